This design comes from an exercise in tuning for small area, a short achievable clock period and few clock cycles per item on the open sky130 flow, not from production work. Where RTL was checked, it was by simulation tests only, not by an equivalence proof against the original. The runs stand in the order in which they began. Some may have run side by side, so a run need not build on the results above it, and the first need not be the original design. The series may have gaps, and a smaller design here may also do less where the tests do not look. Function not checked in runs 1 and 29: the RTL went through the layout flow alone. No activity file was given, so power comes from the tool's default toggle rates.

### design.v
package rgb_to_yuv_encoder_pkg;
  typedef enum logic [2:0] {
    S_IDLE  = 3'd0,
    S_READ  = 3'd1,
    S_CALC  = 3'd2,
    S_WRITE = 3'd3,
    S_DONE  = 3'd4
  } enc_state_type;
  localparam logic [17:0] U_BASE_ADDRESS   = 18'd38400;
  localparam logic [17:0] V_BASE_ADDRESS   = 18'd57600;
  localparam logic [17:0] RGB_BASE_ADDRESS = 18'd146944;
  localparam logic signed [31:0] C_YR = 32'sd16843;
  localparam logic signed [31:0] C_YG = 32'sd33030;
  localparam logic signed [31:0] C_YB = 32'sd6423;
  localparam logic signed [31:0] C_UR = -32'sd9699;
  localparam logic signed [31:0] C_UG = -32'sd19071;
  localparam logic signed [31:0] C_UB = 32'sd28770;
  localparam logic signed [31:0] C_VR = 32'sd28770;
  localparam logic signed [31:0] C_VG = -32'sd24117;
  localparam logic signed [31:0] C_VB = -32'sd4653;
  localparam logic signed [31:0] Y_OFFSET  = 32'sd1081344;
  localparam logic signed [31:0] UV_OFFSET = 32'sd16842752;
  localparam logic signed [31:0] U8_MAX    = 32'sd255;
  localparam logic [3:0] STEP_CALC  = 4'd6;
  localparam logic [3:0] STEP_WRITE = 4'd11;
endpackage
import rgb_to_yuv_encoder_pkg::*;
module clip_u8
(
  input  logic signed [31:0] value_i,
  input  logic               shift17_i,
  output logic [7:0]         clipped_o
);
  logic signed [31:0] shifted;
  always_comb begin
    if (shift17_i) shifted = value_i >>> 5'd17;
    else shifted = value_i >>> 5'd16;
    if (shifted < 32'sd0) clipped_o = 8'h00;
    else if (shifted > U8_MAX) clipped_o = 8'hFF;
    else clipped_o = shifted[7:0];
  end
endmodule
import rgb_to_yuv_encoder_pkg::*;
module rgb_to_yuv_encoder
#(
  parameter int NUM_GROUPS = 19200
) (
  input  logic        CLOCK_50_I,
  input  logic        reset,
  input  logic        enable,
  input  logic [15:0] SRAM_read_data,
  output logic [17:0] SRAM_address,
  output logic [15:0] SRAM_write_data,
  output logic        SRAM_we_n,
  output logic        done
);
  localparam logic [17:0] LAST_GROUP = 18'(NUM_GROUPS - 1);
  logic [2:0]  state_q, state_d;
  logic [3:0]  step_q, step_d;
  logic [17:0] group_q, group_d;
  logic [17:0] rgb_addr_q, rgb_addr_d;
  logic [17:0] sram_address_q, sram_address_d;
  logic [15:0] sram_write_data_q, sram_write_data_d;
  logic        sram_we_n_q, sram_we_n_d;
  logic        done_q, done_d;
  logic [3:0][7:0] r_q, r_d, g_q, g_d, b_q, b_d;
  logic [3:0][7:0] y_q, y_d;
  logic [1:0][7:0] u_q, u_d, v_q, v_d;
  logic signed [31:0] acc_y_q, acc_y_d, acc_u_q, acc_u_d, acc_v_q, acc_v_d;
  logic [1:0][8:0] rs, gs, bs;
  logic signed [31:0] coef_a, coef_b, coef_c, offset, mac_sum;
  logic [8:0]  x_a, x_b, x_c;
  logic [7:0]  clip_y, clip_u, clip_v;
  logic [1:0]  yi;
  logic        pi;
  logic [3:0]  step_inc;
  logic [2:0]  phase_inc;
  assign step_inc  = step_q + 4'd1;
  assign phase_inc = (step_inc >= STEP_WRITE) ? S_WRITE
                   : (step_inc >= STEP_CALC) ? S_CALC : S_READ;
  assign rs[0] = {1'b0, r_q[0]} + {1'b0, r_q[1]};
  assign gs[0] = {1'b0, g_q[0]} + {1'b0, g_q[1]};
  assign bs[0] = {1'b0, b_q[0]} + {1'b0, b_q[1]};
  assign rs[1] = {1'b0, r_q[2]} + {1'b0, r_q[3]};
  assign gs[1] = {1'b0, g_q[2]} + {1'b0, g_q[3]};
  assign bs[1] = {1'b0, b_q[2]} + {1'b0, b_q[3]};
  assign yi = {step_q[3], step_q[0]};
  assign pi = step_q[3];
  always_comb begin
    coef_a = 32'sd0; coef_b = 32'sd0; coef_c = 32'sd0; offset = 32'sd0;
    x_a = 9'd0; x_b = 9'd0; x_c = 9'd0;
    case (step_q)
      4'd4, 4'd5, 4'd8, 4'd9: begin
        coef_a = C_YR; coef_b = C_YG; coef_c = C_YB; offset = Y_OFFSET;
        x_a = {1'b0, r_q[yi]}; x_b = {1'b0, g_q[yi]}; x_c = {1'b0, b_q[yi]};
      end
      4'd6, 4'd10: begin
        coef_a = C_UR; coef_b = C_UG; coef_c = C_UB; offset = UV_OFFSET;
        x_a = rs[pi]; x_b = gs[pi]; x_c = bs[pi];
      end
      4'd7, 4'd11: begin
        coef_a = C_VR; coef_b = C_VG; coef_c = C_VB; offset = UV_OFFSET;
        x_a = rs[pi]; x_b = gs[pi]; x_c = bs[pi];
      end
      default: begin
        offset = 32'sd0;
      end
    endcase
  end
  assign mac_sum = coef_a * $signed({23'd0, x_a}) + coef_b * $signed({23'd0, x_b})
                 + coef_c * $signed({23'd0, x_c}) + offset;
  clip_u8 u_clip_y (.value_i(acc_y_q), .shift17_i(1'b0), .clipped_o(clip_y));
  clip_u8 u_clip_u (.value_i(acc_u_q), .shift17_i(1'b1), .clipped_o(clip_u));
  clip_u8 u_clip_v (.value_i(acc_v_q), .shift17_i(1'b1), .clipped_o(clip_v));
  always_comb begin
    state_d = state_q; step_d = step_q; group_d = group_q; rgb_addr_d = rgb_addr_q;
    sram_address_d = sram_address_q; sram_write_data_d = sram_write_data_q;
    sram_we_n_d = 1'b1; done_d = done_q;
    r_d = r_q; g_d = g_q; b_d = b_q; y_d = y_q; u_d = u_q; v_d = v_q;
    acc_y_d = acc_y_q; acc_u_d = acc_u_q; acc_v_d = acc_v_q;
    case (state_q)
      S_IDLE: begin
        done_d = 1'b0;
        if (enable) begin
          state_d = S_READ; step_d = 4'd0; group_d = 18'd0;
          sram_address_d = RGB_BASE_ADDRESS;
          rgb_addr_d = RGB_BASE_ADDRESS + 18'd1;
        end else begin
          state_d = S_IDLE;
        end
      end
      S_READ, S_CALC, S_WRITE: begin
        step_d = step_q + 4'd1;
        state_d = phase_inc;
        case (step_q)
          4'd0, 4'd1, 4'd2, 4'd3, 4'd4: begin
            sram_address_d = rgb_addr_q; rgb_addr_d = rgb_addr_q + 18'd1;
          end
          4'd11: begin
            sram_address_d = {group_q[16:0], 1'b0};
            sram_write_data_d = {y_q[0], y_q[1]}; sram_we_n_d = 1'b0;
          end
          4'd12: begin
            sram_address_d = {group_q[16:0], 1'b1};
            sram_write_data_d = {y_q[2], y_q[3]}; sram_we_n_d = 1'b0;
          end
          4'd13: begin
            sram_address_d = U_BASE_ADDRESS + group_q;
            sram_write_data_d = {u_q[0], u_q[1]}; sram_we_n_d = 1'b0;
          end
          4'd14: begin
            sram_address_d = V_BASE_ADDRESS + group_q;
            sram_write_data_d = {v_q[0], v_q[1]}; sram_we_n_d = 1'b0;
          end
          4'd15: begin
            group_d = group_q + 18'd1;
            if (group_q == LAST_GROUP) begin
              state_d = S_DONE; done_d = 1'b1; step_d = 4'd0;
            end else begin
              sram_address_d = rgb_addr_q; rgb_addr_d = rgb_addr_q + 18'd1;
            end
          end
          default: begin
            sram_we_n_d = 1'b1;
          end
        endcase
        case (step_q)
          4'd2: begin r_d[0] = SRAM_read_data[15:8]; g_d[0] = SRAM_read_data[7:0]; end
          4'd3: begin b_d[0] = SRAM_read_data[15:8]; r_d[1] = SRAM_read_data[7:0]; end
          4'd4: begin g_d[1] = SRAM_read_data[15:8]; b_d[1] = SRAM_read_data[7:0]; end
          4'd5: begin r_d[2] = SRAM_read_data[15:8]; g_d[2] = SRAM_read_data[7:0]; end
          4'd6: begin b_d[2] = SRAM_read_data[15:8]; r_d[3] = SRAM_read_data[7:0]; end
          4'd7: begin g_d[3] = SRAM_read_data[15:8]; b_d[3] = SRAM_read_data[7:0]; end
          default: begin r_d = r_q; end
        endcase
        case (step_q)
          4'd4:  acc_y_d = mac_sum;
          4'd5:  begin y_d[0] = clip_y; acc_y_d = mac_sum; end
          4'd6:  begin y_d[1] = clip_y; acc_u_d = mac_sum; end
          4'd7:  begin u_d[0] = clip_u; acc_v_d = mac_sum; end
          4'd8:  begin v_d[0] = clip_v; acc_y_d = mac_sum; end
          4'd9:  begin y_d[2] = clip_y; acc_y_d = mac_sum; end
          4'd10: begin y_d[3] = clip_y; acc_u_d = mac_sum; end
          4'd11: begin u_d[1] = clip_u; acc_v_d = mac_sum; end
          4'd12: v_d[1] = clip_v;
          default: begin acc_y_d = acc_y_q; end
        endcase
      end
      S_DONE: begin
        if (enable) begin
          done_d = 1'b1;
        end else begin
          state_d = S_IDLE; done_d = 1'b0; step_d = 4'd0;
          group_d = 18'd0; rgb_addr_d = 18'd0;
        end
      end
      default: begin
        state_d = S_IDLE; done_d = 1'b0;
      end
    endcase
  end
  always_ff @(posedge CLOCK_50_I) begin
    if (reset) begin
      state_q <= S_IDLE; step_q <= 4'd0; group_q <= 18'd0; rgb_addr_q <= 18'd0;
      sram_address_q <= 18'd0; sram_write_data_q <= 16'd0; sram_we_n_q <= 1'b1;
      done_q <= 1'b0;
      r_q <= '0; g_q <= '0; b_q <= '0;
      y_q <= '0; u_q <= '0; v_q <= '0;
      acc_y_q <= 32'sd0; acc_u_q <= 32'sd0; acc_v_q <= 32'sd0;
    end else begin
      state_q <= state_d; step_q <= step_d; group_q <= group_d; rgb_addr_q <= rgb_addr_d;
      sram_address_q <= sram_address_d; sram_write_data_q <= sram_write_data_d;
      sram_we_n_q <= sram_we_n_d; done_q <= done_d;
      r_q <= r_d; g_q <= g_d; b_q <= b_d; y_q <= y_d; u_q <= u_d; v_q <= v_d;
      acc_y_q <= acc_y_d; acc_u_q <= acc_u_d; acc_v_q <= acc_v_d;
    end
  end
  assign SRAM_address    = sram_address_q;
  assign SRAM_write_data = sram_write_data_q;
  assign SRAM_we_n       = sram_we_n_q;
  assign done            = done_q;
endmodule
### run.sh
#!/bin/bash
# synth_recipe.tcl (not shown) runs the flow's synth.tcl, then flattens the netlist and writes it again
# the make line also repeats each setting of config.mk as NAME=value (left out here)
make -C /OpenROAD-flow-scripts/flow DESIGN_CONFIG=/design/flow/config.mk WORK_HOME=/design/flow/orfs CLKGATE_MAP_FILE= SYNTH_SCRIPT=/design/flow/synth_recipe.tcl finish
### config.mk
export PLATFORM = sky130hd
export DESIGN_NAME = rgb_to_yuv_encoder
export DESIGN_NICKNAME = rgb_to_yuv_encoder
export VERILOG_FILES = /design/flow/design.v
export SDC_FILE = /design/flow/constraint.sdc
export NUM_CORES = 4
export LEC_CHECK = 0
export CAP_MARGIN = 20
export CORE_MARGIN = 2
export CORE_UTILIZATION = 40
export SLEW_MARGIN = 20
### constraint.sdc
create_clock -name core_clock -period 12.0 [get_ports {CLOCK_50_I}]
set_input_delay 2.4000 -clock core_clock [delete_from_list [all_inputs] [get_ports {CLOCK_50_I}]]
set_output_delay 2.4000 -clock core_clock [all_outputs]
set_load 0.01 [all_outputs]
==> summary.txt, run 1 <==
first-pass GRT wire length about 140000 µm; CTS Buf Count 31; vias per inst 5.31; Critical Path Sink Type flop; Main synth FF type dfxtp_1; Slowest-stage cell, CP o21ai_0; Final period util 0.886; pin count of the biggest net entering global routing 95; count of pins over their slew limit 0; CP required 12490 ps; area post-placement 31200 µm²; Flop pwr share 0.456; ant diodes 0; WL/cell 19.5 µm; Max-Cap Viols 0; DR pass1 iterations 6; multi-input logic area 21000 µm²; power density over the cells between 60 and 70 nW/µm²; HP Class flop to flop; Die H 277 µm; post-CTS sizing 0; final setup vio count 0; placed insts 4374; Min Hold Slack 456 ps; CTS Buffer Depth 3; post-synthesis cell area 29700 µm²; f_max approximately 94 MHz; Clock transition at path regs around 60 ps; Syn Area/Cell 8.56 µm²; drt first-iter violations approximately 2100; hold buffers post-CTS 0; post-synth top area share 0.286; final wirelength slightly below 90000 µm; Layout Cells excl Fill approximately 4400; gr ovfl total 0; unique cell type count in the Yosys netlist 75; number of synthesized register bits 285; Psw 493 µW; register area share after synthesis 0.192; combinational share of power 0.040; Worst Setup Start Kind flop; fin crit period 10630 ps; Worst path max stage delay 960 ps; Area contributors post-synth fa_1 29%, dfxtp_1 19%, ha_1 11%; Final Hold Viols 0; Rel. slew slack 0.210; Async SR Flop Fraction 0; Worst Tran Pin Value 1170 ps; setup TNS 0 ps; CTS Root Cell clkbuf_16; VDD IR-drop max 0.000103 V; fraction of final layout cells sized beyond drive strength 1 0.0426; clock net sink count 285; Post-synth EDFFs 0; Die Wd 277 µm; IO Count 55; dpl hpwl 68500 µm; Post-CTS Setup Bufs 0; DRC viols 0; number of global-route vias before repair 23400; via count 23500; cell-internal power approximately 1.6 mW; Layout Area Growth over Synthesis 8.69%; final RePlAce weighted congestion 0.969; crit-path max FO 33; Final Util 0.441; cells after synthesis 3476; Initial Util 0.406; H-tree levels 1; Net Sw Frac 0.235; Port Buffer Count 54; kind of cell adding the most delay to the critical path adder cells; biggest area consumer among synthesized cells fa_1; LEAKAGE 14.7 nW; Sequential Area 5710 µm²; Fillers 7346; status finished clean; post-route cell area 32300 µm²; initial antenna violation count 0; clk_skew approximately 15 ps; most frequent CP cell fa_1; RSZ-0062 raised after global routing no; Final Net Count 4146; Die Footprint 76600 µm²; Worst EP arrival 11120 ps; Row Count 99; CTS tree built; Syn. warnings 2; Clock Latency Late Sink 600 ps; total global-route track usage 0.228; Worst Path Buf+Inv 8; Crit Path Class flop to flop; ANT nets after route 0; Core Area 73300 µm²; clock share of power 0.504
## power groups by stage
stage | registers, mW | logic (mW) | clock network, mW
after CTS | 0.958 | 0.0830 | 1.08
after global placement | 0.979 | 0.0827 | 0
after global routing | 0.958 | 0.0898 | 1.12
after floorplan | 0.979 | 0.0490 | 0
after detailed placement | 0.979 | 0.0830 | 0
final | 0.958 | 0.0830 | 1.06
## kinds of logic (layout without fill, tap and decap cells)
logic type                 Yosys count  after routing  share of synthesized area
AOI/OAI and AO/OA                  617            617                      0.129
xor gates and xnor gates            57             57                     0.0170
adders and majority gates          679            679                      0.393
buffers and inverters              818            814                      0.104
DFF                                285            285                      0.192
muxes                               51             51                     0.0236
and+or+nand+nor                    969            969                      0.142
## worst reg2reg max path: cells and delay by family, from the launching register on
kind | cells | cell delay, ps
DFF | 1 | 630
xor gates and xnor gates | 1 | 360
adders and majority gates | 9 | 4510
AOI/OAI and AO/OA | 6 | 2600
and+or+nand+nor | 7 | 1300
buffers and inverters | 8 | 1140
## metrics by stage
stage               power, mW  setup slack [ps]
global route             2.17               990
global placement         1.06              1640
CTS                      2.12              1670
finish                   2.10              1370
detailed placement       1.06              1680
floorplan                1.03              2480
## layout make-up
class	instances	share of cell area
well taps	959	0.0371
multi-input cells	2373	0.650
flip-flops and latches	285	0.177
clock buffers	38	0.0260
clock inverters	19	0.00844
repair buffers	86	0.0243
inverters	671	0.0779
## sequential cells by signal (all words and copies together) (netlist names), 18 cells and up
register,count
b_q,32
g_q,32
r_q,32
y_q,32
group_q,18
rgb_addr_q,18
sram_address_q,18
## synthesized netlist by cell type (11+ instances only)
library cell and number:
a211oi_1 11, a21o_1 31, a21oi_1 309, a221oi_1 17, a222oi_1 25, a311oi_1 17, and2_1 16, clkbuf_1 129
dfxtp_1 285, fa_1 425, ha_1 254, inv_1 671, mux2_2 14, mux2i_1 23, mux4_2 14, nand2_1 406
nand2b_1 27, nand3_1 32, nand3b_1 20, nor2_1 310, nor2b_1 17, nor3_1 61, nor3b_1 13, nor4_1 13
o21a_1 11, o21ai_0 87, o21bai_1 11, or3_1 18, xnor2_1 31, xor2_1 25
## cells in the final DEF (no fill, tap or decap), types with 31 or more instances in the layout
cell	n
inv_1	671
fa_1	425
nand2_1	406
a21oi_1	309
nor2_1	305
dfxtp_1	283
ha_1	254
o21ai_0	87
nor3_1	59
clkdlybuf4s50_1	53
nand3_1	32
buf_4	32
xnor2_1	31
a21o_1	31
clkbuf_16	31
## final timing paths
| path | from | endpoint | slack, ps | cells after the start |
|---|---|---|---|---|
| max | step_q[3] | acc_u_q[25] | 1370 | 31 |
| min | v_q[2] | v_q[2] | 460 | 2 |
| max reg2reg | step_q[3] | acc_u_q[25] | 1370 | 31 |
| min reg2reg | v_q[2] | v_q[2] | 460 | 2 |
## per-layer routing
metal	share of wire	GRT usage	routed length, µm	vias to the layer above
met5	0	0	0	-
met4	0.024	0.0537	2110	0
met3	0.072	0.0308	6180	95
met2	0.45	0.362	39000	792
met1	0.45	0.329	39100	11600
li1	-	-	-	11100
==> inputs of run 2 (changes only) <==
==> design.v (replaced) <==
package rgb_to_yuv_encoder_pkg;
  localparam logic [17:0] U_BASE_ADDRESS   = 18'd38400;
  localparam logic [17:0] V_BASE_ADDRESS   = 18'd57600;
  localparam logic [17:0] RGB_BASE_ADDRESS = 18'd146944;
endpackage
module y_calc(input [7:0] r, input [7:0] g, input [7:0] b, output [7:0] o);
  wire t1 = ~r[6] ^ ~r[4]; wire t2 = ~r[6] & ~r[4];
  wire t3 = ~r[7] ^ ~r[5]; wire t4 = ~r[7] & ~r[5];
  wire t5 = ~r[6] ^ r[4]; wire t6 = ~r[6] & r[4];
  wire t7 = ~r[7] ^ r[5]; wire t8 = ~r[7] & r[5];
  wire t9 = ~r[4] ^ ~r[2] ^ r[0]; wire t10 = (~r[4] & ~r[2]) | (~r[4] & r[0]) | (~r[2] & r[0]);
  wire t11 = ~r[5] ^ ~r[3] ^ r[1]; wire t12 = (~r[5] & ~r[3]) | (~r[5] & r[1]) | (~r[3] & r[1]);
  wire t13 = ~g[4] ^ g[2]; wire t14 = ~g[4] & g[2];
  wire t15 = t1 ^ r[2] ^ ~r[0]; wire t16 = (t1 & r[2]) | (t1 & ~r[0]) | (r[2] & ~r[0]);
  wire t17 = ~g[5] ^ g[3] ^ ~b[6]; wire t18 = (~g[5] & g[3]) | (~g[5] & ~b[6]) | (g[3] & ~b[6]);
  wire t19 = ~b[3] ^ b[1]; wire t20 = ~b[3] & b[1];
  wire t21 = t2 ^ t3 ^ r[3]; wire t22 = (t2 & t3) | (t2 & r[3]) | (t3 & r[3]);
  wire t23 = ~r[1] ^ ~g[6] ^ g[4]; wire t24 = (~r[1] & ~g[6]) | (~r[1] & g[4]) | (~g[6] & g[4]);
  wire t25 = ~b[7] ^ ~b[4] ^ b[2]; wire t26 = (~b[7] & ~b[4]) | (~b[7] & b[2]) | (~b[4] & b[2]);
  wire t27 = t4 ^ t5 ^ ~r[2]; wire t28 = (t4 & t5) | (t4 & ~r[2]) | (t5 & ~r[2]);
  wire t29 = ~g[7] ^ g[5] ^ g[0]; wire t30 = (~g[7] & g[5]) | (~g[7] & g[0]) | (g[5] & g[0]);
  wire t31 = ~b[5] ^ b[3] ^ b[0]; wire t32 = (~b[5] & b[3]) | (~b[5] & b[0]) | (b[3] & b[0]);
  wire t33 = t6 ^ t7 ^ ~r[3]; wire t34 = (t6 & t7) | (t6 & ~r[3]) | (t7 & ~r[3]);
  wire t35 = r[0] ^ g[6] ^ g[1]; wire t36 = (r[0] & g[6]) | (r[0] & g[1]) | (g[6] & g[1]);
  wire t37 = ~b[6] ^ b[4] ^ b[1]; wire t38 = (~b[6] & b[4]) | (~b[6] & b[1]) | (b[4] & b[1]);
  wire t39 = t8 ^ r[6] ^ ~r[4]; wire t40 = (t8 & r[6]) | (t8 & ~r[4]) | (r[6] & ~r[4]);
  wire t41 = r[1] ^ g[7] ^ g[2]; wire t42 = (r[1] & g[7]) | (r[1] & g[2]) | (g[7] & g[2]);
  wire t43 = ~b[7] ^ b[5] ^ b[2]; wire t44 = (~b[7] & b[5]) | (~b[7] & b[2]) | (b[5] & b[2]);
  wire t45 = r[7] ^ ~r[5] ^ r[2]; wire t46 = (r[7] & ~r[5]) | (r[7] & r[2]) | (~r[5] & r[2]);
  wire t47 = g[3] ^ b[6] ^ b[3]; wire t48 = (g[3] & b[6]) | (g[3] & b[3]) | (b[6] & b[3]);
  wire t49 = ~b[0] ^ 1'b1; wire t50 = ~b[0] & 1'b1;
  wire t51 = ~r[6] ^ r[3] ^ g[4]; wire t52 = (~r[6] & r[3]) | (~r[6] & g[4]) | (r[3] & g[4]);
  wire t53 = b[7] ^ b[4] ^ ~b[1]; wire t54 = (b[7] & b[4]) | (b[7] & ~b[1]) | (b[4] & ~b[1]);
  wire t55 = ~r[7] ^ r[4] ^ g[5]; wire t56 = (~r[7] & r[4]) | (~r[7] & g[5]) | (r[4] & g[5]);
  wire t57 = b[5] ^ ~b[2]; wire t58 = b[5] & ~b[2];
  wire t59 = r[5] ^ r[0] ^ g[6]; wire t60 = (r[5] & r[0]) | (r[5] & g[6]) | (r[0] & g[6]);
  wire t61 = r[6] ^ r[1] ^ g[7]; wire t62 = (r[6] & r[1]) | (r[6] & g[7]) | (r[1] & g[7]);
  wire t63 = ~r[3] ^ ~r[1] ^ ~g[2]; wire t64 = (~r[3] & ~r[1]) | (~r[3] & ~g[2]) | (~r[1] & ~g[2]);
  wire t65 = t9 ^ ~g[3] ^ g[1]; wire t66 = (t9 & ~g[3]) | (t9 & g[1]) | (~g[3] & g[1]);
  wire t67 = ~b[4] ^ ~b[1]; wire t68 = ~b[4] & ~b[1];
  wire t69 = t10 ^ t11 ^ t13; wire t70 = (t10 & t11) | (t10 & t13) | (t11 & t13);
  wire t71 = ~b[5] ^ ~b[2] ^ b[0]; wire t72 = (~b[5] & ~b[2]) | (~b[5] & b[0]) | (~b[2] & b[0]);
  wire t73 = t12 ^ t14 ^ t15; wire t74 = (t12 & t14) | (t12 & t15) | (t14 & t15);
  wire t75 = t17 ^ t19 ^ 1'b1; wire t76 = (t17 & t19) | (t17 & 1'b1) | (t19 & 1'b1);
  wire t77 = t16 ^ t18 ^ t20; wire t78 = (t16 & t18) | (t16 & t20) | (t18 & t20);
  wire t79 = t21 ^ t23 ^ t25; wire t80 = (t21 & t23) | (t21 & t25) | (t23 & t25);
  wire t81 = t22 ^ t24 ^ t26; wire t82 = (t22 & t24) | (t22 & t26) | (t24 & t26);
  wire t83 = t27 ^ t29 ^ t31; wire t84 = (t27 & t29) | (t27 & t31) | (t29 & t31);
  wire t85 = t28 ^ t30 ^ t32; wire t86 = (t28 & t30) | (t28 & t32) | (t30 & t32);
  wire t87 = t33 ^ t35 ^ t37; wire t88 = (t33 & t35) | (t33 & t37) | (t35 & t37);
  wire t89 = t34 ^ t36 ^ t38; wire t90 = (t34 & t36) | (t34 & t38) | (t36 & t38);
  wire t91 = t39 ^ t41 ^ t43; wire t92 = (t39 & t41) | (t39 & t43) | (t41 & t43);
  wire t93 = t40 ^ t42 ^ t44; wire t94 = (t40 & t42) | (t40 & t44) | (t42 & t44);
  wire t95 = t45 ^ t47 ^ t49; wire t96 = (t45 & t47) | (t45 & t49) | (t47 & t49);
  wire t97 = t46 ^ t48 ^ t50; wire t98 = (t46 & t48) | (t46 & t50) | (t48 & t50);
  wire t99 = t51 ^ t53 ^ 1'b1; wire t100 = (t51 & t53) | (t51 & 1'b1) | (t53 & 1'b1);
  wire t101 = t52 ^ t54 ^ t55; wire t102 = (t52 & t54) | (t52 & t55) | (t54 & t55);
  wire t103 = t57 ^ b[0] ^ 1'b1; wire t104 = (t57 & b[0]) | (t57 & 1'b1) | (b[0] & 1'b1);
  wire t105 = t56 ^ t58 ^ t59; wire t106 = (t56 & t58) | (t56 & t59) | (t58 & t59);
  wire t107 = b[6] ^ ~b[3] ^ b[1]; wire t108 = (b[6] & ~b[3]) | (b[6] & b[1]) | (~b[3] & b[1]);
  wire t109 = t60 ^ t61 ^ g[0]; wire t110 = (t60 & t61) | (t60 & g[0]) | (t61 & g[0]);
  wire t111 = b[7] ^ ~b[4] ^ b[2]; wire t112 = (b[7] & ~b[4]) | (b[7] & b[2]) | (~b[4] & b[2]);
  wire t113 = t62 ^ r[7] ^ r[2]; wire t114 = (t62 & r[7]) | (t62 & r[2]) | (r[7] & r[2]);
  wire t115 = g[1] ^ ~b[5] ^ b[3]; wire t116 = (g[1] & ~b[5]) | (g[1] & b[3]) | (~b[5] & b[3]);
  wire t117 = r[3] ^ g[2] ^ ~b[6]; wire t118 = (r[3] & g[2]) | (r[3] & ~b[6]) | (g[2] & ~b[6]);
  wire t119 = r[4] ^ g[3]; wire t120 = r[4] & g[3];
  wire t121 = r[5] ^ g[4]; wire t122 = r[5] & g[4];
  wire t123 = ~r[2] ^ ~r[0]; wire t124 = ~r[2] & ~r[0];
  wire t125 = t63 ^ g[0] ^ ~b[3]; wire t126 = (t63 & g[0]) | (t63 & ~b[3]) | (g[0] & ~b[3]);
  wire t127 = t64 ^ t65 ^ t67; wire t128 = (t64 & t65) | (t64 & t67) | (t65 & t67);
  wire t129 = t66 ^ t68 ^ t69; wire t130 = (t66 & t68) | (t66 & t69) | (t68 & t69);
  wire t131 = t70 ^ t72 ^ t73; wire t132 = (t70 & t72) | (t70 & t73) | (t72 & t73);
  wire t133 = t74 ^ t76 ^ t77; wire t134 = (t74 & t76) | (t74 & t77) | (t76 & t77);
  wire t135 = t78 ^ t80 ^ t81; wire t136 = (t78 & t80) | (t78 & t81) | (t80 & t81);
  wire t137 = t82 ^ t84 ^ t85; wire t138 = (t82 & t84) | (t82 & t85) | (t84 & t85);
  wire t139 = t86 ^ t88 ^ t89; wire t140 = (t86 & t88) | (t86 & t89) | (t88 & t89);
  wire t141 = t90 ^ t92 ^ t93; wire t142 = (t90 & t92) | (t90 & t93) | (t92 & t93);
  wire t143 = t94 ^ t96 ^ t97; wire t144 = (t94 & t96) | (t94 & t97) | (t96 & t97);
  wire t145 = t98 ^ t100 ^ t101; wire t146 = (t98 & t100) | (t98 & t101) | (t100 & t101);
  wire t147 = t102 ^ t104 ^ t105; wire t148 = (t102 & t104) | (t102 & t105) | (t104 & t105);
  wire t149 = t106 ^ t108 ^ t109; wire t150 = (t106 & t108) | (t106 & t109) | (t108 & t109);
  wire t151 = t110 ^ t112 ^ t113; wire t152 = (t110 & t112) | (t110 & t113) | (t112 & t113);
  wire t153 = t114 ^ t116 ^ t117; wire t154 = (t114 & t116) | (t114 & t117) | (t116 & t117);
  wire t155 = t118 ^ t119 ^ ~b[7]; wire t156 = (t118 & t119) | (t118 & ~b[7]) | (t119 & ~b[7]);
  wire t157 = t120 ^ t121 ^ b[6]; wire t158 = (t120 & t121) | (t120 & b[6]) | (t121 & b[6]);
  wire t159 = t122 ^ r[6] ^ g[5]; wire t160 = (t122 & r[6]) | (t122 & g[5]) | (r[6] & g[5]);
  wire t161 = ~r[1] ^ ~g[0]; wire t162 = ~r[1] & ~g[0];
  wire t163 = t123 ^ ~g[1] ^ ~b[2]; wire t164 = (t123 & ~g[1]) | (t123 & ~b[2]) | (~g[1] & ~b[2]);
  wire t165 = t124 ^ t125 ^ ~b[0]; wire t166 = (t124 & t125) | (t124 & ~b[0]) | (t125 & ~b[0]);
  wire t167 = t126 ^ t127 ^ 1'b1; wire t168 = (t126 & t127) | (t126 & 1'b1) | (t127 & 1'b1);
  wire t169 = t128 ^ t129 ^ t71; wire t170 = (t128 & t129) | (t128 & t71) | (t129 & t71);
  wire t171 = t130 ^ t131 ^ t75; wire t172 = (t130 & t131) | (t130 & t75) | (t131 & t75);
  wire t173 = t132 ^ t133 ^ t79; wire t174 = (t132 & t133) | (t132 & t79) | (t133 & t79);
  wire t175 = t134 ^ t135 ^ t83; wire t176 = (t134 & t135) | (t134 & t83) | (t135 & t83);
  wire t177 = t136 ^ t137 ^ t87; wire t178 = (t136 & t137) | (t136 & t87) | (t137 & t87);
  wire t179 = t138 ^ t139 ^ t91; wire t180 = (t138 & t139) | (t138 & t91) | (t139 & t91);
  wire t181 = t140 ^ t141 ^ t95; wire t182 = (t140 & t141) | (t140 & t95) | (t141 & t95);
  wire t183 = t142 ^ t143 ^ t99; wire t184 = (t142 & t143) | (t142 & t99) | (t143 & t99);
  wire t185 = t144 ^ t145 ^ t103; wire t186 = (t144 & t145) | (t144 & t103) | (t145 & t103);
  wire t187 = t146 ^ t147 ^ t107; wire t188 = (t146 & t147) | (t146 & t107) | (t147 & t107);
  wire t189 = t148 ^ t149 ^ t111; wire t190 = (t148 & t149) | (t148 & t111) | (t149 & t111);
  wire t191 = t150 ^ t151 ^ t115; wire t192 = (t150 & t151) | (t150 & t115) | (t151 & t115);
  wire t193 = t152 ^ t153 ^ b[4]; wire t194 = (t152 & t153) | (t152 & b[4]) | (t153 & b[4]);
  wire t195 = t154 ^ t155 ^ b[5]; wire t196 = (t154 & t155) | (t154 & b[5]) | (t155 & b[5]);
  wire t197 = t156 ^ t157 ^ 1'b1; wire t198 = (t156 & t157) | (t156 & 1'b1) | (t157 & 1'b1);
  wire t199 = t158 ^ t159 ^ b[7]; wire t200 = (t158 & t159) | (t158 & b[7]) | (t159 & b[7]);
  wire t201 = t160 ^ r[7] ^ g[6]; wire t202 = (t160 & r[7]) | (t160 & g[6]) | (r[7] & g[6]);
  wire [23:0] ra = {1'b0, t202, t200, t198, t196, t194, t192, t190, t188, t186, t184, t182, t180, t178, t176, t174, t172, t170, t168, t166, t164, t162, t161, ~r[0]};
  wire [23:0] rb = {1'b0, g[7], t201, t199, t197, t195, t193, t191, t189, t187, t185, t183, t181, t179, t177, t175, t173, t171, t169, t167, t165, t163, ~b[1], ~b[0]};
  wire [23:0] sum = ra + rb;
  assign o = sum[23:16];
endmodule
module u_calc(input [9:0] a, input [9:0] b, output [7:0] o);
  wire t1 = a[8] ^ ~a[4]; wire t2 = a[8] & ~a[4];
  wire t3 = ~a[9] ^ ~a[5] ^ a[3]; wire t4 = (~a[9] & ~a[5]) | (~a[9] & a[3]) | (~a[5] & a[3]);
  wire t5 = ~a[6] ^ a[4]; wire t6 = ~a[6] & a[4];
  wire t7 = ~a[7] ^ a[5]; wire t8 = ~a[7] & a[5];
  wire t9 = ~a[8] ^ a[6] ^ ~a[1]; wire t10 = (~a[8] & a[6]) | (~a[8] & ~a[1]) | (a[6] & ~a[1]);
  wire t11 = a[9] ^ a[7] ^ ~a[2]; wire t12 = (a[9] & a[7]) | (a[9] & ~a[2]) | (a[7] & ~a[2]);
  wire t13 = a[8] ^ ~a[3] ^ a[0]; wire t14 = (a[8] & ~a[3]) | (a[8] & a[0]) | (~a[3] & a[0]);
  wire t15 = ~a[9] ^ ~a[4] ^ a[1]; wire t16 = (~a[9] & ~a[4]) | (~a[9] & a[1]) | (~a[4] & a[1]);
  wire t17 = ~a[5] ^ a[2]; wire t18 = ~a[5] & a[2];
  wire t19 = a[4] ^ ~a[0]; wire t20 = a[4] & ~a[0];
  wire t21 = a[5] ^ ~a[1] ^ ~b[6]; wire t22 = (a[5] & ~a[1]) | (a[5] & ~b[6]) | (~a[1] & ~b[6]);
  wire t23 = b[4] ^ ~b[1]; wire t24 = b[4] & ~b[1];
  wire t25 = a[6] ^ ~a[2] ^ a[0]; wire t26 = (a[6] & ~a[2]) | (a[6] & a[0]) | (~a[2] & a[0]);
  wire t27 = ~b[7] ^ b[5] ^ ~b[2]; wire t28 = (~b[7] & b[5]) | (~b[7] & ~b[2]) | (b[5] & ~b[2]);
  wire t29 = a[7] ^ ~a[3] ^ a[1]; wire t30 = (a[7] & ~a[3]) | (a[7] & a[1]) | (~a[3] & a[1]);
  wire t31 = ~b[8] ^ b[6] ^ ~b[3]; wire t32 = (~b[8] & b[6]) | (~b[8] & ~b[3]) | (b[6] & ~b[3]);
  wire t33 = t1 ^ a[2] ^ b[9]; wire t34 = (t1 & a[2]) | (t1 & b[9]) | (a[2] & b[9]);
  wire t35 = b[7] ^ ~b[4] ^ ~b[0]; wire t36 = (b[7] & ~b[4]) | (b[7] & ~b[0]) | (~b[4] & ~b[0]);
  wire t37 = t2 ^ t3 ^ b[8]; wire t38 = (t2 & t3) | (t2 & b[8]) | (t3 & b[8]);
  wire t39 = ~b[5] ^ ~b[1] ^ 1'b1; wire t40 = (~b[5] & ~b[1]) | (~b[5] & 1'b1) | (~b[1] & 1'b1);
  wire t41 = t4 ^ t5 ^ ~b[9]; wire t42 = (t4 & t5) | (t4 & ~b[9]) | (t5 & ~b[9]);
  wire t43 = ~b[6] ^ ~b[2] ^ b[0]; wire t44 = (~b[6] & ~b[2]) | (~b[6] & b[0]) | (~b[2] & b[0]);
  wire t45 = t6 ^ t7 ^ ~a[0]; wire t46 = (t6 & t7) | (t6 & ~a[0]) | (t7 & ~a[0]);
  wire t47 = ~b[7] ^ ~b[3] ^ b[1]; wire t48 = (~b[7] & ~b[3]) | (~b[7] & b[1]) | (~b[3] & b[1]);
  wire t49 = t8 ^ t9 ^ ~b[8]; wire t50 = (t8 & t9) | (t8 & ~b[8]) | (t9 & ~b[8]);
  wire t51 = ~b[4] ^ b[2] ^ b[0]; wire t52 = (~b[4] & b[2]) | (~b[4] & b[0]) | (b[2] & b[0]);
  wire t53 = t10 ^ t11 ^ b[9]; wire t54 = (t10 & t11) | (t10 & b[9]) | (t11 & b[9]);
  wire t55 = ~b[5] ^ b[3] ^ b[1]; wire t56 = (~b[5] & b[3]) | (~b[5] & b[1]) | (b[3] & b[1]);
  wire t57 = t12 ^ t13 ^ ~b[6]; wire t58 = (t12 & t13) | (t12 & ~b[6]) | (t13 & ~b[6]);
  wire t59 = b[4] ^ b[2] ^ 1'b1; wire t60 = (b[4] & b[2]) | (b[4] & 1'b1) | (b[2] & 1'b1);
  wire t61 = t14 ^ t15 ^ ~b[7]; wire t62 = (t14 & t15) | (t14 & ~b[7]) | (t15 & ~b[7]);
  wire t63 = b[5] ^ b[3] ^ 1'b1; wire t64 = (b[5] & b[3]) | (b[5] & 1'b1) | (b[3] & 1'b1);
  wire t65 = t16 ^ t17 ^ ~b[8]; wire t66 = (t16 & t17) | (t16 & ~b[8]) | (t17 & ~b[8]);
  wire t67 = b[6] ^ b[4] ^ 1'b1; wire t68 = (b[6] & b[4]) | (b[6] & 1'b1) | (b[4] & 1'b1);
  wire t69 = t18 ^ ~a[6] ^ a[3]; wire t70 = (t18 & ~a[6]) | (t18 & a[3]) | (~a[6] & a[3]);
  wire t71 = b[9] ^ b[7] ^ b[5]; wire t72 = (b[9] & b[7]) | (b[9] & b[5]) | (b[7] & b[5]);
  wire t73 = ~a[7] ^ a[4] ^ b[8]; wire t74 = (~a[7] & a[4]) | (~a[7] & b[8]) | (a[4] & b[8]);
  wire t75 = b[6] ^ 1'b1; wire t76 = b[6] & 1'b1;
  wire t77 = ~a[8] ^ a[5] ^ ~b[9]; wire t78 = (~a[8] & a[5]) | (~a[8] & ~b[9]) | (a[5] & ~b[9]);
  wire t79 = t19 ^ ~b[5]; wire t80 = t19 & ~b[5];
  wire t81 = t20 ^ t21 ^ t23; wire t82 = (t20 & t21) | (t20 & t23) | (t21 & t23);
  wire t83 = t22 ^ t24 ^ t25; wire t84 = (t22 & t24) | (t22 & t25) | (t24 & t25);
  wire t85 = t26 ^ t28 ^ t29; wire t86 = (t26 & t28) | (t26 & t29) | (t28 & t29);
  wire t87 = t30 ^ t32 ^ t33; wire t88 = (t30 & t32) | (t30 & t33) | (t32 & t33);
  wire t89 = t34 ^ t36 ^ t37; wire t90 = (t34 & t36) | (t34 & t37) | (t36 & t37);
  wire t91 = t38 ^ t40 ^ t41; wire t92 = (t38 & t40) | (t38 & t41) | (t40 & t41);
  wire t93 = t42 ^ t44 ^ t45; wire t94 = (t42 & t44) | (t42 & t45) | (t44 & t45);
  wire t95 = t46 ^ t48 ^ t49; wire t96 = (t46 & t48) | (t46 & t49) | (t48 & t49);
  wire t97 = t50 ^ t52 ^ t53; wire t98 = (t50 & t52) | (t50 & t53) | (t52 & t53);
  wire t99 = t54 ^ t56 ^ t57; wire t100 = (t54 & t56) | (t54 & t57) | (t56 & t57);
  wire t101 = t58 ^ t60 ^ t61; wire t102 = (t58 & t60) | (t58 & t61) | (t60 & t61);
  wire t103 = t62 ^ t64 ^ t65; wire t104 = (t62 & t64) | (t62 & t65) | (t64 & t65);
  wire t105 = t66 ^ t68 ^ t69; wire t106 = (t66 & t68) | (t66 & t69) | (t68 & t69);
  wire t107 = t70 ^ t72 ^ t73; wire t108 = (t70 & t72) | (t70 & t73) | (t72 & t73);
  wire t109 = t74 ^ t76 ^ t77; wire t110 = (t74 & t76) | (t74 & t77) | (t76 & t77);
  wire t111 = t78 ^ a[9] ^ a[6]; wire t112 = (t78 & a[9]) | (t78 & a[6]) | (a[9] & a[6]);
  wire t113 = a[1] ^ ~b[2]; wire t114 = a[1] & ~b[2];
  wire t115 = a[2] ^ ~b[3] ^ b[1]; wire t116 = (a[2] & ~b[3]) | (a[2] & b[1]) | (~b[3] & b[1]);
  wire t117 = a[3] ^ ~b[4] ^ b[2]; wire t118 = (a[3] & ~b[4]) | (a[3] & b[2]) | (~b[4] & b[2]);
  wire t119 = t79 ^ b[3] ^ ~b[0]; wire t120 = (t79 & b[3]) | (t79 & ~b[0]) | (b[3] & ~b[0]);
  wire t121 = t80 ^ t81 ^ 1'b1; wire t122 = (t80 & t81) | (t80 & 1'b1) | (t81 & 1'b1);
  wire t123 = t82 ^ t83 ^ t27; wire t124 = (t82 & t83) | (t82 & t27) | (t83 & t27);
  wire t125 = t84 ^ t85 ^ t31; wire t126 = (t84 & t85) | (t84 & t31) | (t85 & t31);
  wire t127 = t86 ^ t87 ^ t35; wire t128 = (t86 & t87) | (t86 & t35) | (t87 & t35);
  wire t129 = t88 ^ t89 ^ t39; wire t130 = (t88 & t89) | (t88 & t39) | (t89 & t39);
  wire t131 = t90 ^ t91 ^ t43; wire t132 = (t90 & t91) | (t90 & t43) | (t91 & t43);
  wire t133 = t92 ^ t93 ^ t47; wire t134 = (t92 & t93) | (t92 & t47) | (t93 & t47);
  wire t135 = t94 ^ t95 ^ t51; wire t136 = (t94 & t95) | (t94 & t51) | (t95 & t51);
  wire t137 = t96 ^ t97 ^ t55; wire t138 = (t96 & t97) | (t96 & t55) | (t97 & t55);
  wire t139 = t98 ^ t99 ^ t59; wire t140 = (t98 & t99) | (t98 & t59) | (t99 & t59);
  wire t141 = t100 ^ t101 ^ t63; wire t142 = (t100 & t101) | (t100 & t63) | (t101 & t63);
  wire t143 = t102 ^ t103 ^ t67; wire t144 = (t102 & t103) | (t102 & t67) | (t103 & t67);
  wire t145 = t104 ^ t105 ^ t71; wire t146 = (t104 & t105) | (t104 & t71) | (t105 & t71);
  wire t147 = t106 ^ t107 ^ t75; wire t148 = (t106 & t107) | (t106 & t75) | (t107 & t75);
  wire t149 = t108 ^ t109 ^ b[7]; wire t150 = (t108 & t109) | (t108 & b[7]) | (t109 & b[7]);
  wire t151 = t110 ^ t111 ^ b[8]; wire t152 = (t110 & t111) | (t110 & b[8]) | (t111 & b[8]);
  wire t153 = t112 ^ a[7] ^ ~b[9]; wire t154 = (t112 & a[7]) | (t112 & ~b[9]) | (a[7] & ~b[9]);
  wire t155 = a[8] ^ 1'b1; wire t156 = a[8] & 1'b1;
  wire t157 = ~a[9] ^ 1'b1; wire t158 = ~a[9] & 1'b1;
  wire [24:0] ra = {t156, t154, t152, t150, t148, t146, t144, t142, t140, t138, t136, t134, t132, t130, t128, t126, t124, t122, t120, t118, t116, t114, t113, a[0], ~b[0]};
  wire [24:0] rb = {t157, t155, t153, t151, t149, t147, t145, t143, t141, t139, t137, t135, t133, t131, t129, t127, t125, t123, t121, t119, t117, t115, b[0], ~b[1], 1'b1};
  wire [24:0] sum = ra + rb;
  assign o = sum[24:17];
endmodule
module v_calc(input [9:0] a, input [9:0] b, output [7:0] o);
  wire t1 = ~a[6] ^ a[4]; wire t2 = ~a[6] & a[4];
  wire t3 = ~a[7] ^ a[5] ^ a[3]; wire t4 = (~a[7] & a[5]) | (~a[7] & a[3]) | (a[5] & a[3]);
  wire t5 = ~a[1] ^ ~b[6]; wire t6 = ~a[1] & ~b[6];
  wire t7 = ~a[8] ^ a[6] ^ a[4]; wire t8 = (~a[8] & a[6]) | (~a[8] & a[4]) | (a[6] & a[4]);
  wire t9 = ~a[2] ^ ~b[7]; wire t10 = ~a[2] & ~b[7];
  wire t11 = a[9] ^ a[7] ^ a[5]; wire t12 = (a[9] & a[7]) | (a[9] & a[5]) | (a[7] & a[5]);
  wire t13 = ~a[3] ^ ~a[0] ^ ~b[8]; wire t14 = (~a[3] & ~a[0]) | (~a[3] & ~b[8]) | (~a[0] & ~b[8]);
  wire t15 = a[8] ^ a[6] ^ ~a[4]; wire t16 = (a[8] & a[6]) | (a[8] & ~a[4]) | (a[6] & ~a[4]);
  wire t17 = ~a[1] ^ b[9] ^ b[5]; wire t18 = (~a[1] & b[9]) | (~a[1] & b[5]) | (b[9] & b[5]);
  wire t19 = ~a[9] ^ a[7] ^ ~a[5]; wire t20 = (~a[9] & a[7]) | (~a[9] & ~a[5]) | (a[7] & ~a[5]);
  wire t21 = a[8] ^ ~a[6] ^ ~a[3]; wire t22 = (a[8] & ~a[6]) | (a[8] & ~a[3]) | (~a[6] & ~a[3]);
  wire t23 = ~a[9] ^ ~a[7] ^ ~a[4]; wire t24 = (~a[9] & ~a[7]) | (~a[9] & ~a[4]) | (~a[7] & ~a[4]);
  wire t25 = ~a[1] ^ b[8]; wire t26 = ~a[1] & b[8];
  wire t27 = ~a[8] ^ ~a[5] ^ ~a[2]; wire t28 = (~a[8] & ~a[5]) | (~a[8] & ~a[2]) | (~a[5] & ~a[2]);
  wire t29 = a[9] ^ ~a[6] ^ ~a[3]; wire t30 = (a[9] & ~a[6]) | (a[9] & ~a[3]) | (~a[6] & ~a[3]);
  wire t31 = ~a[7] ^ ~a[4]; wire t32 = ~a[7] & ~a[4];
  wire t33 = ~a[5] ^ a[3]; wire t34 = ~a[5] & a[3];
  wire t35 = t1 ^ a[2] ^ ~a[0]; wire t36 = (t1 & a[2]) | (t1 & ~a[0]) | (a[2] & ~a[0]);
  wire t37 = ~b[5] ^ b[1]; wire t38 = ~b[5] & b[1];
  wire t39 = t2 ^ t3 ^ t5; wire t40 = (t2 & t3) | (t2 & t5) | (t3 & t5);
  wire t41 = b[2] ^ ~b[0] ^ 1'b1; wire t42 = (b[2] & ~b[0]) | (b[2] & 1'b1) | (~b[0] & 1'b1);
  wire t43 = t4 ^ t6 ^ t7; wire t44 = (t4 & t6) | (t4 & t7) | (t6 & t7);
  wire t45 = t9 ^ b[3] ^ ~b[1]; wire t46 = (t9 & b[3]) | (t9 & ~b[1]) | (b[3] & ~b[1]);
  wire t47 = t8 ^ t10 ^ t11; wire t48 = (t8 & t10) | (t8 & t11) | (t10 & t11);
  wire t49 = t13 ^ b[4] ^ ~b[2]; wire t50 = (t13 & b[4]) | (t13 & ~b[2]) | (b[4] & ~b[2]);
  wire t51 = t12 ^ t14 ^ t15; wire t52 = (t12 & t14) | (t12 & t15) | (t14 & t15);
  wire t53 = t17 ^ ~b[3] ^ 1'b1; wire t54 = (t17 & ~b[3]) | (t17 & 1'b1) | (~b[3] & 1'b1);
  wire t55 = t16 ^ t18 ^ t19; wire t56 = (t16 & t18) | (t16 & t19) | (t18 & t19);
  wire t57 = ~a[2] ^ b[6] ^ ~b[4]; wire t58 = (~a[2] & b[6]) | (~a[2] & ~b[4]) | (b[6] & ~b[4]);
  wire t59 = t20 ^ t21 ^ ~a[0]; wire t60 = (t20 & t21) | (t20 & ~a[0]) | (t21 & ~a[0]);
  wire t61 = b[7] ^ ~b[5] ^ b[0]; wire t62 = (b[7] & ~b[5]) | (b[7] & b[0]) | (~b[5] & b[0]);
  wire t63 = t22 ^ t23 ^ t25; wire t64 = (t22 & t23) | (t22 & t25) | (t23 & t25);
  wire t65 = ~b[6] ^ b[1] ^ 1'b1; wire t66 = (~b[6] & b[1]) | (~b[6] & 1'b1) | (b[1] & 1'b1);
  wire t67 = t24 ^ t26 ^ t27; wire t68 = (t24 & t26) | (t24 & t27) | (t26 & t27);
  wire t69 = ~b[9] ^ ~b[7] ^ b[2]; wire t70 = (~b[9] & ~b[7]) | (~b[9] & b[2]) | (~b[7] & b[2]);
  wire t71 = t28 ^ t29 ^ ~b[8]; wire t72 = (t28 & t29) | (t28 & ~b[8]) | (t29 & ~b[8]);
  wire t73 = b[3] ^ ~b[0] ^ 1'b1; wire t74 = (b[3] & ~b[0]) | (b[3] & 1'b1) | (~b[0] & 1'b1);
  wire t75 = t30 ^ t31 ^ b[9]; wire t76 = (t30 & t31) | (t30 & b[9]) | (t31 & b[9]);
  wire t77 = b[4] ^ ~b[1] ^ 1'b1; wire t78 = (b[4] & ~b[1]) | (b[4] & 1'b1) | (~b[1] & 1'b1);
  wire t79 = t32 ^ ~a[8] ^ ~a[5]; wire t80 = (t32 & ~a[8]) | (t32 & ~a[5]) | (~a[8] & ~a[5]);
  wire t81 = b[5] ^ ~b[2] ^ 1'b1; wire t82 = (b[5] & ~b[2]) | (b[5] & 1'b1) | (~b[2] & 1'b1);
  wire t83 = a[9] ^ ~a[6] ^ b[6]; wire t84 = (a[9] & ~a[6]) | (a[9] & b[6]) | (~a[6] & b[6]);
  wire t85 = ~a[7] ^ b[7]; wire t86 = ~a[7] & b[7];
  wire t87 = ~a[8] ^ b[8]; wire t88 = ~a[8] & b[8];
  wire t89 = a[9] ^ ~b[9]; wire t90 = a[9] & ~b[9];
  wire t91 = ~a[4] ^ a[2]; wire t92 = ~a[4] & a[2];
  wire t93 = t33 ^ a[1] ^ ~b[4]; wire t94 = (t33 & a[1]) | (t33 & ~b[4]) | (a[1] & ~b[4]);
  wire t95 = t34 ^ t35 ^ t37; wire t96 = (t34 & t35) | (t34 & t37) | (t35 & t37);
  wire t97 = t36 ^ t38 ^ t39; wire t98 = (t36 & t38) | (t36 & t39) | (t38 & t39);
  wire t99 = t40 ^ t42 ^ t43; wire t100 = (t40 & t42) | (t40 & t43) | (t42 & t43);
  wire t101 = t44 ^ t46 ^ t47; wire t102 = (t44 & t46) | (t44 & t47) | (t46 & t47);
  wire t103 = t48 ^ t50 ^ t51; wire t104 = (t48 & t50) | (t48 & t51) | (t50 & t51);
  wire t105 = t52 ^ t54 ^ t55; wire t106 = (t52 & t54) | (t52 & t55) | (t54 & t55);
  wire t107 = t56 ^ t58 ^ t59; wire t108 = (t56 & t58) | (t56 & t59) | (t58 & t59);
  wire t109 = t60 ^ t62 ^ t63; wire t110 = (t60 & t62) | (t60 & t63) | (t62 & t63);
  wire t111 = t64 ^ t66 ^ t67; wire t112 = (t64 & t66) | (t64 & t67) | (t66 & t67);
  wire t113 = t68 ^ t70 ^ t71; wire t114 = (t68 & t70) | (t68 & t71) | (t70 & t71);
  wire t115 = t72 ^ t74 ^ t75; wire t116 = (t72 & t74) | (t72 & t75) | (t74 & t75);
  wire t117 = t76 ^ t78 ^ t79; wire t118 = (t76 & t78) | (t76 & t79) | (t78 & t79);
  wire t119 = t80 ^ t82 ^ t83; wire t120 = (t80 & t82) | (t80 & t83) | (t82 & t83);
  wire t121 = t84 ^ t85 ^ ~b[4]; wire t122 = (t84 & t85) | (t84 & ~b[4]) | (t85 & ~b[4]);
  wire t123 = t86 ^ t87 ^ ~b[5]; wire t124 = (t86 & t87) | (t86 & ~b[5]) | (t87 & ~b[5]);
  wire t125 = t88 ^ t89 ^ ~b[6]; wire t126 = (t88 & t89) | (t88 & ~b[6]) | (t89 & ~b[6]);
  wire t127 = ~a[1] ^ ~b[0]; wire t128 = ~a[1] & ~b[0];
  wire t129 = ~a[2] ^ a[0] ^ ~b[1]; wire t130 = (~a[2] & a[0]) | (~a[2] & ~b[1]) | (a[0] & ~b[1]);
  wire t131 = ~a[3] ^ a[1] ^ ~b[2]; wire t132 = (~a[3] & a[1]) | (~a[3] & ~b[2]) | (a[1] & ~b[2]);
  wire t133 = t91 ^ a[0] ^ ~b[3]; wire t134 = (t91 & a[0]) | (t91 & ~b[3]) | (a[0] & ~b[3]);
  wire t135 = t92 ^ t93 ^ b[0]; wire t136 = (t92 & t93) | (t92 & b[0]) | (t93 & b[0]);
  wire t137 = t94 ^ t95 ^ 1'b1; wire t138 = (t94 & t95) | (t94 & 1'b1) | (t95 & 1'b1);
  wire t139 = t96 ^ t97 ^ t41; wire t140 = (t96 & t97) | (t96 & t41) | (t97 & t41);
  wire t141 = t98 ^ t99 ^ t45; wire t142 = (t98 & t99) | (t98 & t45) | (t99 & t45);
  wire t143 = t100 ^ t101 ^ t49; wire t144 = (t100 & t101) | (t100 & t49) | (t101 & t49);
  wire t145 = t102 ^ t103 ^ t53; wire t146 = (t102 & t103) | (t102 & t53) | (t103 & t53);
  wire t147 = t104 ^ t105 ^ t57; wire t148 = (t104 & t105) | (t104 & t57) | (t105 & t57);
  wire t149 = t106 ^ t107 ^ t61; wire t150 = (t106 & t107) | (t106 & t61) | (t107 & t61);
  wire t151 = t108 ^ t109 ^ t65; wire t152 = (t108 & t109) | (t108 & t65) | (t109 & t65);
  wire t153 = t110 ^ t111 ^ t69; wire t154 = (t110 & t111) | (t110 & t69) | (t111 & t69);
  wire t155 = t112 ^ t113 ^ t73; wire t156 = (t112 & t113) | (t112 & t73) | (t113 & t73);
  wire t157 = t114 ^ t115 ^ t77; wire t158 = (t114 & t115) | (t114 & t77) | (t115 & t77);
  wire t159 = t116 ^ t117 ^ t81; wire t160 = (t116 & t117) | (t116 & t81) | (t117 & t81);
  wire t161 = t118 ^ t119 ^ ~b[3]; wire t162 = (t118 & t119) | (t118 & ~b[3]) | (t119 & ~b[3]);
  wire t163 = t120 ^ t121 ^ 1'b1; wire t164 = (t120 & t121) | (t120 & 1'b1) | (t121 & 1'b1);
  wire t165 = t122 ^ t123 ^ 1'b1; wire t166 = (t122 & t123) | (t122 & 1'b1) | (t123 & 1'b1);
  wire t167 = t124 ^ t125 ^ 1'b1; wire t168 = (t124 & t125) | (t124 & 1'b1) | (t125 & 1'b1);
  wire t169 = t126 ^ t90 ^ ~b[7]; wire t170 = (t126 & t90) | (t126 & ~b[7]) | (t90 & ~b[7]);
  wire t171 = ~b[8] ^ 1'b1; wire t172 = ~b[8] & 1'b1;
  wire t173 = b[9] ^ 1'b1; wire t174 = b[9] & 1'b1;
  wire [24:0] ra = {t172, t170, t168, t166, t164, t162, t160, t158, t156, t154, t152, t150, t148, t146, t144, t142, t140, t138, t136, t134, t132, t130, t128, t127, ~a[0]};
  wire [24:0] rb = {t173, t171, t169, t167, t165, t163, t161, t159, t157, t155, t153, t151, t149, t147, t145, t143, t141, t139, t137, t135, t133, t131, t129, 1'b1, 1'b1};
  wire [24:0] sum = ra + rb;
  assign o = sum[24:17];
endmodule
import rgb_to_yuv_encoder_pkg::*;
module rgb_to_yuv_encoder
#(
  parameter int NUM_GROUPS = 19200
) (
  input  logic        CLOCK_50_I,
  input  logic        reset,
  input  logic        enable,
  input  logic [15:0] SRAM_read_data,
  output logic [17:0] SRAM_address,
  output logic [15:0] SRAM_write_data,
  output logic        SRAM_we_n,
  output logic        done
);
  localparam logic [14:0] LAST_GROUP = 15'(NUM_GROUPS - 1);
  logic        run_q;         
  logic        done_q;
  logic        we_n_q;
  logic        wr_ok_q;       
  logic [3:0]  slot_q;
  logic [17:0] rp_q;          
  logic [14:0] wg_q;          
  logic [17:0] addr_q;
  logic [15:0] din_q, d1_q;           
  logic [7:0]  yr_q, yg_q, yb_q;      
  logic [9:0]  f1_q, f2_q;            
  logic [7:0]  uo_q, vo_q;            
  logic [7:0]  hu_q, hv_q;            
  logic [15:0] wd_q;                  
  logic       first_pix;
  logic [7:0] y_new;
  assign first_pix = ~slot_q[0];
  y_calc u_y (.r(yr_q), .g(yg_q), .b(yb_q), .o(y_new));
  logic [8:0] rs, gs, bs;
  logic [9:0] f1, f2;
  logic [7:0] u_new, v_new;
  assign rs = {1'b0, yr_q} + {1'b0, d1_q[7:0]};
  assign gs = {1'b0, yg_q} + {1'b0, din_q[15:8]};
  assign bs = {1'b0, yb_q} + {1'b0, din_q[7:0]};
  assign f1 = {1'b0, bs} - {1'b0, gs};
  assign f2 = {1'b0, gs} - {1'b0, rs};
  u_calc u_u (.a(f1_q), .b(f2_q), .o(u_new));
  v_calc u_v (.a(f1_q), .b(f2_q), .o(v_new));
  logic [17:0] u_addr, v_addr;
  assign u_addr = U_BASE_ADDRESS + {3'd0, wg_q};
  assign v_addr = V_BASE_ADDRESS + {3'd0, wg_q};
  logic last_write;
  assign last_write = (slot_q == 4'd5) && (wg_q == LAST_GROUP);
  always_ff @(posedge CLOCK_50_I) begin
    din_q <= SRAM_read_data;
    d1_q  <= din_q;
    if (first_pix) begin
      yr_q <= d1_q[15:8]; yg_q <= d1_q[7:0];  yb_q <= din_q[15:8];
    end else begin
      yr_q <= d1_q[7:0];  yg_q <= din_q[15:8]; yb_q <= din_q[7:0];
    end
    f1_q <= f1;
    f2_q <= f2;
    uo_q <= u_new;
    vo_q <= v_new;
    case (slot_q)
      4'd7: begin hu_q <= uo_q; hv_q <= vo_q; end
      4'd3: hu_q <= vo_q;
      default: ;
    endcase
    case (slot_q)
      4'd5, 4'd1: wd_q[15:8] <= y_new;
      4'd3:       wd_q[15:8] <= hu_q;
      4'd4:       wd_q[15:8] <= hv_q;
      default: ;
    endcase
    case (slot_q)
      4'd6, 4'd2: wd_q[7:0] <= y_new;
      4'd3:       wd_q[7:0] <= uo_q;
      4'd4:       wd_q[7:0] <= hu_q;
      default: ;
    endcase
    if (reset) begin
      run_q  <= 1'b0;
      done_q <= 1'b0;
      we_n_q <= 1'b1;
    end else if (!run_q) begin
      we_n_q <= 1'b1;
      if (done_q) begin
        done_q <= enable;
      end else if (enable) begin
        run_q   <= 1'b1;
        slot_q  <= 4'd0;
        addr_q  <= RGB_BASE_ADDRESS;
        rp_q    <= RGB_BASE_ADDRESS + 18'd1;
        wg_q    <= '1;
        wr_ok_q <= 1'b0;
      end
    end else begin
      slot_q <= (slot_q == 4'd9) ? 4'd0 : slot_q + 4'd1;
      if (slot_q == 4'd9) wr_ok_q <= 1'b1;
      if (slot_q == 4'd5) wg_q <= wg_q + 15'd1;
      case (slot_q)
        4'd9, 4'd0, 4'd1, 4'd5, 4'd6, 4'd7: begin
          addr_q <= rp_q; rp_q <= rp_q + 18'd1; we_n_q <= 1'b1;
        end
        4'd8: begin addr_q <= {2'd0, wg_q, 1'b0}; we_n_q <= 1'b0; end
        4'd2: begin addr_q <= {2'd0, wg_q, 1'b1}; we_n_q <= ~wr_ok_q; end
        4'd3: begin addr_q <= u_addr; we_n_q <= ~wr_ok_q; end
        4'd4: begin addr_q <= v_addr; we_n_q <= ~wr_ok_q; end
        default: we_n_q <= 1'b1;
      endcase
      if (last_write) begin
        run_q  <= 1'b0;
        done_q <= 1'b1;
      end
    end
  end
  assign SRAM_address    = addr_q;
  assign SRAM_write_data = wd_q;
  assign SRAM_we_n       = we_n_q;
  assign done            = done_q;
endmodule
==> summary.txt, run 2 <==
status finished clean; pin count of the biggest net entering global routing 59 (-38%); Post-synth EDFFs 88 (+88); CP required 12160 ps (-330 ps); Slowest-stage cell, CP dfxtp_1; register area share after synthesis 0.282 (+0.0901); Crit Path Class flop to flop; CTS tree built; hold buffers post-CTS 0 (unchanged); Final Hold Viols 0 (unchanged); initial antenna violation count 2 (+2); vias per inst 4.98 (-6.1%); count of pins over their slew limit 0 (unchanged); Worst EP arrival 5380 ps (-5740 ps); ANT nets after route 0 (unchanged); unique cell type count in the Yosys netlist 68 (-9.3%); Max-Cap Viols 0 (unchanged); Syn Area/Cell 10.7 µm² (+25%); Syn. warnings 1 (-1); Clock transition at path regs 70 ps (about the same); Simple-Gate Fraction of Synth Area 0.0748 (-0.0671); number of global-route vias before repair 11300 (-52%); Adder-Cell Fraction of Synth Area 0.406 (+0.0127); post-synthesis cell area 16100 µm² (-46%); WL/cell 17.3 µm (-11%); Worst Path Buf+Inv 3 (-5); Async SR Flop Fraction 0 (unchanged); cells after synthesis 1509 (-57%); most common cell after layout, fill and taps aside inv_1; worst-path cell chain inv_1 -> ha_1 -> fa_1 -> fa_1 -> inv_1 -> fa_1 -> inv_1 -> fa_1 -> ha_1 -> a21o_1 -> a21o_1 -> a21oi_1 -> o21ai_0 -> a32o_1 -> or2_1 -> mux2i_1 -> nand3_1; Worst Tran Pin Value 934 ps (-239 ps); biggest area consumer among synthesized cells fa_1; Clock Latency Late Sink 440 ps (-160 ps); Final period util 0.435 (-0.451); final setup vio count 0 (unchanged); via count 10500 (-56%); fraction of final layout cells sized beyond drive strength 1 0.0476 (+0.00502); Post-CTS Setup Bufs 0 (unchanged); Area contributors post-synth fa_1 28%, edfxtp_1 16%, ha_1 12%; Die H 205 µm (-26%); Layout Area Growth over Synthesis 11.1%; setup TNS 0 ps (unchanged); most common cell in the synthesized netlist inv_1; Rel. slew slack 0.378 (+0.168); IO Count 55 (unchanged); Initial Util 0.406 (about the same); first-pass GRT wire length 59900 µm (-56%); Die Footprint 41900 µm² (-45%); Fillers 3731 (-49%); CTS Root Cell clkbuf_16; DR pass1 iterations 7 (+1); Port Buffer Count 54 (unchanged); H-tree levels 4 (+3); final RePlAce weighted congestion 0.912 (-5.9%); ant diodes 0 (unchanged); post-synthesis xor/xnor area fraction 0.0359 (+0.0188); Worst path max stage delay 520 ps (-440 ps); largest family of logic cells by synthesized area adder cells; CTS Buf Count 17 (-45%); post-synth top area share 0.281 (-0.00538); clock net sink count 183 (-36%); Core Area 39700 µm² (-46%); Critical R2R Capture wd_q[14]; top flop regs addr_q (18), rp_q (18); dpl hpwl 29400 µm (-57%); post-CTS sizing 0 (unchanged); Worst Setup Start Kind flop; most frequent cells in the layout 333 x inv_1, 226 x fa_1, 161 x ha_1; WP depth 17 (-45%); Main synth FF type dfxtp_1; reg2reg path depth 17 (-45%); R2R Path Start yr_q[4]; crit-path max FO 5 (-85%); Final Net Count 1967 (-53%); RSZ-0062 raised after global routing no; crit path to wd_q[14]; DRC viols 0 (unchanged); top cells by count, synth 333 x inv_1, 226 x fa_1, 161 x ha_1; most frequent CP cell fa_1; total global-route track usage 0.185 (-0.0426); Critical Path Source yr_q[4]; kind of cell adding the most delay to the critical path adder cells; final wirelength 36400 µm (-58%); Critical Path Sink Type flop; f_max 191 MHz (+100%); Die Wd 205 µm (-26%); clk_skew 9.52 ps (-5.57 ps); number of synthesized register bits 183 (-36%); CTS Buffer Depth 2 (-1); drt first-iter violations 580 (-72%); gr ovfl total 0 (unchanged); post-synthesis mux area share 0.0179 (-0.00571); post-synthesis compound-gate area fraction 0.0995 (-0.0293); Row Count 73 (-26%); reg2reg setup slack 6780 ps (+5410 ps); fin crit period 5220 ps (-5410 ps); HP Class flop to flop
-- run 2: how the worst min path moves through the flow --
stage	from	end	slack [ps]	depth (start not counted)
after global placement	din_q[10]	d1_q[10]	390	0
after floorplan	din_q[0]	d1_q[0]	350	0
final	din_q[3]	d1_q[3]	390	0
after CTS	din_q[3]	d1_q[3]	400	0
after detailed placement	din_q[3]	d1_q[3]	390	0
after global routing	din_q[3]	d1_q[3]	400	0
-- run 2: through the flow --
step	setup slack, ps	cell area, µm²	std cells	util	hold slack [ps]
final	6780	17900	2099	0.451	393
after global routing	6520	17900	2099	0.451	403
after CTS	6820	17900	2099	0.451	397
after detailed placement	6830	17300	2067	0.435	387
after global placement	6940	17300	2067	0.435	388
after floorplan	7310	16100	1509	-	352
-- run 2: kinds of logic after synthesis --
group / after synthesis
simple gates: 248
xor+xnor: 66
fa+ha+maj: 387
buf+inv: 361
mux: 26
compound gates: 238
flops: 183
-- run 2: layer usage --
metal | up-vias | part of all wire | GRT usage | wire [µm]
met4 | 4 | 0.020 | 0.0492 | 728
met5 | - | 0.00071 | 0 | 26
li1 | 4996 | - | - | -
met2 | 232 | 0.47 | 0.302 | 17000
met1 | 5174 | 0.47 | 0.253 | 16900
met3 | 53 | 0.046 | 0.0340 | 1680
-- run 2: area by class of cell --
class                   count  area (µm²)  share of cell area
clock buffers              17         425              0.0237
repair buffers             61         593              0.0331
multi-input cells         965       10200               0.571
clock inverters            15         214              0.0119
inverters                 333        1250              0.0698
well taps                 525         657              0.0367
flip-flops and latches    183        4540               0.254
Testbench counts for the RTL of run 2, summed over its fixed seeds: cycles 1,536,068, frames 8.
Power of run 2 is not shown: default switching activity piles up to over one toggle a cycle in this logic, so the estimate is an artifact.
==> inputs of run 3 (changes only) <==
==> design.v (replaced) <==
package rgb_to_yuv_encoder_pkg;
  localparam logic [17:0] U_BASE_ADDRESS   = 18'd38400;
  localparam logic [17:0] V_BASE_ADDRESS   = 18'd57600;
  localparam logic [17:0] RGB_BASE_ADDRESS = 18'd146944;
endpackage
module y_calc(input [7:0] r, input [7:0] g, input [7:0] b, output [7:0] o);
  wire t1 = ~r[6] ^ ~r[4]; wire t2 = ~r[6] & ~r[4];
  wire t3 = ~r[7] ^ ~r[5]; wire t4 = ~r[7] & ~r[5];
  wire t5 = ~r[6] ^ r[4]; wire t6 = ~r[6] & r[4];
  wire t7 = ~r[7] ^ r[5]; wire t8 = ~r[7] & r[5];
  wire t9 = ~r[4] ^ ~r[2] ^ r[0]; wire t10 = (~r[4] & ~r[2]) | (~r[4] & r[0]) | (~r[2] & r[0]);
  wire t11 = ~r[5] ^ ~r[3] ^ r[1]; wire t12 = (~r[5] & ~r[3]) | (~r[5] & r[1]) | (~r[3] & r[1]);
  wire t13 = ~g[4] ^ g[2]; wire t14 = ~g[4] & g[2];
  wire t15 = t1 ^ r[2] ^ ~r[0]; wire t16 = (t1 & r[2]) | (t1 & ~r[0]) | (r[2] & ~r[0]);
  wire t17 = ~g[5] ^ g[3] ^ ~b[6]; wire t18 = (~g[5] & g[3]) | (~g[5] & ~b[6]) | (g[3] & ~b[6]);
  wire t19 = ~b[3] ^ b[1]; wire t20 = ~b[3] & b[1];
  wire t21 = t2 ^ t3 ^ r[3]; wire t22 = (t2 & t3) | (t2 & r[3]) | (t3 & r[3]);
  wire t23 = ~r[1] ^ ~g[6] ^ g[4]; wire t24 = (~r[1] & ~g[6]) | (~r[1] & g[4]) | (~g[6] & g[4]);
  wire t25 = ~b[7] ^ ~b[4] ^ b[2]; wire t26 = (~b[7] & ~b[4]) | (~b[7] & b[2]) | (~b[4] & b[2]);
  wire t27 = t4 ^ t5 ^ ~r[2]; wire t28 = (t4 & t5) | (t4 & ~r[2]) | (t5 & ~r[2]);
  wire t29 = ~g[7] ^ g[5] ^ g[0]; wire t30 = (~g[7] & g[5]) | (~g[7] & g[0]) | (g[5] & g[0]);
  wire t31 = ~b[5] ^ b[3] ^ b[0]; wire t32 = (~b[5] & b[3]) | (~b[5] & b[0]) | (b[3] & b[0]);
  wire t33 = t6 ^ t7 ^ ~r[3]; wire t34 = (t6 & t7) | (t6 & ~r[3]) | (t7 & ~r[3]);
  wire t35 = r[0] ^ g[6] ^ g[1]; wire t36 = (r[0] & g[6]) | (r[0] & g[1]) | (g[6] & g[1]);
  wire t37 = ~b[6] ^ b[4] ^ b[1]; wire t38 = (~b[6] & b[4]) | (~b[6] & b[1]) | (b[4] & b[1]);
  wire t39 = t8 ^ r[6] ^ ~r[4]; wire t40 = (t8 & r[6]) | (t8 & ~r[4]) | (r[6] & ~r[4]);
  wire t41 = r[1] ^ g[7] ^ g[2]; wire t42 = (r[1] & g[7]) | (r[1] & g[2]) | (g[7] & g[2]);
  wire t43 = ~b[7] ^ b[5] ^ b[2]; wire t44 = (~b[7] & b[5]) | (~b[7] & b[2]) | (b[5] & b[2]);
  wire t45 = r[7] ^ ~r[5] ^ r[2]; wire t46 = (r[7] & ~r[5]) | (r[7] & r[2]) | (~r[5] & r[2]);
  wire t47 = g[3] ^ b[6] ^ b[3]; wire t48 = (g[3] & b[6]) | (g[3] & b[3]) | (b[6] & b[3]);
  wire t49 = ~b[0] ^ 1'b1; wire t50 = ~b[0] & 1'b1;
  wire t51 = ~r[6] ^ r[3] ^ g[4]; wire t52 = (~r[6] & r[3]) | (~r[6] & g[4]) | (r[3] & g[4]);
  wire t53 = b[7] ^ b[4] ^ ~b[1]; wire t54 = (b[7] & b[4]) | (b[7] & ~b[1]) | (b[4] & ~b[1]);
  wire t55 = ~r[7] ^ r[4] ^ g[5]; wire t56 = (~r[7] & r[4]) | (~r[7] & g[5]) | (r[4] & g[5]);
  wire t57 = b[5] ^ ~b[2]; wire t58 = b[5] & ~b[2];
  wire t59 = r[5] ^ r[0] ^ g[6]; wire t60 = (r[5] & r[0]) | (r[5] & g[6]) | (r[0] & g[6]);
  wire t61 = r[6] ^ r[1] ^ g[7]; wire t62 = (r[6] & r[1]) | (r[6] & g[7]) | (r[1] & g[7]);
  wire t63 = ~r[3] ^ ~r[1] ^ ~g[2]; wire t64 = (~r[3] & ~r[1]) | (~r[3] & ~g[2]) | (~r[1] & ~g[2]);
  wire t65 = t9 ^ ~g[3] ^ g[1]; wire t66 = (t9 & ~g[3]) | (t9 & g[1]) | (~g[3] & g[1]);
  wire t67 = ~b[4] ^ ~b[1]; wire t68 = ~b[4] & ~b[1];
  wire t69 = t10 ^ t11 ^ t13; wire t70 = (t10 & t11) | (t10 & t13) | (t11 & t13);
  wire t71 = ~b[5] ^ ~b[2] ^ b[0]; wire t72 = (~b[5] & ~b[2]) | (~b[5] & b[0]) | (~b[2] & b[0]);
  wire t73 = t12 ^ t14 ^ t15; wire t74 = (t12 & t14) | (t12 & t15) | (t14 & t15);
  wire t75 = t17 ^ t19 ^ 1'b1; wire t76 = (t17 & t19) | (t17 & 1'b1) | (t19 & 1'b1);
  wire t77 = t16 ^ t18 ^ t20; wire t78 = (t16 & t18) | (t16 & t20) | (t18 & t20);
  wire t79 = t21 ^ t23 ^ t25; wire t80 = (t21 & t23) | (t21 & t25) | (t23 & t25);
  wire t81 = t22 ^ t24 ^ t26; wire t82 = (t22 & t24) | (t22 & t26) | (t24 & t26);
  wire t83 = t27 ^ t29 ^ t31; wire t84 = (t27 & t29) | (t27 & t31) | (t29 & t31);
  wire t85 = t28 ^ t30 ^ t32; wire t86 = (t28 & t30) | (t28 & t32) | (t30 & t32);
  wire t87 = t33 ^ t35 ^ t37; wire t88 = (t33 & t35) | (t33 & t37) | (t35 & t37);
  wire t89 = t34 ^ t36 ^ t38; wire t90 = (t34 & t36) | (t34 & t38) | (t36 & t38);
  wire t91 = t39 ^ t41 ^ t43; wire t92 = (t39 & t41) | (t39 & t43) | (t41 & t43);
  wire t93 = t40 ^ t42 ^ t44; wire t94 = (t40 & t42) | (t40 & t44) | (t42 & t44);
  wire t95 = t45 ^ t47 ^ t49; wire t96 = (t45 & t47) | (t45 & t49) | (t47 & t49);
  wire t97 = t46 ^ t48 ^ t50; wire t98 = (t46 & t48) | (t46 & t50) | (t48 & t50);
  wire t99 = t51 ^ t53 ^ 1'b1; wire t100 = (t51 & t53) | (t51 & 1'b1) | (t53 & 1'b1);
  wire t101 = t52 ^ t54 ^ t55; wire t102 = (t52 & t54) | (t52 & t55) | (t54 & t55);
  wire t103 = t57 ^ b[0] ^ 1'b1; wire t104 = (t57 & b[0]) | (t57 & 1'b1) | (b[0] & 1'b1);
  wire t105 = t56 ^ t58 ^ t59; wire t106 = (t56 & t58) | (t56 & t59) | (t58 & t59);
  wire t107 = b[6] ^ ~b[3] ^ b[1]; wire t108 = (b[6] & ~b[3]) | (b[6] & b[1]) | (~b[3] & b[1]);
  wire t109 = t60 ^ t61 ^ g[0]; wire t110 = (t60 & t61) | (t60 & g[0]) | (t61 & g[0]);
  wire t111 = b[7] ^ ~b[4] ^ b[2]; wire t112 = (b[7] & ~b[4]) | (b[7] & b[2]) | (~b[4] & b[2]);
  wire t113 = t62 ^ r[7] ^ r[2]; wire t114 = (t62 & r[7]) | (t62 & r[2]) | (r[7] & r[2]);
  wire t115 = g[1] ^ ~b[5] ^ b[3]; wire t116 = (g[1] & ~b[5]) | (g[1] & b[3]) | (~b[5] & b[3]);
  wire t117 = r[3] ^ g[2] ^ ~b[6]; wire t118 = (r[3] & g[2]) | (r[3] & ~b[6]) | (g[2] & ~b[6]);
  wire t119 = r[4] ^ g[3]; wire t120 = r[4] & g[3];
  wire t121 = r[5] ^ g[4]; wire t122 = r[5] & g[4];
  wire t123 = ~r[2] ^ ~r[0]; wire t124 = ~r[2] & ~r[0];
  wire t125 = t63 ^ g[0] ^ ~b[3]; wire t126 = (t63 & g[0]) | (t63 & ~b[3]) | (g[0] & ~b[3]);
  wire t127 = t64 ^ t65 ^ t67; wire t128 = (t64 & t65) | (t64 & t67) | (t65 & t67);
  wire t129 = t66 ^ t68 ^ t69; wire t130 = (t66 & t68) | (t66 & t69) | (t68 & t69);
  wire t131 = t70 ^ t72 ^ t73; wire t132 = (t70 & t72) | (t70 & t73) | (t72 & t73);
  wire t133 = t74 ^ t76 ^ t77; wire t134 = (t74 & t76) | (t74 & t77) | (t76 & t77);
  wire t135 = t78 ^ t80 ^ t81; wire t136 = (t78 & t80) | (t78 & t81) | (t80 & t81);
  wire t137 = t82 ^ t84 ^ t85; wire t138 = (t82 & t84) | (t82 & t85) | (t84 & t85);
  wire t139 = t86 ^ t88 ^ t89; wire t140 = (t86 & t88) | (t86 & t89) | (t88 & t89);
  wire t141 = t90 ^ t92 ^ t93; wire t142 = (t90 & t92) | (t90 & t93) | (t92 & t93);
  wire t143 = t94 ^ t96 ^ t97; wire t144 = (t94 & t96) | (t94 & t97) | (t96 & t97);
  wire t145 = t98 ^ t100 ^ t101; wire t146 = (t98 & t100) | (t98 & t101) | (t100 & t101);
  wire t147 = t102 ^ t104 ^ t105; wire t148 = (t102 & t104) | (t102 & t105) | (t104 & t105);
  wire t149 = t106 ^ t108 ^ t109; wire t150 = (t106 & t108) | (t106 & t109) | (t108 & t109);
  wire t151 = t110 ^ t112 ^ t113; wire t152 = (t110 & t112) | (t110 & t113) | (t112 & t113);
  wire t153 = t114 ^ t116 ^ t117; wire t154 = (t114 & t116) | (t114 & t117) | (t116 & t117);
  wire t155 = t118 ^ t119 ^ ~b[7]; wire t156 = (t118 & t119) | (t118 & ~b[7]) | (t119 & ~b[7]);
  wire t157 = t120 ^ t121 ^ b[6]; wire t158 = (t120 & t121) | (t120 & b[6]) | (t121 & b[6]);
  wire t159 = t122 ^ r[6] ^ g[5]; wire t160 = (t122 & r[6]) | (t122 & g[5]) | (r[6] & g[5]);
  wire t161 = ~r[1] ^ ~g[0]; wire t162 = ~r[1] & ~g[0];
  wire t163 = t123 ^ ~g[1] ^ ~b[2]; wire t164 = (t123 & ~g[1]) | (t123 & ~b[2]) | (~g[1] & ~b[2]);
  wire t165 = t124 ^ t125 ^ ~b[0]; wire t166 = (t124 & t125) | (t124 & ~b[0]) | (t125 & ~b[0]);
  wire t167 = t126 ^ t127 ^ 1'b1; wire t168 = (t126 & t127) | (t126 & 1'b1) | (t127 & 1'b1);
  wire t169 = t128 ^ t129 ^ t71; wire t170 = (t128 & t129) | (t128 & t71) | (t129 & t71);
  wire t171 = t130 ^ t131 ^ t75; wire t172 = (t130 & t131) | (t130 & t75) | (t131 & t75);
  wire t173 = t132 ^ t133 ^ t79; wire t174 = (t132 & t133) | (t132 & t79) | (t133 & t79);
  wire t175 = t134 ^ t135 ^ t83; wire t176 = (t134 & t135) | (t134 & t83) | (t135 & t83);
  wire t177 = t136 ^ t137 ^ t87; wire t178 = (t136 & t137) | (t136 & t87) | (t137 & t87);
  wire t179 = t138 ^ t139 ^ t91; wire t180 = (t138 & t139) | (t138 & t91) | (t139 & t91);
  wire t181 = t140 ^ t141 ^ t95; wire t182 = (t140 & t141) | (t140 & t95) | (t141 & t95);
  wire t183 = t142 ^ t143 ^ t99; wire t184 = (t142 & t143) | (t142 & t99) | (t143 & t99);
  wire t185 = t144 ^ t145 ^ t103; wire t186 = (t144 & t145) | (t144 & t103) | (t145 & t103);
  wire t187 = t146 ^ t147 ^ t107; wire t188 = (t146 & t147) | (t146 & t107) | (t147 & t107);
  wire t189 = t148 ^ t149 ^ t111; wire t190 = (t148 & t149) | (t148 & t111) | (t149 & t111);
  wire t191 = t150 ^ t151 ^ t115; wire t192 = (t150 & t151) | (t150 & t115) | (t151 & t115);
  wire t193 = t152 ^ t153 ^ b[4]; wire t194 = (t152 & t153) | (t152 & b[4]) | (t153 & b[4]);
  wire t195 = t154 ^ t155 ^ b[5]; wire t196 = (t154 & t155) | (t154 & b[5]) | (t155 & b[5]);
  wire t197 = t156 ^ t157 ^ 1'b1; wire t198 = (t156 & t157) | (t156 & 1'b1) | (t157 & 1'b1);
  wire t199 = t158 ^ t159 ^ b[7]; wire t200 = (t158 & t159) | (t158 & b[7]) | (t159 & b[7]);
  wire t201 = t160 ^ r[7] ^ g[6]; wire t202 = (t160 & r[7]) | (t160 & g[6]) | (r[7] & g[6]);
  wire [23:0] ra = {1'b0, t202, t200, t198, t196, t194, t192, t190, t188, t186, t184, t182, t180, t178, t176, t174, t172, t170, t168, t166, t164, t162, t161, ~r[0]};
  wire [23:0] rb = {1'b0, g[7], t201, t199, t197, t195, t193, t191, t189, t187, t185, t183, t181, t179, t177, t175, t173, t171, t169, t167, t165, t163, ~b[1], ~b[0]};
  wire [23:0] sum = ra + rb;
  assign o = sum[23:16];
endmodule
module uv_calc(input [9:0] x, input [9:0] y, input m, output [7:0] o);
  wire t1 = x[5] ^ ~x[1]; wire t2 = x[5] & ~x[1];
  wire t3 = x[6] ^ ~x[2] ^ x[0]; wire t4 = (x[6] & ~x[2]) | (x[6] & x[0]) | (~x[2] & x[0]);
  wire t5 = ~(y[7] ^ m) ^ (y[5] ^ m); wire t6 = ~(y[7] ^ m) & (y[5] ^ m);
  wire t7 = x[7] ^ ~x[3] ^ x[1]; wire t8 = (x[7] & ~x[3]) | (x[7] & x[1]) | (~x[3] & x[1]);
  wire t9 = ~(y[8] ^ m) ^ (y[6] ^ m); wire t10 = ~(y[8] ^ m) & (y[6] ^ m);
  wire t11 = x[8] ^ ~x[4] ^ x[2]; wire t12 = (x[8] & ~x[4]) | (x[8] & x[2]) | (~x[4] & x[2]);
  wire t13 = (y[9] ^ m) ^ (y[7] ^ m) ^ ~(y[0] ^ m); wire t14 = ((y[9] ^ m) & (y[7] ^ m)) | ((y[9] ^ m) & ~(y[0] ^ m)) | ((y[7] ^ m) & ~(y[0] ^ m));
  wire t15 = ~x[9] ^ ~x[5] ^ x[3]; wire t16 = (~x[9] & ~x[5]) | (~x[9] & x[3]) | (~x[5] & x[3]);
  wire t17 = (y[8] ^ m) ^ ~(y[1] ^ m) ^ ~(m ? y[6] : y[5]); wire t18 = ((y[8] ^ m) & ~(y[1] ^ m)) | ((y[8] ^ m) & ~(m ? y[6] : y[5])) | (~(y[1] ^ m) & ~(m ? y[6] : y[5]));
  wire t19 = ~x[6] ^ x[4] ^ ~(y[9] ^ m); wire t20 = (~x[6] & x[4]) | (~x[6] & ~(y[9] ^ m)) | (x[4] & ~(y[9] ^ m));
  wire t21 = ~x[7] ^ x[5] ^ ~x[0]; wire t22 = (~x[7] & x[5]) | (~x[7] & ~x[0]) | (x[5] & ~x[0]);
  wire t23 = ~x[8] ^ x[6] ^ ~x[1]; wire t24 = (~x[8] & x[6]) | (~x[8] & ~x[1]) | (x[6] & ~x[1]);
  wire t25 = ~(y[4] ^ m) ^ (m ? y[9] : y[2]); wire t26 = ~(y[4] ^ m) & (m ? y[9] : y[2]);
  wire t27 = x[9] ^ x[7] ^ ~x[2]; wire t28 = (x[9] & x[7]) | (x[9] & ~x[2]) | (x[7] & ~x[2]);
  wire t29 = ~(y[5] ^ m) ^ (m ? y[8] : y[9]); wire t30 = ~(y[5] ^ m) & (m ? y[8] : y[9]);
  wire t31 = x[8] ^ ~x[3] ^ x[0]; wire t32 = (x[8] & ~x[3]) | (x[8] & x[0]) | (~x[3] & x[0]);
  wire t33 = ~(y[6] ^ m) ^ ~(y[9] & m) ^ (m ? y[3] : y[4]); wire t34 = (~(y[6] ^ m) & ~(y[9] & m)) | (~(y[6] ^ m) & (m ? y[3] : y[4])) | (~(y[9] & m) & (m ? y[3] : y[4]));
  wire t35 = ~x[9] ^ ~x[4] ^ x[1]; wire t36 = (~x[9] & ~x[4]) | (~x[9] & x[1]) | (~x[4] & x[1]);
  wire t37 = ~(y[7] ^ m) ^ (m ? y[4] : y[5]); wire t38 = ~(y[7] ^ m) & (m ? y[4] : y[5]);
  wire t39 = ~x[5] ^ x[2] ^ ~(y[8] ^ m); wire t40 = (~x[5] & x[2]) | (~x[5] & ~(y[8] ^ m)) | (x[2] & ~(y[8] ^ m));
  wire t41 = x[3] ^ ~(y[4] ^ m); wire t42 = x[3] & ~(y[4] ^ m);
  wire t43 = x[4] ^ ~x[0] ^ ~(y[5] ^ m); wire t44 = (x[4] & ~x[0]) | (x[4] & ~(y[5] ^ m)) | (~x[0] & ~(y[5] ^ m));
  wire t45 = (y[3] ^ m) ^ ~(m ? y[1] : y[0]); wire t46 = (y[3] ^ m) & ~(m ? y[1] : y[0]);
  wire t47 = t1 ^ ~(y[6] ^ m) ^ (y[4] ^ m); wire t48 = (t1 & ~(y[6] ^ m)) | (t1 & (y[4] ^ m)) | (~(y[6] ^ m) & (y[4] ^ m));
  wire t49 = ~(m ? y[2] : y[1]) ^ (y[0] & m) ^ m; wire t50 = (~(m ? y[2] : y[1]) & (y[0] & m)) | (~(m ? y[2] : y[1]) & m) | ((y[0] & m) & m);
  wire t51 = t2 ^ t3 ^ t5; wire t52 = (t2 & t3) | (t2 & t5) | (t3 & t5);
  wire t53 = ~(m ? y[3] : y[2]) ^ (y[1] & m) ^ m; wire t54 = (~(m ? y[3] : y[2]) & (y[1] & m)) | (~(m ? y[3] : y[2]) & m) | ((y[1] & m) & m);
  wire t55 = t4 ^ t6 ^ t7; wire t56 = (t4 & t6) | (t4 & t7) | (t6 & t7);
  wire t57 = t9 ^ ~(m ? y[4] : y[3]) ^ (y[2] & m); wire t58 = (t9 & ~(m ? y[4] : y[3])) | (t9 & (y[2] & m)) | (~(m ? y[4] : y[3]) & (y[2] & m));
  wire t59 = t8 ^ t10 ^ t11; wire t60 = (t8 & t10) | (t8 & t11) | (t10 & t11);
  wire t61 = t13 ^ ~(m ? y[5] : y[4]) ^ (y[3] & m); wire t62 = (t13 & ~(m ? y[5] : y[4])) | (t13 & (y[3] & m)) | (~(m ? y[5] : y[4]) & (y[3] & m));
  wire t63 = t12 ^ t14 ^ t15; wire t64 = (t12 & t14) | (t12 & t15) | (t14 & t15);
  wire t65 = t17 ^ (y[4] & m) ^ 1'b1; wire t66 = (t17 & (y[4] & m)) | (t17 & 1'b1) | ((y[4] & m) & 1'b1);
  wire t67 = t16 ^ t18 ^ t19; wire t68 = (t16 & t18) | (t16 & t19) | (t18 & t19);
  wire t69 = ~(y[2] ^ m) ^ ~(m ? y[7] : y[6]) ^ (m ? y[5] : y[0]); wire t70 = (~(y[2] ^ m) & ~(m ? y[7] : y[6])) | (~(y[2] ^ m) & (m ? y[5] : y[0])) | (~(m ? y[7] : y[6]) & (m ? y[5] : y[0]));
  wire t71 = t20 ^ t21 ^ ~(y[3] ^ m); wire t72 = (t20 & t21) | (t20 & ~(y[3] ^ m)) | (t21 & ~(y[3] ^ m));
  wire t73 = ~(m ? y[8] : y[7]) ^ (m ? y[6] : y[1]) ^ (y[0] & m); wire t74 = (~(m ? y[8] : y[7]) & (m ? y[6] : y[1])) | (~(m ? y[8] : y[7]) & (y[0] & m)) | ((m ? y[6] : y[1]) & (y[0] & m));
  wire t75 = t22 ^ t23 ^ t25; wire t76 = (t22 & t23) | (t22 & t25) | (t23 & t25);
  wire t77 = (m ? y[7] : y[0]) ^ (y[1] & m) ^ ~(y[8] & ~m); wire t78 = ((m ? y[7] : y[0]) & (y[1] & m)) | ((m ? y[7] : y[0]) & ~(y[8] & ~m)) | ((y[1] & m) & ~(y[8] & ~m));
  wire t79 = t24 ^ t26 ^ t27; wire t80 = (t24 & t26) | (t24 & t27) | (t26 & t27);
  wire t81 = t29 ^ (m ? y[2] : y[3]) ^ (y[1] & ~m); wire t82 = (t29 & (m ? y[2] : y[3])) | (t29 & (y[1] & ~m)) | ((m ? y[2] : y[3]) & (y[1] & ~m));
  wire t83 = t28 ^ t30 ^ t31; wire t84 = (t28 & t30) | (t28 & t31) | (t30 & t31);
  wire t85 = t33 ^ (y[2] & ~m) ^ m; wire t86 = (t33 & (y[2] & ~m)) | (t33 & m) | ((y[2] & ~m) & m);
  wire t87 = t32 ^ t34 ^ t35; wire t88 = (t32 & t34) | (t32 & t35) | (t34 & t35);
  wire t89 = t37 ^ (y[3] & ~m) ^ 1'b1; wire t90 = (t37 & (y[3] & ~m)) | (t37 & 1'b1) | ((y[3] & ~m) & 1'b1);
  wire t91 = t36 ^ t38 ^ t39; wire t92 = (t36 & t38) | (t36 & t39) | (t38 & t39);
  wire t93 = (m ? y[5] : y[6]) ^ (y[4] & ~m) ^ 1'b1; wire t94 = ((m ? y[5] : y[6]) & (y[4] & ~m)) | ((m ? y[5] : y[6]) & 1'b1) | ((y[4] & ~m) & 1'b1);
  wire t95 = t40 ^ ~x[6] ^ x[3]; wire t96 = (t40 & ~x[6]) | (t40 & x[3]) | (~x[6] & x[3]);
  wire t97 = (y[9] ^ m) ^ (m ? y[6] : y[7]) ^ (y[5] & ~m); wire t98 = ((y[9] ^ m) & (m ? y[6] : y[7])) | ((y[9] ^ m) & (y[5] & ~m)) | ((m ? y[6] : y[7]) & (y[5] & ~m));
  wire t99 = ~x[7] ^ x[4] ^ (m ? y[7] : y[8]); wire t100 = (~x[7] & x[4]) | (~x[7] & (m ? y[7] : y[8])) | (x[4] & (m ? y[7] : y[8]));
  wire t101 = (y[6] & ~m) ^ 1'b1; wire t102 = (y[6] & ~m) & 1'b1;
  wire t103 = ~x[8] ^ x[5] ^ ~(y[9] & ~m); wire t104 = (~x[8] & x[5]) | (~x[8] & ~(y[9] & ~m)) | (x[5] & ~(y[9] & ~m));
  wire t105 = x[9] ^ x[6] ^ ~(y[9] & m); wire t106 = (x[9] & x[6]) | (x[9] & ~(y[9] & m)) | (x[6] & ~(y[9] & m));
  wire t107 = t41 ^ (y[2] ^ m); wire t108 = t41 & (y[2] ^ m);
  wire t109 = t42 ^ t43 ^ t45; wire t110 = (t42 & t43) | (t42 & t45) | (t43 & t45);
  wire t111 = t44 ^ t46 ^ t47; wire t112 = (t44 & t46) | (t44 & t47) | (t46 & t47);
  wire t113 = t48 ^ t50 ^ t51; wire t114 = (t48 & t50) | (t48 & t51) | (t50 & t51);
  wire t115 = t52 ^ t54 ^ t55; wire t116 = (t52 & t54) | (t52 & t55) | (t54 & t55);
  wire t117 = t56 ^ t58 ^ t59; wire t118 = (t56 & t58) | (t56 & t59) | (t58 & t59);
  wire t119 = t60 ^ t62 ^ t63; wire t120 = (t60 & t62) | (t60 & t63) | (t62 & t63);
  wire t121 = t64 ^ t66 ^ t67; wire t122 = (t64 & t66) | (t64 & t67) | (t66 & t67);
  wire t123 = t68 ^ t70 ^ t71; wire t124 = (t68 & t70) | (t68 & t71) | (t70 & t71);
  wire t125 = t72 ^ t74 ^ t75; wire t126 = (t72 & t74) | (t72 & t75) | (t74 & t75);
  wire t127 = t76 ^ t78 ^ t79; wire t128 = (t76 & t78) | (t76 & t79) | (t78 & t79);
  wire t129 = t80 ^ t82 ^ t83; wire t130 = (t80 & t82) | (t80 & t83) | (t82 & t83);
  wire t131 = t84 ^ t86 ^ t87; wire t132 = (t84 & t86) | (t84 & t87) | (t86 & t87);
  wire t133 = t88 ^ t90 ^ t91; wire t134 = (t88 & t90) | (t88 & t91) | (t90 & t91);
  wire t135 = t92 ^ t94 ^ t95; wire t136 = (t92 & t94) | (t92 & t95) | (t94 & t95);
  wire t137 = t96 ^ t98 ^ t99; wire t138 = (t96 & t98) | (t96 & t99) | (t98 & t99);
  wire t139 = t100 ^ t102 ^ t103; wire t140 = (t100 & t102) | (t100 & t103) | (t102 & t103);
  wire t141 = t104 ^ t105 ^ (y[8] & ~m); wire t142 = (t104 & t105) | (t104 & (y[8] & ~m)) | (t105 & (y[8] & ~m));
  wire t143 = t106 ^ x[7] ^ ~(y[9] & ~m); wire t144 = (t106 & x[7]) | (t106 & ~(y[9] & ~m)) | (x[7] & ~(y[9] & ~m));
  wire t145 = x[0] ^ ~(y[1] ^ m); wire t146 = x[0] & ~(y[1] ^ m);
  wire t147 = x[1] ^ ~(y[2] ^ m) ^ (y[0] ^ m); wire t148 = (x[1] & ~(y[2] ^ m)) | (x[1] & (y[0] ^ m)) | (~(y[2] ^ m) & (y[0] ^ m));
  wire t149 = x[2] ^ ~(y[3] ^ m) ^ (y[1] ^ m); wire t150 = (x[2] & ~(y[3] ^ m)) | (x[2] & (y[1] ^ m)) | (~(y[3] ^ m) & (y[1] ^ m));
  wire t151 = t107 ^ ~(y[0] & m) ^ ~m; wire t152 = (t107 & ~(y[0] & m)) | (t107 & ~m) | (~(y[0] & m) & ~m);
  wire t153 = t108 ^ t109 ^ ~m; wire t154 = (t108 & t109) | (t108 & ~m) | (t109 & ~m);
  wire t155 = t110 ^ t111 ^ t49; wire t156 = (t110 & t111) | (t110 & t49) | (t111 & t49);
  wire t157 = t112 ^ t113 ^ t53; wire t158 = (t112 & t113) | (t112 & t53) | (t113 & t53);
  wire t159 = t114 ^ t115 ^ t57; wire t160 = (t114 & t115) | (t114 & t57) | (t115 & t57);
  wire t161 = t116 ^ t117 ^ t61; wire t162 = (t116 & t117) | (t116 & t61) | (t117 & t61);
  wire t163 = t118 ^ t119 ^ t65; wire t164 = (t118 & t119) | (t118 & t65) | (t119 & t65);
  wire t165 = t120 ^ t121 ^ t69; wire t166 = (t120 & t121) | (t120 & t69) | (t121 & t69);
  wire t167 = t122 ^ t123 ^ t73; wire t168 = (t122 & t123) | (t122 & t73) | (t123 & t73);
  wire t169 = t124 ^ t125 ^ t77; wire t170 = (t124 & t125) | (t124 & t77) | (t125 & t77);
  wire t171 = t126 ^ t127 ^ t81; wire t172 = (t126 & t127) | (t126 & t81) | (t127 & t81);
  wire t173 = t128 ^ t129 ^ t85; wire t174 = (t128 & t129) | (t128 & t85) | (t129 & t85);
  wire t175 = t130 ^ t131 ^ t89; wire t176 = (t130 & t131) | (t130 & t89) | (t131 & t89);
  wire t177 = t132 ^ t133 ^ t93; wire t178 = (t132 & t133) | (t132 & t93) | (t133 & t93);
  wire t179 = t134 ^ t135 ^ t97; wire t180 = (t134 & t135) | (t134 & t97) | (t135 & t97);
  wire t181 = t136 ^ t137 ^ t101; wire t182 = (t136 & t137) | (t136 & t101) | (t137 & t101);
  wire t183 = t138 ^ t139 ^ (m ? y[8] : y[7]); wire t184 = (t138 & t139) | (t138 & (m ? y[8] : y[7])) | (t139 & (m ? y[8] : y[7]));
  wire t185 = t140 ^ t141 ^ 1'b1; wire t186 = (t140 & t141) | (t140 & 1'b1) | (t141 & 1'b1);
  wire t187 = t142 ^ t143 ^ 1'b1; wire t188 = (t142 & t143) | (t142 & 1'b1) | (t143 & 1'b1);
  wire t189 = t144 ^ x[8]; wire t190 = t144 & x[8];
  wire t191 = ~x[9] ^ 1'b1; wire t192 = ~x[9] & 1'b1;
  wire [24:0] ra = {t190, t188, t186, t184, t182, t180, t178, t176, t174, t172, t170, t168, t166, t164, t162, t160, t158, t156, t154, t152, t150, t148, t146, t145, ~(y[0] ^ m)};
  wire [24:0] rb = {t191, t189, t187, t185, t183, t181, t179, t177, t175, t173, t171, t169, t167, t165, t163, t161, t159, t157, t155, t153, t151, t149, t147, m, 1'b1};
  wire [24:0] sum = ra + rb;
  assign o = sum[24:17];
endmodule
import rgb_to_yuv_encoder_pkg::*;
module rgb_to_yuv_encoder
#(
  parameter int NUM_GROUPS = 19200
) (
  input  logic        CLOCK_50_I,
  input  logic        reset,
  input  logic        enable,
  input  logic [15:0] SRAM_read_data,
  output logic [17:0] SRAM_address,
  output logic [15:0] SRAM_write_data,
  output logic        SRAM_we_n,
  output logic        done
);
  localparam logic [14:0] LAST_GROUP = 15'(NUM_GROUPS - 1);
  logic        run_q;         
  logic        done_q;
  logic        we_n_q;
  logic        wr_ok_q;       
  logic [3:0]  slot_q;
  logic [17:0] rp_q;          
  logic [14:0] wg_q;          
  logic [17:0] addr_q;
  logic [15:0] din_q, d1_q;           
  logic [7:0]  yr_q, yg_q, yb_q;      
  logic [9:0]  cx_q, cy_q;            
  logic        cm_q;                  
  logic [7:0]  uvo_q;                 
  logic [7:0]  hu_q, hv_q;            
  logic [15:0] wd_q;                  
  logic       first_pix;
  logic [7:0] y_new;
  assign first_pix = ~slot_q[0];
  y_calc u_y (.r(yr_q), .g(yg_q), .b(yb_q), .o(y_new));
  logic [8:0] rs, gs, bs;
  logic [9:0] f1, f2;
  logic [7:0] uv_new;
  assign rs = {1'b0, yr_q} + {1'b0, d1_q[7:0]};
  assign gs = {1'b0, yg_q} + {1'b0, din_q[15:8]};
  assign bs = {1'b0, yb_q} + {1'b0, din_q[7:0]};
  assign f1 = {1'b0, bs} - {1'b0, gs};
  assign f2 = {1'b0, gs} - {1'b0, rs};
  uv_calc u_uv (.x(cx_q), .y(cy_q), .m(cm_q), .o(uv_new));
  logic [17:0] u_addr, v_addr;
  assign u_addr = U_BASE_ADDRESS + {3'd0, wg_q};
  assign v_addr = V_BASE_ADDRESS + {3'd0, wg_q};
  logic last_write;
  assign last_write = (slot_q == 4'd5) && (wg_q == LAST_GROUP);
  always_ff @(posedge CLOCK_50_I) begin
    din_q <= SRAM_read_data;
    d1_q  <= din_q;
    if (first_pix) begin
      yr_q <= d1_q[15:8]; yg_q <= d1_q[7:0];  yb_q <= din_q[15:8];
    end else begin
      yr_q <= d1_q[7:0];  yg_q <= din_q[15:8]; yb_q <= din_q[7:0];
    end
    if (slot_q == 4'd6 || slot_q == 4'd2) begin
      cx_q <= ~cy_q; cy_q <= ~cx_q; cm_q <= 1'b1;
    end else begin
      cx_q <= f1;    cy_q <= f2;    cm_q <= 1'b0;
    end
    uvo_q <= uv_new;
    if (slot_q == 4'd7) hu_q <= uvo_q;
    if (slot_q == 4'd8) hv_q <= uvo_q;
    case (slot_q)
      4'd5, 4'd1: wd_q[15:8] <= y_new;
      4'd3:       wd_q[15:8] <= hu_q;
      4'd4:       wd_q[15:8] <= hv_q;
      default: ;
    endcase
    case (slot_q)
      4'd6, 4'd2: wd_q[7:0] <= y_new;
      4'd3, 4'd4: wd_q[7:0] <= uvo_q;
      default: ;
    endcase
    if (reset) begin
      run_q  <= 1'b0;
      done_q <= 1'b0;
      we_n_q <= 1'b1;
    end else if (!run_q) begin
      we_n_q <= 1'b1;
      if (done_q) begin
        done_q <= enable;
      end else if (enable) begin
        run_q   <= 1'b1;
        slot_q  <= 4'd0;
        addr_q  <= RGB_BASE_ADDRESS;
        rp_q    <= RGB_BASE_ADDRESS + 18'd1;
        wg_q    <= '1;
        wr_ok_q <= 1'b0;
      end
    end else begin
      slot_q <= (slot_q == 4'd9) ? 4'd0 : slot_q + 4'd1;
      if (slot_q == 4'd9) wr_ok_q <= 1'b1;
      if (slot_q == 4'd5) wg_q <= wg_q + 15'd1;
      case (slot_q)
        4'd9, 4'd0, 4'd1, 4'd5, 4'd6, 4'd7: begin
          addr_q <= rp_q; rp_q <= rp_q + 18'd1; we_n_q <= 1'b1;
        end
        4'd8: begin addr_q <= {2'd0, wg_q, 1'b0}; we_n_q <= 1'b0; end
        4'd2: begin addr_q <= {2'd0, wg_q, 1'b1}; we_n_q <= ~wr_ok_q; end
        4'd3: begin addr_q <= u_addr; we_n_q <= ~wr_ok_q; end
        4'd4: begin addr_q <= v_addr; we_n_q <= ~wr_ok_q; end
        default: we_n_q <= 1'b1;
      endcase
      if (last_write) begin
        run_q  <= 1'b0;
        done_q <= 1'b1;
      end
    end
  end
  assign SRAM_address    = addr_q;
  assign SRAM_write_data = wd_q;
  assign SRAM_we_n       = we_n_q;
  assign done            = done_q;
endmodule
==> summary.txt, run 3 <==
Async SR Flop Fraction 0 (unchanged); CTS tree built; count of pins over their slew limit 0 (unchanged); WHS Endpoint d1_q[14]; reg2reg setup slack 6460 ps (-320 ps); final worst setup slack 6460 ps (-323 ps); Post-CTS Setup Bufs 0 (unchanged); post-synthesis cell area 14800 µm² (-8.1%); DRC viols 0 (unchanged); H-tree levels 4 (unchanged); Clock transition at path regs 70 ps (about the same); cells after synthesis 1452 (-3.8%); Row Count 70 (-4.1%); final setup vio count 0 (unchanged); Rel. slew slack 0.443 (+0.0652); Die H 196 µm (-4.0%); Worst Setup Start Kind flop; CP required 12330 ps (+170 ps); ANT nets after route 0 (unchanged); top cells by count, synth 290 x inv_1, 172 x fa_1, 134 x ha_1; Final Hold Viols 0 (unchanged); Worst Tran Pin Value 830 ps (-103 ps); first-pass GRT wire length 55800 µm (-6.9%); initial antenna violation count 0 (-2); CTS Root Cell clkbuf_16; RSZ-0062 raised after global routing no; clock net sink count 176 (-3.8%); WL/cell 17.0 µm (-2.2%); DR pass1 iterations 5 (-2); Critical R2R Capture uvo_q[7]; Syn Area/Cell 10.2 µm² (-4.5%); Crit Path Class flop to flop; critical hold path startpoint din_q[14]; post-route cell area 16500 µm² (-7.9%); gr ovfl total 0 (unchanged); unique cell type count in the Yosys netlist 65 (-4.4%); post-CTS sizing 0 (unchanged); Clock Latency Late Sink 440 ps (about the same); fin crit period 5540 ps (+323 ps); R2R Path Start cm_q; register area share after synthesis 0.297 (+0.0153); Initial Util 0.406 (about the same); HP Class flop to flop; status finished clean; Core Area 36500 µm² (-8.1%); most frequent cells in the layout 290 x inv_1, 172 x fa_1, 134 x ha_1; total global-route track usage 0.184 (-0.00132); Final Net Count 1822 (-7.4%); drt first-iter violations 735 (+27%); setup TNS 0 ps (unchanged); area post-placement 15900 µm² (-8.1%); f_max 180 MHz (-5.8%); hold buffers post-CTS 0 (unchanged); IO Count 55 (unchanged); crit-path max FO 38 (+33); most common cell in the synthesized netlist inv_1; Hold Path Cell Cnt 0 (unchanged); Area contributors post-synth fa_1 23%, edfxtp_1 18%, dfxtp_1 12%; Final Util 0.452 (+0.000772); Layout Area Growth over Synthesis 11.3%; Main synth FF type edfxtp_1; ant diodes 0 (unchanged); top flop regs addr_q (18), rp_q (18); post-synth top area share 0.232 (-0.0483); Die Footprint 38600 µm² (-7.9%); dpl hpwl 27300 µm (-7.4%); Port Buffer Count 54 (unchanged); Critical Path Sink Type flop; clk_skew 11.6 ps (+2.04 ps); most common cell after layout, fill and taps aside inv_1; Syn. warnings 1 (unchanged); CTS Buf Count 17 (unchanged); pin count of the biggest net entering global routing 39 (-34%); final RePlAce weighted congestion 0.893 (-2.1%); final wirelength 33500 µm (-7.8%); Max-Cap Viols 0 (unchanged); Worst EP arrival 5870 ps (+490 ps); Die Wd 196 µm (-4.0%); fraction of final layout cells sized beyond drive strength 1 0.0510 (+0.00334); via count 10200 (-2.9%); Post-synth EDFFs 88 (unchanged); DP Worst Slack 6470 ps (-367 ps); biggest area consumer among synthesized cells fa_1; CTS Buffer Depth 2 (unchanged); vias per inst 5.14 (+3.1%); Final period util 0.462 (+0.0269); number of global-route vias before repair 10600 (-6.2%); reg2reg path depth 18 (+1); number of synthesized register bits 176 (-3.8%)
-- run 3: cell count changes in the layout (fill, tap and decap cells not counted), moves of 8 or more --
cell	delta
fa_1	-54
a21oi_1	+15
nand2_1	-8
inv_1	-43
mux2i_1	+8
nor3_1	+9
o21ai_0	+14
o21bai_1	-8
a21o_1	-18
ha_1	-27
nor2b_1	+8
xnor2_1	-12
-- run 3: worst max-delay path, cell delays in order, from the launching register on --
cell      delay, ps
dfxtp_1         310
buf_4           360
inv_1           350
ha_1            470
nor2b_1         170
o21ai_0         140
fa_1            520
inv_1            50
fa_1            470
inv_1            60
fa_1            510
inv_1            50
ha_1            350
and4_1          260
o2111a_1        140
a221oi_2        410
o22ai_2         210
or4_1           410
and3_1          170
-- run 3: worst max path at each step --
stage,startpoint,depth (start not counted),slack (ps),endpoint
floorplan,cm_q,18,7000,uvo_q[7]
global placement,cm_q,18,6660,uvo_q[7]
detailed placement,cm_q,18,6470,uvo_q[7]
CTS,cm_q,18,6470,uvo_q[7]
global route,cm_q,18,6090,uvo_q[2]
finish,cm_q,18,6460,uvo_q[7]
-- run 3: cell type report --
| type | instances | area, µm² |
|---|---|---|
| fillers | 3411 | 20000 |
| multi-input cells | 948 | 9190 |
| flip-flops and latches | 176 | 4400 |
| inverters | 290 | 1090 |
| repair buffers | 64 | 616 |
| well taps | 468 | 586 |
| clock buffers | 19 | 433 |
| clock inverters | 13 | 180 |
-- run 3: layer usage --
layer	vias up	global-route usage	part of all wire
li1	4951	-	-
met1	4944	0.260	0.49
met2	230	0.298	0.46
met3	34	0.0258	0.040
met4	0	0.0460	0.015
met5	-	0	0
-- run 3: cell families after synthesis --
kind of cell	count (synthesis)	share of synthesized area
flip-flops	176	0.297
AND/OR/NAND/NOR	288	0.0975
AO/OA/AOI/OAI	266	0.118
buffers and inverters	328	0.0838
adder cells (fa/ha/maj)	307	0.346
XOR/XNOR	49	0.0290
multiplexers	38	0.0279
-- run 3: stage by stage --
step	hold WS, ps	instances
after detailed placement	384	1946
after global routing	405	1978
after CTS	397	1978
after global placement	388	1946
final	390	1978
after floorplan	352	1452
Testbench counts for the RTL of run 3, summed over its fixed seeds: cycles 1,536,068, frames 8.
Power of run 3 is left out for the same reason.
==> inputs of run 4 (changes only) <==
==> design.v (replaced) <==
package rgb_to_yuv_encoder_pkg;
  localparam logic [17:0] U_BASE_ADDRESS   = 18'd38400;
  localparam logic [17:0] V_BASE_ADDRESS   = 18'd57600;
  localparam logic [17:0] RGB_BASE_ADDRESS = 18'd146944;
endpackage
module y_calc_tree(input [7:0] r, input [7:0] g, input [7:0] b, output [19:0] ha, output [19:0] hb, output c);
  wire t1 = ~r[6] ^ ~r[4]; wire t2 = ~r[6] & ~r[4];
  wire t3 = ~r[7] ^ ~r[5]; wire t4 = ~r[7] & ~r[5];
  wire t5 = ~r[6] ^ r[4]; wire t6 = ~r[6] & r[4];
  wire t7 = ~r[7] ^ r[5]; wire t8 = ~r[7] & r[5];
  wire t9 = ~r[4] ^ ~r[2] ^ r[0]; wire t10 = (~r[4] & ~r[2]) | (~r[4] & r[0]) | (~r[2] & r[0]);
  wire t11 = ~r[5] ^ ~r[3] ^ r[1]; wire t12 = (~r[5] & ~r[3]) | (~r[5] & r[1]) | (~r[3] & r[1]);
  wire t13 = ~g[4] ^ g[2]; wire t14 = ~g[4] & g[2];
  wire t15 = t1 ^ r[2] ^ ~r[0]; wire t16 = (t1 & r[2]) | (t1 & ~r[0]) | (r[2] & ~r[0]);
  wire t17 = ~g[5] ^ g[3] ^ ~b[6]; wire t18 = (~g[5] & g[3]) | (~g[5] & ~b[6]) | (g[3] & ~b[6]);
  wire t19 = ~b[3] ^ b[1]; wire t20 = ~b[3] & b[1];
  wire t21 = t2 ^ t3 ^ r[3]; wire t22 = (t2 & t3) | (t2 & r[3]) | (t3 & r[3]);
  wire t23 = ~r[1] ^ ~g[6] ^ g[4]; wire t24 = (~r[1] & ~g[6]) | (~r[1] & g[4]) | (~g[6] & g[4]);
  wire t25 = ~b[7] ^ ~b[4] ^ b[2]; wire t26 = (~b[7] & ~b[4]) | (~b[7] & b[2]) | (~b[4] & b[2]);
  wire t27 = t4 ^ t5 ^ ~r[2]; wire t28 = (t4 & t5) | (t4 & ~r[2]) | (t5 & ~r[2]);
  wire t29 = ~g[7] ^ g[5] ^ g[0]; wire t30 = (~g[7] & g[5]) | (~g[7] & g[0]) | (g[5] & g[0]);
  wire t31 = ~b[5] ^ b[3] ^ b[0]; wire t32 = (~b[5] & b[3]) | (~b[5] & b[0]) | (b[3] & b[0]);
  wire t33 = t6 ^ t7 ^ ~r[3]; wire t34 = (t6 & t7) | (t6 & ~r[3]) | (t7 & ~r[3]);
  wire t35 = r[0] ^ g[6] ^ g[1]; wire t36 = (r[0] & g[6]) | (r[0] & g[1]) | (g[6] & g[1]);
  wire t37 = ~b[6] ^ b[4] ^ b[1]; wire t38 = (~b[6] & b[4]) | (~b[6] & b[1]) | (b[4] & b[1]);
  wire t39 = t8 ^ r[6] ^ ~r[4]; wire t40 = (t8 & r[6]) | (t8 & ~r[4]) | (r[6] & ~r[4]);
  wire t41 = r[1] ^ g[7] ^ g[2]; wire t42 = (r[1] & g[7]) | (r[1] & g[2]) | (g[7] & g[2]);
  wire t43 = ~b[7] ^ b[5] ^ b[2]; wire t44 = (~b[7] & b[5]) | (~b[7] & b[2]) | (b[5] & b[2]);
  wire t45 = r[7] ^ ~r[5] ^ r[2]; wire t46 = (r[7] & ~r[5]) | (r[7] & r[2]) | (~r[5] & r[2]);
  wire t47 = g[3] ^ b[6] ^ b[3]; wire t48 = (g[3] & b[6]) | (g[3] & b[3]) | (b[6] & b[3]);
  wire t49 = ~b[0] ^ 1'b1; wire t50 = ~b[0] & 1'b1;
  wire t51 = ~r[6] ^ r[3] ^ g[4]; wire t52 = (~r[6] & r[3]) | (~r[6] & g[4]) | (r[3] & g[4]);
  wire t53 = b[7] ^ b[4] ^ ~b[1]; wire t54 = (b[7] & b[4]) | (b[7] & ~b[1]) | (b[4] & ~b[1]);
  wire t55 = ~r[7] ^ r[4] ^ g[5]; wire t56 = (~r[7] & r[4]) | (~r[7] & g[5]) | (r[4] & g[5]);
  wire t57 = b[5] ^ ~b[2]; wire t58 = b[5] & ~b[2];
  wire t59 = r[5] ^ r[0] ^ g[6]; wire t60 = (r[5] & r[0]) | (r[5] & g[6]) | (r[0] & g[6]);
  wire t61 = r[6] ^ r[1] ^ g[7]; wire t62 = (r[6] & r[1]) | (r[6] & g[7]) | (r[1] & g[7]);
  wire t63 = ~r[3] ^ ~r[1] ^ ~g[2]; wire t64 = (~r[3] & ~r[1]) | (~r[3] & ~g[2]) | (~r[1] & ~g[2]);
  wire t65 = t9 ^ ~g[3] ^ g[1]; wire t66 = (t9 & ~g[3]) | (t9 & g[1]) | (~g[3] & g[1]);
  wire t67 = ~b[4] ^ ~b[1]; wire t68 = ~b[4] & ~b[1];
  wire t69 = t10 ^ t11 ^ t13; wire t70 = (t10 & t11) | (t10 & t13) | (t11 & t13);
  wire t71 = ~b[5] ^ ~b[2] ^ b[0]; wire t72 = (~b[5] & ~b[2]) | (~b[5] & b[0]) | (~b[2] & b[0]);
  wire t73 = t12 ^ t14 ^ t15; wire t74 = (t12 & t14) | (t12 & t15) | (t14 & t15);
  wire t75 = t17 ^ t19 ^ 1'b1; wire t76 = (t17 & t19) | (t17 & 1'b1) | (t19 & 1'b1);
  wire t77 = t16 ^ t18 ^ t20; wire t78 = (t16 & t18) | (t16 & t20) | (t18 & t20);
  wire t79 = t21 ^ t23 ^ t25; wire t80 = (t21 & t23) | (t21 & t25) | (t23 & t25);
  wire t81 = t22 ^ t24 ^ t26; wire t82 = (t22 & t24) | (t22 & t26) | (t24 & t26);
  wire t83 = t27 ^ t29 ^ t31; wire t84 = (t27 & t29) | (t27 & t31) | (t29 & t31);
  wire t85 = t28 ^ t30 ^ t32; wire t86 = (t28 & t30) | (t28 & t32) | (t30 & t32);
  wire t87 = t33 ^ t35 ^ t37; wire t88 = (t33 & t35) | (t33 & t37) | (t35 & t37);
  wire t89 = t34 ^ t36 ^ t38; wire t90 = (t34 & t36) | (t34 & t38) | (t36 & t38);
  wire t91 = t39 ^ t41 ^ t43; wire t92 = (t39 & t41) | (t39 & t43) | (t41 & t43);
  wire t93 = t40 ^ t42 ^ t44; wire t94 = (t40 & t42) | (t40 & t44) | (t42 & t44);
  wire t95 = t45 ^ t47 ^ t49; wire t96 = (t45 & t47) | (t45 & t49) | (t47 & t49);
  wire t97 = t46 ^ t48 ^ t50; wire t98 = (t46 & t48) | (t46 & t50) | (t48 & t50);
  wire t99 = t51 ^ t53 ^ 1'b1; wire t100 = (t51 & t53) | (t51 & 1'b1) | (t53 & 1'b1);
  wire t101 = t52 ^ t54 ^ t55; wire t102 = (t52 & t54) | (t52 & t55) | (t54 & t55);
  wire t103 = t57 ^ b[0] ^ 1'b1; wire t104 = (t57 & b[0]) | (t57 & 1'b1) | (b[0] & 1'b1);
  wire t105 = t56 ^ t58 ^ t59; wire t106 = (t56 & t58) | (t56 & t59) | (t58 & t59);
  wire t107 = b[6] ^ ~b[3] ^ b[1]; wire t108 = (b[6] & ~b[3]) | (b[6] & b[1]) | (~b[3] & b[1]);
  wire t109 = t60 ^ t61 ^ g[0]; wire t110 = (t60 & t61) | (t60 & g[0]) | (t61 & g[0]);
  wire t111 = b[7] ^ ~b[4] ^ b[2]; wire t112 = (b[7] & ~b[4]) | (b[7] & b[2]) | (~b[4] & b[2]);
  wire t113 = t62 ^ r[7] ^ r[2]; wire t114 = (t62 & r[7]) | (t62 & r[2]) | (r[7] & r[2]);
  wire t115 = g[1] ^ ~b[5] ^ b[3]; wire t116 = (g[1] & ~b[5]) | (g[1] & b[3]) | (~b[5] & b[3]);
  wire t117 = r[3] ^ g[2] ^ ~b[6]; wire t118 = (r[3] & g[2]) | (r[3] & ~b[6]) | (g[2] & ~b[6]);
  wire t119 = r[4] ^ g[3]; wire t120 = r[4] & g[3];
  wire t121 = r[5] ^ g[4]; wire t122 = r[5] & g[4];
  wire t123 = ~r[2] ^ ~r[0]; wire t124 = ~r[2] & ~r[0];
  wire t125 = t63 ^ g[0] ^ ~b[3]; wire t126 = (t63 & g[0]) | (t63 & ~b[3]) | (g[0] & ~b[3]);
  wire t127 = t64 ^ t65 ^ t67; wire t128 = (t64 & t65) | (t64 & t67) | (t65 & t67);
  wire t129 = t66 ^ t68 ^ t69; wire t130 = (t66 & t68) | (t66 & t69) | (t68 & t69);
  wire t131 = t70 ^ t72 ^ t73; wire t132 = (t70 & t72) | (t70 & t73) | (t72 & t73);
  wire t133 = t74 ^ t76 ^ t77; wire t134 = (t74 & t76) | (t74 & t77) | (t76 & t77);
  wire t135 = t78 ^ t80 ^ t81; wire t136 = (t78 & t80) | (t78 & t81) | (t80 & t81);
  wire t137 = t82 ^ t84 ^ t85; wire t138 = (t82 & t84) | (t82 & t85) | (t84 & t85);
  wire t139 = t86 ^ t88 ^ t89; wire t140 = (t86 & t88) | (t86 & t89) | (t88 & t89);
  wire t141 = t90 ^ t92 ^ t93; wire t142 = (t90 & t92) | (t90 & t93) | (t92 & t93);
  wire t143 = t94 ^ t96 ^ t97; wire t144 = (t94 & t96) | (t94 & t97) | (t96 & t97);
  wire t145 = t98 ^ t100 ^ t101; wire t146 = (t98 & t100) | (t98 & t101) | (t100 & t101);
  wire t147 = t102 ^ t104 ^ t105; wire t148 = (t102 & t104) | (t102 & t105) | (t104 & t105);
  wire t149 = t106 ^ t108 ^ t109; wire t150 = (t106 & t108) | (t106 & t109) | (t108 & t109);
  wire t151 = t110 ^ t112 ^ t113; wire t152 = (t110 & t112) | (t110 & t113) | (t112 & t113);
  wire t153 = t114 ^ t116 ^ t117; wire t154 = (t114 & t116) | (t114 & t117) | (t116 & t117);
  wire t155 = t118 ^ t119 ^ ~b[7]; wire t156 = (t118 & t119) | (t118 & ~b[7]) | (t119 & ~b[7]);
  wire t157 = t120 ^ t121 ^ b[6]; wire t158 = (t120 & t121) | (t120 & b[6]) | (t121 & b[6]);
  wire t159 = t122 ^ r[6] ^ g[5]; wire t160 = (t122 & r[6]) | (t122 & g[5]) | (r[6] & g[5]);
  wire t161 = ~r[1] ^ ~g[0]; wire t162 = ~r[1] & ~g[0];
  wire t163 = t123 ^ ~g[1] ^ ~b[2]; wire t164 = (t123 & ~g[1]) | (t123 & ~b[2]) | (~g[1] & ~b[2]);
  wire t165 = t124 ^ t125 ^ ~b[0]; wire t166 = (t124 & t125) | (t124 & ~b[0]) | (t125 & ~b[0]);
  wire t167 = t126 ^ t127 ^ 1'b1; wire t168 = (t126 & t127) | (t126 & 1'b1) | (t127 & 1'b1);
  wire t169 = t128 ^ t129 ^ t71; wire t170 = (t128 & t129) | (t128 & t71) | (t129 & t71);
  wire t171 = t130 ^ t131 ^ t75; wire t172 = (t130 & t131) | (t130 & t75) | (t131 & t75);
  wire t173 = t132 ^ t133 ^ t79; wire t174 = (t132 & t133) | (t132 & t79) | (t133 & t79);
  wire t175 = t134 ^ t135 ^ t83; wire t176 = (t134 & t135) | (t134 & t83) | (t135 & t83);
  wire t177 = t136 ^ t137 ^ t87; wire t178 = (t136 & t137) | (t136 & t87) | (t137 & t87);
  wire t179 = t138 ^ t139 ^ t91; wire t180 = (t138 & t139) | (t138 & t91) | (t139 & t91);
  wire t181 = t140 ^ t141 ^ t95; wire t182 = (t140 & t141) | (t140 & t95) | (t141 & t95);
  wire t183 = t142 ^ t143 ^ t99; wire t184 = (t142 & t143) | (t142 & t99) | (t143 & t99);
  wire t185 = t144 ^ t145 ^ t103; wire t186 = (t144 & t145) | (t144 & t103) | (t145 & t103);
  wire t187 = t146 ^ t147 ^ t107; wire t188 = (t146 & t147) | (t146 & t107) | (t147 & t107);
  wire t189 = t148 ^ t149 ^ t111; wire t190 = (t148 & t149) | (t148 & t111) | (t149 & t111);
  wire t191 = t150 ^ t151 ^ t115; wire t192 = (t150 & t151) | (t150 & t115) | (t151 & t115);
  wire t193 = t152 ^ t153 ^ b[4]; wire t194 = (t152 & t153) | (t152 & b[4]) | (t153 & b[4]);
  wire t195 = t154 ^ t155 ^ b[5]; wire t196 = (t154 & t155) | (t154 & b[5]) | (t155 & b[5]);
  wire t197 = t156 ^ t157 ^ 1'b1; wire t198 = (t156 & t157) | (t156 & 1'b1) | (t157 & 1'b1);
  wire t199 = t158 ^ t159 ^ b[7]; wire t200 = (t158 & t159) | (t158 & b[7]) | (t159 & b[7]);
  wire t201 = t160 ^ r[7] ^ g[6]; wire t202 = (t160 & r[7]) | (t160 & g[6]) | (r[7] & g[6]);
  wire [23:0] ra = {1'b0, t202, t200, t198, t196, t194, t192, t190, t188, t186, t184, t182, t180, t178, t176, t174, t172, t170, t168, t166, t164, t162, t161, ~r[0]};
  wire [23:0] rb = {1'b0, g[7], t201, t199, t197, t195, t193, t191, t189, t187, t185, t183, t181, t179, t177, t175, t173, t171, t169, t167, t165, t163, ~b[1], ~b[0]};
  wire [4:0] low = {1'b0, ra[3:0]} + {1'b0, rb[3:0]};
  assign c = low[4];
  assign ha = ra[23:4];
  assign hb = rb[23:4];
endmodule
module y_calc_add(input [19:0] ha, input [19:0] hb, input c, output [7:0] o);
  wire [19:0] sum = ha + hb + {19'd0, c};
  assign o = sum[19:12];
endmodule
module uv_calc_tree(input [9:0] x, input [9:0] y, input [9:0] w, input m, output [16:0] ha, output [16:0] hb, output c);
  wire t1 = x[4] ^ ~x[0]; wire t2 = x[4] & ~x[0];
  wire t3 = x[5] ^ ~x[1] ^ y[3]; wire t4 = (x[5] & ~x[1]) | (x[5] & y[3]) | (~x[1] & y[3]);
  wire t5 = x[6] ^ ~x[2] ^ x[0]; wire t6 = (x[6] & ~x[2]) | (x[6] & x[0]) | (~x[2] & x[0]);
  wire t7 = y[4] ^ ~w[7]; wire t8 = y[4] & ~w[7];
  wire t9 = x[7] ^ ~x[3] ^ x[1]; wire t10 = (x[7] & ~x[3]) | (x[7] & x[1]) | (~x[3] & x[1]);
  wire t11 = y[5] ^ ~w[8]; wire t12 = y[5] & ~w[8];
  wire t13 = x[8] ^ ~x[4] ^ x[2]; wire t14 = (x[8] & ~x[4]) | (x[8] & x[2]) | (~x[4] & x[2]);
  wire t15 = y[6] ^ w[9] ^ ~w[7]; wire t16 = (y[6] & w[9]) | (y[6] & ~w[7]) | (w[9] & ~w[7]);
  wire t17 = ~w[4] ^ w[0]; wire t18 = ~w[4] & w[0];
  wire t19 = ~x[9] ^ ~x[5] ^ x[3]; wire t20 = (~x[9] & ~x[5]) | (~x[9] & x[3]) | (~x[5] & x[3]);
  wire t21 = y[7] ^ ~y[0] ^ ~w[8]; wire t22 = (y[7] & ~y[0]) | (y[7] & ~w[8]) | (~y[0] & ~w[8]);
  wire t23 = ~w[5] ^ w[1] ^ ~m; wire t24 = (~w[5] & w[1]) | (~w[5] & ~m) | (w[1] & ~m);
  wire t25 = ~x[6] ^ x[4] ^ y[8]; wire t26 = (~x[6] & x[4]) | (~x[6] & y[8]) | (x[4] & y[8]);
  wire t27 = ~y[1] ^ w[9] ^ ~w[6]; wire t28 = (~y[1] & w[9]) | (~y[1] & ~w[6]) | (w[9] & ~w[6]);
  wire t29 = w[2] ^ w[0]; wire t30 = w[2] & w[0];
  wire t31 = ~x[7] ^ x[5] ^ ~x[0]; wire t32 = (~x[7] & x[5]) | (~x[7] & ~x[0]) | (x[5] & ~x[0]);
  wire t33 = ~y[9] ^ ~y[2] ^ ~w[7]; wire t34 = (~y[9] & ~y[2]) | (~y[9] & ~w[7]) | (~y[2] & ~w[7]);
  wire t35 = w[3] ^ w[1] ^ ~m; wire t36 = (w[3] & w[1]) | (w[3] & ~m) | (w[1] & ~m);
  wire t37 = ~x[8] ^ x[6] ^ ~x[1]; wire t38 = (~x[8] & x[6]) | (~x[8] & ~x[1]) | (x[6] & ~x[1]);
  wire t39 = ~y[3] ^ y[0] ^ ~w[8]; wire t40 = (~y[3] & y[0]) | (~y[3] & ~w[8]) | (y[0] & ~w[8]);
  wire t41 = w[4] ^ w[2] ^ ~m; wire t42 = (w[4] & w[2]) | (w[4] & ~m) | (w[2] & ~m);
  wire t43 = x[9] ^ x[7] ^ ~x[2]; wire t44 = (x[9] & x[7]) | (x[9] & ~x[2]) | (x[7] & ~x[2]);
  wire t45 = ~y[4] ^ y[1] ^ w[9]; wire t46 = (~y[4] & y[1]) | (~y[4] & w[9]) | (y[1] & w[9]);
  wire t47 = w[5] ^ w[3] ^ ~m; wire t48 = (w[5] & w[3]) | (w[5] & ~m) | (w[3] & ~m);
  wire t49 = x[8] ^ ~x[3] ^ x[0]; wire t50 = (x[8] & ~x[3]) | (x[8] & x[0]) | (~x[3] & x[0]);
  wire t51 = ~y[5] ^ y[2] ^ w[6]; wire t52 = (~y[5] & y[2]) | (~y[5] & w[6]) | (y[2] & w[6]);
  wire t53 = ~x[9] ^ ~x[4] ^ x[1]; wire t54 = (~x[9] & ~x[4]) | (~x[9] & x[1]) | (~x[4] & x[1]);
  wire t55 = ~y[6] ^ y[3] ^ w[7]; wire t56 = (~y[6] & y[3]) | (~y[6] & w[7]) | (y[3] & w[7]);
  wire t57 = ~x[5] ^ x[2] ^ ~y[7]; wire t58 = (~x[5] & x[2]) | (~x[5] & ~y[7]) | (x[2] & ~y[7]);
  wire t59 = y[4] ^ w[8]; wire t60 = y[4] & w[8];
  wire t61 = ~x[6] ^ x[3] ^ ~y[8]; wire t62 = (~x[6] & x[3]) | (~x[6] & ~y[8]) | (x[3] & ~y[8]);
  wire t63 = y[5] ^ ~w[9]; wire t64 = y[5] & ~w[9];
  wire t65 = ~x[7] ^ x[4]; wire t66 = ~x[7] & x[4];
  wire t67 = x[2] ^ y[0]; wire t68 = x[2] & y[0];
  wire t69 = x[3] ^ y[1]; wire t70 = x[3] & y[1];
  wire t71 = t1 ^ y[2] ^ ~w[5]; wire t72 = (t1 & y[2]) | (t1 & ~w[5]) | (y[2] & ~w[5]);
  wire t73 = ~w[3] ^ ~w[0]; wire t74 = ~w[3] & ~w[0];
  wire t75 = t2 ^ t3 ^ ~w[6]; wire t76 = (t2 & t3) | (t2 & ~w[6]) | (t3 & ~w[6]);
  wire t77 = ~w[4] ^ ~w[1] ^ ~m; wire t78 = (~w[4] & ~w[1]) | (~w[4] & ~m) | (~w[1] & ~m);
  wire t79 = t4 ^ t5 ^ t7; wire t80 = (t4 & t5) | (t4 & t7) | (t5 & t7);
  wire t81 = ~w[5] ^ ~w[2] ^ m; wire t82 = (~w[5] & ~w[2]) | (~w[5] & m) | (~w[2] & m);
  wire t83 = t6 ^ t8 ^ t9; wire t84 = (t6 & t8) | (t6 & t9) | (t8 & t9);
  wire t85 = t11 ^ ~w[6] ^ ~w[3]; wire t86 = (t11 & ~w[6]) | (t11 & ~w[3]) | (~w[6] & ~w[3]);
  wire t87 = t10 ^ t12 ^ t13; wire t88 = (t10 & t12) | (t10 & t13) | (t12 & t13);
  wire t89 = t15 ^ t17 ^ 1'b1; wire t90 = (t15 & t17) | (t15 & 1'b1) | (t17 & 1'b1);
  wire t91 = t14 ^ t16 ^ t18; wire t92 = (t14 & t16) | (t14 & t18) | (t16 & t18);
  wire t93 = t19 ^ t21 ^ t23; wire t94 = (t19 & t21) | (t19 & t23) | (t21 & t23);
  wire t95 = t20 ^ t22 ^ t24; wire t96 = (t20 & t22) | (t20 & t24) | (t22 & t24);
  wire t97 = t25 ^ t27 ^ t29; wire t98 = (t25 & t27) | (t25 & t29) | (t27 & t29);
  wire t99 = t26 ^ t28 ^ t30; wire t100 = (t26 & t28) | (t26 & t30) | (t28 & t30);
  wire t101 = t31 ^ t33 ^ t35; wire t102 = (t31 & t33) | (t31 & t35) | (t33 & t35);
  wire t103 = t32 ^ t34 ^ t36; wire t104 = (t32 & t34) | (t32 & t36) | (t34 & t36);
  wire t105 = t37 ^ t39 ^ t41; wire t106 = (t37 & t39) | (t37 & t41) | (t39 & t41);
  wire t107 = t38 ^ t40 ^ t42; wire t108 = (t38 & t40) | (t38 & t42) | (t40 & t42);
  wire t109 = t43 ^ t45 ^ t47; wire t110 = (t43 & t45) | (t43 & t47) | (t45 & t47);
  wire t111 = t44 ^ t46 ^ t48; wire t112 = (t44 & t46) | (t44 & t48) | (t46 & t48);
  wire t113 = t49 ^ t51 ^ w[4]; wire t114 = (t49 & t51) | (t49 & w[4]) | (t51 & w[4]);
  wire t115 = t50 ^ t52 ^ t53; wire t116 = (t50 & t52) | (t50 & t53) | (t52 & t53);
  wire t117 = t55 ^ w[5] ^ ~m; wire t118 = (t55 & w[5]) | (t55 & ~m) | (w[5] & ~m);
  wire t119 = t54 ^ t56 ^ t57; wire t120 = (t54 & t56) | (t54 & t57) | (t56 & t57);
  wire t121 = t59 ^ w[6] ^ ~m; wire t122 = (t59 & w[6]) | (t59 & ~m) | (w[6] & ~m);
  wire t123 = t58 ^ t60 ^ t61; wire t124 = (t58 & t60) | (t58 & t61) | (t60 & t61);
  wire t125 = t63 ^ w[7] ^ m; wire t126 = (t63 & w[7]) | (t63 & m) | (w[7] & m);
  wire t127 = t62 ^ t64 ^ t65; wire t128 = (t62 & t64) | (t62 & t65) | (t64 & t65);
  wire t129 = y[9] ^ y[6] ^ w[8]; wire t130 = (y[9] & y[6]) | (y[9] & w[8]) | (y[6] & w[8]);
  wire t131 = t66 ^ ~x[8] ^ x[5]; wire t132 = (t66 & ~x[8]) | (t66 & x[5]) | (~x[8] & x[5]);
  wire t133 = y[7] ^ ~w[9]; wire t134 = y[7] & ~w[9];
  wire t135 = x[9] ^ x[6]; wire t136 = x[9] & x[6];
  wire t137 = x[1] ^ ~w[2]; wire t138 = x[1] & ~w[2];
  wire t139 = t67 ^ ~w[3] ^ ~w[1]; wire t140 = (t67 & ~w[3]) | (t67 & ~w[1]) | (~w[3] & ~w[1]);
  wire t141 = t68 ^ t69 ^ ~w[4]; wire t142 = (t68 & t69) | (t68 & ~w[4]) | (t69 & ~w[4]);
  wire t143 = t70 ^ t71 ^ t73; wire t144 = (t70 & t71) | (t70 & t73) | (t71 & t73);
  wire t145 = t72 ^ t74 ^ t75; wire t146 = (t72 & t74) | (t72 & t75) | (t74 & t75);
  wire t147 = t76 ^ t78 ^ t79; wire t148 = (t76 & t78) | (t76 & t79) | (t78 & t79);
  wire t149 = t80 ^ t82 ^ t83; wire t150 = (t80 & t82) | (t80 & t83) | (t82 & t83);
  wire t151 = t84 ^ t86 ^ t87; wire t152 = (t84 & t86) | (t84 & t87) | (t86 & t87);
  wire t153 = t88 ^ t90 ^ t91; wire t154 = (t88 & t90) | (t88 & t91) | (t90 & t91);
  wire t155 = t92 ^ t94 ^ t95; wire t156 = (t92 & t94) | (t92 & t95) | (t94 & t95);
  wire t157 = t96 ^ t98 ^ t99; wire t158 = (t96 & t98) | (t96 & t99) | (t98 & t99);
  wire t159 = t100 ^ t102 ^ t103; wire t160 = (t100 & t102) | (t100 & t103) | (t102 & t103);
  wire t161 = t104 ^ t106 ^ t107; wire t162 = (t104 & t106) | (t104 & t107) | (t106 & t107);
  wire t163 = t108 ^ t110 ^ t111; wire t164 = (t108 & t110) | (t108 & t111) | (t110 & t111);
  wire t165 = t112 ^ t114 ^ t115; wire t166 = (t112 & t114) | (t112 & t115) | (t114 & t115);
  wire t167 = t116 ^ t118 ^ t119; wire t168 = (t116 & t118) | (t116 & t119) | (t118 & t119);
  wire t169 = t120 ^ t122 ^ t123; wire t170 = (t120 & t122) | (t120 & t123) | (t122 & t123);
  wire t171 = t124 ^ t126 ^ t127; wire t172 = (t124 & t126) | (t124 & t127) | (t126 & t127);
  wire t173 = t128 ^ t130 ^ t131; wire t174 = (t128 & t130) | (t128 & t131) | (t130 & t131);
  wire t175 = t132 ^ t134 ^ t135; wire t176 = (t132 & t134) | (t132 & t135) | (t134 & t135);
  wire t177 = t136 ^ x[7]; wire t178 = t136 & x[7];
  wire t179 = x[0] ^ ~w[1]; wire t180 = x[0] & ~w[1];
  wire t181 = t137 ^ ~w[0] ^ 1'b1; wire t182 = (t137 & ~w[0]) | (t137 & 1'b1) | (~w[0] & 1'b1);
  wire t183 = t138 ^ t139 ^ m; wire t184 = (t138 & t139) | (t138 & m) | (t139 & m);
  wire t185 = t140 ^ t141 ^ ~w[2]; wire t186 = (t140 & t141) | (t140 & ~w[2]) | (t141 & ~w[2]);
  wire t187 = t142 ^ t143 ^ m; wire t188 = (t142 & t143) | (t142 & m) | (t143 & m);
  wire t189 = t144 ^ t145 ^ t77; wire t190 = (t144 & t145) | (t144 & t77) | (t145 & t77);
  wire t191 = t146 ^ t147 ^ t81; wire t192 = (t146 & t147) | (t146 & t81) | (t147 & t81);
  wire t193 = t148 ^ t149 ^ t85; wire t194 = (t148 & t149) | (t148 & t85) | (t149 & t85);
  wire t195 = t150 ^ t151 ^ t89; wire t196 = (t150 & t151) | (t150 & t89) | (t151 & t89);
  wire t197 = t152 ^ t153 ^ t93; wire t198 = (t152 & t153) | (t152 & t93) | (t153 & t93);
  wire t199 = t154 ^ t155 ^ t97; wire t200 = (t154 & t155) | (t154 & t97) | (t155 & t97);
  wire t201 = t156 ^ t157 ^ t101; wire t202 = (t156 & t157) | (t156 & t101) | (t157 & t101);
  wire t203 = t158 ^ t159 ^ t105; wire t204 = (t158 & t159) | (t158 & t105) | (t159 & t105);
  wire t205 = t160 ^ t161 ^ t109; wire t206 = (t160 & t161) | (t160 & t109) | (t161 & t109);
  wire t207 = t162 ^ t163 ^ t113; wire t208 = (t162 & t163) | (t162 & t113) | (t163 & t113);
  wire t209 = t164 ^ t165 ^ t117; wire t210 = (t164 & t165) | (t164 & t117) | (t165 & t117);
  wire t211 = t166 ^ t167 ^ t121; wire t212 = (t166 & t167) | (t166 & t121) | (t167 & t121);
  wire t213 = t168 ^ t169 ^ t125; wire t214 = (t168 & t169) | (t168 & t125) | (t169 & t125);
  wire t215 = t170 ^ t171 ^ t129; wire t216 = (t170 & t171) | (t170 & t129) | (t171 & t129);
  wire t217 = t172 ^ t173 ^ t133; wire t218 = (t172 & t173) | (t172 & t133) | (t173 & t133);
  wire t219 = t174 ^ t175 ^ y[8]; wire t220 = (t174 & t175) | (t174 & y[8]) | (t175 & y[8]);
  wire t221 = t176 ^ t177 ^ ~y[9]; wire t222 = (t176 & t177) | (t176 & ~y[9]) | (t177 & ~y[9]);
  wire t223 = t178 ^ x[8] ^ 1'b1; wire t224 = (t178 & x[8]) | (t178 & 1'b1) | (x[8] & 1'b1);
  wire t225 = ~x[9] ^ 1'b1; wire t226 = ~x[9] & 1'b1;
  wire [24:0] ra = {t224, t222, t220, t218, t216, t214, t212, t210, t208, t206, t204, t202, t200, t198, t196, t194, t192, t190, t188, t186, t184, t182, t180, t179, ~w[0]};
  wire [24:0] rb = {t225, t223, t221, t219, t217, t215, t213, t211, t209, t207, t205, t203, t201, t199, t197, t195, t193, t191, t189, t187, t185, t183, t181, m, 1'b1};
  wire [8:0] low = {1'b0, ra[7:0]} + {1'b0, rb[7:0]};
  assign c = low[8];
  assign ha = ra[24:8];
  assign hb = rb[24:8];
endmodule
module uv_calc_add(input [16:0] ha, input [16:0] hb, input c, output [7:0] o);
  wire [16:0] sum = ha + hb + {16'd0, c};
  assign o = sum[16:9];
endmodule
import rgb_to_yuv_encoder_pkg::*;
module rgb_to_yuv_encoder
#(
  parameter int NUM_GROUPS = 19200
) (
  input  logic        CLOCK_50_I,
  input  logic        reset,
  input  logic        enable,
  input  logic [15:0] SRAM_read_data,
  output logic [17:0] SRAM_address,
  output logic [15:0] SRAM_write_data,
  output logic        SRAM_we_n,
  output logic        done
);
  localparam logic [14:0] END_GROUP = 15'(NUM_GROUPS);
  logic        run_q;         
  logic        done_q;
  logic        we_n_q;
  logic        wr_ok_q;       
  logic [3:0]  slot_q;
  logic [17:0] rp_q;          
  logic [14:0] wg_q;          
  logic [17:0] addr_q;
  logic [15:0] din_q, d1_q, d2_q;     
  logic [19:0] ya_q, yb_q;            
  logic        yc_q;
  logic [9:0]  cx_q, cy_q;            
  logic        cm_q;                  
  logic [16:0] ua_q, ub_q;            
  logic        uc_q;
  logic [7:0]  uvo_q;                 
  logic [7:0]  h1_q, h2_q;            
  logic [15:0] wd_q;                  
  logic       first_pix;
  logic [7:0] pr, pg, pb;
  logic [19:0] ya, yb;
  logic        yc;
  logic [7:0]  y_new;
  assign first_pix = (slot_q == 4'd4) || (slot_q == 4'd9);
  assign pr = first_pix ? d1_q[15:8] : d1_q[7:0];
  assign pg = first_pix ? d1_q[7:0]  : din_q[15:8];
  assign pb = first_pix ? din_q[15:8] : din_q[7:0];
  y_calc_tree u_yt (.r(pr), .g(pg), .b(pb), .ha(ya), .hb(yb), .c(yc));
  y_calc_add  u_ya (.ha(ya_q), .hb(yb_q), .c(yc_q), .o(y_new));
  logic [8:0] rs, gs, bs;
  logic [9:0] f1, f2;
  logic [16:0] ua, ub;
  logic        uc;
  logic [7:0]  uv_new;
  assign rs = {1'b0, d2_q[15:8]} + {1'b0, d1_q[7:0]};
  assign gs = {1'b0, d2_q[7:0]}  + {1'b0, din_q[15:8]};
  assign bs = {1'b0, d1_q[15:8]} + {1'b0, din_q[7:0]};
  assign f1 = {1'b0, bs} - {1'b0, gs};
  assign f2 = {1'b0, gs} - {1'b0, rs};
  uv_calc_tree u_uvt (.x(cx_q), .y(cy_q), .w(cy_q ^ {10{cm_q}}), .m(cm_q), .ha(ua), .hb(ub), .c(uc));
  uv_calc_add  u_uva (.ha(ua_q), .hb(ub_q), .c(uc_q), .o(uv_new));
  logic [17:0] u_addr, v_addr;
  logic        at_end;
  assign u_addr = U_BASE_ADDRESS + {3'd0, wg_q};
  assign v_addr = (V_BASE_ADDRESS - 18'd1) + {3'd0, wg_q};    
  assign at_end = (wg_q == END_GROUP);                        
  always_ff @(posedge CLOCK_50_I) begin
    din_q <= SRAM_read_data;
    d1_q  <= din_q;
    d2_q  <= d1_q;
    ya_q  <= ya;
    yb_q  <= yb;
    yc_q  <= yc;
    if (slot_q == 4'd6 || slot_q == 4'd1) begin
      cx_q <= ~cy_q; cy_q <= ~cx_q; cm_q <= 1'b1;
    end else begin
      cx_q <= f1;    cy_q <= f2;    cm_q <= 1'b0;
    end
    ua_q  <= ua;
    ub_q  <= ub;
    uc_q  <= uc;
    uvo_q <= uv_new;
    if (slot_q == 4'd8 || slot_q == 4'd4) h1_q <= uvo_q;
    if (slot_q == 4'd9) h2_q <= uvo_q;
    case (slot_q)
      4'd5, 4'd0: wd_q[15:8] <= y_new;
      4'd3:       wd_q[15:8] <= h1_q;
      4'd8:       wd_q[15:8] <= h2_q;
      default: ;
    endcase
    case (slot_q)
      4'd6, 4'd1: wd_q[7:0] <= y_new;
      4'd3:       wd_q[7:0] <= uvo_q;
      4'd8:       wd_q[7:0] <= h1_q;
      default: ;
    endcase
    if (reset) begin
      run_q  <= 1'b0;
      done_q <= 1'b0;
      we_n_q <= 1'b1;
    end else if (!run_q) begin
      we_n_q <= 1'b1;
      if (done_q) begin
        done_q <= enable;
      end else if (enable) begin
        run_q   <= 1'b1;
        slot_q  <= 4'd0;
        addr_q  <= RGB_BASE_ADDRESS;
        rp_q    <= RGB_BASE_ADDRESS + 18'd1;
        wg_q    <= '1;
        wr_ok_q <= 1'b0;
      end
    end else begin
      slot_q <= (slot_q == 4'd9) ? 4'd0 : slot_q + 4'd1;
      if (slot_q == 4'd9) wr_ok_q <= 1'b1;
      if (slot_q == 4'd6) wg_q <= wg_q + 15'd1;
      case (slot_q)
        4'd9, 4'd0, 4'd1, 4'd4, 4'd5, 4'd6: begin
          addr_q <= rp_q; rp_q <= rp_q + 18'd1; we_n_q <= 1'b1;
        end
        4'd2: begin addr_q <= {2'd0, wg_q, 1'b1}; we_n_q <= ~wr_ok_q; end
        4'd3: begin addr_q <= u_addr;             we_n_q <= ~wr_ok_q; end
        4'd7: begin addr_q <= {2'd0, wg_q, 1'b0}; we_n_q <= at_end;   end
        4'd8: begin addr_q <= v_addr;             we_n_q <= ~wr_ok_q; end
        default: we_n_q <= 1'b1;
      endcase
      if (slot_q == 4'd9 && at_end) begin
        run_q  <= 1'b0;
        done_q <= 1'b1;
      end
    end
  end
  assign SRAM_address    = addr_q;
  assign SRAM_write_data = wd_q;
  assign SRAM_we_n       = we_n_q;
  assign done            = done_q;
endmodule
==> summary.txt, run 4 <==
CTS Root Cell clkbuf_16; Row Count 74 (+5.7%); CTS Buf Count 29 (+12); crit-path max FO 28 (-26%); Rel. slew slack 0.280 (-0.163); Worst Tran Pin Value 1080 ps (+250 ps); reg2reg path depth 10 (-8); most common cell after layout, fill and taps aside inv_1; Die H 206 µm (+5.0%); post-synth top area share 0.213 (-0.0194); gr ovfl total 0 (unchanged); Layout Area Growth over Synthesis 12.8%; Area contributors post-synth fa_1 21%, dfxtp_1 19%, edfxtp_1 16%; Async SR Flop Fraction 0 (unchanged); Critical R2R Capture yb_q[7]; DRC viols 0 (unchanged); Port Buffer Count 54 (unchanged); post-CTS sizing 0 (unchanged); Initial Util 0.403 (-0.00242); status finished clean; CP required 12440 ps (+110 ps); reg2reg setup slack 6940 ps (+480 ps); final wirelength 36000 µm (+7.3%); grt met3 use 0.0270 (+0.00112); number of synthesized register bits 242 (+38%); Critical Path Sink Type flop; post-synthesis cell area 16400 µm² (+10%); CTS tree built; number of global-route vias before repair 11000 (+3.4%); most common cell in the synthesized netlist inv_1; Max-Cap Viols 0 (unchanged); f_max 198 MHz (+9.5%); final RePlAce weighted congestion 0.909 (+1.8%); ant diodes 0 (unchanged); final setup vio count 0 (unchanged); pin count of the biggest net entering global routing 43 (+10%); register area share after synthesis 0.350 (+0.0528); Syn Area/Cell 10.5 µm² (+2.7%); critical hold path startpoint cx_q[9]; HP Class flop to flop; count of pins over their slew limit 0 (unchanged); area post-placement 17400 µm² (+9.8%); top flop regs ya_q (19), yb_q (19); biggest area consumer among synthesized cells fa_1; WL/cell 16.6 µm (-1.9%); top cells by count, synth 307 x inv_1, 174 x fa_1, 154 x dfxtp_1; Final Net Count 1926 (+5.7%); IO Count 55 (unchanged); Die Wd 206 µm (+5.0%); vias per inst 4.97 (-3.3%); most frequent cells in the layout 307 x inv_1, 174 x fa_1, 154 x dfxtp_1; WHS Endpoint ub_q[16]; ANT nets after route 0 (unchanged); drt first-iter violations 544 (-26%); Worst EP arrival 5500 ps (-370 ps); clock net sink count 242 (+38%); Syn. warnings 1 (unchanged); initial antenna violation count 0 (unchanged); cells after synthesis 1561 (+7.5%); Clock transition at path regs 60 ps (about the same); unique cell type count in the Yosys netlist 77 (+18%); Hold Path Cell Cnt 0 (unchanged); DR pass1 iterations 7 (+2); RSZ-0062 raised after global routing no; Die Footprint 42500 µm² (+10%); total global-route track usage 0.174 (-0.0101); Post-synth EDFFs 88 (unchanged); H-tree levels 1 (-3); fraction of final layout cells sized beyond drive strength 1 0.0570 (+0.00599); grt met1 use 0.240 (-0.0197); Crit Path Class flop to flop; Clock Latency Late Sink 560 ps (+120 ps); Final period util 0.422 (-0.0402); post-route cell area 18500 µm² (+12%); Final Hold Viols 0 (unchanged); first-pass GRT wire length 58200 µm (+4.3%); fin crit period 5060 ps (-482 ps); GR met2 Demand/Resource 0.282 (-0.0160); Post-CTS Setup Bufs 0 (unchanged); Worst Setup Start Kind flop; setup TNS 0 ps (unchanged); clk_skew 10.7 ps (-0.885 ps); Core Area 40600 µm² (+11%); Most Crowded Layer GR met2; R2R Path Start slot_q[2]; dpl hpwl 28400 µm (+4.1%); hold buffers post-CTS 0 (unchanged); via count 10700 (+5.8%); Main synth FF type dfxtp_1; CTS Buffer Depth 3 (+1)
run 4: changes by cell type in the layout (fill, tap and decap cells not counted), sizes merged, moves of 13 or more:
cell    previous run  this run
a21oi             74        56
clkbuf            19        37
dfxtp             88       154
inv              294       310
mux2              27        13
nand2             86        99
nor2              52        70
o21ai             51        75
xnor2             30        56
xor2              19        45
run 4: layout make-up:
cell class	count	area [µm²]
clock buffers	37	796
well taps	532	666
fillers	3830	22100
flip-flops and latches	242	5730
repair buffers	61	593
clock inverters	16	218
inverters	308	1160
multi-input cells	968	9300
run 4: how the worst max path moves through the flow:
stage               startpoint      end  cells after the start
floorplan            slot_q[0]  yb_q[5]                     15
global placement     slot_q[2]     yc_q                     11
detailed placement   slot_q[2]  yb_q[7]                     10
CTS                  slot_q[2]  yb_q[7]                     10
global route         slot_q[2]  yb_q[7]                     10
finish               slot_q[2]  yb_q[7]                     10
run 4: critical path, cell delays in order (launching register included):
cell and delay, ps:
edfxtp_1 790, nand2_1 190, o21ai_4 810, mux2i_1 710, inv_1 330, fa_1 610, inv_1 50, fa_1 410
fa_1 530, inv_1 60, fa_1 430
run 4: stage by stage:
stage	std cells	worst slack, ps	util	hold WS (ps)
floorplan	1561	7940	-	331
detailed placement	2111	6910	0.430	371
global placement	2111	7090	0.430	370
finish	2164	6940	0.455	376
CTS	2164	6900	0.455	375
global route	2164	6570	0.455	382
run 4: cells by family after synthesis:
family	Yosys count	synth area share
xor gates and xnor gates	101	0.0545
DFF	242	0.350
buffers and inverters	351	0.0821
AOI/OAI and AO/OA	256	0.103
adders and majority gates	298	0.308
muxes	28	0.0186
and+or+nand+nor	285	0.0835
run 4: per-layer routing:
| metal | share of wire | up-vias |
|---|---|---|
| met5 | 0 | - |
| met4 | 0.025 | 0 |
| met3 | 0.046 | 58 |
| met2 | 0.46 | 238 |
| met1 | 0.46 | 5258 |
| li1 | - | 5193 |
Testbench counts for the RTL of run 4, summed over its fixed seeds: cycles 1,536,100, frames 8.
Power of run 4 is not shown: the default activity estimate is doubtful for this run.
==> inputs of run 5 (changes only) <==
==> flow/run.sh (new file) <==
#!/bin/bash
# The standard layout (standard synthesis, floorplan, placement, CTS, routing) with the
# resizer's setup-repair target tightened: repair_timing aims for this much positive slack
# against the unchanged 12 ns constraint, so it sizes and buffers the critical paths.
# The SDC, clock period, I/O delays and every other setting stay the standard flow's.
set -uo pipefail
bash standard.sh SETUP_SLACK_MARGIN=8.3 finish > standard.log 2>&1
==> standard.sh (new file) <==
#!/bin/bash
# synth_recipe.tcl (not shown) runs the flow's synth.tcl, then flattens the netlist and writes it again
# the make line also repeats each setting of config.mk as NAME=value (left out here)
make -C /OpenROAD-flow-scripts/flow DESIGN_CONFIG=/design/flow/config.mk WORK_HOME=/design/flow/orfs CLKGATE_MAP_FILE= SYNTH_SCRIPT=/design/flow/synth_recipe.tcl "${@:-finish}"
removed: run.sh
==> summary.txt, run 5 <==
top cells by count, synth 307 x inv_1, 174 x fa_1, 154 x dfxtp_1; dpl hpwl 28500 µm (+0.45%); total global-route track usage 0.185 (+0.0110); most frequent cells in the layout 270 x inv_1, 152 x dfxtp_1, 140 x fa_1; DR WL met2 18100 µm (+8.2%); DRC viols 0 (unchanged); vias per inst 5.01 (+0.92%); post-synthesis xor/xnor area fraction 0.0545 (unchanged); Syn Area/Cell 10.5 µm² (unchanged); first-pass GRT wire length 61500 µm (+5.8%); Syn. warnings 1 (unchanged); highest routed layer met4; H-tree levels 1 (unchanged); Main synth FF type dfxtp_1; Worst Setup Start Kind flop; Fillers 3619 (-5.5%); IO Count 55 (unchanged); pin count of the biggest net entering global routing 42 (-2.3%); biggest area consumer among synthesized cells fa_1; Layout Area Growth over Synthesis 21.9%; fin crit period 3900 ps (-1160 ps); gr ovfl total 0 (unchanged); Final Net Count 2020 (+4.9%); post-synthesis mux area share 0.0186 (unchanged); most common cell in the synthesized netlist inv_1; Adder-Cell Fraction of Synth Area 0.308 (unchanged); CP required 12430 ps (about the same); Max-Cap Viols 0 (unchanged); Worst EP arrival 4330 ps (-1170 ps); Final Hold Viols 0 (unchanged); number of synthesized register bits 242 (unchanged); Simple-Gate Fraction of Synth Area 0.0835 (unchanged); Async SR Flop Fraction 0 (unchanged); number of global-route vias before repair 11400 (+3.6%); CTS Buffer Depth 3 (unchanged); final wirelength 38700 µm (+7.5%); fraction of final layout cells sized beyond drive strength 1 0.177 (+0.120); Die Footprint 42500 µm² (unchanged); DR pass1 iterations 5 (-2); hold buffers post-CTS 0 (unchanged); met1 WL 17800 µm (+6.4%); drt first-iter violations 624 (+15%); Core Area 40600 µm² (unchanged); CTS Root Cell clkbuf_16; register area share after synthesis 0.350 (unchanged); Port Buffer Count 54 (unchanged); post-synth top area share 0.213 (unchanged); Rel. slew slack 0.410 (+0.130); WL/cell 17.1 µm (+3.1%); via count 11300 (+5.3%); Area contributors post-synth fa_1 21%, dfxtp_1 19%, edfxtp_1 16%; final RePlAce weighted congestion 0.879 (-3.3%); crit-path max FO 5 (-82%); clock net sink count 242 (unchanged); Initial Util 0.403 (unchanged); Die Wd 206 µm (unchanged); status finished clean; RSZ-0062 raised after global routing yes; Final period util 0.325 (-0.0967); Clock transition at path regs 60 ps (about the same); post-synthesis compound-gate area fraction 0.103 (unchanged); HP Class flop to flop; ANT nets after route 0 (unchanged); clk_skew 23.4 ps (+12.7 ps); most common cell after layout, fill and taps aside inv_1; setup TNS 0 ps (unchanged); ant diodes 0 (unchanged); final setup vio count 0 (unchanged); Row Count 74 (unchanged); f_max 256 MHz (+30%); post-synthesis cell area 16400 µm² (unchanged); Die H 206 µm (unchanged); Post-synth EDFFs 88 (unchanged); Worst Tran Pin Value 886 ps (-194 ps); unique cell type count in the Yosys netlist 77 (unchanged); count of pins over their slew limit 0 (unchanged); CTS tree built; CTS Buf Count 28 (-3.4%); Crit Path Class flop to flop; largest family of logic cells by synthesized area adder cells; Clock Latency Late Sink 560 ps (about the same); met3 wire length 1900 µm (+14%); top flop regs ya_q (19), yb_q (19); cells after synthesis 1561 (unchanged); initial antenna violation count 0 (unchanged); Critical Path Sink Type flop
[run 5: cell counts after synthesis]
Identical to the previous run, type by type.
[run 5: per-stage QoR]
step                setup slack (ps)  hold slack, ps   util  area [µm²]  std cells
global placement                7460             360  0.433       17600       2109
floorplan                       8200             331      -       16500       1561
global route                    7990             377  0.492       19900       2257
CTS                             8110             373  0.480       19500       2229
finish                          8100             376  0.492       19900       2257
detailed placement              7390             362  0.433       17600       2109
[run 5: what timing repair did]
action,CTS,global route
setup endpoints to repair,124,87
pin swaps,38,49
resized for setup,121,74
cloned,2,0
setup buffers,67,28
[run 5: layer usage]
metal,global-route usage,up-vias
met4,0.0543,0
met3,0.0273,65
met2,0.293,260
met5,0,-
met1,0.262,5587
li1,-,5400
[run 5: worst paths after layout]
check | startpoint | endpoint | slack (ps) | depth (start not counted)
setup reg to reg | slot_q[0] | yb_q[2] | 8100 | 15
setup / recovery | slot_q[0] | yb_q[2] | 8100 | 15
hold reg to reg | din_q[5] | d1_q[5] | 380 | 0
hold / removal | din_q[5] | d1_q[5] | 380 | 0
[run 5: worst max-delay path, cell delays in order (launching register included)]
cell and delay (ps):
edfxtp_1 470, buf_6 160, ha_4 170, nand3b_4 90, o21ai_4 100, buf_12 150, buf_16 130, buf_12 130
buf_6 120, a21oi_4 230, buf_6 150, fa_1 410, fa_2 550, fa_1 420, inv_2 70, fa_2 420
[run 5: cell families (layout without fill, tap and decap cells)]
kind of cell / count (synthesis) / in the layout
DFF: 242 / 242
muxes: 28 / 28
AOI/OAI and AO/OA: 256 / 256
xor gates and xnor gates: 101 / 101
buffers and inverters: 351 / 515
adders and majority gates: 298 / 298
and+or+nand+nor: 285 / 285
[run 5: cell type report]
| type | instances | area, µm² | share of cell area |
|---|---|---|---|
| inverter | 308 | 1180 | 0.0593 |
| multi-input combinational | 968 | 9850 | 0.494 |
| clock inverter | 13 | 230 | 0.0115 |
| tap | 532 | 666 | 0.0334 |
| sequential | 242 | 5730 | 0.287 |
| clock buffer | 38 | 779 | 0.0391 |
| timing repair buffer | 156 | 1500 | 0.0750 |
Power of run 5 is not shown: the default activity estimate is doubtful for this run.
==> inputs of run 6 (changes only) <==
--- a/design.v
+++ b/design.v
@@ -272,6 +272,8 @@
   logic [16:0] ua_q, ub_q;            
   logic        uc_q;
   logic [7:0]  uvo_q;                 
+  logic        first_q;               
+  logic        swap_q;                
   logic [7:0]  h1_q, h2_q;            
   logic [15:0] wd_q;                  
   logic       first_pix;
@@ -279,7 +281,7 @@
   logic [19:0] ya, yb;
   logic        yc;
   logic [7:0]  y_new;
-  assign first_pix = (slot_q == 4'd4) || (slot_q == 4'd9);
+  assign first_pix = first_q;
   assign pr = first_pix ? d1_q[15:8] : d1_q[7:0];
   assign pg = first_pix ? d1_q[7:0]  : din_q[15:8];
   assign pb = first_pix ? din_q[15:8] : din_q[7:0];
@@ -299,6 +301,9 @@
   uv_calc_add  u_uva (.ha(ua_q), .hb(ub_q), .c(uc_q), .o(uv_new));
   logic [17:0] u_addr, v_addr;
   logic        at_end;
+  logic        rd_next;      
+  assign rd_next = (slot_q == 4'd9) || (slot_q == 4'd0) || (slot_q == 4'd1) ||
+                   (slot_q == 4'd4) || (slot_q == 4'd5) || (slot_q == 4'd6);
   assign u_addr = U_BASE_ADDRESS + {3'd0, wg_q};
   assign v_addr = (V_BASE_ADDRESS - 18'd1) + {3'd0, wg_q};    
   assign at_end = (wg_q == END_GROUP);                        
@@ -309,7 +314,9 @@
     ya_q  <= ya;
     yb_q  <= yb;
     yc_q  <= yc;
-    if (slot_q == 4'd6 || slot_q == 4'd1) begin
+    first_q <= (slot_q == 4'd3) || (slot_q == 4'd8);
+    swap_q  <= (slot_q == 4'd5) || (slot_q == 4'd0);
+    if (swap_q) begin
       cx_q <= ~cy_q; cy_q <= ~cx_q; cm_q <= 1'b1;
     end else begin
       cx_q <= f1;    cy_q <= f2;    cm_q <= 1'b0;
@@ -332,35 +339,38 @@
       4'd8:       wd_q[7:0] <= h1_q;
       default: ;
     endcase
+    if (run_q) begin
+      slot_q  <= (slot_q == 4'd9) ? 4'd0 : slot_q + 4'd1;
+      wr_ok_q <= wr_ok_q | (slot_q == 4'd9);
+      wg_q    <= wg_q + {14'd0, slot_q == 4'd6};
+      rp_q    <= rp_q + {17'd0, rd_next};
+      case (slot_q)
+        4'd2:    addr_q <= {2'd0, wg_q, 1'b1};
+        4'd3:    addr_q <= u_addr;
+        4'd7:    addr_q <= {2'd0, wg_q, 1'b0};
+        4'd8:    addr_q <= v_addr;
+        default: addr_q <= rp_q;
+      endcase
+    end else begin
+      slot_q  <= 4'd0;
+      wr_ok_q <= 1'b0;
+      wg_q    <= '1;
+      rp_q    <= RGB_BASE_ADDRESS + 18'd1;
+      addr_q  <= RGB_BASE_ADDRESS;
+    end
     if (reset) begin
       run_q  <= 1'b0;
       done_q <= 1'b0;
       we_n_q <= 1'b1;
     end else if (!run_q) begin
       we_n_q <= 1'b1;
-      if (done_q) begin
-        done_q <= enable;
-      end else if (enable) begin
-        run_q   <= 1'b1;
-        slot_q  <= 4'd0;
-        addr_q  <= RGB_BASE_ADDRESS;
-        rp_q    <= RGB_BASE_ADDRESS + 18'd1;
-        wg_q    <= '1;
-        wr_ok_q <= 1'b0;
-      end
+      if (done_q) done_q <= enable;
+      else        run_q  <= enable;
     end else begin
-      slot_q <= (slot_q == 4'd9) ? 4'd0 : slot_q + 4'd1;
-      if (slot_q == 4'd9) wr_ok_q <= 1'b1;
-      if (slot_q == 4'd6) wg_q <= wg_q + 15'd1;
       case (slot_q)
-        4'd9, 4'd0, 4'd1, 4'd4, 4'd5, 4'd6: begin
-          addr_q <= rp_q; rp_q <= rp_q + 18'd1; we_n_q <= 1'b1;
-        end
-        4'd2: begin addr_q <= {2'd0, wg_q, 1'b1}; we_n_q <= ~wr_ok_q; end
-        4'd3: begin addr_q <= u_addr;             we_n_q <= ~wr_ok_q; end
-        4'd7: begin addr_q <= {2'd0, wg_q, 1'b0}; we_n_q <= at_end;   end
-        4'd8: begin addr_q <= v_addr;             we_n_q <= ~wr_ok_q; end
-        default: we_n_q <= 1'b1;
+        4'd2, 4'd3, 4'd8: we_n_q <= ~wr_ok_q;
+        4'd7:             we_n_q <= at_end;
+        default:          we_n_q <= 1'b1;
       endcase
       if (slot_q == 4'd9 && at_end) begin
         run_q  <= 1'b0;
--- a/flow/run.sh
+++ b/flow/run.sh
@@ -4,4 +4,4 @@
 # against the unchanged 12 ns constraint, so it sizes and buffers the critical paths.
 # The SDC, clock period, I/O delays and every other setting stay the standard flow's.
 set -uo pipefail
-bash standard.sh SETUP_SLACK_MARGIN=8.3 finish > standard.log 2>&1
+bash standard.sh SETUP_SLACK_MARGIN=8.4 finish > standard.log 2>&1
==> summary.txt, run 6 <==
status finished clean; CTS Root Cell clkbuf_16; dpl hpwl 26800 µm (-5.8%); final wirelength 33700 µm (-13%); most common cell in the synthesized netlist inv_1; IO Count 55 (unchanged); register area share after synthesis 0.331 (-0.0192); RSZ-0062 raised after global routing yes; Worst Setup Start Kind flop; Final Hold Viols 0 (unchanged); hold buffers post-CTS 0 (unchanged); first-pass GRT wire length 55400 µm (-10%); Worst Tran Pin Value 880 ps (-5.74 ps); Worst Path Buf+Inv 1 (-6); Rel. slew slack 0.413 (+0.00383); Initial Util 0.406 (+0.00283); Die Wd 202 µm (-1.9%); cells after synthesis 1520 (-2.6%); Post-synth EDFFs 32 (-64%); Critical Path Sink Type output pin; ANT nets after route 0 (unchanged); f_max 281 MHz (+9.7%); DR pass1 iterations 5 (unchanged); Clock Latency Late Sink 560 ps (about the same); Clock transition at path regs 60 ps (about the same); HP Class flop to flop; CTS Buffer Depth 3 (unchanged); CTS tree built; WL/cell 16.0 µm (-6.9%); Worst path max stage delay 370 ps (-180 ps); top cells by count, synth 313 x inv_1, 212 x dfxtp_1, 184 x fa_1; fraction of final layout cells sized beyond drive strength 1 0.0659 (-0.111); total global-route track usage 0.169 (-0.0153); count of pins over their slew limit 0 (unchanged); Fillers 3621 (+0.055%); Syn. warnings 1 (unchanged); drt first-iter violations 598 (-4.2%); worst-path cell chain clkdlybuf4s15_1; area post-placement 16800 µm² (-4.0%); via count 10200 (-9.6%); DRC viols 0 (unchanged); crit-path max FO 1 (-4); post-synthesis cell area 15700 µm² (-3.8%); Core Area 38700 µm² (-4.5%); final RePlAce weighted congestion 0.903 (+2.7%); final setup vio count 0 (unchanged); kind of cell adding the most delay to the critical path flip-flops; clk_skew 13.2 ps (-10.2 ps); clock net sink count 244 (+0.83%); pin count of the biggest net entering global routing 61 (+45%); fin crit period 3560 ps (-346 ps); Main synth FF type dfxtp_1; most frequent cells in the layout 313 x inv_1, 211 x dfxtp_1, 184 x fa_1; initial antenna violation count 0 (unchanged); Slowest-stage cell, CP edfxtp_1; Layout Cells excl Fill 2112 (-6.4%); Die H 202 µm (-1.9%); placed insts 2059 (-2.4%); ant diodes 0 (unchanged); number of synthesized register bits 244 (+0.83%); H-tree levels 1 (unchanged); biggest area consumer among synthesized cells dfxtp_1; most common cell after layout, fill and taps aside inv_1; Port Buffer Count 54 (unchanged); Max-Cap Viols 0 (unchanged); Crit Path Class flop to output pin; Area contributors post-synth dfxtp_1 27%, fa_1 23%, ha_1 9.5%; number of global-route vias before repair 10500 (-8.2%); Worst EP arrival 1160 ps (-3170 ps); CTS Buf Count 29 (+3.6%); post-synth top area share 0.270 (+0.0568); unique cell type count in the Yosys netlist 67 (-13%); CP required 9600 ps (-2830 ps); vias per inst 4.84 (-3.4%); Die Footprint 40900 µm² (-3.7%); Final Net Count 1897 (-6.1%); post-route cell area 18000 µm² (-9.8%); setup TNS 0 ps (unchanged); Final period util 0.296 (-0.0288); Row Count 72 (-2.7%); gr ovfl total 0 (unchanged); Syn Area/Cell 10.4 µm² (-1.2%); Async SR Flop Fraction 0 (unchanged); Layout Area Growth over Synthesis 14.3%; top flop regs ya_q (19), yb_q (19)
run 6: cell count changes after synthesis, sizes merged, moves of 8 or more:
cell	delta
a21boi	+9
dfxtp	+58
a21o	-9
xnor2	-9
o21a	+10
a22o	-8
xor2	-9
o21ai	-24
mux2i	+16
nor2	-24
fa	+10
edfxtp	-56
run 6: metal layers:
layer	global-route usage	share of wire	wire length, µm
met5	0	0	0
met4	0.0446	0.025	833
met3	0.0256	0.043	1450
met2	0.267	0.44	15000
met1	0.244	0.49	16500
run 6: kinds of logic (layout without fill, tap and decap cells):
family          count (synthesis)  count (layout)  synth area share
compound gates                240             240             0.106
xor+xnor                       83              83            0.0462
fa+ha+maj                     304             304             0.330
buf+inv                       357             431            0.0858
flops                         244             244             0.331
mux                            37              37            0.0240
simple gates                  255             255            0.0775
run 6: cell type report:
class | count | area (µm²) | area share
well taps | 518 | 648 | 0.0360
flip-flops and latches | 244 | 5210 | 0.290
clock inverters | 15 | 224 | 0.0125
repair buffers | 66 | 593 | 0.0330
clock buffers | 36 | 813 | 0.0452
inverters | 314 | 1180 | 0.0656
multi-input cells | 919 | 9320 | 0.518
run 6: repair_timing:
action                                  in CTS  in global routing
pin swaps                                    0                  1
endpoints found under the hold margin        0                  0
endpoints found under the setup margin      48                 22
cloned                                       0                  0
setup buffers                                2                  0
resized for setup                           55                 27
run 6: worst paths after layout:
kind	start	end	slack, ps	cells past startpoint
setup / recovery	wd_q[0]	SRAM_write_data[0]	8440	1
setup reg to reg	first_q	yb_q[5]	8500	7
hold reg to reg	din_q[5]	d1_q[5]	370	0
hold / removal	din_q[5]	d1_q[5]	370	0
run 6: per-stage QoR:
step	hold slack, ps	utilization	setup slack (ps)
floorplan	331	-	8460
global placement	360	0.435	8380
detailed placement	369	0.435	8330
CTS	378	0.462	8360
global route	385	0.464	8290
finish	373	0.464	8440
Testbench counts for the RTL of run 6, summed over its fixed seeds: cycles 1,536,100, frames 8.
Power of run 6 is not shown: the default activity estimate is doubtful for this run.
==> inputs of run 7 (changes only) <==
--- a/flow/run.sh
+++ b/flow/run.sh
@@ -4,4 +4,4 @@
 # against the unchanged 12 ns constraint, so it sizes and buffers the critical paths.
 # The SDC, clock period, I/O delays and every other setting stay the standard flow's.
 set -uo pipefail
-bash standard.sh SETUP_SLACK_MARGIN=8.4 finish > standard.log 2>&1
+bash standard.sh SETUP_SLACK_MARGIN=8.6 finish > standard.log 2>&1
==> summary.txt, run 7 <==
Layout Area Growth over Synthesis 16.9%; ant diodes 0 (unchanged); Slowest-stage cell, CP edfxtp_1; Worst path max stage delay 370 ps (about the same); fin crit period 3460 ps (-96.3 ps); post-synthesis mux area share 0.0240 (unchanged); Worst Tran Pin Value 1080 ps (+199 ps); f_max 289 MHz (+2.8%); Post-synth EDFFs 32 (unchanged); GR met2 Demand/Resource 0.273 (+0.00563); grt met1 use 0.242 (-0.00153); Clock transition at path regs 60 ps (about the same); WL/cell 16.3 µm (+2.0%); top cells by count, synth 313 x inv_1, 212 x dfxtp_1, 184 x fa_1; clock net sink count 244 (unchanged); Final Net Count 1923 (+1.4%); Initial Util 0.406 (unchanged); most frequent cells in the layout 302 x inv_1, 195 x dfxtp_1, 182 x fa_1; initial antenna violation count 0 (unchanged); Fillers 3561 (-1.7%); CTS Buf Count 28 (-3.4%); post-synthesis xor/xnor area fraction 0.0462 (unchanged); worst-path cell chain buf_2; final RePlAce weighted congestion 0.916 (+1.4%); Syn. warnings 1 (unchanged); Max-Cap Viols 0 (unchanged); post-synthesis cell area 15700 µm² (unchanged); most common cell after layout, fill and taps aside inv_1; Simple-Gate Fraction of Synth Area 0.0775 (unchanged); via count 10400 (+1.6%); grt met3 use 0.0243 (-0.00129); final wirelength 34800 µm (+3.2%); post-synth top area share 0.270 (unchanged); Die Footprint 40900 µm² (unchanged); Main synth FF type dfxtp_1; ANT nets after route 0 (unchanged); Worst Setup Start Kind flop; number of synthesized register bits 244 (unchanged); DR pass1 iterations 5 (unchanged); number of global-route vias before repair 10800 (+3.1%); largest family of logic cells by synthesized area adder cells; RSZ-0062 raised after global routing yes; total global-route track usage 0.171 (+0.00176); CTS Buffer Depth 3 (unchanged); biggest area consumer among synthesized cells dfxtp_1; most common cell in the synthesized netlist inv_1; CP required 9600 ps (about the same); pin count of the biggest net entering global routing 61 (unchanged); HP Class flop to flop; dpl hpwl 27000 µm (+0.42%); CTS Root Cell clkbuf_16; Critical Path Sink Type output pin; status finished clean; Die Wd 202 µm (unchanged); crit-path max FO 1 (unchanged); Final Hold Viols 0 (unchanged); CTS tree built; final setup vio count 0 (unchanged); Rel. slew slack 0.278 (-0.135); Crit Path Class flop to output pin; Core Area 38700 µm² (unchanged); Die H 202 µm (unchanged); unique cell type count in the Yosys netlist 67 (unchanged); Async SR Flop Fraction 0 (unchanged); Syn Area/Cell 10.4 µm² (unchanged); Worst Path Buf+Inv 1 (unchanged); setup TNS 0 ps (unchanged); drt first-iter violations 625 (+4.5%); fraction of final layout cells sized beyond drive strength 1 0.135 (+0.0688); register area share after synthesis 0.331 (unchanged); cells after synthesis 1520 (unchanged); top flop regs ya_q (19), yb_q (19); count of pins over their slew limit 0 (unchanged); gr ovfl total 0 (unchanged); Worst EP arrival 1060 ps (-100 ps); clk_skew 14.4 ps (+1.23 ps); Clock Latency Late Sink 550 ps (about the same); DRC viols 0 (unchanged); first-pass GRT wire length 56400 µm (+1.8%); IO Count 55 (unchanged); Most Crowded Layer GR met2; Area contributors post-synth dfxtp_1 27%, fa_1 23%, ha_1 9.5%; Row Count 72 (unchanged); H-tree levels 1 (unchanged); vias per inst 4.86 (+0.43%); Min Hold Slack 346 ps (-27.4 ps); Port Buffer Count 54 (unchanged); post-synthesis compound-gate area fraction 0.106 (unchanged); kind of cell adding the most delay to the critical path flip-flops; hold buffers post-CTS 0 (unchanged); Adder-Cell Fraction of Synth Area 0.330 (unchanged); Final period util 0.288 (-0.00803)
==> run 7: cell counts after synthesis <==
Identical to the previous run, type by type.
==> run 7: per-layer routing <==
| layer | share of wire | vias up | wire, µm |
|---|---|---|---|
| met4 | 0.025 | 0 | 855 |
| met3 | 0.039 | 56 | 1340 |
| li1 | - | 5068 | - |
| met5 | 0 | - | 0 |
| met2 | 0.45 | 220 | 15800 |
| met1 | 0.48 | 5048 | 16800 |
==> run 7: worst paths after layout <==
kind / from / endpoint / slack [ps] / cells past startpoint
setup reg to reg: first_q / yb_q[6] / 8600 / 9
setup / recovery: wd_q[0] / SRAM_write_data[0] / 8540 / 1
hold / removal: din_q[5] / d1_q[5] / 350 / 0
hold reg to reg: din_q[5] / d1_q[5] / 350 / 0
==> run 7: kinds of logic (layout without fill, tap and decap cells) <==
| group | Yosys count | in the layout |
|---|---|---|
| XOR/XNOR | 83 | 83 |
| buffers and inverters | 357 | 456 |
| AO/OA/AOI/OAI | 240 | 240 |
| AND/OR/NAND/NOR | 255 | 255 |
| adder cells (fa/ha/maj) | 304 | 304 |
| multiplexers | 37 | 37 |
| flip-flops | 244 | 244 |
==> run 7: per-stage QoR <==
| stage | area [µm²] | utilization | std cells | setup WS (ps) |
|---|---|---|---|---|
| after floorplan | 15800 | - | 1520 | 8560 |
| after global placement | 16800 | 0.435 | 2058 | 8380 |
| after detailed placement | 16800 | 0.435 | 2058 | 8290 |
| after CTS | 17900 | 0.462 | 2109 | 8510 |
| after global routing | 18400 | 0.475 | 2137 | 8490 |
| final | 18400 | 0.475 | 2137 | 8540 |
==> run 7: final cells by class <==
class,count,area (µm²),share of cell area
inverters,314,1180,0.0643
clock inverters,15,188,0.0102
clock buffers,34,767,0.0417
well taps,518,648,0.0352
flip-flops and latches,244,5240,0.285
multi-input cells,919,9580,0.521
repair buffers,93,777,0.0423
==> run 7: timing repair <==
| action | in CTS | in global routing |
|---|---|---|
| gates cloned | 1 | 2 |
| pin swaps | 3 | 21 |
| setup buffers | 1 | 26 |
| setup endpoints to repair | 68 | 62 |
| resized for setup | 190 | 59 |
Power of run 7 is not shown: the default activity estimate is doubtful for this run.
==> inputs of run 8 (changes only) <==
--- a/flow/run.sh
+++ b/flow/run.sh
@@ -4,4 +4,4 @@
 # against the unchanged 12 ns constraint, so it sizes and buffers the critical paths.
 # The SDC, clock period, I/O delays and every other setting stay the standard flow's.
 set -uo pipefail
-bash standard.sh SETUP_SLACK_MARGIN=8.6 finish > standard.log 2>&1
+bash standard.sh SETUP_SLACK_MARGIN=8.8 finish > standard.log 2>&1
==> summary.txt, run 8 <==
Worst EP arrival 1050 ps (about the same); Layout Cells excl Fill 2201 (+3.0%); number of global-route vias before repair 10800 (+0.26%); Die Wd 202 µm (unchanged); Syn. warnings 1 (unchanged); Rel. slew slack 0.421 (+0.143); critical hold path startpoint din_q[5]; total global-route track usage 0.176 (+0.00522); Worst Setup Start Kind flop; Area contributors post-synth dfxtp_1 27%, fa_1 23%, ha_1 9.5%; Die H 202 µm (unchanged); top cells by count, synth 313 x inv_1, 212 x dfxtp_1, 184 x fa_1; ant diodes 0 (unchanged); IO Count 55 (unchanged); CTS Buffer Depth 3 (unchanged); top flop regs ya_q (19), yb_q (19); Port Buffer Count 54 (unchanged); vias per inst 4.89 (+0.54%); status finished clean; Clock transition at path regs 60 ps (about the same); gr ovfl total 0 (unchanged); fraction of final layout cells sized beyond drive strength 1 0.222 (+0.0876); Crit Path Class flop to output pin; most common cell after layout, fill and taps aside inv_1; CP required 9600 ps (about the same); RSZ-0062 raised after global routing yes; area post-placement 16900 µm² (+0.55%); DRC viols 0 (unchanged); number of synthesized register bits 244 (unchanged); final setup vio count 0 (unchanged); kind of cell adding the most delay to the critical path flip-flops; HP Class flop to flop; crit-path max FO 1 (unchanged); Clock Latency Late Sink 550 ps (about the same); H-tree levels 1 (unchanged); clock net sink count 244 (unchanged); Layout Area Growth over Synthesis 23.5%; clk_skew 12.4 ps (-2.02 ps); Critical Path Sink Type output pin; Final Hold Viols 0 (unchanged); R2R Path Start first_q; most frequent cells in the layout 275 x inv_1, 188 x dfxtp_1, 150 x fa_1; drt first-iter violations 804 (+29%); most common cell in the synthesized netlist inv_1; post-synthesis cell area 15700 µm² (unchanged); Initial Util 0.406 (unchanged); Final Net Count 1984 (+3.2%); Row Count 72 (unchanged); reg2reg path depth 11 (+2); cells after synthesis 1520 (unchanged); Core Area 38700 µm² (unchanged); Slowest-stage cell, CP edfxtp_1; unique cell type count in the Yosys netlist 67 (unchanged); DR pass1 iterations 5 (unchanged); placed insts 2056 (-0.097%); WL/cell 16.8 µm (+2.9%); biggest area consumer among synthesized cells dfxtp_1; Final period util 0.287 (-0.00105); Worst Path Buf+Inv 1 (unchanged); setup TNS 0 ps (unchanged); CTS tree built; Hold Path Cell Cnt 0 (unchanged); final RePlAce weighted congestion 0.889 (-2.9%); hold buffers post-CTS 0 (unchanged); Worst path max stage delay 360 ps (about the same); ANT nets after route 0 (unchanged); CTS Root Cell clkbuf_16; WHS Endpoint d1_q[5]; f_max 290 MHz (+0.37%); CTS Buf Count 29 (+3.6%); dpl hpwl 27000 µm (+0.16%); first-pass GRT wire length 57700 µm (+2.4%); Main synth FF type dfxtp_1; final wirelength 36900 µm (+5.9%); count of pins over their slew limit 0 (unchanged); Post-synth EDFFs 32 (unchanged); Max-Cap Viols 0 (unchanged); pin count of the biggest net entering global routing 61 (unchanged); Async SR Flop Fraction 0 (unchanged); reg2reg setup slack 8640 ps (+40 ps); post-synth top area share 0.270 (unchanged); Critical R2R Capture yb_q[10]; fin crit period 3450 ps (-12.6 ps); post-route cell area 19400 µm² (+5.7%); via count 10800 (+3.6%); Syn Area/Cell 10.4 µm² (unchanged); register area share after synthesis 0.331 (unchanged); worst-path cell chain buf_2; Worst Tran Pin Value 869 ps (-210 ps); Die Footprint 40900 µm² (unchanged); initial antenna violation count 0 (unchanged); Final Util 0.502 (+0.0269)
-- run 8: cell counts after synthesis --
Identical to the previous run, type by type.
-- run 8: metrics by stage --
stage          hold WS (ps)  worst slack, ps
6_report                374             8550
5_1_grt                 383             8480
4_1_cts                 383             8520
3_5_place_dp            363             8210
3_3_place_gp            363             8230
2_1_floorplan           331             8720
-- run 8: repair_timing --
action	in CTS	in global routing
setup buffers	38	51
pin swaps	36	60
cloned	3	0
endpoints found under the setup margin	81	81
resized for setup	254	119
-- run 8: layout make-up --
type                            instances  area, µm²
Inverter                              314       1190
Fill cell                            3441      19300
Clock buffer                           34        764
Multi-Input combinational cell        919      10000
Sequential cell                       244       5260
Timing Repair Buffer                  153       1310
Clock inverter                         19        234
Tap cell                              518        648
-- run 8: worst max-delay path by stage --
stage | start | endpoint | slack, ps | cells after the start
floorplan | first_q | yb_q[6] | 8720 | 11
global placement | first_q | yb_q[6] | 8230 | 9
detailed placement | first_q | yb_q[6] | 8210 | 9
CTS | wd_q[7] | SRAM_write_data[7] | 8520 | 1
global route | wd_q[15] | SRAM_write_data[15] | 8480 | 1
finish | wd_q[7] | SRAM_write_data[7] | 8550 | 1
-- run 8: kinds of logic (layout without fill, tap and decap cells) --
| family | after synthesis | count (layout) | share of synthesized area |
|---|---|---|---|
| adders and majority gates | 304 | 304 | 0.330 |
| AOI/OAI and AO/OA | 240 | 240 | 0.106 |
| and+or+nand+nor | 255 | 255 | 0.0775 |
| buffers and inverters | 357 | 520 | 0.0858 |
| muxes | 37 | 37 | 0.0240 |
| xor gates and xnor gates | 83 | 83 | 0.0462 |
| DFF | 244 | 244 | 0.331 |
-- run 8: routing by layer --
metal	wire length, µm	up-vias	global-route usage
met1	17100	5203	0.252
met3	1960	75	0.0289
met4	982	0	0.0464
met5	0	-	0
li1	-	5189	-
met2	16900	294	0.279
Power of run 8 is not shown: the default activity estimate is doubtful for this run.
==> inputs of run 9 (changes only) <==
--- a/flow/run.sh
+++ b/flow/run.sh
@@ -4,4 +4,4 @@
 # against the unchanged 12 ns constraint, so it sizes and buffers the critical paths.
 # The SDC, clock period, I/O delays and every other setting stay the standard flow's.
 set -uo pipefail
-bash standard.sh SETUP_SLACK_MARGIN=8.8 finish > standard.log 2>&1
+bash standard.sh SETUP_SLACK_MARGIN=8.6 CTS_CLUSTER_SIZE=30 CTS_CLUSTER_DIAMETER=150 finish > standard.log 2>&1
==> summary.txt, run 9 <==
status finished clean; Final period util 0.286 (-0.00161); ANT nets after route 0 (unchanged); Final Hold Viols 0 (unchanged); most common cell after layout, fill and taps aside inv_1; met3 wire length 1200 µm (-39%); Critical Path Source wd_q[0]; Row Count 72 (unchanged); clk_skew 40.1 ps (+27.7 ps); number of global-route vias before repair 10600 (-2.1%); clock net sink count 244 (unchanged); crit path to SRAM_write_data[0]; unique cell type count in the Yosys netlist 67 (unchanged); Syn. warnings 1 (unchanged); WP depth 1 (unchanged); Clock transition at path regs 110 ps (+50 ps); number of synthesized register bits 244 (unchanged); Port Buffer Count 54 (unchanged); Final Net Count 1906 (-3.9%); ant diodes 0 (unchanged); Worst Setup Start Kind flop; CTS Root Cell clkbuf_16; CTS Buffer Depth 3 (unchanged); IO Count 55 (unchanged); most frequent cells in the layout 305 x inv_1, 196 x dfxtp_1, 179 x fa_1; final RePlAce weighted congestion 0.916 (+3.0%); Clock Latency Late Sink 500 ps (-50 ps); total global-route track usage 0.169 (-0.00775); count of pins over their slew limit 0 (unchanged); drt first-iter violations 565 (-30%); cells after synthesis 1520 (unchanged); top flop regs ya_q (19), yb_q (19); initial antenna violation count 0 (unchanged); Min Hold Slack 359 ps (-15.0 ps); Worst EP arrival 1030 ps (-20 ps); gr ovfl total 0 (unchanged); RSZ-0062 raised after global routing yes; Worst Path Buf+Inv 1 (unchanged); Die H 202 µm (unchanged); DR WL met2 15500 µm (-8.0%); reg2reg path depth 10 (-1); post-synth top area share 0.270 (unchanged); met1 WL 16500 µm (-3.0%); DRC viols 0 (unchanged); crit-path max FO 1 (unchanged); multi-input logic area 9600 µm² (-4.2%); Layout Area Growth over Synthesis 13.0%; pin count of the biggest net entering global routing 61 (unchanged); setup TNS 0 ps (unchanged); H-tree levels 1 (unchanged); reg2reg setup slack 8610 ps (-30 ps); Critical Path Sink Type output pin; top cells by count, synth 313 x inv_1, 212 x dfxtp_1, 184 x fa_1; post-synthesis cell area 15700 µm² (unchanged); Worst Tran Pin Value 1100 ps (+229 ps); final setup vio count 0 (unchanged); dpl hpwl 27000 µm (-0.16%); Critical R2R Capture yb_q[6]; WL/cell 16.2 µm (-3.4%); first-pass GRT wire length 55700 µm (-3.5%); Syn Area/Cell 10.4 µm² (unchanged); Max-Cap Viols 0 (unchanged); CTS tree built; via count 10200 (-5.2%); Area contributors post-synth dfxtp_1 27%, fa_1 23%, ha_1 9.5%; Post-synth EDFFs 32 (unchanged); Rel. slew slack 0.265 (-0.156); biggest area consumer among synthesized cells dfxtp_1; Initial Util 0.406 (unchanged); most common cell in the synthesized netlist inv_1; register area share after synthesis 0.331 (unchanged); f_max 292 MHz (+0.57%); R2R Path Start first_q; fraction of final layout cells sized beyond drive strength 1 0.115 (-0.107); Core Area 38700 µm² (unchanged); Crit Path Class flop to output pin; DR pass1 iterations 6 (+1); final wirelength 34100 µm (-7.7%); Worst path max stage delay 390 ps (+30 ps); fin crit period 3430 ps (-19.4 ps); Slowest-stage cell, CP edfxtp_1; Fillers 3617 (+5.1%); CTS Buf Count 12 (-59%); Main synth FF type dfxtp_1; Die Footprint 40900 µm² (unchanged); Async SR Flop Fraction 0 (unchanged); Sequential Area 5240 µm² (-0.38%); highest routed layer met4; CP required 9600 ps (about the same); Die Wd 202 µm (unchanged); vias per inst 4.85 (-0.82%); hold buffers post-CTS 0 (unchanged); HP Class flop to flop; kind of cell adding the most delay to the critical path flip-flops; worst-path cell chain buf_2
==> run 9: cell count changes in the layout (fill, tap and decap cells not counted), sizes merged <==
cell,delta
buf,-62
clkbuf,-16
clkinv,-9
bufinv,-5
inv,-3
bufbuf,-1
clkinvlp,-1
==> run 9: timing repair <==
| item | 4_1_cts | 5_1_grt |
|---|---|---|
| pin swaps | 6 | 21 |
| endpoints found under the setup margin | 68 | 49 |
| gates cloned | 1 | 2 |
| setup buffers | 4 | 22 |
| gates resized for setup | 191 | 54 |
==> run 9: area by class of cell <==
class,instances,area share
inverters,314,0.0669
multi-input cells,919,0.540
flip-flops and latches,244,0.295
repair buffers,92,0.0414
clock inverters,1,0.00169
clock buffers,16,0.0189
well taps,518,0.0365
==> run 9: worst min-delay path by stage <==
stage / from / endpoint / slack (ps) / cells after the start
2_1_floorplan: din_q[5] / d1_q[5] / 330 / 0
3_3_place_gp: din_q[5] / d1_q[5] / 340 / 0
3_5_place_dp: din_q[5] / d1_q[5] / 350 / 0
4_1_cts: din_q[5] / d1_q[5] / 370 / 0
5_1_grt: din_q[5] / d1_q[5] / 380 / 0
6_report: din_q[5] / d1_q[5] / 360 / 0
==> run 9: logic make-up (layout without fill, tap and decap cells) <==
logic type,count (synthesis),in the layout,share of synthesized area
flip-flops,244,244,0.331
buffers and inverters,357,423,0.0858
AND/OR/NAND/NOR,255,255,0.0775
XOR/XNOR,83,83,0.0462
AO/OA/AOI/OAI,240,240,0.106
multiplexers,37,37,0.0240
adder cells (fa/ha/maj),304,304,0.330
==> run 9: metal layers <==
metal	vias to the layer above	GRT usage
met5	-	0
met4	0	0.0435
met3	44	0.0187
met2	183	0.270
met1	4959	0.244
li1	5016	-
==> run 9: stage by stage <==
| step | utilization | std cells | cell area [µm²] | setup WS (ps) |
|---|---|---|---|---|
| final | 0.459 | 2104 | 17800 | 8570 |
| after global routing | 0.459 | 2104 | 17800 | 8520 |
| after CTS | 0.448 | 2080 | 17300 | 8540 |
| after detailed placement | 0.435 | 2058 | 16800 | 8290 |
| after global placement | 0.435 | 2058 | 16800 | 8380 |
| after floorplan | - | 1520 | 15800 | 8560 |
Power of run 9 is not shown: the default activity estimate is doubtful for this run.
==> inputs of run 10 (changes only) <==
--- a/flow/run.sh
+++ b/flow/run.sh
@@ -4,4 +4,4 @@
 # against the unchanged 12 ns constraint, so it sizes and buffers the critical paths.
 # The SDC, clock period, I/O delays and every other setting stay the standard flow's.
 set -uo pipefail
-bash standard.sh SETUP_SLACK_MARGIN=8.6 CTS_CLUSTER_SIZE=30 CTS_CLUSTER_DIAMETER=150 finish > standard.log 2>&1
+bash standard.sh SETUP_SLACK_MARGIN=8.6 ABC_AREA=1 finish > standard.log 2>&1
==> summary.txt, run 10 <==
status finished clean; Worst EP arrival 1070 ps (+40 ps); H-tree levels 1 (unchanged); Die Footprint 42400 µm² (+3.6%); hold buffers post-CTS 0 (unchanged); register area share after synthesis 0.319 (-0.0118); ANT nets after route 0 (unchanged); post-synth top area share 0.260 (-0.00962); final wirelength 36800 µm (+8.0%); biggest area consumer among synthesized cells dfxtp_1; Port Buffer Count 54 (unchanged); CTS Root Cell clkbuf_16; Core Area 40000 µm² (+3.3%); Final period util 0.290 (+0.00387); top flop regs ya_q (19), yb_q (19); Post-synth EDFFs 32 (unchanged); Clock transition at path regs 60 ps (-50 ps); number of global-route vias before repair 11700 (+11%); post-synthesis compound-gate area fraction 0.0919 (-0.0143); number of synthesized register bits 244 (unchanged); Main synth FF type dfxtp_1; gr ovfl total 0 (unchanged); Adder-Cell Fraction of Synth Area 0.318 (-0.0117); crit-path max FO 1 (unchanged); worst-path cell chain buf_2; Die Wd 206 µm (+1.8%); DRC viols 0 (unchanged); final setup vio count 0 (unchanged); IO Count 55 (unchanged); setup TNS 0 ps (unchanged); CTS Buffer Depth 3 (unchanged); ant diodes 0 (unchanged); fraction of final layout cells sized beyond drive strength 1 0.0951 (-0.0203); WL/cell 14.9 µm (-8.0%); Layout Area Growth over Synthesis 13.8%; Final Hold Viols 0 (unchanged); clock net sink count 244 (unchanged); drt first-iter violations 624 (+10%); most frequent cells in the layout 440 x inv_1, 299 x nand2_1, 200 x dfxtp_1; post-synthesis xor/xnor area fraction 0.0183 (-0.0279); Async SR Flop Fraction 0 (unchanged); via count 11700 (+14%); multi-input logic area 9470 µm² (-1.4%); Die H 206 µm (+1.8%); Row Count 73 (+1.4%); largest family of logic cells by synthesized area adder cells; total global-route track usage 0.180 (+0.0110); Worst Setup Start Kind flop; Final Net Count 2246 (+18%); final RePlAce weighted congestion 0.916 (unchanged); Critical Path Sink Type output pin; Slowest-stage cell, CP edfxtp_1; Initial Util 0.408 (+0.00166); most common cell in the synthesized netlist inv_1; clk_skew 12.4 ps (-27.6 ps); Fillers 3877 (+7.2%); Sequential Area 5230 µm² (-0.19%); CTS tree built; fin crit period 3470 ps (+46.4 ps); first-pass GRT wire length 60500 µm (+8.6%); f_max 288 MHz (-1.3%); Max-Cap Viols 0 (unchanged); Worst Tran Pin Value 766 ps (-332 ps); most common cell after layout, fill and taps aside inv_1; Worst Path Buf+Inv 1 (unchanged); dpl hpwl 29200 µm (+8.4%); count of pins over their slew limit 0 (unchanged); CTS Buf Count 28 (+16); Rel. slew slack 0.489 (+0.223); DR pass1 iterations 5 (-1); top cells by count, synth 445 x inv_1, 301 x nand2_1, 212 x dfxtp_1; HP Class flop to flop; Area contributors post-synth dfxtp_1 26%, fa_1 23%, inv_1 10%; Syn. warnings 1 (unchanged); Worst path max stage delay 370 ps (-20 ps); Clock Latency Late Sink 560 ps (+60 ps); cells after synthesis 1851 (+22%); unique cell type count in the Yosys netlist 55 (-18%); post-synthesis mux area share 0.00130 (-0.0227); pin count of the biggest net entering global routing 47 (-23%); Crit Path Class flop to output pin; post-synthesis cell area 16300 µm² (+3.7%); RSZ-0062 raised after global routing yes; kind of cell adding the most delay to the critical path flip-flops; Simple-Gate Fraction of Synth Area 0.138 (+0.0610); initial antenna violation count 0 (unchanged); Syn Area/Cell 8.82 µm² (-15%); CP required 9600 ps (about the same); vias per inst 4.72 (-2.6%)
[run 10: changes by cell type in the layout (fill, tap and decap cells not counted), sizes merged, moves of 20 or more]
cell    before  now
a21oi       59  100
clkbuf      18   41
inv        312  450
mux2i       31    1
nand2       92  307
nand3       23   81
nor2        46   66
o21ai       51  120
xnor2       47   11
[run 10: per-layer routing]
| metal | GRT usage | up-vias | part of all wire |
|---|---|---|---|
| met2 | 0.299 | 218 | 0.45 |
| met3 | 0.0219 | 55 | 0.039 |
| met4 | 0.0500 | 0 | 0.024 |
| met1 | 0.247 | 5502 | 0.48 |
| li1 | - | 5889 | - |
| met5 | 0 | - | 0 |
[run 10: worst register-to-register path, stage by stage (launching register included)]
cell and delay, ps:
dfxtp_4 370, inv_1 90, fa_1 530, fa_1 530
inv_1 60, fa_1 470, fa_1 530, inv_1 50
ha_1 300, nand2_1 80, inv_1 40, nand4_1 80
o211ai_1 90
[run 10: cell type report]
cell class                 count  share of cell area
clock inverter                12             0.00680
multi-input combinational   1124               0.510
inverter                     452              0.0914
timing repair buffer          73              0.0297
clock buffer                  40              0.0453
sequential                   244               0.282
tap                          525              0.0354
[run 10: worst paths after layout]
kind,start,end,slack [ps],cells after the start
setup / recovery,wd_q[9],SRAM_write_data[9],8530,1
hold / removal,d1_q[13],d2_q[13],360,0
setup reg to reg,cx_q[2],uc_q,8680,12
hold reg to reg,d1_q[13],d2_q[13],360,0
[run 10: cells by family (layout without fill, tap and decap cells)]
logic type | Yosys count | after routing
AND/OR/NAND/NOR | 511 | 511
multiplexers | 2 | 2
XOR/XNOR | 34 | 34
adder cells (fa/ha/maj) | 304 | 304
flip-flops | 244 | 244
buffers and inverters | 483 | 577
AO/OA/AOI/OAI | 273 | 273
[run 10: timing repair]
action	4_1_cts	5_1_grt
pin swaps	3	8
cloned	0	1
setup buffers	6	4
resized for setup	176	36
setup endpoints to repair	80	64
[run 10: stage by stage]
stage	setup slack (ps)	hold WS [ps]	cell area [µm²]	cells	util
floorplan	8600	329	16300	1851	-
global placement	7950	337	17400	2407	0.436
detailed placement	7900	349	17400	2407	0.436
CTS	8460	357	18400	2465	0.459
global route	8480	370	18600	2470	0.464
finish	8530	361	18600	2470	0.464
Power of run 10 is not shown: the default activity estimate is doubtful for this run.
==> inputs of run 11 (changes only) <==
--- a/design.v
+++ b/design.v
@@ -255,7 +255,7 @@
   output logic        SRAM_we_n,
   output logic        done
 );
-  localparam logic [14:0] END_GROUP = 15'(NUM_GROUPS);
+  localparam logic [14:0] LAST_GROUP = 15'(NUM_GROUPS - 1);
   logic        run_q;         
   logic        done_q;
   logic        we_n_q;
@@ -265,30 +265,27 @@
   logic [14:0] wg_q;          
   logic [17:0] addr_q;
   logic [15:0] din_q, d1_q, d2_q;     
+  logic        first_q;               
   logic [19:0] ya_q, yb_q;            
   logic        yc_q;
+  logic        swap_q;                
   logic [9:0]  cx_q, cy_q;            
   logic        cm_q;                  
   logic [16:0] ua_q, ub_q;            
   logic        uc_q;
-  logic [7:0]  uvo_q;                 
-  logic        first_q;               
-  logic        swap_q;                
-  logic [7:0]  h1_q, h2_q;            
+  logic [7:0]  hu_q, hv_q;            
   logic [15:0] wd_q;                  
-  logic       first_pix;
-  logic [7:0] pr, pg, pb;
+  logic [7:0]  pr, pg, pb;
   logic [19:0] ya, yb;
   logic        yc;
   logic [7:0]  y_new;
-  assign first_pix = first_q;
-  assign pr = first_pix ? d1_q[15:8] : d1_q[7:0];
-  assign pg = first_pix ? d1_q[7:0]  : din_q[15:8];
-  assign pb = first_pix ? din_q[15:8] : din_q[7:0];
+  assign pr = first_q ? d1_q[15:8]  : d1_q[7:0];
+  assign pg = first_q ? d1_q[7:0]   : din_q[15:8];
+  assign pb = first_q ? din_q[15:8] : din_q[7:0];
   y_calc_tree u_yt (.r(pr), .g(pg), .b(pb), .ha(ya), .hb(yb), .c(yc));
   y_calc_add  u_ya (.ha(ya_q), .hb(yb_q), .c(yc_q), .o(y_new));
-  logic [8:0] rs, gs, bs;
-  logic [9:0] f1, f2;
+  logic [8:0]  rs, gs, bs;
+  logic [9:0]  f1, f2;
   logic [16:0] ua, ub;
   logic        uc;
   logic [7:0]  uv_new;
@@ -300,55 +297,53 @@
   uv_calc_tree u_uvt (.x(cx_q), .y(cy_q), .w(cy_q ^ {10{cm_q}}), .m(cm_q), .ha(ua), .hb(ub), .c(uc));
   uv_calc_add  u_uva (.ha(ua_q), .hb(ub_q), .c(uc_q), .o(uv_new));
   logic [17:0] u_addr, v_addr;
-  logic        at_end;
-  logic        rd_next;      
-  assign rd_next = (slot_q == 4'd9) || (slot_q == 4'd0) || (slot_q == 4'd1) ||
-                   (slot_q == 4'd4) || (slot_q == 4'd5) || (slot_q == 4'd6);
+  logic        rd_next;       
+  logic        last_write;
   assign u_addr = U_BASE_ADDRESS + {3'd0, wg_q};
-  assign v_addr = (V_BASE_ADDRESS - 18'd1) + {3'd0, wg_q};    
-  assign at_end = (wg_q == END_GROUP);                        
+  assign v_addr = V_BASE_ADDRESS + {3'd0, wg_q};
+  assign rd_next = (slot_q == 4'd9) || (slot_q == 4'd0) || (slot_q == 4'd1) ||
+                   (slot_q == 4'd5) || (slot_q == 4'd6) || (slot_q == 4'd7);
+  assign last_write = (slot_q == 4'd5) && (wg_q == LAST_GROUP);
   always_ff @(posedge CLOCK_50_I) begin
     din_q <= SRAM_read_data;
     d1_q  <= din_q;
     d2_q  <= d1_q;
-    ya_q  <= ya;
-    yb_q  <= yb;
-    yc_q  <= yc;
-    first_q <= (slot_q == 4'd3) || (slot_q == 4'd8);
-    swap_q  <= (slot_q == 4'd5) || (slot_q == 4'd0);
+    first_q <= (slot_q == 4'd3) || (slot_q == 4'd9);
+    ya_q    <= ya;
+    yb_q    <= yb;
+    yc_q    <= yc;
+    swap_q <= (slot_q == 4'd5) || (slot_q == 4'd1);
     if (swap_q) begin
       cx_q <= ~cy_q; cy_q <= ~cx_q; cm_q <= 1'b1;
     end else begin
       cx_q <= f1;    cy_q <= f2;    cm_q <= 1'b0;
     end
-    ua_q  <= ua;
-    ub_q  <= ub;
-    uc_q  <= uc;
-    uvo_q <= uv_new;
-    if (slot_q == 4'd8 || slot_q == 4'd4) h1_q <= uvo_q;
-    if (slot_q == 4'd9) h2_q <= uvo_q;
+    ua_q <= ua;
+    ub_q <= ub;
+    uc_q <= uc;
+    if (slot_q == 4'd7) hu_q <= uv_new;
+    if (slot_q == 4'd8) hv_q <= uv_new;
     case (slot_q)
-      4'd5, 4'd0: wd_q[15:8] <= y_new;
-      4'd3:       wd_q[15:8] <= h1_q;
-      4'd8:       wd_q[15:8] <= h2_q;
+      4'd5, 4'd1: wd_q[15:8] <= y_new;
+      4'd3:       wd_q[15:8] <= hu_q;
+      4'd4:       wd_q[15:8] <= hv_q;
       default: ;
     endcase
     case (slot_q)
-      4'd6, 4'd1: wd_q[7:0] <= y_new;
-      4'd3:       wd_q[7:0] <= uvo_q;
-      4'd8:       wd_q[7:0] <= h1_q;
+      4'd6, 4'd2: wd_q[7:0] <= y_new;
+      4'd3, 4'd4: wd_q[7:0] <= uv_new;
       default: ;
     endcase
     if (run_q) begin
       slot_q  <= (slot_q == 4'd9) ? 4'd0 : slot_q + 4'd1;
       wr_ok_q <= wr_ok_q | (slot_q == 4'd9);
-      wg_q    <= wg_q + {14'd0, slot_q == 4'd6};
+      wg_q    <= wg_q + {14'd0, slot_q == 4'd5};
       rp_q    <= rp_q + {17'd0, rd_next};
       case (slot_q)
+        4'd8:    addr_q <= {2'd0, wg_q, 1'b0};
         4'd2:    addr_q <= {2'd0, wg_q, 1'b1};
         4'd3:    addr_q <= u_addr;
-        4'd7:    addr_q <= {2'd0, wg_q, 1'b0};
-        4'd8:    addr_q <= v_addr;
+        4'd4:    addr_q <= v_addr;
         default: addr_q <= rp_q;
       endcase
     end else begin
@@ -368,11 +363,11 @@
       else        run_q  <= enable;
     end else begin
       case (slot_q)
-        4'd2, 4'd3, 4'd8: we_n_q <= ~wr_ok_q;
-        4'd7:             we_n_q <= at_end;
+        4'd8:             we_n_q <= 1'b0;
+        4'd2, 4'd3, 4'd4: we_n_q <= ~wr_ok_q;
         default:          we_n_q <= 1'b1;
       endcase
-      if (slot_q == 4'd9 && at_end) begin
+      if (last_write) begin
         run_q  <= 1'b0;
         done_q <= 1'b1;
       end
--- a/flow/run.sh
+++ b/flow/run.sh
@@ -4,4 +4,4 @@
 # against the unchanged 12 ns constraint, so it sizes and buffers the critical paths.
 # The SDC, clock period, I/O delays and every other setting stay the standard flow's.
 set -uo pipefail
-bash standard.sh SETUP_SLACK_MARGIN=8.6 ABC_AREA=1 finish > standard.log 2>&1
+bash standard.sh SETUP_SLACK_MARGIN=8.6 finish > standard.log 2>&1
--- a/config.mk
+++ b/config.mk
@@ -8,4 +8,6 @@
 export CAP_MARGIN = 20
 export CORE_MARGIN = 2
 export CORE_UTILIZATION = 40
+export CTS_CLUSTER_DIAMETER = 150
+export CTS_CLUSTER_SIZE = 30
 export SLEW_MARGIN = 20
==> summary.txt, run 11 <==
biggest area consumer among synthesized cells dfxtp_1; Final Net Count 1873 (-17%); CP required 9600 ps (about the same); fin crit period 3510 ps (+32.0 ps); final setup vio count 0 (unchanged); Worst Tran Pin Value 743 ps (-23.5 ps); Layout Area Growth over Synthesis 12.1%; CTS tree built; HP Class flop to flop; Critical Path Sink Type output pin; Syn Area/Cell 10.3 µm² (+17%); clock net sink count 236 (-3.3%); Port Buffer Count 54 (unchanged); Worst EP arrival 1110 ps (+40 ps); kind of cell adding the most delay to the critical path flip-flops; Rel. slew slack 0.504 (+0.0157); status finished clean; Die H 200 µm (-2.8%); post-synthesis cell area 15400 µm² (-5.6%); cells after synthesis 1491 (-19%); gr ovfl total 0 (unchanged); setup TNS 0 ps (unchanged); Core Area 37800 µm² (-5.6%); first-pass GRT wire length 55800 µm (-7.8%); Die Footprint 40100 µm² (-5.5%); Final period util 0.292 (+0.00267); CTS Buffer Depth 3 (unchanged); Syn. warnings 1 (unchanged); most frequent cells in the layout 317 x inv_1, 189 x dfxtp_1, 180 x fa_1; crit-path max FO 1 (unchanged); most common cell after layout, fill and taps aside inv_1; H-tree levels 1 (unchanged); initial antenna violation count 0 (unchanged); Slowest-stage cell, CP edfxtp_1; top flop regs ya_q (19), yb_q (19); final worst setup slack 8490 ps (-32.0 ps); DR pass1 iterations 4 (-1); top cells by count, synth 323 x inv_1, 204 x dfxtp_1, 184 x fa_1; Main synth FF type dfxtp_1; RSZ-0062 raised after global routing yes; IO Count 55 (unchanged); Post-synth EDFFs 32 (unchanged); register area share after synthesis 0.328 (+0.00868); worst-path cell chain buf_6; fraction of final layout cells sized beyond drive strength 1 0.102 (+0.00669); CTS Root Cell clkbuf_16; ant diodes 0 (unchanged); DRC viols 0 (unchanged); Async SR Flop Fraction 0 (unchanged); unique cell type count in the Yosys netlist 69 (+25%); clk_skew 18.8 ps (+6.42 ps); post-synth top area share 0.265 (+0.00516); WL/cell 16.5 µm (+11%); most common cell in the synthesized netlist inv_1; Final Hold Viols 0 (unchanged); ANT nets after route 0 (unchanged); Crit Path Class flop to output pin; Clock Latency Late Sink 490 ps (-70 ps); Row Count 71 (-2.7%); Area contributors post-synth dfxtp_1 27%, fa_1 24%, ha_1 9.8%; number of synthesized register bits 236 (-3.3%); Clock transition at path regs 120 ps (+60 ps); f_max 285 MHz (-0.91%); final wirelength 34000 µm (-7.4%); final RePlAce weighted congestion 0.905 (-1.2%); vias per inst 4.90 (+3.9%); number of global-route vias before repair 10700 (-9.1%); pin count of the biggest net entering global routing 62 (+32%); Worst path max stage delay 470 ps (+100 ps); Worst Path Buf+Inv 1 (unchanged); Initial Util 0.408 (about the same); dpl hpwl 27000 µm (-7.5%); Die Wd 200 µm (-2.8%); DP Worst Slack 8300 ps (+400 ps); Worst Setup Start Kind flop; drt first-iter violations 547 (-12%); Max-Cap Viols 0 (unchanged); via count 10100 (-13%); CTS Buf Count 11 (-61%); total global-route track usage 0.172 (-0.00762); count of pins over their slew limit 0 (unchanged)
-- run 11: cell count changes after synthesis, moves of 15 or more --
cell,change
nand2_1,-225
inv_1,-122
o21ai_0,-77
nand3_1,-48
a21oi_1,-35
mux2i_1,+28
xnor2_1,+28
nor2_1,-23
a22oi_1,+18
clkbuf_1,+15
-- run 11: cell families after synthesis --
family / Yosys count / synth area share
AO/OA/AOI/OAI: 243 / 0.105
XOR/XNOR: 72 / 0.0410
adder cells (fa/ha/maj): 305 / 0.338
buffers and inverters: 359 / 0.0880
flip-flops: 236 / 0.328
multiplexers: 35 / 0.0232
AND/OR/NAND/NOR: 241 / 0.0779
-- run 11: metal layers --
layer	up-vias	share of wire	GRT usage
li1	4916	-	-
met2	180	0.49	0.300
met4	0	0.016	0.0357
met1	4993	0.46	0.231
met5	-	0	0
met3	30	0.034	0.0197
-- run 11: layout make-up --
class                           count  area [µm²]
Clock buffer                       15         290
Clock inverter                      1        30.0
Fill cell                        3558       20500
Inverter                          323        1220
Multi-Input combinational cell    896        9360
Sequential cell                   236        5080
Tap cell                          511         639
Timing Repair Buffer               81         646
-- run 11: worst paths after layout --
kind	from	endpoint	slack (ps)	depth (start not counted)
setup / recovery	wd_q[7]	SRAM_write_data[7]	8490	1
hold / removal	din_q[5]	d1_q[5]	360	0
setup reg to reg	first_q	yb_q[5]	8660	8
hold reg to reg	din_q[5]	d1_q[5]	360	0
-- run 11: per-stage QoR --
stage | util | cell area (µm²) | cells | hold slack, ps
5_1_grt | 0.457 | 17300 | 2063 | 365
6_report | 0.457 | 17300 | 2063 | 360
4_1_cts | 0.449 | 16900 | 2052 | 361
3_3_place_gp | 0.438 | 16500 | 2028 | 340
3_5_place_dp | 0.438 | 16500 | 2028 | 341
2_1_floorplan | - | 15500 | 1491 | 331
-- run 11: what timing repair did --
item / CTS / global route
hold buffers: 0 / 0
cloned: 1 / 0
resized for setup: 187 / 49
setup endpoints to repair: 69 / 49
setup buffers: 7 / 11
pin swaps: 9 / 14
Testbench counts for the RTL of run 11, summed over its fixed seeds: cycles 1,536,068, frames 8.
Power of run 11 is not shown: the default activity estimate is doubtful for this run.
==> inputs of run 12 (changes only) <==
--- a/config.mk
+++ b/config.mk
@@ -8,6 +8,6 @@
 export CAP_MARGIN = 20
 export CORE_MARGIN = 2
 export CORE_UTILIZATION = 40
-export CTS_CLUSTER_DIAMETER = 150
-export CTS_CLUSTER_SIZE = 30
+export CTS_CLUSTER_DIAMETER = 120
+export CTS_CLUSTER_SIZE = 24
 export SLEW_MARGIN = 20
==> summary.txt, run 12 <==
fraction of final layout cells sized beyond drive strength 1 0.102 (about the same); Async SR Flop Fraction 0 (unchanged); f_max 285 MHz (about the same); Critical Path Source wd_q[7]; crit-path max FO 1 (unchanged); ant diodes 0 (unchanged); post-synth top area share 0.265 (unchanged); Critical Path Sink Type output pin; WP depth 1 (unchanged); Clock Latency Late Sink 510 ps (+20 ps); gr ovfl total 0 (unchanged); Worst Setup Start Kind flop; Initial Util 0.408 (unchanged); most common cell in the synthesized netlist inv_1; Critical R2R Capture yb_q[6]; WL/cell 16.6 µm (+0.69%); Worst path max stage delay 460 ps (about the same); Syn. warnings 1 (unchanged); R2R Path Start first_q; most common cell after layout, fill and taps aside inv_1; most frequent cells in the layout 318 x inv_1, 188 x dfxtp_1, 181 x fa_1; Main synth FF type dfxtp_1; worst-path cell chain buf_6; Post-synth EDFFs 32 (unchanged); reg2reg setup slack 8640 ps (-20 ps); top cells by count, synth 323 x inv_1, 204 x dfxtp_1, 184 x fa_1; total global-route track usage 0.172 (+0.000288); H-tree levels 1 (unchanged); final RePlAce weighted congestion 0.905 (unchanged); dpl hpwl 27000 µm (unchanged); CTS tree built; Syn Area/Cell 10.3 µm² (unchanged); kind of cell adding the most delay to the critical path flip-flops; Worst Tran Pin Value 769 ps (+26.0 ps); Die H 200 µm (unchanged); Core Area 37800 µm² (unchanged); Fillers 3558 (unchanged); Layout Area Growth over Synthesis 12.4%; Layout Cells excl Fill 2062 (-0.048%); clk_skew 37.8 ps (+19.0 ps); IO Count 55 (unchanged); placed insts 2028 (unchanged); status finished clean; RSZ-0062 raised after global routing yes; pin count of the biggest net entering global routing 62 (unchanged); post-synthesis cell area 15400 µm² (unchanged); Final period util 0.292 (about the same); CTS Buf Count 13 (+2); Clock transition at path regs 100 ps (-20 ps); unique cell type count in the Yosys netlist 69 (unchanged); count of pins over their slew limit 0 (unchanged); HP Class flop to flop; biggest area consumer among synthesized cells dfxtp_1; Port Buffer Count 54 (unchanged); final setup vio count 0 (unchanged); Slowest-stage cell, CP edfxtp_1; number of synthesized register bits 236 (unchanged); reg2reg path depth 10 (+2); setup TNS 0 ps (unchanged); initial antenna violation count 0 (unchanged); Worst EP arrival 1100 ps (about the same); Final Hold Viols 0 (unchanged); via count 10100 (+0.20%); clock net sink count 236 (unchanged); CTS Root Cell clkbuf_16; final wirelength 34300 µm (+0.64%); vias per inst 4.92 (+0.25%); drt first-iter violations 458 (-16%); DR pass1 iterations 5 (+1); top flop regs ya_q (19), yb_q (19); Row Count 71 (unchanged); crit path to SRAM_write_data[7]; first-pass GRT wire length 55800 µm (about the same); ANT nets after route 0 (unchanged); number of global-route vias before repair 10700 (+0.019%); Die Footprint 40100 µm² (unchanged); Worst Path Buf+Inv 1 (unchanged); Die Wd 200 µm (unchanged); CTS Buffer Depth 3 (unchanged); Crit Path Class flop to output pin; CP required 9600 ps (about the same); Rel. slew slack 0.486 (-0.0187); fin crit period 3500 ps (-2.90 ps); cells after synthesis 1491 (unchanged); Area contributors post-synth dfxtp_1 27%, fa_1 24%, ha_1 9.8%; DRC viols 0 (unchanged); register area share after synthesis 0.328 (unchanged); Final Net Count 1872 (-0.053%); Max-Cap Viols 0 (unchanged)
run 12: per-layer routing:
metal,share of wire,vias to the layer above,track usage
met4,0.017,0,0.0370
li1,-,4907,-
met2,0.48,189,0.300
met5,0,-,0
met1,0.47,5010,0.231
met3,0.033,33,0.0190
run 12: cells by family (layout without fill, tap and decap cells):
family,after synthesis,in the layout,synth area share
buffers and inverters,359,419,0.0880
adder cells (fa/ha/maj),305,305,0.338
AO/OA/AOI/OAI,243,243,0.105
AND/OR/NAND/NOR,241,241,0.0779
flip-flops,236,236,0.328
XOR/XNOR,72,72,0.0410
multiplexers,35,35,0.0232
run 12: cell type report:
cell class | instances | area (µm²) | area share
clock buffers | 16 | 337 | 0.0195
clock inverters | 2 | 38.8 | 0.00224
inverters | 323 | 1220 | 0.0703
multi-input cells | 896 | 9390 | 0.543
flip-flops and latches | 236 | 5080 | 0.294
well taps | 511 | 639 | 0.0370
repair buffers | 78 | 604 | 0.0349
run 12: timing repair:
action	in CTS	in global routing
endpoints found under the setup margin	69	50
cloned	1	0
hold buffers	0	0
setup buffers	5	10
resized for setup	183	55
pin swaps	6	14
run 12: through the flow:
stage / setup WS, ps / hold slack (ps) / util / instance area, µm²
floorplan: 8610 / 331 / - / 15500
global placement: 8370 / 340 / 0.438 / 16500
detailed placement: 8300 / 341 / 0.438 / 16500
CTS: 8490 / 359 / 0.449 / 17000
global route: 8470 / 363 / 0.458 / 17300
finish: 8500 / 358 / 0.458 / 17300
run 12: how the worst min path moves through the flow:
stage / cells past startpoint / from / slack, ps / end
final: 0 / din_q[5] / 360 / d1_q[5]
after floorplan: 0 / din_q[5] / 330 / d1_q[5]
after CTS: 0 / din_q[5] / 360 / d1_q[5]
after global routing: 0 / din_q[5] / 360 / d1_q[5]
after detailed placement: 0 / din_q[5] / 340 / d1_q[5]
after global placement: 0 / din_q[5] / 340 / d1_q[5]
run 12: worst reg2reg max path, cell delays in order, from the launching register on:
cell and delay [ps]:
dfxtp_2 400, buf_12 200, mux2i_4 290, inv_2 110, ha_1 220, inv_1 80
fa_1 440, fa_1 490, fa_1 520, inv_1 60, fa_1 450
Power of run 12 is not shown: the default activity estimate is doubtful for this run.
==> inputs of run 13 (changes only) <==
--- a/config.mk
+++ b/config.mk
@@ -7,7 +7,7 @@
 export LEC_CHECK = 0
 export CAP_MARGIN = 20
 export CORE_MARGIN = 2
-export CORE_UTILIZATION = 40
+export CORE_UTILIZATION = 65
 export CTS_CLUSTER_DIAMETER = 120
 export CTS_CLUSTER_SIZE = 24
 export SLEW_MARGIN = 20
==> summary.txt, run 13 <==
Final period util 0.291 (-0.000874); Clock transition at path regs 100 ps (about the same); f_max 286 MHz (+0.30%); Critical Path Sink Type output pin; Main synth FF type dfxtp_1; via count 10500 (+3.2%); setup TNS 0 ps (unchanged); fin crit period 3490 ps (-10.5 ps); worst-path cell chain buf_2; CTS Buf Count 13 (unchanged); number of synthesized register bits 236 (unchanged); CTS Buffer Depth 3 (unchanged); most common cell after layout, fill and taps aside inv_1; number of global-route vias before repair 10600 (-0.42%); Async SR Flop Fraction 0 (unchanged); post-synth top area share 0.265 (unchanged); vias per inst 5.53 (+12%); final setup vio count 0 (unchanged); count of pins over their slew limit 0 (unchanged); H-tree levels 1 (unchanged); top flop regs ya_q (19), yb_q (19); Final Hold Viols 0 (unchanged); ant diodes 0 (unchanged); IO Count 55 (unchanged); total global-route track usage 0.290 (+0.118); Die Footprint 24900 µm² (-38%); cells after synthesis 1491 (unchanged); ANT nets after route 0 (unchanged); most common cell in the synthesized netlist inv_1; post-route cell area 17300 µm² (+0.20%); status finished clean; fraction of final layout cells sized beyond drive strength 1 0.123 (+0.0208); gr ovfl total 0 (unchanged); register area share after synthesis 0.328 (unchanged); unique cell type count in the Yosys netlist 69 (unchanged); clk_skew 21.4 ps (-16.4 ps); Max-Cap Viols 0 (unchanged); most frequent cells in the layout 313 x inv_1, 191 x dfxtp_1, 177 x fa_1; Fillers 1656 (-53%); Crit Path Class flop to output pin; Clock Latency Late Sink 480 ps (-30 ps); Syn. warnings 1 (unchanged); final RePlAce weighted congestion 0.956 (+5.6%); Layout Area Growth over Synthesis 12.6%; Worst EP arrival 1090 ps (about the same); first-pass GRT wire length 56000 µm (+0.36%); area post-placement 16300 µm² (-1.5%); top cells by count, synth 323 x inv_1, 204 x dfxtp_1, 184 x fa_1; Post-synth EDFFs 32 (unchanged); Area contributors post-synth dfxtp_1 27%, fa_1 24%, ha_1 9.8%; Worst Setup Start Kind flop; CP required 9600 ps (about the same); final wirelength 35300 µm (+3.2%); DR pass1 iterations 5 (unchanged); Worst Tran Pin Value 903 ps (+134 ps); DRC viols 0 (unchanged); Worst path max stage delay 450 ps (about the same); HP Class flop to flop; crit-path max FO 1 (unchanged); WL/cell 18.7 µm (+12%); Final Net Count 1895 (+1.2%); Port Buffer Count 54 (unchanged); post-synthesis cell area 15400 µm² (unchanged); Row Count 56 (-21%); CTS Root Cell clkbuf_16; dpl hpwl 27200 µm (+0.55%); biggest area consumer among synthesized cells dfxtp_1; Core Area 23300 µm² (-38%); kind of cell adding the most delay to the critical path flip-flops; drt first-iter violations 815 (+78%); Slowest-stage cell, CP edfxtp_1; clock net sink count 236 (unchanged); initial antenna violation count 0 (unchanged); RSZ-0062 raised after global routing yes; Worst Path Buf+Inv 1 (unchanged); CTS tree built; Rel. slew slack 0.396 (-0.0892); Initial Util 0.660 (+0.252); pin count of the biggest net entering global routing 62 (unchanged); Syn Area/Cell 10.3 µm² (unchanged); Die Wd 158 µm (-21%); Die H 158 µm (-21%)
## run 13: area by class of cell
| cell class | instances | area, µm² | share of cell area |
|---|---|---|---|
| multi-input combinational | 896 | 9450 | 0.545 |
| sequential | 236 | 5080 | 0.293 |
| inverter | 323 | 1220 | 0.0704 |
| timing repair buffer | 101 | 816 | 0.0471 |
| tap | 319 | 399 | 0.0230 |
| clock buffer | 16 | 337 | 0.0194 |
| clock inverter | 1 | 30.0 | 0.00173 |
## run 13: worst paths after layout
path	start	to	slack (ps)	cells past startpoint
worst min register to register	din_q[5]	d1_q[5]	390	0
worst max register to register	first_q	yb_q[2]	8510	12
worst min-delay path	din_q[5]	d1_q[5]	390	0
worst max-delay path	wd_q[4]	SRAM_write_data[4]	8510	1
## run 13: metal layers
metal,wire (µm),track usage
met1,16000,0.423
met4,812,0.0697
met5,0,0
met3,1860,0.0290
met2,16700,0.472
## run 13: timing repair
item,CTS,global route
cloned,1,1
hold buffers,0,0
endpoints found under the setup margin,69,48
gates resized for setup,183,70
setup buffers,5,33
pin swaps,2,19
## run 13: cell families (layout without fill, tap and decap cells)
family          Yosys count  count (layout)  synth area share
buf+inv                 359             441            0.0880
flops                   236             236             0.328
mux                      35              35            0.0232
xor+xnor                 72              72            0.0410
fa+ha+maj               305             305             0.338
simple gates            241             241            0.0779
compound gates          243             243             0.105
## run 13: metrics by stage
step,utilization,hold slack (ps),std cells,worst slack [ps]
6_report,0.743,395,1892,8510
5_1_grt,0.743,396,1892,8450
4_1_cts,0.716,387,1858,8490
3_5_place_dp,0.698,369,1835,8280
3_3_place_gp,0.698,364,1835,8370
2_1_floorplan,-,331,1491,8610
Power of run 13 is not shown: the default activity estimate is doubtful for this run.
==> inputs of run 14 (changes only) <==
--- a/flow/run.sh
+++ b/flow/run.sh
@@ -4,4 +4,4 @@
 # against the unchanged 12 ns constraint, so it sizes and buffers the critical paths.
 # The SDC, clock period, I/O delays and every other setting stay the standard flow's.
 set -uo pipefail
-bash standard.sh SETUP_SLACK_MARGIN=8.6 finish > standard.log 2>&1
+bash standard.sh SETUP_SLACK_MARGIN=8.5 finish > standard.log 2>&1
--- a/config.mk
+++ b/config.mk
@@ -7,7 +7,7 @@
 export LEC_CHECK = 0
 export CAP_MARGIN = 20
 export CORE_MARGIN = 2
-export CORE_UTILIZATION = 65
+export CORE_UTILIZATION = 40
 export CTS_CLUSTER_DIAMETER = 120
 export CTS_CLUSTER_SIZE = 24
 export SLEW_MARGIN = 20
==> summary.txt, run 14 <==
Main synth FF type dfxtp_1; RSZ-0062 raised after global routing yes; worst-path cell chain buf_2; Area contributors post-synth dfxtp_1 27%, fa_1 24%, ha_1 9.8%; placed insts 2029 (+11%); dpl hpwl 26700 µm (-1.7%); IO Count 55 (unchanged); count of pins over their slew limit 0 (unchanged); most frequent cells in the layout 322 x inv_1, 196 x dfxtp_1, 183 x fa_1; Port Buffer Count 54 (unchanged); total global-route track usage 0.169 (-0.122); Final period util 0.290 (-0.000704); Post-synth EDFFs 32 (unchanged); CTS Buffer Depth 3 (unchanged); final RePlAce weighted congestion 0.897 (-6.1%); Layout Cells excl Fill 2057 (+8.7%); Worst Path Buf+Inv 1 (unchanged); fraction of final layout cells sized beyond drive strength 1 0.0692 (-0.0535); final wirelength 33200 µm (-6.1%); Max-Cap Viols 0 (unchanged); status finished clean; setup TNS 0 ps (unchanged); unique cell type count in the Yosys netlist 69 (unchanged); Final Net Count 1866 (-1.5%); clk_skew 13.6 ps (-7.81 ps); ant diodes 0 (unchanged); post-route cell area 17100 µm² (-1.2%); top cells by count, synth 323 x inv_1, 204 x dfxtp_1, 184 x fa_1; Syn Area/Cell 10.3 µm² (unchanged); Initial Util 0.408 (-0.252); Hold Path Cell Cnt 0 (unchanged); most common cell in the synthesized netlist inv_1; reg2reg path depth 7 (-5); R2R Path Start first_q; post-synth top area share 0.265 (unchanged); register area share after synthesis 0.328 (unchanged); Critical Path Sink Type output pin; hold buffers post-CTS 0 (unchanged); first-pass GRT wire length 54700 µm (-2.3%); Die Footprint 40100 µm² (+61%); CTS Buf Count 13 (unchanged); Worst EP arrival 1080 ps (about the same); clock net sink count 236 (unchanged); f_max 287 MHz (+0.24%); Clock transition at path regs 100 ps (about the same); Final Hold Viols 0 (unchanged); CP required 9600 ps (about the same); crit-path max FO 1 (unchanged); DRC viols 0 (unchanged); reg2reg setup slack 8590 ps (+80 ps); Die Wd 200 µm (+27%); WHS Endpoint d1_q[5]; fin crit period 3480 ps (-8.45 ps); vias per inst 4.89 (-12%); post-synthesis cell area 15400 µm² (unchanged); Clock Latency Late Sink 480 ps (about the same); initial antenna violation count 0 (unchanged); CTS tree built; Async SR Flop Fraction 0 (unchanged); Rel. slew slack 0.387 (-0.00947); number of synthesized register bits 236 (unchanged); most common cell after layout, fill and taps aside inv_1; biggest area consumer among synthesized cells dfxtp_1; Worst path max stage delay 440 ps (about the same); WL/cell 16.1 µm (-14%); cells after synthesis 1491 (unchanged); number of global-route vias before repair 10500 (-1.4%); ANT nets after route 0 (unchanged); kind of cell adding the most delay to the critical path flip-flops; HP Class flop to flop; Worst Setup Start Kind flop; Crit Path Class flop to output pin; Critical R2R Capture yb_q[5]; Slowest-stage cell, CP edfxtp_1; Syn. warnings 1 (unchanged); Die H 200 µm (+27%); pin count of the biggest net entering global routing 62 (unchanged); H-tree levels 1 (unchanged); top flop regs ya_q (19), yb_q (19); final setup vio count 0 (unchanged); critical hold path startpoint din_q[5]; via count 10100 (-3.8%); Worst Tran Pin Value 917 ps (+14.2 ps); gr ovfl total 0 (unchanged); area post-placement 16500 µm² (+1.4%); drt first-iter violations 560 (-31%); Row Count 71 (+27%); DR pass1 iterations 7 (+2); Core Area 37800 µm² (+62%); Layout Area Growth over Synthesis 11.2%; CTS Root Cell clkbuf_16
==> run 14: cell counts after synthesis <==
No cell type changed its count.
==> run 14: metal layers <==
metal / up-vias / part of all wire / global-route usage / routed length, µm
met3: 44 / 0.033 / 0.0174 / 1100
met5: - / 0 / 0 / 0
met2: 191 / 0.49 / 0.300 / 16400
met1: 4926 / 0.45 / 0.221 / 15100
li1: 4901 / - / - / -
met4: 0 / 0.020 / 0.0384 / 657
==> run 14: cell type report <==
type                            count  area [µm²]
Fill cell                        3575       20600
Multi-Input combinational cell    896        9220
Sequential cell                   236        5060
Inverter                          323        1210
Tap cell                          511         639
Timing Repair Buffer               72         621
Clock buffer                       18         344
Clock inverter                      1        30.0
==> run 14: how the worst max path moves through the flow <==
stage / start / end / slack [ps] / depth (start not counted)
after floorplan: first_q / yb_q[4] / 8470 / 10
final: wd_q[1] / SRAM_write_data[1] / 8520 / 1
after global routing: din_q[9] / cx_q[7] / 8470 / 14
after detailed placement: din_q[8] / cx_q[7] / 8220 / 12
after global placement: din_q[8] / cx_q[7] / 8340 / 12
after CTS: wd_q[15] / SRAM_write_data[15] / 8350 / 1
==> run 14: per-stage QoR <==
step,worst slack [ps],hold WS [ps],utilization
finish,8520,367,0.453
global route,8470,376,0.453
CTS,8350,364,0.448
detailed placement,8220,350,0.437
global placement,8340,338,0.437
floorplan,8470,331,-
==> run 14: repair_timing <==
item	4_1_cts	5_1_grt
setup endpoints to repair	65	44
cloned	0	1
pin swaps	2	9
setup buffers	4	4
gates resized for setup	101	46
==> run 14: kinds of logic after synthesis <==
group | count (synthesis) | synth area share
compound gates | 243 | 0.105
xor+xnor | 72 | 0.0410
fa+ha+maj | 305 | 0.338
buf+inv | 359 | 0.0880
flops | 236 | 0.328
mux | 35 | 0.0232
simple gates | 241 | 0.0779
Power of run 14 is not shown: the default activity estimate is doubtful for this run.
==> inputs of run 15 (changes only) <==
--- a/flow/run.sh
+++ b/flow/run.sh
@@ -4,4 +4,4 @@
 # against the unchanged 12 ns constraint, so it sizes and buffers the critical paths.
 # The SDC, clock period, I/O delays and every other setting stay the standard flow's.
 set -uo pipefail
-bash standard.sh SETUP_SLACK_MARGIN=8.5 finish > standard.log 2>&1
+bash standard.sh SETUP_SLACK_MARGIN=8.45 finish > standard.log 2>&1
==> summary.txt, run 15 <==
clk_skew 13.6 ps (+0.0649 ps); crit path to SRAM_write_data[12]; area post-placement 16500 µm² (unchanged); top cells by count, synth 323 x inv_1, 204 x dfxtp_1, 184 x fa_1; IO Count 55 (unchanged); DRC viols 0 (unchanged); most common cell after layout, fill and taps aside inv_1; status finished clean; ant diodes 0 (unchanged); CTS Buf Count 13 (unchanged); Critical Path Source wd_q[12]; WL/cell 16.1 µm (-0.18%); Syn. warnings 1 (unchanged); Sequential Area 5050 µm² (-0.12%); drt first-iter violations 567 (+1.3%); HP Class flop to flop; most common cell in the synthesized netlist inv_1; unique cell type count in the Yosys netlist 69 (unchanged); Core Area 37800 µm² (unchanged); Die Wd 200 µm (unchanged); fraction of final layout cells sized beyond drive strength 1 0.0622 (-0.00699); count of pins over their slew limit 0 (unchanged); Main synth FF type dfxtp_1; Final period util 0.291 (+0.000893); CTS Root Cell clkbuf_16; final RePlAce weighted congestion 0.897 (unchanged); Final Net Count 1863 (-0.16%); post-synthesis xor/xnor area fraction 0.0410 (unchanged); Post-synth EDFFs 32 (unchanged); DR pass1 iterations 7 (unchanged); most frequent cells in the layout 320 x inv_1, 199 x dfxtp_1, 183 x fa_1; Worst Setup Start Kind flop; CTS Buffer Depth 3 (unchanged); final setup vio count 0 (unchanged); Clock Latency Late Sink 480 ps (about the same); Fillers 3587 (+0.34%); cells after synthesis 1491 (unchanged); Port Buffer Count 54 (unchanged); hold buffers post-CTS 0 (unchanged); Die H 200 µm (unchanged); R2R Path Start first_q; largest family of logic cells by synthesized area adder cells; total global-route track usage 0.169 (about the same); Simple-Gate Fraction of Synth Area 0.0779 (unchanged); Area contributors post-synth dfxtp_1 27%, fa_1 24%, ha_1 9.8%; Worst EP arrival 1100 ps (+20 ps); Critical R2R Capture yb_q[5]; Final Hold Viols 0 (unchanged); f_max 286 MHz (-0.31%); Worst Path Buf+Inv 1 (unchanged); Slowest-stage cell, CP edfxtp_1; number of synthesized register bits 236 (unchanged); post-synthesis mux area share 0.0232 (unchanged); worst-path cell chain clkdlybuf4s15_1; Final Util 0.451 (-0.00225); biggest area consumer among synthesized cells dfxtp_1; Worst Tran Pin Value 923 ps (+5.61 ps); top flop regs ya_q (19), yb_q (19); multi-input logic area 9180 µm² (-0.34%); Initial Util 0.408 (unchanged); final wirelength 33100 µm (-0.33%); Async SR Flop Fraction 0 (unchanged); first-pass GRT wire length 54700 µm (about the same); post-synthesis compound-gate area fraction 0.105 (unchanged); Layout Area Growth over Synthesis 10.6%; kind of cell adding the most delay to the critical path flip-flops; Row Count 71 (unchanged); vias per inst 4.89 (about the same); fin crit period 3500 ps (+10.7 ps); crit-path max FO 1 (unchanged); ANT nets after route 0 (unchanged); Worst path max stage delay 380 ps (-60 ps); Max-Cap Viols 0 (unchanged); CP required 9600 ps (about the same); gr ovfl total 0 (unchanged); Adder-Cell Fraction of Synth Area 0.338 (unchanged); H-tree levels 1 (unchanged); reg2reg setup slack 8520 ps (-70 ps); clock net sink count 236 (unchanged); CTS tree built; pin count of the biggest net entering global routing 62 (unchanged); Die Footprint 40100 µm² (unchanged); WP depth 1 (unchanged); register area share after synthesis 0.328 (unchanged); Critical Path Sink Type output pin; RSZ-0062 raised after global routing yes; post-synthesis cell area 15400 µm² (unchanged); number of global-route vias before repair 10500 (-0.038%); Syn Area/Cell 10.3 µm² (unchanged); reg2reg path depth 7 (unchanged); Clock transition at path regs 90 ps (about the same); Rel. slew slack 0.383 (-0.00375); post-route cell area 17000 µm² (-0.50%); Crit Path Class flop to output pin; post-synth top area share 0.265 (unchanged); setup TNS 0 ps (unchanged); dpl hpwl 26700 µm (unchanged); initial antenna violation count 0 (unchanged); via count 10100 (-0.080%)
## run 15: logic make-up (layout without fill, tap and decap cells)
| group | Yosys count | count (layout) |
|---|---|---|
| flops | 236 | 236 |
| mux | 35 | 35 |
| compound gates | 243 | 243 |
| buf+inv | 359 | 411 |
| simple gates | 241 | 241 |
| fa+ha+maj | 305 | 305 |
| xor+xnor | 72 | 72 |
## run 15: layout make-up
type                            instances  share of cell area
Clock inverter                          1             0.00176
Multi-Input combinational cell        896               0.539
Timing Repair Buffer                   69              0.0336
Clock buffer                           18              0.0202
Tap cell                              511              0.0375
Sequential cell                       236               0.297
Inverter                              323              0.0712
## run 15: per-stage QoR
stage               hold WS [ps]  std cells  setup slack, ps
floorplan                    331       1491             8470
global placement             338       2029             8340
detailed placement           350       2029             8220
CTS                          364       2051             8350
global route                 376       2054             8370
finish                       366       2054             8500
## run 15: worst min path at each step
stage | startpoint | to | slack, ps | cells past startpoint
after floorplan | din_q[5] | d1_q[5] | 330 | 0
after global placement | din_q[5] | d1_q[5] | 340 | 0
after detailed placement | din_q[5] | d1_q[5] | 350 | 0
after CTS | din_q[5] | d1_q[5] | 360 | 0
after global routing | d1_q[2] | d2_q[2] | 380 | 0
final | din_q[5] | d1_q[5] | 370 | 0
## run 15: per-layer routing
metal	GRT usage	wire, µm	vias to the layer above
met4	0.0381	701	0
met1	0.222	15100	4931
met3	0.0169	951	50
met2	0.300	16300	175
li1	-	-	4898
met5	0	0	-
## run 15: what timing repair did
item / CTS / global route
endpoints found under the setup margin: 62 / 36
gates resized for setup: 78 / 40
setup buffers: 3 / 3
pin swaps: 2 / 6
Power of run 15 is not shown: the default activity estimate is doubtful for this run.
==> inputs of run 16 (changes only) <==
--- a/flow/run.sh
+++ b/flow/run.sh
@@ -4,4 +4,4 @@
 # against the unchanged 12 ns constraint, so it sizes and buffers the critical paths.
 # The SDC, clock period, I/O delays and every other setting stay the standard flow's.
 set -uo pipefail
-bash standard.sh SETUP_SLACK_MARGIN=8.45 finish > standard.log 2>&1
+bash standard.sh SETUP_SLACK_MARGIN=8.5 finish > standard.log 2>&1
--- a/config.mk
+++ b/config.mk
@@ -10,4 +10,5 @@
 export CORE_UTILIZATION = 40
 export CTS_CLUSTER_DIAMETER = 120
 export CTS_CLUSTER_SIZE = 24
+export PLACE_DENSITY = 0.75
 export SLEW_MARGIN = 20
==> summary.txt, run 16 <==
CTS Buffer Depth 3 (unchanged); Rel. slew slack 0.456 (+0.0730); Hold Path Cell Cnt 0 (unchanged); Final period util 0.292 (+0.000731); Initial Util 0.408 (unchanged); biggest area consumer among synthesized cells dfxtp_1; Critical Path Sink Type output pin; critical hold path startpoint din_q[5]; DRC viols 0 (unchanged); gr ovfl total 0 (unchanged); top flop regs ya_q (19), yb_q (19); Die Footprint 40100 µm² (unchanged); kind of cell adding the most delay to the critical path flip-flops; Worst path max stage delay 450 ps (+70 ps); Layout Area Growth over Synthesis 11.9%; count of pins over their slew limit 0 (unchanged); setup TNS 0 ps (unchanged); Clock Latency Late Sink 480 ps (about the same); Crit Path Class flop to output pin; fin crit period 3500 ps (+8.77 ps); Final Net Count 1875 (+0.64%); ANT nets after route 0 (unchanged); Syn Area/Cell 10.3 µm² (unchanged); IO Count 55 (unchanged); Slowest-stage cell, CP edfxtp_1; H-tree levels 1 (unchanged); crit-path max FO 1 (unchanged); Final Hold Viols 0 (unchanged); cells after synthesis 1491 (unchanged); clk_skew 21.1 ps (+7.48 ps); drt first-iter violations 579 (+2.1%); Fillers 3469 (-3.3%); worst-path cell chain buf_2; top cells by count, synth 323 x inv_1, 204 x dfxtp_1, 184 x fa_1; status finished clean; Row Count 71 (unchanged); post-synth top area share 0.265 (unchanged); number of synthesized register bits 236 (unchanged); clock net sink count 236 (unchanged); hold buffers post-CTS 0 (unchanged); total global-route track usage 0.167 (-0.00204); HP Class flop to flop; vias per inst 4.99 (+1.9%); initial antenna violation count 0 (unchanged); Worst EP arrival 1100 ps (about the same); pin count of the biggest net entering global routing 62 (unchanged); Core Area 37800 µm² (unchanged); Worst Setup Start Kind flop; Final Util 0.456 (+0.00510); final RePlAce weighted congestion 0.955 (+6.4%); Clock transition at path regs 100 ps (about the same); Critical R2R Capture yb_q[10]; CTS tree built; dpl hpwl 26500 µm (-0.66%); Max-Cap Viols 0 (unchanged); Worst Tran Pin Value 815 ps (-108 ps); Syn. warnings 1 (unchanged); Area contributors post-synth dfxtp_1 27%, fa_1 24%, ha_1 9.8%; Main synth FF type dfxtp_1; Port Buffer Count 54 (unchanged); WHS Endpoint d1_q[5]; CP required 9600 ps (about the same); reg2reg setup slack 8610 ps (+90 ps); Post-synth EDFFs 32 (unchanged); final wirelength 33700 µm (+2.0%); R2R Path Start first_q; register area share after synthesis 0.328 (unchanged); Async SR Flop Fraction 0 (unchanged); Worst Path Buf+Inv 1 (unchanged); number of global-route vias before repair 10600 (+1.8%); Die Wd 200 µm (unchanged); Die H 200 µm (unchanged); post-synthesis cell area 15400 µm² (unchanged); ant diodes 0 (unchanged); fraction of final layout cells sized beyond drive strength 1 0.0805 (+0.0183); DR pass1 iterations 5 (-2); final setup vio count 0 (unchanged); WL/cell 16.3 µm (+1.5%); RSZ-0062 raised after global routing yes; reg2reg path depth 9 (+2); most frequent cells in the layout 319 x inv_1, 196 x dfxtp_1, 182 x fa_1; f_max 285 MHz (-0.25%); first-pass GRT wire length 54700 µm (about the same); CTS Root Cell clkbuf_16; most common cell after layout, fill and taps aside inv_1; most common cell in the synthesized netlist inv_1; via count 10300 (+2.4%); unique cell type count in the Yosys netlist 69 (unchanged); CTS Buf Count 13 (unchanged)
==> run 16: cell count changes in the layout (fill, tap and decap cells not counted), sizes merged <==
cell / previous run / this run
dlygate4sd2: 20 / 16
clkinv: 0 / 1
bufinv: 1 / 0
clkdlybuf4s15: 2 / 4
buf: 22 / 42
clkbuf: 25 / 17
==> run 16: cell type report <==
cell class                      instances  area [µm²]  area share
Inverter                              323        1210      0.0704
Sequential cell                       236        5060       0.294
Clock inverter                          1        5.00    0.000291
Multi-Input combinational cell        896        9290       0.539
Tap cell                              511         639      0.0371
Timing Repair Buffer                   81         681      0.0395
Clock buffer                           16         337      0.0195
==> run 16: routing by layer <==
metal | vias up | track usage | part of all wire
li1 | 4915 | - | -
met4 | 0 | 0.0376 | 0.020
met3 | 50 | 0.0231 | 0.044
met2 | 242 | 0.297 | 0.49
met5 | - | 0 | 0
met1 | 5090 | 0.215 | 0.44
==> run 16: how the worst max path moves through the flow <==
| stage | start | to | slack, ps | cells past startpoint |
|---|---|---|---|---|
| 6_report | wd_q[15] | SRAM_write_data[15] | 8500 | 1 |
| 5_1_grt | wd_q[15] | SRAM_write_data[15] | 8470 | 1 |
| 4_1_cts | wd_q[15] | SRAM_write_data[15] | 8480 | 1 |
| 3_5_place_dp | din_q[8] | cx_q[7] | 8140 | 12 |
| 3_3_place_gp | din_q[8] | cx_q[7] | 8320 | 12 |
| 2_1_floorplan | first_q | yb_q[4] | 8470 | 10 |
==> run 16: repair_timing <==
item,4_1_cts,5_1_grt
setup buffers,4,11
pin swaps,3,13
cloned,0,1
resized for setup,112,43
setup endpoints to repair,65,41
==> run 16: cell families after synthesis <==
logic type	share of synthesized area
xor+xnor	0.0410
fa+ha+maj	0.338
flops	0.328
buf+inv	0.0880
mux	0.0232
simple gates	0.0779
compound gates	0.105
==> run 16: through the flow <==
step                      hold WS [ps]  area [µm²]  worst slack, ps  cells
after global routing               387       17200             8470   2064
after floorplan                    331       15400             8470   1491
after CTS                          383       17000             8480   2051
final                              380       17200             8500   2064
after detailed placement           367       16500             8140   2030
after global placement             355       16500             8320   2030
Power of run 16 is not shown: the default activity estimate is doubtful for this run.
==> inputs of run 17 (changes only) <==
--- a/config.mk
+++ b/config.mk
@@ -5,10 +5,9 @@
 export SDC_FILE = /design/flow/constraint.sdc
 export NUM_CORES = 4
 export LEC_CHECK = 0
-export CAP_MARGIN = 20
+export CAP_MARGIN = 0
 export CORE_MARGIN = 2
 export CORE_UTILIZATION = 40
 export CTS_CLUSTER_DIAMETER = 120
 export CTS_CLUSTER_SIZE = 24
-export PLACE_DENSITY = 0.75
-export SLEW_MARGIN = 20
+export SLEW_MARGIN = 0
==> summary.txt, run 17 <==
clk_skew 13.5 ps (-7.65 ps); CP required 9600 ps (about the same); Syn Area/Cell 10.3 µm² (unchanged); fin crit period 3490 ps (-12.5 ps); Min Hold Slack 366 ps (-14.0 ps); reg2reg setup slack 8580 ps (-30 ps); Clock Latency Late Sink 480 ps (about the same); Final Hold Viols 0 (unchanged); crit-path max FO 1 (unchanged); Clock transition at path regs 100 ps (about the same); Rel. slew slack 0.378 (-0.0782); pin count of the biggest net entering global routing 62 (unchanged); post-synthesis cell area 15400 µm² (unchanged); top cells by count, synth 323 x inv_1, 204 x dfxtp_1, 184 x fa_1; CTS tree built; fraction of final layout cells sized beyond drive strength 1 0.0654 (-0.0151); WL/cell 16.2 µm (-1.1%); Die Wd 200 µm (unchanged); most frequent cells in the layout 322 x inv_1, 196 x dfxtp_1, 183 x fa_1; number of global-route vias before repair 10500 (-1.7%); vias per inst 4.89 (-2.0%); IO Count 55 (unchanged); Core Area 37800 µm² (unchanged); RSZ-0062 raised after global routing yes; Worst Tran Pin Value 931 ps (+116 ps); Port Buffer Count 54 (unchanged); R2R Path Start din_q[8]; Layout Cells excl Fill 2056 (-0.39%); setup TNS 0 ps (unchanged); HP Class flop to flop; gr ovfl total 0 (unchanged); DRC viols 0 (unchanged); CTS Buf Count 13 (unchanged); first-pass GRT wire length 54700 µm (about the same); dpl hpwl 26700 µm (+0.66%); WP depth 1 (unchanged); most common cell in the synthesized netlist inv_1; biggest area consumer among synthesized cells dfxtp_1; f_max 286 MHz (+0.36%); Final Net Count 1865 (-0.53%); top flop regs ya_q (19), yb_q (19); count of pins over their slew limit 0 (unchanged); number of synthesized register bits 236 (unchanged); Worst Setup Start Kind flop; Worst Path Buf+Inv 1 (unchanged); final RePlAce weighted congestion 0.897 (-6.0%); Slowest-stage cell, CP edfxtp_1; worst-path cell chain buf_2; register area share after synthesis 0.328 (unchanged); Initial Util 0.408 (unchanged); unique cell type count in the Yosys netlist 69 (unchanged); initial antenna violation count 0 (unchanged); reg2reg path depth 12 (+3); final wirelength 33200 µm (-1.5%); DR pass1 iterations 7 (+2); Final period util 0.291 (-0.00104); WHS Endpoint d1_q[5]; Crit Path Class flop to output pin; critical hold path startpoint din_q[5]; Critical Path Sink Type output pin; drt first-iter violations 582 (+0.52%); Fillers 3581 (+3.2%); cells after synthesis 1491 (unchanged); Die H 200 µm (unchanged); kind of cell adding the most delay to the critical path flip-flops; total global-route track usage 0.169 (+0.00194); Worst EP arrival 1090 ps (about the same); CTS Buffer Depth 3 (unchanged); Row Count 71 (unchanged); H-tree levels 1 (unchanged); via count 10100 (-2.3%); ant diodes 0 (unchanged); Async SR Flop Fraction 0 (unchanged); placed insts 2029 (-0.049%); Max-Cap Viols 0 (unchanged); clock net sink count 236 (unchanged); Main synth FF type dfxtp_1; Layout Area Growth over Synthesis 10.9%; most common cell after layout, fill and taps aside inv_1; Die Footprint 40100 µm² (unchanged); CTS Root Cell clkbuf_16; Hold Path Cell Cnt 0 (unchanged); Critical R2R Capture cx_q[8]; ANT nets after route 0 (unchanged); Worst path max stage delay 440 ps (about the same); Syn. warnings 1 (unchanged); Post-synth EDFFs 32 (unchanged); post-synth top area share 0.265 (unchanged); final setup vio count 0 (unchanged); Area contributors post-synth dfxtp_1 27%, fa_1 24%, ha_1 9.8%; status finished clean
-- run 17: through the flow --
step | setup slack (ps) | utilization | cell area, µm²
2_1_floorplan | 8470 | - | 15400
3_3_place_gp | 8340 | 0.437 | 16500
3_5_place_dp | 8220 | 0.437 | 16500
4_1_cts | 8350 | 0.448 | 16900
5_1_grt | 8380 | 0.452 | 17100
6_report | 8510 | 0.452 | 17100
-- run 17: final cells by class --
cell class / count / area, µm² / share of cell area
Clock buffer: 18 / 344 / 0.0201
Clock inverter: 1 / 30.0 / 0.00176
Inverter: 323 / 1210 / 0.0710
Multi-Input combinational cell: 896 / 9180 / 0.538
Sequential cell: 236 / 5060 / 0.296
Tap cell: 511 / 639 / 0.0374
Timing Repair Buffer: 71 / 613 / 0.0359
-- run 17: worst register-to-register path, stage by stage (launching register included) --
cell and delay, ps:
dfxtp_2 350, ha_1 230, fa_2 580, inv_1 60, fa_1 520, inv_1 70
fa_1 450, nor2b_1 130, o21a_1 140, o21a_1 170, o211ai_1 120, a2111oi_1 380
nand3b_1 160
-- run 17: layer usage --
metal | routed length (µm) | share of wire | GRT usage
met5 | 0 | 0 | 0
met4 | 688 | 0.021 | 0.0384
met3 | 1050 | 0.032 | 0.0174
met2 | 16400 | 0.49 | 0.300
met1 | 15100 | 0.45 | 0.221
-- run 17: cells by family after synthesis --
family / Yosys count / synth area share
mux: 35 / 0.0232
compound gates: 243 / 0.105
xor+xnor: 72 / 0.0410
buf+inv: 359 / 0.0880
fa+ha+maj: 305 / 0.338
flops: 236 / 0.328
simple gates: 241 / 0.0779
-- run 17: worst max path at each step --
stage,startpoint,end,slack (ps)
2_1_floorplan,first_q,yb_q[4],8470
3_3_place_gp,din_q[8],cx_q[7],8340
3_5_place_dp,din_q[8],cx_q[7],8220
4_1_cts,wd_q[15],SRAM_write_data[15],8350
5_1_grt,din_q[8],cx_q[8],8380
6_report,wd_q[3],SRAM_write_data[3],8510
-- run 17: repair_timing --
| action | CTS | global route |
|---|---|---|
| setup endpoints to repair | 65 | 52 |
| hold buffers | 0 | 0 |
| pin swaps | 2 | 4 |
| hold endpoints to repair | 0 | 0 |
| gates cloned | 0 | 1 |
| setup buffers | 4 | 3 |
| gates resized for setup | 101 | 42 |
Power of run 17 is not shown: the default activity estimate is doubtful for this run.
==> inputs of run 18 (changes only) <==
--- a/config.mk
+++ b/config.mk
@@ -5,9 +5,10 @@
 export SDC_FILE = /design/flow/constraint.sdc
 export NUM_CORES = 4
 export LEC_CHECK = 0
-export CAP_MARGIN = 0
+export ABC_CLOCK_PERIOD_IN_PS = 3000
+export CAP_MARGIN = 20
 export CORE_MARGIN = 2
 export CORE_UTILIZATION = 40
 export CTS_CLUSTER_DIAMETER = 120
 export CTS_CLUSTER_SIZE = 24
-export SLEW_MARGIN = 0
+export SLEW_MARGIN = 20
==> summary.txt, run 18 <==
DRC viols 0 (unchanged); CTS Root Cell clkbuf_16; total global-route track usage 0.169 (unchanged); Row Count 71 (unchanged); post-synthesis cell area 15400 µm² (unchanged); IO Count 55 (unchanged); biggest area consumer among synthesized cells dfxtp_1; drt first-iter violations 560 (-3.8%); clk_skew 13.6 ps (+0.110 ps); Main synth FF type dfxtp_1; gr ovfl total 0 (unchanged); critical hold path startpoint din_q[5]; HP Class flop to flop; number of synthesized register bits 236 (unchanged); Worst EP arrival 1080 ps (about the same); pin count of the biggest net entering global routing 62 (unchanged); CTS tree built; H-tree levels 1 (unchanged); RSZ-0062 raised after global routing yes; f_max 287 MHz (+0.20%); R2R Path Start first_q; WL/cell 16.1 µm (-0.15%); initial antenna violation count 0 (unchanged); CTS Buffer Depth 3 (unchanged); Layout Area Growth over Synthesis 11.2%; Rel. slew slack 0.387 (+0.00898); Syn Area/Cell 10.3 µm² (unchanged); Crit Path Class flop to output pin; fraction of final layout cells sized beyond drive strength 1 0.0692 (+0.00384); Area contributors post-synth dfxtp_1 27%, fa_1 24%, ha_1 9.8%; Post-synth EDFFs 32 (unchanged); kind of cell adding the most delay to the critical path flip-flops; final wirelength 33200 µm (-0.10%); hold buffers post-CTS 0 (unchanged); Final Hold Viols 0 (unchanged); Min Hold Slack 367 ps (+0.229 ps); dpl hpwl 26700 µm (unchanged); number of global-route vias before repair 10500 (unchanged); via count 10100 (+0.050%); most common cell after layout, fill and taps aside inv_1; worst-path cell chain buf_2; most common cell in the synthesized netlist inv_1; top flop regs ya_q (19), yb_q (19); ANT nets after route 0 (unchanged); Critical Path Sink Type output pin; Die Footprint 40100 µm² (unchanged); count of pins over their slew limit 0 (unchanged); Worst Tran Pin Value 917 ps (-13.4 ps); DR pass1 iterations 7 (unchanged); Clock transition at path regs 100 ps (about the same); most frequent cells in the layout 322 x inv_1, 196 x dfxtp_1, 183 x fa_1; post-synth top area share 0.265 (unchanged); Critical Path Source wd_q[1]; final RePlAce weighted congestion 0.897 (unchanged); unique cell type count in the Yosys netlist 69 (unchanged); status finished clean; Die Wd 200 µm (unchanged); Final Net Count 1866 (+0.054%); clock net sink count 236 (unchanged); Async SR Flop Fraction 0 (unchanged); Initial Util 0.408 (unchanged); Syn. warnings 1 (unchanged); Core Area 37800 µm² (unchanged); Max-Cap Viols 0 (unchanged); crit-path max FO 1 (unchanged); Final Util 0.453 (+0.00109); ant diodes 0 (unchanged); register area share after synthesis 0.328 (unchanged); Clock Latency Late Sink 480 ps (about the same); CP required 9600 ps (about the same); Die H 200 µm (unchanged); fin crit period 3480 ps (-6.99 ps); final setup vio count 0 (unchanged); first-pass GRT wire length 54700 µm (unchanged); Worst Setup Start Kind flop; Worst Path Buf+Inv 1 (unchanged); cells after synthesis 1491 (unchanged); Port Buffer Count 54 (unchanged); Worst path max stage delay 440 ps (about the same); Slowest-stage cell, CP edfxtp_1; top cells by count, synth 323 x inv_1, 204 x dfxtp_1, 184 x fa_1; setup TNS 0 ps (unchanged); Final period util 0.290 (-0.000582); vias per inst 4.89 (about the same); CTS Buf Count 13 (unchanged)
==> run 18: path summary, 6_finish.rpt <==
| path | end | slack, ps | depth (start not counted) |
|---|---|---|---|
| hold / removal | d1_q[5] | 370 | 0 |
| hold reg to reg | d1_q[5] | 370 | 0 |
| setup reg to reg | yb_q[5] | 8590 | 7 |
| setup / recovery | SRAM_write_data[1] | 8520 | 1 |
==> run 18: cells by family (layout without fill, tap and decap cells) <==
family,after synthesis,after routing,share of synthesized area
simple gates,241,241,0.0779
flops,236,236,0.328
fa+ha+maj,305,305,0.338
buf+inv,359,414,0.0880
mux,35,35,0.0232
xor+xnor,72,72,0.0410
compound gates,243,243,0.105
==> run 18: area by class of cell <==
class,count,area (µm²)
flip-flops and latches,236,5060
fillers,3575,20600
clock inverters,1,30.0
repair buffers,72,621
clock buffers,18,344
inverters,323,1210
multi-input cells,896,9220
well taps,511,639
==> run 18: routing by layer <==
layer / track usage / share of wire
met5: 0 / 0
met4: 0.0384 / 0.020
met3: 0.0174 / 0.033
met2: 0.300 / 0.49
met1: 0.221 / 0.45
==> run 18: per-stage QoR <==
step | area [µm²] | setup slack, ps | cells
after floorplan | 15400 | 8470 | 1491
after global placement | 16500 | 8340 | 2029
after detailed placement | 16500 | 8220 | 2029
after CTS | 16900 | 8350 | 2052
after global routing | 17100 | 8470 | 2057
final | 17100 | 8520 | 2057
==> run 18: timing repair <==
action	4_1_cts	5_1_grt
resized for setup	101	46
pin swaps	2	9
setup buffers	4	4
hold endpoints to repair	0	0
setup endpoints to repair	65	44
cloned	0	1
Power of run 18 is not shown: the default activity estimate is doubtful for this run.
==> inputs of run 19 (changes only) <==
--- a/design.v
+++ b/design.v
@@ -113,8 +113,9 @@
   assign hb = rb[23:4];
 endmodule
 module y_calc_add(input [19:0] ha, input [19:0] hb, input c, output [7:0] o);
-  wire [19:0] sum = ha + hb + {19'd0, c};
-  assign o = sum[19:12];
+  wire [13:0] low = {1'b0, ha[11:0], c} + {1'b0, hb[11:0], c};
+  wire [8:0] high = {ha[19:12], low[13]} + {hb[19:12], low[13]};
+  assign o = high[8:1];
 endmodule
 module uv_calc_tree(input [9:0] x, input [9:0] y, input [9:0] w, input m, output [16:0] ha, output [16:0] hb, output c);
   wire t1 = x[4] ^ ~x[0]; wire t2 = x[4] & ~x[0];
@@ -238,8 +239,9 @@
   assign hb = rb[24:8];
 endmodule
 module uv_calc_add(input [16:0] ha, input [16:0] hb, input c, output [7:0] o);
-  wire [16:0] sum = ha + hb + {16'd0, c};
-  assign o = sum[16:9];
+  wire [10:0] low = {1'b0, ha[8:0], c} + {1'b0, hb[8:0], c};
+  wire [8:0] high = {ha[16:9], low[10]} + {hb[16:9], low[10]};
+  assign o = high[8:1];
 endmodule
 import rgb_to_yuv_encoder_pkg::*;
 module rgb_to_yuv_encoder
--- a/config.mk
+++ b/config.mk
@@ -5,7 +5,6 @@
 export SDC_FILE = /design/flow/constraint.sdc
 export NUM_CORES = 4
 export LEC_CHECK = 0
-export ABC_CLOCK_PERIOD_IN_PS = 3000
 export CAP_MARGIN = 20
 export CORE_MARGIN = 2
 export CORE_UTILIZATION = 40
==> summary.txt, run 19 <==
status finished clean; reg2reg path depth 9 (+2); Worst path max stage delay 410 ps (-30 ps); CTS Buf Count 14 (+1); final setup vio count 0 (unchanged); Worst EP arrival 1060 ps (-20 ps); Critical Path Sink Type output pin; ANT nets after route 0 (unchanged); Hold Path Cell Cnt 0 (unchanged); DR pass1 iterations 5 (-2); dpl hpwl 26200 µm (-2.0%); kind of cell adding the most delay to the critical path flip-flops; gr ovfl total 0 (unchanged); Final period util 0.288 (-0.00198); number of global-route vias before repair 10300 (-1.9%); crit-path max FO 1 (unchanged); Max-Cap Viols 0 (unchanged); Initial Util 0.406 (-0.00227); fin crit period 3460 ps (-23.8 ps); count of pins over their slew limit 0 (unchanged); IO Count 55 (unchanged); Worst Path Buf+Inv 1 (unchanged); Clock transition at path regs 100 ps (about the same); top flop regs ya_q (19), yb_q (19); HP Class flop to flop; Main synth FF type dfxtp_1; most common cell in the synthesized netlist inv_1; Port Buffer Count 54 (unchanged); most frequent cells in the layout 312 x inv_1, 195 x dfxtp_1, 184 x fa_1; Area contributors post-synth dfxtp_1 27%, fa_1 24%, ha_1 9.9%; Crit Path Class flop to output pin; reg2reg setup slack 8620 ps (+30 ps); Async SR Flop Fraction 0 (unchanged); CP required 9600 ps (about the same); WL/cell 16.1 µm (about the same); Row Count 71 (unchanged); ant diodes 0 (unchanged); Final Hold Viols 0 (unchanged); pin count of the biggest net entering global routing 34 (-45%); CTS tree built; worst-path cell chain clkbuf_2; critical hold path startpoint din_q[5]; Clock Latency Late Sink 500 ps (+20 ps); Syn. warnings 1 (unchanged); f_max 289 MHz (+0.69%); Worst Setup Start Kind flop; clock net sink count 236 (unchanged); H-tree levels 1 (unchanged); most common cell after layout, fill and taps aside inv_1; Die H 199 µm (-0.50%); Rel. slew slack 0.348 (-0.0394); post-synthesis cell area 15200 µm² (-1.0%); final RePlAce weighted congestion 0.932 (+3.9%); register area share after synthesis 0.331 (+0.00339); post-synth top area share 0.268 (+0.00274); RSZ-0062 raised after global routing yes; Syn Area/Cell 10.5 µm² (+1.7%); vias per inst 4.84 (-1.0%); drt first-iter violations 506 (-9.6%); total global-route track usage 0.171 (+0.00255); CTS Buffer Depth 3 (unchanged); Critical R2R Capture yb_q[4]; top cells by count, synth 314 x inv_1, 204 x dfxtp_1, 186 x fa_1; Post-synth EDFFs 32 (unchanged); first-pass GRT wire length 53500 µm (-2.1%); clk_skew 31.5 ps (+18.0 ps); Die Footprint 39700 µm² (-1.0%); biggest area consumer among synthesized cells dfxtp_1; fraction of final layout cells sized beyond drive strength 1 0.0795 (+0.0103); Die Wd 199 µm (-0.50%); CTS Root Cell clkbuf_16; Final Net Count 1819 (-2.5%); WHS Endpoint d1_q[5]; unique cell type count in the Yosys netlist 76 (+10%); Worst Tran Pin Value 977 ps (+60.0 ps); initial antenna violation count 0 (unchanged); Slowest-stage cell, CP edfxtp_1; Core Area 37600 µm² (-0.47%); Layout Area Growth over Synthesis 10.8%; number of synthesized register bits 236 (unchanged); final wirelength 32400 µm (-2.4%); R2R Path Start first_q; DRC viols 0 (unchanged); via count 9720 (-3.4%); setup TNS 0 ps (unchanged); cells after synthesis 1451 (-2.7%)
-- run 19: cell types whose count changed in the layout (fill, tap and decap cells not counted), moves of 4 or more --
cell	before	now
nand4_1	8	12
nor3_1	17	11
nand3_1	30	21
a21oi_1	60	53
nand2_1	76	72
o21a_1	15	10
clkbuf_2	2	9
mux2i_1	17	13
buf_4	15	7
inv_1	322	312
a211o_1	6	1
a21o_1	14	20
dlygate4sd2_1	10	0
and3_1	10	6
-- run 19: cell families after synthesis --
logic type,count (synthesis),synth area share
muxes,32,0.0215
DFF,236,0.331
xor gates and xnor gates,69,0.0397
adders and majority gates,307,0.344
buffers and inverters,352,0.0882
AOI/OAI and AO/OA,228,0.0984
and+or+nand+nor,227,0.0774
-- run 19: routing by layer --
layer | vias up | GRT usage | part of all wire
li1 | 4717 | - | -
met1 | 4801 | 0.237 | 0.48
met2 | 162 | 0.289 | 0.47
met3 | 40 | 0.0176 | 0.032
met4 | 0 | 0.0401 | 0.021
met5 | - | 0 | 0
-- run 19: layout make-up --
| type | instances | area (µm²) |
|---|---|---|
| Fill cell | 3506 | 20700 |
| Multi-Input combinational cell | 863 | 9050 |
| Sequential cell | 236 | 5060 |
| Inverter | 314 | 1180 |
| Tap cell | 511 | 639 |
| Timing Repair Buffer | 64 | 533 |
| Clock buffer | 17 | 383 |
| Clock inverter | 3 | 33.8 |
-- run 19: worst max-delay path by stage --
stage,cells after the start,end,from
6_report,1,SRAM_write_data[10],wd_q[10]
3_5_place_dp,10,yb_q[6],first_q
2_1_floorplan,10,yb_q[4],first_q
3_3_place_gp,9,yb_q[4],first_q
4_1_cts,1,SRAM_write_data[10],wd_q[10]
5_1_grt,14,cy_q[8],din_q[8]
-- run 19: repair_timing --
| item | 4_1_cts | 5_1_grt |
|---|---|---|
| setup buffers | 1 | 1 |
| hold buffers | 0 | 0 |
| gates resized for setup | 111 | 57 |
| cloned | 0 | 1 |
| pin swaps | 2 | 5 |
| endpoints found under the setup margin | 63 | 53 |
-- run 19: metrics by stage --
stage | cells | instance area, µm² | worst slack [ps] | hold slack (ps) | util
after global routing | 2008 | 16900 | 8470 | 366 | 0.449
final | 2008 | 16900 | 8540 | 359 | 0.449
after CTS | 2006 | 16700 | 8330 | 359 | 0.445
after detailed placement | 1985 | 16300 | 8300 | 342 | 0.434
after floorplan | 1451 | 15300 | 8500 | 331 | -
after global placement | 1985 | 16300 | 8420 | 339 | 0.434
Testbench counts for the RTL of run 19, summed over its fixed seeds: cycles 1,536,068, frames 8.
Power of run 19 is not shown: the default activity estimate is doubtful for this run.
==> inputs of run 20 (changes only) <==
--- a/flow/run.sh
+++ b/flow/run.sh
@@ -4,4 +4,4 @@
 # against the unchanged 12 ns constraint, so it sizes and buffers the critical paths.
 # The SDC, clock period, I/O delays and every other setting stay the standard flow's.
 set -uo pipefail
-bash standard.sh SETUP_SLACK_MARGIN=8.5 finish > standard.log 2>&1
+bash standard.sh SETUP_SLACK_MARGIN=8.55 finish > standard.log 2>&1
==> summary.txt, run 20 <==
status finished clean; DP Worst Slack 8300 ps (unchanged); top flop regs ya_q (19), yb_q (19); count of pins over their slew limit 0 (unchanged); initial antenna violation count 0 (unchanged); HP Class flop to flop; reg2reg path depth 9 (unchanged); CTS Buffer Depth 3 (unchanged); Row Count 71 (unchanged); Sequential Area 5060 µm² (about the same); dpl hpwl 26200 µm (unchanged); clk_skew 30.4 ps (-1.18 ps); most common cell after layout, fill and taps aside inv_1; Die Wd 199 µm (unchanged); DR pass1 iterations 7 (+2); hold buffers post-CTS 0 (unchanged); fin crit period 3460 ps (+3.66 ps); clock net sink count 236 (unchanged); number of global-route vias before repair 10300 (+0.13%); final setup vio count 0 (unchanged); WL/cell 16.2 µm (+0.57%); IO Count 55 (unchanged); ANT nets after route 0 (unchanged); critical hold path startpoint din_q[5]; Worst Tran Pin Value 986 ps (+8.87 ps); final RePlAce weighted congestion 0.932 (unchanged); Worst Setup Start Kind flop; most frequent cells in the layout 310 x inv_1, 192 x dfxtp_1, 184 x fa_1; ant diodes 0 (unchanged); vias per inst 4.83 (-0.21%); Fillers 3501 (-0.14%); RSZ-0062 raised after global routing yes; gr ovfl total 0 (unchanged); Layout Area Growth over Synthesis 11.2%; crit-path max FO 1 (unchanged); Worst EP arrival 1060 ps (about the same); H-tree levels 1 (unchanged); R2R Path Start first_q; final wirelength 32600 µm (+0.77%); post-synthesis cell area 15200 µm² (unchanged); total global-route track usage 0.172 (+0.000459); register area share after synthesis 0.331 (unchanged); Post-synth EDFFs 32 (unchanged); final worst setup slack 8540 ps (-3.66 ps); kind of cell adding the most delay to the critical path flip-flops; Clock transition at path regs 100 ps (about the same); Main synth FF type dfxtp_1; Worst Path Buf+Inv 1 (unchanged); Die Footprint 39700 µm² (unchanged); Port Buffer Count 54 (unchanged); unique cell type count in the Yosys netlist 76 (unchanged); Initial Util 0.406 (unchanged); Hold Path Cell Cnt 0 (unchanged); reg2reg setup slack 8640 ps (+20 ps); Core Area 37600 µm² (unchanged); Min Hold Slack 357 ps (-1.81 ps); Critical R2R Capture yb_q[4]; worst-path cell chain buf_2; cells after synthesis 1451 (unchanged); via count 9719 (-0.010%); pin count of the biggest net entering global routing 34 (unchanged); Syn Area/Cell 10.5 µm² (unchanged); Final Hold Viols 0 (unchanged); Clock Latency Late Sink 500 ps (about the same); Syn. warnings 1 (unchanged); Max-Cap Viols 0 (unchanged); drt first-iter violations 594 (+17%); Crit Path Class flop to output pin; first-pass GRT wire length 53600 µm (+0.21%); top cells by count, synth 314 x inv_1, 204 x dfxtp_1, 186 x fa_1; biggest area consumer among synthesized cells dfxtp_1; Slowest-stage cell, CP edfxtp_1; WHS Endpoint d1_q[5]; Worst path max stage delay 410 ps (about the same); CTS Root Cell clkbuf_16; Async SR Flop Fraction 0 (unchanged); Die H 199 µm (unchanged); DRC viols 0 (unchanged); Final Net Count 1823 (+0.22%); CTS Buf Count 14 (unchanged); fraction of final layout cells sized beyond drive strength 1 0.0973 (+0.0178); Critical Path Sink Type output pin; f_max 289 MHz (-0.11%); CP required 9600 ps (about the same); most common cell in the synthesized netlist inv_1; number of synthesized register bits 236 (unchanged); setup TNS 0 ps (unchanged); post-synth top area share 0.268 (unchanged); Area contributors post-synth dfxtp_1 27%, fa_1 24%, ha_1 9.9%; CTS tree built; Final period util 0.289 (+0.000305); multi-input logic area 9120 µm² (+0.77%); Rel. slew slack 0.342 (-0.00592)
-- run 20: cell counts after synthesis --
Identical to the previous run, type by type.
-- run 20: routing by layer --
metal	vias to the layer above	track usage	share of wire
li1	4726	-	-
met1	4805	0.238	0.48
met2	144	0.290	0.47
met3	44	0.0176	0.030
met4	0	0.0401	0.021
met5	-	0	0
-- run 20: what timing repair did --
item / in CTS / in global routing
endpoints found under the setup margin: 65 / 49
pin swaps: 4 / 7
resized for setup: 170 / 43
setup buffers: 3 / 2
cloned: 0 / 2
-- run 20: how the worst max path moves through the flow --
| stage | from | endpoint | cells past startpoint |
|---|---|---|---|
| after floorplan | first_q | yb_q[4] | 10 |
| after global placement | first_q | yb_q[4] | 9 |
| after detailed placement | first_q | yb_q[6] | 10 |
| after CTS | wd_q[10] | SRAM_write_data[10] | 1 |
| after global routing | wd_q[10] | SRAM_write_data[10] | 1 |
| final | wd_q[10] | SRAM_write_data[10] | 1 |
-- run 20: area by class of cell --
cell class,instances,share of cell area
inverters,314,0.0696
multi-input cells,863,0.538
flip-flops and latches,236,0.299
well taps,511,0.0377
repair buffers,68,0.0310
clock buffers,17,0.0226
clock inverters,3,0.00199
-- run 20: cell families (layout without fill, tap and decap cells) --
| group | after synthesis | count (layout) | share of synthesized area |
|---|---|---|---|
| adders and majority gates | 307 | 307 | 0.344 |
| AOI/OAI and AO/OA | 228 | 228 | 0.0984 |
| buffers and inverters | 352 | 402 | 0.0882 |
| xor gates and xnor gates | 69 | 69 | 0.0397 |
| and+or+nand+nor | 227 | 227 | 0.0774 |
| DFF | 236 | 236 | 0.331 |
| muxes | 32 | 32 | 0.0215 |
-- run 20: through the flow --
step / std cells / instance area, µm² / utilization
2_1_floorplan: 1451 / 15300 / -
3_3_place_gp: 1985 / 16300 / 0.434
3_5_place_dp: 1985 / 16300 / 0.434
4_1_cts: 2008 / 16700 / 0.445
5_1_grt: 2012 / 16900 / 0.451
6_report: 2012 / 16900 / 0.451
Power of run 20 is not shown: the default activity estimate is doubtful for this run.
==> inputs of run 21 (changes only) <==
--- a/flow/run.sh
+++ b/flow/run.sh
@@ -4,4 +4,4 @@
 # against the unchanged 12 ns constraint, so it sizes and buffers the critical paths.
 # The SDC, clock period, I/O delays and every other setting stay the standard flow's.
 set -uo pipefail
-bash standard.sh SETUP_SLACK_MARGIN=8.55 finish > standard.log 2>&1
+bash standard.sh SETUP_SLACK_MARGIN=8.5 finish > standard.log 2>&1
--- a/config.mk
+++ b/config.mk
@@ -8,6 +8,6 @@
 export CAP_MARGIN = 20
 export CORE_MARGIN = 2
 export CORE_UTILIZATION = 40
-export CTS_CLUSTER_DIAMETER = 120
-export CTS_CLUSTER_SIZE = 24
+export CTS_CLUSTER_DIAMETER = 90
+export CTS_CLUSTER_SIZE = 18
 export SLEW_MARGIN = 20
==> summary.txt, run 21 <==
Die H 199 µm (unchanged); f_max 289 MHz (+0.25%); count of pins over their slew limit 0 (unchanged); Hold Path Cell Cnt 0 (unchanged); H-tree levels 1 (unchanged); final setup vio count 0 (unchanged); Core Area 37600 µm² (unchanged); HP Class flop to flop; gr ovfl total 0 (unchanged); CP required 9600 ps (about the same); number of global-route vias before repair 10300 (-0.22%); Post-synth EDFFs 32 (unchanged); Worst Path Buf+Inv 1 (unchanged); WP depth 1 (unchanged); via count 9704 (-0.15%); Critical Path Source wd_q[10]; Critical Path Sink Type output pin; R2R Path Start din_q[8]; Worst Setup Start Kind flop; most frequent cells in the layout 312 x inv_1, 195 x dfxtp_1, 184 x fa_1; initial antenna violation count 0 (unchanged); Clock Latency Late Sink 500 ps (about the same); hold buffers post-CTS 0 (unchanged); Final period util 0.288 (-0.000725); Final Net Count 1822 (-0.055%); Worst path max stage delay 410 ps (about the same); ANT nets after route 0 (unchanged); first-pass GRT wire length 53500 µm (-0.27%); Row Count 71 (unchanged); most common cell in the synthesized netlist inv_1; Initial Util 0.406 (unchanged); number of synthesized register bits 236 (unchanged); vias per inst 4.82 (-0.25%); dpl hpwl 26200 µm (unchanged); top cells by count, synth 314 x inv_1, 204 x dfxtp_1, 186 x fa_1; most common cell after layout, fill and taps aside inv_1; crit-path max FO 1 (unchanged); kind of cell adding the most delay to the critical path flip-flops; IO Count 55 (unchanged); DR pass1 iterations 5 (-2); area post-placement 16300 µm² (unchanged); critical hold path startpoint din_q[5]; Port Buffer Count 54 (unchanged); CTS tree built; ant diodes 0 (unchanged); WL/cell 16.0 µm (-1.1%); RSZ-0062 raised after global routing yes; Async SR Flop Fraction 0 (unchanged); clk_skew 26.3 ps (-4.02 ps); post-synth top area share 0.268 (unchanged); Main synth FF type dfxtp_1; Final Hold Viols 0 (unchanged); CTS Buffer Depth 3 (unchanged); Die Wd 199 µm (unchanged); Layout Area Growth over Synthesis 11.2% (unchanged); fraction of final layout cells sized beyond drive strength 1 0.0785 (-0.0188); Syn Area/Cell 10.5 µm² (unchanged); Clock transition at path regs 80 ps (-20 ps); final wirelength 32300 µm (-1.0%); fin crit period 3460 ps (-8.70 ps); DRC viols 0 (unchanged); post-synthesis cell area 15200 µm² (unchanged); status finished clean; clock net sink count 236 (unchanged); post-route cell area 16900 µm² (unchanged); final worst setup slack 8540 ps (+8.70 ps); CTS Root Cell clkbuf_16; biggest area consumer among synthesized cells dfxtp_1; Syn. warnings 1 (unchanged); Slowest-stage cell, CP edfxtp_1; unique cell type count in the Yosys netlist 76 (unchanged); Area contributors post-synth dfxtp_1 27%, fa_1 24%, ha_1 9.9%; CTS Buf Count 17 (+3); top flop regs ya_q (19), yb_q (19); register area share after synthesis 0.331 (unchanged); final RePlAce weighted congestion 0.932 (unchanged); worst-path cell chain clkbuf_2; DP Worst Slack 8300 ps (unchanged); cells after synthesis 1451 (unchanged); setup TNS 0 ps (unchanged); Rel. slew slack 0.343 (+0.00155); Die Footprint 39700 µm² (unchanged); pin count of the biggest net entering global routing 34 (unchanged); total global-route track usage 0.171 (-0.000539); Worst Tran Pin Value 984 ps (-2.32 ps); Worst EP arrival 1060 ps (about the same); Max-Cap Viols 0 (unchanged); Crit Path Class flop to output pin; drt first-iter violations 584 (-1.7%); reg2reg path depth 14 (+5)
[run 21: timing repair]
| item | CTS | global route |
|---|---|---|
| setup buffers | 1 | 1 |
| gates resized for setup | 111 | 52 |
| cloned | 0 | 1 |
| pin swaps | 2 | 3 |
| endpoints found under the setup margin | 63 | 47 |
[run 21: cell type report]
class / instances / area, µm²
fillers: 3504 / 20600
multi-input cells: 863 / 9040
flip-flops and latches: 236 / 5060
inverters: 314 / 1180
well taps: 511 / 639
repair buffers: 64 / 548
clock buffers: 23 / 458
clock inverters: 3 / 25.0
[run 21: routing by layer]
metal / vias to the layer above / part of all wire / track usage
met2: 162 / 0.47 / 0.287
met5: - / 0 / 0
met3: 33 / 0.035 / 0.0181
met1: 4782 / 0.47 / 0.239
met4: 0 / 0.018 / 0.0384
li1: 4727 / - / -
[run 21: per-stage QoR]
stage,std cells,hold WS [ps],utilization
after detailed placement,1985,342,0.434
after floorplan,1451,331,-
final,2014,355,0.451
after global routing,2014,363,0.451
after global placement,1985,339,0.434
after CTS,2012,356,0.447
[run 21: worst paths after layout]
path	endpoint	slack [ps]
worst max-delay path	SRAM_write_data[10]	8540
worst min register to register	d1_q[5]	350
worst min-delay path	d1_q[5]	350
worst max register to register	cy_q[8]	8620
[run 21: cells by family (layout without fill, tap and decap cells)]
kind of cell / count (synthesis) / in the layout / share of synthesized area
buf+inv: 352 / 404 / 0.0882
fa+ha+maj: 307 / 307 / 0.344
flops: 236 / 236 / 0.331
compound gates: 228 / 228 / 0.0984
simple gates: 227 / 227 / 0.0774
xor+xnor: 69 / 69 / 0.0397
mux: 32 / 32 / 0.0215
Power of run 21 is not shown: the default activity estimate is doubtful for this run.
==> inputs of run 22 (changes only) <==
--- a/config.mk
+++ b/config.mk
@@ -7,7 +7,7 @@
 export LEC_CHECK = 0
 export CAP_MARGIN = 20
 export CORE_MARGIN = 2
-export CORE_UTILIZATION = 40
-export CTS_CLUSTER_DIAMETER = 90
-export CTS_CLUSTER_SIZE = 18
+export CORE_UTILIZATION = 32
+export CTS_CLUSTER_DIAMETER = 120
+export CTS_CLUSTER_SIZE = 24
 export SLEW_MARGIN = 20
==> summary.txt, run 22 <==
setup TNS 0 ps (unchanged); gr ovfl total 0 (unchanged); Adder-Cell Fraction of Synth Area 0.344 (unchanged); CTS Root Cell clkbuf_16; biggest area consumer among synthesized cells dfxtp_1; Slowest-stage cell, CP dfxtp_2; unique cell type count in the Yosys netlist 76 (unchanged); Final period util 0.289 (+0.000877); largest family of logic cells by synthesized area adder cells; DRC viols 0 (unchanged); hold buffers post-CTS 0 (unchanged); fraction of final layout cells sized beyond drive strength 1 0.0841 (+0.00560); Final Net Count 1829 (+0.38%); Rel. slew slack 0.301 (-0.0418); status finished clean; Async SR Flop Fraction 0 (unchanged); WL/cell 15.4 µm (-4.2%); Main synth FF type dfxtp_1; register area share after synthesis 0.331 (unchanged); via count 9655 (-0.50%); Row Count 79 (+11%); final setup vio count 0 (unchanged); ant diodes 0 (unchanged); reg2reg path depth 12 (-2); CTS Buffer Depth 3 (unchanged); IO Count 55 (unchanged); Syn. warnings 1 (unchanged); Die H 222 µm (+12%); Max-Cap Viols 0 (unchanged); most common cell after layout, fill and taps aside inv_1; Critical Path Source addr_q[0]; first-pass GRT wire length 53100 µm (-0.73%); WP depth 1 (unchanged); Layout Cells excl Fill 2117 (+5.1%); initial antenna violation count 1 (+1); most common cell in the synthesized netlist inv_1; Final Hold Viols 0 (unchanged); CTS Buf Count 14 (-3); fin crit period 3470 ps (+10.5 ps); H-tree levels 1 (unchanged); Hold Path Cell Cnt 0 (unchanged); cells after synthesis 1451 (unchanged); final wirelength 32600 µm (+0.74%); post-synthesis cell area 15200 µm² (unchanged); Clock transition at path regs 100 ps (+20 ps); Port Buffer Count 54 (unchanged); placed insts 2082 (+4.9%); Simple-Gate Fraction of Synth Area 0.0774 (unchanged); dpl hpwl 26100 µm (-0.33%); post-synth top area share 0.268 (unchanged); Layout Area Growth over Synthesis 12.3%; count of pins over their slew limit 0 (unchanged); top flop regs ya_q (19), yb_q (19); Crit Path Class flop to output pin; crit-path max FO 1 (unchanged); Worst Tran Pin Value 1050 ps (+62.6 ps); number of synthesized register bits 236 (unchanged); Clock Latency Late Sink 490 ps (about the same); total global-route track usage 0.133 (-0.0381); RSZ-0062 raised after global routing yes; vias per inst 4.56 (-5.3%); most frequent cells in the layout 311 x inv_1, 197 x dfxtp_1, 184 x fa_1; clock net sink count 236 (unchanged); CP required 9600 ps (about the same); worst-path cell chain clkdlybuf4s15_2; Worst Setup Start Kind flop; number of global-route vias before repair 10100 (-1.6%); pin count of the biggest net entering global routing 36 (+5.9%); Worst path max stage delay 350 ps (-60 ps); Worst Path Buf+Inv 1 (unchanged); f_max 289 MHz (-0.30%); post-synthesis xor/xnor area fraction 0.0397 (unchanged); R2R Path Start cx_q[0]; CTS tree built; Die Wd 222 µm (+12%); final RePlAce weighted congestion 0.917 (-1.7%); Post-synth EDFFs 32 (unchanged); HP Class flop to flop; post-synthesis mux area share 0.0215 (unchanged); Worst EP arrival 1070 ps (about the same); clk_skew 22.1 ps (-4.23 ps); post-synthesis compound-gate area fraction 0.0984 (unchanged); ANT nets after route 0 (unchanged); DR pass1 iterations 5 (unchanged); kind of cell adding the most delay to the critical path flip-flops; critical hold path startpoint din_q[8]; Area contributors post-synth dfxtp_1 27%, fa_1 24%, ha_1 9.9%; Initial Util 0.326 (-0.0796); Critical Path Sink Type output pin; drt first-iter violations 557 (-4.6%); Die Footprint 49400 µm² (+24%); Core Area 46800 µm² (+24%); Syn Area/Cell 10.5 µm² (unchanged); top cells by count, synth 314 x inv_1, 204 x dfxtp_1, 186 x fa_1
-- run 22: changes by cell type in the layout (fill, tap and decap cells not counted), sizes merged --
| cell | before | now |
|---|---|---|
| buf | 25 | 35 |
| clkdlybuf4s15 | 14 | 13 |
| clkbuf | 30 | 29 |
| clkinv | 1 | 0 |
-- run 22: kinds of logic (layout without fill, tap and decap cells) --
| group | Yosys count | count (layout) |
|---|---|---|
| DFF | 236 | 236 |
| buffers and inverters | 352 | 411 |
| muxes | 32 | 32 |
| AOI/OAI and AO/OA | 228 | 228 |
| xor gates and xnor gates | 69 | 69 |
| and+or+nand+nor | 227 | 227 |
| adders and majority gates | 307 | 307 |
-- run 22: area by class of cell --
class | instances | area (µm²)
fill | 4660 | 29600
tap | 607 | 759
multi-input combinational | 863 | 9070
timing repair buffer | 74 | 612
sequential | 236 | 5060
inverter | 314 | 1180
clock inverter | 2 | 25.0
clock buffer | 21 | 418
-- run 22: metrics by stage --
stage	worst slack (ps)	instance area, µm²	hold slack, ps	utilization
CTS	8280	16900	381	0.362
detailed placement	7950	16400	366	0.352
finish	8530	17100	374	0.366
floorplan	8500	15300	331	-
global route	8440	17100	380	0.366
global placement	8010	16400	361	0.352
-- run 22: final timing paths --
| kind | slack (ps) | end |
|---|---|---|
| setup / recovery | 8530 | SRAM_address[0] |
| hold / removal | 370 | d1_q[8] |
| setup reg to reg | 8590 | uc_q |
| hold reg to reg | 370 | d1_q[8] |
-- run 22: per-layer routing --
layer  share of wire  wire length [µm]  global-route usage  up-vias
met1            0.50             16400               0.190     4744
met3           0.036              1160              0.0196       19
li1                -                 -                   -     4743
met4           0.011               370              0.0227        0
met2            0.45             14600               0.217      149
met5               0                 0                   0        -
-- run 22: timing repair --
| action | in CTS | in global routing |
|---|---|---|
| pin swaps | 3 | 11 |
| endpoints found under the setup margin | 81 | 49 |
| cloned | 0 | 1 |
| setup buffers | 2 | 9 |
| resized for setup | 117 | 46 |
Power of run 22 is not shown: the default activity estimate is doubtful for this run.
==> inputs of run 23 (changes only) <==
==> run.sh (new file) <==
#!/bin/bash
# synth_recipe.tcl (not shown) runs the flow's synth.tcl, then flattens the netlist and writes it again
# the make line also repeats each setting of config.mk as NAME=value (left out here)
make -C /OpenROAD-flow-scripts/flow DESIGN_CONFIG=/design/flow/config.mk WORK_HOME=/design/flow/orfs CLKGATE_MAP_FILE= SYNTH_SCRIPT=/design/flow/synth_recipe.tcl finish
--- a/config.mk
+++ b/config.mk
@@ -7,7 +7,7 @@
 export LEC_CHECK = 0
 export CAP_MARGIN = 20
 export CORE_MARGIN = 2
-export CORE_UTILIZATION = 32
+export CORE_UTILIZATION = 40
 export CTS_CLUSTER_DIAMETER = 120
 export CTS_CLUSTER_SIZE = 24
 export SLEW_MARGIN = 20
removed: flow/run.sh
removed: standard.sh
==> summary.txt, run 23 <==
Worst Setup Start Kind flop; pin count of the biggest net entering global routing 62 (+72%); Die Footprint 39700 µm² (-20%); H-tree levels 1 (unchanged); drt first-iter violations 465 (-17%); critical hold path startpoint d1_q[13]; Worst Path Buf+Inv 1 (unchanged); setup TNS 0 ps (unchanged); f_max 264 MHz (-8.6%); fraction of final layout cells sized beyond drive strength 1 0.0360 (-0.0481); Post-CTS Setup Bufs 0 (-2); Crit Path Class flop to output pin; Async SR Flop Fraction 0 (unchanged); reg2reg path depth 10 (-2); Layout Area Growth over Synthesis 9.94%; cells after synthesis 1451 (unchanged); Area contributors post-synth dfxtp_1 27%, fa_1 24%, ha_1 9.9%; post-CTS sizing 0 (-100%); Die H 199 µm (-10%); largest family of logic cells by synthesized area adder cells; register area share after synthesis 0.331 (unchanged); RSZ-0062 raised after global routing no; crit-path max FO 3 (+2); top cells by count, synth 314 x inv_1, 204 x dfxtp_1, 186 x fa_1; WL/cell 15.8 µm (+2.8%); post-synthesis cell area 15200 µm² (unchanged); top flop regs ya_q (19), yb_q (19); status finished clean; CTS tree built; DRC viols 0 (unchanged); Critical R2R Capture yb_q[6]; unique cell type count in the Yosys netlist 76 (unchanged); CTS Buffer Depth 3 (unchanged); post-synthesis compound-gate area fraction 0.0984 (unchanged); Critical Path Sink Type output pin; Adder-Cell Fraction of Synth Area 0.344 (unchanged); grt met1 use 0.238 (+0.0488); fin crit period 3790 ps (+326 ps); ANT nets after route 0 (unchanged); gr ovfl total 0 (unchanged); most frequent cells in the layout 314 x inv_1, 203 x dfxtp_1, 186 x fa_1; final RePlAce weighted congestion 0.929 (+1.3%); number of global-route vias before repair 10100 (+0.38%); Port Buffer Count 54 (unchanged); hold buffers post-CTS 0 (unchanged); vias per inst 4.78 (+4.9%); Sequential Area 5050 µm² (-0.20%); Final period util 0.316 (+0.0272); number of synthesized register bits 236 (unchanged); CTS Buf Count 14 (unchanged); count of pins over their slew limit 0 (unchanged); dpl hpwl 25600 µm (-1.9%); post-synthesis xor/xnor area fraction 0.0397 (unchanged); final wirelength 31800 µm (-2.4%); Fillers 3602 (-23%); clk_skew 16.2 ps (-5.89 ps); grt met3 use 0.0213 (+0.00169); multi-input logic area 8850 µm² (-2.4%); Worst EP arrival 1390 ps (+320 ps); HP Class flop to flop; worst-path cell chain clkdlybuf4s50_1; Die Wd 199 µm (-10%); Slowest-stage cell, CP clkdlybuf4s50_1; DR pass1 iterations 5 (unchanged); Post-synth EDFFs 32 (unchanged); CP required 9600 ps (about the same); IO Count 55 (unchanged); Min Hold Slack 374 ps (+0.00800 ps); final setup vio count 0 (unchanged); CTS Root Cell clkbuf_16; Final Hold Viols 0 (unchanged); most common cell in the synthesized netlist inv_1; Syn Area/Cell 10.5 µm² (unchanged); via count 9613 (-0.44%); most common cell after layout, fill and taps aside inv_1; Core Area 37600 µm² (-20%); Final Net Count 1820 (-0.49%); total global-route track usage 0.172 (+0.0386); Most Crowded Layer GR met2; post-synth top area share 0.268 (unchanged); Row Count 71 (-10%); first-pass GRT wire length 53600 µm (+0.83%); Worst path max stage delay 540 ps (+190 ps); Final Util 0.446 (+0.0798); WHS Endpoint d2_q[13]; Max-Cap Viols 0 (unchanged); Syn. warnings 1 (unchanged); initial antenna violation count 1 (unchanged); GR met2 Demand/Resource 0.286 (+0.0688); biggest area consumer among synthesized cells dfxtp_1; Simple-Gate Fraction of Synth Area 0.0774 (unchanged); R2R Path Start first_q; reg2reg setup slack 8250 ps (-340 ps); Worst Tran Pin Value 818 ps (-229 ps); Rel. slew slack 0.439 (+0.138); post-synthesis mux area share 0.0215 (unchanged); Main synth FF type dfxtp_1; Clock transition at path regs 100 ps (about the same); Clock Latency Late Sink 500 ps (about the same); clock net sink count 236 (unchanged); Initial Util 0.406 (+0.0796); Hold Path Cell Cnt 0 (unchanged); kind of cell adding the most delay to the critical path buffers and inverters
run 23: worst max-delay path by stage:
stage                     startpoint       to  slack [ps]  depth (start not counted)
after floorplan              first_q  yb_q[4]        8100                         10
after global placement          cm_q     uc_q        8020                         11
after detailed placement        cm_q     uc_q        7970                         11
after CTS                       cm_q     uc_q        7930                         11
after global routing            cm_q     uc_q        7990                         11
final                         done_q     done        8210                          1
run 23: metrics by stage:
step / worst slack, ps / cells / area (µm²)
after floorplan: 8100 / 1451 / 15200
after global placement: 8020 / 1989 / 16300
after detailed placement: 7970 / 1989 / 16300
after CTS: 7930 / 2009 / 16700
after global routing: 7990 / 2009 / 16800
final: 8210 / 2010 / 16800
run 23: per-layer routing:
metal	share of wire	up-vias	routed length (µm)
met1	0.48	4676	15200
li1	-	4732	-
met3	0.037	37	1180
met2	0.46	168	14700
met4	0.021	0	667
met5	0	-	0
run 23: area by class of cell:
class / instances / area share
well taps: 511 / 0.0382
flip-flops and latches: 236 / 0.301
diodes: 1 / 0.000149
clock buffers: 17 / 0.0229
inverters: 314 / 0.0704
repair buffers: 65 / 0.0372
clock inverters: 3 / 0.00187
multi-input cells: 863 / 0.528
run 23: logic make-up after synthesis:
logic type      after synthesis
compound gates              228
xor+xnor                     69
fa+ha+maj                   307
buf+inv                     352
flops                       236
mux                          32
simple gates                227
Power of run 23 is not shown: the default activity estimate is doubtful for this run.
==> inputs of run 24 (changes only) <==
==> flow/run.sh (new file) <==
#!/bin/bash
# The standard layout (standard synthesis, floorplan, placement, CTS, routing) with the
# resizer's setup-repair target tightened: repair_timing aims for this much positive slack
# against the unchanged 12 ns constraint, so it sizes and buffers the critical paths.
# The SDC, clock period, I/O delays and every other setting stay the standard flow's.
set -uo pipefail
bash standard.sh SETUP_SLACK_MARGIN=8.5 finish > standard.log 2>&1
==> standard.sh (new file) <==
#!/bin/bash
# synth_recipe.tcl (not shown) runs the flow's synth.tcl, then flattens the netlist and writes it again
# the make line also repeats each setting of config.mk as NAME=value (left out here)
make -C /OpenROAD-flow-scripts/flow DESIGN_CONFIG=/design/flow/config.mk WORK_HOME=/design/flow/orfs CLKGATE_MAP_FILE= SYNTH_SCRIPT=/design/flow/synth_recipe.tcl "${@:-finish}"
--- a/config.mk
+++ b/config.mk
@@ -8,6 +8,6 @@
 export CAP_MARGIN = 20
 export CORE_MARGIN = 2
 export CORE_UTILIZATION = 40
-export CTS_CLUSTER_DIAMETER = 120
-export CTS_CLUSTER_SIZE = 24
+export CTS_CLUSTER_DIAMETER = 140
+export CTS_CLUSTER_SIZE = 28
 export SLEW_MARGIN = 20
removed: run.sh
==> summary.txt, run 24 <==
Async SR Flop Fraction 0 (unchanged); cells after synthesis 1451 (unchanged); CTS Root Cell clkbuf_16; first-pass GRT wire length 53300 µm (-0.40%); CTS Buffer Depth 3 (unchanged); unique cell type count in the Yosys netlist 76 (unchanged); drt first-iter violations 553 (+19%); most common cell after layout, fill and taps aside inv_1; Final period util 0.288 (-0.0282); Die Wd 199 µm (unchanged); HP Class flop to flop; final RePlAce weighted congestion 0.932 (+0.39%); Slowest-stage cell, CP dfxtp_1; most frequent cells in the layout 312 x inv_1, 195 x dfxtp_1, 184 x fa_1; IO Count 55 (unchanged); clk_skew 25.5 ps (+9.29 ps); CTS tree built; most common cell in the synthesized netlist inv_1; Final Hold Viols 0 (unchanged); DRC viols 0 (unchanged); worst-path cell chain dlygate4sd2_1; post-synth top area share 0.268 (unchanged); H-tree levels 1 (unchanged); final wirelength 32300 µm (+1.5%); Worst path max stage delay 310 ps (-230 ps); Worst Tran Pin Value 993 ps (+176 ps); ant diodes 0 (-1); register area share after synthesis 0.331 (unchanged); Post-synth EDFFs 32 (unchanged); gr ovfl total 0 (unchanged); Layout Cells excl Fill 2006 (-0.20%); Worst Path Buf+Inv 1 (unchanged); f_max 290 MHz (+9.8%); count of pins over their slew limit 0 (unchanged); number of global-route vias before repair 10300 (+1.4%); crit-path max FO 1 (-2); Die Footprint 39700 µm² (unchanged); Main synth FF type dfxtp_1; setup TNS 0 ps (unchanged); CTS Buf Count 12 (-2); final setup vio count 0 (unchanged); fin crit period 3450 ps (-338 ps); ANT nets after route 0 (unchanged); Syn Area/Cell 10.5 µm² (unchanged); pin count of the biggest net entering global routing 34 (-45%); Area contributors post-synth dfxtp_1 27%, fa_1 24%, ha_1 9.9%; Clock Latency Late Sink 500 ps (about the same); Port Buffer Count 54 (unchanged); Crit Path Class flop to output pin; vias per inst 4.85 (+1.4%); WL/cell 16.1 µm (+1.7%); post-synthesis cell area 15200 µm² (unchanged); RSZ-0062 raised after global routing yes; Critical Path Sink Type output pin; initial antenna violation count 0 (-1); number of synthesized register bits 236 (unchanged); CP required 9600 ps (about the same); clock net sink count 236 (unchanged); dpl hpwl 26200 µm (+2.2%); status finished clean; top cells by count, synth 314 x inv_1, 204 x dfxtp_1, 186 x fa_1; Final Net Count 1819 (-0.055%); via count 9724 (+1.2%); kind of cell adding the most delay to the critical path flip-flops; Rel. slew slack 0.337 (-0.102); placed insts 1985 (-0.20%); Clock transition at path regs 100 ps (about the same); top flop regs ya_q (19), yb_q (19); Worst Setup Start Kind flop; Core Area 37600 µm² (unchanged); Layout Area Growth over Synthesis 10.8%; biggest area consumer among synthesized cells dfxtp_1; DR pass1 iterations 6 (+1); Row Count 71 (unchanged); Worst EP arrival 1050 ps (-340 ps); Die H 199 µm (unchanged); Max-Cap Viols 0 (unchanged); Initial Util 0.406 (unchanged); Syn. warnings 1 (unchanged); total global-route track usage 0.171 (-0.000946); fraction of final layout cells sized beyond drive strength 1 0.0783 (+0.0422)
## run 24: cell type report
type	count	area, µm²
Fill cell	3493	20700
Multi-Input combinational cell	863	9070
Sequential cell	236	5060
Inverter	314	1180
Tap cell	511	639
Timing Repair Buffer	66	578
Clock buffer	15	343
Clock inverter	1	16.3
## run 24: stage by stage
step / hold slack [ps] / area, µm² / setup WS (ps) / utilization
after floorplan: 331 / 15300 / 8500 / -
after global placement: 339 / 16300 / 8420 / 0.434
after detailed placement: 342 / 16300 / 8300 / 0.434
after global routing: 368 / 16900 / 8460 / 0.449
final: 359 / 16900 / 8550 / 0.449
after CTS: 360 / 16700 / 8350 / 0.444
## run 24: repair_timing
item	CTS	global route
gates resized for setup	101	64
hold buffers	0	0
pin swaps	2	7
setup endpoints to repair	62	55
setup buffers	1	3
cloned	0	1
## run 24: worst paths after layout
path	depth (start not counted)	to	startpoint	slack (ps)
max	1	SRAM_address[12]	addr_q[12]	8550
min	0	d1_q[5]	din_q[5]	360
max reg2reg	9	yb_q[4]	first_q	8630
min reg2reg	0	d1_q[5]	din_q[5]	360
## run 24: cells by family after synthesis
family,share of synthesized area
fa+ha+maj,0.344
compound gates,0.0984
mux,0.0215
buf+inv,0.0882
xor+xnor,0.0397
flops,0.331
simple gates,0.0774
## run 24: metal layers
layer / track usage / wire (µm) / vias up
li1: - / - / 4714
met1: 0.237 / 15400 / 4821
met2: 0.288 / 15200 / 147
met3: 0.0150 / 844 / 42
met4: 0.0431 / 736 / 0
met5: 0 / 0 / -
Power of run 24 is not shown: the default activity estimate is doubtful for this run.
==> inputs of run 25 (changes only) <==
--- a/config.mk
+++ b/config.mk
@@ -8,6 +8,7 @@
 export CAP_MARGIN = 20
 export CORE_MARGIN = 2
 export CORE_UTILIZATION = 40
-export CTS_CLUSTER_DIAMETER = 140
-export CTS_CLUSTER_SIZE = 28
+export CTS_CLUSTER_DIAMETER = 120
+export CTS_CLUSTER_SIZE = 24
+export GPL_TIMING_DRIVEN = 0
 export SLEW_MARGIN = 20
==> summary.txt, run 25 <==
Layout Area Growth over Synthesis 14.0%; post-synth top area share 0.268 (unchanged); Die H 199 µm (unchanged); drt first-iter violations 459 (-17%); worst-path cell chain dlygate4sd2_1; Rel. slew slack 0.436 (+0.0987); Core Area 37600 µm² (unchanged); Hold Path Cell Cnt 0 (unchanged); fin crit period 3460 ps (+8.43 ps); HP Class flop to flop; post-synthesis cell area 15200 µm² (unchanged); Critical Path Sink Type output pin; Port Buffer Count 54 (unchanged); IO Count 55 (unchanged); clock net sink count 236 (unchanged); Layout Cells excl Fill 2057 (+2.5%); pin count of the biggest net entering global routing 26 (-24%); via count 9920 (+2.0%); reg2reg path depth 11 (+2); Final Hold Viols 0 (unchanged); setup TNS 0 ps (unchanged); first-pass GRT wire length 54800 µm (+2.8%); Worst path max stage delay 300 ps (about the same); hold buffers post-CTS 0 (unchanged); ANT nets after route 0 (unchanged); highest routed layer met4; status finished clean; Final Util 0.462 (+0.0129); Post-synth EDFFs 32 (unchanged); CTS Buf Count 14 (+2); final wirelength 33600 µm (+4.2%); Row Count 71 (unchanged); top flop regs ya_q (19), yb_q (19); Worst Setup Start Kind flop; CTS tree built; Crit Path Class flop to output pin; crit-path max FO 1 (unchanged); dpl hpwl 26700 µm (+2.2%); number of synthesized register bits 236 (unchanged); f_max 289 MHz (-0.24%); WL/cell 16.3 µm (+1.6%); Slowest-stage cell, CP dfxtp_1; count of pins over their slew limit 0 (unchanged); DRC viols 0 (unchanged); DR pass1 iterations 4 (-2); Die Wd 199 µm (unchanged); register area share after synthesis 0.331 (unchanged); Final Net Count 1868 (+2.7%); DR WL met2 15900 µm (+4.1%); Main synth FF type dfxtp_1; final setup vio count 0 (unchanged); most frequent cells in the layout 306 x inv_1, 193 x dfxtp_1, 184 x fa_1; Syn Area/Cell 10.5 µm² (unchanged); CP required 9600 ps (about the same); Final period util 0.289 (+0.000702); Clock transition at path regs 90 ps (about the same); clk_skew 14.6 ps (-10.9 ps); Area contributors post-synth dfxtp_1 27%, fa_1 24%, ha_1 9.9%; met1 WL 15800 µm (+2.3%); H-tree levels 1 (unchanged); RSZ-0062 raised after global routing yes; number of global-route vias before repair 10600 (+3.5%); Max-Cap Viols 0 (unchanged); Async SR Flop Fraction 0 (unchanged); gr ovfl total 0 (unchanged); CTS Root Cell clkbuf_16; unique cell type count in the Yosys netlist 76 (unchanged); biggest area consumer among synthesized cells dfxtp_1; cells after synthesis 1451 (unchanged); final RePlAce weighted congestion 0.925 (-0.79%); area post-placement 16400 µm² (+0.74%); top cells by count, synth 314 x inv_1, 204 x dfxtp_1, 186 x fa_1; Worst EP arrival 1060 ps (about the same); Syn. warnings 1 (unchanged); Worst Path Buf+Inv 1 (unchanged); kind of cell adding the most delay to the critical path flip-flops; Die Footprint 39700 µm² (unchanged); vias per inst 4.82 (-0.51%); ant diodes 0 (unchanged); Clock Latency Late Sink 490 ps (about the same); total global-route track usage 0.177 (+0.00606); CTS Buffer Depth 3 (unchanged); most common cell after layout, fill and taps aside inv_1; Worst Tran Pin Value 841 ps (-152 ps); initial antenna violation count 0 (unchanged); placed insts 2016 (+1.6%); Initial Util 0.406 (unchanged); WP depth 1 (unchanged); post-route cell area 17400 µm² (+2.9%); most common cell in the synthesized netlist inv_1; met3 wire length 1090 µm (+29%); fraction of final layout cells sized beyond drive strength 1 0.103 (+0.0252)
==> run 25: cell types whose count changed in the layout (fill, tap and decap cells not counted), moves of 3 or more <==
| cell | delta |
|---|---|
| buf_2 | +9 |
| clkbuf_1 | +20 |
| mux2i_4 | +8 |
| mux2i_2 | -5 |
| buf_4 | +12 |
| inv_2 | +5 |
| inv_1 | -6 |
| ha_4 | +3 |
| mux2i_1 | -3 |
==> run 25: area by class of cell <==
cell class	instances	area, µm²
clock inverter	4	35.0
buffer	38	225
fill	3499	20200
timing repair buffer	75	627
clock buffer	16	379
tap	511	639
sequential	236	5070
multi-input combinational	863	9220
inverter	314	1180
==> run 25: through the flow <==
step           setup WS (ps)  hold slack [ps]
2_1_floorplan           8500              331
3_3_place_gp            7820              347
3_5_place_dp            7900              350
4_1_cts                 8500              368
5_1_grt                 8360              380
6_report                8540              365
==> run 25: final timing paths <==
kind | start | to | slack [ps]
worst max-delay path | addr_q[13] | SRAM_address[13] | 8540
worst min-delay path | din_q[5] | d1_q[5] | 360
worst max register to register | first_q | yb_q[7] | 8550
worst min register to register | din_q[5] | d1_q[5] | 360
==> run 25: repair_timing <==
item                                    in CTS  in global routing
pin swaps                                    1                 14
endpoints found under the setup margin      73                 49
gates resized for setup                    138                 70
endpoints found under the hold margin        0                  0
gates cloned                                 0                  1
setup buffers                                9                 11
==> run 25: kinds of logic after synthesis <==
family / count (synthesis) / synth area share
flip-flops: 236 / 0.331
adder cells (fa/ha/maj): 307 / 0.344
AND/OR/NAND/NOR: 227 / 0.0774
AO/OA/AOI/OAI: 228 / 0.0984
buffers and inverters: 352 / 0.0882
multiplexers: 32 / 0.0215
XOR/XNOR: 69 / 0.0397
==> run 25: layer usage <==
metal,track usage,up-vias
li1,-,4824
met1,0.238,4865
met2,0.302,183
met3,0.0181,48
met4,0.0514,0
met5,0,-
Power of run 25 is not shown: the default activity estimate is doubtful for this run.
==> inputs of run 26 (changes only) <==
--- a/config.mk
+++ b/config.mk
@@ -10,5 +10,5 @@
 export CORE_UTILIZATION = 40
 export CTS_CLUSTER_DIAMETER = 120
 export CTS_CLUSTER_SIZE = 24
-export GPL_TIMING_DRIVEN = 0
+export GPL_ROUTABILITY_DRIVEN = 0
 export SLEW_MARGIN = 20
==> summary.txt, run 26 <==
count of pins over their slew limit 0 (unchanged); Syn. warnings 1 (unchanged); register area share after synthesis 0.331 (unchanged); Die H 199 µm (unchanged); Core Area 37600 µm² (unchanged); unique cell type count in the Yosys netlist 76 (unchanged); Worst EP arrival 1060 ps (about the same); top flop regs ya_q (19), yb_q (19); fraction of final layout cells sized beyond drive strength 1 0.0858 (-0.0177); post-synthesis xor/xnor area fraction 0.0397 (unchanged); crit-path max FO 1 (unchanged); ANT nets after route 0 (unchanged); CTS Root Cell clkbuf_16; H-tree levels 1 (unchanged); f_max 289 MHz (+0.21%); hold buffers post-CTS 0 (unchanged); Row Count 71 (unchanged); gr ovfl total 0 (unchanged); Fillers 3531 (+0.91%); worst-path cell chain clkdlybuf4s15_1; most common cell after layout, fill and taps aside inv_1; Port Buffer Count 54 (unchanged); final worst setup slack 8540 ps (+7.27 ps); Final Hold Viols 0 (unchanged); final setup vio count 0 (unchanged); Slowest-stage cell, CP dfxtp_1; Critical R2R Capture cx_q[8]; CTS Buf Count 14 (unchanged); first-pass GRT wire length 53100 µm (-3.2%); post-synth top area share 0.268 (unchanged); CP required 9600 ps (about the same); Syn Area/Cell 10.5 µm² (unchanged); number of global-route vias before repair 10200 (-3.9%); CTS Buffer Depth 3 (unchanged); post-synthesis cell area 15200 µm² (unchanged); drt first-iter violations 510 (+11%); top cells by count, synth 314 x inv_1, 204 x dfxtp_1, 186 x fa_1; Die Wd 199 µm (unchanged); WHS Endpoint d1_q[5]; Layout Area Growth over Synthesis 11.3%; critical hold path startpoint din_q[5]; CTS tree built; Async SR Flop Fraction 0 (unchanged); Max-Cap Viols 0 (unchanged); Post-synth EDFFs 32 (unchanged); setup TNS 0 ps (unchanged); clk_skew 21.0 ps (+6.33 ps); Crit Path Class flop to output pin; largest family of logic cells by synthesized area adder cells; Adder-Cell Fraction of Synth Area 0.344 (unchanged); final wirelength 32100 µm (-4.4%); fin crit period 3460 ps (-7.27 ps); Final Util 0.451 (-0.0112); biggest area consumer among synthesized cells dfxtp_1; placed insts 1986 (-1.5%); Main synth FF type dfxtp_1; vias per inst 4.85 (+0.59%); DRC viols 0 (unchanged); Worst path max stage delay 330 ps (+30 ps); IO Count 55 (unchanged); Area contributors post-synth dfxtp_1 27%, fa_1 24%, ha_1 9.9%; Rel. slew slack 0.368 (-0.0678); most common cell in the synthesized netlist inv_1; Worst Setup Start Kind flop; reg2reg setup slack 8620 ps (+70 ps); Final period util 0.288 (-0.000606); Simple-Gate Fraction of Synth Area 0.0774 (unchanged); ant diodes 0 (unchanged); dpl hpwl 25500 µm (-4.7%); reg2reg path depth 12 (+1); DR pass1 iterations 5 (+1); initial antenna violation count 0 (unchanged); Worst Path Buf+Inv 1 (unchanged); Clock transition at path regs 100 ps (about the same); post-synthesis mux area share 0.0215 (unchanged); total global-route track usage 0.170 (-0.00692); kind of cell adding the most delay to the critical path flip-flops; via count 9770 (-1.5%); Worst Tran Pin Value 948 ps (+107 ps); Critical Path Sink Type output pin; Die Footprint 39700 µm² (unchanged); R2R Path Start din_q[8]; pin count of the biggest net entering global routing 62 (+140%); Clock Latency Late Sink 500 ps (about the same); Hold Path Cell Cnt 0 (unchanged); RSZ-0062 raised after global routing yes; clock net sink count 236 (unchanged); post-synthesis compound-gate area fraction 0.0984 (unchanged); cells after synthesis 1451 (unchanged); HP Class flop to flop; Layout Cells excl Fill 2014 (-2.1%); Final Net Count 1824 (-2.4%); most frequent cells in the layout 312 x inv_1, 193 x dfxtp_1, 185 x fa_1; WL/cell 15.9 µm (-2.4%); Initial Util 0.406 (unchanged); number of synthesized register bits 236 (unchanged); status finished clean; DP Worst Slack 8260 ps (+360 ps)
[run 26: worst max-delay path by stage]
stage | startpoint | endpoint | slack, ps | depth (start not counted)
after floorplan | first_q | yb_q[4] | 8500 | 10
after global placement | first_q | yb_q[4] | 8340 | 9
after detailed placement | first_q | yb_q[4] | 8260 | 9
after CTS | wd_q[10] | SRAM_write_data[10] | 8370 | 1
after global routing | din_q[8] | cx_q[8] | 8430 | 12
final | addr_q[9] | SRAM_address[9] | 8540 | 1
[run 26: final cells by class]
cell class	count	area [µm²]	share of cell area
clock buffer	17	383	0.0226
tap	511	639	0.0377
timing repair buffer	69	584	0.0345
inverter	314	1180	0.0695
sequential	236	5060	0.299
multi-input combinational	863	9070	0.535
clock inverter	4	36.3	0.00214
[run 26: what timing repair did]
item                                    4_1_cts  5_1_grt
pin swaps                                     3       10
endpoints found under the setup margin       64       54
setup buffers                                 2        3
gates cloned                                  0        2
gates resized for setup                     108       65
[run 26: cells by family after synthesis]
group,count (synthesis)
xor gates and xnor gates,69
buffers and inverters,352
adders and majority gates,307
muxes,32
and+or+nand+nor,227
AOI/OAI and AO/OA,228
DFF,236
[run 26: per-stage QoR]
stage | hold WS (ps) | instance area, µm²
after floorplan | 331 | 15300
after global placement | 337 | 16300
after detailed placement | 340 | 16300
after CTS | 357 | 16800
after global routing | 376 | 17000
final | 356 | 17000
[run 26: routing by layer]
| metal | wire, µm | vias up | global-route usage |
|---|---|---|---|
| met5 | 0 | - | 0 |
| met4 | 755 | 0 | 0.0417 |
| met3 | 1380 | 43 | 0.0223 |
| met2 | 14800 | 210 | 0.285 |
| met1 | 15100 | 4793 | 0.233 |
| li1 | - | 4724 | - |
Power of run 26 is not shown: the default activity estimate is doubtful for this run.
==> inputs of run 27 (changes only) <==
--- a/config.mk
+++ b/config.mk
@@ -10,5 +10,5 @@
 export CORE_UTILIZATION = 40
 export CTS_CLUSTER_DIAMETER = 120
 export CTS_CLUSTER_SIZE = 24
-export GPL_ROUTABILITY_DRIVEN = 0
 export SLEW_MARGIN = 20
+export SYNTH_HIERARCHICAL = 1
==> summary.txt, run 27 <==
Worst path max stage delay 350 ps (+20 ps); met3 wire length 1510 µm (+9.6%); worst-path cell chain clkdlybuf4s15_2; final worst setup slack 8540 ps (-2.82 ps); Main synth FF type dfxtp_1; fin crit period 3460 ps (+2.82 ps); most common cell in the synthesized netlist inv_1; ant diodes 0 (unchanged); Worst Path Buf+Inv 1 (unchanged); Clock Latency Late Sink 500 ps (about the same); via count 9795 (+0.26%); post-synthesis compound-gate area fraction 0.0812 (-0.0173); Die Footprint 41500 µm² (+4.7%); Rel. slew slack 0.425 (+0.0572); Clock transition at path regs 90 ps (about the same); register area share after synthesis 0.318 (-0.0126); Crit Path Class flop to output pin; unique cell type count in the Yosys netlist 77 (+1.3%); top cells by count, synth 329 x inv_1, 206 x dfxtp_1, 195 x fa_1; CP required 9600 ps (about the same); largest family of logic cells by synthesized area adder cells; Syn. warnings 7 (+6); final wirelength 32700 µm (+1.7%); final RePlAce weighted congestion 0.852; total global-route track usage 0.165 (-0.00522); most common cell after layout, fill and taps aside inv_1; crit-path max FO 3 (+2); pin count of the biggest net entering global routing 60 (-3.2%); reg2reg path depth 15 (+3); ANT nets after route 0 (unchanged); DRC viols 0 (unchanged); count of pins over their slew limit 0 (unchanged); kind of cell adding the most delay to the critical path flip-flops; Slowest-stage cell, CP dfxtp_2; Port Buffer Count 54 (unchanged); DR pass1 iterations 5 (unchanged); dpl hpwl 26300 µm (+3.3%); biggest area consumer among synthesized cells dfxtp_1; CTS Buf Count 14 (unchanged); IO Count 55 (unchanged); setup TNS 0 ps (unchanged); initial antenna violation count 0 (unchanged); RSZ-0062 raised after global routing yes; multi-input logic area 9180 µm² (+1.2%); clk_skew 11.6 ps (-9.34 ps); reg2reg setup slack 8550 ps (-70 ps); Core Area 39500 µm² (+5.2%); hold buffers post-CTS 0 (unchanged); Simple-Gate Fraction of Synth Area 0.0837 (+0.00625); most frequent cells in the layout 323 x inv_1, 194 x fa_1, 192 x dfxtp_1; HP Class flop to flop; Sequential Area 5120 µm² (+1.2%); CTS tree built; DP Worst Slack 7930 ps (-326 ps); Initial Util 0.404 (-0.00174); final setup vio count 0 (unchanged); Post-synth EDFFs 32 (unchanged); met1 WL 15200 µm (+0.53%); Die H 204 µm (+2.3%); top flop regs ya_q (20), yb_q (20); status finished clean; Adder-Cell Fraction of Synth Area 0.339 (-0.00444); Worst EP arrival 1060 ps (about the same); clock net sink count 238 (+0.85%); Row Count 73 (+2.8%); Final Net Count 1858 (+1.9%); Syn Area/Cell 10.4 µm² (-0.88%); H-tree levels 1 (unchanged); WL/cell 15.9 µm (-0.26%); Hold Path Cell Cnt 0 (unchanged); Die Wd 204 µm (+2.3%); Final Hold Viols 0 (unchanged); DR WL met2 15300 µm (+3.0%); CTS Root Cell clkbuf_16; Max-Cap Viols 0 (unchanged); Worst Tran Pin Value 862 ps (-85.2 ps); post-synthesis mux area share 0.0210 (-0.000514); number of synthesized register bits 238 (+0.85%); vias per inst 4.77 (-1.6%); fraction of final layout cells sized beyond drive strength 1 0.0988 (+0.0130); Critical Path Sink Type output pin; f_max 289 MHz (about the same); post-synthesis xor/xnor area fraction 0.0362 (-0.00346); post-synth top area share 0.258 (-0.00976); drt first-iter violations 538 (+5.5%); Area contributors post-synth dfxtp_1 26%, fa_1 24%, ha_1 9.5%; Worst Setup Start Kind flop; cells after synthesis 1534 (+5.7%); WP depth 1 (unchanged); Layout Area Growth over Synthesis 7.73%; CTS Buffer Depth 3 (unchanged); highest routed layer met4; gr ovfl total 0 (unchanged); first-pass GRT wire length 53900 µm (+1.4%); number of global-route vias before repair 10300 (+0.71%); post-synthesis cell area 16000 µm² (+4.8%); Async SR Flop Fraction 0 (unchanged); Final period util 0.288 (about the same); Fillers 3789 (+7.3%)
[run 27: cell count changes after synthesis, sizes merged, moves of 14 or more]
cell   change
a21oi     -14
mux2i     -15
inv       +15
buf       +69
nand2     +29
mux2      +14
[run 27: area by class of cell]
type                       count  area share
clock buffer                  18      0.0225
clock inverter                 3     0.00218
inverter                     329      0.0721
multi-input combinational    865       0.533
sequential                   238       0.298
tap                          525      0.0382
timing repair buffer          75      0.0340
[run 27: path summary, 6_finish.rpt]
check,from,end
max,done_q,done
min,d1_q[0],d2_q[0]
min reg2reg,d1_q[0],d2_q[0]
max reg2reg,din_q[8],cy_q[8]
[run 27: kinds of logic (layout without fill, tap and decap cells)]
logic type,count (synthesis),in the layout
AND/OR/NAND/NOR,263,263
adder cells (fa/ha/maj),316,316
buffers and inverters,432,425
multiplexers,31,31
flip-flops,238,238
AO/OA/AOI/OAI,187,187
other,1,2
XOR/XNOR,66,66
[run 27: repair_timing]
item	CTS	global route
setup buffers	9	10
pin swaps	6	13
resized for setup	127	41
endpoints found under the setup margin	71	30
[run 27: metrics by stage]
stage / instances / util / hold WS (ps) / cell area [µm²]
after detailed placement: 2013 / 0.418 / 363 / 16500
after global routing: 2053 / 0.435 / 395 / 17200
final: 2053 / 0.435 / 380 / 17200
after floorplan: 1535 / - / 331 / 16000
after CTS: 2043 / 0.431 / 381 / 17000
after global placement: 2013 / 0.418 / 346 / 16500
[run 27: modules after synthesis, one instance, submodules excluded]
module,flops+latches,cells,times used,cell area [µm²]
rgb_to_yuv_encoder,238,796,1,8980
uv_calc_tree,0,302,1,3030
y_calc_tree,0,282,1,2750
uv_calc_add,0,78,1,628
y_calc_add,0,76,1,579
[run 27: per-layer routing]
layer	global-route usage	vias up
met5	0	-
met4	0.0360	0
met3	0.0217	38
met2	0.276	197
met1	0.227	4831
li1	-	4729
Power of run 27 is not shown: the default activity estimate is doubtful for this run.
==> inputs of run 28 (changes only) <==
--- a/config.mk
+++ b/config.mk
@@ -7,8 +7,7 @@
 export LEC_CHECK = 0
 export CAP_MARGIN = 20
 export CORE_MARGIN = 2
-export CORE_UTILIZATION = 40
+export CORE_UTILIZATION = 48
 export CTS_CLUSTER_DIAMETER = 120
 export CTS_CLUSTER_SIZE = 24
 export SLEW_MARGIN = 20
-export SYNTH_HIERARCHICAL = 1
==> summary.txt, run 28 <==
CTS Root Cell clkbuf_16; gr ovfl total 0 (unchanged); Critical R2R Capture uc_q; clock net sink count 236 (-0.84%); via count 9799 (+0.041%); Clock Latency Late Sink 490 ps (about the same); post-synthesis cell area 15200 µm² (-4.6%); final setup vio count 0 (unchanged); Final period util 0.288 (about the same); Worst EP arrival 3850 ps (+2790 ps); fraction of final layout cells sized beyond drive strength 1 0.0758 (-0.0230); final RePlAce weighted congestion 0.892 (+4.7%); WL/cell 17.0 µm (+7.1%); count of pins over their slew limit 0 (unchanged); Die Footprint 33200 µm² (-20%); number of global-route vias before repair 10200 (-0.62%); reg2reg setup slack 8540 ps (about the same); Syn Area/Cell 10.5 µm² (+0.88%); reg2reg path depth 11 (-4); Post-synth EDFFs 32 (unchanged); f_max 289 MHz (about the same); Critical Path Source cy_q[7]; Row Count 65 (-11%); biggest area consumer among synthesized cells dfxtp_1; crit-path max FO 6 (+3); first-pass GRT wire length 53500 µm (-0.70%); DRC viols 0 (unchanged); CTS tree built; Worst Setup Start Kind flop; Rel. slew slack 0.354 (-0.0707); vias per inst 5.14 (+7.8%); H-tree levels 1 (unchanged); setup TNS 0 ps (unchanged); RSZ-0062 raised after global routing yes; CP required 12390 ps (+2790 ps); most common cell in the synthesized netlist inv_1; post-synth top area share 0.268 (+0.00976); Port Buffer Count 54 (unchanged); Area contributors post-synth dfxtp_1 27%, fa_1 24%, ha_1 9.9%; Die H 182 µm (-11%); R2R Path Start cy_q[7]; ANT nets after route 0 (unchanged); HP Class flop to flop; Layout Area Growth over Synthesis 10.6%; Max-Cap Viols 0 (unchanged); ant diodes 0 (unchanged); DR pass1 iterations 5 (unchanged); pin count of the biggest net entering global routing 62 (+3.3%); fin crit period 3460 ps (+2.28 ps); Crit Path Class flop to flop; most frequent cells in the layout 311 x inv_1, 198 x dfxtp_1, 185 x fa_1; crit path to uc_q; Clock transition at path regs 100 ps (about the same); Main synth FF type dfxtp_1; Final Net Count 1825 (-1.8%); most common cell after layout, fill and taps aside inv_1; cells after synthesis 1451 (-5.4%); unique cell type count in the Yosys netlist 76 (-1.3%); CTS Buf Count 14 (unchanged); status finished clean; drt first-iter violations 659 (+22%); Critical Path Sink Type flop; register area share after synthesis 0.331 (+0.0126); Initial Util 0.485 (+0.0816); number of synthesized register bits 236 (-0.84%); IO Count 55 (unchanged); Async SR Flop Fraction 0 (unchanged); Die Wd 182 µm (-11%); Min Hold Slack 379 ps (-0.769 ps); top cells by count, synth 314 x inv_1, 204 x dfxtp_1, 186 x fa_1; top flop regs ya_q (19), yb_q (19); total global-route track usage 0.202 (+0.0378); Final Hold Viols 0 (unchanged); clk_skew 19.3 ps (+7.66 ps); initial antenna violation count 0 (unchanged); dpl hpwl 25700 µm (-2.3%); Syn. warnings 1 (-6); Worst Tran Pin Value 968 ps (+106 ps); hold buffers post-CTS 0 (unchanged); CTS Buffer Depth 3 (unchanged); final wirelength 32400 µm (-0.66%); Core Area 31400 µm² (-21%)
[run 28: cell types whose count changed after synthesis, moves of 6 or more]
cell / previous run / this run
or3_1: 1 / 8
fa_1: 195 / 186
mux2_2: 20 / 6
o211ai_1: 1 / 7
o21ai_0: 33 / 44
nand2_1: 101 / 72
buf_4: 75 / 1
and2_1: 20 / 10
a21oi_1: 45 / 60
mux2i_1: 11 / 26
inv_1: 329 / 314
a21o_1: 13 / 20
[run 28: worst min path at each step]
stage / startpoint / depth (start not counted) / to / slack (ps)
after CTS: din_q[5] / 0 / d1_q[5] / 370
after floorplan: din_q[5] / 0 / d1_q[5] / 330
after detailed placement: d1_q[5] / 0 / d2_q[5] / 370
after global routing: din_q[5] / 0 / d1_q[5] / 380
final: din_q[5] / 0 / d1_q[5] / 380
after global placement: d1_q[2] / 0 / d2_q[2] / 360
[run 28: cells by family (layout without fill, tap and decap cells)]
| group | Yosys count | in the layout | synth area share |
|---|---|---|---|
| buf+inv | 352 | 404 | 0.0882 |
| mux | 32 | 32 | 0.0215 |
| simple gates | 227 | 227 | 0.0774 |
| flops | 236 | 236 | 0.331 |
| compound gates | 228 | 228 | 0.0984 |
| xor+xnor | 69 | 69 | 0.0397 |
| fa+ha+maj | 307 | 307 | 0.344 |
[run 28: cell type report]
cell class              count  area [µm²]
clock buffers              18         408
clock inverters             2        32.5
fillers                  2824       14500
inverters                 314        1180
multi-input cells         863        9050
flip-flops and latches    236        5060
well taps                 402         503
repair buffers             70         628
[run 28: critical path, cell delays in order (launching register included)]
cell,delay (ps)
dfxtp_1,530
xor2_1,350
inv_1,140
ha_1,310
fa_1,490
inv_1,50
fa_1,460
fa_1,520
inv_1,50
ha_1,300
a21oi_1,130
nand2_1,60
[run 28: repair_timing]
item | 4_1_cts | 5_1_grt
setup buffers | 2 | 5
cloned | 0 | 2
pin swaps | 2 | 6
setup endpoints to repair | 82 | 51
gates resized for setup | 104 | 44
[run 28: layer usage]
metal	up-vias	part of all wire	global-route usage
met5	-	0	0
met4	0	0.029	0.0574
met3	58	0.034	0.0214
met2	186	0.44	0.316
met1	4820	0.50	0.300
li1	4735	-	-
[run 28: stage by stage]
step | util | std cells | worst slack, ps | cell area [µm²]
2_1_floorplan | - | 1451 | 8500 | 15300
4_1_cts | 0.530 | 1898 | 8320 | 16600
3_5_place_dp | 0.516 | 1876 | 7990 | 16200
5_1_grt | 0.537 | 1905 | 8400 | 16900
3_3_place_gp | 0.516 | 1876 | 8000 | 16200
6_report | 0.537 | 1905 | 8540 | 16900
Power of run 28 is not shown: the default activity estimate is doubtful for this run.
==> inputs of run 29 (changes only) <==
==> design.v (replaced) <==
package rgb_to_yuv_encoder_pkg;
  localparam logic [17:0] U_BASE_ADDRESS   = 18'd38400;
  localparam logic [17:0] V_BASE_ADDRESS   = 18'd57600;
  localparam logic [17:0] RGB_BASE_ADDRESS = 18'd146944;
endpackage
module y_calc_tree(input [7:0] r, input [7:0] g, input [7:0] b, output [19:0] ha, output [19:0] hb, output c);
  wire t1 = ~r[1] ^ ~g[0] ^ ~b[1]; wire t2 = (~r[1] & ~g[0]) | (~r[1] & ~b[1]) | (~g[0] & ~b[1]);
  wire t3 = ~r[2] ^ ~r[0] ^ ~g[1]; wire t4 = (~r[2] & ~r[0]) | (~r[2] & ~g[1]) | (~r[0] & ~g[1]);
  wire t5 = ~r[3] ^ ~r[1] ^ ~g[2]; wire t6 = (~r[3] & ~r[1]) | (~r[3] & ~g[2]) | (~r[1] & ~g[2]);
  wire t7 = g[0] ^ ~b[3] ^ ~b[0]; wire t8 = (g[0] & ~b[3]) | (g[0] & ~b[0]) | (~b[3] & ~b[0]);
  wire t9 = ~r[4] ^ ~r[2] ^ r[0]; wire t10 = (~r[4] & ~r[2]) | (~r[4] & r[0]) | (~r[2] & r[0]);
  wire t11 = ~g[3] ^ g[1] ^ ~b[4]; wire t12 = (~g[3] & g[1]) | (~g[3] & ~b[4]) | (g[1] & ~b[4]);
  wire t13 = ~r[5] ^ ~r[3] ^ r[1]; wire t14 = (~r[5] & ~r[3]) | (~r[5] & r[1]) | (~r[3] & r[1]);
  wire t15 = ~g[4] ^ g[2] ^ ~b[5]; wire t16 = (~g[4] & g[2]) | (~g[4] & ~b[5]) | (g[2] & ~b[5]);
  wire t17 = ~r[6] ^ ~r[4] ^ r[2]; wire t18 = (~r[6] & ~r[4]) | (~r[6] & r[2]) | (~r[4] & r[2]);
  wire t19 = ~r[0] ^ ~g[5] ^ g[3]; wire t20 = (~r[0] & ~g[5]) | (~r[0] & g[3]) | (~g[5] & g[3]);
  wire t21 = ~b[6] ^ ~b[3] ^ b[1]; wire t22 = (~b[6] & ~b[3]) | (~b[6] & b[1]) | (~b[3] & b[1]);
  wire t23 = ~r[7] ^ ~r[5] ^ r[3]; wire t24 = (~r[7] & ~r[5]) | (~r[7] & r[3]) | (~r[5] & r[3]);
  wire t25 = ~r[1] ^ ~g[6] ^ g[4]; wire t26 = (~r[1] & ~g[6]) | (~r[1] & g[4]) | (~g[6] & g[4]);
  wire t27 = ~b[7] ^ ~b[4] ^ b[2]; wire t28 = (~b[7] & ~b[4]) | (~b[7] & b[2]) | (~b[4] & b[2]);
  wire t29 = ~r[6] ^ r[4] ^ ~r[2]; wire t30 = (~r[6] & r[4]) | (~r[6] & ~r[2]) | (r[4] & ~r[2]);
  wire t31 = ~g[7] ^ g[5] ^ g[0]; wire t32 = (~g[7] & g[5]) | (~g[7] & g[0]) | (g[5] & g[0]);
  wire t33 = ~b[5] ^ b[3] ^ b[0]; wire t34 = (~b[5] & b[3]) | (~b[5] & b[0]) | (b[3] & b[0]);
  wire t35 = ~r[7] ^ r[5] ^ ~r[3]; wire t36 = (~r[7] & r[5]) | (~r[7] & ~r[3]) | (r[5] & ~r[3]);
  wire t37 = r[0] ^ g[6] ^ g[1]; wire t38 = (r[0] & g[6]) | (r[0] & g[1]) | (g[6] & g[1]);
  wire t39 = ~b[6] ^ b[4] ^ b[1]; wire t40 = (~b[6] & b[4]) | (~b[6] & b[1]) | (b[4] & b[1]);
  wire t41 = r[6] ^ ~r[4] ^ r[1]; wire t42 = (r[6] & ~r[4]) | (r[6] & r[1]) | (~r[4] & r[1]);
  wire t43 = g[7] ^ g[2] ^ ~b[7]; wire t44 = (g[7] & g[2]) | (g[7] & ~b[7]) | (g[2] & ~b[7]);
  wire t45 = r[7] ^ ~r[5] ^ r[2]; wire t46 = (r[7] & ~r[5]) | (r[7] & r[2]) | (~r[5] & r[2]);
  wire t47 = g[3] ^ b[6] ^ b[3]; wire t48 = (g[3] & b[6]) | (g[3] & b[3]) | (b[6] & b[3]);
  wire t49 = ~r[6] ^ r[3] ^ g[4]; wire t50 = (~r[6] & r[3]) | (~r[6] & g[4]) | (r[3] & g[4]);
  wire t51 = b[7] ^ b[4] ^ ~b[1]; wire t52 = (b[7] & b[4]) | (b[7] & ~b[1]) | (b[4] & ~b[1]);
  wire t53 = ~r[7] ^ r[4] ^ g[5]; wire t54 = (~r[7] & r[4]) | (~r[7] & g[5]) | (r[4] & g[5]);
  wire t55 = b[5] ^ ~b[2] ^ b[0]; wire t56 = (b[5] & ~b[2]) | (b[5] & b[0]) | (~b[2] & b[0]);
  wire t57 = r[5] ^ r[0] ^ g[6]; wire t58 = (r[5] & r[0]) | (r[5] & g[6]) | (r[0] & g[6]);
  wire t59 = b[6] ^ ~b[3] ^ b[1]; wire t60 = (b[6] & ~b[3]) | (b[6] & b[1]) | (~b[3] & b[1]);
  wire t61 = r[6] ^ r[1] ^ g[7]; wire t62 = (r[6] & r[1]) | (r[6] & g[7]) | (r[1] & g[7]);
  wire t63 = g[0] ^ b[7] ^ ~b[4]; wire t64 = (g[0] & b[7]) | (g[0] & ~b[4]) | (b[7] & ~b[4]);
  wire t65 = r[7] ^ r[2] ^ g[1]; wire t66 = (r[7] & r[2]) | (r[7] & g[1]) | (r[2] & g[1]);
  wire t67 = r[3] ^ g[2] ^ ~b[6]; wire t68 = (r[3] & g[2]) | (r[3] & ~b[6]) | (g[2] & ~b[6]);
  wire t69 = r[4] ^ g[3] ^ ~b[7]; wire t70 = (r[4] & g[3]) | (r[4] & ~b[7]) | (g[3] & ~b[7]);
  wire t71 = r[5] ^ g[4] ^ b[6]; wire t72 = (r[5] & g[4]) | (r[5] & b[6]) | (g[4] & b[6]);
  wire t73 = r[6] ^ g[5] ^ b[7]; wire t74 = (r[6] & g[5]) | (r[6] & b[7]) | (g[5] & b[7]);
  wire t75 = t2 ^ t3 ^ ~b[2]; wire t76 = (t2 & t3) | (t2 & ~b[2]) | (t3 & ~b[2]);
  wire t77 = t4 ^ t5 ^ t7; wire t78 = (t4 & t5) | (t4 & t7) | (t5 & t7);
  wire t79 = t6 ^ t8 ^ t9; wire t80 = (t6 & t8) | (t6 & t9) | (t8 & t9);
  wire t81 = t11 ^ ~b[1] ^ 1'b1; wire t82 = (t11 & ~b[1]) | (t11 & 1'b1) | (~b[1] & 1'b1);
  wire t83 = t10 ^ t12 ^ t13; wire t84 = (t10 & t12) | (t10 & t13) | (t12 & t13);
  wire t85 = t15 ^ ~b[2] ^ b[0]; wire t86 = (t15 & ~b[2]) | (t15 & b[0]) | (~b[2] & b[0]);
  wire t87 = t14 ^ t16 ^ t17; wire t88 = (t14 & t16) | (t14 & t17) | (t16 & t17);
  wire t89 = t19 ^ t21 ^ 1'b1; wire t90 = (t19 & t21) | (t19 & 1'b1) | (t21 & 1'b1);
  wire t91 = t18 ^ t20 ^ t22; wire t92 = (t18 & t20) | (t18 & t22) | (t20 & t22);
  wire t93 = t23 ^ t25 ^ t27; wire t94 = (t23 & t25) | (t23 & t27) | (t25 & t27);
  wire t95 = t24 ^ t26 ^ t28; wire t96 = (t24 & t26) | (t24 & t28) | (t26 & t28);
  wire t97 = t29 ^ t31 ^ t33; wire t98 = (t29 & t31) | (t29 & t33) | (t31 & t33);
  wire t99 = t30 ^ t32 ^ t34; wire t100 = (t30 & t32) | (t30 & t34) | (t32 & t34);
  wire t101 = t35 ^ t37 ^ t39; wire t102 = (t35 & t37) | (t35 & t39) | (t37 & t39);
  wire t103 = t36 ^ t38 ^ t40; wire t104 = (t36 & t38) | (t36 & t40) | (t38 & t40);
  wire t105 = t41 ^ t43 ^ b[5]; wire t106 = (t41 & t43) | (t41 & b[5]) | (t43 & b[5]);
  wire t107 = t42 ^ t44 ^ t45; wire t108 = (t42 & t44) | (t42 & t45) | (t44 & t45);
  wire t109 = t47 ^ ~b[0] ^ 1'b1; wire t110 = (t47 & ~b[0]) | (t47 & 1'b1) | (~b[0] & 1'b1);
  wire t111 = t46 ^ t48 ^ t49; wire t112 = (t46 & t48) | (t46 & t49) | (t48 & t49);
  wire t113 = t50 ^ t52 ^ t53; wire t114 = (t50 & t52) | (t50 & t53) | (t52 & t53);
  wire t115 = t54 ^ t56 ^ t57; wire t116 = (t54 & t56) | (t54 & t57) | (t56 & t57);
  wire t117 = t58 ^ t60 ^ t61; wire t118 = (t58 & t60) | (t58 & t61) | (t60 & t61);
  wire t119 = t62 ^ t64 ^ t65; wire t120 = (t62 & t64) | (t62 & t65) | (t64 & t65);
  wire t121 = t66 ^ t67 ^ b[4]; wire t122 = (t66 & t67) | (t66 & b[4]) | (t67 & b[4]);
  wire t123 = t68 ^ t69 ^ b[5]; wire t124 = (t68 & t69) | (t68 & b[5]) | (t69 & b[5]);
  wire t125 = t70 ^ t71 ^ 1'b1; wire t126 = (t70 & t71) | (t70 & 1'b1) | (t71 & 1'b1);
  wire t127 = t74 ^ r[7] ^ g[6]; wire t128 = (t74 & r[7]) | (t74 & g[6]) | (r[7] & g[6]);
  wire t129 = t78 ^ t79 ^ t81; wire t130 = (t78 & t79) | (t78 & t81) | (t79 & t81);
  wire t131 = t80 ^ t82 ^ t83; wire t132 = (t80 & t82) | (t80 & t83) | (t82 & t83);
  wire t133 = t84 ^ t86 ^ t87; wire t134 = (t84 & t86) | (t84 & t87) | (t86 & t87);
  wire t135 = t88 ^ t90 ^ t91; wire t136 = (t88 & t90) | (t88 & t91) | (t90 & t91);
  wire t137 = t92 ^ t94 ^ t95; wire t138 = (t92 & t94) | (t92 & t95) | (t94 & t95);
  wire t139 = t96 ^ t98 ^ t99; wire t140 = (t96 & t98) | (t96 & t99) | (t98 & t99);
  wire t141 = t100 ^ t102 ^ t103; wire t142 = (t100 & t102) | (t100 & t103) | (t102 & t103);
  wire t143 = t104 ^ t106 ^ t107; wire t144 = (t104 & t106) | (t104 & t107) | (t106 & t107);
  wire t145 = t108 ^ t110 ^ t111; wire t146 = (t108 & t110) | (t108 & t111) | (t110 & t111);
  wire t147 = t112 ^ t113 ^ t55; wire t148 = (t112 & t113) | (t112 & t55) | (t113 & t55);
  wire t149 = t114 ^ t115 ^ t59; wire t150 = (t114 & t115) | (t114 & t59) | (t115 & t59);
  wire t151 = t116 ^ t117 ^ t63; wire t152 = (t116 & t117) | (t116 & t63) | (t117 & t63);
  wire t153 = t118 ^ t119 ^ ~b[5]; wire t154 = (t118 & t119) | (t118 & ~b[5]) | (t119 & ~b[5]);
  wire t155 = t126 ^ t72 ^ t73; wire t156 = (t126 & t72) | (t126 & t73) | (t72 & t73);
  wire t157 = t130 ^ t131 ^ t85; wire t158 = (t130 & t131) | (t130 & t85) | (t131 & t85);
  wire t159 = t132 ^ t133 ^ t89; wire t160 = (t132 & t133) | (t132 & t89) | (t133 & t89);
  wire t161 = t134 ^ t135 ^ t93; wire t162 = (t134 & t135) | (t134 & t93) | (t135 & t93);
  wire t163 = t136 ^ t137 ^ t97; wire t164 = (t136 & t137) | (t136 & t97) | (t137 & t97);
  wire t165 = t138 ^ t139 ^ t101; wire t166 = (t138 & t139) | (t138 & t101) | (t139 & t101);
  wire t167 = t140 ^ t141 ^ t105; wire t168 = (t140 & t141) | (t140 & t105) | (t141 & t105);
  wire t169 = t142 ^ t143 ^ t109; wire t170 = (t142 & t143) | (t142 & t109) | (t143 & t109);
  wire t171 = t144 ^ t145 ^ t51; wire t172 = (t144 & t145) | (t144 & t51) | (t145 & t51);
  wire t173 = t146 ^ t147 ^ 1'b1; wire t174 = (t146 & t147) | (t146 & 1'b1) | (t147 & 1'b1);
  wire t175 = t150 ^ t151 ^ b[2]; wire t176 = (t150 & t151) | (t150 & b[2]) | (t151 & b[2]);
  wire t177 = t152 ^ t153 ^ b[3]; wire t178 = (t152 & t153) | (t152 & b[3]) | (t153 & b[3]);
  wire t179 = t154 ^ t120 ^ t121; wire t180 = (t154 & t120) | (t154 & t121) | (t120 & t121);
  wire t181 = t166 ^ t167 ^ b[2]; wire t182 = (t166 & t167) | (t166 & b[2]) | (t167 & b[2]);
  wire t183 = t170 ^ t171 ^ 1'b1; wire t184 = (t170 & t171) | (t170 & 1'b1) | (t171 & 1'b1);
  wire t185 = t174 ^ t148 ^ t149; wire t186 = (t174 & t148) | (t174 & t149) | (t148 & t149);
  wire t187 = t180 ^ t122 ^ t123; wire t188 = (t180 & t122) | (t180 & t123) | (t122 & t123);
  wire t189 = t182 ^ t168 ^ t169; wire t190 = (t182 & t168) | (t182 & t169) | (t168 & t169);
  wire t191 = t184 ^ t172 ^ t173; wire t192 = (t184 & t172) | (t184 & t173) | (t172 & t173);
  wire t193 = t188 ^ t124 ^ t125; wire t194 = (t188 & t124) | (t188 & t125) | (t124 & t125);
  wire [23:0] ra = {1'b0, t128, t156, t194, t193, t187, t178, t176, t186, t192, t191, t190, t189, t181, t164, t162, t160, t158, t157, t129, t76, t75, t1, ~r[0]};
  wire [23:0] rb = {1'b0, g[7], t127, t155, 1'b0, 1'b0, t179, t177, t175, t185, 1'b0, t183, 1'b0, 1'b0, t165, t163, t161, t159, 1'b0, 1'b0, t77, 1'b0, 1'b0, ~b[0]};
  wire [4:0] low = {1'b0, ra[3:0]} + {1'b0, rb[3:0]};
  assign c = low[4];
  assign ha = ra[23:4];
  assign hb = rb[23:4];
endmodule
module y_calc_add(input [19:0] ha, input [19:0] hb, input c, output [7:0] o);
  wire [13:0] low = {1'b0, ha[11:0], c} + {1'b0, hb[11:0], c};
  wire [8:0] high = {ha[19:12], low[13]} + {hb[19:12], low[13]};
  assign o = high[8:1];
endmodule
module uv_calc_tree(input [9:0] x, input [9:0] y, input [9:0] w, input m, output [16:0] ha, output [16:0] hb, output c);
  wire t1 = x[0] ^ ~w[1] ^ m; wire t2 = (x[0] & ~w[1]) | (x[0] & m) | (~w[1] & m);
  wire t3 = x[1] ^ ~w[2] ^ ~w[0]; wire t4 = (x[1] & ~w[2]) | (x[1] & ~w[0]) | (~w[2] & ~w[0]);
  wire t5 = x[2] ^ y[0] ^ ~w[3]; wire t6 = (x[2] & y[0]) | (x[2] & ~w[3]) | (y[0] & ~w[3]);
  wire t7 = x[3] ^ y[1] ^ ~w[4]; wire t8 = (x[3] & y[1]) | (x[3] & ~w[4]) | (y[1] & ~w[4]);
  wire t9 = x[4] ^ ~x[0] ^ y[2]; wire t10 = (x[4] & ~x[0]) | (x[4] & y[2]) | (~x[0] & y[2]);
  wire t11 = ~w[5] ^ ~w[3] ^ ~w[0]; wire t12 = (~w[5] & ~w[3]) | (~w[5] & ~w[0]) | (~w[3] & ~w[0]);
  wire t13 = x[5] ^ ~x[1] ^ y[3]; wire t14 = (x[5] & ~x[1]) | (x[5] & y[3]) | (~x[1] & y[3]);
  wire t15 = ~w[6] ^ ~w[4] ^ ~w[1]; wire t16 = (~w[6] & ~w[4]) | (~w[6] & ~w[1]) | (~w[4] & ~w[1]);
  wire t17 = x[6] ^ ~x[2] ^ x[0]; wire t18 = (x[6] & ~x[2]) | (x[6] & x[0]) | (~x[2] & x[0]);
  wire t19 = y[4] ^ ~w[7] ^ ~w[5]; wire t20 = (y[4] & ~w[7]) | (y[4] & ~w[5]) | (~w[7] & ~w[5]);
  wire t21 = x[7] ^ ~x[3] ^ x[1]; wire t22 = (x[7] & ~x[3]) | (x[7] & x[1]) | (~x[3] & x[1]);
  wire t23 = y[5] ^ ~w[8] ^ ~w[6]; wire t24 = (y[5] & ~w[8]) | (y[5] & ~w[6]) | (~w[8] & ~w[6]);
  wire t25 = x[8] ^ ~x[4] ^ x[2]; wire t26 = (x[8] & ~x[4]) | (x[8] & x[2]) | (~x[4] & x[2]);
  wire t27 = y[6] ^ w[9] ^ ~w[7]; wire t28 = (y[6] & w[9]) | (y[6] & ~w[7]) | (w[9] & ~w[7]);
  wire t29 = ~w[4] ^ w[0] ^ 1'b1; wire t30 = (~w[4] & w[0]) | (~w[4] & 1'b1) | (w[0] & 1'b1);
  wire t31 = ~x[9] ^ ~x[5] ^ x[3]; wire t32 = (~x[9] & ~x[5]) | (~x[9] & x[3]) | (~x[5] & x[3]);
  wire t33 = y[7] ^ ~y[0] ^ ~w[8]; wire t34 = (y[7] & ~y[0]) | (y[7] & ~w[8]) | (~y[0] & ~w[8]);
  wire t35 = ~w[5] ^ w[1] ^ ~m; wire t36 = (~w[5] & w[1]) | (~w[5] & ~m) | (w[1] & ~m);
  wire t37 = ~x[6] ^ x[4] ^ y[8]; wire t38 = (~x[6] & x[4]) | (~x[6] & y[8]) | (x[4] & y[8]);
  wire t39 = ~y[1] ^ w[9] ^ ~w[6]; wire t40 = (~y[1] & w[9]) | (~y[1] & ~w[6]) | (w[9] & ~w[6]);
  wire t41 = ~x[7] ^ x[5] ^ ~x[0]; wire t42 = (~x[7] & x[5]) | (~x[7] & ~x[0]) | (x[5] & ~x[0]);
  wire t43 = ~y[9] ^ ~y[2] ^ ~w[7]; wire t44 = (~y[9] & ~y[2]) | (~y[9] & ~w[7]) | (~y[2] & ~w[7]);
  wire t45 = w[3] ^ w[1] ^ ~m; wire t46 = (w[3] & w[1]) | (w[3] & ~m) | (w[1] & ~m);
  wire t47 = ~x[8] ^ x[6] ^ ~x[1]; wire t48 = (~x[8] & x[6]) | (~x[8] & ~x[1]) | (x[6] & ~x[1]);
  wire t49 = ~y[3] ^ y[0] ^ ~w[8]; wire t50 = (~y[3] & y[0]) | (~y[3] & ~w[8]) | (y[0] & ~w[8]);
  wire t51 = w[4] ^ w[2] ^ ~m; wire t52 = (w[4] & w[2]) | (w[4] & ~m) | (w[2] & ~m);
  wire t53 = x[9] ^ x[7] ^ ~x[2]; wire t54 = (x[9] & x[7]) | (x[9] & ~x[2]) | (x[7] & ~x[2]);
  wire t55 = ~y[4] ^ y[1] ^ w[9]; wire t56 = (~y[4] & y[1]) | (~y[4] & w[9]) | (y[1] & w[9]);
  wire t57 = w[5] ^ w[3] ^ ~m; wire t58 = (w[5] & w[3]) | (w[5] & ~m) | (w[3] & ~m);
  wire t59 = x[8] ^ ~x[3] ^ x[0]; wire t60 = (x[8] & ~x[3]) | (x[8] & x[0]) | (~x[3] & x[0]);
  wire t61 = ~y[5] ^ y[2] ^ w[6]; wire t62 = (~y[5] & y[2]) | (~y[5] & w[6]) | (y[2] & w[6]);
  wire t63 = ~x[9] ^ ~x[4] ^ x[1]; wire t64 = (~x[9] & ~x[4]) | (~x[9] & x[1]) | (~x[4] & x[1]);
  wire t65 = ~y[6] ^ y[3] ^ w[7]; wire t66 = (~y[6] & y[3]) | (~y[6] & w[7]) | (y[3] & w[7]);
  wire t67 = ~x[5] ^ x[2] ^ ~y[7]; wire t68 = (~x[5] & x[2]) | (~x[5] & ~y[7]) | (x[2] & ~y[7]);
  wire t69 = y[4] ^ w[8] ^ w[6]; wire t70 = (y[4] & w[8]) | (y[4] & w[6]) | (w[8] & w[6]);
  wire t71 = ~x[6] ^ x[3] ^ ~y[8]; wire t72 = (~x[6] & x[3]) | (~x[6] & ~y[8]) | (x[3] & ~y[8]);
  wire t73 = y[5] ^ ~w[9] ^ w[7]; wire t74 = (y[5] & ~w[9]) | (y[5] & w[7]) | (~w[9] & w[7]);
  wire t75 = ~x[7] ^ x[4] ^ y[9]; wire t76 = (~x[7] & x[4]) | (~x[7] & y[9]) | (x[4] & y[9]);
  wire t77 = ~x[8] ^ x[5] ^ y[7]; wire t78 = (~x[8] & x[5]) | (~x[8] & y[7]) | (x[5] & y[7]);
  wire t79 = x[9] ^ x[6] ^ y[8]; wire t80 = (x[9] & x[6]) | (x[9] & y[8]) | (x[6] & y[8]);
  wire t81 = t2 ^ t3 ^ 1'b1; wire t82 = (t2 & t3) | (t2 & 1'b1) | (t3 & 1'b1);
  wire t83 = t4 ^ t5 ^ ~w[1]; wire t84 = (t4 & t5) | (t4 & ~w[1]) | (t5 & ~w[1]);
  wire t85 = t6 ^ t7 ^ ~w[2]; wire t86 = (t6 & t7) | (t6 & ~w[2]) | (t7 & ~w[2]);
  wire t87 = t8 ^ t9 ^ t11; wire t88 = (t8 & t9) | (t8 & t11) | (t9 & t11);
  wire t89 = t10 ^ t12 ^ t13; wire t90 = (t10 & t12) | (t10 & t13) | (t12 & t13);
  wire t91 = t14 ^ t16 ^ t17; wire t92 = (t14 & t16) | (t14 & t17) | (t16 & t17);
  wire t93 = t19 ^ ~w[2] ^ m; wire t94 = (t19 & ~w[2]) | (t19 & m) | (~w[2] & m);
  wire t95 = t18 ^ t20 ^ t21; wire t96 = (t18 & t20) | (t18 & t21) | (t20 & t21);
  wire t97 = t22 ^ t24 ^ t25; wire t98 = (t22 & t24) | (t22 & t25) | (t24 & t25);
  wire t99 = t26 ^ t28 ^ t30; wire t100 = (t26 & t28) | (t26 & t30) | (t28 & t30);
  wire t101 = t31 ^ t33 ^ t35; wire t102 = (t31 & t33) | (t31 & t35) | (t33 & t35);
  wire t103 = t32 ^ t34 ^ t36; wire t104 = (t32 & t34) | (t32 & t36) | (t34 & t36);
  wire t105 = t37 ^ t39 ^ w[2]; wire t106 = (t37 & t39) | (t37 & w[2]) | (t39 & w[2]);
  wire t107 = t38 ^ t40 ^ t41; wire t108 = (t38 & t40) | (t38 & t41) | (t40 & t41);
  wire t109 = t42 ^ t44 ^ t46; wire t110 = (t42 & t44) | (t42 & t46) | (t44 & t46);
  wire t111 = t47 ^ t49 ^ t51; wire t112 = (t47 & t49) | (t47 & t51) | (t49 & t51);
  wire t113 = t48 ^ t50 ^ t52; wire t114 = (t48 & t50) | (t48 & t52) | (t50 & t52);
  wire t115 = t53 ^ t55 ^ t57; wire t116 = (t53 & t55) | (t53 & t57) | (t55 & t57);
  wire t117 = t54 ^ t56 ^ t58; wire t118 = (t54 & t56) | (t54 & t58) | (t56 & t58);
  wire t119 = t59 ^ t61 ^ w[4]; wire t120 = (t59 & t61) | (t59 & w[4]) | (t61 & w[4]);
  wire t121 = t60 ^ t62 ^ t63; wire t122 = (t60 & t62) | (t60 & t63) | (t62 & t63);
  wire t123 = t65 ^ w[5] ^ ~m; wire t124 = (t65 & w[5]) | (t65 & ~m) | (w[5] & ~m);
  wire t125 = t64 ^ t66 ^ t67; wire t126 = (t64 & t66) | (t64 & t67) | (t66 & t67);
  wire t127 = t68 ^ t70 ^ t71; wire t128 = (t68 & t70) | (t68 & t71) | (t70 & t71);
  wire t129 = t72 ^ t74 ^ t75; wire t130 = (t72 & t74) | (t72 & t75) | (t74 & t75);
  wire t131 = t76 ^ t77 ^ ~w[9]; wire t132 = (t76 & t77) | (t76 & ~w[9]) | (t77 & ~w[9]);
  wire t133 = t80 ^ x[7] ^ ~y[9]; wire t134 = (t80 & x[7]) | (t80 & ~y[9]) | (x[7] & ~y[9]);
  wire t135 = t82 ^ t83 ^ m; wire t136 = (t82 & t83) | (t82 & m) | (t83 & m);
  wire t137 = t86 ^ t87 ^ m; wire t138 = (t86 & t87) | (t86 & m) | (t87 & m);
  wire t139 = t88 ^ t89 ^ t15; wire t140 = (t88 & t89) | (t88 & t15) | (t89 & t15);
  wire t141 = t90 ^ t91 ^ t93; wire t142 = (t90 & t91) | (t90 & t93) | (t91 & t93);
  wire t143 = t92 ^ t94 ^ t95; wire t144 = (t92 & t94) | (t92 & t95) | (t94 & t95);
  wire t145 = t96 ^ t97 ^ t27; wire t146 = (t96 & t97) | (t96 & t27) | (t97 & t27);
  wire t147 = t98 ^ t99 ^ t101; wire t148 = (t98 & t99) | (t98 & t101) | (t99 & t101);
  wire t149 = t100 ^ t102 ^ t103; wire t150 = (t100 & t102) | (t100 & t103) | (t102 & t103);
  wire t151 = t104 ^ t106 ^ t107; wire t152 = (t104 & t106) | (t104 & t107) | (t106 & t107);
  wire t153 = t108 ^ t109 ^ t111; wire t154 = (t108 & t109) | (t108 & t111) | (t109 & t111);
  wire t155 = t110 ^ t112 ^ t113; wire t156 = (t110 & t112) | (t110 & t113) | (t112 & t113);
  wire t157 = t114 ^ t116 ^ t117; wire t158 = (t114 & t116) | (t114 & t117) | (t116 & t117);
  wire t159 = t118 ^ t120 ^ t121; wire t160 = (t118 & t120) | (t118 & t121) | (t120 & t121);
  wire t161 = t122 ^ t124 ^ t125; wire t162 = (t122 & t124) | (t122 & t125) | (t124 & t125);
  wire t163 = t126 ^ t127 ^ t73; wire t164 = (t126 & t127) | (t126 & t73) | (t127 & t73);
  wire t165 = t128 ^ t129 ^ y[6]; wire t166 = (t128 & t129) | (t128 & y[6]) | (t129 & y[6]);
  wire t167 = t132 ^ t78 ^ t79; wire t168 = (t132 & t78) | (t132 & t79) | (t78 & t79);
  wire t169 = t134 ^ x[8] ^ 1'b1; wire t170 = (t134 & x[8]) | (t134 & 1'b1) | (x[8] & 1'b1);
  wire t171 = t136 ^ t84 ^ t85; wire t172 = (t136 & t84) | (t136 & t85) | (t84 & t85);
  wire t173 = t138 ^ t139 ^ ~m; wire t174 = (t138 & t139) | (t138 & ~m) | (t139 & ~m);
  wire t175 = t142 ^ t143 ^ t23; wire t176 = (t142 & t143) | (t142 & t23) | (t143 & t23);
  wire t177 = t144 ^ t145 ^ t29; wire t178 = (t144 & t145) | (t144 & t29) | (t145 & t29);
  wire t179 = t148 ^ t149 ^ t105; wire t180 = (t148 & t149) | (t148 & t105) | (t149 & t105);
  wire t181 = t150 ^ t151 ^ t43; wire t182 = (t150 & t151) | (t150 & t43) | (t151 & t43);
  wire t183 = t154 ^ t155 ^ t115; wire t184 = (t154 & t155) | (t154 & t115) | (t155 & t115);
  wire t185 = t156 ^ t157 ^ t119; wire t186 = (t156 & t157) | (t156 & t119) | (t157 & t119);
  wire t187 = t158 ^ t159 ^ t123; wire t188 = (t158 & t159) | (t158 & t123) | (t159 & t123);
  wire t189 = t160 ^ t161 ^ t69; wire t190 = (t160 & t161) | (t160 & t69) | (t161 & t69);
  wire t191 = t162 ^ t163 ^ m; wire t192 = (t162 & t163) | (t162 & m) | (t163 & m);
  wire t193 = t164 ^ t165 ^ w[8]; wire t194 = (t164 & t165) | (t164 & w[8]) | (t165 & w[8]);
  wire t195 = t166 ^ t130 ^ t131; wire t196 = (t166 & t130) | (t166 & t131) | (t130 & t131);
  wire t197 = t170 ^ ~x[9] ^ 1'b1; wire t198 = (t170 & ~x[9]) | (t170 & 1'b1) | (~x[9] & 1'b1);
  wire t199 = t174 ^ t140 ^ t141; wire t200 = (t174 & t140) | (t174 & t141) | (t140 & t141);
  wire t201 = t178 ^ t146 ^ t147; wire t202 = (t178 & t146) | (t178 & t147) | (t146 & t147);
  wire t203 = t180 ^ t181 ^ t45; wire t204 = (t180 & t181) | (t180 & t45) | (t181 & t45);
  wire t205 = t182 ^ t152 ^ t153; wire t206 = (t182 & t152) | (t182 & t153) | (t152 & t153);
  wire t207 = t188 ^ t189 ^ ~m; wire t208 = (t188 & t189) | (t188 & ~m) | (t189 & ~m);
  wire t209 = t200 ^ t175 ^ ~w[3]; wire t210 = (t200 & t175) | (t200 & ~w[3]) | (t175 & ~w[3]);
  wire t211 = t202 ^ t179 ^ w[0]; wire t212 = (t202 & t179) | (t202 & w[0]) | (t179 & w[0]);
  wire t213 = t208 ^ t190 ^ t191; wire t214 = (t208 & t190) | (t208 & t191) | (t190 & t191);
  wire t215 = t210 ^ t176 ^ t177; wire t216 = (t210 & t176) | (t210 & t177) | (t176 & t177);
  wire t217 = t214 ^ t192 ^ t193; wire t218 = (t214 & t192) | (t214 & t193) | (t192 & t193);
  wire t219 = t218 ^ t194 ^ t195; wire t220 = (t218 & t194) | (t218 & t195) | (t194 & t195);
  wire t221 = t220 ^ t196 ^ t167; wire t222 = (t220 & t196) | (t220 & t167) | (t196 & t167);
  wire t223 = t222 ^ t168 ^ t133; wire t224 = (t222 & t168) | (t222 & t133) | (t168 & t133);
  wire [24:0] ra = {t197, t224, t223, t221, t219, t217, t213, t207, t186, t184, t206, t204, t212, t211, t216, t215, t209, t199, t173, t172, t171, t135, t81, t1, ~w[0]};
  wire [24:0] rb = {1'b0, t169, 1'b0, 1'b0, 1'b0, 1'b0, 1'b0, 1'b0, t187, t185, t183, t205, t203, 1'b0, t201, 1'b0, 1'b0, 1'b0, 1'b0, t137, 1'b0, 1'b0, 1'b0, 1'b0, 1'b1};
  wire [8:0] low = {1'b0, ra[7:0]} + {1'b0, rb[7:0]};
  assign c = low[8];
  assign ha = ra[24:8];
  assign hb = rb[24:8];
endmodule
module uv_calc_add(input [16:0] ha, input [16:0] hb, input c, output [7:0] o);
  wire [10:0] low = {1'b0, ha[8:0], c} + {1'b0, hb[8:0], c};
  wire [8:0] high = {ha[16:9], low[10]} + {hb[16:9], low[10]};
  assign o = high[8:1];
endmodule
import rgb_to_yuv_encoder_pkg::*;
module rgb_to_yuv_encoder
#(
  parameter int NUM_GROUPS = 19200
) (
  input  logic        CLOCK_50_I,
  input  logic        reset,
  input  logic        enable,
  input  logic [15:0] SRAM_read_data,
  output logic [17:0] SRAM_address,
  output logic [15:0] SRAM_write_data,
  output logic        SRAM_we_n,
  output logic        done
);
  localparam logic [14:0] LAST_GROUP = 15'(NUM_GROUPS - 1);
  logic        run_q;         
  logic        done_q;
  logic        we_n_q;
  logic        wr_ok_q;       
  logic [3:0]  slot_q;
  logic [17:0] rp_q;          
  logic [14:0] wg_q;          
  logic [17:0] addr_q;
  logic [15:0] din_q, d1_q, d2_q;     
  logic        first_q;               
  logic [19:0] ya_q, yb_q;            
  logic        yc_q;
  logic        swap_q;                
  logic [9:0]  cx_q, cy_q;            
  logic        cm_q;                  
  logic [16:0] ua_q, ub_q;            
  logic        uc_q;
  logic [7:0]  hu_q, hv_q;            
  logic [15:0] wd_q;                  
  logic [7:0]  pr, pg, pb;
  logic [19:0] ya, yb;
  logic        yc;
  logic [7:0]  y_new;
  assign pr = first_q ? d1_q[15:8]  : d1_q[7:0];
  assign pg = first_q ? d1_q[7:0]   : din_q[15:8];
  assign pb = first_q ? din_q[15:8] : din_q[7:0];
  y_calc_tree u_yt (.r(pr), .g(pg), .b(pb), .ha(ya), .hb(yb), .c(yc));
  y_calc_add  u_ya (.ha(ya_q), .hb(yb_q), .c(yc_q), .o(y_new));
  logic [8:0]  rs, gs, bs;
  logic [9:0]  f1, f2;
  logic [16:0] ua, ub;
  logic        uc;
  logic [7:0]  uv_new;
  assign rs = {1'b0, d2_q[15:8]} + {1'b0, d1_q[7:0]};
  assign gs = {1'b0, d2_q[7:0]}  + {1'b0, din_q[15:8]};
  assign bs = {1'b0, d1_q[15:8]} + {1'b0, din_q[7:0]};
  assign f1 = {1'b0, bs} - {1'b0, gs};
  assign f2 = {1'b0, gs} - {1'b0, rs};
  uv_calc_tree u_uvt (.x(cx_q), .y(cy_q), .w(cy_q ^ {10{cm_q}}), .m(cm_q), .ha(ua), .hb(ub), .c(uc));
  uv_calc_add  u_uva (.ha(ua_q), .hb(ub_q), .c(uc_q), .o(uv_new));
  logic [17:0] u_addr, v_addr;
  logic        rd_next;       
  logic        last_write;
  assign u_addr = U_BASE_ADDRESS + {3'd0, wg_q};
  assign v_addr = V_BASE_ADDRESS + {3'd0, wg_q};
  assign rd_next = (slot_q == 4'd9) || (slot_q == 4'd0) || (slot_q == 4'd1) ||
                   (slot_q == 4'd5) || (slot_q == 4'd6) || (slot_q == 4'd7);
  assign last_write = (slot_q == 4'd5) && (wg_q == LAST_GROUP);
  always_ff @(posedge CLOCK_50_I) begin
    din_q <= SRAM_read_data;
    d1_q  <= din_q;
    d2_q  <= d1_q;
    first_q <= (slot_q == 4'd3) || (slot_q == 4'd9);
    ya_q    <= ya;
    yb_q    <= yb;
    yc_q    <= yc;
    swap_q <= (slot_q == 4'd5) || (slot_q == 4'd1);
    if (swap_q) begin
      cx_q <= ~cy_q; cy_q <= ~cx_q; cm_q <= 1'b1;
    end else begin
      cx_q <= f1;    cy_q <= f2;    cm_q <= 1'b0;
    end
    ua_q <= ua;
    ub_q <= ub;
    uc_q <= uc;
    if (slot_q == 4'd7) hu_q <= uv_new;
    if (slot_q == 4'd8) hv_q <= uv_new;
    case (slot_q)
      4'd5, 4'd1: wd_q[15:8] <= y_new;
      4'd3:       wd_q[15:8] <= hu_q;
      4'd4:       wd_q[15:8] <= hv_q;
      default: ;
    endcase
    case (slot_q)
      4'd6, 4'd2: wd_q[7:0] <= y_new;
      4'd3, 4'd4: wd_q[7:0] <= uv_new;
      default: ;
    endcase
    if (run_q) begin
      slot_q  <= (slot_q == 4'd9) ? 4'd0 : slot_q + 4'd1;
      wr_ok_q <= wr_ok_q | (slot_q == 4'd9);
      wg_q    <= wg_q + {14'd0, slot_q == 4'd5};
      rp_q    <= rp_q + {17'd0, rd_next};
      case (slot_q)
        4'd8:    addr_q <= {2'd0, wg_q, 1'b0};
        4'd2:    addr_q <= {2'd0, wg_q, 1'b1};
        4'd3:    addr_q <= u_addr;
        4'd4:    addr_q <= v_addr;
        default: addr_q <= rp_q;
      endcase
    end else begin
      slot_q  <= 4'd0;
      wr_ok_q <= 1'b0;
      wg_q    <= '1;
      rp_q    <= RGB_BASE_ADDRESS + 18'd1;
      addr_q  <= RGB_BASE_ADDRESS;
    end
    if (reset) begin
      run_q  <= 1'b0;
      done_q <= 1'b0;
      we_n_q <= 1'b1;
    end else if (!run_q) begin
      we_n_q <= 1'b1;
      if (done_q) done_q <= enable;
      else        run_q  <= enable;
    end else begin
      case (slot_q)
        4'd8:             we_n_q <= 1'b0;
        4'd2, 4'd3, 4'd4: we_n_q <= ~wr_ok_q;
        default:          we_n_q <= 1'b1;
      endcase
      if (last_write) begin
        run_q  <= 1'b0;
        done_q <= 1'b1;
      end
    end
  end
  assign SRAM_address    = addr_q;
  assign SRAM_write_data = wd_q;
  assign SRAM_we_n       = we_n_q;
  assign done            = done_q;
endmodule
--- a/config.mk
+++ b/config.mk
@@ -7,7 +7,7 @@
 export LEC_CHECK = 0
 export CAP_MARGIN = 20
 export CORE_MARGIN = 2
-export CORE_UTILIZATION = 48
+export CORE_UTILIZATION = 40
 export CTS_CLUSTER_DIAMETER = 120
 export CTS_CLUSTER_SIZE = 24
 export SLEW_MARGIN = 20
==> summary.txt, run 29 <==
most frequent cells in the layout 253 x inv_1, 177 x fa_1, 169 x dfxtp_1; register area share after synthesis 0.330 (-0.00101); R2R Path Start cm_q; clock net sink count 219 (-7.2%); CTS Buffer Depth 3 (unchanged); max FFs per register 19; fin crit period 4870 ps (+1410 ps); critical hold path startpoint din_q[10]; Die H 193 µm (+5.8%); final wirelength 30800 µm (-5.0%); drt first-iter violations 414 (-37%); final RePlAce weighted congestion 0.872 (-2.2%); Syn. warnings 1 (unchanged); via count 8960 (-8.6%); WL/cell 16.7 µm (-1.8%); CTS Root Cell clkbuf_16; final setup vio count 0 (unchanged); Clock transition at path regs 100 ps (about the same); Crit Path Class flop to flop; Worst EP arrival 5300 ps (+1450 ps); CTS Buf Count 13 (-1); Async SR Flop Fraction 0 (unchanged); top flop regs ya_q (19), addr_q (18), rp_q (18); Layout Area Growth over Synthesis 13.6%; biggest area consumer among synthesized cells fa_1; Min Hold Slack 393 ps (+14.4 ps); Main synth FF type dfxtp_1; setup TNS 0 ps (unchanged); pin count of the biggest net entering global routing 37 (-40%); DRC viols 0 (unchanged); Worst Setup Start Kind flop; cells after synthesis 1325 (-8.7%); post-synth top area share 0.292 (+0.0241); Final Hold Viols 0 (unchanged); dpl hpwl 24900 µm (-3.4%); RSZ-0062 raised after global routing yes; total global-route track usage 0.176 (-0.0267); Rel. slew slack 0.361 (+0.00663); Critical Path Source cm_q; CTS tree built; Syn Area/Cell 10.8 µm² (+2.4%); Critical Path Sink Type flop; Final Net Count 1674 (-8.3%); f_max 205 MHz (-29%); ant diodes 0 (unchanged); crit-path max FO 5 (-1); most common cell after layout, fill and taps aside inv_1; unique cell type count in the Yosys netlist 67 (-12%); Reg with most FFs ya_q; Die Footprint 37200 µm² (+12%); post-synthesis cell area 14300 µm² (-6.5%); H-tree levels 1 (unchanged); Area contributors post-synth fa_1 29%, dfxtp_1 26%, inv_1 7.1%; Clock Latency Late Sink 480 ps (about the same); number of global-route vias before repair 9472 (-7.2%); Worst Tran Pin Value 959 ps (-9.39 ps); Initial Util 0.404 (-0.0817); first-pass GRT wire length 50600 µm (-5.4%); HP Class flop to flop; initial antenna violation count 0 (unchanged); vias per inst 4.86 (-5.5%); Final period util 0.406 (+0.117); Max-Cap Viols 0 (unchanged); Die Wd 193 µm (+5.8%); gr ovfl total 0 (unchanged); status finished clean; Post-synth EDFFs 32 (unchanged); CP required 12430 ps (+40 ps); clk_skew 16.5 ps (-2.74 ps); DR pass1 iterations 5 (unchanged); hold buffers post-CTS 0 (unchanged); number of synthesized register bits 219 (-7.2%); top cells by count, synth 268 x inv_1, 208 x fa_1, 187 x dfxtp_1; count of pins over their slew limit 0 (unchanged); most common cell in the synthesized netlist inv_1; fraction of final layout cells sized beyond drive strength 1 0.132 (+0.0566); Row Count 69 (+6.2%); Port Buffer Count 54 (unchanged); IO Count 55 (unchanged); Core Area 35300 µm² (+12%); ANT nets after route 0 (unchanged)
[run 29: cell count changes in the layout (fill, tap and decap cells not counted), sizes merged, moves of 7 or more]
cell	before	now
inv	314	269
and2	11	2
fa	186	208
dfxtp	204	187
ha	121	69
xnor2	40	47
and3	6	13
nand3	22	29
o211ai	8	1
a21boi	14	4
o21ai	45	26
a21o	21	14
nor2	40	58
[run 29: path summary, 6_finish.rpt]
| path | to | slack (ps) | cells past startpoint |
|---|---|---|---|
| worst max-delay path | ua_q[14] | 7130 | 13 |
| worst min-delay path | d1_q[10] | 390 | 0 |
| worst min register to register | d1_q[10] | 390 | 0 |
| worst max register to register | ua_q[14] | 7130 | 13 |
[run 29: metrics by stage]
step	std cells	util	worst slack, ps	cell area [µm²]
after CTS	1838	0.455	7130	16100
final	1843	0.459	7130	16200
after global placement	1808	0.438	6930	15500
after global routing	1843	0.459	6970	16200
after detailed placement	1808	0.438	6860	15500
after floorplan	1325	-	7060	14500
[run 29: repair_timing]
action	in CTS	in global routing
endpoints found under the setup margin	83	63
gates resized for setup	135	36
hold endpoints to repair	0	0
setup buffers	11	4
pin swaps	10	17
[run 29: cell families (layout without fill, tap and decap cells)]
group | Yosys count | after routing | share of synthesized area
buf+inv | 305 | 362 | 0.0809
fa+ha+maj | 277 | 277 | 0.353
simple gates | 239 | 239 | 0.0802
flops | 219 | 219 | 0.330
compound gates | 163 | 163 | 0.0761
xor+xnor | 82 | 82 | 0.0509
mux | 40 | 40 | 0.0291
[run 29: critical path, cell delays in order, from the launching register on]
cell	delay, ps
dfxtp_4	420
xor2_4	170
fa_2	360
inv_2	60
fa_1	430
fa_1	470
fa_1	520
inv_1	60
fa_2	350
fa_2	340
fa_2	340
fa_2	340
fa_2	360
fa_2	570
[run 29: layer usage]
layer	global-route usage	routed length (µm)	up-vias	share of wire
met5	0	0	-	0
met4	0.0458	753	0	0.024
met3	0.0207	1060	34	0.034
met2	0.300	15000	159	0.49
met1	0.237	14000	4482	0.45
li1	-	-	4285	-
[run 29: area by class of cell]
class,instances,area (µm²)
fillers,3270,19100
repair buffers,73,619
multi-input cells,801,8850
well taps,461,577
clock inverters,1,16.3
clock buffers,18,375
flip-flops and latches,219,4740
inverters,270,1010
Power of run 29 is not shown: the default activity estimate is doubtful for this run.
==> inputs of run 30 (changes only) <==
==> design.v: back to that of run 19 <==
--- a/config.mk
+++ b/config.mk
@@ -8,6 +8,7 @@
 export CAP_MARGIN = 20
 export CORE_MARGIN = 2
 export CORE_UTILIZATION = 40
+export CTS_BUF_LIST = sky130_fd_sc_hd__clkbuf_16 sky130_fd_sc_hd__clkbuf_8
 export CTS_CLUSTER_DIAMETER = 120
 export CTS_CLUSTER_SIZE = 24
 export SLEW_MARGIN = 20
==> summary.txt, run 30 <==
total global-route track usage 0.171 (-0.00450); crit-path max FO 1 (-4); top flop regs ya_q (19), yb_q (19); Worst Setup Start Kind flop; count of pins over their slew limit 0 (unchanged); biggest area consumer among synthesized cells dfxtp_1; pin count of the biggest net entering global routing 34 (-8.1%); clock net sink count 236 (+7.8%); Clock transition at path regs 100 ps (about the same); CTS Buffer Depth 3 (unchanged); Crit Path Class flop to output pin; number of synthesized register bits 236 (+7.8%); worst-path cell chain clkbuf_2; via count 9708 (+8.3%); ant diodes 0 (unchanged); RSZ-0062 raised after global routing yes; Final period util 0.288 (-0.117); DR pass1 iterations 6 (+1); post-route cell area 16900 µm² (+4.2%); gr ovfl total 0 (unchanged); Final Hold Viols 0 (unchanged); Fillers 3506 (+7.2%); reg2reg path depth 9 (-4); Port Buffer Count 54 (unchanged); Async SR Flop Fraction 0 (unchanged); Post-synth EDFFs 32 (unchanged); Critical R2R Capture yb_q[4]; first-pass GRT wire length 53500 µm (+5.9%); Initial Util 0.406 (+0.00185); Critical Path Sink Type output pin; post-synth top area share 0.268 (-0.0241); register area share after synthesis 0.331 (+0.00101); CP required 9600 ps (-2830 ps); Die Wd 199 µm (+3.3%); Worst EP arrival 1060 ps (-4240 ps); final wirelength 32300 µm (+4.9%); CTS tree built; crit path to SRAM_write_data[10]; Final Net Count 1819 (+8.7%); setup TNS 0 ps (unchanged); most common cell in the synthesized netlist inv_1; number of global-route vias before repair 10300 (+8.4%); CTS Buf Count 14 (+1); drt first-iter violations 501 (+21%); Worst path max stage delay 410 ps (-160 ps); Max-Cap Viols 0 (unchanged); kind of cell adding the most delay to the critical path flip-flops; area post-placement 16300 µm² (+5.4%); post-synthesis cell area 15200 µm² (+6.9%); Core Area 37600 µm² (+6.4%); CTS Root Cell clkbuf_16; status finished clean; Clock Latency Late Sink 500 ps (+20 ps); IO Count 55 (unchanged); reg2reg setup slack 8630 ps (+1500 ps); Die H 199 µm (+3.3%); Area contributors post-synth dfxtp_1 27%, fa_1 24%, ha_1 9.9%; Main synth FF type dfxtp_1; Syn. warnings 1 (unchanged); R2R Path Start first_q; Worst Path Buf+Inv 1 (-1); ANT nets after route 0 (unchanged); DRC viols 0 (unchanged); Critical Path Source wd_q[10]; Rel. slew slack 0.353 (-0.00770); most frequent cells in the layout 314 x inv_1, 195 x dfxtp_1, 184 x fa_1; H-tree levels 1 (unchanged); WL/cell 16.1 µm (-3.7%); fraction of final layout cells sized beyond drive strength 1 0.0795 (-0.0529); HP Class flop to flop; Row Count 71 (+2.9%); cells after synthesis 1451 (+9.5%); fin crit period 3460 ps (-1410 ps); Syn Area/Cell 10.5 µm² (-2.4%); f_max 289 MHz (+41%); vias per inst 4.83 (-0.55%); Slowest-stage cell, CP edfxtp_1; clk_skew 31.9 ps (+15.4 ps); Worst Tran Pin Value 969 ps (+10.2 ps); Die Footprint 39700 µm² (+6.8%); dpl hpwl 26200 µm (+5.3%); initial antenna violation count 0 (unchanged); WP depth 1 (-12); most common cell after layout, fill and taps aside inv_1; final setup vio count 0 (unchanged); final RePlAce weighted congestion 0.932 (+6.9%); top cells by count, synth 314 x inv_1, 204 x dfxtp_1, 186 x fa_1; Layout Area Growth over Synthesis 10.8%; unique cell type count in the Yosys netlist 76 (+13%)
## run 30: cell types whose count changed in the layout (fill, tap and decap cells not counted), moves of 9 or more
cell,delta
inv_2,-13
o21ai_0,+20
fa_2,-29
dlygate4sd2_1,-9
mux2i_1,-9
nor2_1,-15
inv_1,+61
a21boi_0,+13
dfxtp_1,+26
ha_1,+53
## run 30: kinds of logic (layout without fill, tap and decap cells)
kind of cell             Yosys count  after routing  share of synthesized area
AO/OA/AOI/OAI                    228            228                     0.0984
XOR/XNOR                          69             69                     0.0397
adder cells (fa/ha/maj)          307            307                      0.344
buffers and inverters            352            398                     0.0882
flip-flops                       236            236                      0.331
multiplexers                      32             32                     0.0215
AND/OR/NAND/NOR                  227            227                     0.0774
## run 30: through the flow
step | utilization | hold WS (ps) | setup WS (ps) | cells
final | 0.449 | 359 | 8540 | 2008
after global routing | 0.449 | 366 | 8470 | 2008
after CTS | 0.445 | 359 | 8330 | 2006
after detailed placement | 0.434 | 342 | 8300 | 1985
after global placement | 0.434 | 339 | 8420 | 1985
after floorplan | - | 331 | 8500 | 1451
## run 30: how the worst min path moves through the flow
stage                        start  endpoint  cells past startpoint
after global placement    din_q[5]   d1_q[5]                      0
after detailed placement  din_q[5]   d1_q[5]                      0
final                     din_q[5]   d1_q[5]                      0
after global routing      din_q[5]   d1_q[5]                      0
after floorplan           din_q[5]   d1_q[5]                      0
after CTS                 din_q[5]   d1_q[5]                      0
## run 30: cell type report
cell class | instances | area [µm²] | area share
clock inverters | 5 | 41.3 | 0.00245
clock buffers | 15 | 375 | 0.0222
flip-flops and latches | 236 | 5060 | 0.300
inverters | 314 | 1180 | 0.0698
well taps | 511 | 639 | 0.0379
multi-input cells | 863 | 9050 | 0.536
repair buffers | 64 | 533 | 0.0316
## run 30: repair_timing
action / 4_1_cts / 5_1_grt
hold buffers: 0 / 0
setup buffers: 1 / 1
endpoints found under the hold margin: 0 / 0
pin swaps: 2 / 5
endpoints found under the setup margin: 63 / 53
gates resized for setup: 111 / 57
gates cloned: 0 / 1
## run 30: layer usage
layer  share of wire  vias up  global-route usage
li1                -     4717                   -
met4           0.021        0              0.0401
met3           0.032       42              0.0176
met5               0        -                   0
met2            0.47      156               0.289
met1            0.48     4793               0.237
Testbench counts for the RTL of run 30, summed over its fixed seeds: cycles 1,536,068, frames 8.
Power of run 30 is not shown: the default activity estimate is doubtful for this run.

-- separate check: timing with driven ports --
Ports are ideal in the flow. The routed layouts listed here were re-timed in OpenROAD.
Step 1 assumes that a clkbuf_16 drives the clock port and a buf_2 every other input.
Step 2, shift: input delay + t, output delay - t, t = (earliest + latest rising clock arrival at the registers) / 2. This alone moves slack from input paths to output paths.
a / b / c = no drivers / after step 1 / after step 2; a / b = the first two.
run	t, ns	slack for setup (ns)	hold WS [ns]	latest minus earliest clock arrival (ns)	slew at the worst register clock pin (ns)
run 1	0.653	1.366 / 1.366 / 1.366	0.456 / 0.456 / 0.456	0.017 / 0.017	0.07 / 0.07
run 2	0.482	6.778 / 6.778 / 6.778	0.393 / 0.393 / 0.393	0.011 / 0.011	0.08 / 0.08
run 3	0.482	6.455 / 6.455 / 6.455	0.390 / 0.390 / 0.390	0.012 / 0.012	0.07 / 0.07
run 4	0.611	6.938 / 6.938 / 6.938	0.376 / 0.376 / 0.376	0.014 / 0.014	0.06 / 0.06
run 5	0.607	8.098 / 8.098 / 7.874	0.376 / 0.376 / 0.376	0.025 / 0.025	0.06 / 0.06
run 6	0.606	8.444 / 8.389 / 8.498	0.373 / 0.373 / 0.373	0.016 / 0.016	0.07 / 0.07
run 7	0.599	8.540 / 8.484 / 8.598	0.346 / 0.346 / 0.346	0.015 / 0.015	0.07 / 0.07
run 8	0.604	8.553 / 8.497 / 8.638	0.374 / 0.374 / 0.374	0.013 / 0.014	0.07 / 0.07
run 9	0.535	8.572 / 8.518 / 8.605	0.359 / 0.359 / 0.359	0.042 / 0.042	0.12 / 0.12
run 10	0.603	8.526 / 8.474 / 8.659	0.361 / 0.361 / 0.361	0.014 / 0.014	0.06 / 0.06
run 11	0.528	8.494 / 8.443 / 8.509	0.360 / 0.360 / 0.360	0.019 / 0.019	0.12 / 0.12
run 12	0.541	8.497 / 8.443 / 8.486	0.358 / 0.358 / 0.358	0.039 / 0.038	0.11 / 0.11
run 13	0.520	8.507 / 8.459 / 8.493	0.395 / 0.395 / 0.395	0.024 / 0.024	0.10 / 0.10
run 14	0.520	8.516 / 8.466 / 8.507	0.367 / 0.367 / 0.367	0.019 / 0.019	0.10 / 0.10
run 15	0.520	8.505 / 8.456 / 8.510	0.366 / 0.366 / 0.366	0.019 / 0.019	0.10 / 0.10
run 16	0.521	8.496 / 8.445 / 8.486	0.380 / 0.380 / 0.380	0.021 / 0.022	0.10 / 0.10
run 17	0.520	8.509 / 8.459 / 8.511	0.366 / 0.366 / 0.366	0.019 / 0.019	0.10 / 0.10
run 18	0.520	8.516 / 8.466 / 8.507	0.367 / 0.367 / 0.367	0.019 / 0.019	0.10 / 0.10
run 19	0.534	8.539 / 8.492 / 8.496	0.359 / 0.359 / 0.359	0.031 / 0.031	0.11 / 0.11
run 20	0.536	8.536 / 8.488 / 8.494	0.357 / 0.357 / 0.357	0.030 / 0.031	0.10 / 0.10
run 21	0.542	8.544 / 8.493 / 8.496	0.355 / 0.355 / 0.355	0.028 / 0.028	0.08 / 0.08
run 22	0.540	8.534 / 8.480 / 8.476	0.374 / 0.374 / 0.374	0.025 / 0.025	0.10 / 0.10
run 23	0.542	8.208 / 8.155 / 8.254	0.374 / 0.374 / 0.374	0.017 / 0.017	0.10 / 0.10
run 24	0.536	8.546 / 8.494 / 8.483	0.359 / 0.359 / 0.359	0.025 / 0.025	0.12 / 0.12
run 25	0.534	8.538 / 8.489 / 8.400	0.365 / 0.365 / 0.365	0.015 / 0.014	0.10 / 0.10
run 26	0.538	8.545 / 8.493 / 8.515	0.356 / 0.356 / 0.356	0.021 / 0.021	0.10 / 0.10
run 27	0.544	8.542 / 8.491 / 8.472	0.380 / 0.380 / 0.380	0.014 / 0.015	0.10 / 0.10
run 28	0.533	8.540 / 8.493 / 8.513	0.379 / 0.379 / 0.379	0.019 / 0.020	0.10 / 0.10
run 29	0.518	7.131 / 7.131 / 7.131	0.393 / 0.393 / 0.393	0.018 / 0.019	0.10 / 0.10
run 30	0.535	8.539 / 8.492 / 8.496	0.359 / 0.359 / 0.359	0.032 / 0.032	0.11 / 0.11
After both steps every run listed still meets setup and hold. The setup slack of run 5, which loses most, moves by 0.000 ns with the drivers and by -0.224 ns with both steps.
